Source: an optimization exercise on an open RTL-to-GDS flow (aim: small area, a short achievable clock period and few clock cycles per item). Production flows keep margins and buffers that such runs may drop. At most, simulation tests tie the RTL to the original design; equivalence was not proved. Order is by start time. A run may have started before the one above it ended, and the first run may already hold edits. Not every run is shown, and edits may drop behaviour that the tests do not exercise. No functional check of the RTL was part of runs 3 to 7, 11, 14 to 16, 22, 32 and 35. No activity file was given, so power comes from the tool's default toggle rates.

$ cat flow/config.mk
export PLATFORM = sky130hd
export DESIGN_NAME = set_membership_table_top
export DESIGN_NICKNAME = set_membership_table_top
export VERILOG_FILES = /design/flow/design.v
export SDC_FILE = /design/flow/constraint.sdc
export NUM_CORES = 4
export LEC_CHECK = 0
export CAP_MARGIN = 20
export CORE_MARGIN = 2
export CORE_UTILIZATION = 40
export PLACE_DENSITY = 0.6
export SLEW_MARGIN = 20
$ cat flow/constraint.sdc
create_clock -name core_clock -period 3.4 [get_ports {clk}]
set_input_delay 0.6800 -clock core_clock [delete_from_list [all_inputs] [get_ports {clk}]]
set_output_delay 0.6800 -clock core_clock [all_outputs]
set_load 0.01 [all_outputs]
$ cat flow/design.v
package smt_pkg;
  localparam int CAPACITY = 16;
  localparam int KEY_BITS = 32;
  localparam int IDX_W = $clog2(CAPACITY);
  localparam int CNT_W = $clog2(CAPACITY + 1);
  localparam int COUNT_OUT_W = 5;
  localparam int REQ_W = 2;
  localparam int IN_DATA_W = ((KEY_BITS + 7) / 8) * 8;
  localparam int OUT_DATA_W = 8;
  localparam logic [REQ_W-1:0] REQ_LOOKUP = 2'd0;
  localparam logic [REQ_W-1:0] REQ_INSERT = 2'd1;
  localparam logic [REQ_W-1:0] REQ_REMOVE = 2'd2;
  typedef enum logic [1:0] {
    ST_IDLE,
    ST_MATCH,
    ST_UPDATE
  } state_t;
  typedef struct packed {
    logic load;
    logic match;
    logic commit;
  } cmd_t;
endpackage
module smt_ctrl (
  input  logic          clk,
  input  logic          rst_n,
  input  logic          in_tvalid,
  output logic          in_tready,
  output logic          out_tvalid,
  input  logic          out_tready,
  output smt_pkg::cmd_t cmd
);
  smt_pkg::state_t state_r, state_nxt;
  logic            out_valid_r, out_valid_nxt;
  logic            out_free;
  always_ff @(posedge clk) begin
    if (!rst_n) begin
      state_r     <= smt_pkg::ST_IDLE;
      out_valid_r <= 1'b0;
    end else begin
      state_r     <= state_nxt;
      out_valid_r <= out_valid_nxt;
    end
  end
  assign out_free   = !out_valid_r || out_tready;
  assign out_tvalid = out_valid_r;
  always_comb begin
    state_nxt  = state_r;
    in_tready  = 1'b0;
    cmd.load   = 1'b0;
    cmd.match  = 1'b0;
    cmd.commit = 1'b0;
    unique case (state_r)
      smt_pkg::ST_IDLE: begin
        in_tready = 1'b1;
        if (in_tvalid) begin
          cmd.load  = 1'b1;
          state_nxt = smt_pkg::ST_MATCH;
        end
      end
      smt_pkg::ST_MATCH: begin
        cmd.match = 1'b1;
        state_nxt = smt_pkg::ST_UPDATE;
      end
      smt_pkg::ST_UPDATE: begin
        if (out_free) begin
          cmd.commit = 1'b1;
          in_tready  = 1'b1;
          if (in_tvalid) begin
            cmd.load  = 1'b1;
            state_nxt = smt_pkg::ST_MATCH;
          end else begin
            state_nxt = smt_pkg::ST_IDLE;
          end
        end
      end
      default: state_nxt = smt_pkg::ST_IDLE;
    endcase
  end
  always_comb begin
    if (cmd.commit) begin
      out_valid_nxt = 1'b1;
    end else if (out_tready) begin
      out_valid_nxt = 1'b0;
    end else begin
      out_valid_nxt = out_valid_r;
    end
  end
endmodule
module smt_dpath (
  input  logic                            clk,
  input  logic                            rst_n,
  input  smt_pkg::cmd_t                   cmd,
  input  logic [smt_pkg::REQ_W-1:0]       req_in,
  input  logic [smt_pkg::KEY_BITS-1:0]    key_in,
  output logic                            was_present,
  output logic [smt_pkg::COUNT_OUT_W-1:0] entry_count,
  output logic                            dropped
);
  logic [smt_pkg::KEY_BITS-1:0]    store_r [smt_pkg::CAPACITY];
  logic [smt_pkg::KEY_BITS-1:0]    key_r;
  logic [smt_pkg::REQ_W-1:0]       req_r;
  logic [smt_pkg::CAPACITY-1:0]    hit_r, hit_nxt;
  logic [smt_pkg::CAPACITY-1:0]    shift_en;
  logic [smt_pkg::CNT_W-1:0]       count_r, count_nxt;
  logic                            was_present_r;
  logic [smt_pkg::COUNT_OUT_W-1:0] entry_count_r;
  logic                            dropped_r;
  logic [smt_pkg::CNT_W+smt_pkg::COUNT_OUT_W-1:0] count_wide;
  logic hit, full, is_ins, is_rem, do_ins, do_rem, drop;
  always_comb begin
    for (int i = 0; i < smt_pkg::CAPACITY; i++) begin
      hit_nxt[i] = (store_r[i] == key_r) && (smt_pkg::CNT_W'(i) < count_r);
    end
  end
  always_comb begin
    for (int i = 0; i < smt_pkg::CAPACITY; i++) begin
      shift_en[i] = |(hit_r & ~({smt_pkg::CAPACITY{1'b1}} << (i + 1)));
    end
  end
  assign hit    = |hit_r;
  assign full   = (count_r == smt_pkg::CNT_W'(smt_pkg::CAPACITY));
  assign is_ins = (req_r == smt_pkg::REQ_INSERT);
  assign is_rem = (req_r == smt_pkg::REQ_REMOVE);
  assign do_ins = is_ins && !hit && !full;
  assign do_rem = is_rem && hit;
  assign drop   = is_ins && !hit && full;
  always_comb begin
    priority if (do_ins) begin
      count_nxt = count_r + 1'b1;
    end else if (do_rem) begin
      count_nxt = count_r - 1'b1;
    end else begin
      count_nxt = count_r;
    end
  end
  assign count_wide = {{smt_pkg::COUNT_OUT_W{1'b0}}, count_nxt};
  always_ff @(posedge clk) begin
    if (!rst_n) begin
      count_r <= '0;
    end else if (cmd.commit) begin
      count_r <= count_nxt;
    end
  end
  always_ff @(posedge clk) begin
    if (cmd.load) begin
      key_r <= key_in;
      req_r <= req_in;
    end
    if (cmd.match) begin
      hit_r <= hit_nxt;
    end
    if (cmd.commit) begin
      was_present_r <= hit;
      entry_count_r <= count_wide[smt_pkg::COUNT_OUT_W-1:0];
      dropped_r     <= drop;
      if (do_ins) begin
        store_r[count_r[smt_pkg::IDX_W-1:0]] <= key_r;
      end
      if (do_rem) begin
        for (int i = 0; i < smt_pkg::CAPACITY - 1; i++) begin
          if (shift_en[i]) begin
            store_r[i] <= store_r[i+1];
          end
        end
      end
    end
  end
  assign was_present = was_present_r;
  assign entry_count = entry_count_r;
  assign dropped     = dropped_r;
endmodule
module set_membership_table_top (
  input  logic                           clk,
  input  logic                           rst_n,
  input  logic                           in_tvalid,
  output logic                           in_tready,
  input  logic [smt_pkg::IN_DATA_W-1:0]  in_tdata,   
  input  logic [smt_pkg::REQ_W-1:0]      in_tuser,   
  output logic                           out_tvalid,
  input  logic                           out_tready,
  output logic [smt_pkg::OUT_DATA_W-1:0] out_tdata   
);
  smt_pkg::cmd_t                   cmd;
  logic                            was_present;
  logic [smt_pkg::COUNT_OUT_W-1:0] entry_count;
  logic                            dropped;
  smt_ctrl u_ctrl (
    .clk        (clk),
    .rst_n      (rst_n),
    .in_tvalid  (in_tvalid),
    .in_tready  (in_tready),
    .out_tvalid (out_tvalid),
    .out_tready (out_tready),
    .cmd        (cmd)
  );
  smt_dpath u_dpath (
    .clk         (clk),
    .rst_n       (rst_n),
    .cmd         (cmd),
    .req_in      (in_tuser),
    .key_in      (in_tdata[smt_pkg::KEY_BITS-1:0]),
    .was_present (was_present),
    .entry_count (entry_count),
    .dropped     (dropped)
  );
  assign out_tdata = {1'b0, dropped, entry_count, was_present};
endmodule
$ cat flow/run.sh
#!/bin/bash
# synth_recipe.tcl (not shown) runs the flow's synth.tcl, then flattens the netlist and writes it again
# the make line also repeats each setting of config.mk as NAME=value (left out here)
make -C /OpenROAD-flow-scripts/flow DESIGN_CONFIG=/design/flow/config.mk WORK_HOME=/design/flow/orfs CLKGATE_MAP_FILE= SYNTH_SCRIPT=/design/flow/synth_recipe.tcl finish
==> flow_summary_export.csv, run 1 <==
group,metric,value,unit
cells_and_area,final.fill_count,6535,
cts,tritoncts.num_buffers,66,
timing,period_share,0.8798,
worst_setup_path,cp_num_buf_inv,3,
global_routing,overall_overflow_remaining_after_global_route,0,
min_path,hold_path_class,"register to register",
placed_design,dp_worst_setup_slack,0.2368,ns
cells_and_area,ff_latch_area,17250,um^2
cells_and_area,design.final.nets,2176,
placed_design,placedCellCount,3034,
yosys,ffs_latches_synth,577,
die,initial_core_util,0.4030,
cts,insertion_delay,0.62,ns
cells_and_area,non_filler_cell_area_final,34320,um^2
timing,slew_headroom,0.2279,
worst_setup_path,cp_data_required_time,3.88,ns
worst_setup_path,timing.critical_path.to_type,"register",
yosys,post_synth_xor_area_fraction,0.1511,
cts,cts_root_buf,"sky130_fd_sc_hd__clkbuf_16",
yosys,post-synth-top-area-cell,"sky130_fd_sc_hd__edfxtp_1",
yosys,synth_top_cell_area_share,0.5715,
worst_setup_path,cp_common_cell,"sky130_fd_sc_hd__buf_4",
cts,clkSinkCount,577,
worst_setup_path,worst-setup-path-type,"register to register",
worst_setup_path,timing.critical_path.slowest_cell_delay,0.80,ns
power_and_ir_drop,sequentialPowerShare,0.495,
timing,final-setup-viol-count,0,
cells_and_area,fin_cells,3149,
power_and_ir_drop,net-switching-power,3.773,mW
die,placementRows,100,
placed_design,gpl.final_weighted_congestion,0.8633,
yosys,synthAdderAreaFrac,0.002092,
die,placeableCoreArea,74200,um^2
yosys,synth_sequential_area_ratio,0.5768,
global_routing,grt_max_degree,35,
detailed_routing,postRouteWirelength,87.49,mm
cts,cts_hold_buf,0,
yosys,synth_comb_area_leader,"multiplexers",
cells_and_area,multi_input_comb_area,11930,um^2
timing,fin_hold_ws,0.4955,ns
global_routing,grt_pass1_vias,18041,
yosys,synth.area.top_cells,"sky130_fd_sc_hd__edfxtp_1, sky130_fd_sc_hd__mux2_2, sky130_fd_sc_hd__xor2_1, sky130_fd_sc_hd__xnor2_1, sky130_fd_sc_hd__nor4_1",
yosys,synth_enable_flop_cells,569,
yosys,netlist_top_cells_count,"sky130_fd_sc_hd__edfxtp_1, sky130_fd_sc_hd__mux2_2, sky130_fd_sc_hd__xor2_1, sky130_fd_sc_hd__xnor2_1, sky130_fd_sc_hd__clkbuf_1",
power_and_ir_drop,power_report.internal_total,12.53,mW
global_routing,first_pass_grt_wire_length,126.4,mm
yosys,synthDistinctLibCells,48,
placed_design,numPortBuffers,46,
power_and_ir_drop,power_frac_comb,0.081,
placed_design,postPlaceCellArea,32280,um^2
yosys,synth.area.mux_share,0.1821,
power_and_ir_drop,max-vdd-ir-drop,0.0004273,V
detailed_routing,drtAntennaViolNets,0,
detailed_routing,post_drt_via_cell_ratio,5.595,
global_routing,globalRouteTotalUtil,0.2255,
detailed_routing,wl_per_cell,27.78,um
die,die-area,76950,um^2
yosys,yosys.cell_count.top_type,"sky130_fd_sc_hd__edfxtp_1",
timing,rsz0062_at_grt,"no",
timing,finalWorstPathRequiredPeriod,2.991,ns
cts,total_setup_buffers_inserted_after_cts,0,
timing,tightestPinTransition,1.154,ns
cells_and_area,final_layout_size_suffix_gt1_frac,0.3102,
worst_setup_path,critical_path.cell_chain,"buf_4 > buf_4 > xor2_1 > nor4_1 > nand3_1 > a2111oi_0 > buf_4",
cts,htree_levels,3,
timing,tns,0,ns
detailed_routing,routed-via-count,17618,
worst_setup_path,crit_path_start_kind,"register",
yosys,synth.avg_cell_area,14.35,um^2
cells_and_area,synthToLayoutAreaGrowth,14.78,%
power_and_ir_drop,leakagePower,11.18,nW
power_and_ir_drop,p_clk_frac,0.424,
global_routing,grt_antenna_before_repair,2,
cts,cts_tree,"built",
timing,clock.fmax,334.3,MHz
yosys,async_reset_ff_frac,0,
status,status,"timing/DRC/antenna clean",
yosys,netlist_instances,2083,
timing,timing.final.hold_violations,0,
worst_setup_path,crit_fanout,13,
power_and_ir_drop,switching_share,0.2314,
die,pin_count,48,
worst_setup_path,critical_path_arrival,3.47,ns
detailed_routing,first_iter_violations,1632,
yosys,synthesis.yosys.warnings,2,
yosys,most_instantiated_flip_flop_cell_in_the_synthesis_netlist,"sky130_fd_sc_hd__edfxtp_1",
die,width_of_the_die,277.4,um
yosys,post_syn_area,29900,um^2
detailed_routing,first_pass_iters,5,
yosys,synth_compound_area_frac,0.01117,
die,height_of_the_die,277.4,um
flow_run,maxCapViolations,0,
yosys,postSynthNetCount,2126,
timing,worst_clock_skew,0.02698,ns
worst_setup_path,crit_path_top_delay_cell,"sky130_fd_sc_hd__a2111oi_0",
timing,setup_ws,0.4086,ns
detailed_routing,route.detailed.drc,0,
cts,clock_path_buffers,3,
worst_setup_path,critPathTopFamily,"buffers and inverters",
cts,cells_resized_by_post_cts_repair,0,
yosys,synth-simple-area-share,0.05122,
cts,worst_setup_hold_path_clk_slew,0.06,ns
placed_design,dp_hpwl,61.21,mm
timing,final_report_max_slew_violation_count,0,
power_and_ir_drop,power-per-cell-area,475.1,nW/um^2
-- worst min-delay path: stages (launching register included) --
cell and delay [ns]:
sky130_fd_sc_hd__dfxtp_1 0.32, sky130_fd_sc_hd__nand2b_1 0.06, sky130_fd_sc_hd__a21boi_0 0.06
-- area by class of cell --
cell class,count,area share
Sequential cell,577,0.5026
Multi-Input combinational cell,1315,0.3477
Timing Repair Buffer,170,0.05476
Clock buffer,86,0.05155
Tap cell,969,0.03533
Clock inverter,28,0.007693
Inverter,3,0.0003281
Antenna cell,1,0.00007292
-- placed cells by master (no fill, tap or decap), drive strengths merged, types with 2 or more instances in the layout --
cell type	instances
or4	3
and2	3
nand2b	8
a21boi	3
inv	7
a21oi	3
xnor2	220
or3	3
o311ai	2
a31o	9
mux2i	4
dfxtp	8
bufinv	4
ha	5
xor2	296
nor2	19
nor4	86
a22oi	3
and3	6
nand3	23
a31oi	2
nand4	63
buf	124
mux2	480
a2111oi	5
clkdlybuf4s50	46
clkbuf	86
clkinv	20
nor2b	5
nor3	23
edfxtp	569
o2111ai	2
o21ai	4
nand2	26
-- routing by layer --
layer | part of all wire | track usage | wire [um]
met5 | 0.00024 | 0 | 21
met2 | 0.48 | 0.3697 | 42100
met1 | 0.44 | 0.3102 | 38340
met4 | 0.027 | 0.06954 | 2393
met3 | 0.053 | 0.03125 | 4636
-- cells by family after synthesis --
kind of cell / after synthesis
adder cells (fa/ha/maj): 5
XOR/XNOR: 516
multiplexers: 484
other: 1
AND/OR/NAND/NOR: 270
flip-flops: 577
buffers and inverters: 191
AO/OA/AOI/OAI: 39
-- power by group through the flow --
stage                     clock (mW)  combinational, mW  sequential (mW)
after floorplan                    0              0.887             8.12
after global placement             0               1.30             8.21
after detailed placement           0               1.32             8.21
after CTS                       7.03               1.33             8.07
after global routing            7.26               1.42             8.07
final                           6.91               1.33             8.07
-- path summary, 6_finish.rpt --
path                      start  cells after the start  slack, ns                 end
max            u_dpath.key_r[4]                      7       0.41    u_dpath.hit_r[2]
min reg2reg  u_ctrl.out_valid_r                      2       0.50  u_ctrl.out_valid_r
max reg2reg    u_dpath.key_r[4]                      7       0.41    u_dpath.hit_r[2]
min          u_ctrl.out_valid_r                      2       0.50  u_ctrl.out_valid_r
-- sequential cells by signal (all words and copies together) (netlist names), 2 cells and up --
signal                 cells
u_dpath.store_r          512
u_dpath.key_r             32
u_dpath.hit_r             16
u_dpath.count_r            5
u_dpath.req_r              2
u_ctrl.state_r             2
u_dpath.entry_count_r      5
-- stage by stage --
stage | utilization | power (mW)
CTS | 0.4625 | 16.42
floorplan | - | 9.007
detailed placement | 0.4351 | 9.531
global placement | 0.4351 | 9.512
finish | 0.4625 | 16.30
global route | 0.4625 | 16.75
Testbench counts, summed over its fixed seeds: cycles 24,016, items 12,000.
==> inputs of run 2 (changes only) <==
==> flow/design.v (replaced) <==
package smt_pkg;
  localparam int CAPACITY = 16;
  localparam int KEY_BITS = 32;
  localparam int IDX_W = $clog2(CAPACITY);
  localparam int CNT_W = $clog2(CAPACITY + 1);
  localparam int COUNT_OUT_W = 5;
  localparam int REQ_W = 2;
  localparam int IN_DATA_W = ((KEY_BITS + 7) / 8) * 8;
  localparam int OUT_DATA_W = 8;
  localparam logic [REQ_W-1:0] REQ_LOOKUP = 2'd0;
  localparam logic [REQ_W-1:0] REQ_INSERT = 2'd1;
  localparam logic [REQ_W-1:0] REQ_REMOVE = 2'd2;
  typedef enum logic [1:0] {
    ST_IDLE,
    ST_MATCH,
    ST_UPDATE
  } state_t;
  typedef struct packed {
    logic load;
    logic match;
    logic commit;
  } cmd_t;
endpackage
module smt_ctrl (
  input  logic          clk,
  input  logic          rst_n,
  input  logic          in_tvalid,
  output logic          in_tready,
  input  logic          out_tvalid,
  input  logic          out_tready,
  output smt_pkg::cmd_t cmd
);
  logic       in_ready_r;
  logic [2:0] held_r, held_nxt;    
  logic       pop;
  assign cmd.load   = in_tvalid && in_ready_r;
  assign cmd.match  = 1'b0;
  assign cmd.commit = 1'b0;
  assign pop = out_tvalid && out_tready;
  always_comb begin
    held_nxt = held_r + {2'b0, cmd.load} - {2'b0, pop};
  end
  always_ff @(posedge clk) begin
    if (!rst_n) begin
      in_ready_r <= 1'b1;
      held_r     <= '0;
    end else begin
      in_ready_r <= held_nxt < 3'd4;
      held_r     <= held_nxt;
    end
  end
  assign in_tready = in_ready_r;
endmodule
module smt_dpath (
  input  logic                            clk,
  input  logic                            rst_n,
  input  smt_pkg::cmd_t                   cmd,
  input  logic                            out_tready,
  input  logic [smt_pkg::REQ_W-1:0]       req_in,
  input  logic [smt_pkg::KEY_BITS-1:0]    key_in,
  output logic                            out_tvalid,
  output logic                            was_present,
  output logic [smt_pkg::COUNT_OUT_W-1:0] entry_count,
  output logic                            dropped
);
  localparam int CAP   = smt_pkg::CAPACITY;
  localparam int RES_W = 1 + smt_pkg::COUNT_OUT_W + 1;
  localparam int QD    = 4;
  logic [smt_pkg::KEY_BITS-1:0] store_r [CAP];
  logic [CAP-1:0]               valid_r;
  logic [smt_pkg::CNT_W-1:0]    count_r, count_nxt;
  logic                         s1_valid_r;
  logic [smt_pkg::KEY_BITS-1:0] s1_key_r;
  logic [smt_pkg::REQ_W-1:0]    s1_req_r;
  logic [CAP-1:0]               s1_match;
  logic                         s1_same;
  logic                         s2_valid_r;
  logic [smt_pkg::KEY_BITS-1:0] s2_key_r;
  logic [smt_pkg::REQ_W-1:0]    s2_req_r;
  logic [CAP-1:0]               s2_match_r;
  logic                         s2_same_r;
  logic [CAP-1:0]               s2_wr_r;      
  logic [CAP-1:0]               match;
  logic [CAP-1:0]               free_first;
  logic [RES_W-1:0]             res;
  logic [RES_W-1:0]             q_r [QD];
  logic [QD-1:0]                q_occ_r;      
  logic                         push, pop;
  logic hit, full, is_ins, is_rem, do_ins, do_rem, drop;
  always_ff @(posedge clk) begin
    s1_key_r <= key_in;
    s1_req_r <= req_in;
  end
  always_comb begin
    for (int i = 0; i < CAP; i++) begin
      s1_match[i] = (store_r[i] == s1_key_r);
    end
  end
  assign s1_same = (s2_key_r == s1_key_r);
  always_ff @(posedge clk) begin
    s2_key_r   <= s1_key_r;
    s2_req_r   <= s1_req_r;
    s2_match_r <= s1_match;
    s2_same_r  <= s1_same;
    s2_wr_r    <= free_first;
  end
  always_ff @(posedge clk) begin
    if (!rst_n) begin
      s1_valid_r <= 1'b0;
      s2_valid_r <= 1'b0;
    end else begin
      s1_valid_r <= cmd.load;
      s2_valid_r <= s1_valid_r;
    end
  end
  always_comb begin
    for (int i = 0; i < CAP; i++) begin
      match[i] = valid_r[i] && (s2_wr_r[i] ? s2_same_r : s2_match_r[i]);
    end
  end
  always_comb begin
    for (int i = 0; i < CAP; i++) begin
      free_first[i] = !valid_r[i] && ((valid_r & ~({CAP{1'b1}} << i)) == ~({CAP{1'b1}} << i));
    end
  end
  assign hit    = |match;
  assign full   = count_r[smt_pkg::IDX_W];
  assign is_ins = (s2_req_r == smt_pkg::REQ_INSERT);
  assign is_rem = (s2_req_r == smt_pkg::REQ_REMOVE);
  assign do_ins = s2_valid_r && is_ins && !hit && !full;
  assign do_rem = s2_valid_r && is_rem && hit;
  assign drop   = is_ins && !hit && full;
  always_comb begin
    priority if (do_ins) begin
      count_nxt = count_r + 1'b1;
    end else if (do_rem) begin
      count_nxt = count_r - 1'b1;
    end else begin
      count_nxt = count_r;
    end
  end
  always_ff @(posedge clk) begin
    if (!rst_n) begin
      count_r <= '0;
      valid_r <= '0;
    end else begin
      count_r <= count_nxt;
      for (int i = 0; i < CAP; i++) begin
        if (do_ins && free_first[i]) begin
          valid_r[i] <= 1'b1;
        end else if (do_rem && match[i]) begin
          valid_r[i] <= 1'b0;
        end
      end
    end
  end
  always_ff @(posedge clk) begin
    for (int i = 0; i < CAP; i++) begin
      if (free_first[i]) begin
        store_r[i] <= s2_key_r;
      end
    end
  end
  assign res  = {drop, count_nxt, hit};
  assign push = s2_valid_r;
  assign pop  = q_occ_r[0] && out_tready;
  always_ff @(posedge clk) begin
    if (!rst_n) begin
      q_occ_r <= '0;
    end else begin
      for (int i = 0; i < QD; i++) begin
        if (pop) begin
          q_occ_r[i] <= (i + 1 < QD ? q_occ_r[(i + 1) % QD] : 1'b0) || (push && q_occ_r[i]);
        end else begin
          q_occ_r[i] <= q_occ_r[i] || (push && (i == 0 || q_occ_r[(i + QD - 1) % QD]));
        end
      end
    end
  end
  always_ff @(posedge clk) begin
    for (int i = 0; i < QD; i++) begin
      if (pop) begin
        if (i + 1 < QD && q_occ_r[(i + 1) % QD]) begin
          q_r[i] <= q_r[(i + 1) % QD];
        end else if (push && q_occ_r[i]) begin
          q_r[i] <= res;
        end
      end else if (push && !q_occ_r[i] && (i == 0 || q_occ_r[(i + QD - 1) % QD])) begin
        q_r[i] <= res;
      end
    end
  end
  assign out_tvalid  = q_occ_r[0];
  assign was_present = q_r[0][0];
  assign entry_count = q_r[0][smt_pkg::COUNT_OUT_W:1];
  assign dropped     = q_r[0][RES_W-1];
endmodule
module set_membership_table_top (
  input  logic                           clk,
  input  logic                           rst_n,
  input  logic                           in_tvalid,
  output logic                           in_tready,
  input  logic [smt_pkg::IN_DATA_W-1:0]  in_tdata,   
  input  logic [smt_pkg::REQ_W-1:0]      in_tuser,   
  output logic                           out_tvalid,
  input  logic                           out_tready,
  output logic [smt_pkg::OUT_DATA_W-1:0] out_tdata   
);
  smt_pkg::cmd_t                   cmd;
  logic                            was_present;
  logic [smt_pkg::COUNT_OUT_W-1:0] entry_count;
  logic                            dropped;
  smt_ctrl u_ctrl (
    .clk        (clk),
    .rst_n      (rst_n),
    .in_tvalid  (in_tvalid),
    .in_tready  (in_tready),
    .out_tvalid (out_tvalid),
    .out_tready (out_tready),
    .cmd        (cmd)
  );
  smt_dpath u_dpath (
    .clk         (clk),
    .rst_n       (rst_n),
    .cmd         (cmd),
    .out_tready  (out_tready),
    .req_in      (in_tuser),
    .key_in      (in_tdata[smt_pkg::KEY_BITS-1:0]),
    .out_tvalid  (out_tvalid),
    .was_present (was_present),
    .entry_count (entry_count),
    .dropped     (dropped)
  );
  assign out_tdata = {1'b0, dropped, entry_count, was_present};
endmodule
==> run 2 against run 1 <==
Net effect: still clean; routed wire length decreased by 17%; clock-buffer cell count increased by 19; final area decreased by 8.6%; via count decreased by 16%; synthesized cell count decreased by 17%; fmax increased by 6.8%; first-iteration DRC count decreased by 5.0%; clock skew increased by 0.0063 ns; register-to-register slack improved by 0.19 ns; sequential power increased by 13%; hold slack got worse by 0.17 ns.
==> flow_summary_export.csv, run 2 <==
group,metric,value,unit
cts,cts_tree,"built",
worst_setup_path,timing.critical_path.slowest_cell_delay,0.61,ns
worst_setup_path,critical_path_depth,7,
yosys,synth_sequential_area_ratio,0.7080,
status,status,"timing/DRC/antenna clean",
global_routing,grt_pass1_vias,14835,
die,pin_count,48,
die,initial_core_util,0.4044,
yosys,synth.avg_cell_area,15.39,um^2
worst_setup_path,critical_path_arrival,3.15,ns
detailed_routing,routed-via-count,14795,
cells_and_area,largest_reg_flops,512,
cells_and_area,non_filler_cell_area_final,31370,um^2
cts,clock_path_buffers,3,
detailed_routing,route.detailed.drc,0,
cells_and_area,final_layout_size_suffix_gt1_frac,0.1476,
yosys,synth.area.top_cells,"sky130_fd_sc_hd__edfxtp_1, sky130_fd_sc_hd__xor2_1, sky130_fd_sc_hd__dfxtp_1, sky130_fd_sc_hd__nor4_1, sky130_fd_sc_hd__clkbuf_1",
timing,period_share,0.8237,
yosys,ffs_latches_synth,672,
cells_and_area,final.fill_count,5686,
yosys,post-synth-top-area-cell,"sky130_fd_sc_hd__edfxtp_1",
cells_and_area,mostFrequentLayoutCell,"sky130_fd_sc_hd__xor2_1",
worst_setup_path,crit_path_start_kind,"register",
placed_design,numPortBuffers,46,
yosys,synthesis.yosys.warnings,4,
global_routing,overall_overflow_remaining_after_global_route,0,
timing,rsz0062_at_grt,"no",
yosys,most_instantiated_flip_flop_cell_in_the_synthesis_netlist,"sky130_fd_sc_hd__edfxtp_1",
timing,timing.final.hold_violations,0,
power_and_ir_drop,max-vdd-ir-drop,0.0004541,V
yosys,post_syn_area,26640,um^2
cts,cts_hold_buf,0,
cts,worst_setup_hold_path_clk_slew,0.06,ns
yosys,postSynthNetCount,1774,
cts,cts_root_buf,"sky130_fd_sc_hd__clkbuf_16",
timing,worst_clock_skew,0.03328,ns
cells_and_area,layout_top_registers,"u_dpath.store_r: 512 flops, u_dpath.s1_key_r: 32 flops, u_dpath.s2_key_r: 32 flops",
timing,final_report_max_slew_violation_count,0,
cts,insertion_delay,0.63,ns
worst_setup_path,crit_fanout,16,
global_routing,first_pass_grt_wire_length,103.8,mm
timing,slew_headroom,0.2686,
detailed_routing,post_drt_via_cell_ratio,5.254,
die,placeableCoreArea,65860,um^2
detailed_routing,first_iter_violations,1550,
worst_setup_path,critical_path.cell_chain,"mux2_2 > a22oi_1 > nand4_1 > buf_4 > or3b_1 > nand3_1 > a31oi_1",
placed_design,postPlaceCellArea,28910,um^2
yosys,synthDistinctLibCells,54,
power_and_ir_drop,fin_total_pwr,18.04,mW
die,height_of_the_die,262.1,um
global_routing,grt_antenna_before_repair,1,
worst_setup_path,cp_num_buf_inv,1,
placed_design,gpl.final_weighted_congestion,0.8215,
die,die-area,68670,um^2
worst_setup_path,timing.critical_path.to_type,"register",
worst_setup_path,r2r.worst_path.cells,7,
timing,clock.fmax,357.1,MHz
cts,total_setup_buffers_inserted_after_cts,0,
cts,clkSinkCount,672,
yosys,netlist_top_cells_count,"sky130_fd_sc_hd__xor2_1, sky130_fd_sc_hd__edfxtp_1, sky130_fd_sc_hd__nor4_1, sky130_fd_sc_hd__dfxtp_1, sky130_fd_sc_hd__clkbuf_1",
cts,tritoncts.num_buffers,74,
detailed_routing,postRouteWirelength,72.51,mm
cells_and_area,fin_util,0.4763,
timing,tns,0,ns
detailed_routing,wl_per_cell,25.75,um
detailed_routing,first_pass_iters,5,
min_path,hold_path_class,"register to register",
placed_design,dp_hpwl,45.66,mm
timing,tightestPinTransition,1.096,ns
worst_setup_path,worst-setup-path-type,"register to register",
worst_setup_path,critPathTopFamily,"simple AND/OR/NAND/NOR gates",
min_path,hold_path_depth,0,
cells_and_area,largest_register,"u_dpath.store_r",
global_routing,grt_max_degree,37,
global_routing,globalRouteTotalUtil,0.2138,
cts,cells_resized_by_post_cts_repair,0,
cts,htree_levels,3,
flow_run,maxCapViolations,0,
yosys,netlist_instances,1731,
cells_and_area,design.final.nets,1932,
detailed_routing,drtAntennaViolNets,0,
yosys,async_reset_ff_frac,0,
cells_and_area,mostFrequentLayoutCells,"sky130_fd_sc_hd__xor2_1, sky130_fd_sc_hd__edfxtp_1, sky130_fd_sc_hd__nor4_1, sky130_fd_sc_hd__dfxtp_1, sky130_fd_sc_hd__buf_4",
power_and_ir_drop,power-per-cell-area,575.2,nW/um^2
timing,finalWorstPathRequiredPeriod,2.801,ns
yosys,synth_top_cell_area_share,0.6088,
timing,final-setup-viol-count,0,
worst_setup_path,reg2reg_setup_slack,0.60,ns
power_and_ir_drop,leakagePower,11.01,nW
worst_setup_path,crit_path_top_delay_cell,"sky130_fd_sc_hd__or3b_1",
cells_and_area,synthToLayoutAreaGrowth,17.76,%
yosys,synth_enable_flop_cells,540,
die,placementRows,94,
die,width_of_the_die,262.1,um
yosys,yosys.cell_count.top_type,"sky130_fd_sc_hd__xor2_1",
worst_setup_path,cp_data_required_time,3.75,ns
## run 2: cells by family after synthesis
family,share of synthesized area
compound gates,0.02029
xor+xnor,0.1799
simple gates,0.06586
other cells,0.0001408
mux,0.008549
buf+inv,0.01470
fa+ha+maj,0.002631
flops,0.7080
## run 2: worst reg2reg max path, stage by stage, from the launching register on
cell	delay, ns
sky130_fd_sc_hd__dfxtp_1	0.48
sky130_fd_sc_hd__mux2_2	0.38
sky130_fd_sc_hd__a22oi_1	0.22
sky130_fd_sc_hd__nand4_1	0.24
sky130_fd_sc_hd__buf_4	0.25
sky130_fd_sc_hd__or3b_1	0.61
sky130_fd_sc_hd__nand3_1	0.28
sky130_fd_sc_hd__a31oi_1	0.10
## run 2: layout make-up
type | count | area, um^2 | share of cell area
flip-flops and latches | 672 | 18860 | 0.6012
multi-input cells | 963 | 7501 | 0.2391
clock buffers | 105 | 2121 | 0.06761
repair buffers | 162 | 1406 | 0.04483
well taps | 864 | 1081 | 0.03446
clock inverters | 33 | 339.1 | 0.01081
inverters | 16 | 60.06 | 0.001915
diodes | 1 | 2.502 | 0.00007977
## run 2: per-layer routing
metal | track usage | up-vias | wire (um)
li1 | - | 6595 | -
met1 | 0.2873 | 7610 | 31030
met2 | 0.3555 | 475 | 35190
met3 | 0.03791 | 115 | 4322
met4 | 0.06293 | 0 | 1965
met5 | 0 | - | 0
## run 2: report_power, final
part,switching (mW),internal (mW)
sequential,0.128,8.98
clock,3.28,4.76
combinational,0.559,0.334
total,3.97,14.1
## run 2: through the flow
stage          setup WS (ns)  hold slack, ns  instances
2_1_floorplan        0.06911          0.3096       1731
3_3_place_gp          0.4241          0.3139       2677
3_5_place_dp          0.4602          0.3121       2677
4_1_cts               0.5924          0.3263       2815
5_1_grt               0.4428          0.3332       2815
6_report              0.5993          0.3253       2816
## run 2: path summary, 6_finish.rpt
kind | endpoint | startpoint
max | u_dpath.q_r[1][2] | u_dpath.s2_same_r
min | u_dpath.s2_req_r[0] | u_dpath.s1_req_r[0]
max reg2reg | u_dpath.q_r[1][2] | u_dpath.s2_same_r
min reg2reg | u_dpath.s2_req_r[0] | u_dpath.s1_req_r[0]
Testbench counts for the RTL of run 2, summed over its fixed seeds: cycles 12,024, items 12,000.
==> inputs of run 3 (changes only) <==
--- a/flow/design.v
+++ b/flow/design.v
@@ -30,23 +30,27 @@
   input  logic          out_tready,
   output smt_pkg::cmd_t cmd
 );
-  logic       in_ready_r;
-  logic [2:0] held_r, held_nxt;    
+  logic       in_ready_r, in_ready_nxt;
+  logic [1:0] held_r;    
   logic       pop;
   assign cmd.load   = in_tvalid && in_ready_r;
   assign cmd.match  = 1'b0;
   assign cmd.commit = 1'b0;
   assign pop = out_tvalid && out_tready;
   always_comb begin
-    held_nxt = held_r + {2'b0, cmd.load} - {2'b0, pop};
+    unique case (held_r)
+      2'd2:    in_ready_nxt = !cmd.load || pop;
+      2'd3:    in_ready_nxt = pop;
+      default: in_ready_nxt = 1'b1;
+    endcase
   end
   always_ff @(posedge clk) begin
     if (!rst_n) begin
       in_ready_r <= 1'b1;
       held_r     <= '0;
     end else begin
-      in_ready_r <= held_nxt < 3'd4;
-      held_r     <= held_nxt;
+      in_ready_r <= in_ready_nxt;
+      held_r     <= held_r + {1'b0, cmd.load} - {1'b0, pop};
     end
   end
   assign in_tready = in_ready_r;
@@ -65,70 +69,57 @@
 );
   localparam int CAP   = smt_pkg::CAPACITY;
   localparam int RES_W = 1 + smt_pkg::COUNT_OUT_W + 1;
-  localparam int QD    = 4;
+  localparam int QD    = 3;
   logic [smt_pkg::KEY_BITS-1:0] store_r [CAP];
   logic [CAP-1:0]               valid_r;
   logic [smt_pkg::CNT_W-1:0]    count_r, count_nxt;
-  logic                         s1_valid_r;
-  logic [smt_pkg::KEY_BITS-1:0] s1_key_r;
-  logic [smt_pkg::REQ_W-1:0]    s1_req_r;
-  logic [CAP-1:0]               s1_match;
-  logic                         s1_same;
-  logic                         s2_valid_r;
-  logic [smt_pkg::KEY_BITS-1:0] s2_key_r;
-  logic [smt_pkg::REQ_W-1:0]    s2_req_r;
-  logic [CAP-1:0]               s2_match_r;
-  logic                         s2_same_r;
-  logic [CAP-1:0]               s2_wr_r;      
+  logic [CAP-1:0]               free_first;
+  logic [CAP-1:0]               cmp_match;
+  logic                         cmp_same;
+  logic                         upd_valid_r;
+  logic [smt_pkg::KEY_BITS-1:0] upd_key_r;
+  logic [smt_pkg::REQ_W-1:0]    upd_req_r;
+  logic [CAP-1:0]               upd_match_r;
   logic [CAP-1:0]               match;
-  logic [CAP-1:0]               free_first;
   logic [RES_W-1:0]             res;
   logic [RES_W-1:0]             q_r [QD];
   logic [QD-1:0]                q_occ_r;      
   logic                         push, pop;
   logic hit, full, is_ins, is_rem, do_ins, do_rem, drop;
-  always_ff @(posedge clk) begin
-    s1_key_r <= key_in;
-    s1_req_r <= req_in;
-  end
-  always_comb begin
-    for (int i = 0; i < CAP; i++) begin
-      s1_match[i] = (store_r[i] == s1_key_r);
-    end
-  end
-  assign s1_same = (s2_key_r == s1_key_r);
-  always_ff @(posedge clk) begin
-    s2_key_r   <= s1_key_r;
-    s2_req_r   <= s1_req_r;
-    s2_match_r <= s1_match;
-    s2_same_r  <= s1_same;
-    s2_wr_r    <= free_first;
-  end
-  always_ff @(posedge clk) begin
-    if (!rst_n) begin
-      s1_valid_r <= 1'b0;
-      s2_valid_r <= 1'b0;
-    end else begin
-      s1_valid_r <= cmd.load;
-      s2_valid_r <= s1_valid_r;
-    end
-  end
-  always_comb begin
-    for (int i = 0; i < CAP; i++) begin
-      match[i] = valid_r[i] && (s2_wr_r[i] ? s2_same_r : s2_match_r[i]);
-    end
-  end
   always_comb begin
     for (int i = 0; i < CAP; i++) begin
       free_first[i] = !valid_r[i] && ((valid_r & ~({CAP{1'b1}} << i)) == ~({CAP{1'b1}} << i));
+    end
+  end
+  assign cmp_same = (upd_key_r == key_in);
+  always_comb begin
+    for (int i = 0; i < CAP; i++) begin
+      cmp_match[i] = (valid_r[i] && (store_r[i] == key_in)) || (free_first[i] && cmp_same);
+    end
+  end
+  always_ff @(posedge clk) begin
+    upd_key_r   <= key_in;
+    upd_req_r   <= req_in;
+    upd_match_r <= cmp_match;
+  end
+  always_ff @(posedge clk) begin
+    if (!rst_n) begin
+      upd_valid_r <= 1'b0;
+    end else begin
+      upd_valid_r <= cmd.load;
+    end
+  end
+  always_comb begin
+    for (int i = 0; i < CAP; i++) begin
+      match[i] = valid_r[i] && upd_match_r[i];
     end
   end
   assign hit    = |match;
   assign full   = count_r[smt_pkg::IDX_W];
-  assign is_ins = (s2_req_r == smt_pkg::REQ_INSERT);
-  assign is_rem = (s2_req_r == smt_pkg::REQ_REMOVE);
-  assign do_ins = s2_valid_r && is_ins && !hit && !full;
-  assign do_rem = s2_valid_r && is_rem && hit;
+  assign is_ins = (upd_req_r == smt_pkg::REQ_INSERT);
+  assign is_rem = (upd_req_r == smt_pkg::REQ_REMOVE);
+  assign do_ins = upd_valid_r && is_ins && !hit && !full;
+  assign do_rem = upd_valid_r && is_rem && hit;
   assign drop   = is_ins && !hit && full;
   always_comb begin
     priority if (do_ins) begin
@@ -157,12 +148,12 @@
   always_ff @(posedge clk) begin
     for (int i = 0; i < CAP; i++) begin
       if (free_first[i]) begin
-        store_r[i] <= s2_key_r;
+        store_r[i] <= upd_key_r;
       end
     end
   end
   assign res  = {drop, count_nxt, hit};
-  assign push = s2_valid_r;
+  assign push = upd_valid_r;
   assign pop  = q_occ_r[0] && out_tready;
   always_ff @(posedge clk) begin
     if (!rst_n) begin
--- a/flow/config.mk
+++ b/flow/config.mk
@@ -5,8 +5,10 @@
 export SDC_FILE = /design/flow/constraint.sdc
 export NUM_CORES = 4
 export LEC_CHECK = 0
+export ABC_CLOCK_PERIOD_IN_PS = 1800
 export CAP_MARGIN = 20
 export CORE_MARGIN = 2
 export CORE_UTILIZATION = 40
 export PLACE_DENSITY = 0.6
+export SETUP_SLACK_MARGIN = 1.4
 export SLEW_MARGIN = 20
==> run 3 against run 2 <==
Net effect: core utilization grew 6.2 points; critical path depth grew 1; sequential cell count shrank 61; routed wire length grew 20%; register-to-register slack gained 0.38 ns; critical path type unchanged; critical endpoint is now u_dpath.store_r[13][28]; largest cell class unchanged.
==> flow_summary_export.csv, run 3 <==
group,metric,value,unit
status,status,"timing/DRC/antenna clean",
power_and_ir_drop,max-vdd-ir-drop,0.0003938,V
power_and_ir_drop,power-per-cell-area,492.8,nW/um^2
cells_and_area,final_layout_size_suffix_gt1_frac,0.2985,
cells_and_area,synthToLayoutAreaGrowth,32.84,%
timing,final-setup-viol-count,0,
yosys,netlist_instances,1631,
placed_design,placedCellCount,2553,
timing,fin_hold_ws,0.3448,ns
placed_design,gpl.final_weighted_congestion,0.9010,
yosys,post-synth-top-area-cell,"sky130_fd_sc_hd__edfxtp_1",
cts,insertion_delay,0.60,ns
cts,clkSinkCount,611,
cells_and_area,largest_reg_flops,512,
worst_setup_path,crit_path_start,"u_dpath.valid_r[6]",
global_routing,grt_max_degree,35,
detailed_routing,route.detailed.drc,0,
placed_design,numPortBuffers,46,
yosys,yosys.cell_count.top_type,"sky130_fd_sc_hd__edfxtp_1",
worst_setup_path,crit_path_top_delay_cell,"sky130_fd_sc_hd__or4_4",
worst_setup_path,cp_num_buf_inv,5,
worst_setup_path,critical_path.cell_chain,"nand3_2 > or4_4 > buf_6 > buf_6 > nor4b_4 > buf_6 > buf_6 > buf_6",
yosys,synth_enable_flop_cells,533,
worst_setup_path,crit_path_start_kind,"register",
cells_and_area,fin_cells,2904,
worst_setup_path,critical_path_arrival,2.74,ns
timing,timing.final.hold_violations,0,
worst_setup_path,timing.critical_path.to_type,"register",
yosys,synth.area.top_cells,"sky130_fd_sc_hd__edfxtp_1, sky130_fd_sc_hd__xnor2_1, sky130_fd_sc_hd__dfxtp_1, sky130_fd_sc_hd__xor2_1, sky130_fd_sc_hd__nand4_1",
global_routing,globalRouteMet1Util,0.3460,
timing,clock.fmax,412.6,MHz
power_and_ir_drop,sequentialPowerShare,0.502,
placed_design,dp_worst_setup_slack,-0.2985,ns
global_routing,grt_pass1_vias,15391,
placed_design,dp_hpwl,47.34,mm
cts,clock_path_buffers,3,
die,width_of_the_die,254.5,um
power_and_ir_drop,power_report.internal_total,12.74,mW
worst_setup_path,critical_path_depth,8,
power_and_ir_drop,switching_share,0.2252,
yosys,post_syn_area,25110,um^2
power_and_ir_drop,leakagePower,11.52,nW
yosys,ffs_latches_synth,611,
cells_and_area,mostFrequentLayoutCells,"sky130_fd_sc_hd__edfxtp_1, sky130_fd_sc_hd__xnor2_1, sky130_fd_sc_hd__buf_4, sky130_fd_sc_hd__xor2_1, sky130_fd_sc_hd__nand4_1",
global_routing,globalRouteTotalUtil,0.2637,
detailed_routing,drtAntennaViolNets,0,
cts,cts_root_buf,"sky130_fd_sc_hd__clkbuf_16",
cts,cts_hold_buf,0,
cells_and_area,insertedDiodeCount,0,
yosys,postSynthNetCount,1674,
die,height_of_the_die,254.5,um
timing,rsz0062_at_grt,"yes",
yosys,synth.avg_cell_area,15.39,um^2
cts,tritoncts.num_buffers,66,
worst_setup_path,timing.critical_path.slowest_cell_delay,0.53,ns
timing,worst_clock_skew,0.02655,ns
flow_run,maxCapViolations,0,
cells_and_area,layout_top_registers,"u_dpath.store_r: 512 flops, u_dpath.upd_key_r: 32 flops, u_dpath.q_r: 21 flops",
timing,slew_headroom,0.2591,
timing,tightestPinTransition,1.108,ns
global_routing,overall_overflow_remaining_after_global_route,0,
timing,period_share,0.7128,
yosys,most_instantiated_flip_flop_cell_in_the_synthesis_netlist,"sky130_fd_sc_hd__edfxtp_1",
worst_setup_path,reg2reg_setup_slack,0.98,ns
global_routing,first_pass_grt_wire_length,117.3,mm
global_routing,grt-busiest-layer,"met2",
detailed_routing,first_iter_violations,1983,
yosys,synth_top_cell_area_share,0.6374,
worst_setup_path,crit_fanout,5,
yosys,async_reset_ff_frac,0,
cts,htree_levels,3,
power_and_ir_drop,power_frac_comb,0.082,
detailed_routing,routed-via-count,16078,
cells_and_area,final.fill_count,4949,
worst_setup_path,r2r.worst_path.cells,8,
cells_and_area,mostFrequentLayoutCell,"sky130_fd_sc_hd__edfxtp_1",
worst_setup_path,crit-reg2reg-launch,"u_dpath.valid_r[6]",
timing,final_report_max_slew_violation_count,0,
detailed_routing,first_pass_iters,5,
worst_setup_path,cp_common_cell,"sky130_fd_sc_hd__buf_6",
global_routing,grt_antenna_before_repair,2,
cells_and_area,fin_util,0.5385,
yosys,synthDistinctLibCells,54,
detailed_routing,postRouteWirelength,87.34,mm
yosys,synthesis.yosys.warnings,4,
cts,worst_setup_hold_path_clk_slew,0.06,ns
die,pin_count,48,
global_routing,use_met3,0.04736,
die,initial_core_util,0.4054,
die,die-area,64790,um^2
cts,cts_tree,"built",
power_and_ir_drop,fin_total_pwr,16.44,mW
cells_and_area,design.final.nets,2061,
timing,finalWorstPathRequiredPeriod,2.423,ns
die,placementRows,91,
power_and_ir_drop,p_clk_frac,0.416,
yosys,synth_sequential_area_ratio,0.6996,
worst_setup_path,critPathTopFamily,"simple AND/OR/NAND/NOR gates",
yosys,netlist_top_cells_count,"sky130_fd_sc_hd__edfxtp_1, sky130_fd_sc_hd__xnor2_1, sky130_fd_sc_hd__xor2_1, sky130_fd_sc_hd__nand4_1, sky130_fd_sc_hd__dfxtp_1",
worst_setup_path,cp_data_required_time,3.71,ns
timing,setup_ws,0.9765,ns
detailed_routing,wl_per_cell,30.08,um
cells_and_area,largest_register,"u_dpath.store_r",
global_routing,use_met2,0.4272,
worst_setup_path,crit_end,"u_dpath.store_r[13][28]",
detailed_routing,post_drt_via_cell_ratio,5.537,
min_path,hold_path_class,"input pin to register",
worst_setup_path,destination_of_the_worst_register_to_register_timing_path,"u_dpath.store_r[13][28]",
power_and_ir_drop,net-switching-power,3.702,mW
die,placeableCoreArea,61940,um^2
worst_setup_path,worst-setup-path-type,"register to register",
-- run 3: cell count changes after synthesis, sizes merged, moves of 9 or more --
cell   delta
dfxtp    -54
nand3    +29
nand4    +67
nor2     -45
nor2b    +12
nor4     -89
o221a     -9
o41ai    +12
xnor2   +399
xor2    -405
-- run 3: power by group through the flow --
| stage | Clock, mW | Combinational [mW] | Sequential, mW |
|---|---|---|---|
| after floorplan | 0 | 0.531 | 8.45 |
| after global routing | 7.18 | 1.38 | 8.26 |
| final | 6.84 | 1.34 | 8.26 |
| after global placement | 0 | 1.06 | 8.43 |
| after CTS | 6.89 | 1.27 | 8.26 |
| after detailed placement | 0 | 1.06 | 8.43 |
-- run 3: worst register-to-register path, delay by kind of cell (launching register included) --
family / cells / cell delay (ns)
simple gates: 3 / 0.97
flops: 1 / 0.42
buf+inv: 5 / 0.74
-- run 3: timing repair --
| item | 4_1_cts | 5_1_grt |
|---|---|---|
| endpoints found under the setup margin | 333 | 370 |
| gates resized for setup | 220 | 158 |
| setup buffers | 162 | 44 |
| gates cloned | 16 | 11 |
| pin swaps | 46 | 62 |
-- run 3: area by class of cell --
type	instances	area (um^2)	share of cell area
clock buffers	99	1878	0.05631
flip-flops and latches	611	17630	0.5285
inverters	21	91.34	0.002738
multi-input cells	921	8035	0.2409
clock inverters	18	147.6	0.004426
well taps	837	1047	0.03140
repair buffers	397	4527	0.1357
-- run 3: metal layers --
| layer | up-vias | share of wire |
|---|---|---|
| li1 | 6729 | - |
| met1 | 8158 | 0.39 |
| met2 | 941 | 0.46 |
| met3 | 250 | 0.096 |
| met4 | 0 | 0.055 |
| met5 | - | 0 |
-- run 3: worst min path at each step --
stage | from | to | slack (ns) | depth (start not counted)
4_1_cts | u_ctrl.held_r[1] | u_ctrl.in_ready_r | 0.44 | 1
5_1_grt | in_tdata[6] | u_dpath.upd_key_r[6] | 0.32 | 1
2_1_floorplan | u_ctrl.held_r[1] | u_ctrl.in_ready_r | 0.39 | 1
3_3_place_gp | u_ctrl.held_r[1] | u_ctrl.in_ready_r | 0.40 | 1
6_report | in_tdata[6] | u_dpath.upd_key_r[6] | 0.34 | 1
3_5_place_dp | u_ctrl.held_r[1] | u_ctrl.in_ready_r | 0.41 | 1
-- run 3: per-stage QoR --
stage | TNS (ns) | cell area (um^2)
2_1_floorplan | 0 | 25490
3_3_place_gp | -0.4475 | 27630
3_5_place_dp | -0.5847 | 27630
4_1_cts | 0 | 32200
5_1_grt | 0 | 33350
6_report | 0 | 33350
-- run 3: cell families after synthesis --
group                    synth area share
AND/OR/NAND/NOR                   0.06802
buffers and inverters             0.01590
flip-flops                         0.6996
multiplexers                     0.006578
AO/OA/AOI/OAI                     0.01854
other                           0.0001493
XOR/XNOR                           0.1887
adder cells (fa/ha/maj)          0.002492
==> inputs of run 4 (changes only) <==
--- a/flow/config.mk
+++ b/flow/config.mk
@@ -5,10 +5,8 @@
 export SDC_FILE = /design/flow/constraint.sdc
 export NUM_CORES = 4
 export LEC_CHECK = 0
-export ABC_CLOCK_PERIOD_IN_PS = 1800
 export CAP_MARGIN = 20
 export CORE_MARGIN = 2
 export CORE_UTILIZATION = 40
 export PLACE_DENSITY = 0.6
-export SETUP_SLACK_MARGIN = 1.4
 export SLEW_MARGIN = 20
==> run 4 against run 3 <==
Net effect: critical path depth is 1 lower; via count is 7.3% lower; sequential power hardly changed; critical path type is now input pin to register; clock-buffer cell count stayed put; first-iteration DRC count is 19% lower; core utilization is 5.5 points lower; highest routed layer is now met5.
==> flow_summary_export.csv, run 4 <==
group,metric,value,unit
die,placementRows,91,
yosys,netlist_instances,1631,
cells_and_area,fin_util,0.4831,
power_and_ir_drop,net-switching-power,3.675,mW
cells_and_area,fin_cells,2694,
detailed_routing,routed-via-count,14905,
power_and_ir_drop,power_report.internal_total,13.02,mW
cells_and_area,largest_reg_flops,512,
power_and_ir_drop,p_clk_frac,0.440,
yosys,post_syn_area,25110,um^2
detailed_routing,postRouteWirelength,78.93,mm
yosys,ffs_latches_synth,611,
power_and_ir_drop,sequentialPowerShare,0.495,
cts,tritoncts.num_buffers,66,
timing,period_share,0.9135,
placed_design,numPortBuffers,46,
worst_setup_path,timing.critical_path.to_type,"register",
global_routing,globalRouteTotalUtil,0.2468,
cells_and_area,mostFrequentLayoutCell,"sky130_fd_sc_hd__edfxtp_1",
cells_and_area,synthToLayoutAreaGrowth,19.16,%
detailed_routing,first_iter_violations,1599,
yosys,yosys.cell_count.top_type,"sky130_fd_sc_hd__edfxtp_1",
timing,worst_clock_skew,0.02190,ns
power_and_ir_drop,switching_share,0.2201,
worst_setup_path,crit_fanout,9,
cts,clock_path_buffers,3,
yosys,synth.avg_cell_area,15.39,um^2
global_routing,overall_overflow_remaining_after_global_route,0,
placed_design,placedCellCount,2574,
min_path,hold_path_class,"register to register",
timing,slew_headroom,0.2450,
yosys,netlist_top_cells_count,"sky130_fd_sc_hd__edfxtp_1, sky130_fd_sc_hd__xnor2_1, sky130_fd_sc_hd__xor2_1, sky130_fd_sc_hd__nand4_1, sky130_fd_sc_hd__dfxtp_1",
timing,clock.fmax,322.0,MHz
worst_setup_path,timing.critical_path.slowest_cell_delay,0.92,ns
power_and_ir_drop,leakagePower,9.532,nW
cells_and_area,final_layout_size_suffix_gt1_frac,0.1459,
yosys,synthDistinctLibCells,54,
power_and_ir_drop,power-per-cell-area,558.0,nW/um^2
die,height_of_the_die,254.5,um
timing,tightestPinTransition,1.131,ns
yosys,post-synth-top-area-cell,"sky130_fd_sc_hd__edfxtp_1",
power_and_ir_drop,power_frac_comb,0.065,
cts,cts_tree,"built",
timing,finalWorstPathRequiredPeriod,3.106,ns
worst_setup_path,crit_path_start_kind,"input pin",
timing,final_report_max_slew_violation_count,0,
detailed_routing,route.detailed.drc,0,
cells_and_area,mostFrequentLayoutCells,"sky130_fd_sc_hd__edfxtp_1, sky130_fd_sc_hd__xnor2_1, sky130_fd_sc_hd__xor2_1, sky130_fd_sc_hd__buf_4, sky130_fd_sc_hd__nand4_1",
cells_and_area,design.final.nets,1849,
yosys,postSynthNetCount,1674,
power_and_ir_drop,max-vdd-ir-drop,0.0004708,V
worst_setup_path,cp_data_required_time,3.90,ns
placed_design,dp_hpwl,49.31,mm
cells_and_area,largest_register,"u_dpath.store_r",
cts,cells_resized_by_post_cts_repair,0,
yosys,synthesis.yosys.warnings,4,
detailed_routing,wl_per_cell,29.30,um
cts,clkSinkCount,611,
cells_and_area,layout_top_registers,"u_dpath.store_r: 512 flops, u_dpath.upd_key_r: 32 flops, u_dpath.q_r: 21 flops",
cells_and_area,insertedDiodeCount,0,
yosys,synth_sequential_area_ratio,0.6996,
die,die-area,64790,um^2
global_routing,first_pass_grt_wire_length,110.1,mm
detailed_routing,first_pass_iters,5,
cts,worst_setup_hold_path_clk_slew,0.06,ns
die,pin_count,48,
worst_setup_path,critPathTopFamily,"buffers and inverters",
status,status,"timing/DRC/antenna clean",
cts,cts_hold_buf,0,
worst_setup_path,worst-setup-path-type,"input pin to register",
timing,tns,0,ns
cts,cts_root_buf,"sky130_fd_sc_hd__clkbuf_16",
worst_setup_path,cp_num_buf_inv,2,
worst_setup_path,crit_path_top_delay_cell,"sky130_fd_sc_hd__clkdlybuf4s50_1",
detailed_routing,post_drt_via_cell_ratio,5.533,
worst_setup_path,cp_common_cell,"sky130_fd_sc_hd__nand4_1",
global_routing,grt_max_degree,35,
cts,total_setup_buffers_inserted_after_cts,0,
timing,final-setup-viol-count,0,
yosys,most_instantiated_flip_flop_cell_in_the_synthesis_netlist,"sky130_fd_sc_hd__edfxtp_1",
placed_design,gpl.final_weighted_congestion,0.8877,
global_routing,grt_pass1_vias,14471,
yosys,synth_enable_flop_cells,533,
detailed_routing,drtAntennaViolNets,0,
yosys,synth.area.top_cells,"sky130_fd_sc_hd__edfxtp_1, sky130_fd_sc_hd__xnor2_1, sky130_fd_sc_hd__dfxtp_1, sky130_fd_sc_hd__xor2_1, sky130_fd_sc_hd__nand4_1",
die,initial_core_util,0.4054,
cts,insertion_delay,0.61,ns
die,width_of_the_die,254.5,um
global_routing,grt_antenna_before_repair,3,
worst_setup_path,critical_path_arrival,3.61,ns
yosys,synth_top_cell_area_share,0.6374,
worst_setup_path,critical_path.cell_chain,"clkdlybuf4s50_1 > xnor2_1 > nand4_1 > nor4_1 > buf_4 > nand4_1 > o41ai_1",
yosys,async_reset_ff_frac,0,
flow_run,maxCapViolations,0,
timing,rsz0062_at_grt,"no",
die,placeableCoreArea,61940,um^2
timing,timing.final.hold_violations,0,
cts,htree_levels,3,
power_and_ir_drop,fin_total_pwr,16.70,mW
## run 4: cell counts after synthesis
No cell type changed its count.
## run 4: final timing paths
| check | endpoint | cells past startpoint | slack (ns) | from |
|---|---|---|---|---|
| worst min register to register | u_ctrl.in_ready_r | 1 | 0.42 | u_ctrl.held_r[1] |
| worst max-delay path | u_dpath.upd_match_r[8] | 7 | 0.29 | in_tdata[7] |
| worst max register to register | u_dpath.store_r[15][1] | 5 | 0.63 | u_dpath.valid_r[0] |
| worst min-delay path | u_ctrl.in_ready_r | 1 | 0.42 | u_ctrl.held_r[1] |
## run 4: metal layers
metal	part of all wire	GRT usage	wire length (um)
met1	0.42	0.3392	32860
met2	0.48	0.4044	37860
met3	0.074	0.03950	5867
met4	0.030	0.07469	2329
met5	0.00018	0	14
## run 4: stage by stage
stage	cell area, um^2	hold slack [ns]	worst slack [ns]
floorplan	25140	0.3892	-0.2772
CTS	29900	0.4164	0.3522
finish	29920	0.4157	0.2941
global route	29920	0.4294	0.2200
detailed placement	27700	0.4082	-0.2865
global placement	27700	0.3957	-0.2467
## run 4: final cells by class
class,count,area (um^2)
clock inverters,20,254.0
inverters,21,78.83
flip-flops and latches,611,17570
multi-input cells,920,7267
well taps,837,1047
clock buffers,99,1949
repair buffers,186,1757
fillers,5325,32020
## run 4: power by group through the flow
| stage | Clock [mW] | Sequential [mW] | Combinational, mW |
|---|---|---|---|
| after global routing | 7.72 | 8.27 | 1.12 |
| after detailed placement | 0 | 8.42 | 1.06 |
| after global placement | 0 | 8.42 | 1.06 |
| after floorplan | 0 | 8.45 | 0.495 |
| final | 7.35 | 8.26 | 1.08 |
| after CTS | 7.41 | 8.26 | 1.07 |
## run 4: cells by family after synthesis
family | share of synthesized area
DFF | 0.6996
and+or+nand+nor | 0.06802
other | 0.0001493
AOI/OAI and AO/OA | 0.01854
muxes | 0.006578
xor gates and xnor gates | 0.1887
adders and majority gates | 0.002492
buffers and inverters | 0.01590
==> inputs of run 5 (changes only) <==
--- a/flow/config.mk
+++ b/flow/config.mk
@@ -5,8 +5,10 @@
 export SDC_FILE = /design/flow/constraint.sdc
 export NUM_CORES = 4
 export LEC_CHECK = 0
+export ABC_CLOCK_PERIOD_IN_PS = 1800
 export CAP_MARGIN = 20
 export CORE_MARGIN = 2
-export CORE_UTILIZATION = 40
-export PLACE_DENSITY = 0.6
+export CORE_UTILIZATION = 60
+export PLACE_DENSITY = 0.75
+export SETUP_SLACK_MARGIN = 1.4
 export SLEW_MARGIN = 20
==> run 5 against run 4 <==
Net effect: sequential share of layout area fell by 5.2 points; core utilization grew 32 points; fmax rose by 28%; clock skew is essentially flat; combinational power up 27%; highest routed layer is now met4; clock power shrank 14%; critical endpoint is now u_dpath.store_r[8][17]; largest cell class unchanged; routed wire length grew 17%.
==> flow_summary_export.csv, run 5 <==
group,metric,value,unit
yosys,post_syn_area,25110,um^2
timing,timing.final.hold_violations,0,
timing,final-setup-viol-count,0,
yosys,async_reset_ff_frac,0,
cells_and_area,mostFrequentLayoutCell,"sky130_fd_sc_hd__edfxtp_1",
global_routing,grt_max_degree,35,
cells_and_area,design.final.nets,2044,
yosys,synth_top_cell_area_share,0.6374,
die,pin_count,48,
power_and_ir_drop,power_frac_comb,0.086,
die,placementRows,74,
timing,worst_clock_skew,0.02190,ns
die,die-area,43500,um^2
cells_and_area,largest_reg_flops,512,
power_and_ir_drop,max-vdd-ir-drop,0.0004580,V
placed_design,dp_hpwl,44.69,mm
yosys,ffs_latches_synth,611,
cts,insertion_delay,0.64,ns
global_routing,grt_pass1_vias,16745,
cts,worst_setup_hold_path_clk_slew,0.07,ns
worst_setup_path,r2r.worst_path.cells,5,
worst_setup_path,worst-setup-path-type,"register to register",
placed_design,placedCellCount,2243,
yosys,synth_sequential_area_ratio,0.6996,
worst_setup_path,crit-reg2reg-launch,"u_dpath.valid_r[2]",
min_path,holdPathEnd,"u_dpath.upd_key_r[13]",
power_and_ir_drop,leakagePower,11.39,nW
power_and_ir_drop,net-switching-power,3.707,mW
timing,period_share,0.7116,
timing,fin_hold_ws,0.3209,ns
cts,tritoncts.num_buffers,58,
flow_run,maxCapViolations,0,
power_and_ir_drop,power_report.internal_total,12.26,mW
detailed_routing,route.detailed.drc,0,
timing,finalWorstPathRequiredPeriod,2.419,ns
cells_and_area,non_filler_cell_area_final,32960,um^2
die,width_of_the_die,208.6,um
timing,tightestPinTransition,1.130,ns
yosys,post-synth-top-area-cell,"sky130_fd_sc_hd__edfxtp_1",
detailed_routing,first_pass_iters,6,
worst_setup_path,crit_fanout,24,
yosys,most_instantiated_flip_flop_cell_in_the_synthesis_netlist,"sky130_fd_sc_hd__edfxtp_1",
yosys,synth.area.top_cells,"sky130_fd_sc_hd__edfxtp_1, sky130_fd_sc_hd__xnor2_1, sky130_fd_sc_hd__dfxtp_1, sky130_fd_sc_hd__xor2_1, sky130_fd_sc_hd__nand4_1",
timing,clock.fmax,413.3,MHz
status,status,"timing/DRC/antenna clean",
detailed_routing,routed-via-count,17506,
placed_design,numPortBuffers,46,
yosys,netlist_top_cells_count,"sky130_fd_sc_hd__edfxtp_1, sky130_fd_sc_hd__xnor2_1, sky130_fd_sc_hd__xor2_1, sky130_fd_sc_hd__nand4_1, sky130_fd_sc_hd__dfxtp_1",
min_path,hold_path_depth,2,
worst_setup_path,reg2reg_setup_slack,0.98,ns
global_routing,globalRouteTotalUtil,0.3980,
detailed_routing,postRouteWirelength,92.71,mm
worst_setup_path,timing.critical_path.to_type,"register",
power_and_ir_drop,p_clk_frac,0.396,
timing,slew_headroom,0.2446,
power_and_ir_drop,sequentialPowerShare,0.518,
cells_and_area,fin_cells,2584,
global_routing,grt_antenna_before_repair,5,
yosys,synthDistinctLibCells,54,
cells_and_area,fin_util,0.8017,
yosys,postSynthNetCount,1674,
detailed_routing,post_drt_via_cell_ratio,6.775,
yosys,netlist_instances,1631,
global_routing,first_pass_grt_wire_length,120.0,mm
timing,rsz0062_at_grt,"yes",
cts,clkSinkCount,611,
detailed_routing,drtAntennaViolNets,0,
cts,clock_path_buffers,3,
die,initial_core_util,0.6108,
min_path,hold_path_class,"input pin to register",
worst_setup_path,timing.critical_path.slowest_cell_delay,0.72,ns
placed_design,gpl.final_weighted_congestion,0.9203,
cts,cts_root_buf,"sky130_fd_sc_hd__clkbuf_16",
power_and_ir_drop,switching_share,0.2322,
worst_setup_path,destination_of_the_worst_register_to_register_timing_path,"u_dpath.store_r[8][17]",
worst_setup_path,critical_path_arrival,2.75,ns
global_routing,overall_overflow_remaining_after_global_route,0,
detailed_routing,wl_per_cell,35.88,um
yosys,synth_enable_flop_cells,533,
die,placeableCoreArea,41110,um^2
placed_design,postPlaceCellArea,27170,um^2
worst_setup_path,cp_data_required_time,3.73,ns
cts,htree_levels,2,
cells_and_area,final_layout_size_suffix_gt1_frac,0.2932,
yosys,synthesis.yosys.warnings,4,
cts,cts_tree,"built",
detailed_routing,first_iter_violations,2917,
yosys,yosys.cell_count.top_type,"sky130_fd_sc_hd__edfxtp_1",
yosys,synth.avg_cell_area,15.39,um^2
worst_setup_path,crit_path_start_kind,"register",
worst_setup_path,critical_path.cell_chain,"buf_6 > nand4_4 > or3_1 > nor2_4 > buf_4",
cells_and_area,mostFrequentLayoutCells,"sky130_fd_sc_hd__edfxtp_1, sky130_fd_sc_hd__xnor2_1, sky130_fd_sc_hd__buf_4, sky130_fd_sc_hd__xor2_1, sky130_fd_sc_hd__nand4_1",
timing,final_report_max_slew_violation_count,0,
cells_and_area,layout_top_registers,"u_dpath.store_r: 512 flops, u_dpath.upd_key_r: 32 flops, u_dpath.q_r: 21 flops",
power_and_ir_drop,power-per-cell-area,484.5,nW/um^2
die,height_of_the_die,208.6,um
cells_and_area,synthToLayoutAreaGrowth,31.26,%
min_path,hold_path.startpoint,"in_tdata[13]",
timing,tns,0,ns
cells_and_area,largest_register,"u_dpath.store_r",
worst_setup_path,crit_path_top_delay_cell,"sky130_fd_sc_hd__nor2_4",
run 5: repair_timing:
item / 4_1_cts / 5_1_grt
hold buffers: 0 / 0
gates cloned: 30 / 3
setup endpoints to repair: 339 / 375
gates resized for setup: 226 / 154
setup buffers: 165 / 31
pin swaps: 45 / 60
run 5: stage by stage:
step / worst slack (ns) / power, mW
final: 0.9805 / 15.97
after floorplan: 0.5751 / 8.979
after detailed placement: 0.1659 / 9.453
after global placement: 0.1870 / 9.435
after CTS: 1.018 / 15.77
after global routing: 0.9378 / 16.22
run 5: critical path: cells and delay by family (launching register included):
family | cells | cell delay [ns]
buffers and inverters | 2 | 0.43
flip-flops | 1 | 0.37
AND/OR/NAND/NOR | 3 | 1.30
run 5: layout make-up:
| cell class | count | area (um^2) |
|---|---|---|
| Sequential cell | 611 | 17630 |
| Fill cell | 1996 | 8150 |
| Multi-Input combinational cell | 920 | 8013 |
| Timing Repair Buffer | 387 | 4737 |
| Clock buffer | 89 | 1662 |
| Tap cell | 532 | 665.6 |
| Clock inverter | 20 | 151.4 |
| Inverter | 21 | 85.08 |
| Timing Repair inverter | 2 | 15.01 |
| Antenna cell | 2 | 5.005 |
run 5: cells by family after synthesis:
group	share of synthesized area
simple gates	0.06802
flops	0.6996
xor+xnor	0.1887
fa+ha+maj	0.002492
buf+inv	0.01590
other cells	0.0001493
compound gates	0.01854
mux	0.006578
run 5: worst max-delay path by stage:
stage,startpoint,end,cells after the start
after floorplan,u_dpath.valid_r[0],u_dpath.valid_r[15],8
after global placement,in_tdata[28],u_dpath.upd_match_r[7],9
after detailed placement,in_tdata[28],u_dpath.upd_match_r[7],9
after CTS,u_dpath.valid_r[2],u_dpath.q_r[0][5],7
after global routing,u_dpath.valid_r[0],u_dpath.count_r[4],11
final,u_dpath.valid_r[2],u_dpath.store_r[8][17],5
run 5: metal layers:
metal	vias to the layer above	track usage	share of wire
met5	-	0	0
met4	0	0.2586	0.089
met3	514	0.1105	0.16
met2	1852	0.6030	0.44
met1	8443	0.5095	0.32
li1	6697	-	-
run 5: power groups by stage:
stage / registers [mW] / logic, mW / clock network (mW)
finish: 8.27 / 1.37 / 6.33
global route: 8.27 / 1.38 / 6.58
CTS: 8.26 / 1.24 / 6.26
detailed placement: 8.43 / 1.02 / 0
global placement: 8.43 / 1.01 / 0
floorplan: 8.45 / 0.531 / 0
==> inputs of run 6 (changes only) <==
--- a/flow/design.v
+++ b/flow/design.v
@@ -72,8 +72,9 @@
   localparam int QD    = 3;
   logic [smt_pkg::KEY_BITS-1:0] store_r [CAP];
   logic [CAP-1:0]               valid_r;
-  logic [smt_pkg::CNT_W-1:0]    count_r, count_nxt;
-  logic [CAP-1:0]               free_first;
+  logic [CAP-1:0]               free_r;       
+  logic [CAP-1:0]               free_nxt;     
+  logic [smt_pkg::CNT_W-1:0]    count_r, count_nxt, count_hit, count_miss;
   logic [CAP-1:0]               cmp_match;
   logic                         cmp_same;
   logic                         upd_valid_r;
@@ -81,20 +82,15 @@
   logic [smt_pkg::REQ_W-1:0]    upd_req_r;
   logic [CAP-1:0]               upd_match_r;
   logic [CAP-1:0]               match;
+  logic                         hit, full, is_ins, is_rem, ins_ok, rem_ok;
   logic [RES_W-1:0]             res;
   logic [RES_W-1:0]             q_r [QD];
   logic [QD-1:0]                q_occ_r;      
   logic                         push, pop;
-  logic hit, full, is_ins, is_rem, do_ins, do_rem, drop;
-  always_comb begin
-    for (int i = 0; i < CAP; i++) begin
-      free_first[i] = !valid_r[i] && ((valid_r & ~({CAP{1'b1}} << i)) == ~({CAP{1'b1}} << i));
-    end
-  end
   assign cmp_same = (upd_key_r == key_in);
   always_comb begin
     for (int i = 0; i < CAP; i++) begin
-      cmp_match[i] = (valid_r[i] && (store_r[i] == key_in)) || (free_first[i] && cmp_same);
+      cmp_match[i] = (valid_r[i] && (store_r[i] == key_in)) || (free_r[i] && cmp_same);
     end
   end
   always_ff @(posedge clk) begin
@@ -118,41 +114,42 @@
   assign full   = count_r[smt_pkg::IDX_W];
   assign is_ins = (upd_req_r == smt_pkg::REQ_INSERT);
   assign is_rem = (upd_req_r == smt_pkg::REQ_REMOVE);
-  assign do_ins = upd_valid_r && is_ins && !hit && !full;
-  assign do_rem = upd_valid_r && is_rem && hit;
-  assign drop   = is_ins && !hit && full;
-  always_comb begin
-    priority if (do_ins) begin
-      count_nxt = count_r + 1'b1;
-    end else if (do_rem) begin
-      count_nxt = count_r - 1'b1;
-    end else begin
-      count_nxt = count_r;
+  assign ins_ok = upd_valid_r && is_ins && !full;
+  assign rem_ok = upd_valid_r && is_rem;
+  assign count_hit  = rem_ok ? count_r - 1'b1 : count_r;
+  assign count_miss = ins_ok ? count_r + 1'b1 : count_r;
+  assign count_nxt  = hit ? count_hit : count_miss;
+  always_comb begin
+    for (int i = 0; i < CAP; i++) begin
+      free_nxt[i] = !(valid_r[i] || free_r[i]) &&
+                    (((valid_r | free_r) & ~({CAP{1'b1}} << i)) == ~({CAP{1'b1}} << i));
     end
   end
   always_ff @(posedge clk) begin
     if (!rst_n) begin
       count_r <= '0;
       valid_r <= '0;
+      free_r  <= CAP'(1);
     end else begin
       count_r <= count_nxt;
       for (int i = 0; i < CAP; i++) begin
-        if (do_ins && free_first[i]) begin
-          valid_r[i] <= 1'b1;
-        end else if (do_rem && match[i]) begin
-          valid_r[i] <= 1'b0;
-        end
-      end
-    end
-  end
-  always_ff @(posedge clk) begin
-    for (int i = 0; i < CAP; i++) begin
-      if (free_first[i]) begin
+        valid_r[i] <= (valid_r[i] && !(rem_ok && match[i])) || (ins_ok && free_r[i] && !hit);
+      end
+      if (ins_ok && !hit) begin
+        free_r <= free_nxt;
+      end else if (rem_ok && full) begin
+        free_r <= match;
+      end
+    end
+  end
+  always_ff @(posedge clk) begin
+    for (int i = 0; i < CAP; i++) begin
+      if (free_r[i]) begin
         store_r[i] <= upd_key_r;
       end
     end
   end
-  assign res  = {drop, count_nxt, hit};
+  assign res  = {upd_valid_r && is_ins && full && !hit, count_nxt, hit};
   assign push = upd_valid_r;
   assign pop  = q_occ_r[0] && out_tready;
   always_ff @(posedge clk) begin
--- a/flow/config.mk
+++ b/flow/config.mk
@@ -8,7 +8,7 @@
 export ABC_CLOCK_PERIOD_IN_PS = 1800
 export CAP_MARGIN = 20
 export CORE_MARGIN = 2
-export CORE_UTILIZATION = 60
-export PLACE_DENSITY = 0.75
+export CORE_UTILIZATION = 40
+export PLACE_DENSITY = 0.6
 export SETUP_SLACK_MARGIN = 1.4
 export SLEW_MARGIN = 20
==> run 6 against run 5 <==
Net effect: final area rose by 1.1%; clock-buffer cell count up 4; area after synthesis grew 3.6%; largest power group unchanged; still clean; critical path depth grew 3.
==> flow_summary_export.csv, run 6 <==
group,metric,value,unit
status,status,"timing/DRC/antenna clean",
yosys,synth.area.top_cells,"sky130_fd_sc_hd__edfxtp_1, sky130_fd_sc_hd__xnor2_1, sky130_fd_sc_hd__dfxtp_1, sky130_fd_sc_hd__xor2_1, sky130_fd_sc_hd__nand4_1",
die,initial_core_util,0.4042,
placed_design,gpl.final_weighted_congestion,0.8524,
yosys,synthDistinctLibCells,57,
worst_setup_path,critPathTopFamily,"simple AND/OR/NAND/NOR gates",
worst_setup_path,critical_path.cell_chain,"nand2_4 > nand4_1 > nor4_4 > buf_6 > inv_8 > mux2i_2 > xor2_2 > mux2_2",
worst_setup_path,crit_path_top_delay_cell,"sky130_fd_sc_hd__nor4_4",
timing,rsz0062_at_grt,"yes",
cts,worst_setup_hold_path_clk_slew,0.06,ns
worst_setup_path,cp_num_buf_inv,2,
power_and_ir_drop,power-per-cell-area,515.3,nW/um^2
timing,fin_hold_ws,0.3032,ns
die,pin_count,48,
yosys,most_instantiated_flip_flop_cell_in_the_synthesis_netlist,"sky130_fd_sc_hd__edfxtp_1",
yosys,synth_sequential_area_ratio,0.6877,
yosys,async_reset_ff_frac,0,
timing,final_report_max_slew_violation_count,0,
yosys,synth_top_cell_area_share,0.6154,
yosys,postSynthNetCount,1795,
min_path,hold_path_class,"input pin to register",
global_routing,grt_max_degree,38,
worst_setup_path,timing.critical_path.slowest_cell_delay,0.40,ns
timing,timing.final.hold_violations,0,
cells_and_area,non_filler_cell_area_final,33320,um^2
yosys,netlist_top_cells_count,"sky130_fd_sc_hd__edfxtp_1, sky130_fd_sc_hd__xnor2_1, sky130_fd_sc_hd__nand4_1, sky130_fd_sc_hd__nand2_1, sky130_fd_sc_hd__xor2_1",
timing,tightestPinTransition,0.7558,ns
worst_setup_path,cp_data_required_time,3.76,ns
cells_and_area,final.fill_count,5219,
detailed_routing,postRouteWirelength,88.37,mm
cells_and_area,ff_latch_area,18000,um^2
cells_and_area,multi_input_comb_area,8506,um^2
yosys,netlist_instances,1752,
yosys,yosys.cell_count.top_type,"sky130_fd_sc_hd__edfxtp_1",
cells_and_area,layout_top_registers,"u_dpath.store_r: 512 flops, u_dpath.upd_key_r: 32 flops, u_dpath.q_r: 21 flops",
worst_setup_path,worst-setup-path-type,"register to register",
global_routing,overall_overflow_remaining_after_global_route,0,
die,placeableCoreArea,64350,um^2
cells_and_area,mostFrequentLayoutCell,"sky130_fd_sc_hd__edfxtp_1",
placed_design,numPortBuffers,46,
worst_setup_path,timing.critical_path.to_type,"register",
yosys,synth.avg_cell_area,14.85,um^2
global_routing,first_pass_grt_wire_length,122.5,mm
yosys,ffs_latches_synth,627,
worst_setup_path,crit_path_start_kind,"register",
detailed_routing,post_drt_via_cell_ratio,5.559,
cells_and_area,largest_register,"u_dpath.store_r",
yosys,post_syn_area,26010,um^2
timing,final-setup-viol-count,0,
yosys,synth_enable_flop_cells,533,
placed_design,postPlaceCellArea,28410,um^2
yosys,post-synth-top-area-cell,"sky130_fd_sc_hd__edfxtp_1",
cells_and_area,design.final.nets,2117,
worst_setup_path,critical_path_arrival,2.51,ns
cts,tritoncts.num_buffers,68,
cells_and_area,final_layout_size_suffix_gt1_frac,0.2765,
cts,insertion_delay,0.62,ns
timing,clock.fmax,465.3,MHz
die,die-area,67080,um^2
detailed_routing,wl_per_cell,29.60,um
timing,slew_headroom,0.4946,
cts,cts_tree,"built",
timing,worst_clock_skew,0.01682,ns
die,placementRows,93,
cts,clock_path_buffers,3,
detailed_routing,route.detailed.drc,0,
detailed_routing,first_pass_iters,5,
flow_run,maxCapViolations,0,
cts,clkSinkCount,627,
timing,finalWorstPathRequiredPeriod,2.149,ns
worst_setup_path,crit_fanout,8,
detailed_routing,drtAntennaViolNets,0,
cells_and_area,mostFrequentLayoutCells,"sky130_fd_sc_hd__edfxtp_1, sky130_fd_sc_hd__xnor2_1, sky130_fd_sc_hd__buf_4, sky130_fd_sc_hd__nand4_1, sky130_fd_sc_hd__xor2_1",
global_routing,globalRouteTotalUtil,0.2646,
global_routing,grt_antenna_before_repair,3,
placed_design,dp_hpwl,50.25,mm
yosys,synthesis.yosys.warnings,4,
power_and_ir_drop,max-vdd-ir-drop,0.0005371,V
detailed_routing,first_iter_violations,2077,
cells_and_area,largest_reg_flops,512,
die,height_of_the_die,259.0,um
cells_and_area,synthToLayoutAreaGrowth,28.11,%
cts,cts_root_buf,"sky130_fd_sc_hd__clkbuf_16",
power_and_ir_drop,leakagePower,11.39,nW
detailed_routing,routed-via-count,16598,
global_routing,grt_pass1_vias,16034,
timing,period_share,0.6321,
cts,htree_levels,3,
die,width_of_the_die,259.0,um
-- run 6: what timing repair did --
action	CTS	global route
setup endpoints to repair	80	75
gates cloned	10	1
gates resized for setup	212	116
hold buffers	0	0
pin swaps	65	49
setup buffers	136	20
-- run 6: final cells by class --
class | count | share of cell area
flip-flops and latches | 627 | 0.5403
multi-input cells | 1026 | 0.2553
repair buffers | 333 | 0.1048
clock buffers | 93 | 0.05509
well taps | 855 | 0.03211
clock inverters | 33 | 0.01006
inverters | 18 | 0.002253
diodes | 1 | 0.00007510
-- run 6: report_power, final --
part           total [mW]  internal (mW)  switching (mW)
Sequential           8.53           8.45          0.0850
Clock                7.22           4.13            3.09
Combinational        1.41          0.592           0.822
Total                17.2           13.2            4.00
-- run 6: path summary, 6_finish.rpt --
kind | to | start | slack (ns) | cells past startpoint
max | u_dpath.q_r[1][4] | u_dpath.valid_r[9] | 1.25 | 8
min | u_dpath.upd_key_r[14] | in_tdata[14] | 0.30 | 1
min reg2reg | u_ctrl.in_ready_r | u_ctrl.held_r[1] | 0.42 | 1
max reg2reg | u_dpath.q_r[1][4] | u_dpath.valid_r[9] | 1.25 | 8
-- run 6: per-layer routing --
metal,track usage,vias to the layer above,share of wire
met1,0.3542,8521,0.39
li1,-,6998,-
met5,0,-,0
met3,0.04618,177,0.094
met4,0.1122,0,0.042
met2,0.4255,902,0.47
-- run 6: cells by family after synthesis --
logic type	after synthesis	synth area share
compound gates	95	0.02858
simple gates	370	0.07663
flops	627	0.6877
other cells	1	0.0001442
xor+xnor	543	0.1829
buf+inv	99	0.01669
mux	12	0.004955
fa+ha+maj	5	0.002405
-- run 6: per-stage QoR --
stage / util / TNS (ns) / instances / setup WS, ns / total power [mW]
2_1_floorplan: - / 0 / 1752 / 1.334 / 9.320
5_1_grt: 0.5178 / 0 / 2985 / 1.201 / 17.59
3_3_place_gp: 0.4415 / -0.02276 / 2692 / -0.01899 / 9.847
4_1_cts: 0.5083 / 0 / 2964 / 1.339 / 17.19
3_5_place_dp: 0.4415 / -0.02636 / 2692 / -0.01602 / 9.857
6_report: 0.5178 / 0 / 2986 / 1.251 / 17.17
==> inputs of run 7 (changes only) <==
--- a/flow/config.mk
+++ b/flow/config.mk
@@ -9,6 +9,8 @@
 export CAP_MARGIN = 20
 export CORE_MARGIN = 2
 export CORE_UTILIZATION = 40
+export CTS_CLUSTER_DIAMETER = 60
+export CTS_CLUSTER_SIZE = 30
 export PLACE_DENSITY = 0.6
 export SETUP_SLACK_MARGIN = 1.4
 export SLEW_MARGIN = 20
==> run 7 against run 6 <==
Net effect: die area stayed put; area after synthesis stayed put; via count is 2.0% lower; largest power group unchanged; highest routed layer is now met5.
==> flow_summary_export.csv, run 7 <==
group,metric,value,unit
detailed_routing,first_pass_iters,5,
die,width_of_the_die,259.0,um
cts,htree_levels,2,
timing,setup_ws,1.231,ns
worst_setup_path,worst-setup-path-type,"register to register",
cts,tritoncts.num_buffers,40,
detailed_routing,routed-wl-met2,40.23,mm
cells_and_area,largest_reg_flops,512,
yosys,synth_enable_flop_cells,533,
global_routing,first_pass_grt_wire_length,120.8,mm
placed_design,dp_worst_setup_slack,-0.01602,ns
yosys,synth.area.top_cells,"sky130_fd_sc_hd__edfxtp_1, sky130_fd_sc_hd__xnor2_1, sky130_fd_sc_hd__dfxtp_1, sky130_fd_sc_hd__xor2_1, sky130_fd_sc_hd__nand4_1",
yosys,netlist_top_cells_count,"sky130_fd_sc_hd__edfxtp_1, sky130_fd_sc_hd__xnor2_1, sky130_fd_sc_hd__nand4_1, sky130_fd_sc_hd__nand2_1, sky130_fd_sc_hd__xor2_1",
global_routing,grt_max_degree,38,
timing,final_report_max_slew_violation_count,0,
global_routing,overall_overflow_remaining_after_global_route,0,
die,die-area,67080,um^2
placed_design,numPortBuffers,46,
global_routing,globalRouteTotalUtil,0.2595,
detailed_routing,routed-via-count,16260,
cts,cts_root_buf,"sky130_fd_sc_hd__clkbuf_16",
die,placeableCoreArea,64350,um^2
detailed_routing,dr.max_layer_used,"met5",
yosys,synthesis.yosys.warnings,4,
timing,period_share,0.6378,
worst_setup_path,crit_fanout,8,
die,initial_core_util,0.4042,
timing,timing.final.hold_violations,0,
yosys,post_syn_area,26010,um^2
timing,final-setup-viol-count,0,
worst_setup_path,crit-reg2reg-launch,"u_dpath.upd_match_r[2]",
cells_and_area,largest_register,"u_dpath.store_r",
cells_and_area,mostFrequentLayoutCells,"sky130_fd_sc_hd__edfxtp_1, sky130_fd_sc_hd__xnor2_1, sky130_fd_sc_hd__buf_4, sky130_fd_sc_hd__nand4_1, sky130_fd_sc_hd__xor2_1",
flow_run,maxCapViolations,0,
yosys,postSynthNetCount,1795,
worst_setup_path,cp_data_required_time,3.76,ns
placed_design,gpl.final_weighted_congestion,0.8524,
placed_design,placedCellCount,2692,
cts,clkSinkCount,627,
yosys,post-synth-top-area-cell,"sky130_fd_sc_hd__edfxtp_1",
timing,rsz0062_at_grt,"yes",
detailed_routing,route.detailed.drc,0,
cells_and_area,fin_cells,2915,
yosys,synthDistinctLibCells,57,
detailed_routing,first_iter_violations,1982,
min_path,holdPathEnd,"u_dpath.upd_key_r[14]",
cts,cts_tree,"built",
min_path,hold_path_depth,1,
power_and_ir_drop,p_clk_frac,0.365,
min_path,hold_path_class,"input pin to register",
detailed_routing,postRouteWirelength,86.81,mm
power_and_ir_drop,leakagePower,10.94,nW
detailed_routing,met3WireLength,7.614,mm
power_and_ir_drop,power-per-cell-area,481.4,nW/um^2
cts,insertion_delay,0.63,ns
detailed_routing,drtAntennaViolNets,0,
die,height_of_the_die,259.0,um
timing,slew_headroom,0.4947,
min_path,hold_path.startpoint,"in_tdata[14]",
power_and_ir_drop,sequentialPowerShare,0.545,
power_and_ir_drop,switching_share,0.2594,
detailed_routing,wl_met1,34.94,mm
timing,tns,0,ns
global_routing,grt_antenna_before_repair,3,
detailed_routing,post_drt_via_cell_ratio,5.578,
worst_setup_path,crit_path_start_kind,"register",
cts,worst_setup_hold_path_clk_slew,0.12,ns
timing,worst_clock_skew,0.04740,ns
placed_design,postPlaceCellArea,28410,um^2
worst_setup_path,r2r.worst_path.cells,8,
power_and_ir_drop,power_report.internal_total,11.57,mW
yosys,netlist_instances,1752,
timing,tightestPinTransition,0.7555,ns
yosys,most_instantiated_flip_flop_cell_in_the_synthesis_netlist,"sky130_fd_sc_hd__edfxtp_1",
cells_and_area,insertedDiodeCount,0,
yosys,yosys.cell_count.top_type,"sky130_fd_sc_hd__edfxtp_1",
cells_and_area,mostFrequentLayoutCell,"sky130_fd_sc_hd__edfxtp_1",
die,placementRows,93,
power_and_ir_drop,power_frac_comb,0.089,
timing,finalWorstPathRequiredPeriod,2.169,ns
yosys,synth_top_cell_area_share,0.6154,
detailed_routing,wl_per_cell,29.78,um
worst_setup_path,critical_path_arrival,2.53,ns
worst_setup_path,destination_of_the_worst_register_to_register_timing_path,"u_dpath.q_r[0][1]",
cells_and_area,non_filler_cell_area_final,32440,um^2
placed_design,dp_hpwl,50.25,mm
timing,fin_hold_ws,0.4182,ns
cells_and_area,final_layout_size_suffix_gt1_frac,0.2544,
power_and_ir_drop,net-switching-power,4.052,mW
yosys,synth.avg_cell_area,14.85,um^2
cts,clock_path_buffers,3,
timing,clock.fmax,461.1,MHz
yosys,synth_sequential_area_ratio,0.6877,
power_and_ir_drop,max-vdd-ir-drop,0.0003422,V
worst_setup_path,timing.critical_path.to_type,"register",
status,status,"timing/DRC/antenna clean",
global_routing,grt_pass1_vias,15610,
yosys,ffs_latches_synth,627,
cells_and_area,layout_top_registers,"u_dpath.store_r: 512 flops, u_dpath.upd_key_r: 32 flops, u_dpath.q_r: 21 flops",
cells_and_area,synthToLayoutAreaGrowth,24.73,%
worst_setup_path,reg2reg_setup_slack,1.23,ns
cells_and_area,design.final.nets,2071,
yosys,async_reset_ff_frac,0,
die,pin_count,48,
## run 7: cell counts after synthesis
No cell type changed its count.
## run 7: worst max-delay path, cell delays in order (launching register included)
cell	delay (ns)
sky130_fd_sc_hd__dfxtp_4	0.38
sky130_fd_sc_hd__nand2_2	0.07
sky130_fd_sc_hd__nand4_1	0.16
sky130_fd_sc_hd__nor4_4	0.39
sky130_fd_sc_hd__buf_6	0.19
sky130_fd_sc_hd__inv_8	0.06
sky130_fd_sc_hd__mux2i_2	0.22
sky130_fd_sc_hd__xnor2_2	0.12
sky130_fd_sc_hd__mux2_2	0.29
## run 7: kinds of logic after synthesis
group / count (synthesis) / share of synthesized area
AND/OR/NAND/NOR: 370 / 0.07663
flip-flops: 627 / 0.6877
XOR/XNOR: 543 / 0.1829
AO/OA/AOI/OAI: 95 / 0.02858
multiplexers: 12 / 0.004955
other: 1 / 0.0001442
adder cells (fa/ha/maj): 5 / 0.002405
buffers and inverters: 99 / 0.01669
## run 7: routing by layer
metal  vias to the layer above  track usage
li1                       6870            -
met3                       175      0.03818
met1                      8386       0.3523
met2                       827       0.4164
met4                         2       0.1114
met5                         -            0
## run 7: layout make-up
type | count | area, um^2
Fill cell | 5293 | 31910
Clock buffer | 42 | 1051
Timing Repair Buffer | 315 | 3373
Sequential cell | 627 | 18000
Inverter | 18 | 75.07
Multi-Input combinational cell | 1026 | 8403
Clock inverter | 32 | 466.7
Tap cell | 855 | 1070
## run 7: how the worst max path moves through the flow
stage | startpoint | to | slack [ns] | depth (start not counted)
after global placement | in_tdata[9] | u_dpath.upd_match_r[15] | -0.02 | 9
after floorplan | u_dpath.valid_r[1] | u_dpath.q_r[0][1] | 1.33 | 7
after global routing | u_dpath.valid_r[4] | u_dpath.free_r[15] | 1.16 | 9
after CTS | u_dpath.upd_match_r[7] | u_dpath.q_r[1][4] | 1.28 | 8
after detailed placement | in_tdata[9] | u_dpath.upd_match_r[4] | -0.02 | 9
final | u_dpath.upd_match_r[2] | u_dpath.q_r[0][1] | 1.23 | 8
## run 7: through the flow
stage	total power [mW]	util
after floorplan	9.320	-
after global placement	9.847	0.4415
after detailed placement	9.857	0.4415
after CTS	15.62	0.4948
after global routing	15.98	0.5041
final	15.62	0.5041
## run 7: what timing repair did
action                                  in CTS  in global routing
resized for setup                          208                 85
hold buffers                                 0                  0
pin swaps                                   48                 45
endpoints found under the setup margin      80                 70
setup buffers                              116                 23
cloned                                       7                  3
## run 7: power by group through the flow
stage,logic [mW],clock network (mW),registers [mW]
final,1.40,5.71,8.52
after global routing,1.45,6.00,8.53
after CTS,1.35,5.75,8.52
after detailed placement,1.14,0,8.72
after global placement,1.14,0,8.71
after floorplan,0.585,0,8.73
==> inputs of run 8 (changes only) <==
==> flow/design.v (replaced) <==
package smt_pkg;
  localparam int CAPACITY = 16;
  localparam int KEY_BITS = 32;
  localparam int IDX_W = $clog2(CAPACITY);
  localparam int CNT_W = $clog2(CAPACITY + 1);
  localparam int COUNT_OUT_W = 5;
  localparam int REQ_W = 2;
  localparam int IN_DATA_W = ((KEY_BITS + 7) / 8) * 8;
  localparam int OUT_DATA_W = 8;
  localparam logic [REQ_W-1:0] REQ_LOOKUP = 2'd0;
  localparam logic [REQ_W-1:0] REQ_INSERT = 2'd1;
  localparam logic [REQ_W-1:0] REQ_REMOVE = 2'd2;
  typedef enum logic [1:0] {
    ST_IDLE,
    ST_MATCH,
    ST_UPDATE
  } state_t;
  typedef struct packed {
    logic load;
    logic match;
    logic commit;
  } cmd_t;
endpackage
module smt_ctrl (
  input  logic          clk,
  input  logic          rst_n,
  input  logic          in_tvalid,
  output logic          in_tready,
  output logic          out_tvalid,
  input  logic          out_tready,
  output smt_pkg::cmd_t cmd
);
  logic req_valid_r;    
  logic out_valid_r;
  logic out_free;
  always_ff @(posedge clk) begin
    if (!rst_n) begin
      req_valid_r <= 1'b0;
      out_valid_r <= 1'b0;
    end else begin
      req_valid_r <= cmd.load || (req_valid_r && !cmd.commit);
      out_valid_r <= cmd.commit || (out_valid_r && !out_tready);
    end
  end
  assign out_free   = !out_valid_r || out_tready;
  assign out_tvalid = out_valid_r;
  assign cmd.commit = req_valid_r && out_free;
  assign in_tready  = !req_valid_r || out_free;
  assign cmd.load   = in_tvalid && in_tready;
  assign cmd.match  = in_tready;
endmodule
module smt_dpath (
  input  logic                            clk,
  input  logic                            rst_n,
  input  smt_pkg::cmd_t                   cmd,
  input  logic [smt_pkg::REQ_W-1:0]       req_in,
  input  logic [smt_pkg::KEY_BITS-1:0]    key_in,
  output logic                            was_present,
  output logic [smt_pkg::COUNT_OUT_W-1:0] entry_count,
  output logic                            dropped
);
  localparam int CAP = smt_pkg::CAPACITY;
  logic [smt_pkg::KEY_BITS-1:0] store_r [CAP];
  logic [CAP-1:0]               valid_r;
  logic [CAP-1:0]               free_r;       
  logic [CAP-1:0]               free_nxt;     
  logic [smt_pkg::CNT_W-1:0]    count_r, count_nxt, count_hit, count_miss;
  logic [CAP-1:0]               cmp_match;
  logic                         cmp_same;
  logic [smt_pkg::KEY_BITS-1:0] upd_key_r;
  logic [smt_pkg::REQ_W-1:0]    upd_req_r;
  logic [CAP-1:0]               upd_match_r;
  logic [CAP-1:0]               match;
  logic                         hit, full, is_ins, is_rem, ins_ok, rem_ok;
  logic                            was_present_r;
  logic [smt_pkg::COUNT_OUT_W-1:0] entry_count_r;
  logic                            dropped_r;
  assign cmp_same = (upd_key_r == key_in);
  always_comb begin
    for (int i = 0; i < CAP; i++) begin
      cmp_match[i] = (valid_r[i] && (store_r[i] == key_in)) || (free_r[i] && cmp_same);
    end
  end
  always_ff @(posedge clk) begin
    if (cmd.match) begin
      upd_key_r   <= key_in;
      upd_req_r   <= req_in;
      upd_match_r <= cmp_match;
    end
  end
  always_comb begin
    for (int i = 0; i < CAP; i++) begin
      match[i] = valid_r[i] && upd_match_r[i];
    end
  end
  assign hit    = |match;
  assign full   = count_r[smt_pkg::IDX_W];
  assign is_ins = (upd_req_r == smt_pkg::REQ_INSERT);
  assign is_rem = (upd_req_r == smt_pkg::REQ_REMOVE);
  assign ins_ok = cmd.commit && is_ins && !full;
  assign rem_ok = cmd.commit && is_rem;
  assign count_hit  = rem_ok ? count_r - 1'b1 : count_r;
  assign count_miss = ins_ok ? count_r + 1'b1 : count_r;
  assign count_nxt  = hit ? count_hit : count_miss;
  always_comb begin
    for (int i = 0; i < CAP; i++) begin
      free_nxt[i] = !(valid_r[i] || free_r[i]) &&
                    (((valid_r | free_r) & ~({CAP{1'b1}} << i)) == ~({CAP{1'b1}} << i));
    end
  end
  always_ff @(posedge clk) begin
    if (!rst_n) begin
      count_r <= '0;
      valid_r <= '0;
      free_r  <= CAP'(1);
    end else begin
      count_r <= count_nxt;
      for (int i = 0; i < CAP; i++) begin
        valid_r[i] <= (valid_r[i] && !(rem_ok && match[i])) || (ins_ok && free_r[i] && !hit);
      end
      if (ins_ok && !hit) begin
        free_r <= free_nxt;
      end else if (rem_ok && full) begin
        free_r <= match;
      end
    end
  end
  always_ff @(posedge clk) begin
    for (int i = 0; i < CAP; i++) begin
      if (free_r[i]) begin
        store_r[i] <= upd_key_r;
      end
    end
  end
  always_ff @(posedge clk) begin
    if (cmd.commit) begin
      was_present_r <= hit;
      entry_count_r <= count_nxt;
      dropped_r     <= is_ins && full && !hit;
    end
  end
  assign was_present = was_present_r;
  assign entry_count = entry_count_r;
  assign dropped     = dropped_r;
endmodule
module set_membership_table_top (
  input  logic                           clk,
  input  logic                           rst_n,
  input  logic                           in_tvalid,
  output logic                           in_tready,
  input  logic [smt_pkg::IN_DATA_W-1:0]  in_tdata,   
  input  logic [smt_pkg::REQ_W-1:0]      in_tuser,   
  output logic                           out_tvalid,
  input  logic                           out_tready,
  output logic [smt_pkg::OUT_DATA_W-1:0] out_tdata   
);
  smt_pkg::cmd_t                   cmd;
  logic                            was_present;
  logic [smt_pkg::COUNT_OUT_W-1:0] entry_count;
  logic                            dropped;
  smt_ctrl u_ctrl (
    .clk        (clk),
    .rst_n      (rst_n),
    .in_tvalid  (in_tvalid),
    .in_tready  (in_tready),
    .out_tvalid (out_tvalid),
    .out_tready (out_tready),
    .cmd        (cmd)
  );
  smt_dpath u_dpath (
    .clk         (clk),
    .rst_n       (rst_n),
    .cmd         (cmd),
    .req_in      (in_tuser),
    .key_in      (in_tdata[smt_pkg::KEY_BITS-1:0]),
    .was_present (was_present),
    .entry_count (entry_count),
    .dropped     (dropped)
  );
  assign out_tdata = {1'b0, dropped, entry_count, was_present};
endmodule
--- a/flow/config.mk
+++ b/flow/config.mk
@@ -9,8 +9,6 @@
 export CAP_MARGIN = 20
 export CORE_MARGIN = 2
 export CORE_UTILIZATION = 40
-export CTS_CLUSTER_DIAMETER = 60
-export CTS_CLUSTER_SIZE = 30
 export PLACE_DENSITY = 0.6
 export SETUP_SLACK_MARGIN = 1.4
 export SLEW_MARGIN = 20
==> run 8 against run 7 <==
Net effect: register-to-register slack improved by 0.04 ns; final area decreased by 0.65%; highest routed layer is now met4; area after synthesis decreased by 2.3%; still clean on timing, DRC and antenna.
==> flow_summary_export.csv, run 8 <==
group,metric,value,unit
detailed_routing,drtAntennaViolNets,0,
detailed_routing,first_pass_iters,5,
detailed_routing,wl_per_cell,29.10,um
yosys,synth.area.top_cells,"sky130_fd_sc_hd__edfxtp_1, sky130_fd_sc_hd__xnor2_1, sky130_fd_sc_hd__xor2_1, sky130_fd_sc_hd__dfxtp_1, sky130_fd_sc_hd__nand4_1",
cts,clkSinkCount,608,
cts,tritoncts.num_buffers,61,
global_routing,globalRouteMet1Util,0.3358,
timing,tightestPinTransition,1.098,ns
yosys,post_syn_area,25420,um^2
global_routing,use_met2,0.4066,
timing,clock.fmax,470.5,MHz
cts,clock_path_buffers,3,
placed_design,dp_worst_setup_slack,-0.1925,ns
yosys,synthesis.yosys.warnings,3,
cells_and_area,non_filler_cell_area_final,32230,um^2
yosys,postSynthNetCount,1693,
timing,final-setup-viol-count,0,
placed_design,gpl.final_weighted_congestion,0.8662,
status,status,"timing/DRC/antenna clean",
global_routing,grt_antenna_before_repair,4,
cts,worst_setup_hold_path_clk_slew,0.06,ns
cells_and_area,fin_cells,2854,
cells_and_area,design.final.nets,1996,
yosys,most_instantiated_flip_flop_cell_in_the_synthesis_netlist,"sky130_fd_sc_hd__edfxtp_1",
die,placementRows,92,
worst_setup_path,worst-setup-path-type,"register to register",
global_routing,use_met3,0.04120,
min_path,hold_path_class,"register to register",
yosys,async_reset_ff_frac,0,
cells_and_area,mostFrequentLayoutCells,"sky130_fd_sc_hd__edfxtp_1, sky130_fd_sc_hd__xnor2_1, sky130_fd_sc_hd__buf_4, sky130_fd_sc_hd__xor2_1, sky130_fd_sc_hd__nand4_1",
yosys,synth_top_cell_area_share,0.6722,
timing,fin_hold_ws,0.5657,ns
die,pin_count,48,
timing,slew_headroom,0.2682,
cells_and_area,largest_reg_flops,512,
cells_and_area,largest_register,"u_dpath.store_r",
cells_and_area,mostFrequentLayoutCell,"sky130_fd_sc_hd__edfxtp_1",
global_routing,grt_max_degree,51,
cells_and_area,final_layout_size_suffix_gt1_frac,0.2501,
placed_design,dp_hpwl,46.81,mm
timing,worst_clock_skew,0.03580,ns
cts,cts_tree,"built",
die,height_of_the_die,256.1,um
timing,final_report_max_slew_violation_count,0,
cells_and_area,fin_util,0.5119,
cts,htree_levels,2,
yosys,synth_enable_flop_cells,569,
worst_setup_path,cp_data_required_time,3.85,ns
detailed_routing,post_drt_via_cell_ratio,5.542,
die,initial_core_util,0.4037,
cts,insertion_delay,0.64,ns
die,die-area,65570,um^2
worst_setup_path,crit_fanout,8,
cells_and_area,layout_top_registers,"u_dpath.store_r: 512 flops, u_dpath.upd_key_r: 32 flops",
power_and_ir_drop,power-per-cell-area,506.4,nW/um^2
worst_setup_path,reg2reg_setup_slack,1.27,ns
placed_design,postPlaceCellArea,27780,um^2
placed_design,numPortBuffers,46,
flow_run,maxCapViolations,0,
yosys,netlist_instances,1653,
global_routing,first_pass_grt_wire_length,115.2,mm
timing,timing.final.hold_violations,0,
global_routing,overall_overflow_remaining_after_global_route,0,
worst_setup_path,critical_path_arrival,2.57,ns
global_routing,grt-busiest-layer,"met2",
timing,rsz0062_at_grt,"yes",
detailed_routing,routed-via-count,15816,
cells_and_area,synthToLayoutAreaGrowth,26.80,%
global_routing,grt_pass1_vias,15176,
yosys,netlist_top_cells_count,"sky130_fd_sc_hd__edfxtp_1, sky130_fd_sc_hd__xnor2_1, sky130_fd_sc_hd__xor2_1, sky130_fd_sc_hd__nand4_1, sky130_fd_sc_hd__nand2_1",
timing,period_share,0.6251,
detailed_routing,first_iter_violations,1859,
placed_design,placedCellCount,2577,
die,width_of_the_die,256.1,um
min_path,hold_path.startpoint,"u_ctrl.req_valid_r",
cts,cts_root_buf,"sky130_fd_sc_hd__clkbuf_16",
timing,setup_ws,1.275,ns
timing,finalWorstPathRequiredPeriod,2.125,ns
die,placeableCoreArea,62970,um^2
global_routing,globalRouteTotalUtil,0.2496,
yosys,synthDistinctLibCells,47,
detailed_routing,route.detailed.drc,0,
power_and_ir_drop,leakagePower,10.91,nW
worst_setup_path,timing.critical_path.to_type,"register",
yosys,synth_sequential_area_ratio,0.7030,
yosys,synth.avg_cell_area,15.38,um^2
worst_setup_path,crit_path_start,"u_dpath.upd_key_r[29]",
timing,tns,0,ns
yosys,ffs_latches_synth,608,
worst_setup_path,crit-reg2reg-launch,"u_dpath.upd_key_r[29]",
yosys,post-synth-top-area-cell,"sky130_fd_sc_hd__edfxtp_1",
power_and_ir_drop,fin_total_pwr,16.32,mW
power_and_ir_drop,max-vdd-ir-drop,0.0005212,V
worst_setup_path,crit_path_start_kind,"register",
detailed_routing,postRouteWirelength,83.06,mm
yosys,yosys.cell_count.top_type,"sky130_fd_sc_hd__edfxtp_1",
run 8: cell types whose count changed after synthesis, sizes merged, moves of 13 or more:
cell    previous run  this run
a21boi            22         0
a22oi              1        16
dfxtp             94        39
edfxtp           533       569
inv               18         5
nand2            115        70
xnor2            447       424
xor2              96       122
run 8: timing repair:
action,in CTS,in global routing
resized for setup,184,86
setup endpoints to repair,66,59
gates cloned,3,4
setup buffers,135,20
pin swaps,39,65
hold buffers,0,0
run 8: kinds of logic (layout without fill, tap and decap cells):
group	after synthesis	after routing	synth area share
other	1	2	0.0001475
muxes	3	3	0.001181
adders and majority gates	2	2	0.0009844
buffers and inverters	84	437	0.01477
AOI/OAI and AO/OA	76	76	0.02102
and+or+nand+nor	333	334	0.07079
DFF	608	608	0.7030
xor gates and xnor gates	546	546	0.1881
run 8: worst paths after layout:
check	endpoint	cells past startpoint
setup / recovery	u_dpath.upd_match_r[7]	9
hold / removal	u_ctrl.out_valid_r	2
setup reg to reg	u_dpath.upd_match_r[7]	9
hold reg to reg	u_ctrl.out_valid_r	2
run 8: final cells by class:
type / count / area [um^2]
diodes: 1 / 2.502
clock buffers: 82 / 1667
clock inverters: 32 / 244.0
fillers: 5210 / 30740
inverters: 5 / 23.77
multi-input cells: 962 / 8006
flip-flops and latches: 608 / 17900
well taps: 846 / 1059
repair buffers: 318 / 3327
run 8: power breakdown:
group	leakage [nW]	total, mW	internal (mW)	switching [mW]
Sequential	5.61	8.41	8.32	0.0838
Combinational	4.36	1.45	0.610	0.840
Clock	0.937	6.47	3.60	2.87
run 8: worst max-delay path: stages, from the launching register on:
cell,delay [ns]
sky130_fd_sc_hd__edfxtp_1,0.43
sky130_fd_sc_hd__xor2_2,0.18
sky130_fd_sc_hd__nor4_4,0.38
sky130_fd_sc_hd__buf_4,0.19
sky130_fd_sc_hd__nand4_1,0.13
sky130_fd_sc_hd__nor2_4,0.20
sky130_fd_sc_hd__buf_12,0.13
sky130_fd_sc_hd__buf_16,0.15
sky130_fd_sc_hd__nand2_4,0.06
sky130_fd_sc_hd__o41ai_4,0.08
run 8: layer usage:
| layer | up-vias | part of all wire |
|---|---|---|
| met1 | 8195 | 0.40 |
| li1 | 6684 | - |
| met3 | 146 | 0.086 |
| met5 | - | 0 |
| met4 | 0 | 0.041 |
| met2 | 791 | 0.48 |
Testbench counts for the RTL of run 8, summed over its fixed seeds: cycles 12,016, items 12,000.
==> inputs of run 9 (changes only) <==
==> flow/flow/run.sh (new file) <==
#!/bin/bash
# The standard ORFS flow, run in two parts:
#  1. synthesis exactly as standard.sh makes it;
#  2. floorplan to final layout with two changes:
#     - the clock tree is built with larger sink clusters and without the
#       dummy loads CTS adds to balance it;
#     - delay cells are kept out of port buffering and timing repair, so the
#       port buffers are plain buffers.
# Each part's full output goes to its own log file in this folder; ORFS's
# per-step logs stay under orfs/logs/.
set -euo pipefail

bash standard.sh synth > flow_synth.log 2>&1

export CTS_ARGS="-sink_clustering_enable -repair_clock_nets -dont_use_dummy_load -sink_clustering_size ${SMT_CTS_SIZE:-30} -sink_clustering_max_diameter ${SMT_CTS_DIAM:-60}"
export DONT_USE_CELLS="sky130_fd_sc_hd__dlygate4sd1_1 sky130_fd_sc_hd__dlygate4sd2_1 sky130_fd_sc_hd__dlygate4sd3_1 sky130_fd_sc_hd__clkdlybuf4s15_1 sky130_fd_sc_hd__clkdlybuf4s15_2 sky130_fd_sc_hd__clkdlybuf4s18_1 sky130_fd_sc_hd__clkdlybuf4s18_2 sky130_fd_sc_hd__clkdlybuf4s25_1 sky130_fd_sc_hd__clkdlybuf4s25_2 sky130_fd_sc_hd__clkdlybuf4s50_1 sky130_fd_sc_hd__clkdlybuf4s50_2"

bash standard.sh > flow_layout.log 2>&1
==> flow/standard.sh (new file) <==
#!/bin/bash
# synth_recipe.tcl (not shown) runs the flow's synth.tcl, then flattens the netlist and writes it again
# the make line also repeats each setting of config.mk as NAME=value (left out here)
make -C /OpenROAD-flow-scripts/flow DESIGN_CONFIG=/design/flow/config.mk WORK_HOME=/design/flow/orfs CLKGATE_MAP_FILE= SYNTH_SCRIPT=/design/flow/synth_recipe.tcl "${@:-finish}"
removed: flow/run.sh
==> run 9 against run 8 <==
Net effect: combinational power about the same; highest routed layer unchanged; critical path type is now input pin to register; first-iteration DRC count fell by 2.5%; register-to-register slack improved by 0.02 ns; core utilization decreased by 1.0 points; non-clock buffer count increased by 10; fmax fell by 2.0%; still clean.
==> flow_summary_export.csv, run 9 <==
group,metric,value,unit
yosys,synth_enable_flop_cells,569,
cells_and_area,mostFrequentLayoutCell,"sky130_fd_sc_hd__edfxtp_1",
timing,timing.final.hold_violations,0,
yosys,post-synth-top-area-cell,"sky130_fd_sc_hd__edfxtp_1",
global_routing,grt_max_degree,51,
timing,rsz0062_at_grt,"yes",
die,placementRows,92,
yosys,most_instantiated_flip_flop_cell_in_the_synthesis_netlist,"sky130_fd_sc_hd__edfxtp_1",
timing,clock.fmax,461.2,MHz
detailed_routing,route.detailed.drc,0,
timing,tns,0,ns
detailed_routing,first_pass_iters,5,
global_routing,overall_overflow_remaining_after_global_route,0,
cts,tritoncts.num_buffers,41,
placed_design,dp_worst_setup_slack,-0.1925,ns
yosys,synthesis.yosys.warnings,3,
worst_setup_path,timing.critical_path.to_type,"register",
power_and_ir_drop,switching_share,0.2310,
cells_and_area,largest_reg_flops,512,
die,height_of_the_die,256.1,um
die,initial_core_util,0.4037,
detailed_routing,post_drt_via_cell_ratio,5.621,
cts,worst_setup_hold_path_clk_slew,0.08,ns
power_and_ir_drop,fin_total_pwr,14.41,mW
yosys,netlist_top_cells_count,"sky130_fd_sc_hd__edfxtp_1, sky130_fd_sc_hd__xnor2_1, sky130_fd_sc_hd__xor2_1, sky130_fd_sc_hd__nand4_1, sky130_fd_sc_hd__nand2_1",
power_and_ir_drop,p_clk_frac,0.315,
min_path,hold_path_class,"input pin to register",
timing,setup_ws,1.232,ns
yosys,yosys.cell_count.top_type,"sky130_fd_sc_hd__edfxtp_1",
cts,cts_hold_buf,0,
yosys,postSynthNetCount,1693,
detailed_routing,routed-via-count,15683,
yosys,ffs_latches_synth,608,
yosys,netlist_instances,1653,
placed_design,gpl.final_weighted_congestion,0.8662,
global_routing,globalRouteTotalUtil,0.2495,
timing,slew_headroom,0.2276,
die,die-area,65570,um^2
power_and_ir_drop,max-vdd-ir-drop,0.0004613,V
cells_and_area,fin_util,0.5014,
cells_and_area,insertedDiodeCount,0,
worst_setup_path,critical_path_arrival,2.56,ns
detailed_routing,wl_per_cell,29.75,um
detailed_routing,postRouteWirelength,83.02,mm
yosys,synthDistinctLibCells,47,
global_routing,grt_pass1_vias,14974,
detailed_routing,drtAntennaViolNets,0,
yosys,async_reset_ff_frac,0,
timing,tightestPinTransition,1.159,ns
power_and_ir_drop,sequentialPowerShare,0.582,
flow_run,maxCapViolations,0,
cells_and_area,design.final.nets,1986,
timing,worst_clock_skew,0.08100,ns
global_routing,first_pass_grt_wire_length,114.7,mm
timing,finalWorstPathRequiredPeriod,2.168,ns
timing,final-setup-viol-count,0,
worst_setup_path,crit_fanout,5,
cells_and_area,synthToLayoutAreaGrowth,24.21,%
power_and_ir_drop,net-switching-power,3.330,mW
cts,clkSinkCount,608,
yosys,synth.area.top_cells,"sky130_fd_sc_hd__edfxtp_1, sky130_fd_sc_hd__xnor2_1, sky130_fd_sc_hd__xor2_1, sky130_fd_sc_hd__dfxtp_1, sky130_fd_sc_hd__nand4_1",
worst_setup_path,crit_path_start_kind,"input pin",
cells_and_area,largest_register,"u_dpath.store_r",
cts,insertion_delay,0.61,ns
timing,final_report_max_slew_violation_count,0,
yosys,synth_sequential_area_ratio,0.7030,
cts,cts_tree,"built",
timing,period_share,0.6377,
cts,cts_root_buf,"sky130_fd_sc_hd__clkbuf_16",
cells_and_area,fin_cells,2790,
power_and_ir_drop,power_report.internal_total,11.08,mW
power_and_ir_drop,power_frac_comb,0.103,
cells_and_area,final_layout_size_suffix_gt1_frac,0.2551,
global_routing,grt_antenna_before_repair,3,
detailed_routing,first_iter_violations,1812,
worst_setup_path,worst-setup-path-type,"input pin to register",
yosys,synth_top_cell_area_share,0.6722,
cells_and_area,mostFrequentLayoutCells,"sky130_fd_sc_hd__edfxtp_1, sky130_fd_sc_hd__xnor2_1, sky130_fd_sc_hd__buf_4, sky130_fd_sc_hd__xor2_1, sky130_fd_sc_hd__nand4_1",
yosys,synth.avg_cell_area,15.38,um^2
placed_design,dp_hpwl,46.81,mm
die,pin_count,48,
yosys,post_syn_area,25420,um^2
cts,clock_path_buffers,3,
power_and_ir_drop,power-per-cell-area,456.6,nW/um^2
cts,htree_levels,2,
placed_design,placedCellCount,2577,
status,status,"timing/DRC/antenna clean",
die,placeableCoreArea,62970,um^2
worst_setup_path,cp_data_required_time,3.79,ns
die,width_of_the_die,256.1,um
cells_and_area,layout_top_registers,"u_dpath.store_r: 512 flops, u_dpath.upd_key_r: 32 flops",
placed_design,numPortBuffers,46,
power_and_ir_drop,leakagePower,10.64,nW
==> run 9: worst paths after layout <==
kind	startpoint	endpoint	slack [ns]	depth (start not counted)
worst max-delay path	in_tdata[23]	u_dpath.upd_match_r[11]	1.23	10
worst min-delay path	in_tdata[29]	u_dpath.upd_key_r[29]	0.47	2
worst min register to register	u_ctrl.req_valid_r	u_ctrl.out_valid_r	0.57	2
worst max register to register	u_dpath.upd_key_r[23]	u_dpath.upd_match_r[11]	1.29	8
==> run 9: layout make-up <==
cell class	instances	area (um^2)
clock buffer	41	1026
fill	5276	31400
inverter	5	26.28
multi-input combinational	962	8107
sequential	608	17900
tap	846	1059
timing repair buffer	328	3455
==> run 9: what timing repair did <==
action | in CTS | in global routing
pin swaps | 56 | 64
setup endpoints to repair | 67 | 58
gates resized for setup | 204 | 121
gates cloned | 6 | 1
setup buffers | 131 | 34
hold endpoints to repair | 0 | 0
==> run 9: kinds of logic after synthesis <==
kind of cell               count (synthesis)  synth area share
muxes                                      3          0.001181
DFF                                      608            0.7030
xor gates and xnor gates                 546            0.1881
other                                      1         0.0001475
adders and majority gates                  2         0.0009844
buffers and inverters                     84           0.01477
and+or+nand+nor                          333           0.07079
AOI/OAI and AO/OA                         76           0.02102
==> run 9: critical path, stage by stage <==
cell and delay [ns]:
sky130_fd_sc_hd__buf_6 0.10, sky130_fd_sc_hd__buf_12 0.11, sky130_fd_sc_hd__buf_12 0.12, sky130_fd_sc_hd__buf_6 0.11, sky130_fd_sc_hd__xnor2_2 0.14, sky130_fd_sc_hd__nand4_1 0.21
sky130_fd_sc_hd__nor4_2 0.33, sky130_fd_sc_hd__buf_4 0.20, sky130_fd_sc_hd__nand4_1 0.18, sky130_fd_sc_hd__o41ai_4 0.38
==> run 9: layer usage <==
metal  track usage  vias up  share of wire
met4       0.08837        0          0.038
met1        0.3364     8139           0.40
met5             0        -              0
met2        0.4124      776           0.48
met3       0.03644      152          0.082
li1              -     6616              -
==> run 9: per-stage QoR <==
step,area [um^2],hold slack (ns)
final,31570,0.4715
after CTS,30810,0.5574
after global placement,27780,0.5390
after global routing,31570,0.4703
after detailed placement,27780,0.5658
after floorplan,25820,0.4999
==> run 9: power by group through the flow <==
stage / clock network (mW) / logic [mW] / registers [mW]
5_1_grt: 4.83 / 1.54 / 8.41
2_1_floorplan: 0 / 0.592 / 8.60
3_5_place_dp: 0 / 1.13 / 8.59
3_3_place_gp: 0 / 1.12 / 8.59
4_1_cts: 4.59 / 1.40 / 8.39
6_report: 4.54 / 1.48 / 8.40
==> inputs of run 10 (changes only) <==
==> flow/run.sh (new file) <==
#!/bin/bash
# synth_recipe.tcl (not shown) runs the flow's synth.tcl, then flattens the netlist and writes it again
# the make line also repeats each setting of config.mk as NAME=value (left out here)
make -C /OpenROAD-flow-scripts/flow DESIGN_CONFIG=/design/flow/config.mk WORK_HOME=/design/flow/orfs CLKGATE_MAP_FILE= SYNTH_SCRIPT=/design/flow/synth_recipe.tcl finish
--- a/flow/config.mk
+++ b/flow/config.mk
@@ -9,6 +9,8 @@
 export CAP_MARGIN = 20
 export CORE_MARGIN = 2
 export CORE_UTILIZATION = 40
+export CTS_CLUSTER_DIAMETER = 60
+export CTS_CLUSTER_SIZE = 30
 export PLACE_DENSITY = 0.6
 export SETUP_SLACK_MARGIN = 1.4
 export SLEW_MARGIN = 20
removed: flow/flow/run.sh
removed: flow/standard.sh
==> run 10 against run 9 <==
Net effect: synthesized cell count unchanged; cell count up 1.9%; combinational power about the same; sequential power about the same; core utilization up 0.85 points; first-iteration DRC count up 1.4%; fmax up 1.0%; worst setup slack better by 0.022 ns; still clean on timing, DRC and antenna; die area unchanged; largest cell class unchanged.
==> flow_summary_export.csv, run 10 <==
group,metric,value,unit
timing,period_share,0.6312,
timing,tns,0,ns
worst_setup_path,worst-setup-path-type,"input pin to register",
worst_setup_path,crit_path_start_kind,"input pin",
cts,clock_path_buffers,3,
yosys,synth_top_cell_area_share,0.6722,
yosys,async_reset_ff_frac,0,
global_routing,overall_overflow_remaining_after_global_route,0,
die,placeableCoreArea,62970,um^2
yosys,ffs_latches_synth,608,
worst_setup_path,timing.critical_path.to_type,"register",
worst_setup_path,r2r.worst_path.cells,6,
detailed_routing,first_pass_iters,5,
yosys,postSynthNetCount,1693,
yosys,netlist_instances,1653,
cells_and_area,design.final.nets,2007,
worst_setup_path,crit_path_top_delay_cell,"sky130_fd_sc_hd__o41ai_2",
global_routing,grt_antenna_before_repair,4,
detailed_routing,post_drt_via_cell_ratio,5.535,
worst_setup_path,timing.critical_path.slowest_cell_delay,0.40,ns
detailed_routing,first_iter_violations,1837,
detailed_routing,routed-via-count,15742,
cells_and_area,mostFrequentLayoutCell,"sky130_fd_sc_hd__edfxtp_1",
power_and_ir_drop,switching_share,0.2533,
flow_run,maxCapViolations,0,
power_and_ir_drop,max-vdd-ir-drop,0.0004974,V
worst_setup_path,critical_path.cell_chain,"buf_6 > buf_12 > buf_12 > buf_8 > xnor2_2 > nand4_1 > nor4_2 > buf_4 > nand4_1 > o41ai_2",
die,die-area,65570,um^2
worst_setup_path,critical_path_arrival,2.55,ns
cts,cts_tree,"built",
die,placementRows,92,
detailed_routing,route.detailed.drc,0,
die,pin_count,48,
min_path,hold_path_class,"input pin to register",
global_routing,first_pass_grt_wire_length,115.2,mm
yosys,synth.area.top_cells,"sky130_fd_sc_hd__edfxtp_1, sky130_fd_sc_hd__xnor2_1, sky130_fd_sc_hd__xor2_1, sky130_fd_sc_hd__dfxtp_1, sky130_fd_sc_hd__nand4_1",
power_and_ir_drop,leakagePower,10.82,nW
die,height_of_the_die,256.1,um
yosys,most_instantiated_flip_flop_cell_in_the_synthesis_netlist,"sky130_fd_sc_hd__edfxtp_1",
detailed_routing,wl_per_cell,29.27,um
die,initial_core_util,0.4037,
global_routing,grt_max_degree,51,
placed_design,dp_hpwl,46.81,mm
yosys,post_syn_area,25420,um^2
global_routing,grt_pass1_vias,15072,
cts,worst_setup_hold_path_clk_slew,0.10,ns
cells_and_area,mostFrequentLayoutCells,"sky130_fd_sc_hd__edfxtp_1, sky130_fd_sc_hd__xnor2_1, sky130_fd_sc_hd__buf_4, sky130_fd_sc_hd__xor2_1, sky130_fd_sc_hd__nand4_1",
die,width_of_the_die,256.1,um
min_path,hold_path.startpoint,"in_tdata[28]",
cts,htree_levels,2,
power_and_ir_drop,p_clk_frac,0.359,
timing,final_report_max_slew_violation_count,0,
worst_setup_path,cp_data_required_time,3.80,ns
cts,tritoncts.num_buffers,41,
cells_and_area,layout_top_registers,"u_dpath.store_r: 512 flops, u_dpath.upd_key_r: 32 flops",
cells_and_area,multi_input_comb_area,8055,um^2
worst_setup_path,critPathTopFamily,"simple AND/OR/NAND/NOR gates",
cells_and_area,synthToLayoutAreaGrowth,26.32,%
global_routing,globalRouteTotalUtil,0.2499,
timing,clock.fmax,466.0,MHz
yosys,post-synth-top-area-cell,"sky130_fd_sc_hd__edfxtp_1",
yosys,yosys.cell_count.top_type,"sky130_fd_sc_hd__edfxtp_1",
yosys,synth_sequential_area_ratio,0.7030,
power_and_ir_drop,power_report.internal_total,11.53,mW
timing,finalWorstPathRequiredPeriod,2.146,ns
yosys,synth_enable_flop_cells,569,
cells_and_area,final_layout_size_suffix_gt1_frac,0.2693,
timing,worst_clock_skew,0.03284,ns
min_path,hold_path_depth,3,
placed_design,gpl.final_weighted_congestion,0.8662,
detailed_routing,postRouteWirelength,83.25,mm
cts,cts_root_buf,"sky130_fd_sc_hd__clkbuf_16",
timing,tightestPinTransition,1.116,ns
power_and_ir_drop,sequentialPowerShare,0.544,
worst_setup_path,destination_of_the_worst_register_to_register_timing_path,"u_dpath.upd_match_r[0]",
detailed_routing,drtAntennaViolNets,0,
power_and_ir_drop,power-per-cell-area,480.9,nW/um^2
cells_and_area,insertedDiodeCount,0,
worst_setup_path,crit-reg2reg-launch,"u_dpath.store_r[0][17]",
timing,rsz0062_at_grt,"yes",
cells_and_area,final.fill_count,5208,
worst_setup_path,crit_fanout,2,
power_and_ir_drop,power_frac_comb,0.097,
cts,insertion_delay,0.61,ns
cells_and_area,ff_latch_area,17900,um^2
placed_design,numPortBuffers,46,
yosys,synthesis.yosys.warnings,3,
timing,timing.final.hold_violations,0,
timing,final-setup-viol-count,0,
power_and_ir_drop,fin_total_pwr,15.44,mW
cts,cts_hold_buf,0,
timing,fin_hold_ws,0.4997,ns
worst_setup_path,cp_num_buf_inv,5,
worst_setup_path,reg2reg_setup_slack,1.29,ns
cells_and_area,largest_register,"u_dpath.store_r",
yosys,synthDistinctLibCells,47,
cts,clkSinkCount,608,
yosys,synth.avg_cell_area,15.38,um^2
status,status,"timing/DRC/antenna clean",
power_and_ir_drop,net-switching-power,3.911,mW
yosys,netlist_top_cells_count,"sky130_fd_sc_hd__edfxtp_1, sky130_fd_sc_hd__xnor2_1, sky130_fd_sc_hd__xor2_1, sky130_fd_sc_hd__nand4_1, sky130_fd_sc_hd__nand2_1",
timing,slew_headroom,0.2560,
min_path,holdPathEnd,"u_dpath.upd_key_r[28]",
cells_and_area,largest_reg_flops,512,
[run 10: metrics by stage]
step	cell area (um^2)	std cells	setup slack, ns	util
after floorplan	25820	1653	1.316	-
after global placement	27780	2577	-0.1245	0.4412
after detailed placement	27780	2577	-0.1925	0.4412
after CTS	31190	2789	1.270	0.4954
after global routing	32110	2844	1.236	0.5099
final	32110	2844	1.254	0.5099
[run 10: per-layer routing]
metal / track usage / up-vias / wire length, um
li1: - / 6698 / -
met1: 0.3397 / 8058 / 32830
met2: 0.4076 / 822 / 39690
met3: 0.03258 / 164 / 7027
met4: 0.09990 / 0 / 3698
met5: 0 / - / 0
[run 10: power by group through the flow]
stage | registers [mW] | clock network (mW) | logic (mW)
after floorplan | 8.60 | 0 | 0.592
after global placement | 8.59 | 0 | 1.12
after detailed placement | 8.59 | 0 | 1.13
after CTS | 8.39 | 5.57 | 1.40
after global routing | 8.41 | 5.86 | 1.56
final | 8.39 | 5.54 | 1.50
[run 10: worst min-delay path, delay by kind of cell]
family	cells	cell delay, ns
buf+inv	3	0.32
[run 10: logic make-up after synthesis]
| family | count (synthesis) | share of synthesized area |
|---|---|---|
| compound gates | 76 | 0.02102 |
| xor+xnor | 546 | 0.1881 |
| fa+ha+maj | 2 | 0.0009844 |
| buf+inv | 84 | 0.01477 |
| flops | 608 | 0.7030 |
| mux | 3 | 0.001181 |
| other cells | 1 | 0.0001475 |
| simple gates | 333 | 0.07079 |
[run 10: area by class of cell]
| cell class | instances | share of cell area |
|---|---|---|
| Inverter | 5 | 0.0007404 |
| Timing Repair Buffer | 349 | 0.1125 |
| Multi-Input combinational cell | 962 | 0.2509 |
| Tap cell | 846 | 0.03297 |
| Sequential cell | 608 | 0.5575 |
| Clock inverter | 32 | 0.01341 |
| Clock buffer | 42 | 0.03207 |
[run 10: worst max-delay path by stage]
stage / from / to / cells past startpoint
floorplan: out_tready / in_tready / 2
global placement: in_tdata[15] / u_dpath.upd_match_r[0] / 8
detailed placement: in_tdata[15] / u_dpath.upd_match_r[0] / 8
CTS: u_dpath.upd_key_r[23] / u_dpath.upd_match_r[7] / 8
global route: in_tdata[23] / u_dpath.upd_match_r[11] / 10
finish: in_tdata[23] / u_dpath.upd_match_r[11] / 10
[run 10: what timing repair did]
action                                  CTS  global route
endpoints found under the setup margin   66            58
setup buffers                           134            54
cloned                                    4             1
pin swaps                                31            56
gates resized for setup                 189           118
==> inputs of run 11 (changes only) <==
--- a/flow/design.v
+++ b/flow/design.v
@@ -70,6 +70,8 @@
   logic [smt_pkg::KEY_BITS-1:0] upd_key_r;
   logic [smt_pkg::REQ_W-1:0]    upd_req_r;
   logic [CAP-1:0]               upd_match_r;
+  logic                         upd_same_r;   
+  logic [CAP-1:0]               upd_slot_r;   
   logic [CAP-1:0]               match;
   logic                         hit, full, is_ins, is_rem, ins_ok, rem_ok;
   logic                            was_present_r;
@@ -78,7 +80,7 @@
   assign cmp_same = (upd_key_r == key_in);
   always_comb begin
     for (int i = 0; i < CAP; i++) begin
-      cmp_match[i] = (valid_r[i] && (store_r[i] == key_in)) || (free_r[i] && cmp_same);
+      cmp_match[i] = valid_r[i] && (store_r[i] == key_in);
     end
   end
   always_ff @(posedge clk) begin
@@ -86,11 +88,13 @@
       upd_key_r   <= key_in;
       upd_req_r   <= req_in;
       upd_match_r <= cmp_match;
+      upd_same_r  <= cmp_same;
+      upd_slot_r  <= free_r;
     end
   end
   always_comb begin
     for (int i = 0; i < CAP; i++) begin
-      match[i] = valid_r[i] && upd_match_r[i];
+      match[i] = valid_r[i] && (upd_match_r[i] || (upd_same_r && upd_slot_r[i]));
     end
   end
   assign hit    = |match;
==> flow/flow/run.sh (new file) <==
#!/bin/bash
# The standard ORFS flow, run in two parts:
#  1. synthesis exactly as standard.sh makes it;
#  2. floorplan to final layout with two changes:
#     - the clock tree is built with larger sink clusters and without the
#       dummy loads CTS adds to balance it;
#     - delay cells are kept out of port buffering and timing repair, so the
#       port buffers are plain buffers (flow/dont_use.tcl, run before each
#       OpenROAD step).
# Each part's full output goes to its own log file in this folder; ORFS's
# per-step logs stay under orfs/logs/.
set -euo pipefail
W=$(pwd)

bash standard.sh synth > "$W/flow_synth.log" 2>&1

export CTS_ARGS="-sink_clustering_enable -repair_clock_nets -dont_use_dummy_load -sink_clustering_size 30 -sink_clustering_max_diameter 60"
for step in FLOORPLAN GLOBAL_PLACE_SKIP_IO IO_PLACEMENT GLOBAL_PLACE RESIZE DETAIL_PLACE REPAIR_TIMING_POST_PLACE CTS GLOBAL_ROUTE DETAIL_ROUTE FILLCELL; do
  export PRE_${step}_TCL="$W/flow/dont_use.tcl"
done

bash standard.sh > "$W/flow_layout.log" 2>&1
==> flow/flow/dont_use.tcl (new file) <==
# Keep delay cells out of port buffering and timing repair.
set_dont_use [get_lib_cells {sky130_fd_sc_hd__dlygate* sky130_fd_sc_hd__clkdlybuf*}]
==> flow/standard.sh (new file) <==
#!/bin/bash
# synth_recipe.tcl (not shown) runs the flow's synth.tcl, then flattens the netlist and writes it again
# the make line also repeats each setting of config.mk as NAME=value (left out here)
make -C /OpenROAD-flow-scripts/flow DESIGN_CONFIG=/design/flow/config.mk WORK_HOME=/design/flow/orfs CLKGATE_MAP_FILE= SYNTH_SCRIPT=/design/flow/synth_recipe.tcl "${@:-finish}"
--- a/flow/config.mk
+++ b/flow/config.mk
@@ -9,8 +9,6 @@
 export CAP_MARGIN = 20
 export CORE_MARGIN = 2
 export CORE_UTILIZATION = 40
-export CTS_CLUSTER_DIAMETER = 60
-export CTS_CLUSTER_SIZE = 30
 export PLACE_DENSITY = 0.6
 export SETUP_SLACK_MARGIN = 1.4
 export SLEW_MARGIN = 20
removed: flow/run.sh
==> run 11 against run 10 <==
Net effect: still clean; critical endpoint is now u_dpath.free_r[6]; area after synthesis grew 2.7%; total power shrank 5.9%; highest routed layer unchanged; register-to-register slack lost 0.34 ns; fmax shrank 12%; routed wire length grew 2.3%.
==> flow_summary_export.csv, run 11 <==
group,metric,value,unit
die,height_of_the_die,259.4,um
yosys,post-synth-top-area-cell,"sky130_fd_sc_hd__edfxtp_1",
die,width_of_the_die,259.4,um
cells_and_area,largest_register,"u_dpath.store_r",
die,pin_count,48,
timing,timing.final.hold_violations,0,
cts,tritoncts.num_buffers,42,
yosys,synth.area.top_cells,"sky130_fd_sc_hd__edfxtp_1, sky130_fd_sc_hd__xnor2_1, sky130_fd_sc_hd__xor2_1, sky130_fd_sc_hd__dfxtp_1, sky130_fd_sc_hd__nand4_1",
worst_setup_path,worst-setup-path-type,"register to register",
cts,worst_setup_hold_path_clk_slew,0.10,ns
detailed_routing,route.detailed.drc,0,
timing,tightestPinTransition,1.157,ns
worst_setup_path,timing.critical_path.to_type,"register",
cells_and_area,mostFrequentLayoutCells,"sky130_fd_sc_hd__edfxtp_1, sky130_fd_sc_hd__xnor2_1, sky130_fd_sc_hd__nand4_1, sky130_fd_sc_hd__xor2_1, sky130_fd_sc_hd__buf_1",
yosys,ffs_latches_synth,625,
die,initial_core_util,0.4048,
cts,clkSinkCount,625,
cells_and_area,multi_input_comb_area,7943,um^2
power_and_ir_drop,leakagePower,9.561,nW
cts,cts_root_buf,"sky130_fd_sc_hd__clkbuf_16",
yosys,post_syn_area,26100,um^2
yosys,yosys.cell_count.top_type,"sky130_fd_sc_hd__edfxtp_1",
cells_and_area,final_layout_size_suffix_gt1_frac,0.1644,
timing,clock.fmax,407.8,MHz
detailed_routing,postRouteWirelength,85.19,mm
yosys,synth.avg_cell_area,15.50,um^2
yosys,most_instantiated_flip_flop_cell_in_the_synthesis_netlist,"sky130_fd_sc_hd__edfxtp_1",
detailed_routing,first_iter_violations,2117,
timing,rsz0062_at_grt,"yes",
cells_and_area,largest_reg_flops,512,
yosys,netlist_top_cells_count,"sky130_fd_sc_hd__edfxtp_1, sky130_fd_sc_hd__xnor2_1, sky130_fd_sc_hd__nand4_1, sky130_fd_sc_hd__xor2_1, sky130_fd_sc_hd__nand2_1",
yosys,netlist_instances,1684,
placed_design,gpl.final_weighted_congestion,0.8687,
timing,finalWorstPathRequiredPeriod,2.452,ns
cells_and_area,synthToLayoutAreaGrowth,15.56,%
yosys,synthesis.yosys.warnings,3,
die,placeableCoreArea,64460,um^2
cells_and_area,mostFrequentLayoutCell,"sky130_fd_sc_hd__edfxtp_1",
placed_design,dp_hpwl,52.95,mm
cells_and_area,ff_latch_area,18430,um^2
die,die-area,67300,um^2
global_routing,grt_pass1_vias,14948,
detailed_routing,drtAntennaViolNets,0,
global_routing,first_pass_grt_wire_length,116.3,mm
global_routing,grt_max_degree,49,
timing,tns,0,ns
die,placementRows,93,
worst_setup_path,crit_fanout,6,
detailed_routing,routed-via-count,15726,
yosys,synth_enable_flop_cells,586,
cells_and_area,layout_top_registers,"u_dpath.store_r: 512 flops, u_dpath.upd_key_r: 32 flops",
worst_setup_path,cp_data_required_time,3.88,ns
cts,insertion_delay,0.64,ns
detailed_routing,post_drt_via_cell_ratio,5.723,
flow_run,maxCapViolations,0,
status,status,"timing/DRC/antenna clean",
timing,worst_clock_skew,0.1032,ns
detailed_routing,wl_per_cell,31.00,um
placed_design,numPortBuffers,46,
cts,cts_tree,"built",
global_routing,overall_overflow_remaining_after_global_route,0,
timing,slew_headroom,0.2284,
detailed_routing,first_pass_iters,5,
timing,final_report_max_slew_violation_count,0,
power_and_ir_drop,max-vdd-ir-drop,0.0003706,V
cells_and_area,design.final.nets,1934,
worst_setup_path,critical_path_arrival,2.93,ns
yosys,synth_sequential_area_ratio,0.7043,
power_and_ir_drop,power-per-cell-area,482.0,nW/um^2
timing,final-setup-viol-count,0,
worst_setup_path,crit_path_start_kind,"register",
yosys,synthDistinctLibCells,51,
placed_design,placedCellCount,2630,
global_routing,globalRouteTotalUtil,0.2497,
cts,htree_levels,2,
cts,clock_path_buffers,3,
cells_and_area,final.fill_count,5583,
global_routing,grt_antenna_before_repair,6,
min_path,hold_path_class,"input pin to register",
yosys,async_reset_ff_frac,0,
yosys,synth_top_cell_area_share,0.6743,
cells_and_area,fin_cells,2748,
timing,period_share,0.7212,
yosys,postSynthNetCount,1724,
## run 11: report_power, final
| part | switching [mW] | internal, mW | leakage (nW) |
|---|---|---|---|
| Clock | 2.48 | 2.19 | 0.518 |
| Sequential | 0.107 | 8.56 | 5.82 |
| Combinational | 0.793 | 0.407 | 3.22 |
| Total | 3.38 | 11.2 | 9.56 |
## run 11: path summary, 6_finish.rpt
| path | start | to | slack (ns) | cells past startpoint |
|---|---|---|---|---|
| worst min register to register | u_dpath.count_r[0] | u_dpath.count_r[0] | 0.52 | 2 |
| worst min-delay path | in_tuser[0] | u_dpath.upd_req_r[0] | 0.28 | 1 |
| worst max-delay path | u_dpath.upd_same_r | u_dpath.free_r[6] | 0.95 | 14 |
| worst max register to register | u_dpath.upd_same_r | u_dpath.free_r[6] | 0.95 | 14 |
## run 11: stage by stage
| stage | total power [mW] | hold slack, ns | setup slack, ns | cell area [um^2] | util |
|---|---|---|---|---|---|
| final | 14.54 | 0.2774 | 0.9480 | 30160 | 0.4678 |
| after global routing | 14.88 | 0.2796 | 0.8805 | 30150 | 0.4677 |
| after CTS | 14.55 | 0.2549 | 1.031 | 29620 | 0.4595 |
| after detailed placement | 9.927 | 0.5050 | 0.1628 | 27800 | 0.4312 |
| after global placement | 9.914 | 0.4910 | 0.1587 | 27800 | 0.4312 |
| after floorplan | 9.473 | 0.4731 | 1.270 | 26660 | - |
## run 11: cell families after synthesis
family	count (synthesis)	synth area share
DFF	625	0.7043
xor gates and xnor gates	548	0.1839
other	1	0.0001437
adders and majority gates	2	0.0009588
buffers and inverters	87	0.01338
muxes	6	0.002302
and+or+nand+nor	324	0.06976
AOI/OAI and AO/OA	91	0.02527
## run 11: what timing repair did
action | CTS | global route
setup endpoints to repair | 62 | 77
gates resized for setup | 113 | 91
hold endpoints to repair | 0 | 0
pin swaps | 25 | 39
setup buffers | 46 | 23
hold buffers | 0 | 0
cloned | 3 | 3
## run 11: routing by layer
metal,share of wire,global-route usage,up-vias
li1,-,-,6563
met1,0.40,0.3549,8176
met2,0.47,0.4001,874
met3,0.10,0.04042,113
met4,0.027,0.06402,0
met5,0,0,-
## run 11: area by class of cell
| cell class | instances | share of cell area |
|---|---|---|
| repair buffers | 249 | 0.05464 |
| well taps | 855 | 0.03548 |
| inverters | 4 | 0.0004979 |
| flip-flops and latches | 625 | 0.6111 |
| diodes | 1 | 0.00008298 |
| clock buffers | 42 | 0.03485 |
| multi-input cells | 972 | 0.2634 |
## run 11: worst max-delay path, cell delays in order (launching register included)
cell	delay, ns
sky130_fd_sc_hd__edfxtp_1	0.39
sky130_fd_sc_hd__buf_6	0.15
sky130_fd_sc_hd__buf_6	0.12
sky130_fd_sc_hd__buf_1	0.08
sky130_fd_sc_hd__buf_1	0.08
sky130_fd_sc_hd__a21o_1	0.17
sky130_fd_sc_hd__a22oi_2	0.21
sky130_fd_sc_hd__nand4_1	0.14
sky130_fd_sc_hd__buf_6	0.16
sky130_fd_sc_hd__nor3b_4	0.21
sky130_fd_sc_hd__buf_6	0.17
sky130_fd_sc_hd__buf_8	0.12
sky130_fd_sc_hd__clkbuf_16	0.15
sky130_fd_sc_hd__a21oi_1	0.05
sky130_fd_sc_hd__o21a_1	0.17
==> inputs of run 12 (changes only) <==
--- a/flow/design.v
+++ b/flow/design.v
@@ -70,8 +70,6 @@
   logic [smt_pkg::KEY_BITS-1:0] upd_key_r;
   logic [smt_pkg::REQ_W-1:0]    upd_req_r;
   logic [CAP-1:0]               upd_match_r;
-  logic                         upd_same_r;   
-  logic [CAP-1:0]               upd_slot_r;   
   logic [CAP-1:0]               match;
   logic                         hit, full, is_ins, is_rem, ins_ok, rem_ok;
   logic                            was_present_r;
@@ -80,7 +78,7 @@
   assign cmp_same = (upd_key_r == key_in);
   always_comb begin
     for (int i = 0; i < CAP; i++) begin
-      cmp_match[i] = valid_r[i] && (store_r[i] == key_in);
+      cmp_match[i] = (valid_r[i] && (store_r[i] == key_in)) || (free_r[i] && cmp_same);
     end
   end
   always_ff @(posedge clk) begin
@@ -88,13 +86,11 @@
       upd_key_r   <= key_in;
       upd_req_r   <= req_in;
       upd_match_r <= cmp_match;
-      upd_same_r  <= cmp_same;
-      upd_slot_r  <= free_r;
     end
   end
   always_comb begin
     for (int i = 0; i < CAP; i++) begin
-      match[i] = valid_r[i] && (upd_match_r[i] || (upd_same_r && upd_slot_r[i]));
+      match[i] = valid_r[i] && upd_match_r[i];
     end
   end
   assign hit    = |match;
==> run 12 against run 11 <==
Net effect: sequential power fell by 2.9%; worst setup slack improved by 0.31 ns; routed wire length fell by 3.3%; still clean on timing, DRC and antenna; fmax rose by 14%.
==> flow_summary_export.csv, run 12 <==
group,metric,value,unit
status,status,"timing/DRC/antenna clean",
timing,slew_headroom,0.1737,
placed_design,dp_worst_setup_slack,0.2352,ns
power_and_ir_drop,power-per-cell-area,480.8,nW/um^2
worst_setup_path,crit_path_top_delay_cell,"sky130_fd_sc_hd__edfxtp_1",
worst_setup_path,worst-setup-path-type,"register to register",
yosys,synthDistinctLibCells,47,
detailed_routing,postRouteWirelength,82.35,mm
cells_and_area,layout_top_registers,"u_dpath.store_r: 512 flops, u_dpath.upd_key_r: 32 flops",
global_routing,grt_max_degree,38,
timing,final-setup-viol-count,0,
yosys,netlist_instances,1653,
yosys,most_instantiated_flip_flop_cell_in_the_synthesis_netlist,"sky130_fd_sc_hd__edfxtp_1",
worst_setup_path,crit_fanout,7,
detailed_routing,routed-via-count,15309,
yosys,synth.area.top_cells,"sky130_fd_sc_hd__edfxtp_1, sky130_fd_sc_hd__xnor2_1, sky130_fd_sc_hd__xor2_1, sky130_fd_sc_hd__dfxtp_1, sky130_fd_sc_hd__nand4_1",
cts,cts_tree,"built",
timing,clock.fmax,466.7,MHz
detailed_routing,first_pass_iters,6,
detailed_routing,drtAntennaViolNets,0,
power_and_ir_drop,leakagePower,9.147,nW
die,initial_core_util,0.4037,
worst_setup_path,crit_path_start_kind,"register",
global_routing,first_pass_grt_wire_length,113.3,mm
yosys,synth_sequential_area_ratio,0.7030,
worst_setup_path,critPathTopFamily,"simple AND/OR/NAND/NOR gates",
timing,final_report_max_slew_violation_count,0,
cts,cts_root_buf,"sky130_fd_sc_hd__clkbuf_16",
worst_setup_path,crit_path_start,"u_dpath.upd_match_r[10]",
timing,setup_ws,1.257,ns
min_path,hold_path.startpoint,"in_tuser[0]",
cells_and_area,mostFrequentLayoutCells,"sky130_fd_sc_hd__edfxtp_1, sky130_fd_sc_hd__xnor2_1, sky130_fd_sc_hd__xor2_1, sky130_fd_sc_hd__nand4_1, sky130_fd_sc_hd__buf_1",
cts,htree_levels,2,
cells_and_area,largest_reg_flops,512,
yosys,synthesis.yosys.warnings,3,
cts,cts_hold_buf,0,
placed_design,numPortBuffers,46,
cells_and_area,final_layout_size_suffix_gt1_frac,0.1681,
cts,tritoncts.num_buffers,41,
yosys,post-synth-top-area-cell,"sky130_fd_sc_hd__edfxtp_1",
yosys,synth_top_cell_area_share,0.6722,
yosys,async_reset_ff_frac,0,
yosys,synth.avg_cell_area,15.38,um^2
worst_setup_path,crit-reg2reg-launch,"u_dpath.upd_match_r[10]",
worst_setup_path,cp_data_required_time,3.72,ns
die,height_of_the_die,256.1,um
die,placeableCoreArea,62970,um^2
detailed_routing,first_iter_violations,1929,
placed_design,dp_hpwl,52.81,mm
global_routing,grt_antenna_before_repair,5,
cts,clkSinkCount,608,
yosys,post_syn_area,25420,um^2
cells_and_area,design.final.nets,1886,
flow_run,maxCapViolations,0,
worst_setup_path,cp_num_buf_inv,3,
global_routing,globalRouteTotalUtil,0.2461,
cts,worst_setup_hold_path_clk_slew,0.10,ns
timing,rsz0062_at_grt,"yes",
cells_and_area,final.fill_count,5442,
min_path,hold_path_class,"input pin to register",
timing,worst_clock_skew,0.1021,ns
yosys,yosys.cell_count.top_type,"sky130_fd_sc_hd__edfxtp_1",
detailed_routing,post_drt_via_cell_ratio,5.689,
yosys,ffs_latches_synth,608,
cells_and_area,largest_register,"u_dpath.store_r",
die,placementRows,92,
timing,finalWorstPathRequiredPeriod,2.143,ns
worst_setup_path,critical_path.cell_chain,"nand2_2 > nand4_1 > buf_2 > nor4_4 > buf_6 > inv_8 > a221oi_4 > a21oi_1",
cts,insertion_delay,0.62,ns
timing,period_share,0.6302,
cells_and_area,synthToLayoutAreaGrowth,15.64,%
cells_and_area,fin_util,0.4668,
worst_setup_path,timing.critical_path.to_type,"register",
cts,clock_path_buffers,3,
worst_setup_path,timing.critical_path.slowest_cell_delay,0.51,ns
yosys,postSynthNetCount,1693,
timing,tns,0,ns
cells_and_area,mostFrequentLayoutCell,"sky130_fd_sc_hd__edfxtp_1",
detailed_routing,route.detailed.drc,0,
yosys,synth_enable_flop_cells,569,
die,width_of_the_die,256.1,um
power_and_ir_drop,max-vdd-ir-drop,0.0003707,V
worst_setup_path,critical_path_arrival,2.46,ns
die,pin_count,48,
yosys,netlist_top_cells_count,"sky130_fd_sc_hd__edfxtp_1, sky130_fd_sc_hd__xnor2_1, sky130_fd_sc_hd__xor2_1, sky130_fd_sc_hd__nand4_1, sky130_fd_sc_hd__nand2_1",
global_routing,overall_overflow_remaining_after_global_route,0,
timing,timing.final.hold_violations,0,
die,die-area,65570,um^2
global_routing,grt_pass1_vias,14700,
timing,tightestPinTransition,1.238,ns
detailed_routing,wl_per_cell,30.60,um
placed_design,gpl.final_weighted_congestion,0.8690,
==> run 12: changes by cell type in the layout (fill, tap and decap cells not counted), sizes merged, moves of 7 or more <==
cell	delta
xnor2	-26
nor2	+24
xor2	+24
buf	-17
edfxtp	-17
a21boi	-16
a21o	-15
o41ai	+13
nor4	-9
o21a	-8
a22oi	+7
a31oi	+7
nand2	-7
==> run 12: final timing paths <==
kind / endpoint / slack, ns / cells after the start
setup / recovery: u_dpath.entry_count_r[1] / 1.26 / 8
setup reg to reg: u_dpath.entry_count_r[1] / 1.26 / 8
hold / removal: u_dpath.upd_req_r[0] / 0.28 / 1
hold reg to reg: u_dpath.free_r[8] / 0.55 / 3
==> run 12: layout make-up <==
cell class	count	area, um^2	area share
diodes	1	2.502	0.00008514
clock buffers	41	1026	0.03491
inverters	5	26.28	0.0008940
multi-input cells	962	7895	0.2686
flip-flops and latches	608	17900	0.6090
well taps	846	1059	0.03601
repair buffers	228	1484	0.05049
==> run 12: kinds of logic after synthesis <==
group                    after synthesis  share of synthesized area
XOR/XNOR                             546                     0.1881
adder cells (fa/ha/maj)                2                  0.0009844
AND/OR/NAND/NOR                      333                    0.07079
AO/OA/AOI/OAI                         76                    0.02102
multiplexers                           3                   0.001181
flip-flops                           608                     0.7030
buffers and inverters                 84                    0.01477
other                                  1                  0.0001475
==> run 12: through the flow <==
step	instance area, um^2	hold slack, ns	total power, mW	std cells
final	29390	0.2805	14.13	2691
after global routing	29390	0.2683	14.49	2690
after CTS	28860	0.2554	14.15	2678
after detailed placement	27050	0.5538	9.643	2594
after global placement	27040	0.5432	9.634	2594
after floorplan	25820	0.4999	9.196	1653
==> run 12: metal layers <==
layer	global-route usage	part of all wire	up-vias
met5	0	0	-
met4	0.1006	0.049	0
met3	0.03763	0.086	153
met2	0.3983	0.47	820
met1	0.3324	0.39	7928
li1	-	-	6408
==> run 12: timing repair <==
| item | 4_1_cts | 5_1_grt |
|---|---|---|
| endpoints found under the setup margin | 74 | 59 |
| gates resized for setup | 129 | 98 |
| pin swaps | 33 | 43 |
| gates cloned | 0 | 4 |
| setup buffers | 43 | 8 |
==> run 12: power by group <==
group / internal, mW / switching [mW]
logic: 0.397 / 0.776
registers: 8.31 / 0.106
clock network: 2.14 / 2.40
Testbench counts for the RTL of run 12, summed over its fixed seeds: cycles 12,016, items 12,000.
==> inputs of run 13 (changes only) <==
--- a/flow/config.mk
+++ b/flow/config.mk
@@ -10,5 +10,5 @@
 export CORE_MARGIN = 2
 export CORE_UTILIZATION = 40
 export PLACE_DENSITY = 0.6
-export SETUP_SLACK_MARGIN = 1.4
+export SETUP_SLACK_MARGIN = 1.7
 export SLEW_MARGIN = 20
==> run 13 against run 12 <==
Net effect: worst setup slack worse by 0.055 ns; die area unchanged; sequential power hardly changed; cell count up 0.22%; first-iteration DRC count is 4.3% higher; hold slack better by 0.019 ns; final area up 0.49%; clock skew fell by 0.011 ns; critical path depth is 2 higher; largest cell class unchanged; highest routed layer is now met5.
==> flow_summary_export.csv, run 13 <==
group,metric,value,unit
power_and_ir_drop,power-per-cell-area,481.0,nW/um^2
power_and_ir_drop,leakagePower,9.225,nW
detailed_routing,post_drt_via_cell_ratio,5.666,
cts,clkSinkCount,608,
worst_setup_path,r2r.worst_path.cells,10,
die,placementRows,92,
detailed_routing,route.detailed.drc,0,
timing,setup_ws,1.202,ns
yosys,post_syn_area,25420,um^2
yosys,postSynthNetCount,1693,
cts,cts_tree,"built",
cts,cts_root_buf,"sky130_fd_sc_hd__clkbuf_16",
global_routing,grt_pass1_vias,14816,
cts,htree_levels,2,
global_routing,overall_overflow_remaining_after_global_route,0,
timing,clock.fmax,455.0,MHz
timing,timing.final.hold_violations,0,
die,height_of_the_die,256.1,um
worst_setup_path,critical_path.cell_chain,"xor2_1 > nor4_2 > buf_1 > nand4_1 > buf_4 > nor2_4 > buf_6 > buf_16 > nand2_4 > o41ai_2",
placed_design,numPortBuffers,46,
global_routing,grt_max_degree,37,
detailed_routing,first_pass_iters,5,
worst_setup_path,critical_path_depth,10,
worst_setup_path,critical_path_arrival,2.58,ns
worst_setup_path,timing.critical_path.to_type,"register",
detailed_routing,drtAntennaViolNets,0,
power_and_ir_drop,max-vdd-ir-drop,0.0004025,V
timing,tightestPinTransition,1.157,ns
yosys,synth_sequential_area_ratio,0.7030,
timing,finalWorstPathRequiredPeriod,2.198,ns
detailed_routing,routed-via-count,15280,
worst_setup_path,crit_path_start_kind,"register",
timing,tns,0,ns
cts,tritoncts.num_buffers,42,
placed_design,dp_worst_setup_slack,-0.1351,ns
global_routing,grt_antenna_before_repair,4,
cts,worst_setup_hold_path_clk_slew,0.08,ns
cells_and_area,fin_cells,2697,
cts,clock_path_buffers,3,
yosys,netlist_top_cells_count,"sky130_fd_sc_hd__edfxtp_1, sky130_fd_sc_hd__xnor2_1, sky130_fd_sc_hd__xor2_1, sky130_fd_sc_hd__nand4_1, sky130_fd_sc_hd__nand2_1",
yosys,yosys.cell_count.top_type,"sky130_fd_sc_hd__edfxtp_1",
cells_and_area,largest_reg_flops,512,
timing,period_share,0.6464,
yosys,synth.avg_cell_area,15.38,um^2
cells_and_area,fin_util,0.4691,
die,placeableCoreArea,62970,um^2
yosys,async_reset_ff_frac,0,
worst_setup_path,cp_num_buf_inv,4,
cells_and_area,final_layout_size_suffix_gt1_frac,0.1875,
die,initial_core_util,0.4037,
yosys,post-synth-top-area-cell,"sky130_fd_sc_hd__edfxtp_1",
timing,rsz0062_at_grt,"yes",
timing,final_report_max_slew_violation_count,0,
status,status,"timing/DRC/antenna clean",
detailed_routing,postRouteWirelength,83.78,mm
detailed_routing,wl_per_cell,31.06,um
yosys,synthesis.yosys.warnings,3,
flow_run,maxCapViolations,0,
cts,insertion_delay,0.62,ns
cells_and_area,mostFrequentLayoutCells,"sky130_fd_sc_hd__edfxtp_1, sky130_fd_sc_hd__xnor2_1, sky130_fd_sc_hd__xor2_1, sky130_fd_sc_hd__nand4_1, sky130_fd_sc_hd__buf_1",
yosys,netlist_instances,1653,
global_routing,globalRouteTotalUtil,0.2514,
yosys,synth.area.top_cells,"sky130_fd_sc_hd__edfxtp_1, sky130_fd_sc_hd__xnor2_1, sky130_fd_sc_hd__xor2_1, sky130_fd_sc_hd__dfxtp_1, sky130_fd_sc_hd__nand4_1",
placed_design,placedCellCount,2591,
yosys,synth_enable_flop_cells,569,
cells_and_area,design.final.nets,1893,
yosys,synthDistinctLibCells,47,
cells_and_area,insertedDiodeCount,0,
cells_and_area,mostFrequentLayoutCell,"sky130_fd_sc_hd__edfxtp_1",
yosys,most_instantiated_flip_flop_cell_in_the_synthesis_netlist,"sky130_fd_sc_hd__edfxtp_1",
yosys,synth_top_cell_area_share,0.6722,
cells_and_area,layout_top_registers,"u_dpath.store_r: 512 flops, u_dpath.upd_key_r: 32 flops",
timing,worst_clock_skew,0.09152,ns
timing,final-setup-viol-count,0,
worst_setup_path,crit_fanout,4,
placed_design,gpl.final_weighted_congestion,0.8490,
worst_setup_path,worst-setup-path-type,"register to register",
cells_and_area,synthToLayoutAreaGrowth,16.21,%
detailed_routing,first_iter_violations,2011,
die,die-area,65570,um^2
worst_setup_path,crit_path_top_delay_cell,"sky130_fd_sc_hd__edfxtp_1",
worst_setup_path,critPathTopFamily,"simple AND/OR/NAND/NOR gates",
min_path,hold_path_class,"input pin to register",
die,width_of_the_die,256.1,um
min_path,hold_path_depth,1,
cells_and_area,largest_register,"u_dpath.store_r",
worst_setup_path,cp_data_required_time,3.78,ns
worst_setup_path,timing.critical_path.slowest_cell_delay,0.47,ns
yosys,ffs_latches_synth,608,
global_routing,first_pass_grt_wire_length,115.0,mm
timing,slew_headroom,0.2286,
placed_design,dp_hpwl,52.69,mm
die,pin_count,48,
## run 13: cell types whose count changed in the layout (fill, tap and decap cells not counted), moves of 4 or more
cell / delta
sky130_fd_sc_hd__buf_1: -14
sky130_fd_sc_hd__clkbuf_2: +11
sky130_fd_sc_hd__buf_2: -8
sky130_fd_sc_hd__buf_4: +7
sky130_fd_sc_hd__buf_6: +6
sky130_fd_sc_hd__dfxtp_4: +6
sky130_fd_sc_hd__clkbuf_4: +5
sky130_fd_sc_hd__nand2_1: -5
sky130_fd_sc_hd__nor4_1: +5
sky130_fd_sc_hd__a22oi_1: -4
sky130_fd_sc_hd__a22oi_2: +4
## run 13: layout make-up
class | instances | area (um^2)
clock buffer | 42 | 1051
fill | 5392 | 33430
inverter | 5 | 30.03
multi-input combinational | 963 | 7915
sequential | 608 | 17920
tap | 846 | 1059
timing repair buffer | 233 | 1564
## run 13: routing by layer
layer / GRT usage / wire length [um] / up-vias
met4: 0.1046 / 3843 / 2
met5: 0 / 12 / -
met1: 0.3424 / 33710 / 7899
met3: 0.03803 / 7214 / 156
li1: - / - / 6421
met2: 0.4033 / 39000 / 802
## run 13: repair_timing
action / CTS / global route
setup buffers: 44 / 15
gates cloned: 4 / 0
resized for setup: 157 / 71
pin swaps: 37 / 31
hold buffers: 0 / 0
endpoints found under the setup margin: 158 / 132
## run 13: path summary, 6_finish.rpt
kind | from | slack [ns] | end
setup reg to reg | u_dpath.upd_key_r[7] | 1.20 | u_dpath.upd_match_r[0]
hold / removal | in_tuser[1] | 0.30 | u_dpath.upd_req_r[1]
setup / recovery | u_dpath.upd_key_r[7] | 1.20 | u_dpath.upd_match_r[0]
hold reg to reg | u_dpath.upd_key_r[4] | 0.54 | u_dpath.store_r[2][4]
## run 13: power breakdown
group	internal, mW	switching, mW
sequential	8.31	0.108
clock	2.19	2.44
combinational	0.394	0.772
total	10.9	3.32
## run 13: logic make-up (layout without fill, tap and decap cells)
logic type | count (synthesis) | after routing | share of synthesized area
multiplexers | 3 | 3 | 0.001181
buffers and inverters | 84 | 280 | 0.01477
AO/OA/AOI/OAI | 76 | 76 | 0.02102
other | 1 | 1 | 0.0001475
AND/OR/NAND/NOR | 333 | 335 | 0.07079
XOR/XNOR | 546 | 546 | 0.1881
flip-flops | 608 | 608 | 0.7030
adder cells (fa/ha/maj) | 2 | 2 | 0.0009844
## run 13: stage by stage
stage	total power, mW	hold WS, ns	area, um^2
floorplan	9.218	0.5062	26110
global placement	9.648	0.5099	27160
detailed placement	9.650	0.5277	27170
CTS	14.21	0.2768	29170
global route	14.54	0.2952	29540
finish	14.21	0.2993	29540
==> inputs of run 14 (changes only) <==
--- a/flow/design.v
+++ b/flow/design.v
@@ -30,22 +30,27 @@
   input  logic          out_tready,
   output smt_pkg::cmd_t cmd
 );
-  logic req_valid_r;    
-  logic out_valid_r;
+  logic req_valid_r, req_valid_nxt;    
+  logic out_valid_r, out_valid_nxt;
+  logic idle_r;                        
   logic out_free;
+  assign req_valid_nxt = cmd.load || (req_valid_r && !cmd.commit);
+  assign out_valid_nxt = cmd.commit || (out_valid_r && !out_tready);
   always_ff @(posedge clk) begin
     if (!rst_n) begin
       req_valid_r <= 1'b0;
       out_valid_r <= 1'b0;
+      idle_r      <= 1'b1;
     end else begin
-      req_valid_r <= cmd.load || (req_valid_r && !cmd.commit);
-      out_valid_r <= cmd.commit || (out_valid_r && !out_tready);
+      req_valid_r <= req_valid_nxt;
+      out_valid_r <= out_valid_nxt;
+      idle_r      <= !req_valid_nxt || !out_valid_nxt;
     end
   end
   assign out_free   = !out_valid_r || out_tready;
   assign out_tvalid = out_valid_r;
   assign cmd.commit = req_valid_r && out_free;
-  assign in_tready  = !req_valid_r || out_free;
+  assign in_tready  = idle_r || out_tready;
   assign cmd.load   = in_tvalid && in_tready;
   assign cmd.match  = in_tready;
 endmodule
--- a/flow/config.mk
+++ b/flow/config.mk
@@ -10,5 +10,5 @@
 export CORE_MARGIN = 2
 export CORE_UTILIZATION = 40
 export PLACE_DENSITY = 0.6
-export SETUP_SLACK_MARGIN = 1.7
+export SETUP_SLACK_MARGIN = 1.4
 export SLEW_MARGIN = 20
==> run 14 against run 13 <==
Net effect: worst setup slack got worse by 0.10 ns; global-route usage increased by 1.1 points; cell count increased by 1.4%; core utilization increased by 0.52 points; critical path type unchanged; largest power group unchanged; highest routed layer is now met4.
==> flow_summary_export.csv, run 14 <==
group,metric,value,unit
status,status,"timing/DRC/antenna clean",
yosys,ffs_latches_synth,609,
die,die-area,65620,um^2
cts,worst_setup_hold_path_clk_slew,0.06,ns
worst_setup_path,timing.critical_path.to_type,"register",
cells_and_area,largest_register,"u_dpath.store_r",
yosys,post-synth-top-area-cell,"sky130_fd_sc_hd__edfxtp_1",
timing,tightestPinTransition,1.172,ns
detailed_routing,first_iter_violations,2063,
global_routing,overall_overflow_remaining_after_global_route,0,
placed_design,dp_worst_setup_slack,-0.3184,ns
cts,clkSinkCount,609,
worst_setup_path,cp_data_required_time,3.60,ns
cts,tritoncts.num_buffers,41,
yosys,async_reset_ff_frac,0,
min_path,hold_path.startpoint,"in_tuser[1]",
yosys,most_instantiated_flip_flop_cell_in_the_synthesis_netlist,"sky130_fd_sc_hd__edfxtp_1",
cts,clock_path_buffers,3,
die,placementRows,92,
detailed_routing,route.detailed.drc,0,
flow_run,maxCapViolations,0,
detailed_routing,drtAntennaViolNets,0,
yosys,synth_top_cell_area_share,0.6717,
placed_design,numPortBuffers,46,
yosys,netlist_instances,1650,
worst_setup_path,crit-reg2reg-launch,"u_dpath.free_r[8]",
cts,insertion_delay,0.64,ns
timing,rsz0062_at_grt,"yes",
die,pin_count,48,
die,height_of_the_die,256.2,um
detailed_routing,first_pass_iters,7,
detailed_routing,post_drt_via_cell_ratio,5.739,
power_and_ir_drop,fin_total_pwr,14.27,mW
timing,tns,0,ns
power_and_ir_drop,power-per-cell-area,477.7,nW/um^2
cells_and_area,layout_top_registers,"u_dpath.store_r: 512 flops, u_dpath.upd_key_r: 32 flops",
timing,worst_clock_skew,0.1187,ns
cts,cts_tree,"built",
min_path,holdPathEnd,"u_dpath.upd_req_r[1]",
worst_setup_path,r2r.worst_path.cells,2,
cells_and_area,mostFrequentLayoutCell,"sky130_fd_sc_hd__edfxtp_1",
yosys,synth.avg_cell_area,15.42,um^2
cells_and_area,fin_cells,2735,
yosys,synth.area.top_cells,"sky130_fd_sc_hd__edfxtp_1, sky130_fd_sc_hd__xnor2_1, sky130_fd_sc_hd__xor2_1, sky130_fd_sc_hd__dfxtp_1, sky130_fd_sc_hd__nand4_1",
cells_and_area,ff_latch_area,17980,um^2
cts,cts_hold_buf,0,
global_routing,grt_pass1_vias,15291,
timing,final_report_max_slew_violation_count,0,
global_routing,first_pass_grt_wire_length,120.1,mm
cells_and_area,final.fill_count,5463,
yosys,postSynthNetCount,1690,
cells_and_area,insertedDiodeCount,0,
worst_setup_path,destination_of_the_worst_register_to_register_timing_path,"u_dpath.store_r[8][23]",
worst_setup_path,reg2reg_setup_slack,1.10,ns
yosys,post_syn_area,25440,um^2
timing,slew_headroom,0.2188,
min_path,hold_path_depth,1,
placed_design,gpl.final_weighted_congestion,0.8667,
placed_design,placedCellCount,2586,
timing,fin_hold_ws,0.3218,ns
die,placeableCoreArea,62970,um^2
detailed_routing,routed-via-count,15697,
global_routing,globalRouteTotalUtil,0.2624,
timing,clock.fmax,435.0,MHz
cells_and_area,largest_reg_flops,512,
yosys,synthesis.yosys.warnings,3,
yosys,synthDistinctLibCells,52,
timing,setup_ws,1.101,ns
global_routing,grt_antenna_before_repair,4,
timing,period_share,0.6761,
min_path,hold_path_class,"input pin to register",
timing,finalWorstPathRequiredPeriod,2.299,ns
die,width_of_the_die,256.2,um
detailed_routing,postRouteWirelength,87.02,mm
cells_and_area,multi_input_comb_area,7980,um^2
power_and_ir_drop,max-vdd-ir-drop,0.0004693,V
cells_and_area,synthToLayoutAreaGrowth,17.42,%
timing,final-setup-viol-count,0,
cells_and_area,final_layout_size_suffix_gt1_frac,0.1837,
cts,cts_root_buf,"sky130_fd_sc_hd__clkbuf_16",
placed_design,dp_hpwl,53.38,mm
yosys,yosys.cell_count.top_type,"sky130_fd_sc_hd__edfxtp_1",
detailed_routing,wl_per_cell,31.82,um
yosys,synth_sequential_area_ratio,0.7032,
cells_and_area,mostFrequentLayoutCells,"sky130_fd_sc_hd__edfxtp_1, sky130_fd_sc_hd__xnor2_1, sky130_fd_sc_hd__nand4_1, sky130_fd_sc_hd__buf_1, sky130_fd_sc_hd__xor2_1",
worst_setup_path,critical_path_arrival,2.50,ns
power_and_ir_drop,leakagePower,9.459,nW
worst_setup_path,worst-setup-path-type,"register to register",
yosys,netlist_top_cells_count,"sky130_fd_sc_hd__edfxtp_1, sky130_fd_sc_hd__xnor2_1, sky130_fd_sc_hd__nand4_1, sky130_fd_sc_hd__xor2_1, sky130_fd_sc_hd__clkbuf_1",
timing,timing.final.hold_violations,0,
yosys,synth_enable_flop_cells,569,
die,initial_core_util,0.4040,
worst_setup_path,crit_fanout,14,
global_routing,grt_max_degree,38,
worst_setup_path,crit_path_start_kind,"register",
cts,htree_levels,2,
cells_and_area,design.final.nets,1931,
-- run 14: worst max-delay path, cell delays in order (launching register included) --
cell and delay (ns):
sky130_fd_sc_hd__dfxtp_4 0.35, sky130_fd_sc_hd__buf_1 0.63, sky130_fd_sc_hd__buf_1 0.93
-- run 14: what timing repair did --
| action | 4_1_cts | 5_1_grt |
|---|---|---|
| resized for setup | 163 | 102 |
| setup buffers | 73 | 28 |
| pin swaps | 48 | 48 |
| gates cloned | 4 | 1 |
| setup endpoints to repair | 59 | 60 |
-- run 14: cells by family (layout without fill, tap and decap cells) --
kind of cell,count (synthesis),count (layout),share of synthesized area
flops,609,609,0.7032
fa+ha+maj,2,2,0.0009837
compound gates,79,79,0.02150
buf+inv,85,323,0.01303
other cells,1,1,0.0001474
simple gates,324,325,0.07157
xor+xnor,547,547,0.1884
mux,3,3,0.001181
-- run 14: per-stage QoR --
stage / utilization / area, um^2
3_5_place_dp: 0.4302 / 27080
6_report: 0.4743 / 29870
5_1_grt: 0.4743 / 29870
2_1_floorplan: - / 26190
3_3_place_gp: 0.4300 / 27070
4_1_cts: 0.4644 / 29240
-- run 14: per-layer routing --
metal | routed length, um | track usage
met5 | 0 | 0
met4 | 3754 | 0.09357
met1 | 34410 | 0.3555
met2 | 41600 | 0.4355
met3 | 7251 | 0.03321
-- run 14: how the worst max path moves through the flow --
stage | startpoint | cells after the start | end
after floorplan | u_dpath.free_r[0] | 6 | u_dpath.free_r[15]
after detailed placement | in_tdata[21] | 7 | u_dpath.upd_match_r[4]
after global placement | in_tdata[21] | 7 | u_dpath.upd_match_r[4]
final | u_dpath.free_r[8] | 2 | u_dpath.store_r[8][23]
after global routing | u_dpath.upd_match_r[10] | 10 | u_dpath.free_r[14]
after CTS | u_dpath.valid_r[1] | 6 | u_dpath.free_r[15]
-- run 14: final cells by class --
cell class                      count  area share
Timing Repair Buffer              277     0.06024
Multi-Input combinational cell    957      0.2672
Sequential cell                   609      0.6019
Tap cell                          846     0.03544
Clock buffer                       41     0.03435
Inverter                            5   0.0008797
-- run 14: power breakdown --
part / internal (mW) / switching, mW / leakage, nW
clock network: 2.14 / 2.45 / 0.505
registers: 8.33 / 0.0889 / 5.63
logic: 0.423 / 0.840 / 3.33
==> inputs of run 15 (changes only) <==
--- a/flow/config.mk
+++ b/flow/config.mk
@@ -5,7 +5,7 @@
 export SDC_FILE = /design/flow/constraint.sdc
 export NUM_CORES = 4
 export LEC_CHECK = 0
-export ABC_CLOCK_PERIOD_IN_PS = 1800
+export ABC_CLOCK_PERIOD_IN_PS = 1400
 export CAP_MARGIN = 20
 export CORE_MARGIN = 2
 export CORE_UTILIZATION = 40
==> run 15 against run 14 <==
Net effect: total power is the same; register-to-register slack is essentially flat; sequential share of layout area is the same; worst setup slack is the same; routed wire length is the same; clock skew is the same; combinational power is essentially flat; first-iteration DRC count is the same; final area is the same; largest power group unchanged.
==> flow_summary_export.csv, run 15 <==
group,metric,value,unit
cells_and_area,fin_util,0.4743,
cts,cts_root_buf,"sky130_fd_sc_hd__clkbuf_16",
worst_setup_path,timing.critical_path.to_type,"register",
yosys,synth.avg_cell_area,15.42,um^2
cells_and_area,design.final.nets,1931,
placed_design,placedCellCount,2586,
worst_setup_path,cp_data_required_time,3.60,ns
timing,timing.final.hold_violations,0,
detailed_routing,first_iter_violations,2063,
die,width_of_the_die,256.2,um
cells_and_area,final.fill_count,5463,
cells_and_area,ff_latch_area,17980,um^2
cts,clkSinkCount,609,
cells_and_area,largest_reg_flops,512,
cells_and_area,synthToLayoutAreaGrowth,17.42,%
yosys,synth.area.top_cells,"sky130_fd_sc_hd__edfxtp_1, sky130_fd_sc_hd__xnor2_1, sky130_fd_sc_hd__xor2_1, sky130_fd_sc_hd__dfxtp_1, sky130_fd_sc_hd__nand4_1",
placed_design,dp_hpwl,53.38,mm
yosys,synth_top_cell_area_share,0.6717,
yosys,netlist_top_cells_count,"sky130_fd_sc_hd__edfxtp_1, sky130_fd_sc_hd__xnor2_1, sky130_fd_sc_hd__nand4_1, sky130_fd_sc_hd__xor2_1, sky130_fd_sc_hd__clkbuf_1",
timing,period_share,0.6761,
power_and_ir_drop,max-vdd-ir-drop,0.0004693,V
placed_design,gpl.final_weighted_congestion,0.8667,
cells_and_area,fin_cells,2735,
global_routing,grt_antenna_before_repair,4,
cells_and_area,insertedDiodeCount,0,
global_routing,overall_overflow_remaining_after_global_route,0,
die,initial_core_util,0.4040,
placed_design,postPlaceCellArea,27080,um^2
die,pin_count,48,
yosys,synth_sequential_area_ratio,0.7032,
timing,worst_clock_skew,0.1187,ns
yosys,netlist_instances,1650,
yosys,synthDistinctLibCells,52,
yosys,synthesis.yosys.warnings,3,
global_routing,grt_pass1_vias,15291,
detailed_routing,postRouteWirelength,87.02,mm
timing,clock.fmax,435.0,MHz
yosys,postSynthNetCount,1690,
timing,final-setup-viol-count,0,
worst_setup_path,crit_path_start_kind,"register",
cts,insertion_delay,0.64,ns
worst_setup_path,crit_fanout,14,
cts,tritoncts.num_buffers,41,
global_routing,first_pass_grt_wire_length,120.1,mm
timing,setup_ws,1.101,ns
detailed_routing,post_drt_via_cell_ratio,5.739,
status,status,"timing/DRC/antenna clean",
global_routing,grt_max_degree,38,
power_and_ir_drop,power-per-cell-area,477.7,nW/um^2
cells_and_area,mostFrequentLayoutCells,"sky130_fd_sc_hd__edfxtp_1, sky130_fd_sc_hd__xnor2_1, sky130_fd_sc_hd__nand4_1, sky130_fd_sc_hd__buf_1, sky130_fd_sc_hd__xor2_1",
cts,htree_levels,2,
detailed_routing,routed-via-count,15697,
die,height_of_the_die,256.2,um
yosys,post_syn_area,25440,um^2
yosys,most_instantiated_flip_flop_cell_in_the_synthesis_netlist,"sky130_fd_sc_hd__edfxtp_1",
detailed_routing,wl_per_cell,31.82,um
cells_and_area,non_filler_cell_area_final,29870,um^2
worst_setup_path,worst-setup-path-type,"register to register",
cts,clock_path_buffers,3,
timing,tightestPinTransition,1.172,ns
timing,slew_headroom,0.2188,
power_and_ir_drop,leakagePower,9.459,nW
die,die-area,65620,um^2
cts,cts_tree,"built",
placed_design,numPortBuffers,46,
cells_and_area,final_layout_size_suffix_gt1_frac,0.1837,
timing,rsz0062_at_grt,"yes",
detailed_routing,route.detailed.drc,0,
detailed_routing,drtAntennaViolNets,0,
cells_and_area,mostFrequentLayoutCell,"sky130_fd_sc_hd__edfxtp_1",
yosys,async_reset_ff_frac,0,
cts,cts_hold_buf,0,
cells_and_area,largest_register,"u_dpath.store_r",
cts,worst_setup_hold_path_clk_slew,0.06,ns
yosys,ffs_latches_synth,609,
cells_and_area,multi_input_comb_area,7980,um^2
die,placementRows,92,
min_path,hold_path_class,"input pin to register",
yosys,post-synth-top-area-cell,"sky130_fd_sc_hd__edfxtp_1",
flow_run,maxCapViolations,0,
yosys,yosys.cell_count.top_type,"sky130_fd_sc_hd__edfxtp_1",
cells_and_area,layout_top_registers,"u_dpath.store_r: 512 flops, u_dpath.upd_key_r: 32 flops",
worst_setup_path,critical_path_arrival,2.50,ns
placed_design,dp_worst_setup_slack,-0.3184,ns
detailed_routing,first_pass_iters,7,
timing,final_report_max_slew_violation_count,0,
global_routing,globalRouteTotalUtil,0.2624,
yosys,synth_enable_flop_cells,569,
timing,finalWorstPathRequiredPeriod,2.299,ns
die,placeableCoreArea,62970,um^2
-- run 15: repair_timing --
item,in CTS,in global routing
setup buffers,73,28
gates cloned,4,1
setup endpoints to repair,59,60
pin swaps,48,48
gates resized for setup,163,102
-- run 15: cells by family (layout without fill, tap and decap cells) --
logic type	count (synthesis)	in the layout	share of synthesized area
xor gates and xnor gates	547	547	0.1884
muxes	3	3	0.001181
DFF	609	609	0.7032
other	1	1	0.0001474
buffers and inverters	85	323	0.01303
and+or+nand+nor	324	325	0.07157
AOI/OAI and AO/OA	79	79	0.02150
adders and majority gates	2	2	0.0009837
-- run 15: path summary, 6_finish.rpt --
kind / to / from / slack, ns / cells past startpoint
max reg2reg: u_dpath.store_r[8][23] / u_dpath.free_r[8] / 1.10 / 2
max: u_dpath.store_r[8][23] / u_dpath.free_r[8] / 1.10 / 2
min reg2reg: u_dpath.valid_r[11] / u_dpath.valid_r[11] / 0.55 / 2
min: u_dpath.upd_req_r[1] / in_tuser[1] / 0.32 / 1
-- run 15: cell type report --
type	instances	area share
multi-input cells	957	0.2672
flip-flops and latches	609	0.6019
inverters	5	0.0008797
well taps	846	0.03544
repair buffers	277	0.06024
clock buffers	41	0.03435
-- run 15: through the flow --
stage | TNS (ns) | power (mW) | hold slack [ns]
final | 0 | 14.27 | 0.3218
after floorplan | 0 | 9.267 | 0.4897
after global placement | -0.3075 | 9.693 | 0.5402
after detailed placement | -0.3503 | 9.704 | 0.5594
after global routing | 0 | 14.60 | 0.3229
after CTS | 0 | 14.25 | 0.3232
-- run 15: power by group --
part	switching, mW	internal, mW	total (mW)	leakage (nW)
logic	0.840	0.423	1.26	3.33
registers	0.0889	8.33	8.42	5.63
clock network	2.45	2.14	4.58	0.505
total	3.38	10.9	14.3	9.46
-- run 15: worst max-delay path, cell delays in order (launching register included) --
cell and delay [ns]:
sky130_fd_sc_hd__dfxtp_4 0.35, sky130_fd_sc_hd__buf_1 0.63, sky130_fd_sc_hd__buf_1 0.93
-- run 15: metal layers --
| metal | vias up | GRT usage | part of all wire |
|---|---|---|---|
| li1 | 6507 | - | - |
| met4 | 0 | 0.09357 | 0.043 |
| met2 | 902 | 0.4355 | 0.48 |
| met3 | 178 | 0.03321 | 0.083 |
| met1 | 8110 | 0.3555 | 0.40 |
| met5 | - | 0 | 0 |
==> inputs of run 16 (changes only) <==
==> flow/flow/dont_use.tcl (replaced) <==
# Keep delay cells out of port buffering and timing repair.
set_dont_use [get_lib_cells {sky130_fd_sc_hd__dlygate* sky130_fd_sc_hd__clkdlybuf*}]
# Aim repair at sharp edges on every net, so high-fanout nets get buffered.
set_max_transition 0.5 [current_design]
--- a/flow/config.mk
+++ b/flow/config.mk
@@ -5,7 +5,7 @@
 export SDC_FILE = /design/flow/constraint.sdc
 export NUM_CORES = 4
 export LEC_CHECK = 0
-export ABC_CLOCK_PERIOD_IN_PS = 1400
+export ABC_CLOCK_PERIOD_IN_PS = 1800
 export CAP_MARGIN = 20
 export CORE_MARGIN = 2
 export CORE_UTILIZATION = 40
==> run 16 against run 15 <==
Net effect: first-iteration DRC count shrank 3.6%; clock skew shrank 0.023 ns; sequential share of layout area shrank 0.46 points; area after synthesis is the same; via count shrank 0.60%; final area grew 0.74%; synthesized cell count is the same; non-clock buffer count shrank 16; core utilization grew 0.35 points; die area is the same; sequential power is essentially flat; cell count shrank 0.59%.
==> flow_summary_export.csv, run 16 <==
group,metric,value,unit
cells_and_area,design.final.nets,1915,
timing,finalWorstPathRequiredPeriod,2.218,ns
global_routing,grt_antenna_before_repair,4,
placed_design,numPortBuffers,46,
timing,timing.final.hold_violations,0,
worst_setup_path,cp_data_required_time,3.91,ns
placed_design,gpl.final_weighted_congestion,0.9058,
detailed_routing,post_drt_via_cell_ratio,5.739,
yosys,postSynthNetCount,1690,
worst_setup_path,crit-reg2reg-launch,"u_dpath.upd_match_r[3]",
min_path,hold_path.startpoint,"in_tuser[0]",
timing,final_report_max_slew_violation_count,0,
cells_and_area,insertedDiodeCount,0,
yosys,synth.area.top_cells,"sky130_fd_sc_hd__edfxtp_1, sky130_fd_sc_hd__xnor2_1, sky130_fd_sc_hd__xor2_1, sky130_fd_sc_hd__dfxtp_1, sky130_fd_sc_hd__nand4_1",
cts,htree_levels,2,
yosys,synth.area.mux_share,0.001181,
die,placementRows,92,
yosys,synth_sequential_area_ratio,0.7032,
worst_setup_path,timing.critical_path.to_type,"register",
timing,worst_clock_skew,0.09571,ns
worst_setup_path,critical_path_arrival,2.73,ns
yosys,synthDistinctLibCells,52,
global_routing,grt_pass1_vias,14898,
cts,cts_root_buf,"sky130_fd_sc_hd__clkbuf_16",
cells_and_area,final_layout_size_suffix_gt1_frac,0.2007,
die,initial_core_util,0.4040,
cells_and_area,largest_reg_flops,512,
cts,insertion_delay,0.63,ns
worst_setup_path,worst-setup-path-type,"register to register",
die,pin_count,48,
worst_setup_path,crit_path_start_kind,"register",
flow_run,maxCapViolations,0,
yosys,ffs_latches_synth,609,
die,height_of_the_die,256.2,um
global_routing,first_pass_grt_wire_length,116.8,mm
cells_and_area,mostFrequentLayoutCells,"sky130_fd_sc_hd__edfxtp_1, sky130_fd_sc_hd__xnor2_1, sky130_fd_sc_hd__nand4_1, sky130_fd_sc_hd__xor2_1, sky130_fd_sc_hd__buf_4",
yosys,synth_compound_area_frac,0.02150,
power_and_ir_drop,max-vdd-ir-drop,0.0004800,V
yosys,synth_top_cell_area_share,0.6717,
global_routing,globalRouteTotalUtil,0.2544,
power_and_ir_drop,power-per-cell-area,474.7,nW/um^2
yosys,synth-simple-area-share,0.07157,
global_routing,overall_overflow_remaining_after_global_route,0,
die,placeableCoreArea,62970,um^2
yosys,yosys.cell_count.top_type,"sky130_fd_sc_hd__edfxtp_1",
timing,rsz0062_at_grt,"yes",
yosys,most_instantiated_flip_flop_cell_in_the_synthesis_netlist,"sky130_fd_sc_hd__edfxtp_1",
yosys,post_synth_xor_area_fraction,0.1884,
detailed_routing,drtAntennaViolNets,0,
yosys,synthAdderAreaFrac,0.0009838,
detailed_routing,routed-via-count,15603,
cts,cts_hold_buf,0,
yosys,post-synth-top-area-cell,"sky130_fd_sc_hd__edfxtp_1",
detailed_routing,wl_per_cell,31.07,um
yosys,synth_enable_flop_cells,569,
power_and_ir_drop,fin_total_pwr,14.28,mW
cts,clkSinkCount,609,
placed_design,dp_worst_setup_slack,0.1269,ns
cells_and_area,fin_util,0.4778,
timing,slew_headroom,0.1421,
yosys,synth.avg_cell_area,15.42,um^2
timing,clock.fmax,451.0,MHz
timing,final-setup-viol-count,0,
power_and_ir_drop,leakagePower,9.526,nW
timing,tns,0,ns
worst_setup_path,crit_path_start,"u_dpath.upd_match_r[3]",
cts,cts_tree,"built",
power_and_ir_drop,power_report.internal_total,10.95,mW
global_routing,grt_max_degree,29,
yosys,synth_comb_area_leader,"XOR/XNOR gates",
yosys,netlist_instances,1650,
power_and_ir_drop,switching_share,0.2332,
cts,tritoncts.num_buffers,42,
power_and_ir_drop,power_frac_comb,0.089,
cells_and_area,layout_top_registers,"u_dpath.store_r: 512 flops, u_dpath.upd_key_r: 32 flops",
power_and_ir_drop,net-switching-power,3.331,mW
cells_and_area,synthToLayoutAreaGrowth,18.29,%
placed_design,dp_hpwl,55.80,mm
yosys,netlist_top_cells_count,"sky130_fd_sc_hd__edfxtp_1, sky130_fd_sc_hd__xnor2_1, sky130_fd_sc_hd__nand4_1, sky130_fd_sc_hd__xor2_1, sky130_fd_sc_hd__clkbuf_1",
detailed_routing,route.detailed.drc,0,
timing,tightestPinTransition,0.4290,ns
yosys,async_reset_ff_frac,0,
timing,period_share,0.6522,
power_and_ir_drop,p_clk_frac,0.322,
die,die-area,65620,um^2
power_and_ir_drop,sequentialPowerShare,0.589,
cells_and_area,mostFrequentLayoutCell,"sky130_fd_sc_hd__edfxtp_1",
status,status,"timing/DRC/antenna clean",
timing,fin_hold_ws,0.2656,ns
cells_and_area,largest_register,"u_dpath.store_r",
timing,setup_ws,1.182,ns
cts,worst_setup_hold_path_clk_slew,0.09,ns
detailed_routing,first_iter_violations,1988,
die,width_of_the_die,256.2,um
min_path,hold_path_class,"input pin to register",
detailed_routing,postRouteWirelength,84.47,mm
yosys,post_syn_area,25440,um^2
yosys,synthesis.yosys.warnings,3,
cts,clock_path_buffers,3,
worst_setup_path,crit_fanout,9,
detailed_routing,first_pass_iters,5,
## run 16: worst max-delay path, stage by stage (launching register included)
cell and delay, ns:
sky130_fd_sc_hd__edfxtp_1 0.51, sky130_fd_sc_hd__a22oi_2 0.22, sky130_fd_sc_hd__nand3_2 0.10, sky130_fd_sc_hd__nor4_4 0.29, sky130_fd_sc_hd__buf_6 0.17, sky130_fd_sc_hd__buf_8 0.12, sky130_fd_sc_hd__nand2_8 0.09, sky130_fd_sc_hd__or4_1 0.48
sky130_fd_sc_hd__a21oi_1 0.14
## run 16: area by class of cell
type / count / area [um^2]
Sequential cell: 609 / 17970
Multi-Input combinational cell: 956 / 7983
Fill cell: 5432 / 32880
Timing Repair Buffer: 261 / 1997
Inverter: 5 / 26.28
Tap cell: 846 / 1059
Clock buffer: 42 / 1051
## run 16: what timing repair did
item | in CTS | in global routing
gates cloned | 3 | 0
endpoints found under the setup margin | 58 | 59
pin swaps | 26 | 55
setup buffers | 49 | 10
gates resized for setup | 115 | 94
## run 16: logic make-up (layout without fill, tap and decap cells)
logic type	count (synthesis)	after routing
compound gates	79	79
xor+xnor	547	547
fa+ha+maj	2	2
buf+inv	85	308
flops	609	609
mux	3	3
other cells	1	1
simple gates	324	324
## run 16: stage by stage
step | instance area (um^2) | std cells
final | 30090 | 2719
after detailed placement | 27750 | 2613
after global routing | 30090 | 2719
after floorplan | 26190 | 1650
after CTS | 29570 | 2707
after global placement | 27500 | 2600
## run 16: path summary, 6_finish.rpt
| kind | endpoint | slack, ns | cells after the start |
|---|---|---|---|
| min | u_dpath.upd_req_r[0] | 0.27 | 1 |
| max | u_dpath.free_r[6] | 1.18 | 8 |
| max reg2reg | u_dpath.free_r[6] | 1.18 | 8 |
| min reg2reg | u_ctrl.req_valid_r | 0.58 | 2 |
## run 16: layer usage
layer	wire length, um	up-vias	GRT usage
met3	6949	145	0.03055
met1	33950	8177	0.3504
li1	-	6468	-
met2	40160	813	0.4171
met5	0	-	0
met4	3407	0	0.09032
## run 16: power by group through the flow
stage / clock, mW / sequential, mW / combinational, mW
after floorplan: 0 / 8.63 / 0.635
after global placement: 0 / 8.59 / 1.14
after detailed placement: 0 / 8.59 / 1.16
after CTS: 4.65 / 8.41 / 1.23
after global routing: 4.89 / 8.42 / 1.32
final: 4.60 / 8.41 / 1.27
==> inputs of run 17 (changes only) <==
--- a/flow/design.v
+++ b/flow/design.v
@@ -30,27 +30,22 @@
   input  logic          out_tready,
   output smt_pkg::cmd_t cmd
 );
-  logic req_valid_r, req_valid_nxt;    
-  logic out_valid_r, out_valid_nxt;
-  logic idle_r;                        
+  logic req_valid_r;    
+  logic out_valid_r;
   logic out_free;
-  assign req_valid_nxt = cmd.load || (req_valid_r && !cmd.commit);
-  assign out_valid_nxt = cmd.commit || (out_valid_r && !out_tready);
   always_ff @(posedge clk) begin
     if (!rst_n) begin
       req_valid_r <= 1'b0;
       out_valid_r <= 1'b0;
-      idle_r      <= 1'b1;
     end else begin
-      req_valid_r <= req_valid_nxt;
-      out_valid_r <= out_valid_nxt;
-      idle_r      <= !req_valid_nxt || !out_valid_nxt;
+      req_valid_r <= cmd.load || (req_valid_r && !cmd.commit);
+      out_valid_r <= cmd.commit || (out_valid_r && !out_tready);
     end
   end
   assign out_free   = !out_valid_r || out_tready;
   assign out_tvalid = out_valid_r;
   assign cmd.commit = req_valid_r && out_free;
-  assign in_tready  = idle_r || out_tready;
+  assign in_tready  = !req_valid_r || out_free;
   assign cmd.load   = in_tvalid && in_tready;
   assign cmd.match  = in_tready;
 endmodule
==> run 17 against run 16 <==
Net effect: still clean on timing, DRC and antenna; clock power rose by 2%; fmax grew 2.0%; sequential power is essentially flat; non-clock buffer count decreased by 4; largest power group unchanged.
==> flow_summary_export.csv, run 17 <==
group,metric,value,unit
yosys,synthesis.yosys.warnings,3,
placed_design,numPortBuffers,46,
timing,period_share,0.6397,
flow_run,maxCapViolations,0,
worst_setup_path,cp_data_required_time,3.72,ns
power_and_ir_drop,p_clk_frac,0.328,
yosys,synth.avg_cell_area,15.38,um^2
yosys,synthDistinctLibCells,47,
power_and_ir_drop,power_frac_comb,0.086,
yosys,post_syn_area,25420,um^2
power_and_ir_drop,leakagePower,9.504,nW
global_routing,first_pass_grt_wire_length,114.2,mm
timing,rsz0062_at_grt,"yes",
cells_and_area,final.fill_count,5410,
power_and_ir_drop,max-vdd-ir-drop,0.0004747,V
min_path,hold_path_class,"input pin to register",
die,initial_core_util,0.4037,
worst_setup_path,worst-setup-path-type,"register to register",
die,pin_count,48,
timing,tns,0,ns
power_and_ir_drop,sequentialPowerShare,0.586,
worst_setup_path,reg2reg_setup_slack,1.23,ns
cts,insertion_delay,0.63,ns
cts,cts_root_buf,"sky130_fd_sc_hd__clkbuf_16",
global_routing,grt_max_degree,29,
yosys,ffs_latches_synth,608,
yosys,synth_enable_flop_cells,569,
timing,clock.fmax,459.8,MHz
power_and_ir_drop,switching_share,0.2338,
timing,final-setup-viol-count,0,
detailed_routing,drtAntennaViolNets,0,
detailed_routing,postRouteWirelength,82.57,mm
timing,fin_hold_ws,0.3133,ns
worst_setup_path,critical_path_arrival,2.50,ns
cells_and_area,largest_reg_flops,512,
worst_setup_path,cp_common_cell,"sky130_fd_sc_hd__buf_1",
cells_and_area,design.final.nets,1916,
min_path,hold_path_depth,1,
cells_and_area,mostFrequentLayoutCells,"sky130_fd_sc_hd__edfxtp_1, sky130_fd_sc_hd__xnor2_1, sky130_fd_sc_hd__xor2_1, sky130_fd_sc_hd__nand4_1, sky130_fd_sc_hd__buf_1",
yosys,synth_sequential_area_ratio,0.7030,
worst_setup_path,crit_fanout,5,
power_and_ir_drop,fin_total_pwr,14.31,mW
global_routing,globalRouteTotalUtil,0.2493,
timing,worst_clock_skew,0.08922,ns
cts,clock_path_buffers,3,
yosys,netlist_instances,1653,
yosys,post-synth-top-area-cell,"sky130_fd_sc_hd__edfxtp_1",
worst_setup_path,r2r.worst_path.cells,16,
detailed_routing,post_drt_via_cell_ratio,5.630,
min_path,hold_path.startpoint,"in_tuser[1]",
die,height_of_the_die,256.1,um
worst_setup_path,crit_path_start_kind,"register",
yosys,postSynthNetCount,1693,
detailed_routing,wl_per_cell,30.33,um
yosys,yosys.cell_count.top_type,"sky130_fd_sc_hd__edfxtp_1",
worst_setup_path,critical_path.cell_chain,"buf_1 > buf_1 > buf_1 > buf_1 > buf_1 > buf_1 > buf_1 > buf_1 > buf_1 > buf_1 > buf_1 > buf_1 > buf_1 > buf_1 > buf_1 > buf_6",
status,status,"timing/DRC/antenna clean",
global_routing,grt_pass1_vias,14939,
worst_setup_path,destination_of_the_worst_register_to_register_timing_path,"u_dpath.store_r[14][10]",
worst_setup_path,crit_path_top_delay_cell,"sky130_fd_sc_hd__edfxtp_1",
global_routing,overall_overflow_remaining_after_global_route,0,
worst_setup_path,critPathTopFamily,"buffers and inverters",
timing,setup_ws,1.225,ns
yosys,synth_top_cell_area_share,0.6722,
timing,timing.final.hold_violations,0,
worst_setup_path,timing.critical_path.to_type,"register",
power_and_ir_drop,net-switching-power,3.346,mW
yosys,synth.area.top_cells,"sky130_fd_sc_hd__edfxtp_1, sky130_fd_sc_hd__xnor2_1, sky130_fd_sc_hd__xor2_1, sky130_fd_sc_hd__dfxtp_1, sky130_fd_sc_hd__nand4_1",
yosys,async_reset_ff_frac,0,
detailed_routing,first_pass_iters,6,
cts,worst_setup_hold_path_clk_slew,0.10,ns
cts,clkSinkCount,608,
cts,htree_levels,2,
global_routing,grt_antenna_before_repair,4,
die,die-area,65570,um^2
worst_setup_path,crit-reg2reg-launch,"u_dpath.upd_key_r[10]",
cells_and_area,mostFrequentLayoutCell,"sky130_fd_sc_hd__edfxtp_1",
cts,cts_tree,"built",
timing,slew_headroom,0.03325,
min_path,holdPathEnd,"u_dpath.upd_req_r[1]",
timing,tightestPinTransition,0.4834,ns
cells_and_area,final_layout_size_suffix_gt1_frac,0.1804,
detailed_routing,route.detailed.drc,0,
cells_and_area,synthToLayoutAreaGrowth,17.24,%
cells_and_area,largest_register,"u_dpath.store_r",
worst_setup_path,timing.critical_path.slowest_cell_delay,0.42,ns
yosys,most_instantiated_flip_flop_cell_in_the_synthesis_netlist,"sky130_fd_sc_hd__edfxtp_1",
yosys,netlist_top_cells_count,"sky130_fd_sc_hd__edfxtp_1, sky130_fd_sc_hd__xnor2_1, sky130_fd_sc_hd__xor2_1, sky130_fd_sc_hd__nand4_1, sky130_fd_sc_hd__nand2_1",
timing,finalWorstPathRequiredPeriod,2.175,ns
worst_setup_path,cp_num_buf_inv,16,
cells_and_area,non_filler_cell_area_final,29800,um^2
placed_design,postPlaceCellArea,27670,um^2
die,placeableCoreArea,62970,um^2
die,width_of_the_die,256.1,um
cts,cts_hold_buf,0,
power_and_ir_drop,power-per-cell-area,480.3,nW/um^2
placed_design,dp_hpwl,53.88,mm
cts,tritoncts.num_buffers,43,
placed_design,dp_worst_setup_slack,0.5026,ns
placed_design,gpl.final_weighted_congestion,0.8900,
power_and_ir_drop,power_report.internal_total,10.97,mW
detailed_routing,routed-via-count,15326,
die,placementRows,92,
timing,final_report_max_slew_violation_count,0,
detailed_routing,first_iter_violations,2105,
cells_and_area,layout_top_registers,"u_dpath.store_r: 512 flops, u_dpath.upd_key_r: 32 flops",
-- run 17: cell type report --
cell class / count / area, um^2 / area share
sequential: 608 / 17930 / 0.6017
multi-input combinational: 961 / 7863 / 0.2639
timing repair buffer: 257 / 1838 / 0.06168
clock buffer: 43 / 1076 / 0.03611
tap: 846 / 1059 / 0.03552
inverter: 5 / 28.78 / 0.0009657
antenna: 2 / 5.005 / 0.0001680
-- run 17: per-stage QoR --
step	utilization	instances
after global routing	0.4732	2721
final	0.4733	2722
after global placement	0.4354	2593
after detailed placement	0.4394	2604
after floorplan	-	1653
after CTS	0.4672	2711
-- run 17: how the worst max path moves through the flow --
stage | start | endpoint | cells after the start | slack [ns]
global route | u_dpath.upd_match_r[10] | u_dpath.free_r[6] | 11 | 1.18
floorplan | out_tready | in_tready | 2 | 1.32
global placement | in_tdata[2] | u_dpath.upd_match_r[5] | 6 | 0.17
finish | u_dpath.upd_key_r[10] | u_dpath.store_r[14][10] | 16 | 1.23
detailed placement | in_tdata[22] | u_dpath.upd_match_r[7] | 7 | 0.50
CTS | u_dpath.upd_match_r[10] | u_dpath.entry_count_r[1] | 8 | 1.25
-- run 17: routing by layer --
metal  vias up  GRT usage  part of all wire
met2       880     0.4020              0.47
met1      7798     0.3246              0.38
met5         -          0           0.00040
li1       6464          -                 -
met4         4     0.1166             0.050
met3       180    0.04961             0.099
-- run 17: power groups by stage --
stage          sequential (mW)  clock, mW  combinational (mW)
3_5_place_dp              8.56          0                1.13
4_1_cts                   8.39       4.73                1.19
2_1_floorplan             8.60          0               0.592
5_1_grt                   8.40       4.96                1.28
3_3_place_gp              8.56          0                1.10
6_report                  8.39       4.69                1.23
-- run 17: worst register-to-register path: cells and delay by family, from the launching register on --
family                 cells  cell delay, ns
buffers and inverters     16            1.48
flip-flops                 1            0.42
-- run 17: cell families (layout without fill, tap and decap cells) --
family	Yosys count	after routing	share of synthesized area
adders and majority gates	2	2	0.0009844
muxes	3	3	0.001181
AOI/OAI and AO/OA	76	76	0.02102
other	1	3	0.0001475
buffers and inverters	84	305	0.01477
xor gates and xnor gates	546	546	0.1881
DFF	608	608	0.7030
and+or+nand+nor	333	333	0.07079
-- run 17: timing repair --
| item | CTS | global route |
|---|---|---|
| pin swaps | 29 | 21 |
| cloned | 1 | 0 |
| setup buffers | 63 | 7 |
| resized for setup | 81 | 67 |
| endpoints found under the setup margin | 57 | 64 |
Testbench counts for the RTL of run 17, summed over its fixed seeds: cycles 12,016, items 12,000.
==> inputs of run 18 (changes only) <==
==> flow/flow/dont_use.tcl (replaced) <==
# Keep delay cells out of port buffering and timing repair.
set_dont_use [get_lib_cells {sky130_fd_sc_hd__dlygate* sky130_fd_sc_hd__clkdlybuf*}]
--- a/flow/config.mk
+++ b/flow/config.mk
@@ -10,5 +10,5 @@
 export CORE_MARGIN = 2
 export CORE_UTILIZATION = 40
 export PLACE_DENSITY = 0.6
-export SETUP_SLACK_MARGIN = 1.4
+export SETUP_SLACK_MARGIN = 1.2
 export SLEW_MARGIN = 20
==> run 18 against run 17 <==
Net effect: still clean; clock skew decreased by 0.026 ns; synthesized cell count unchanged; non-clock buffer count decreased by 7; clock-buffer cell count decreased by 3; core utilization decreased by 1.4 points; largest power group unchanged.
==> flow_summary_export.csv, run 18 <==
group,metric,value,unit
yosys,synth_enable_flop_cells,569,
min_path,hold_path_class,"input pin to register",
timing,tightestPinTransition,1.187,ns
cells_and_area,design.final.nets,1906,
power_and_ir_drop,leakagePower,8.945,nW
timing,timing.final.hold_violations,0,
yosys,netlist_instances,1653,
yosys,ffs_latches_synth,608,
cells_and_area,final.fill_count,5505,
placed_design,dp_hpwl,52.30,mm
die,width_of_the_die,256.1,um
yosys,synthDistinctLibCells,47,
die,height_of_the_die,256.1,um
cts,cts_root_buf,"sky130_fd_sc_hd__clkbuf_16",
timing,final-setup-viol-count,0,
cells_and_area,fin_util,0.4593,
yosys,postSynthNetCount,1693,
cells_and_area,final_layout_size_suffix_gt1_frac,0.1314,
cts,cts_tree,"built",
yosys,synth_top_cell_area_share,0.6722,
global_routing,grt_pass1_vias,14394,
timing,clock.fmax,447.9,MHz
global_routing,overall_overflow_remaining_after_global_route,0,
worst_setup_path,critical_path_arrival,2.65,ns
yosys,synth_sequential_area_ratio,0.7030,
die,die-area,65570,um^2
timing,finalWorstPathRequiredPeriod,2.232,ns
yosys,synth.area.top_cells,"sky130_fd_sc_hd__edfxtp_1, sky130_fd_sc_hd__xnor2_1, sky130_fd_sc_hd__xor2_1, sky130_fd_sc_hd__dfxtp_1, sky130_fd_sc_hd__nand4_1",
cells_and_area,mostFrequentLayoutCell,"sky130_fd_sc_hd__edfxtp_1",
yosys,post_syn_area,25420,um^2
cells_and_area,layout_top_registers,"u_dpath.store_r: 512 flops, u_dpath.upd_key_r: 32 flops",
detailed_routing,wl_per_cell,30.07,um
yosys,yosys.cell_count.top_type,"sky130_fd_sc_hd__edfxtp_1",
global_routing,grt_max_degree,39,
yosys,synth.avg_cell_area,15.38,um^2
status,status,"timing/DRC/antenna clean",
cells_and_area,mostFrequentLayoutCells,"sky130_fd_sc_hd__edfxtp_1, sky130_fd_sc_hd__xnor2_1, sky130_fd_sc_hd__xor2_1, sky130_fd_sc_hd__nand4_1, sky130_fd_sc_hd__buf_1",
yosys,synthesis.yosys.warnings,3,
placed_design,numPortBuffers,46,
cells_and_area,insertedDiodeCount,0,
detailed_routing,first_pass_iters,5,
flow_run,maxCapViolations,0,
cells_and_area,non_filler_cell_area_final,28920,um^2
global_routing,globalRouteTotalUtil,0.2451,
worst_setup_path,crit_fanout,3,
detailed_routing,routed-via-count,15217,
detailed_routing,route.detailed.drc,0,
detailed_routing,drtAntennaViolNets,0,
cells_and_area,ff_latch_area,17900,um^2
worst_setup_path,cp_data_required_time,3.82,ns
yosys,post-synth-top-area-cell,"sky130_fd_sc_hd__edfxtp_1",
worst_setup_path,timing.critical_path.to_type,"register",
detailed_routing,first_iter_violations,1936,
timing,rsz0062_at_grt,"yes",
cts,clkSinkCount,608,
cts,cts_hold_buf,0,
yosys,most_instantiated_flip_flop_cell_in_the_synthesis_netlist,"sky130_fd_sc_hd__edfxtp_1",
die,placementRows,92,
die,pin_count,48,
placed_design,gpl.final_weighted_congestion,0.8641,
power_and_ir_drop,max-vdd-ir-drop,0.0002806,V
die,initial_core_util,0.4037,
yosys,async_reset_ff_frac,0,
cts,htree_levels,2,
cells_and_area,synthToLayoutAreaGrowth,13.78,%
yosys,netlist_top_cells_count,"sky130_fd_sc_hd__edfxtp_1, sky130_fd_sc_hd__xnor2_1, sky130_fd_sc_hd__xor2_1, sky130_fd_sc_hd__nand4_1, sky130_fd_sc_hd__nand2_1",
cells_and_area,largest_reg_flops,512,
cells_and_area,multi_input_comb_area,7512,um^2
timing,slew_headroom,0.2088,
die,placeableCoreArea,62970,um^2
detailed_routing,post_drt_via_cell_ratio,5.615,
worst_setup_path,worst-setup-path-type,"register to register",
power_and_ir_drop,power-per-cell-area,485.7,nW/um^2
cts,clock_path_buffers,3,
cts,tritoncts.num_buffers,40,
cts,worst_setup_hold_path_clk_slew,0.08,ns
timing,final_report_max_slew_violation_count,0,
cells_and_area,largest_register,"u_dpath.store_r",
worst_setup_path,crit_path_start_kind,"register",
global_routing,grt_antenna_before_repair,3,
global_routing,first_pass_grt_wire_length,112.7,mm
placed_design,postPlaceCellArea,27020,um^2
detailed_routing,postRouteWirelength,81.50,mm
timing,worst_clock_skew,0.06318,ns
timing,period_share,0.6566,
cts,insertion_delay,0.61,ns
run 18: path summary, 6_finish.rpt:
kind	end	cells after the start	startpoint	slack, ns
hold / removal	u_dpath.upd_req_r[1]	1	in_tuser[1]	0.29
hold reg to reg	u_dpath.store_r[0][25]	0	u_dpath.upd_key_r[25]	0.50
setup / recovery	u_ctrl.req_valid_r	19	u_ctrl.out_valid_r	1.17
setup reg to reg	u_ctrl.req_valid_r	19	u_ctrl.out_valid_r	1.17
run 18: cell families after synthesis:
logic type,share of synthesized area
adder cells (fa/ha/maj),0.0009844
buffers and inverters,0.01477
flip-flops,0.7030
AO/OA/AOI/OAI,0.02102
XOR/XNOR,0.1881
AND/OR/NAND/NOR,0.07079
multiplexers,0.001181
other,0.0001475
run 18: critical path, cell delays in order (launching register included):
cell                      delay (ns)
sky130_fd_sc_hd__dfxtp_2        0.33
sky130_fd_sc_hd__nor2b_4        0.12
sky130_fd_sc_hd__buf_1          0.08
sky130_fd_sc_hd__buf_2          0.11
sky130_fd_sc_hd__buf_6          0.10
sky130_fd_sc_hd__buf_1          0.08
sky130_fd_sc_hd__buf_1          0.09
sky130_fd_sc_hd__buf_1          0.09
sky130_fd_sc_hd__buf_1          0.08
sky130_fd_sc_hd__buf_2          0.12
sky130_fd_sc_hd__buf_1          0.08
sky130_fd_sc_hd__buf_1          0.09
sky130_fd_sc_hd__buf_1          0.09
sky130_fd_sc_hd__buf_1          0.08
sky130_fd_sc_hd__buf_1          0.08
sky130_fd_sc_hd__buf_1          0.08
sky130_fd_sc_hd__buf_1          0.08
sky130_fd_sc_hd__buf_4          0.13
sky130_fd_sc_hd__a21oi_2        0.11
sky130_fd_sc_hd__nor2_1         0.05
run 18: repair_timing:
action,4_1_cts,5_1_grt
setup buffers,22,53
pin swaps,10,30
resized for setup,65,80
endpoints found under the setup margin,50,37
run 18: routing by layer:
metal,share of wire,global-route usage,vias up
met1,0.41,0.3381,7891
li1,-,-,6438
met2,0.47,0.3939,777
met4,0.029,0.06774,0
met5,0,0,-
met3,0.094,0.05041,111
run 18: cell type report:
| type | instances | area share |
|---|---|---|
| tap | 846 | 0.03660 |
| multi-input combinational | 961 | 0.2598 |
| inverter | 5 | 0.0006490 |
| timing repair buffer | 250 | 0.04958 |
| clock buffer | 40 | 0.03461 |
| sequential | 608 | 0.6188 |
run 18: metrics by stage:
step / std cells / setup TNS [ns] / hold slack (ns) / worst slack, ns / total power [mW]
6_report: 2710 / 0 / 0.2890 / 1.168 / 14.05
5_1_grt: 2710 / 0 / 0.2631 / 1.033 / 14.38
4_1_cts: 2657 / 0 / 0.2626 / 1.167 / 14.04
3_5_place_dp: 2595 / -0.3712 / 0.4877 / -0.3126 / 9.637
3_3_place_gp: 2594 / -0.2840 / 0.4879 / -0.2840 / 9.624
2_1_floorplan: 1653 / 0 / 0.4999 / 1.203 / 9.159
run 18: report_power, final:
part / total [mW] / internal [mW] / switching (mW)
Clock: 4.48 / 2.09 / 2.39
Combinational: 1.14 / 0.389 / 0.748
Sequential: 8.43 / 8.32 / 0.113
==> inputs of run 19 (changes only) <==
--- a/flow/config.mk
+++ b/flow/config.mk
@@ -8,7 +8,7 @@
 export ABC_CLOCK_PERIOD_IN_PS = 1800
 export CAP_MARGIN = 20
 export CORE_MARGIN = 2
-export CORE_UTILIZATION = 40
-export PLACE_DENSITY = 0.6
-export SETUP_SLACK_MARGIN = 1.2
+export CORE_UTILIZATION = 50
+export PLACE_DENSITY = 0.7
+export SETUP_SLACK_MARGIN = 1.4
 export SLEW_MARGIN = 20
==> run 19 against run 18 <==
Net effect: routed wire length shrank 2.0%; non-clock buffer count increased by 14; total power fell by 1.5%; sequential share of layout area fell by 1.2 points; clock-buffer cell count decreased by 4; critical endpoint is now u_dpath.upd_match_r[10]; area after synthesis is the same; worst setup slack got worse by 0.058 ns; fmax down 2.5%; cell count is 6.0% lower.
==> flow_summary_export.csv, run 19 <==
group,metric,value,unit
cells_and_area,mostFrequentLayoutCells,"sky130_fd_sc_hd__edfxtp_1, sky130_fd_sc_hd__xnor2_1, sky130_fd_sc_hd__xor2_1, sky130_fd_sc_hd__nand4_1, sky130_fd_sc_hd__buf_1",
global_routing,use_met2,0.4654,
global_routing,first_pass_grt_wire_length,110.4,mm
yosys,netlist_instances,1653,
yosys,synthesis.yosys.warnings,3,
yosys,netlist_top_cells_count,"sky130_fd_sc_hd__edfxtp_1, sky130_fd_sc_hd__xnor2_1, sky130_fd_sc_hd__xor2_1, sky130_fd_sc_hd__nand4_1, sky130_fd_sc_hd__nand2_1",
min_path,hold_path_class,"input pin to register",
global_routing,grt_max_degree,51,
timing,worst_clock_skew,0.05407,ns
status,status,"timing/DRC/antenna clean",
detailed_routing,postRouteWirelength,79.87,mm
die,pin_count,48,
placed_design,dp_hpwl,49.56,mm
yosys,synth_top_cell_area_share,0.6722,
die,height_of_the_die,229.5,um
timing,tightestPinTransition,1.201,ns
die,width_of_the_die,229.5,um
detailed_routing,first_pass_iters,5,
global_routing,globalRouteMet1Util,0.4195,
yosys,synth.area.top_cells,"sky130_fd_sc_hd__edfxtp_1, sky130_fd_sc_hd__xnor2_1, sky130_fd_sc_hd__xor2_1, sky130_fd_sc_hd__dfxtp_1, sky130_fd_sc_hd__nand4_1",
power_and_ir_drop,power-per-cell-area,469.3,nW/um^2
timing,clock.fmax,436.6,MHz
worst_setup_path,r2r.worst_path.cells,9,
yosys,synth_sequential_area_ratio,0.7030,
min_path,holdPathEnd,"u_dpath.upd_req_r[0]",
cells_and_area,multi_input_comb_area,8020,um^2
yosys,post-synth-top-area-cell,"sky130_fd_sc_hd__edfxtp_1",
cells_and_area,mostFrequentLayoutCell,"sky130_fd_sc_hd__edfxtp_1",
cts,insertion_delay,0.59,ns
detailed_routing,post_drt_via_cell_ratio,6.165,
flow_run,maxCapViolations,0,
timing,period_share,0.6737,
timing,final_report_max_slew_violation_count,0,
cells_and_area,ff_latch_area,17910,um^2
cts,clock_path_buffers,3,
worst_setup_path,crit_path_start,"u_dpath.store_r[10][10]",
timing,rsz0062_at_grt,"yes",
worst_setup_path,critical_path_arrival,2.73,ns
global_routing,overall_overflow_remaining_after_global_route,0,
worst_setup_path,worst-setup-path-type,"register to register",
power_and_ir_drop,max-vdd-ir-drop,0.0003545,V
cells_and_area,design.final.nets,1916,
yosys,postSynthNetCount,1693,
cells_and_area,largest_reg_flops,512,
cells_and_area,final_layout_size_suffix_gt1_frac,0.1772,
min_path,hold_path_depth,1,
cells_and_area,fin_util,0.5879,
detailed_routing,wl_per_cell,31.35,um
global_routing,use_met3,0.06549,
yosys,synth_enable_flop_cells,569,
global_routing,grt-busiest-layer,"met2",
detailed_routing,first_iter_violations,2425,
cells_and_area,final.fill_count,3784,
timing,timing.final.hold_violations,0,
cts,cts_root_buf,"sky130_fd_sc_hd__clkbuf_16",
yosys,synth.avg_cell_area,15.38,um^2
cells_and_area,layout_top_registers,"u_dpath.store_r: 512 flops, u_dpath.upd_key_r: 32 flops",
yosys,post_syn_area,25420,um^2
detailed_routing,routed-via-count,15708,
cells_and_area,synthToLayoutAreaGrowth,16.05,%
cts,cts_hold_buf,0,
die,placementRows,82,
min_path,hold_path.startpoint,"in_tuser[0]",
yosys,yosys.cell_count.top_type,"sky130_fd_sc_hd__edfxtp_1",
timing,tns,0,ns
yosys,most_instantiated_flip_flop_cell_in_the_synthesis_netlist,"sky130_fd_sc_hd__edfxtp_1",
die,placeableCoreArea,50170,um^2
cts,tritoncts.num_buffers,36,
worst_setup_path,crit_path_start_kind,"register",
worst_setup_path,timing.critical_path.to_type,"register",
yosys,synthDistinctLibCells,47,
worst_setup_path,cp_data_required_time,3.84,ns
die,die-area,52650,um^2
cts,cts_tree,"built",
global_routing,grt_antenna_before_repair,1,
yosys,ffs_latches_synth,608,
placed_design,gpl.final_weighted_congestion,0.9063,
global_routing,globalRouteTotalUtil,0.3003,
worst_setup_path,reg2reg_setup_slack,1.11,ns
worst_setup_path,destination_of_the_worst_register_to_register_timing_path,"u_dpath.upd_match_r[10]",
cts,htree_levels,2,
die,initial_core_util,0.5066,
worst_setup_path,crit-reg2reg-launch,"u_dpath.store_r[10][10]",
power_and_ir_drop,leakagePower,9.438,nW
detailed_routing,drtAntennaViolNets,0,
yosys,async_reset_ff_frac,0,
placed_design,numPortBuffers,46,
timing,final-setup-viol-count,0,
global_routing,grt_pass1_vias,14798,
cts,clkSinkCount,608,
cells_and_area,largest_register,"u_dpath.store_r",
timing,slew_headroom,0.1996,
timing,finalWorstPathRequiredPeriod,2.291,ns
detailed_routing,route.detailed.drc,0,
cts,worst_setup_hold_path_clk_slew,0.08,ns
worst_setup_path,crit_fanout,1,
run 19: worst max-delay path, cell delays in order (launching register included):
cell and delay [ns]:
sky130_fd_sc_hd__edfxtp_1 0.41, sky130_fd_sc_hd__xnor2_2 0.30, sky130_fd_sc_hd__nand4_1 0.16, sky130_fd_sc_hd__buf_6 0.16, sky130_fd_sc_hd__nor4_2 0.19, sky130_fd_sc_hd__buf_2 0.18, sky130_fd_sc_hd__nand4_1 0.17, sky130_fd_sc_hd__buf_4 0.21
sky130_fd_sc_hd__o41ai_2 0.20, sky130_fd_sc_hd__buf_4 0.18
run 19: logic make-up after synthesis:
kind of cell | synth area share
simple gates | 0.07079
mux | 0.001181
compound gates | 0.02102
other cells | 0.0001475
buf+inv | 0.01477
fa+ha+maj | 0.0009844
xor+xnor | 0.1881
flops | 0.7030
run 19: layout make-up:
cell class / instances / share of cell area
Multi-Input combinational cell: 961 / 0.2719
Timing Repair Buffer: 264 / 0.06091
Tap cell: 672 / 0.02850
Clock buffer: 36 / 0.03054
Sequential cell: 608 / 0.6071
Antenna cell: 2 / 0.0001697
Inverter: 5 / 0.0008908
run 19: how the worst max path moves through the flow:
stage	end	cells after the start	slack (ns)
floorplan	in_tready	2	1.32
global placement	u_dpath.upd_match_r[0]	6	0.14
detailed placement	u_dpath.upd_match_r[7]	7	-0.01
CTS	u_dpath.upd_match_r[10]	9	1.12
global route	u_dpath.upd_match_r[10]	9	1.06
finish	u_dpath.upd_match_r[10]	9	1.11
run 19: repair_timing:
| action | 4_1_cts | 5_1_grt |
|---|---|---|
| endpoints found under the setup margin | 59 | 59 |
| gates resized for setup | 158 | 104 |
| cloned | 1 | 1 |
| pin swaps | 32 | 64 |
| setup buffers | 39 | 48 |
run 19: where the power goes:
| part | switching (mW) | internal (mW) | total, mW |
|---|---|---|---|
| clock network | 2.31 | 1.89 | 4.20 |
| logic | 0.796 | 0.426 | 1.22 |
| registers | 0.105 | 8.31 | 8.42 |
| total | 3.21 | 10.6 | 13.8 |
run 19: per-stage QoR:
step / setup slack [ns] / hold WS [ns] / area (um^2) / instances / total power, mW
3_5_place_dp: -0.01276 / 0.5114 / 26840 / 2419 / 9.625
6_report: 1.109 / 0.3003 / 29500 / 2548 / 13.84
2_1_floorplan: 1.316 / 0.4999 / 25820 / 1653 / 9.196
4_1_cts: 1.125 / 0.2841 / 28700 / 2495 / 13.75
5_1_grt: 1.063 / 0.2991 / 29490 / 2546 / 14.15
3_3_place_gp: 0.1377 / 0.5136 / 26830 / 2418 / 9.610
run 19: routing by layer:
layer | share of wire | vias to the layer above
met5 | 0 | -
met4 | 0.041 | 0
met3 | 0.12 | 171
met2 | 0.46 | 1080
met1 | 0.38 | 7998
li1 | - | 6459
==> inputs of run 20 (changes only) <==
--- a/flow/config.mk
+++ b/flow/config.mk
@@ -8,7 +8,7 @@
 export ABC_CLOCK_PERIOD_IN_PS = 1800
 export CAP_MARGIN = 20
 export CORE_MARGIN = 2
-export CORE_UTILIZATION = 50
-export PLACE_DENSITY = 0.7
-export SETUP_SLACK_MARGIN = 1.4
+export CORE_UTILIZATION = 40
+export PLACE_DENSITY = 0.6
+export SETUP_SLACK_MARGIN = 1.5
 export SLEW_MARGIN = 20
==> run 20 against run 19 <==
Net effect: clock skew up 0.030 ns; non-clock buffer count down 3; routed wire length up 2.1%; combinational power about the same; sequential share of layout area down 0.41 points; via count down 2.7%; synthesized cell count unchanged.
==> flow_summary_export.csv, run 20 <==
group,metric,value,unit
power_and_ir_drop,sequentialPowerShare,0.597,
power_and_ir_drop,power-per-cell-area,474.4,nW/um^2
timing,timing.final.hold_violations,0,
cells_and_area,mostFrequentLayoutCells,"sky130_fd_sc_hd__edfxtp_1, sky130_fd_sc_hd__xnor2_1, sky130_fd_sc_hd__xor2_1, sky130_fd_sc_hd__nand4_1, sky130_fd_sc_hd__buf_1",
cells_and_area,design.final.nets,1918,
yosys,async_reset_ff_frac,0,
global_routing,first_pass_grt_wire_length,113.7,mm
detailed_routing,route.detailed.drc,0,
detailed_routing,first_iter_violations,1931,
worst_setup_path,worst-setup-path-type,"input pin to register",
flow_run,maxCapViolations,0,
yosys,synth_top_cell_area_share,0.6722,
worst_setup_path,r2r.worst_path.cells,5,
timing,worst_clock_skew,0.08440,ns
worst_setup_path,timing.critical_path.to_type,"register",
yosys,postSynthNetCount,1693,
worst_setup_path,crit-reg2reg-launch,"u_dpath.store_r[7][30]",
worst_setup_path,timing.critical_path.slowest_cell_delay,0.49,ns
power_and_ir_drop,power_report.internal_total,10.83,mW
yosys,yosys.cell_count.top_type,"sky130_fd_sc_hd__edfxtp_1",
timing,clock.fmax,461.4,MHz
detailed_routing,routed-wl-met2,38.93,mm
die,placementRows,92,
timing,setup_ws,1.233,ns
global_routing,overall_overflow_remaining_after_global_route,0,
global_routing,grt_antenna_before_repair,5,
cells_and_area,fin_cells,2722,
yosys,synth_enable_flop_cells,569,
timing,final-setup-viol-count,0,
yosys,most_instantiated_flip_flop_cell_in_the_synthesis_netlist,"sky130_fd_sc_hd__edfxtp_1",
worst_setup_path,crit_path_top_delay_cell,"sky130_fd_sc_hd__o41ai_2",
worst_setup_path,crit_fanout,8,
global_routing,globalRouteTotalUtil,0.2467,
timing,period_share,0.6375,
timing,slew_headroom,0.1993,
yosys,synth.avg_cell_area,15.38,um^2
status,status,"timing/DRC/antenna clean",
detailed_routing,post_drt_via_cell_ratio,5.617,
power_and_ir_drop,fin_total_pwr,14.09,mW
yosys,post_syn_area,25420,um^2
timing,fin_hold_ws,0.2811,ns
yosys,synthDistinctLibCells,47,
cells_and_area,insertedDiodeCount,0,
die,die-area,65570,um^2
power_and_ir_drop,net-switching-power,3.267,mW
timing,final_report_max_slew_violation_count,0,
timing,tightestPinTransition,1.200,ns
cts,clock_path_buffers,3,
cells_and_area,layout_top_registers,"u_dpath.store_r: 512 flops, u_dpath.upd_key_r: 32 flops",
cts,htree_levels,2,
die,placeableCoreArea,62970,um^2
power_and_ir_drop,max-vdd-ir-drop,0.0004315,V
timing,rsz0062_at_grt,"yes",
yosys,synth.area.top_cells,"sky130_fd_sc_hd__edfxtp_1, sky130_fd_sc_hd__xnor2_1, sky130_fd_sc_hd__xor2_1, sky130_fd_sc_hd__dfxtp_1, sky130_fd_sc_hd__nand4_1",
worst_setup_path,crit_path_start,"in_tdata[10]",
yosys,ffs_latches_synth,608,
min_path,hold_path_class,"input pin to register",
cts,insertion_delay,0.61,ns
detailed_routing,wl_met1,32.47,mm
detailed_routing,routed-via-count,15290,
power_and_ir_drop,power_frac_comb,0.085,
yosys,netlist_top_cells_count,"sky130_fd_sc_hd__edfxtp_1, sky130_fd_sc_hd__xnor2_1, sky130_fd_sc_hd__xor2_1, sky130_fd_sc_hd__nand4_1, sky130_fd_sc_hd__nand2_1",
worst_setup_path,critical_path.cell_chain,"clkbuf_4 > buf_8 > xnor2_1 > nand4_1 > nor4_4 > nand4_1 > o41ai_2",
cells_and_area,largest_register,"u_dpath.store_r",
placed_design,placedCellCount,2588,
timing,finalWorstPathRequiredPeriod,2.167,ns
worst_setup_path,crit_path_start_kind,"input pin",
die,pin_count,48,
detailed_routing,dr.max_layer_used,"met4",
power_and_ir_drop,p_clk_frac,0.318,
die,width_of_the_die,256.1,um
yosys,post-synth-top-area-cell,"sky130_fd_sc_hd__edfxtp_1",
global_routing,grt_max_degree,37,
power_and_ir_drop,switching_share,0.2318,
cts,worst_setup_hold_path_clk_slew,0.09,ns
yosys,synthesis.yosys.warnings,3,
detailed_routing,first_pass_iters,5,
cts,cts_tree,"built",
min_path,hold_path_depth,1,
cts,cts_root_buf,"sky130_fd_sc_hd__clkbuf_16",
detailed_routing,wl_per_cell,29.97,um
cts,cts_hold_buf,0,
yosys,synth_sequential_area_ratio,0.7030,
detailed_routing,met3WireLength,7.091,mm
placed_design,numPortBuffers,46,
worst_setup_path,critical_path_arrival,2.53,ns
die,initial_core_util,0.4037,
power_and_ir_drop,leakagePower,9.210,nW
detailed_routing,postRouteWirelength,81.57,mm
detailed_routing,drtAntennaViolNets,0,
cells_and_area,largest_reg_flops,512,
die,height_of_the_die,256.1,um
cts,tritoncts.num_buffers,40,
worst_setup_path,cp_data_required_time,3.76,ns
cells_and_area,synthToLayoutAreaGrowth,16.88,%
worst_setup_path,cp_common_cell,"sky130_fd_sc_hd__nand4_1",
placed_design,gpl.final_weighted_congestion,0.8449,
cts,clkSinkCount,608,
cells_and_area,final.fill_count,5428,
min_path,hold_path.startpoint,"in_tuser[0]",
placed_design,dp_hpwl,51.36,mm
cells_and_area,final_layout_size_suffix_gt1_frac,0.1871,
global_routing,grt_pass1_vias,14612,
yosys,netlist_instances,1653,
placed_design,dp_worst_setup_slack,-0.04011,ns
cells_and_area,mostFrequentLayoutCell,"sky130_fd_sc_hd__edfxtp_1",
run 20: critical path, delay by kind of cell:
kind | cells | cell delay, ns
xor gates and xnor gates | 1 | 0.17
AOI/OAI and AO/OA | 1 | 0.49
and+or+nand+nor | 3 | 0.83
buffers and inverters | 2 | 0.36
run 20: stage by stage:
step	util	instance area, um^2	setup TNS, ns
global placement	0.4290	27010	-0.2858
finish	0.4718	29710	0
CTS	0.4620	29090	0
detailed placement	0.4294	27040	-0.04011
floorplan	-	25950	0
global route	0.4718	29710	0
run 20: repair_timing:
item / CTS / global route
resized for setup: 153 / 129
gates cloned: 1 / 0
setup buffers: 72 / 21
pin swaps: 40 / 79
endpoints found under the setup margin: 71 / 71
run 20: kinds of logic (layout without fill, tap and decap cells):
family / Yosys count / in the layout / share of synthesized area
compound gates: 76 / 76 / 0.02102
simple gates: 333 / 334 / 0.07079
mux: 3 / 3 / 0.001181
fa+ha+maj: 2 / 2 / 0.0009844
other cells: 1 / 1 / 0.0001475
flops: 608 / 608 / 0.7030
buf+inv: 84 / 306 / 0.01477
xor+xnor: 546 / 546 / 0.1881
run 20: worst paths after layout:
| kind | end | slack [ns] |
|---|---|---|
| max | u_dpath.upd_match_r[7] | 1.23 |
| min | u_dpath.upd_req_r[0] | 0.28 |
| max reg2reg | u_dpath.upd_match_r[7] | 1.25 |
| min reg2reg | u_dpath.store_r[11][17] | 0.58 |
run 20: power groups by stage:
stage               registers, mW  clock network (mW)  logic [mW]
detailed placement           8.61                   0        1.02
global route                 8.42                4.77        1.26
global placement             8.60                   0        1.02
floorplan                    8.60                   0       0.608
finish                       8.41                4.48        1.20
CTS                          8.41                4.54        1.15
run 20: metal layers:
| layer | track usage | vias to the layer above |
|---|---|---|
| met5 | 0 | - |
| met4 | 0.07960 | 0 |
| met3 | 0.03367 | 136 |
| met2 | 0.4057 | 763 |
| met1 | 0.3391 | 7925 |
| li1 | - | 6466 |
run 20: final cells by class:
class                   instances  area (um^2)  share of cell area
flip-flops and latches        608        17910              0.6029
multi-input cells             962         7985              0.2688
repair buffers                261         1724             0.05804
well taps                     846         1059             0.03563
clock buffers                  40         1001             0.03370
inverters                       5        26.28           0.0008845
==> inputs of run 21 (changes only) <==
--- a/flow/config.mk
+++ b/flow/config.mk
@@ -5,10 +5,10 @@
 export SDC_FILE = /design/flow/constraint.sdc
 export NUM_CORES = 4
 export LEC_CHECK = 0
-export ABC_CLOCK_PERIOD_IN_PS = 1800
 export CAP_MARGIN = 20
 export CORE_MARGIN = 2
 export CORE_UTILIZATION = 40
+export GPL_TIMING_DRIVEN = 0
 export PLACE_DENSITY = 0.6
-export SETUP_SLACK_MARGIN = 1.5
+export SETUP_SLACK_MARGIN = 1.4
 export SLEW_MARGIN = 20
==> run 21 against run 20 <==
Net effect: die area unchanged; routed wire length increased by 8.6%; sequential share of layout area decreased by 1.7 points; global-route usage increased by 1.9 points; clock power increased by 3%; clock-buffer cell count increased by 2; non-clock buffer count increased by 36; still clean; largest cell class unchanged; cell count increased by 1.4%; highest routed layer is now met5; critical path depth increased by 1; clock skew increased by 0.0037 ns; sequential power about the same.
==> flow_summary_export.csv, run 21 <==
group,metric,value,unit
flow_run,maxCapViolations,0,
die,die-area,65570,um^2
yosys,synth.area.top_cells,"sky130_fd_sc_hd__edfxtp_1, sky130_fd_sc_hd__xnor2_1, sky130_fd_sc_hd__xor2_1, sky130_fd_sc_hd__dfxtp_1, sky130_fd_sc_hd__nand4_1",
cts,htree_levels,2,
cells_and_area,insertedDiodeCount,0,
global_routing,first_pass_grt_wire_length,119.5,mm
yosys,post_syn_area,25420,um^2
status,status,"timing/DRC/antenna clean",
worst_setup_path,worst-setup-path-type,"input pin to register",
global_routing,globalRouteTotalUtil,0.2657,
yosys,netlist_top_cells_count,"sky130_fd_sc_hd__edfxtp_1, sky130_fd_sc_hd__xnor2_1, sky130_fd_sc_hd__xor2_1, sky130_fd_sc_hd__nand4_1, sky130_fd_sc_hd__nand2_1",
worst_setup_path,r2r.worst_path.cells,5,
cells_and_area,final_layout_size_suffix_gt1_frac,0.1891,
die,height_of_the_die,256.1,um
timing,timing.final.hold_violations,0,
worst_setup_path,reg2reg_setup_slack,1.10,ns
detailed_routing,routed-via-count,15768,
yosys,ffs_latches_synth,608,
cells_and_area,mostFrequentLayoutCells,"sky130_fd_sc_hd__edfxtp_1, sky130_fd_sc_hd__xnor2_1, sky130_fd_sc_hd__xor2_1, sky130_fd_sc_hd__nand4_1, sky130_fd_sc_hd__buf_1",
worst_setup_path,crit-reg2reg-launch,"u_dpath.store_r[0][2]",
yosys,most_instantiated_flip_flop_cell_in_the_synthesis_netlist,"sky130_fd_sc_hd__edfxtp_1",
worst_setup_path,crit_path_start_kind,"input pin",
yosys,synth_enable_flop_cells,569,
timing,final_report_max_slew_violation_count,0,
global_routing,overall_overflow_remaining_after_global_route,0,
detailed_routing,route.detailed.drc,0,
cells_and_area,synthToLayoutAreaGrowth,20.36,%
timing,worst_clock_skew,0.08808,ns
placed_design,gpl.final_weighted_congestion,0.8817,
die,placeableCoreArea,62970,um^2
die,pin_count,48,
yosys,synthesis.yosys.warnings,3,
yosys,synth_top_cell_area_share,0.6722,
timing,clock.fmax,435.5,MHz
worst_setup_path,crit_fanout,10,
cells_and_area,mostFrequentLayoutCell,"sky130_fd_sc_hd__edfxtp_1",
placed_design,postPlaceCellArea,27390,um^2
global_routing,grt_antenna_before_repair,3,
placed_design,numPortBuffers,46,
yosys,postSynthNetCount,1693,
placed_design,dp_worst_setup_slack,-0.2084,ns
min_path,hold_path_class,"input pin to register",
cts,clkSinkCount,608,
timing,final-setup-viol-count,0,
timing,finalWorstPathRequiredPeriod,2.296,ns
die,width_of_the_die,256.1,um
yosys,synth_sequential_area_ratio,0.7030,
cells_and_area,largest_reg_flops,512,
worst_setup_path,cp_data_required_time,3.77,ns
detailed_routing,first_pass_iters,5,
yosys,post-synth-top-area-cell,"sky130_fd_sc_hd__edfxtp_1",
cts,tritoncts.num_buffers,42,
yosys,netlist_instances,1653,
power_and_ir_drop,leakagePower,9.932,nW
detailed_routing,post_drt_via_cell_ratio,5.713,
die,initial_core_util,0.4037,
detailed_routing,postRouteWirelength,88.57,mm
worst_setup_path,crit_path_start,"in_tdata[23]",
min_path,hold_path.startpoint,"in_tdata[25]",
detailed_routing,first_iter_violations,2119,
cts,insertion_delay,0.64,ns
yosys,synth.avg_cell_area,15.38,um^2
worst_setup_path,timing.critical_path.to_type,"register",
timing,fin_hold_ws,0.2659,ns
timing,period_share,0.6754,
yosys,synthDistinctLibCells,47,
yosys,yosys.cell_count.top_type,"sky130_fd_sc_hd__edfxtp_1",
global_routing,grt_max_degree,37,
timing,rsz0062_at_grt,"yes",
yosys,async_reset_ff_frac,0,
global_routing,grt_pass1_vias,14869,
cts,cts_root_buf,"sky130_fd_sc_hd__clkbuf_16",
cts,cts_tree,"built",
placed_design,dp_hpwl,50.34,mm
worst_setup_path,destination_of_the_worst_register_to_register_timing_path,"u_dpath.upd_match_r[0]",
cells_and_area,layout_top_registers,"u_dpath.store_r: 512 flops, u_dpath.upd_key_r: 32 flops",
worst_setup_path,critical_path_arrival,2.66,ns
worst_setup_path,crit_end,"u_dpath.upd_match_r[0]",
cts,clock_path_buffers,3,
power_and_ir_drop,max-vdd-ir-drop,0.0004092,V
timing,slew_headroom,0.2727,
power_and_ir_drop,power-per-cell-area,469.8,nW/um^2
detailed_routing,wl_per_cell,32.09,um
cells_and_area,design.final.nets,1956,
detailed_routing,drtAntennaViolNets,0,
timing,tightestPinTransition,1.091,ns
cts,cts_hold_buf,0,
timing,setup_ws,1.104,ns
cells_and_area,largest_register,"u_dpath.store_r",
die,placementRows,92,
cts,worst_setup_hold_path_clk_slew,0.08,ns
cells_and_area,non_filler_cell_area_final,30590,um^2
run 21: cell families after synthesis:
kind of cell	count (synthesis)	synth area share
flip-flops	608	0.7030
XOR/XNOR	546	0.1881
AND/OR/NAND/NOR	333	0.07079
buffers and inverters	84	0.01477
AO/OA/AOI/OAI	76	0.02102
multiplexers	3	0.001181
adder cells (fa/ha/maj)	2	0.0009844
other	1	0.0001475
run 21: what timing repair did:
action | 4_1_cts | 5_1_grt
pin swaps | 50 | 40
hold endpoints to repair | 0 | 0
resized for setup | 169 | 83
cloned | 3 | 0
setup buffers | 117 | 36
endpoints found under the setup margin | 59 | 58
run 21: stage by stage:
| step | utilization | TNS [ns] | power, mW | instances |
|---|---|---|---|---|
| global placement | 0.4296 | -1.295 | 9.650 | 2545 |
| detailed placement | 0.4350 | -0.2835 | 9.698 | 2562 |
| floorplan | - | 0 | 9.196 | 1653 |
| global route | 0.4859 | 0 | 14.70 | 2760 |
| CTS | 0.4781 | 0 | 14.34 | 2724 |
| finish | 0.4859 | 0 | 14.37 | 2760 |
run 21: worst max-delay path: stages:
cell                      delay (ns)
sky130_fd_sc_hd__buf_1          0.10
sky130_fd_sc_hd__buf_6          0.17
sky130_fd_sc_hd__buf_12         0.21
sky130_fd_sc_hd__xnor2_1        0.14
sky130_fd_sc_hd__nand4_1        0.16
sky130_fd_sc_hd__nor4_4         0.38
sky130_fd_sc_hd__nand4_1        0.37
sky130_fd_sc_hd__o41ai_2        0.44
run 21: final cells by class:
class	count	area [um^2]
multi-input cells	962	7931
repair buffers	218	1585
plain buffers	79	1015
flip-flops and latches	608	17920
fillers	5430	32370
well taps	846	1059
clock buffers	42	1051
inverters	5	26.28
run 21: metal layers:
layer | vias up | global-route usage | routed length [um]
met3 | 197 | 0.04120 | 8473
met1 | 8128 | 0.3527 | 34050
met2 | 899 | 0.4304 | 40970
met4 | 2 | 0.1226 | 5062
li1 | 6542 | - | -
met5 | - | 0 | 16
run 21: how the worst min path moves through the flow:
stage | to | cells past startpoint
4_1_cts | u_dpath.upd_key_r[17] | 1
6_report | u_dpath.upd_key_r[25] | 1
2_1_floorplan | u_dpath.valid_r[14] | 2
3_3_place_gp | u_dpath.valid_r[14] | 2
5_1_grt | u_dpath.upd_key_r[25] | 1
3_5_place_dp | u_dpath.count_r[4] | 1
run 21: report_power, final:
part	internal, mW	switching, mW	total [mW]
Clock	2.19	2.43	4.62
Combinational	0.510	0.836	1.35
Sequential	8.31	0.0965	8.40
==> inputs of run 22 (changes only) <==
--- a/flow/design.v
+++ b/flow/design.v
@@ -26,35 +26,40 @@
   input  logic          rst_n,
   input  logic          in_tvalid,
   output logic          in_tready,
-  output logic          out_tvalid,
+  input  logic          out_tvalid,
   input  logic          out_tready,
   output smt_pkg::cmd_t cmd
 );
-  logic req_valid_r;    
-  logic out_valid_r;
-  logic out_free;
-  always_ff @(posedge clk) begin
-    if (!rst_n) begin
-      req_valid_r <= 1'b0;
-      out_valid_r <= 1'b0;
-    end else begin
-      req_valid_r <= cmd.load || (req_valid_r && !cmd.commit);
-      out_valid_r <= cmd.commit || (out_valid_r && !out_tready);
-    end
-  end
-  assign out_free   = !out_valid_r || out_tready;
-  assign out_tvalid = out_valid_r;
-  assign cmd.commit = req_valid_r && out_free;
-  assign in_tready  = !req_valid_r || out_free;
+  logic [1:0] held_r, held_nxt;
+  logic       pop;
+  logic       ready_any_r;     
+  logic       ready_pop_r;     
+  assign pop        = out_tvalid && out_tready;
+  assign in_tready  = ready_any_r || (ready_pop_r && out_tready);
   assign cmd.load   = in_tvalid && in_tready;
-  assign cmd.match  = in_tready;
+  assign cmd.match  = 1'b0;
+  assign cmd.commit = 1'b0;
+  assign held_nxt = held_r + {1'b0, cmd.load} - {1'b0, pop};
+  always_ff @(posedge clk) begin
+    if (!rst_n) begin
+      held_r      <= '0;
+      ready_any_r <= 1'b1;
+      ready_pop_r <= 1'b0;
+    end else begin
+      held_r      <= held_nxt;
+      ready_any_r <= held_nxt <= 2'd1;
+      ready_pop_r <= held_nxt == 2'd2;
+    end
+  end
 endmodule
 module smt_dpath (
   input  logic                            clk,
   input  logic                            rst_n,
   input  smt_pkg::cmd_t                   cmd,
+  input  logic                            out_tready,
   input  logic [smt_pkg::REQ_W-1:0]       req_in,
   input  logic [smt_pkg::KEY_BITS-1:0]    key_in,
+  output logic                            out_tvalid,
   output logic                            was_present,
   output logic [smt_pkg::COUNT_OUT_W-1:0] entry_count,
   output logic                            dropped
@@ -67,14 +72,17 @@
   logic [smt_pkg::CNT_W-1:0]    count_r, count_nxt, count_hit, count_miss;
   logic [CAP-1:0]               cmp_match;
   logic                         cmp_same;
+  logic                         upd_valid_r;
   logic [smt_pkg::KEY_BITS-1:0] upd_key_r;
   logic [smt_pkg::REQ_W-1:0]    upd_req_r;
   logic [CAP-1:0]               upd_match_r;
   logic [CAP-1:0]               match;
   logic                         hit, full, is_ins, is_rem, ins_ok, rem_ok;
-  logic                            was_present_r;
-  logic [smt_pkg::COUNT_OUT_W-1:0] entry_count_r;
-  logic                            dropped_r;
+  localparam int RES_W = 1 + smt_pkg::COUNT_OUT_W + 1;
+  logic [RES_W-1:0] res;
+  logic [RES_W-1:0] out_r, spare_r;
+  logic             out_valid_r, spare_valid_r;
+  logic             pop;
   assign cmp_same = (upd_key_r == key_in);
   always_comb begin
     for (int i = 0; i < CAP; i++) begin
@@ -82,10 +90,15 @@
     end
   end
   always_ff @(posedge clk) begin
-    if (cmd.match) begin
-      upd_key_r   <= key_in;
-      upd_req_r   <= req_in;
-      upd_match_r <= cmp_match;
+    upd_key_r   <= key_in;
+    upd_req_r   <= req_in;
+    upd_match_r <= cmp_match;
+  end
+  always_ff @(posedge clk) begin
+    if (!rst_n) begin
+      upd_valid_r <= 1'b0;
+    end else begin
+      upd_valid_r <= cmd.load;
     end
   end
   always_comb begin
@@ -97,8 +110,8 @@
   assign full   = count_r[smt_pkg::IDX_W];
   assign is_ins = (upd_req_r == smt_pkg::REQ_INSERT);
   assign is_rem = (upd_req_r == smt_pkg::REQ_REMOVE);
-  assign ins_ok = cmd.commit && is_ins && !full;
-  assign rem_ok = cmd.commit && is_rem;
+  assign ins_ok = upd_valid_r && is_ins && !full;
+  assign rem_ok = upd_valid_r && is_rem;
   assign count_hit  = rem_ok ? count_r - 1'b1 : count_r;
   assign count_miss = ins_ok ? count_r + 1'b1 : count_r;
   assign count_nxt  = hit ? count_hit : count_miss;
@@ -132,16 +145,31 @@
       end
     end
   end
-  always_ff @(posedge clk) begin
-    if (cmd.commit) begin
-      was_present_r <= hit;
-      entry_count_r <= count_nxt;
-      dropped_r     <= is_ins && full && !hit;
-    end
-  end
-  assign was_present = was_present_r;
-  assign entry_count = entry_count_r;
-  assign dropped     = dropped_r;
+  assign res = {is_ins && full && !hit, count_nxt, hit};
+  assign pop = out_valid_r && out_tready;
+  always_ff @(posedge clk) begin
+    if (!rst_n) begin
+      out_valid_r   <= 1'b0;
+      spare_valid_r <= 1'b0;
+    end else begin
+      out_valid_r   <= upd_valid_r || spare_valid_r || (out_valid_r && !out_tready);
+      spare_valid_r <= spare_valid_r ? (!pop || upd_valid_r) : (upd_valid_r && out_valid_r && !pop);
+    end
+  end
+  always_ff @(posedge clk) begin
+    if (pop && spare_valid_r) begin
+      out_r <= spare_r;
+    end else if (upd_valid_r && (pop || !out_valid_r)) begin
+      out_r <= res;
+    end
+    if (upd_valid_r) begin
+      spare_r <= res;
+    end
+  end
+  assign out_tvalid  = out_valid_r;
+  assign was_present = out_r[0];
+  assign entry_count = out_r[smt_pkg::COUNT_OUT_W:1];
+  assign dropped     = out_r[RES_W-1];
 endmodule
 module set_membership_table_top (
   input  logic                           clk,
@@ -171,8 +199,10 @@
     .clk         (clk),
     .rst_n       (rst_n),
     .cmd         (cmd),
+    .out_tready  (out_tready),
     .req_in      (in_tuser),
     .key_in      (in_tdata[smt_pkg::KEY_BITS-1:0]),
+    .out_tvalid  (out_tvalid),
     .was_present (was_present),
     .entry_count (entry_count),
     .dropped     (dropped)
--- a/flow/config.mk
+++ b/flow/config.mk
@@ -5,10 +5,10 @@
 export SDC_FILE = /design/flow/constraint.sdc
 export NUM_CORES = 4
 export LEC_CHECK = 0
+export ABC_CLOCK_PERIOD_IN_PS = 1800
 export CAP_MARGIN = 20
 export CORE_MARGIN = 2
 export CORE_UTILIZATION = 40
-export GPL_TIMING_DRIVEN = 0
 export PLACE_DENSITY = 0.6
 export SETUP_SLACK_MARGIN = 1.4
 export SLEW_MARGIN = 20
==> run 22 against run 21 <==
Net effect: clock power decreased by 0.9%; first-iteration DRC count decreased by 11%; routed wire length decreased by 9.3%; critical path depth unchanged; combinational power decreased by 16%; sequential share of layout area increased by 2.2 points; clock-buffer cell count decreased by 1; hold slack got worse by 0.068 ns.
==> flow_summary_export.csv, run 22 <==
group,metric,value,unit
flow_run,maxCapViolations,0,
worst_setup_path,crit_fanout,13,
worst_setup_path,timing.critical_path.to_type,"register",
worst_setup_path,reg2reg_setup_slack,1.30,ns
timing,clock.fmax,476.8,MHz
cts,htree_levels,2,
power_and_ir_drop,max-vdd-ir-drop,0.0003772,V
cts,cts_root_buf,"sky130_fd_sc_hd__clkbuf_16",
yosys,post_syn_area,25460,um^2
timing,tns,0,ns
die,initial_core_util,0.4044,
die,die-area,65690,um^2
yosys,netlist_instances,1698,
cts,clock_path_buffers,3,
timing,rsz0062_at_grt,"yes",
yosys,synth_sequential_area_ratio,0.6942,
die,width_of_the_die,256.3,um
cells_and_area,layout_top_registers,"u_dpath.store_r: 512 flops, u_dpath.upd_key_r: 32 flops",
global_routing,overall_overflow_remaining_after_global_route,0,
yosys,synth_comb_area_leader,"XOR/XNOR gates",
global_routing,grt_max_degree,47,
die,placeableCoreArea,62970,um^2
placed_design,dp_worst_setup_slack,0.2357,ns
cells_and_area,insertedDiodeCount,0,
cts,cts_tree,"built",
worst_setup_path,critPathTopFamily,"simple AND/OR/NAND/NOR gates",
placed_design,gpl.final_weighted_congestion,0.8879,
cells_and_area,design.final.nets,1940,
worst_setup_path,critical_path_arrival,2.62,ns
cts,clkSinkCount,620,
die,height_of_the_die,256.3,um
cells_and_area,ff_latch_area,17780,um^2
yosys,async_reset_ff_frac,0,
global_routing,grt_antenna_before_repair,2,
die,pin_count,48,
worst_setup_path,cp_data_required_time,3.93,ns
placed_design,numPortBuffers,46,
cts,insertion_delay,0.62,ns
cts,tritoncts.num_buffers,41,
timing,timing.final.hold_violations,0,
cells_and_area,mostFrequentLayoutCells,"sky130_fd_sc_hd__edfxtp_1, sky130_fd_sc_hd__xnor2_1, sky130_fd_sc_hd__xor2_1, sky130_fd_sc_hd__nand4_1, sky130_fd_sc_hd__buf_1",
power_and_ir_drop,power-per-cell-area,485.1,nW/um^2
yosys,synth.area.top_cells,"sky130_fd_sc_hd__edfxtp_1, sky130_fd_sc_hd__xnor2_1, sky130_fd_sc_hd__dfxtp_1, sky130_fd_sc_hd__xor2_1, sky130_fd_sc_hd__nand4_1",
cells_and_area,final_layout_size_suffix_gt1_frac,0.1588,
timing,slew_headroom,0.1994,
worst_setup_path,crit_path_start_kind,"register",
global_routing,first_pass_grt_wire_length,111.7,mm
yosys,synth.avg_cell_area,15.00,um^2
detailed_routing,first_iter_violations,1892,
timing,final-setup-viol-count,0,
detailed_routing,routed-via-count,15135,
yosys,synth_top_cell_area_share,0.6203,
worst_setup_path,worst-setup-path-type,"register to register",
cells_and_area,final.fill_count,5526,
placed_design,dp_hpwl,52.39,mm
yosys,synth_enable_flop_cells,526,
yosys,synth-simple-area-share,0.07238,
detailed_routing,route.detailed.drc,0,
min_path,hold_path.startpoint,"in_tuser[0]",
cts,cts_hold_buf,0,
cells_and_area,multi_input_comb_area,7943,um^2
power_and_ir_drop,fin_total_pwr,14.20,mW
cells_and_area,synthToLayoutAreaGrowth,14.94,%
worst_setup_path,cp_common_cell,"sky130_fd_sc_hd__buf_6",
yosys,yosys.cell_count.top_type,"sky130_fd_sc_hd__edfxtp_1",
global_routing,globalRouteTotalUtil,0.2409,
min_path,holdPathEnd,"u_dpath.upd_req_r[0]",
worst_setup_path,critical_path.cell_chain,"a22oi_2 > nand3_2 > nor4_4 > buf_6 > buf_6 > nand2_2 > nor4b_1 > o21a_1",
timing,worst_clock_skew,0.06232,ns
yosys,post_synth_xor_area_fraction,0.1888,
yosys,post-synth-top-area-cell,"sky130_fd_sc_hd__edfxtp_1",
cells_and_area,largest_register,"u_dpath.store_r",
timing,period_share,0.6169,
yosys,postSynthNetCount,1740,
min_path,hold_path_depth,1,
yosys,ffs_latches_synth,620,
yosys,most_instantiated_flip_flop_cell_in_the_synthesis_netlist,"sky130_fd_sc_hd__edfxtp_1",
yosys,synthDistinctLibCells,49,
yosys,synthAdderAreaFrac,0.001966,
yosys,synth.area.mux_share,0.004226,
power_and_ir_drop,leakagePower,9.242,nW
cells_and_area,mostFrequentLayoutCell,"sky130_fd_sc_hd__edfxtp_1",
yosys,netlist_top_cells_count,"sky130_fd_sc_hd__edfxtp_1, sky130_fd_sc_hd__xnor2_1, sky130_fd_sc_hd__xor2_1, sky130_fd_sc_hd__nand4_1, sky130_fd_sc_hd__nand2_1",
worst_setup_path,destination_of_the_worst_register_to_register_timing_path,"u_dpath.free_r[4]",
cells_and_area,largest_reg_flops,512,
detailed_routing,postRouteWirelength,80.37,mm
yosys,synth_compound_area_frac,0.02290,
worst_setup_path,r2r.worst_path.cells,8,
worst_setup_path,timing.critical_path.slowest_cell_delay,0.41,ns
global_routing,grt_pass1_vias,14416,
timing,tightestPinTransition,1.201,ns
worst_setup_path,cp_num_buf_inv,2,
timing,finalWorstPathRequiredPeriod,2.097,ns
detailed_routing,first_pass_iters,7,
timing,final_report_max_slew_violation_count,0,
detailed_routing,wl_per_cell,29.31,um
detailed_routing,drtAntennaViolNets,0,
worst_setup_path,crit_path_top_delay_cell,"sky130_fd_sc_hd__nor4b_1",
yosys,synthesis.yosys.warnings,3,
die,placementRows,92,
cts,worst_setup_hold_path_clk_slew,0.08,ns
status,status,"timing/DRC/antenna clean",
detailed_routing,post_drt_via_cell_ratio,5.520,
timing,setup_ws,1.303,ns
min_path,hold_path_class,"input pin to register",
worst_setup_path,crit-reg2reg-launch,"u_dpath.valid_r[1]",
run 22: cell count changes after synthesis, moves of 5 or more:
cell | before | now
sky130_fd_sc_hd__dfxtp_1 | 39 | 94
sky130_fd_sc_hd__edfxtp_1 | 569 | 526
sky130_fd_sc_hd__nand2_1 | 69 | 99
sky130_fd_sc_hd__nor2_1 | 42 | 16
sky130_fd_sc_hd__a21boi_0 | 0 | 21
sky130_fd_sc_hd__a22oi_1 | 16 | 3
sky130_fd_sc_hd__clkbuf_1 | 35 | 48
sky130_fd_sc_hd__buf_2 | 39 | 27
sky130_fd_sc_hd__a21oi_1 | 15 | 9
sky130_fd_sc_hd__mux2_2 | 0 | 6
sky130_fd_sc_hd__nand3_1 | 25 | 31
sky130_fd_sc_hd__o21ai_0 | 8 | 14
sky130_fd_sc_hd__o21a_1 | 0 | 5
run 22: worst max-delay path by stage:
stage | cells past startpoint | slack, ns | from | to
after global placement | 9 | 0.17 | in_tdata[30] | u_dpath.upd_match_r[11]
after detailed placement | 9 | 0.24 | in_tdata[30] | u_dpath.upd_match_r[11]
after global routing | 8 | 1.24 | u_dpath.valid_r[1] | u_dpath.free_r[8]
final | 8 | 1.30 | u_dpath.valid_r[1] | u_dpath.free_r[4]
after floorplan | 8 | 1.40 | in_tdata[29] | u_dpath.upd_match_r[8]
after CTS | 7 | 1.33 | in_tdata[9] | u_dpath.upd_match_r[11]
run 22: cell type report:
type	count	area share
clock buffer	41	0.03506
inverter	6	0.001026
multi-input combinational	991	0.2714
sequential	620	0.6075
tap	846	0.03617
timing repair buffer	238	0.04891
run 22: cells by family after synthesis:
family / count (synthesis)
compound gates: 83
flops: 620
fa+ha+maj: 4
xor+xnor: 549
buf+inv: 88
simple gates: 343
other cells: 1
mux: 10
run 22: metrics by stage:
step | instances | hold WS, ns | area [um^2] | utilization
floorplan | 1698 | 0.4579 | 25750 | -
global placement | 2637 | 0.4925 | 27030 | 0.4293
detailed placement | 2637 | 0.5060 | 27040 | 0.4295
CTS | 2699 | 0.1866 | 28580 | 0.4539
global route | 2742 | 0.1841 | 29270 | 0.4648
finish | 2742 | 0.1984 | 29270 | 0.4648
run 22: worst reg2reg max path, delay by kind of cell, from the launching register on:
| kind | cells | cell delay [ns] |
|---|---|---|
| simple gates | 4 | 1.02 |
| flops | 1 | 0.38 |
| compound gates | 2 | 0.36 |
| buf+inv | 2 | 0.30 |
run 22: per-layer routing:
metal,track usage,vias to the layer above,wire length [um]
met5,0,-,0
met4,0.07586,0,2622
met3,0.04083,123,6940
met2,0.3825,666,37250
met1,0.3383,7846,33560
li1,-,6500,-
run 22: repair_timing:
item                       4_1_cts  5_1_grt
pin swaps                       16       36
setup endpoints to repair       62       56
cloned                           0        1
gates resized for setup        117      114
setup buffers                   21       41
run 22: report_power, final:
part | switching [mW] | leakage (nW) | internal (mW)
registers | 0.124 | 5.59 | 8.37
logic | 0.727 | 3.15 | 0.399
clock network | 2.44 | 0.505 | 2.14
==> inputs of run 23 (changes only) <==
==> flow/design.v: back to that of run 8 <==
--- a/flow/config.mk
+++ b/flow/config.mk
@@ -5,10 +5,9 @@
 export SDC_FILE = /design/flow/constraint.sdc
 export NUM_CORES = 4
 export LEC_CHECK = 0
-export ABC_CLOCK_PERIOD_IN_PS = 1800
-export CAP_MARGIN = 20
+export CAP_MARGIN = 5
 export CORE_MARGIN = 2
 export CORE_UTILIZATION = 40
 export PLACE_DENSITY = 0.6
 export SETUP_SLACK_MARGIN = 1.4
-export SLEW_MARGIN = 20
+export SLEW_MARGIN = 5
==> run 23 against run 22 <==
Net effect: global-route usage grew 0.57 points; still clean; area after synthesis is 0.18% lower; synthesized cell count fell by 2.7%; highest routed layer unchanged.
==> flow_summary_export.csv, run 23 <==
group,metric,value,unit
detailed_routing,first_iter_violations,2102,
die,initial_core_util,0.4037,
timing,timing.final.hold_violations,0,
power_and_ir_drop,p_clk_frac,0.320,
cells_and_area,layout_top_registers,"u_dpath.store_r: 512 flops, u_dpath.upd_key_r: 32 flops",
placed_design,dp_hpwl,53.09,mm
die,width_of_the_die,256.1,um
cts,worst_setup_hold_path_clk_slew,0.11,ns
yosys,synthesis.yosys.warnings,3,
yosys,post_syn_area,25420,um^2
power_and_ir_drop,net-switching-power,3.304,mW
cells_and_area,mostFrequentLayoutCells,"sky130_fd_sc_hd__edfxtp_1, sky130_fd_sc_hd__xnor2_1, sky130_fd_sc_hd__xor2_1, sky130_fd_sc_hd__nand4_1, sky130_fd_sc_hd__buf_1",
status,status,"timing/DRC/antenna clean",
worst_setup_path,cp_data_required_time,3.91,ns
cts,insertion_delay,0.63,ns
yosys,post-synth-top-area-cell,"sky130_fd_sc_hd__edfxtp_1",
cells_and_area,final_layout_size_suffix_gt1_frac,0.1651,
worst_setup_path,critical_path_arrival,2.66,ns
timing,worst_clock_skew,0.1103,ns
power_and_ir_drop,power_report.internal_total,10.81,mW
cells_and_area,multi_input_comb_area,7883,um^2
worst_setup_path,worst-setup-path-type,"register to register",
timing,slew_headroom,0.06600,
power_and_ir_drop,power_frac_comb,0.083,
detailed_routing,first_pass_iters,7,
cts,cts_tree,"built",
global_routing,grt_pass1_vias,14619,
yosys,synth.avg_cell_area,15.38,um^2
die,die-area,65570,um^2
die,placeableCoreArea,62970,um^2
flow_run,maxCapViolations,0,
yosys,synth.area.top_cells,"sky130_fd_sc_hd__edfxtp_1, sky130_fd_sc_hd__xnor2_1, sky130_fd_sc_hd__xor2_1, sky130_fd_sc_hd__dfxtp_1, sky130_fd_sc_hd__nand4_1",
detailed_routing,routed-via-count,15165,
global_routing,globalRouteTotalUtil,0.2466,
timing,tns,0,ns
timing,tightestPinTransition,1.401,ns
yosys,synth_enable_flop_cells,569,
timing,finalWorstPathRequiredPeriod,2.151,ns
cells_and_area,ff_latch_area,17900,um^2
power_and_ir_drop,sequentialPowerShare,0.597,
cts,cts_root_buf,"sky130_fd_sc_hd__clkbuf_16",
timing,clock.fmax,464.9,MHz
global_routing,first_pass_grt_wire_length,113.4,mm
min_path,hold_path_class,"input pin to register",
timing,final-setup-viol-count,0,
placed_design,numPortBuffers,46,
timing,rsz0062_at_grt,"yes",
die,height_of_the_die,256.1,um
detailed_routing,wl_per_cell,30.36,um
yosys,synth_sequential_area_ratio,0.7030,
cells_and_area,final.fill_count,5496,
yosys,most_instantiated_flip_flop_cell_in_the_synthesis_netlist,"sky130_fd_sc_hd__edfxtp_1",
placed_design,placedCellCount,2595,
yosys,synthDistinctLibCells,47,
yosys,postSynthNetCount,1693,
worst_setup_path,timing.critical_path.to_type,"register",
cts,clock_path_buffers,3,
detailed_routing,postRouteWirelength,82.01,mm
yosys,netlist_instances,1653,
yosys,synth_top_cell_area_share,0.6722,
die,pin_count,48,
cts,clkSinkCount,608,
power_and_ir_drop,max-vdd-ir-drop,0.0005849,V
cells_and_area,mostFrequentLayoutCell,"sky130_fd_sc_hd__edfxtp_1",
die,placementRows,92,
worst_setup_path,crit_fanout,3,
global_routing,overall_overflow_remaining_after_global_route,0,
power_and_ir_drop,switching_share,0.2342,
cells_and_area,synthToLayoutAreaGrowth,15.82,%
cts,tritoncts.num_buffers,40,
worst_setup_path,crit_path_start_kind,"register",
yosys,ffs_latches_synth,608,
cts,htree_levels,2,
cells_and_area,design.final.nets,1895,
timing,fin_hold_ws,0.2868,ns
yosys,yosys.cell_count.top_type,"sky130_fd_sc_hd__edfxtp_1",
timing,period_share,0.6326,
placed_design,gpl.final_weighted_congestion,0.8690,
detailed_routing,route.detailed.drc,0,
cells_and_area,fin_cells,2701,
detailed_routing,post_drt_via_cell_ratio,5.615,
power_and_ir_drop,power-per-cell-area,479.3,nW/um^2
worst_setup_path,reg2reg_setup_slack,1.25,ns
timing,final_report_max_slew_violation_count,0,
cells_and_area,largest_register,"u_dpath.store_r",
detailed_routing,drtAntennaViolNets,0,
power_and_ir_drop,leakagePower,9.193,nW
yosys,async_reset_ff_frac,0,
global_routing,grt_max_degree,38,
global_routing,grt_antenna_before_repair,4,
yosys,netlist_top_cells_count,"sky130_fd_sc_hd__edfxtp_1, sky130_fd_sc_hd__xnor2_1, sky130_fd_sc_hd__xor2_1, sky130_fd_sc_hd__nand4_1, sky130_fd_sc_hd__nand2_1",
cells_and_area,largest_reg_flops,512,
-- run 23: changes by cell type in the layout (fill, tap and decap cells not counted), moves of 7 or more --
cell,before,now
sky130_fd_sc_hd__a22oi_2,2,11
sky130_fd_sc_hd__dfxtp_1,49,21
sky130_fd_sc_hd__dfxtp_2,27,14
sky130_fd_sc_hd__buf_4,25,13
sky130_fd_sc_hd__buf_6,13,20
sky130_fd_sc_hd__nor2_1,15,41
sky130_fd_sc_hd__nand2_1,89,59
sky130_fd_sc_hd__xnor2_1,413,406
sky130_fd_sc_hd__buf_2,61,74
sky130_fd_sc_hd__buf_1,104,90
sky130_fd_sc_hd__dfxtp_4,18,4
sky130_fd_sc_hd__edfxtp_1,526,569
sky130_fd_sc_hd__a21boi_0,21,0
-- run 23: path summary, 6_finish.rpt --
kind,from,to,depth (start not counted)
max,u_dpath.upd_match_r[10],u_dpath.free_r[14],10
min,in_tuser[0],u_dpath.upd_req_r[0],1
max reg2reg,u_dpath.upd_match_r[10],u_dpath.free_r[14],10
min reg2reg,u_dpath.free_r[4],u_dpath.free_r[4],2
-- run 23: cell type report --
type / count / area share
tap: 846 / 0.03596
sequential: 608 / 0.6081
inverter: 5 / 0.0008926
clock buffer: 40 / 0.03400
timing repair buffer: 238 / 0.05313
antenna: 2 / 0.0001700
multi-input combinational: 962 / 0.2678
-- run 23: metrics by stage --
step,cell area [um^2],utilization,setup slack (ns),power [mW]
floorplan,25820,-,1.316,9.196
global placement,27040,0.4294,0.03988,9.634
detailed placement,27060,0.4297,0.03553,9.644
CTS,28920,0.4594,1.275,14.11
global route,29430,0.4675,1.172,14.43
finish,29440,0.4675,1.249,14.11
-- run 23: power by group through the flow --
stage	combinational, mW	sequential, mW	clock [mW]
floorplan	0.592	8.60	0
global placement	1.02	8.61	0
detailed placement	1.02	8.62	0
CTS	1.15	8.42	4.55
global route	1.23	8.43	4.77
finish	1.17	8.42	4.52
-- run 23: what timing repair did --
action                     in CTS  in global routing
hold buffers                    0                  0
resized for setup             139                 89
pin swaps                      38                 43
setup endpoints to repair      90                 59
setup buffers                  48                 14
gates cloned                    0                  2
-- run 23: kinds of logic (layout without fill, tap and decap cells) --
family | after synthesis | count (layout) | synth area share
other | 1 | 3 | 0.0001475
AND/OR/NAND/NOR | 333 | 334 | 0.07079
AO/OA/AOI/OAI | 76 | 76 | 0.02102
multiplexers | 3 | 3 | 0.001181
adder cells (fa/ha/maj) | 2 | 2 | 0.0009844
XOR/XNOR | 546 | 546 | 0.1881
flip-flops | 608 | 608 | 0.7030
buffers and inverters | 84 | 283 | 0.01477
-- run 23: worst max-delay path: stages, from the launching register on --
cell	delay, ns
sky130_fd_sc_hd__edfxtp_1	0.52
sky130_fd_sc_hd__nand2_2	0.12
sky130_fd_sc_hd__nand4_1	0.12
sky130_fd_sc_hd__buf_2	0.16
sky130_fd_sc_hd__buf_6	0.11
sky130_fd_sc_hd__nor3b_4	0.20
sky130_fd_sc_hd__nand2_2	0.10
sky130_fd_sc_hd__buf_1	0.13
sky130_fd_sc_hd__buf_2	0.13
sky130_fd_sc_hd__nor4_2	0.24
sky130_fd_sc_hd__o221a_2	0.21
-- run 23: layer usage --
metal / wire length, um / up-vias / GRT usage
li1: - / 6422 / -
met1: 32970 / 7831 / 0.3393
met2: 39170 / 786 / 0.4005
met3: 6874 / 126 / 0.03436
met4: 2988 / 0 / 0.08869
met5: 0 / - / 0
Testbench counts for the RTL of run 23, summed over its fixed seeds: cycles 12,016, items 12,000.
==> inputs of run 24 (changes only) <==
--- a/flow/design.v
+++ b/flow/design.v
@@ -26,35 +26,40 @@
   input  logic          rst_n,
   input  logic          in_tvalid,
   output logic          in_tready,
-  output logic          out_tvalid,
+  input  logic          out_tvalid,
   input  logic          out_tready,
   output smt_pkg::cmd_t cmd
 );
-  logic req_valid_r;    
-  logic out_valid_r;
-  logic out_free;
-  always_ff @(posedge clk) begin
-    if (!rst_n) begin
-      req_valid_r <= 1'b0;
-      out_valid_r <= 1'b0;
-    end else begin
-      req_valid_r <= cmd.load || (req_valid_r && !cmd.commit);
-      out_valid_r <= cmd.commit || (out_valid_r && !out_tready);
-    end
-  end
-  assign out_free   = !out_valid_r || out_tready;
-  assign out_tvalid = out_valid_r;
-  assign cmd.commit = req_valid_r && out_free;
-  assign in_tready  = !req_valid_r || out_free;
+  logic [1:0] held_r, held_nxt;
+  logic       pop;
+  logic       ready_any_r;     
+  logic       ready_pop_r;     
+  assign pop        = out_tvalid && out_tready;
+  assign in_tready  = ready_any_r || (ready_pop_r && out_tready);
   assign cmd.load   = in_tvalid && in_tready;
-  assign cmd.match  = in_tready;
+  assign cmd.match  = 1'b0;
+  assign cmd.commit = 1'b0;
+  assign held_nxt = held_r + {1'b0, cmd.load} - {1'b0, pop};
+  always_ff @(posedge clk) begin
+    if (!rst_n) begin
+      held_r      <= '0;
+      ready_any_r <= 1'b1;
+      ready_pop_r <= 1'b0;
+    end else begin
+      held_r      <= held_nxt;
+      ready_any_r <= held_nxt <= 2'd1;
+      ready_pop_r <= held_nxt == 2'd2;
+    end
+  end
 endmodule
 module smt_dpath (
   input  logic                            clk,
   input  logic                            rst_n,
   input  smt_pkg::cmd_t                   cmd,
+  input  logic                            out_tready,
   input  logic [smt_pkg::REQ_W-1:0]       req_in,
   input  logic [smt_pkg::KEY_BITS-1:0]    key_in,
+  output logic                            out_tvalid,
   output logic                            was_present,
   output logic [smt_pkg::COUNT_OUT_W-1:0] entry_count,
   output logic                            dropped
@@ -64,17 +69,21 @@
   logic [CAP-1:0]               valid_r;
   logic [CAP-1:0]               free_r;       
   logic [CAP-1:0]               free_nxt;     
+  logic [CAP-1:0]               free_keep;    
   logic [smt_pkg::CNT_W-1:0]    count_r, count_nxt, count_hit, count_miss;
   logic [CAP-1:0]               cmp_match;
   logic                         cmp_same;
+  logic                         upd_valid_r;
   logic [smt_pkg::KEY_BITS-1:0] upd_key_r;
   logic [smt_pkg::REQ_W-1:0]    upd_req_r;
   logic [CAP-1:0]               upd_match_r;
   logic [CAP-1:0]               match;
-  logic                         hit, full, is_ins, is_rem, ins_ok, rem_ok;
-  logic                            was_present_r;
-  logic [smt_pkg::COUNT_OUT_W-1:0] entry_count_r;
-  logic                            dropped_r;
+  logic                         hit, full, is_ins, is_rem, ins_ok, rem_ok, ins_new;
+  localparam int RES_W = 1 + smt_pkg::COUNT_OUT_W + 1;
+  logic [RES_W-1:0] res;
+  logic [RES_W-1:0] out_r, spare_r;
+  logic             out_valid_r, spare_valid_r;
+  logic             pop;
   assign cmp_same = (upd_key_r == key_in);
   always_comb begin
     for (int i = 0; i < CAP; i++) begin
@@ -82,10 +91,15 @@
     end
   end
   always_ff @(posedge clk) begin
-    if (cmd.match) begin
-      upd_key_r   <= key_in;
-      upd_req_r   <= req_in;
-      upd_match_r <= cmp_match;
+    upd_key_r   <= key_in;
+    upd_req_r   <= req_in;
+    upd_match_r <= cmp_match;
+  end
+  always_ff @(posedge clk) begin
+    if (!rst_n) begin
+      upd_valid_r <= 1'b0;
+    end else begin
+      upd_valid_r <= cmd.load;
     end
   end
   always_comb begin
@@ -97,8 +111,8 @@
   assign full   = count_r[smt_pkg::IDX_W];
   assign is_ins = (upd_req_r == smt_pkg::REQ_INSERT);
   assign is_rem = (upd_req_r == smt_pkg::REQ_REMOVE);
-  assign ins_ok = cmd.commit && is_ins && !full;
-  assign rem_ok = cmd.commit && is_rem;
+  assign ins_ok = upd_valid_r && is_ins && !full;
+  assign rem_ok = upd_valid_r && is_rem;
   assign count_hit  = rem_ok ? count_r - 1'b1 : count_r;
   assign count_miss = ins_ok ? count_r + 1'b1 : count_r;
   assign count_nxt  = hit ? count_hit : count_miss;
@@ -108,6 +122,12 @@
                     (((valid_r | free_r) & ~({CAP{1'b1}} << i)) == ~({CAP{1'b1}} << i));
     end
   end
+  assign ins_new = ins_ok && !hit;
+  always_comb begin
+    for (int i = 0; i < CAP; i++) begin
+      free_keep[i] = free_r[i] || (rem_ok && full && match[i]);
+    end
+  end
   always_ff @(posedge clk) begin
     if (!rst_n) begin
       count_r <= '0;
@@ -116,13 +136,9 @@
     end else begin
       count_r <= count_nxt;
       for (int i = 0; i < CAP; i++) begin
-        valid_r[i] <= (valid_r[i] && !(rem_ok && match[i])) || (ins_ok && free_r[i] && !hit);
+        valid_r[i] <= (valid_r[i] && !(rem_ok && match[i])) || (ins_new && free_r[i]);
       end
-      if (ins_ok && !hit) begin
-        free_r <= free_nxt;
-      end else if (rem_ok && full) begin
-        free_r <= match;
-      end
+      free_r <= ins_new ? free_nxt : free_keep;
     end
   end
   always_ff @(posedge clk) begin
@@ -132,16 +148,31 @@
       end
     end
   end
-  always_ff @(posedge clk) begin
-    if (cmd.commit) begin
-      was_present_r <= hit;
-      entry_count_r <= count_nxt;
-      dropped_r     <= is_ins && full && !hit;
-    end
-  end
-  assign was_present = was_present_r;
-  assign entry_count = entry_count_r;
-  assign dropped     = dropped_r;
+  assign res = {is_ins && full && !hit, count_nxt, hit};
+  assign pop = out_valid_r && out_tready;
+  always_ff @(posedge clk) begin
+    if (!rst_n) begin
+      out_valid_r   <= 1'b0;
+      spare_valid_r <= 1'b0;
+    end else begin
+      out_valid_r   <= upd_valid_r || spare_valid_r || (out_valid_r && !out_tready);
+      spare_valid_r <= spare_valid_r ? (!pop || upd_valid_r) : (upd_valid_r && out_valid_r && !pop);
+    end
+  end
+  always_ff @(posedge clk) begin
+    if (pop && spare_valid_r) begin
+      out_r <= spare_r;
+    end else if (upd_valid_r && (pop || !out_valid_r)) begin
+      out_r <= res;
+    end
+    if (upd_valid_r) begin
+      spare_r <= res;
+    end
+  end
+  assign out_tvalid  = out_valid_r;
+  assign was_present = out_r[0];
+  assign entry_count = out_r[smt_pkg::COUNT_OUT_W:1];
+  assign dropped     = out_r[RES_W-1];
 endmodule
 module set_membership_table_top (
   input  logic                           clk,
@@ -171,8 +202,10 @@
     .clk         (clk),
     .rst_n       (rst_n),
     .cmd         (cmd),
+    .out_tready  (out_tready),
     .req_in      (in_tuser),
     .key_in      (in_tdata[smt_pkg::KEY_BITS-1:0]),
+    .out_tvalid  (out_tvalid),
     .was_present (was_present),
     .entry_count (entry_count),
     .dropped     (dropped)
--- a/flow/flow/run.sh
+++ b/flow/flow/run.sh
@@ -6,7 +6,8 @@
 #       dummy loads CTS adds to balance it;
 #     - delay cells are kept out of port buffering and timing repair, so the
 #       port buffers are plain buffers (flow/dont_use.tcl, run before each
-#       OpenROAD step).
+#       OpenROAD step);
+#     - after global routing, one more setup repair pass (flow/post_grt.tcl).
 # Each part's full output goes to its own log file in this folder; ORFS's
 # per-step logs stay under orfs/logs/.
 set -euo pipefail
@@ -19,4 +20,6 @@
   export PRE_${step}_TCL="$W/flow/dont_use.tcl"
 done
 
+export POST_GLOBAL_ROUTE_TCL="$W/flow/post_grt.tcl"
+
 bash standard.sh > "$W/flow_layout.log" 2>&1
==> flow/flow/post_grt.tcl (new file) <==
# One more setup repair on global-route parasitics, then re-legalise and
# re-route the nets it touched, as global_route.tcl does after its own repair.
repair_timing -setup -setup_margin $::env(SETUP_SLACK_MARGIN) -repair_tns 100
global_route -start_incremental
detailed_placement
global_route -end_incremental
--- a/flow/config.mk
+++ b/flow/config.mk
@@ -5,9 +5,9 @@
 export SDC_FILE = /design/flow/constraint.sdc
 export NUM_CORES = 4
 export LEC_CHECK = 0
-export CAP_MARGIN = 5
+export CAP_MARGIN = 20
 export CORE_MARGIN = 2
 export CORE_UTILIZATION = 40
 export PLACE_DENSITY = 0.6
 export SETUP_SLACK_MARGIN = 1.4
-export SLEW_MARGIN = 5
+export SLEW_MARGIN = 20
==> run 24 against run 23 <==
Net effect: still clean on timing, DRC and antenna; global-route usage fell by 0.14 points; first-iteration DRC count fell by 14%; fmax is 2.8% higher; total power shrank 0.53%; sequential power is essentially flat; sequential share of layout area decreased by 0.69 points; worst setup slack better by 0.059 ns; core utilization is 0.32 points higher; critical path depth shrank 2; clock-buffer cell count did not move; hold slack lost 0.091 ns; area after synthesis hardly changed; critical path type unchanged.
==> flow_summary_export.csv, run 24 <==
group,metric,value,unit
global_routing,overall_overflow_remaining_after_global_route,0,
yosys,synthDistinctLibCells,49,
yosys,synth_sequential_area_ratio,0.6959,
min_path,hold_path.startpoint,"in_tuser[0]",
worst_setup_path,worst-setup-path-type,"register to register",
min_path,holdPathEnd,"u_dpath.upd_req_r[0]",
detailed_routing,post_drt_via_cell_ratio,5.602,
global_routing,globalRouteTotalUtil,0.2452,
cells_and_area,synthToLayoutAreaGrowth,16.69,%
worst_setup_path,timing.critical_path.slowest_cell_delay,0.38,ns
die,die-area,65540,um^2
yosys,synth.avg_cell_area,15.16,um^2
cts,cts_root_buf,"sky130_fd_sc_hd__clkbuf_16",
yosys,postSynthNetCount,1718,
timing,finalWorstPathRequiredPeriod,2.092,ns
detailed_routing,postRouteWirelength,81.94,mm
detailed_routing,wl_per_cell,29.92,um
die,placementRows,92,
placed_design,gpl.final_weighted_congestion,0.8958,
timing,fin_hold_ws,0.1956,ns
placed_design,dp_hpwl,52.51,mm
yosys,most_instantiated_flip_flop_cell_in_the_synthesis_netlist,"sky130_fd_sc_hd__edfxtp_1",
cells_and_area,mostFrequentLayoutCells,"sky130_fd_sc_hd__edfxtp_1, sky130_fd_sc_hd__xnor2_1, sky130_fd_sc_hd__xor2_1, sky130_fd_sc_hd__nand4_1, sky130_fd_sc_hd__buf_1",
placed_design,postPlaceCellArea,27040,um^2
power_and_ir_drop,max-vdd-ir-drop,0.0003429,V
timing,final_report_max_slew_violation_count,0,
timing,tightestPinTransition,1.233,ns
cts,clock_path_buffers,3,
flow_run,maxCapViolations,0,
detailed_routing,first_pass_iters,7,
cells_and_area,non_filler_cell_area_final,29640,um^2
power_and_ir_drop,power-per-cell-area,473.5,nW/um^2
cells_and_area,mostFrequentLayoutCell,"sky130_fd_sc_hd__edfxtp_1",
cts,cells_resized_by_post_cts_repair,143,
yosys,synth_enable_flop_cells,526,
yosys,synth.area.top_cells,"sky130_fd_sc_hd__edfxtp_1, sky130_fd_sc_hd__xnor2_1, sky130_fd_sc_hd__dfxtp_1, sky130_fd_sc_hd__xor2_1, sky130_fd_sc_hd__nand4_1",
worst_setup_path,reg2reg_setup_slack,1.31,ns
timing,period_share,0.6153,
die,width_of_the_die,256,um
global_routing,grt_max_degree,38,
cts,htree_levels,2,
min_path,hold_path_class,"input pin to register",
yosys,synth_top_cell_area_share,0.6218,
timing,slew_headroom,0.1781,
die,placeableCoreArea,62970,um^2
power_and_ir_drop,leakagePower,9.528,nW
power_and_ir_drop,fin_total_pwr,14.04,mW
timing,final-setup-viol-count,0,
status,status,"timing/DRC/antenna clean",
cells_and_area,largest_register,"u_dpath.store_r",
die,pin_count,48,
cts,tritoncts.num_buffers,40,
yosys,async_reset_ff_frac,0,
cells_and_area,final_layout_size_suffix_gt1_frac,0.1907,
min_path,hold_path_depth,1,
worst_setup_path,crit_path_start_kind,"register",
detailed_routing,routed-via-count,15345,
yosys,netlist_instances,1676,
global_routing,grt_pass1_vias,14842,
cts,clkSinkCount,620,
worst_setup_path,crit_fanout,6,
worst_setup_path,r2r.worst_path.cells,8,
cts,cts_tree,"built",
cts,worst_setup_hold_path_clk_slew,0.09,ns
placed_design,numPortBuffers,46,
cells_and_area,insertedDiodeCount,0,
global_routing,first_pass_grt_wire_length,113.2,mm
die,height_of_the_die,256,um
yosys,synthesis.yosys.warnings,3,
worst_setup_path,critical_path.cell_chain,"a22oi_2 > nand2_2 > nor4_4 > buf_6 > buf_6 > mux2i_2 > xor2_1 > mux2_4",
cells_and_area,layout_top_registers,"u_dpath.store_r: 512 flops, u_dpath.upd_key_r: 32 flops",
yosys,ffs_latches_synth,620,
worst_setup_path,critPathTopFamily,"multiplexers",
cts,total_setup_buffers_inserted_after_cts,40,
detailed_routing,drtAntennaViolNets,0,
cells_and_area,largest_reg_flops,512,
detailed_routing,first_iter_violations,1809,
cts,insertion_delay,0.61,ns
die,initial_core_util,0.4034,
cells_and_area,design.final.nets,1937,
worst_setup_path,cp_num_buf_inv,2,
timing,worst_clock_skew,0.06586,ns
worst_setup_path,crit_path_top_delay_cell,"sky130_fd_sc_hd__dfxtp_1",
timing,timing.final.hold_violations,0,
worst_setup_path,destination_of_the_worst_register_to_register_timing_path,"u_dpath.out_r[3]",
yosys,netlist_top_cells_count,"sky130_fd_sc_hd__edfxtp_1, sky130_fd_sc_hd__xnor2_1, sky130_fd_sc_hd__xor2_1, sky130_fd_sc_hd__nand4_1, sky130_fd_sc_hd__dfxtp_1",
worst_setup_path,cp_common_cell,"sky130_fd_sc_hd__buf_6",
yosys,post-synth-top-area-cell,"sky130_fd_sc_hd__edfxtp_1",
cts,cts_hold_buf,0,
timing,clock.fmax,478.0,MHz
worst_setup_path,timing.critical_path.to_type,"register",
worst_setup_path,cp_data_required_time,3.74,ns
global_routing,grt_antenna_before_repair,2,
yosys,post_syn_area,25400,um^2
yosys,yosys.cell_count.top_type,"sky130_fd_sc_hd__edfxtp_1",
worst_setup_path,crit-reg2reg-launch,"u_dpath.upd_match_r[10]",
worst_setup_path,critical_path_arrival,2.43,ns
detailed_routing,route.detailed.drc,0,
==> run 24: changes by cell type after synthesis, sizes merged, moves of 6 or more <==
cell / previous run / this run
nor2: 42 / 50
o21a: 0 / 10
nand2: 70 / 47
edfxtp: 569 / 526
nand3: 25 / 18
nand4: 116 / 110
dfxtp: 39 / 94
a22oi: 16 / 24
==> run 24: area by class of cell <==
type | instances | area [um^2]
fillers | 5415 | 33320
clock buffers | 40 | 1001
repair buffers | 258 | 1690
multi-input cells | 966 | 8035
well taps | 846 | 1059
inverters | 9 | 36.28
flip-flops and latches | 620 | 17820
==> run 24: power by group <==
part | internal (mW) | leakage [nW] | switching, mW | total [mW]
sequential | 8.32 | 5.59 | 0.0858 | 8.41
combinational | 0.404 | 3.45 | 0.727 | 1.13
clock | 2.09 | 0.493 | 2.41 | 4.50
total | 10.8 | 9.53 | 3.22 | 14.0
==> run 24: cell families after synthesis <==
logic type	after synthesis	synth area share
AO/OA/AOI/OAI	94	0.02606
XOR/XNOR	549	0.1893
adder cells (fa/ha/maj)	4	0.001970
buffers and inverters	91	0.01586
flip-flops	620	0.6959
multiplexers	9	0.003793
other	1	0.0001476
AND/OR/NAND/NOR	308	0.06699
==> run 24: worst max path at each step <==
| stage | to | cells past startpoint | startpoint |
|---|---|---|---|
| 6_report | u_dpath.out_r[3] | 8 | u_dpath.upd_match_r[10] |
| 3_3_place_gp | u_dpath.upd_match_r[9] | 7 | in_tdata[26] |
| 4_1_cts | u_dpath.upd_match_r[9] | 7 | in_tdata[13] |
| 2_1_floorplan | u_dpath.upd_match_r[9] | 8 | in_tdata[15] |
| 3_5_place_dp | u_dpath.upd_match_r[9] | 7 | in_tdata[26] |
==> run 24: metrics by stage <==
stage	util	setup TNS (ns)	setup slack [ns]	instances
after floorplan	-	0	1.400	1676
after global placement	0.4292	-0.1323	-0.1323	2617
after detailed placement	0.4294	-0.1069	-0.1069	2618
after CTS	0.4569	0	1.337	2698
final	0.4708	0	1.308	2739
==> run 24: metal layers <==
metal	wire length, um	vias to the layer above	GRT usage	share of wire
li1	-	6494	-	-
met1	32520	7920	0.3317	0.40
met2	39040	776	0.4043	0.48
met3	7009	155	0.03476	0.086
met4	3368	0	0.08821	0.041
met5	0	-	0	0
Testbench counts for the RTL of run 24, summed over its fixed seeds: cycles 12,016, items 12,000.
==> inputs of run 25 (changes only) <==
--- a/flow/flow/run.sh
+++ b/flow/flow/run.sh
@@ -6,8 +6,7 @@
 #       dummy loads CTS adds to balance it;
 #     - delay cells are kept out of port buffering and timing repair, so the
 #       port buffers are plain buffers (flow/dont_use.tcl, run before each
-#       OpenROAD step);
-#     - after global routing, one more setup repair pass (flow/post_grt.tcl).
+#       OpenROAD step).
 # Each part's full output goes to its own log file in this folder; ORFS's
 # per-step logs stay under orfs/logs/.
 set -euo pipefail
@@ -20,6 +19,4 @@
   export PRE_${step}_TCL="$W/flow/dont_use.tcl"
 done
 
-export POST_GLOBAL_ROUTE_TCL="$W/flow/post_grt.tcl"
-
 bash standard.sh > "$W/flow_layout.log" 2>&1
--- a/flow/config.mk
+++ b/flow/config.mk
@@ -9,5 +9,5 @@
 export CORE_MARGIN = 2
 export CORE_UTILIZATION = 40
 export PLACE_DENSITY = 0.6
-export SETUP_SLACK_MARGIN = 1.4
+export SETUP_SLACK_MARGIN = 1.3
 export SLEW_MARGIN = 20
removed: flow/flow/post_grt.tcl
==> run 25 against run 24 <==
Net effect: final area is 2.9% lower; clock power is 2% higher; combinational power is 6% lower; largest power group unchanged; non-clock buffer count is 43 lower; register-to-register slack worse by 0.04 ns.
==> flow_summary_export.csv, run 25 <==
group,metric,value,unit
power_and_ir_drop,max-vdd-ir-drop,0.0003469,V
cells_and_area,non_filler_cell_area_final,28790,um^2
status,status,"timing/DRC/antenna clean",
timing,period_share,0.6287,
detailed_routing,postRouteWirelength,80.03,mm
global_routing,grt_pass1_vias,14551,
cells_and_area,mostFrequentLayoutCell,"sky130_fd_sc_hd__edfxtp_1",
timing,tightestPinTransition,1.163,ns
cts,worst_setup_hold_path_clk_slew,0.09,ns
detailed_routing,post_drt_via_cell_ratio,5.580,
placed_design,postPlaceCellArea,27020,um^2
die,width_of_the_die,256,um
die,placementRows,92,
worst_setup_path,timing.critical_path.to_type,"register",
placed_design,dp_hpwl,52.02,mm
cells_and_area,synthToLayoutAreaGrowth,13.33,%
timing,worst_clock_skew,0.1117,ns
timing,clock.fmax,467.8,MHz
cts,clkSinkCount,620,
die,placeableCoreArea,62970,um^2
yosys,synth_sequential_area_ratio,0.6959,
global_routing,globalRouteTotalUtil,0.2431,
flow_run,maxCapViolations,0,
yosys,netlist_top_cells_count,"sky130_fd_sc_hd__edfxtp_1, sky130_fd_sc_hd__xnor2_1, sky130_fd_sc_hd__xor2_1, sky130_fd_sc_hd__nand4_1, sky130_fd_sc_hd__dfxtp_1",
cts,clock_path_buffers,3,
placed_design,gpl.final_weighted_congestion,0.8561,
cells_and_area,layout_top_registers,"u_dpath.store_r: 512 flops, u_dpath.upd_key_r: 32 flops",
die,pin_count,48,
die,initial_core_util,0.4034,
placed_design,numPortBuffers,46,
yosys,most_instantiated_flip_flop_cell_in_the_synthesis_netlist,"sky130_fd_sc_hd__edfxtp_1",
yosys,post-synth-top-area-cell,"sky130_fd_sc_hd__edfxtp_1",
worst_setup_path,cp_data_required_time,3.87,ns
worst_setup_path,worst-setup-path-type,"input pin to register",
detailed_routing,wl_per_cell,29.67,um
cts,cts_root_buf,"sky130_fd_sc_hd__clkbuf_16",
cells_and_area,design.final.nets,1895,
die,height_of_the_die,256,um
worst_setup_path,critical_path_arrival,2.61,ns
cells_and_area,largest_reg_flops,512,
worst_setup_path,crit_path_start_kind,"input pin",
power_and_ir_drop,leakagePower,8.987,nW
yosys,synthDistinctLibCells,49,
cts,htree_levels,2,
detailed_routing,drtAntennaViolNets,0,
global_routing,first_pass_grt_wire_length,112.3,mm
yosys,netlist_instances,1676,
timing,timing.final.hold_violations,0,
cells_and_area,mostFrequentLayoutCells,"sky130_fd_sc_hd__edfxtp_1, sky130_fd_sc_hd__xnor2_1, sky130_fd_sc_hd__xor2_1, sky130_fd_sc_hd__nand4_1, sky130_fd_sc_hd__buf_1",
global_routing,overall_overflow_remaining_after_global_route,0,
min_path,hold_path_class,"input pin to register",
yosys,synth.area.top_cells,"sky130_fd_sc_hd__edfxtp_1, sky130_fd_sc_hd__xnor2_1, sky130_fd_sc_hd__dfxtp_1, sky130_fd_sc_hd__xor2_1, sky130_fd_sc_hd__nand4_1",
yosys,postSynthNetCount,1718,
detailed_routing,first_pass_iters,5,
worst_setup_path,reg2reg_setup_slack,1.27,ns
yosys,synth_enable_flop_cells,526,
yosys,yosys.cell_count.top_type,"sky130_fd_sc_hd__edfxtp_1",
timing,tns,0,ns
global_routing,grt_max_degree,38,
detailed_routing,first_iter_violations,1895,
yosys,synth.avg_cell_area,15.16,um^2
cells_and_area,final.fill_count,5547,
timing,slew_headroom,0.2244,
timing,final_report_max_slew_violation_count,0,
cells_and_area,insertedDiodeCount,0,
cells_and_area,final_layout_size_suffix_gt1_frac,0.1394,
worst_setup_path,crit_fanout,12,
yosys,async_reset_ff_frac,0,
timing,rsz0062_at_grt,"yes",
detailed_routing,route.detailed.drc,0,
detailed_routing,routed-via-count,15050,
cells_and_area,largest_register,"u_dpath.store_r",
cts,insertion_delay,0.65,ns
cts,tritoncts.num_buffers,42,
yosys,synth_top_cell_area_share,0.6218,
cts,cts_tree,"built",
global_routing,grt_antenna_before_repair,4,
yosys,synthesis.yosys.warnings,3,
die,die-area,65540,um^2
yosys,post_syn_area,25400,um^2
timing,final-setup-viol-count,0,
timing,finalWorstPathRequiredPeriod,2.138,ns
power_and_ir_drop,power-per-cell-area,489.2,nW/um^2
yosys,ffs_latches_synth,620,
[run 25: logic make-up after synthesis]
| logic type | Yosys count | share of synthesized area |
|---|---|---|
| multiplexers | 9 | 0.003793 |
| XOR/XNOR | 549 | 0.1893 |
| flip-flops | 620 | 0.6959 |
| AND/OR/NAND/NOR | 308 | 0.06699 |
| adder cells (fa/ha/maj) | 4 | 0.001970 |
| AO/OA/AOI/OAI | 94 | 0.02606 |
| buffers and inverters | 91 | 0.01586 |
| other | 1 | 0.0001476 |
[run 25: path summary, 6_finish.rpt]
kind	startpoint	end	cells after the start
setup / recovery	in_tdata[6]	u_dpath.upd_match_r[2]	7
hold / removal	in_tuser[0]	u_dpath.upd_req_r[0]	1
setup reg to reg	u_dpath.store_r[8][15]	u_dpath.upd_match_r[8]	6
hold reg to reg	u_dpath.upd_key_r[9]	u_dpath.store_r[6][9]	0
[run 25: power breakdown]
part           switching (mW)  internal, mW  total (mW)
logic                   0.695         0.361        1.06
clock network            2.42          2.19        4.60
registers              0.0969          8.33        8.42
total                    3.21          10.9        14.1
[run 25: cell type report]
class,count,area (um^2),area share
Sequential cell,620,17780,0.6175
Multi-Input combinational cell,965,7639,0.2653
Timing Repair Buffer,215,1229,0.04268
Tap cell,846,1059,0.03677
Clock buffer,42,1051,0.03651
Inverter,9,36.28,0.001260
[run 25: layer usage]
layer,vias up,GRT usage,share of wire
met5,-,0,0.00016
met4,2,0.07521,0.031
met3,123,0.03327,0.087
met2,734,0.3973,0.47
met1,7786,0.3374,0.41
li1,6405,-,-
[run 25: stage by stage]
| stage | setup slack [ns] | utilization | hold WS (ns) | cells | power, mW |
|---|---|---|---|---|---|
| 3_5_place_dp | 0.1119 | 0.4291 | 0.5012 | 2617 | 9.595 |
| 4_1_cts | 1.245 | 0.4509 | 0.1604 | 2673 | 14.13 |
| 2_1_floorplan | 1.305 | - | 0.4806 | 1676 | 9.141 |
| 3_3_place_gp | 0.1077 | 0.4289 | 0.4906 | 2617 | 9.586 |
| 6_report | 1.262 | 0.4572 | 0.1894 | 2697 | 14.08 |
| 5_1_grt | 1.256 | 0.4572 | 0.1780 | 2697 | 14.45 |
[run 25: timing repair]
action	in CTS	in global routing
cloned	0	0
setup endpoints to repair	64	37
resized for setup	69	82
hold endpoints to repair	0	0
hold buffers	0	0
pin swaps	4	26
setup buffers	14	24
[run 25: critical path, stage by stage]
cell,delay (ns)
sky130_fd_sc_hd__buf_2,0.32
sky130_fd_sc_hd__buf_6,0.30
sky130_fd_sc_hd__xnor2_1,0.15
sky130_fd_sc_hd__nand4_1,0.21
sky130_fd_sc_hd__nor4_1,0.34
sky130_fd_sc_hd__nand4_1,0.14
sky130_fd_sc_hd__o41ai_1,0.47
==> inputs of run 26 (changes only) <==
--- a/flow/config.mk
+++ b/flow/config.mk
@@ -5,9 +5,10 @@
 export SDC_FILE = /design/flow/constraint.sdc
 export NUM_CORES = 4
 export LEC_CHECK = 0
+export ABC_CLOCK_PERIOD_IN_PS = 1800
 export CAP_MARGIN = 20
 export CORE_MARGIN = 2
 export CORE_UTILIZATION = 40
 export PLACE_DENSITY = 0.6
-export SETUP_SLACK_MARGIN = 1.3
+export SETUP_SLACK_MARGIN = 1.4
 export SLEW_MARGIN = 20
==> run 26 against run 25 <==
Net effect: via count increased by 1.7%; fmax increased by 1.7%; clock power decreased by 2%; final area increased by 2.5%; core utilization increased by 1.2 points; non-clock buffer count increased by 39; synthesized cell count unchanged; still clean.
==> flow_summary_export.csv, run 26 <==
group,metric,value,unit
status,status,"timing/DRC/antenna clean",
cts,cts_root_buf,"sky130_fd_sc_hd__clkbuf_16",
power_and_ir_drop,fin_total_pwr,14.03,mW
power_and_ir_drop,sequentialPowerShare,0.599,
global_routing,grt_antenna_before_repair,2,
yosys,ffs_latches_synth,620,
detailed_routing,postRouteWirelength,81.67,mm
yosys,synth_top_cell_area_share,0.6218,
worst_setup_path,cp_num_buf_inv,2,
yosys,postSynthNetCount,1718,
yosys,post_syn_area,25400,um^2
timing,tns,0,ns
yosys,synth_enable_flop_cells,526,
worst_setup_path,crit_path_start_kind,"register",
detailed_routing,wl_per_cell,29.86,um
yosys,netlist_instances,1676,
yosys,most_instantiated_flip_flop_cell_in_the_synthesis_netlist,"sky130_fd_sc_hd__edfxtp_1",
cells_and_area,mostFrequentLayoutCell,"sky130_fd_sc_hd__edfxtp_1",
timing,final_report_max_slew_violation_count,0,
power_and_ir_drop,net-switching-power,3.224,mW
global_routing,globalRouteTotalUtil,0.2452,
power_and_ir_drop,power_report.internal_total,10.81,mW
timing,slew_headroom,0.1822,
cells_and_area,largest_register,"u_dpath.store_r",
detailed_routing,first_iter_violations,1852,
cts,cts_tree,"built",
worst_setup_path,crit_path_start,"u_dpath.upd_match_r[10]",
worst_setup_path,crit_end,"u_dpath.out_r[3]",
yosys,yosys.cell_count.top_type,"sky130_fd_sc_hd__edfxtp_1",
cells_and_area,largest_reg_flops,512,
worst_setup_path,critical_path.cell_chain,"a22oi_2 > nand2_2 > nor4_4 > buf_6 > buf_6 > mux2i_2 > xor2_1 > mux2_4",
die,placeableCoreArea,62970,um^2
cells_and_area,final.fill_count,5428,
power_and_ir_drop,power_frac_comb,0.080,
worst_setup_path,critPathTopFamily,"multiplexers",
cts,cts_hold_buf,0,
timing,final-setup-viol-count,0,
placed_design,dp_hpwl,52.51,mm
timing,setup_ws,1.298,ns
cts,htree_levels,2,
detailed_routing,route.detailed.drc,0,
worst_setup_path,timing.critical_path.slowest_cell_delay,0.38,ns
global_routing,first_pass_grt_wire_length,113.2,mm
detailed_routing,routed-via-count,15303,
placed_design,placedCellCount,2618,
yosys,netlist_top_cells_count,"sky130_fd_sc_hd__edfxtp_1, sky130_fd_sc_hd__xnor2_1, sky130_fd_sc_hd__xor2_1, sky130_fd_sc_hd__nand4_1, sky130_fd_sc_hd__dfxtp_1",
yosys,synth.area.top_cells,"sky130_fd_sc_hd__edfxtp_1, sky130_fd_sc_hd__xnor2_1, sky130_fd_sc_hd__dfxtp_1, sky130_fd_sc_hd__xor2_1, sky130_fd_sc_hd__nand4_1",
min_path,hold_path_class,"input pin to register",
worst_setup_path,destination_of_the_worst_register_to_register_timing_path,"u_dpath.out_r[3]",
cts,clock_path_buffers,3,
global_routing,overall_overflow_remaining_after_global_route,0,
cts,worst_setup_hold_path_clk_slew,0.09,ns
worst_setup_path,cp_common_cell,"sky130_fd_sc_hd__buf_6",
yosys,synthDistinctLibCells,49,
timing,rsz0062_at_grt,"yes",
flow_run,maxCapViolations,0,
worst_setup_path,crit-reg2reg-launch,"u_dpath.upd_match_r[10]",
worst_setup_path,reg2reg_setup_slack,1.30,ns
cells_and_area,insertedDiodeCount,0,
die,height_of_the_die,256,um
cells_and_area,mostFrequentLayoutCells,"sky130_fd_sc_hd__edfxtp_1, sky130_fd_sc_hd__xnor2_1, sky130_fd_sc_hd__xor2_1, sky130_fd_sc_hd__nand4_1, sky130_fd_sc_hd__buf_1",
worst_setup_path,r2r.worst_path.cells,8,
power_and_ir_drop,power-per-cell-area,475.5,nW/um^2
power_and_ir_drop,switching_share,0.2297,
timing,timing.final.hold_violations,0,
global_routing,grt_max_degree,38,
placed_design,dp_worst_setup_slack,-0.1069,ns
worst_setup_path,crit_path_top_delay_cell,"sky130_fd_sc_hd__dfxtp_1",
worst_setup_path,critical_path_depth,8,
timing,clock.fmax,475.7,MHz
cells_and_area,fin_cells,2735,
die,initial_core_util,0.4034,
worst_setup_path,worst-setup-path-type,"register to register",
yosys,synth_sequential_area_ratio,0.6959,
worst_setup_path,crit_fanout,6,
detailed_routing,drtAntennaViolNets,0,
timing,period_share,0.6183,
cells_and_area,synthToLayoutAreaGrowth,16.20,%
timing,finalWorstPathRequiredPeriod,2.102,ns
die,pin_count,48,
cts,clkSinkCount,620,
timing,tightestPinTransition,1.227,ns
cells_and_area,final_layout_size_suffix_gt1_frac,0.1863,
worst_setup_path,timing.critical_path.to_type,"register",
detailed_routing,first_pass_iters,5,
die,width_of_the_die,256,um
power_and_ir_drop,leakagePower,9.352,nW
cells_and_area,design.final.nets,1933,
global_routing,grt_pass1_vias,14842,
placed_design,numPortBuffers,46,
timing,fin_hold_ws,0.1949,ns
cts,insertion_delay,0.61,ns
yosys,post-synth-top-area-cell,"sky130_fd_sc_hd__edfxtp_1",
power_and_ir_drop,p_clk_frac,0.321,
cts,tritoncts.num_buffers,40,
placed_design,gpl.final_weighted_congestion,0.8958,
yosys,async_reset_ff_frac,0,
power_and_ir_drop,max-vdd-ir-drop,0.0003423,V
yosys,synthesis.yosys.warnings,3,
die,placementRows,92,
worst_setup_path,critical_path_arrival,2.44,ns
timing,worst_clock_skew,0.06431,ns
worst_setup_path,cp_data_required_time,3.74,ns
detailed_routing,post_drt_via_cell_ratio,5.595,
die,die-area,65540,um^2
yosys,synth.avg_cell_area,15.16,um^2
cells_and_area,layout_top_registers,"u_dpath.store_r: 512 flops, u_dpath.upd_key_r: 32 flops",
[run 26: cell count changes in the layout (fill, tap and decap cells not counted), moves of 10 or more]
cell,change
sky130_fd_sc_hd__o41ai_1,-10
sky130_fd_sc_hd__nor4_2,+14
sky130_fd_sc_hd__nor4_1,-15
sky130_fd_sc_hd__buf_2,+17
sky130_fd_sc_hd__dfxtp_1,-12
sky130_fd_sc_hd__nand2_2,+11
sky130_fd_sc_hd__nand2_1,-11
sky130_fd_sc_hd__dfxtp_4,+11
[run 26: cell type report]
| type | instances | area, um^2 | area share |
|---|---|---|---|
| Sequential cell | 620 | 17820 | 0.6037 |
| Inverter | 9 | 36.28 | 0.001229 |
| Tap cell | 846 | 1059 | 0.03586 |
| Timing Repair Buffer | 254 | 1644 | 0.05570 |
| Clock buffer | 40 | 1001 | 0.03391 |
| Multi-Input combinational cell | 966 | 7958 | 0.2696 |
[run 26: power groups by stage]
stage	Sequential, mW	Combinational [mW]	Clock, mW
after floorplan	8.60	0.563	0
final	8.41	1.13	4.50
after detailed placement	8.61	0.982	0
after global placement	8.60	0.974	0
after global routing	8.42	1.18	4.80
after CTS	8.42	1.06	4.56
[run 26: worst min path at each step]
| stage | start | endpoint | slack, ns | cells past startpoint |
|---|---|---|---|---|
| 6_report | in_tuser[0] | u_dpath.upd_req_r[0] | 0.19 | 1 |
| 5_1_grt | in_tuser[0] | u_dpath.upd_req_r[0] | 0.19 | 1 |
| 4_1_cts | in_tuser[0] | u_dpath.upd_req_r[0] | 0.18 | 1 |
| 3_5_place_dp | u_dpath.spare_valid_r | u_dpath.spare_valid_r | 0.51 | 2 |
| 3_3_place_gp | u_dpath.spare_valid_r | u_dpath.spare_valid_r | 0.49 | 2 |
| 2_1_floorplan | u_dpath.spare_valid_r | u_dpath.spare_valid_r | 0.48 | 2 |
[run 26: metrics by stage]
| stage | utilization | instance area (um^2) |
|---|---|---|
| 4_1_cts | 0.4569 | 28770 |
| 2_1_floorplan | - | 25680 |
| 5_1_grt | 0.4688 | 29520 |
| 6_report | 0.4688 | 29520 |
| 3_5_place_dp | 0.4294 | 27040 |
| 3_3_place_gp | 0.4292 | 27020 |
[run 26: per-layer routing]
layer,vias up,global-route usage,share of wire
met5,-,0,0
met4,0,0.08821,0.044
met3,165,0.03476,0.082
met2,782,0.4043,0.47
met1,7872,0.3317,0.40
li1,6484,-,-
[run 26: what timing repair did]
| action | in CTS | in global routing |
|---|---|---|
| setup buffers | 40 | 34 |
| endpoints found under the setup margin | 78 | 69 |
| pin swaps | 24 | 45 |
| resized for setup | 143 | 140 |
| cloned | 0 | 3 |
[run 26: logic make-up after synthesis]
| family | after synthesis | share of synthesized area |
|---|---|---|
| AND/OR/NAND/NOR | 308 | 0.06699 |
| multiplexers | 9 | 0.003793 |
| buffers and inverters | 91 | 0.01586 |
| AO/OA/AOI/OAI | 94 | 0.02606 |
| XOR/XNOR | 549 | 0.1893 |
| flip-flops | 620 | 0.6959 |
| other | 1 | 0.0001476 |
| adder cells (fa/ha/maj) | 4 | 0.001970 |
==> inputs of run 27 (changes only) <==
--- a/flow/design.v
+++ b/flow/design.v
@@ -81,8 +81,10 @@
   logic                         hit, full, is_ins, is_rem, ins_ok, rem_ok, ins_new;
   localparam int RES_W = 1 + smt_pkg::COUNT_OUT_W + 1;
   logic [RES_W-1:0] res;
-  logic [RES_W-1:0] out_r, spare_r;
-  logic             out_valid_r, spare_valid_r;
+  logic [RES_W-1:0] res_r [2];
+  logic             wr_sel_r, rd_sel_r;    
+  logic [1:0]       res_count_r;           
+  logic             out_valid_r;
   logic             pop;
   assign cmp_same = (upd_key_r == key_in);
   always_comb begin
@@ -152,27 +154,28 @@
   assign pop = out_valid_r && out_tready;
   always_ff @(posedge clk) begin
     if (!rst_n) begin
-      out_valid_r   <= 1'b0;
-      spare_valid_r <= 1'b0;
-    end else begin
-      out_valid_r   <= upd_valid_r || spare_valid_r || (out_valid_r && !out_tready);
-      spare_valid_r <= spare_valid_r ? (!pop || upd_valid_r) : (upd_valid_r && out_valid_r && !pop);
-    end
-  end
-  always_ff @(posedge clk) begin
-    if (pop && spare_valid_r) begin
-      out_r <= spare_r;
-    end else if (upd_valid_r && (pop || !out_valid_r)) begin
-      out_r <= res;
-    end
-    if (upd_valid_r) begin
-      spare_r <= res;
+      wr_sel_r    <= 1'b0;
+      rd_sel_r    <= 1'b0;
+      res_count_r <= '0;
+      out_valid_r <= 1'b0;
+    end else begin
+      wr_sel_r    <= wr_sel_r ^ upd_valid_r;
+      rd_sel_r    <= rd_sel_r ^ pop;
+      res_count_r <= res_count_r + {1'b0, upd_valid_r} - {1'b0, pop};
+      out_valid_r <= (res_count_r + {1'b0, upd_valid_r} - {1'b0, pop}) != 2'd0;
+    end
+  end
+  always_ff @(posedge clk) begin
+    for (int j = 0; j < 2; j++) begin
+      if (upd_valid_r && wr_sel_r == 1'(j)) begin
+        res_r[j] <= res;
+      end
     end
   end
   assign out_tvalid  = out_valid_r;
-  assign was_present = out_r[0];
-  assign entry_count = out_r[smt_pkg::COUNT_OUT_W:1];
-  assign dropped     = out_r[RES_W-1];
+  assign was_present = res_r[rd_sel_r][0];
+  assign entry_count = res_r[rd_sel_r][smt_pkg::COUNT_OUT_W:1];
+  assign dropped     = res_r[rd_sel_r][RES_W-1];
 endmodule
 module set_membership_table_top (
   input  logic                           clk,
==> run 27 against run 26 <==
Net effect: global-route usage shrank 0.17 points; clock skew grew 0.034 ns; worst setup slack lost 0.024 ns; highest routed layer unchanged; synthesized cell count grew 0.54%; clock-buffer cell count is the same; critical endpoint is now out_tdata[2]; core utilization shrank 0.22 points; non-clock buffer count shrank 23; sequential cell count grew 3.
==> flow_summary_export.csv, run 27 <==
group,metric,value,unit
worst_setup_path,crit_path_start_kind,"register",
timing,timing.final.hold_violations,0,
worst_setup_path,reg2reg_setup_slack,1.35,ns
cells_and_area,largest_register,"u_dpath.store_r",
yosys,synth-simple-area-share,0.06608,
timing,finalWorstPathRequiredPeriod,2.127,ns
cells_and_area,final_layout_size_suffix_gt1_frac,0.1719,
worst_setup_path,crit_path_start,"u_dpath.rd_sel_r",
cells_and_area,fin_cells,2719,
yosys,synth.area.mux_share,0.004277,
detailed_routing,first_iter_violations,1848,
cts,cts_tree,"built",
detailed_routing,routed-via-count,15118,
cells_and_area,mostFrequentLayoutCell,"sky130_fd_sc_hd__edfxtp_1",
global_routing,grt_max_degree,38,
die,die-area,65660,um^2
cells_and_area,synthToLayoutAreaGrowth,15.43,%
global_routing,overall_overflow_remaining_after_global_route,0,
yosys,synth_sequential_area_ratio,0.6970,
placed_design,placedCellCount,2624,
placed_design,postPlaceCellArea,27120,um^2
placed_design,dp_hpwl,53.26,mm
power_and_ir_drop,power_frac_comb,0.100,
cts,tritoncts.num_buffers,40,
yosys,ffs_latches_synth,623,
yosys,netlist_top_cells_count,"sky130_fd_sc_hd__edfxtp_1, sky130_fd_sc_hd__xnor2_1, sky130_fd_sc_hd__nand4_1, sky130_fd_sc_hd__xor2_1, sky130_fd_sc_hd__dfxtp_1",
yosys,postSynthNetCount,1731,
cells_and_area,non_filler_cell_area_final,29380,um^2
yosys,async_reset_ff_frac,0,
timing,clock.fmax,470.2,MHz
yosys,post-synth-top-area-cell,"sky130_fd_sc_hd__edfxtp_1",
detailed_routing,route.detailed.drc,0,
power_and_ir_drop,power-per-cell-area,498.1,nW/um^2
cells_and_area,mostFrequentLayoutCells,"sky130_fd_sc_hd__edfxtp_1, sky130_fd_sc_hd__xnor2_1, sky130_fd_sc_hd__nand4_1, sky130_fd_sc_hd__xor2_1, sky130_fd_sc_hd__buf_1",
yosys,netlist_instances,1685,
status,status,"timing/DRC/antenna clean",
power_and_ir_drop,fin_total_pwr,14.63,mW
cells_and_area,largest_reg_flops,512,
detailed_routing,drtAntennaViolNets,0,
yosys,post_synth_xor_area_fraction,0.1896,
worst_setup_path,crit_fanout,8,
yosys,most_instantiated_flip_flop_cell_in_the_synthesis_netlist,"sky130_fd_sc_hd__edfxtp_1",
power_and_ir_drop,net-switching-power,3.471,mW
yosys,synth_enable_flop_cells,526,
yosys,synth_compound_area_frac,0.02488,
timing,setup_ws,1.273,ns
power_and_ir_drop,switching_share,0.2372,
yosys,synth_comb_area_leader,"XOR/XNOR gates",
timing,final_report_max_slew_violation_count,0,
detailed_routing,postRouteWirelength,80.78,mm
worst_setup_path,worst-setup-path-type,"register to output port",
die,height_of_the_die,256.2,um
worst_setup_path,crit-reg2reg-launch,"u_dpath.store_r[0][5]",
worst_setup_path,critical_path_arrival,1.45,ns
global_routing,globalRouteTotalUtil,0.2435,
yosys,synth_top_cell_area_share,0.6206,
power_and_ir_drop,leakagePower,9.152,nW
power_and_ir_drop,power_report.internal_total,11.16,mW
power_and_ir_drop,p_clk_frac,0.308,
die,placeableCoreArea,62970,um^2
cells_and_area,final.fill_count,5563,
power_and_ir_drop,sequentialPowerShare,0.592,
cts,htree_levels,2,
worst_setup_path,timing.critical_path.to_type,"output port",
cts,clkSinkCount,623,
die,placementRows,92,
placed_design,numPortBuffers,46,
cts,worst_setup_hold_path_clk_slew,0.08,ns
worst_setup_path,cp_data_required_time,2.72,ns
cts,insertion_delay,0.61,ns
placed_design,gpl.final_weighted_congestion,0.8902,
yosys,post_syn_area,25450,um^2
cts,clock_path_buffers,3,
timing,slew_headroom,0.2323,
timing,rsz0062_at_grt,"yes",
die,width_of_the_die,256.2,um
detailed_routing,first_pass_iters,5,
die,initial_core_util,0.4042,
cells_and_area,design.final.nets,1921,
worst_setup_path,r2r.worst_path.cells,5,
yosys,synth.avg_cell_area,15.10,um^2
timing,fin_hold_ws,0.2011,ns
detailed_routing,post_drt_via_cell_ratio,5.560,
timing,tightestPinTransition,1.152,ns
global_routing,grt_pass1_vias,14633,
min_path,hold_path_class,"input pin to register",
timing,tns,0,ns
cts,cts_root_buf,"sky130_fd_sc_hd__clkbuf_16",
global_routing,first_pass_grt_wire_length,113.0,mm
cells_and_area,layout_top_registers,"u_dpath.store_r: 512 flops, u_dpath.upd_key_r: 32 flops",
cells_and_area,insertedDiodeCount,0,
worst_setup_path,crit_end,"out_tdata[2]",
power_and_ir_drop,max-vdd-ir-drop,0.0004744,V
yosys,synth.area.top_cells,"sky130_fd_sc_hd__edfxtp_1, sky130_fd_sc_hd__xnor2_1, sky130_fd_sc_hd__dfxtp_1, sky130_fd_sc_hd__xor2_1, sky130_fd_sc_hd__nand4_1",
yosys,yosys.cell_count.top_type,"sky130_fd_sc_hd__edfxtp_1",
detailed_routing,wl_per_cell,29.71,um
cts,cts_hold_buf,0,
die,pin_count,48,
timing,period_share,0.6255,
timing,worst_clock_skew,0.09802,ns
flow_run,maxCapViolations,0,
placed_design,dp_worst_setup_slack,0.1849,ns
yosys,synthAdderAreaFrac,0.003933,
worst_setup_path,destination_of_the_worst_register_to_register_timing_path,"u_dpath.upd_match_r[0]",
cells_and_area,fin_util,0.4666,
timing,final-setup-viol-count,0,
yosys,synthDistinctLibCells,46,
yosys,synthesis.yosys.warnings,4,
global_routing,grt_antenna_before_repair,2,
-- run 27: cell count changes in the layout (fill, tap and decap cells not counted), sizes merged, moves of 16 or more --
cell   previous run  this run
nor2             50        25
xnor2           426       452
xor2            123        99
buf             224       197
a22oi            24         8
nand2            48        73
-- run 27: area by class of cell --
class	count	area (um^2)	area share
clock buffer	40	1001	0.03407
inverter	9	41.29	0.001406
multi-input combinational	970	7928	0.2699
sequential	623	17840	0.6071
tap	846	1059	0.03603
timing repair buffer	231	1513	0.05149
-- run 27: critical path, cell delays in order (launching register included) --
cell                      delay, ns
sky130_fd_sc_hd__dfxtp_4       0.43
sky130_fd_sc_hd__mux2_4        0.32
sky130_fd_sc_hd__buf_6         0.12
-- run 27: worst min-delay path by stage --
stage,startpoint,end,cells past startpoint
final,in_tuser[1],u_dpath.upd_req_r[1],1
after detailed placement,u_dpath.valid_r[3],u_dpath.valid_r[3],2
after floorplan,u_dpath.valid_r[15],u_dpath.valid_r[15],2
after global routing,in_tuser[1],u_dpath.upd_req_r[1],1
after CTS,in_tuser[1],u_dpath.upd_req_r[1],1
after global placement,u_ctrl.held_r[0],u_ctrl.ready_pop_r,2
-- run 27: kinds of logic (layout without fill, tap and decap cells) --
| kind of cell | count (synthesis) | count (layout) |
|---|---|---|
| AO/OA/AOI/OAI | 92 | 92 |
| XOR/XNOR | 551 | 551 |
| adder cells (fa/ha/maj) | 8 | 8 |
| buffers and inverters | 92 | 280 |
| flip-flops | 623 | 623 |
| multiplexers | 10 | 10 |
| other | 1 | 1 |
| AND/OR/NAND/NOR | 308 | 308 |
-- run 27: repair_timing --
item                                    CTS  global route
setup buffers                            27            27
pin swaps                                28            40
gates cloned                              1             0
gates resized for setup                 143           112
endpoints found under the setup margin   69            80
-- run 27: layer usage --
layer	GRT usage	routed length (um)	up-vias
met5	0	0	-
met4	0.08853	3185	0
met3	0.03173	6340	131
met2	0.4009	38770	708
met1	0.3311	32490	7810
li1	-	-	6469
-- run 27: power groups by stage --
stage	Clock, mW	Combinational, mW	Sequential [mW]
after floorplan	0	0.809	8.84
after global placement	0	1.27	8.84
after detailed placement	0	1.29	8.85
after CTS	4.56	1.43	8.67
after global routing	4.82	1.55	8.68
final	4.51	1.47	8.66
Testbench counts for the RTL of run 27, summed over its fixed seeds: cycles 12,016, items 12,000.
==> inputs of run 28 (changes only) <==
--- a/flow/flow/run.sh
+++ b/flow/flow/run.sh
@@ -14,7 +14,7 @@
 
 bash standard.sh synth > "$W/flow_synth.log" 2>&1
 
-export CTS_ARGS="-sink_clustering_enable -repair_clock_nets -dont_use_dummy_load -sink_clustering_size 30 -sink_clustering_max_diameter 60"
+export CTS_ARGS="-sink_clustering_enable -repair_clock_nets -dont_use_dummy_load -sink_clustering_size 30 -sink_clustering_max_diameter 60 -root_buf sky130_fd_sc_hd__clkbuf_16 -buf_list {sky130_fd_sc_hd__clkbuf_8 sky130_fd_sc_hd__clkbuf_16}"
 for step in FLOORPLAN GLOBAL_PLACE_SKIP_IO IO_PLACEMENT GLOBAL_PLACE RESIZE DETAIL_PLACE REPAIR_TIMING_POST_PLACE CTS GLOBAL_ROUTE DETAIL_ROUTE FILLCELL; do
   export PRE_${step}_TCL="$W/flow/dont_use.tcl"
 done
==> run 28 against run 27 <==
Net effect: fmax stayed put; critical endpoint unchanged; critical path type unchanged; synthesized cell count stayed put; still clean; critical path depth stayed put; non-clock buffer count stayed put; cell count stayed put; area after synthesis stayed put.
==> flow_summary_export.csv, run 28 <==
group,metric,value,unit
cts,clkSinkCount,623,
cells_and_area,largest_register,"u_dpath.store_r",
cells_and_area,non_filler_cell_area_final,29380,um^2
cts,htree_levels,2,
timing,finalWorstPathRequiredPeriod,2.127,ns
yosys,post-synth-top-area-cell,"sky130_fd_sc_hd__edfxtp_1",
yosys,synthesis.yosys.warnings,4,
yosys,synthDistinctLibCells,46,
placed_design,dp_worst_setup_slack,0.1849,ns
worst_setup_path,r2r.worst_path.cells,5,
detailed_routing,first_pass_iters,5,
yosys,synth_top_cell_area_share,0.6206,
flow_run,maxCapViolations,0,
cells_and_area,mostFrequentLayoutCell,"sky130_fd_sc_hd__edfxtp_1",
detailed_routing,drtAntennaViolNets,0,
cells_and_area,fin_util,0.4666,
cts,cts_tree,"built",
cells_and_area,synthToLayoutAreaGrowth,15.43,%
worst_setup_path,critical_path.cell_chain,"mux2_4 > buf_6",
yosys,synth_enable_flop_cells,526,
yosys,synth.avg_cell_area,15.10,um^2
placed_design,dp_hpwl,53.26,mm
die,width_of_the_die,256.2,um
global_routing,globalRouteTotalUtil,0.2435,
cells_and_area,design.final.nets,1921,
worst_setup_path,crit-reg2reg-launch,"u_dpath.store_r[0][5]",
yosys,postSynthNetCount,1731,
yosys,netlist_instances,1685,
cells_and_area,final_layout_size_suffix_gt1_frac,0.1719,
global_routing,grt_antenna_before_repair,2,
detailed_routing,first_iter_violations,1848,
timing,tns,0,ns
cts,cts_hold_buf,0,
detailed_routing,wl_per_cell,29.71,um
placed_design,numPortBuffers,46,
power_and_ir_drop,max-vdd-ir-drop,0.0004744,V
die,height_of_the_die,256.2,um
placed_design,gpl.final_weighted_congestion,0.8902,
timing,rsz0062_at_grt,"yes",
min_path,hold_path_class,"input pin to register",
cts,cts_root_buf,"sky130_fd_sc_hd__clkbuf_16",
die,pin_count,48,
cells_and_area,fin_cells,2719,
yosys,synth_sequential_area_ratio,0.6970,
timing,tightestPinTransition,1.152,ns
cts,insertion_delay,0.61,ns
die,placementRows,92,
timing,timing.final.hold_violations,0,
cells_and_area,largest_reg_flops,512,
power_and_ir_drop,fin_total_pwr,14.63,mW
global_routing,grt_pass1_vias,14633,
timing,clock.fmax,470.2,MHz
cells_and_area,insertedDiodeCount,0,
worst_setup_path,worst-setup-path-type,"register to output port",
detailed_routing,postRouteWirelength,80.78,mm
cells_and_area,layout_top_registers,"u_dpath.store_r: 512 flops, u_dpath.upd_key_r: 32 flops",
timing,final_report_max_slew_violation_count,0,
detailed_routing,route.detailed.drc,0,
worst_setup_path,critPathTopFamily,"flip-flops",
die,initial_core_util,0.4042,
power_and_ir_drop,power-per-cell-area,498.1,nW/um^2
detailed_routing,post_drt_via_cell_ratio,5.560,
worst_setup_path,timing.critical_path.to_type,"output port",
yosys,most_instantiated_flip_flop_cell_in_the_synthesis_netlist,"sky130_fd_sc_hd__edfxtp_1",
worst_setup_path,reg2reg_setup_slack,1.35,ns
yosys,yosys.cell_count.top_type,"sky130_fd_sc_hd__edfxtp_1",
timing,period_share,0.6255,
yosys,post_syn_area,25450,um^2
min_path,holdPathEnd,"u_dpath.upd_req_r[1]",
timing,fin_hold_ws,0.2011,ns
global_routing,overall_overflow_remaining_after_global_route,0,
cts,worst_setup_hold_path_clk_slew,0.08,ns
yosys,async_reset_ff_frac,0,
cts,tritoncts.num_buffers,40,
worst_setup_path,cp_num_buf_inv,1,
worst_setup_path,crit_path_top_delay_cell,"sky130_fd_sc_hd__dfxtp_4",
worst_setup_path,cp_data_required_time,2.72,ns
min_path,hold_path_depth,1,
placed_design,placedCellCount,2624,
cts,clock_path_buffers,3,
power_and_ir_drop,leakagePower,9.152,nW
worst_setup_path,critical_path_arrival,1.45,ns
worst_setup_path,timing.critical_path.slowest_cell_delay,0.43,ns
timing,setup_ws,1.273,ns
status,status,"timing/DRC/antenna clean",
timing,slew_headroom,0.2323,
yosys,synth.area.top_cells,"sky130_fd_sc_hd__edfxtp_1, sky130_fd_sc_hd__xnor2_1, sky130_fd_sc_hd__dfxtp_1, sky130_fd_sc_hd__xor2_1, sky130_fd_sc_hd__nand4_1",
worst_setup_path,destination_of_the_worst_register_to_register_timing_path,"u_dpath.upd_match_r[0]",
min_path,hold_path.startpoint,"in_tuser[1]",
die,placeableCoreArea,62970,um^2
worst_setup_path,crit_fanout,8,
yosys,ffs_latches_synth,623,
die,die-area,65660,um^2
detailed_routing,routed-via-count,15118,
global_routing,first_pass_grt_wire_length,113.0,mm
placed_design,postPlaceCellArea,27120,um^2
global_routing,grt_max_degree,38,
timing,worst_clock_skew,0.09802,ns
timing,final-setup-viol-count,0,
worst_setup_path,crit_path_start_kind,"register",
cells_and_area,mostFrequentLayoutCells,"sky130_fd_sc_hd__edfxtp_1, sky130_fd_sc_hd__xnor2_1, sky130_fd_sc_hd__nand4_1, sky130_fd_sc_hd__xor2_1, sky130_fd_sc_hd__buf_1",
yosys,netlist_top_cells_count,"sky130_fd_sc_hd__edfxtp_1, sky130_fd_sc_hd__xnor2_1, sky130_fd_sc_hd__nand4_1, sky130_fd_sc_hd__xor2_1, sky130_fd_sc_hd__dfxtp_1",
run 28: cell counts after synthesis:
Identical to the previous run, type by type.
run 28: how the worst max path moves through the flow:
| stage | from | endpoint | slack [ns] | depth (start not counted) |
|---|---|---|---|---|
| final | u_dpath.rd_sel_r | out_tdata[2] | 1.27 | 2 |
| after floorplan | u_dpath.free_r[1] | u_dpath.free_r[14] | 0.84 | 7 |
| after CTS | u_dpath.rd_sel_r | out_tdata[4] | 1.25 | 2 |
| after global placement | in_tdata[9] | u_dpath.upd_match_r[7] | 0.24 | 7 |
| after detailed placement | in_tdata[19] | u_dpath.upd_match_r[14] | 0.18 | 7 |
| after global routing | u_dpath.rd_sel_r | out_tdata[2] | 1.23 | 2 |
run 28: final cells by class:
type | count | area, um^2
timing repair buffer | 231 | 1513
inverter | 9 | 41.29
clock buffer | 40 | 1001
sequential | 623 | 17840
fill | 5563 | 33590
tap | 846 | 1059
multi-input combinational | 970 | 7928
run 28: logic make-up after synthesis:
family,after synthesis,synth area share
mux,10,0.004278
simple gates,308,0.06608
flops,623,0.6970
buf+inv,92,0.01411
fa+ha+maj,8,0.003933
xor+xnor,551,0.1896
other cells,1,0.0001474
compound gates,92,0.02488
run 28: worst register-to-register path: stages, from the launching register on:
cell                       delay (ns)
sky130_fd_sc_hd__edfxtp_1        0.38
sky130_fd_sc_hd__xnor2_1         0.20
sky130_fd_sc_hd__nand4_1         0.42
sky130_fd_sc_hd__nor4_2          0.40
sky130_fd_sc_hd__nand4_1         0.28
sky130_fd_sc_hd__o41ai_2         0.28
run 28: repair_timing:
item | in CTS | in global routing
pin swaps | 28 | 40
cloned | 1 | 0
resized for setup | 143 | 112
setup endpoints to repair | 69 | 80
setup buffers | 27 | 27
run 28: power breakdown:
| group | internal (mW) | switching (mW) |
|---|---|---|
| Sequential | 8.51 | 0.153 |
| Combinational | 0.565 | 0.901 |
| Clock | 2.09 | 2.42 |
run 28: layer usage:
layer  up-vias  global-route usage  routed length (um)
met2       708              0.4009               38770
met3       131             0.03173                6340
met5         -                   0                   0
met1      7810              0.3311               32490
met4         0             0.08853                3185
li1       6469                   -                   -
==> inputs of run 29 (changes only) <==
--- a/flow/flow/run.sh
+++ b/flow/flow/run.sh
@@ -14,7 +14,7 @@
 
 bash standard.sh synth > "$W/flow_synth.log" 2>&1
 
-export CTS_ARGS="-sink_clustering_enable -repair_clock_nets -dont_use_dummy_load -sink_clustering_size 30 -sink_clustering_max_diameter 60 -root_buf sky130_fd_sc_hd__clkbuf_16 -buf_list {sky130_fd_sc_hd__clkbuf_8 sky130_fd_sc_hd__clkbuf_16}"
+export CTS_ARGS="-sink_clustering_enable -repair_clock_nets -dont_use_dummy_load -sink_clustering_size 30 -sink_clustering_max_diameter 60"
 for step in FLOORPLAN GLOBAL_PLACE_SKIP_IO IO_PLACEMENT GLOBAL_PLACE RESIZE DETAIL_PLACE REPAIR_TIMING_POST_PLACE CTS GLOBAL_ROUTE DETAIL_ROUTE FILLCELL; do
   export PRE_${step}_TCL="$W/flow/dont_use.tcl"
 done
--- a/flow/config.mk
+++ b/flow/config.mk
@@ -5,10 +5,9 @@
 export SDC_FILE = /design/flow/constraint.sdc
 export NUM_CORES = 4
 export LEC_CHECK = 0
-export ABC_CLOCK_PERIOD_IN_PS = 1800
 export CAP_MARGIN = 20
 export CORE_MARGIN = 2
 export CORE_UTILIZATION = 40
-export PLACE_DENSITY = 0.6
+export PLACE_DENSITY = 0.7
 export SETUP_SLACK_MARGIN = 1.4
 export SLEW_MARGIN = 20
==> run 29 against run 28 <==
Net effect: still clean; largest power group unchanged; synthesized cell count is the same; register-to-register slack lost 0.09 ns; sequential power hardly changed; hold slack better by 0.026 ns; clock-buffer cell count decreased by 5; routed wire length decreased by 5.1%; die area stayed put; non-clock buffer count down 25.
==> flow_summary_export.csv, run 29 <==
group,metric,value,unit
status,status,"timing/DRC/antenna clean",
cells_and_area,largest_register,"u_dpath.store_r",
power_and_ir_drop,power_report.internal_total,10.92,mW
timing,timing.final.hold_violations,0,
placed_design,numPortBuffers,46,
cells_and_area,design.final.nets,1891,
flow_run,maxCapViolations,0,
min_path,hold_path.startpoint,"in_tuser[0]",
worst_setup_path,crit_fanout,1,
power_and_ir_drop,fin_total_pwr,14.30,mW
placed_design,placedCellCount,2618,
min_path,holdPathEnd,"u_dpath.upd_req_r[0]",
cts,htree_levels,2,
timing,clock.fmax,468.2,MHz
power_and_ir_drop,leakagePower,9.099,nW
placed_design,dp_hpwl,49.70,mm
worst_setup_path,worst-setup-path-type,"register to register",
yosys,synth.avg_cell_area,15.10,um^2
yosys,yosys.cell_count.top_type,"sky130_fd_sc_hd__edfxtp_1",
worst_setup_path,crit-reg2reg-launch,"u_dpath.store_r[5][11]",
yosys,synth_top_cell_area_share,0.6206,
cells_and_area,layout_top_registers,"u_dpath.store_r: 512 flops, u_dpath.upd_key_r: 32 flops",
die,placementRows,92,
cells_and_area,insertedDiodeCount,0,
timing,final_report_max_slew_violation_count,0,
power_and_ir_drop,switching_share,0.2359,
detailed_routing,drtAntennaViolNets,0,
power_and_ir_drop,power_frac_comb,0.101,
yosys,most_instantiated_flip_flop_cell_in_the_synthesis_netlist,"sky130_fd_sc_hd__edfxtp_1",
yosys,async_reset_ff_frac,0,
worst_setup_path,crit_path_start_kind,"register",
cells_and_area,fin_cells,2689,
timing,worst_clock_skew,0.08311,ns
yosys,synth_sequential_area_ratio,0.6970,
power_and_ir_drop,sequentialPowerShare,0.607,
cells_and_area,final_layout_size_suffix_gt1_frac,0.1693,
timing,tns,0,ns
power_and_ir_drop,net-switching-power,3.372,mW
timing,slew_headroom,0.1855,
worst_setup_path,timing.critical_path.to_type,"register",
timing,period_share,0.6282,
detailed_routing,routed-via-count,15358,
die,initial_core_util,0.4042,
worst_setup_path,r2r.worst_path.cells,7,
yosys,synth.area.top_cells,"sky130_fd_sc_hd__edfxtp_1, sky130_fd_sc_hd__xnor2_1, sky130_fd_sc_hd__dfxtp_1, sky130_fd_sc_hd__xor2_1, sky130_fd_sc_hd__nand4_1",
yosys,synth_enable_flop_cells,526,
cts,cts_hold_buf,0,
cells_and_area,largest_reg_flops,512,
global_routing,grt_pass1_vias,14639,
cts,cts_tree,"built",
cts,tritoncts.num_buffers,35,
global_routing,first_pass_grt_wire_length,107.3,mm
die,pin_count,48,
timing,tightestPinTransition,1.222,ns
cells_and_area,non_filler_cell_area_final,29310,um^2
die,width_of_the_die,256.2,um
yosys,post_syn_area,25450,um^2
detailed_routing,first_pass_iters,5,
detailed_routing,post_drt_via_cell_ratio,5.711,
cells_and_area,fin_util,0.4655,
min_path,hold_path_class,"input pin to register",
detailed_routing,wl_per_cell,28.51,um
yosys,postSynthNetCount,1731,
cts,worst_setup_hold_path_clk_slew,0.10,ns
die,die-area,65660,um^2
worst_setup_path,critical_path_arrival,2.62,ns
worst_setup_path,crit_path_start,"u_dpath.store_r[5][11]",
worst_setup_path,destination_of_the_worst_register_to_register_timing_path,"u_dpath.upd_match_r[5]",
yosys,netlist_instances,1685,
placed_design,gpl.final_weighted_congestion,0.9222,
placed_design,postPlaceCellArea,27080,um^2
worst_setup_path,reg2reg_setup_slack,1.26,ns
timing,rsz0062_at_grt,"yes",
power_and_ir_drop,p_clk_frac,0.292,
power_and_ir_drop,max-vdd-ir-drop,0.0003779,V
global_routing,grt_antenna_before_repair,3,
min_path,hold_path_depth,1,
detailed_routing,route.detailed.drc,0,
yosys,synthDistinctLibCells,46,
power_and_ir_drop,power-per-cell-area,487.7,nW/um^2
cells_and_area,final.fill_count,5438,
detailed_routing,first_iter_violations,2257,
detailed_routing,postRouteWirelength,76.65,mm
cts,clkSinkCount,623,
global_routing,globalRouteTotalUtil,0.2289,
yosys,synthesis.yosys.warnings,4,
timing,finalWorstPathRequiredPeriod,2.136,ns
global_routing,overall_overflow_remaining_after_global_route,0,
yosys,post-synth-top-area-cell,"sky130_fd_sc_hd__edfxtp_1",
worst_setup_path,cp_data_required_time,3.88,ns
cells_and_area,mostFrequentLayoutCells,"sky130_fd_sc_hd__edfxtp_1, sky130_fd_sc_hd__xnor2_1, sky130_fd_sc_hd__nand4_1, sky130_fd_sc_hd__xor2_1, sky130_fd_sc_hd__nand2_1",
cells_and_area,synthToLayoutAreaGrowth,15.17,%
die,placeableCoreArea,62970,um^2
cts,insertion_delay,0.61,ns
yosys,ffs_latches_synth,623,
cts,cts_root_buf,"sky130_fd_sc_hd__clkbuf_16",
die,height_of_the_die,256.2,um
global_routing,grt_max_degree,38,
yosys,netlist_top_cells_count,"sky130_fd_sc_hd__edfxtp_1, sky130_fd_sc_hd__xnor2_1, sky130_fd_sc_hd__nand4_1, sky130_fd_sc_hd__xor2_1, sky130_fd_sc_hd__dfxtp_1",
timing,final-setup-viol-count,0,
cts,clock_path_buffers,3,
cells_and_area,mostFrequentLayoutCell,"sky130_fd_sc_hd__edfxtp_1",
-- run 29: worst max path at each step --
stage,to,slack [ns],cells after the start
global route,u_dpath.free_r[14],1.26,6
floorplan,u_dpath.free_r[14],0.84,7
CTS,u_dpath.free_r[14],1.17,5
finish,u_dpath.upd_match_r[5],1.26,7
detailed placement,u_dpath.upd_match_r[15],-0.14,7
global placement,u_dpath.upd_match_r[15],-0.14,7
-- run 29: per-stage QoR --
| stage | setup WS (ns) | hold WS (ns) |
|---|---|---|
| 6_report | 1.264 | 0.2271 |
| 5_1_grt | 1.261 | 0.2208 |
| 4_1_cts | 1.165 | 0.2129 |
| 3_5_place_dp | -0.1398 | 0.4822 |
| 3_3_place_gp | -0.1371 | 0.4768 |
| 2_1_floorplan | 0.8407 | 0.4754 |
-- run 29: power groups by stage --
stage | clock network [mW] | registers [mW] | logic [mW]
after floorplan | 0 | 8.84 | 0.809
after global placement | 0 | 8.85 | 1.21
after detailed placement | 0 | 8.86 | 1.24
after CTS | 4.20 | 8.68 | 1.36
after global routing | 4.46 | 8.70 | 1.52
final | 4.17 | 8.68 | 1.44
-- run 29: per-layer routing --
layer / routed length (um) / vias to the layer above / track usage
met2: 35890 / 976 / 0.3686
li1: - / 6416 / -
met5: 13 / - / 0
met4: 3762 / 2 / 0.09893
met1: 29230 / 7766 / 0.3042
met3: 7754 / 198 / 0.04191
-- run 29: kinds of logic after synthesis --
kind of cell / Yosys count / synth area share
flops: 623 / 0.6970
xor+xnor: 551 / 0.1896
simple gates: 308 / 0.06608
compound gates: 92 / 0.02488
buf+inv: 92 / 0.01411
mux: 10 / 0.004278
fa+ha+maj: 8 / 0.003933
other cells: 1 / 0.0001474
-- run 29: repair_timing --
action,CTS,global route
hold endpoints to repair,0,0
resized for setup,163,129
pin swaps,34,48
setup endpoints to repair,69,81
setup buffers,26,7
cloned,0,2
-- run 29: layout make-up --
cell class / count / area, um^2 / share of cell area
well taps: 846 / 1059 / 0.03611
clock buffers: 35 / 875.8 / 0.02988
multi-input cells: 970 / 8010 / 0.2733
repair buffers: 206 / 1486 / 0.05071
flip-flops and latches: 623 / 17840 / 0.6086
inverters: 9 / 41.29 / 0.001409
-- run 29: critical path, stage by stage (launching register included) --
cell and delay [ns]:
sky130_fd_sc_hd__edfxtp_1 0.43, sky130_fd_sc_hd__xnor2_2 0.31, sky130_fd_sc_hd__nand4_1 0.30, sky130_fd_sc_hd__nor4_2 0.24
sky130_fd_sc_hd__buf_4 0.21, sky130_fd_sc_hd__nand4_1 0.15, sky130_fd_sc_hd__buf_6 0.16, sky130_fd_sc_hd__o41ai_2 0.20
==> inputs of run 30 (changes only) <==
--- a/flow/config.mk
+++ b/flow/config.mk
@@ -8,6 +8,6 @@
 export CAP_MARGIN = 20
 export CORE_MARGIN = 2
 export CORE_UTILIZATION = 40
-export PLACE_DENSITY = 0.7
+export PLACE_DENSITY = 0.5
 export SETUP_SLACK_MARGIN = 1.4
 export SLEW_MARGIN = 20
==> run 30 against run 29 <==
Net effect: still clean; fmax down 0.56%; global-route usage up 2.8 points; clock power up 19%; sequential cell count unchanged; area after synthesis unchanged; final area up 0.74%; critical path depth unchanged; total power up 5.6%; cell count up 0.78%; combinational power about the same; sequential share of layout area down 0.46 points; clock-buffer cell count up 12; critical path type unchanged; critical endpoint is now u_dpath.free_r[14]; largest cell class unchanged; largest power group unchanged.
==> flow_summary_export.csv, run 30 <==
group,metric,value,unit
worst_setup_path,crit_fanout,2,
yosys,most_instantiated_flip_flop_cell_in_the_synthesis_netlist,"sky130_fd_sc_hd__edfxtp_1",
min_path,hold_path_class,"input pin to register",
placed_design,gpl.final_weighted_congestion,0.8408,
status,status,"timing/DRC/antenna clean",
worst_setup_path,destination_of_the_worst_register_to_register_timing_path,"u_dpath.free_r[14]",
detailed_routing,routed-wl-met2,41.05,mm
cts,clkSinkCount,623,
cts,cts_hold_buf,0,
timing,timing.final.hold_violations,0,
detailed_routing,postRouteWirelength,84.33,mm
yosys,synth_sequential_area_ratio,0.6970,
min_path,hold_path_depth,1,
cts,worst_setup_hold_path_clk_slew,0.09,ns
worst_setup_path,worst-setup-path-type,"register to register",
timing,worst_clock_skew,0.05737,ns
min_path,hold_path.startpoint,"in_tuser[0]",
placed_design,placedCellCount,2628,
detailed_routing,wl_met1,36.69,mm
cells_and_area,mostFrequentLayoutCell,"sky130_fd_sc_hd__edfxtp_1",
power_and_ir_drop,max-vdd-ir-drop,0.0003021,V
flow_run,maxCapViolations,0,
cells_and_area,non_filler_cell_area_final,29530,um^2
yosys,post_syn_area,25450,um^2
cells_and_area,largest_register,"u_dpath.store_r",
cells_and_area,mostFrequentLayoutCells,"sky130_fd_sc_hd__edfxtp_1, sky130_fd_sc_hd__xnor2_1, sky130_fd_sc_hd__nand4_1, sky130_fd_sc_hd__xor2_1, sky130_fd_sc_hd__nand2_1",
global_routing,grt_max_degree,38,
timing,fin_hold_ws,0.1890,ns
global_routing,grt_antenna_before_repair,3,
timing,final-setup-viol-count,0,
die,height_of_the_die,256.2,um
worst_setup_path,cp_data_required_time,3.91,ns
detailed_routing,wl_per_cell,31.12,um
timing,final_report_max_slew_violation_count,0,
placed_design,numPortBuffers,46,
cells_and_area,largest_reg_flops,512,
yosys,ffs_latches_synth,623,
worst_setup_path,timing.critical_path.to_type,"register",
die,width_of_the_die,256.2,um
detailed_routing,routed-via-count,14805,
placed_design,postPlaceCellArea,27170,um^2
cts,tritoncts.num_buffers,47,
detailed_routing,first_pass_iters,5,
timing,finalWorstPathRequiredPeriod,2.148,ns
yosys,async_reset_ff_frac,0,
yosys,synthDistinctLibCells,46,
timing,period_share,0.6317,
yosys,synth_enable_flop_cells,526,
cells_and_area,final.fill_count,5545,
die,placeableCoreArea,62970,um^2
detailed_routing,first_iter_violations,1565,
cells_and_area,synthToLayoutAreaGrowth,16.03,%
placed_design,dp_hpwl,55.19,mm
yosys,post-synth-top-area-cell,"sky130_fd_sc_hd__edfxtp_1",
cells_and_area,final_layout_size_suffix_gt1_frac,0.1733,
cells_and_area,fin_cells,2710,
yosys,synth.avg_cell_area,15.10,um^2
yosys,yosys.cell_count.top_type,"sky130_fd_sc_hd__edfxtp_1",
yosys,synth_top_cell_area_share,0.6206,
worst_setup_path,r2r.worst_path.cells,7,
die,pin_count,48,
cells_and_area,multi_input_comb_area,7939,um^2
global_routing,globalRouteTotalUtil,0.2568,
yosys,netlist_instances,1685,
min_path,holdPathEnd,"u_dpath.upd_req_r[0]",
cells_and_area,insertedDiodeCount,0,
placed_design,dp_worst_setup_slack,0.1074,ns
yosys,netlist_top_cells_count,"sky130_fd_sc_hd__edfxtp_1, sky130_fd_sc_hd__xnor2_1, sky130_fd_sc_hd__nand4_1, sky130_fd_sc_hd__xor2_1, sky130_fd_sc_hd__dfxtp_1",
worst_setup_path,reg2reg_setup_slack,1.25,ns
die,placementRows,92,
worst_setup_path,critical_path_arrival,2.65,ns
timing,clock.fmax,465.6,MHz
cells_and_area,layout_top_registers,"u_dpath.store_r: 512 flops, u_dpath.upd_key_r: 32 flops",
power_and_ir_drop,power-per-cell-area,511.3,nW/um^2
timing,setup_ws,1.252,ns
power_and_ir_drop,leakagePower,9.215,nW
cts,cts_tree,"built",
worst_setup_path,crit_path_start_kind,"register",
cts,insertion_delay,0.61,ns
detailed_routing,route.detailed.drc,0,
worst_setup_path,crit-reg2reg-launch,"u_dpath.valid_r[0]",
yosys,postSynthNetCount,1731,
die,initial_core_util,0.4042,
cts,htree_levels,2,
detailed_routing,drtAntennaViolNets,0,
detailed_routing,post_drt_via_cell_ratio,5.463,
yosys,synth.area.top_cells,"sky130_fd_sc_hd__edfxtp_1, sky130_fd_sc_hd__xnor2_1, sky130_fd_sc_hd__dfxtp_1, sky130_fd_sc_hd__xor2_1, sky130_fd_sc_hd__nand4_1",
timing,slew_headroom,0.2457,
detailed_routing,dr.max_layer_used,"met4",
die,die-area,65660,um^2
cells_and_area,design.final.nets,1912,
yosys,synthesis.yosys.warnings,4,
global_routing,overall_overflow_remaining_after_global_route,0,
cts,clock_path_buffers,3,
timing,rsz0062_at_grt,"yes",
detailed_routing,met3WireLength,4.151,mm
timing,tightestPinTransition,1.131,ns
cts,cts_root_buf,"sky130_fd_sc_hd__clkbuf_16",
global_routing,first_pass_grt_wire_length,117.4,mm
cells_and_area,ff_latch_area,17840,um^2
global_routing,grt_pass1_vias,14676,
## run 30: cell types whose count changed in the layout (fill, tap and decap cells not counted), sizes merged
cell | before | now
buf | 177 | 179
clkbuf | 64 | 83
## run 30: cells by family after synthesis
family	synth area share
compound gates	0.02488
xor+xnor	0.1896
fa+ha+maj	0.003933
buf+inv	0.01411
flops	0.6970
mux	0.004278
other cells	0.0001474
simple gates	0.06608
## run 30: layout make-up
type | count | area share
multi-input cells | 970 | 0.2689
inverters | 9 | 0.001568
repair buffers | 215 | 0.04987
well taps | 846 | 0.03585
flip-flops and latches | 623 | 0.6040
clock buffers | 47 | 0.03983
## run 30: routing by layer
layer / up-vias / global-route usage
li1: 6446 / -
met1: 7776 / 0.3550
met2: 490 / 0.4330
met3: 93 / 0.02382
met4: 0 / 0.07277
met5: - / 0
## run 30: stage by stage
stage	power (mW)	TNS [ns]	util
finish	15.10	0	0.4690
detailed placement	10.16	0	0.4315
floorplan	9.651	0	-
global placement	10.15	-0.1117	0.4310
CTS	15.16	0	0.4626
global route	15.56	0	0.4690
## run 30: critical path: stages (launching register included)
cell	delay [ns]
sky130_fd_sc_hd__dfxtp_4	0.36
sky130_fd_sc_hd__buf_1	0.10
sky130_fd_sc_hd__o22a_4	0.15
sky130_fd_sc_hd__o21ai_4	0.05
sky130_fd_sc_hd__or3_4	0.34
sky130_fd_sc_hd__or4_4	0.43
sky130_fd_sc_hd__or4_4	0.43
sky130_fd_sc_hd__a211oi_2	0.18
## run 30: worst max-delay path by stage
stage	endpoint	depth (start not counted)	slack [ns]	from
after floorplan	u_dpath.free_r[14]	7	0.84	u_dpath.free_r[1]
after global placement	u_dpath.upd_match_r[14]	8	-0.11	in_tdata[21]
after detailed placement	u_dpath.upd_match_r[11]	7	0.11	in_tdata[16]
after CTS	out_tdata[1]	2	1.21	u_dpath.rd_sel_r
after global routing	u_dpath.free_r[14]	7	1.19	u_dpath.valid_r[0]
final	u_dpath.free_r[14]	7	1.25	u_dpath.valid_r[0]
## run 30: power breakdown
part | leakage (nW) | internal [mW] | total, mW | switching (mW)
sequential | 5.61 | 8.51 | 8.68 | 0.166
clock | 0.579 | 2.44 | 4.97 | 2.53
combinational | 3.02 | 0.556 | 1.45 | 0.896
## run 30: timing repair
action,4_1_cts,5_1_grt
pin swaps,45,30
gates cloned,0,0
gates resized for setup,169,95
setup buffers,28,6
setup endpoints to repair,71,49
==> inputs of run 31 (changes only) <==
--- a/flow/design.v
+++ b/flow/design.v
@@ -82,7 +82,9 @@
   localparam int RES_W = 1 + smt_pkg::COUNT_OUT_W + 1;
   logic [RES_W-1:0] res;
   logic [RES_W-1:0] res_r [2];
-  logic             wr_sel_r, rd_sel_r;    
+  logic [RES_W-1:0] out_res;
+  logic             wr_sel_r;              
+  logic [1:0]       rd_sel_r;              
   logic [1:0]       res_count_r;           
   logic             out_valid_r;
   logic             pop;
@@ -155,12 +157,14 @@
   always_ff @(posedge clk) begin
     if (!rst_n) begin
       wr_sel_r    <= 1'b0;
-      rd_sel_r    <= 1'b0;
+      rd_sel_r    <= 2'b01;
       res_count_r <= '0;
       out_valid_r <= 1'b0;
     end else begin
       wr_sel_r    <= wr_sel_r ^ upd_valid_r;
-      rd_sel_r    <= rd_sel_r ^ pop;
+      if (pop) begin
+        rd_sel_r <= {rd_sel_r[0], rd_sel_r[1]};
+      end
       res_count_r <= res_count_r + {1'b0, upd_valid_r} - {1'b0, pop};
       out_valid_r <= (res_count_r + {1'b0, upd_valid_r} - {1'b0, pop}) != 2'd0;
     end
@@ -173,9 +177,15 @@
     end
   end
   assign out_tvalid  = out_valid_r;
-  assign was_present = res_r[rd_sel_r][0];
-  assign entry_count = res_r[rd_sel_r][smt_pkg::COUNT_OUT_W:1];
-  assign dropped     = res_r[rd_sel_r][RES_W-1];
+  always_comb begin
+    out_res = '0;
+    for (int j = 0; j < 2; j++) begin
+      out_res = out_res | (res_r[j] & {RES_W{rd_sel_r[j]}});
+    end
+  end
+  assign was_present = out_res[0];
+  assign entry_count = out_res[smt_pkg::COUNT_OUT_W:1];
+  assign dropped     = out_res[RES_W-1];
 endmodule
 module set_membership_table_top (
   input  logic                           clk,
--- a/flow/config.mk
+++ b/flow/config.mk
@@ -5,9 +5,10 @@
 export SDC_FILE = /design/flow/constraint.sdc
 export NUM_CORES = 4
 export LEC_CHECK = 0
+export ABC_CLOCK_PERIOD_IN_PS = 1800
 export CAP_MARGIN = 20
 export CORE_MARGIN = 2
 export CORE_UTILIZATION = 40
-export PLACE_DENSITY = 0.5
+export PLACE_DENSITY = 0.6
 export SETUP_SLACK_MARGIN = 1.4
 export SLEW_MARGIN = 20
==> run 31 against run 30 <==
Net effect: still clean on timing, DRC and antenna; first-iteration DRC count grew 36%; clock power shrank about 10%; clock skew rose by 0.014 ns; synthesized cell count grew 0.42%; area after synthesis rose by 0.41%; non-clock buffer count is 8 higher; via count rose by 4.3%; critical path depth grew 1; critical path type is now input pin to register; highest routed layer unchanged.
==> flow_summary_export.csv, run 31 <==
group,metric,value,unit
die,pin_count,48,
yosys,yosys.cell_count.top_type,"sky130_fd_sc_hd__edfxtp_1",
die,placeableCoreArea,63080,um^2
worst_setup_path,crit_path_start_kind,"input pin",
global_routing,grt_pass1_vias,14593,
cts,cts_tree,"built",
status,status,"timing/DRC/antenna clean",
placed_design,numPortBuffers,46,
timing,final_report_max_slew_violation_count,0,
cells_and_area,mostFrequentLayoutCell,"sky130_fd_sc_hd__edfxtp_1",
yosys,async_reset_ff_frac,0,
cells_and_area,synthToLayoutAreaGrowth,14.43,%
timing,finalWorstPathRequiredPeriod,2.009,ns
yosys,postSynthNetCount,1738,
worst_setup_path,reg2reg_setup_slack,1.41,ns
yosys,synth.avg_cell_area,15.10,um^2
global_routing,grt_max_degree,38,
cells_and_area,non_filler_cell_area_final,29240,um^2
timing,rsz0062_at_grt,"yes",
timing,fin_hold_ws,0.1836,ns
power_and_ir_drop,max-vdd-ir-drop,0.0004084,V
worst_setup_path,critical_path_arrival,2.48,ns
timing,period_share,0.5910,
yosys,netlist_top_cells_count,"sky130_fd_sc_hd__edfxtp_1, sky130_fd_sc_hd__xnor2_1, sky130_fd_sc_hd__nand4_1, sky130_fd_sc_hd__xor2_1, sky130_fd_sc_hd__dfxtp_1",
power_and_ir_drop,leakagePower,9.126,nW
worst_setup_path,worst-setup-path-type,"input pin to register",
placed_design,gpl.final_weighted_congestion,0.8844,
yosys,ffs_latches_synth,624,
yosys,netlist_instances,1692,
worst_setup_path,cp_data_required_time,3.87,ns
die,height_of_the_die,256.8,um
yosys,synth_enable_flop_cells,526,
timing,worst_clock_skew,0.07134,ns
detailed_routing,routed-via-count,15443,
timing,timing.final.hold_violations,0,
cells_and_area,final_layout_size_suffix_gt1_frac,0.1561,
cts,insertion_delay,0.61,ns
detailed_routing,first_pass_iters,5,
timing,setup_ws,1.391,ns
detailed_routing,post_drt_via_cell_ratio,5.684,
placed_design,dp_hpwl,54.35,mm
cells_and_area,largest_reg_flops,512,
detailed_routing,drtAntennaViolNets,0,
worst_setup_path,timing.critical_path.to_type,"register",
cts,clock_path_buffers,3,
yosys,synth_sequential_area_ratio,0.6949,
timing,tightestPinTransition,1.258,ns
timing,slew_headroom,0.1614,
timing,tns,0,ns
yosys,synth_top_cell_area_share,0.6181,
die,placementRows,92,
min_path,hold_path_class,"input pin to register",
yosys,synth.area.top_cells,"sky130_fd_sc_hd__edfxtp_1, sky130_fd_sc_hd__xnor2_1, sky130_fd_sc_hd__dfxtp_1, sky130_fd_sc_hd__xor2_1, sky130_fd_sc_hd__nand4_1",
yosys,most_instantiated_flip_flop_cell_in_the_synthesis_netlist,"sky130_fd_sc_hd__edfxtp_1",
die,initial_core_util,0.4051,
yosys,synthesis.yosys.warnings,4,
cts,cts_hold_buf,0,
power_and_ir_drop,fin_total_pwr,14.65,mW
cts,clkSinkCount,624,
timing,clock.fmax,497.7,MHz
die,die-area,65920,um^2
cells_and_area,fin_cells,2717,
global_routing,first_pass_grt_wire_length,114.8,mm
cts,tritoncts.num_buffers,39,
timing,final-setup-viol-count,0,
yosys,post_syn_area,25550,um^2
cts,htree_levels,2,
cells_and_area,fin_util,0.4636,
placed_design,dp_worst_setup_slack,-0.1127,ns
power_and_ir_drop,power-per-cell-area,500.8,nW/um^2
die,width_of_the_die,256.8,um
global_routing,overall_overflow_remaining_after_global_route,0,
cells_and_area,largest_register,"u_dpath.store_r",
yosys,synthDistinctLibCells,47,
cells_and_area,mostFrequentLayoutCells,"sky130_fd_sc_hd__edfxtp_1, sky130_fd_sc_hd__xnor2_1, sky130_fd_sc_hd__nand4_1, sky130_fd_sc_hd__xor2_1, sky130_fd_sc_hd__buf_1",
detailed_routing,wl_per_cell,30.34,um
cts,cts_root_buf,"sky130_fd_sc_hd__clkbuf_16",
detailed_routing,first_iter_violations,2135,
global_routing,globalRouteTotalUtil,0.2477,
global_routing,grt_antenna_before_repair,4,
placed_design,placedCellCount,2644,
detailed_routing,route.detailed.drc,0,
cells_and_area,design.final.nets,1918,
cts,worst_setup_hold_path_clk_slew,0.09,ns
placed_design,postPlaceCellArea,27180,um^2
cells_and_area,layout_top_registers,"u_dpath.store_r: 512 flops, u_dpath.upd_key_r: 32 flops",
flow_run,maxCapViolations,0,
detailed_routing,postRouteWirelength,82.43,mm
worst_setup_path,crit_fanout,5,
yosys,post-synth-top-area-cell,"sky130_fd_sc_hd__edfxtp_1",
==> run 31: routing by layer <==
| layer | share of wire | GRT usage |
|---|---|---|
| met1 | 0.40 | 0.3587 |
| met2 | 0.46 | 0.3860 |
| met3 | 0.11 | 0.03747 |
| met4 | 0.028 | 0.07397 |
| met5 | 0 | 0 |
==> run 31: area by class of cell <==
class | count | area, um^2
inverter | 10 | 37.54
fill | 5616 | 33840
timing repair buffer | 223 | 1431
multi-input combinational | 974 | 7874
clock buffer | 39 | 975.9
sequential | 624 | 17860
tap | 846 | 1059
antenna | 1 | 2.502
==> run 31: cells by family after synthesis <==
| logic type | Yosys count | synth area share |
|---|---|---|
| compound gates | 97 | 0.02590 |
| xor+xnor | 550 | 0.1885 |
| fa+ha+maj | 8 | 0.003917 |
| buf+inv | 94 | 0.01763 |
| flops | 624 | 0.6949 |
| mux | 3 | 0.001175 |
| other cells | 1 | 0.0001467 |
| simple gates | 315 | 0.06786 |
==> run 31: worst paths after layout <==
kind / from / end / cells past startpoint
worst max-delay path: in_tdata[28] / u_dpath.upd_match_r[7] / 8
worst min-delay path: in_tuser[0] / u_dpath.upd_req_r[0] / 1
worst max register to register: u_dpath.upd_key_r[30] / u_dpath.upd_match_r[6] / 10
worst min register to register: u_dpath.upd_key_r[27] / u_dpath.store_r[5][27] / 0
==> run 31: power breakdown <==
group	leakage [nW]	internal [mW]	switching, mW
clock network	0.481	2.04	2.42
registers	5.62	8.54	0.200
logic	3.02	0.537	0.901
==> run 31: worst max-delay path, cell delays in order <==
cell	delay [ns]
sky130_fd_sc_hd__buf_1	0.13
sky130_fd_sc_hd__buf_12	0.15
sky130_fd_sc_hd__buf_4	0.17
sky130_fd_sc_hd__xnor2_1	0.12
sky130_fd_sc_hd__nand4_1	0.39
sky130_fd_sc_hd__nor4_2	0.32
sky130_fd_sc_hd__nand4_1	0.14
sky130_fd_sc_hd__o41ai_1	0.36
==> run 31: timing repair <==
item,4_1_cts,5_1_grt
resized for setup,116,125
endpoints found under the setup margin,90,72
cloned,0,2
setup buffers,18,13
pin swaps,15,34
Testbench counts for the RTL of run 31, summed over its fixed seeds: cycles 12,016, items 12,000.
==> inputs of run 32 (changes only) <==
--- a/flow/design.v
+++ b/flow/design.v
@@ -91,7 +91,7 @@
   assign cmp_same = (upd_key_r == key_in);
   always_comb begin
     for (int i = 0; i < CAP; i++) begin
-      cmp_match[i] = (valid_r[i] && (store_r[i] == key_in)) || (free_r[i] && cmp_same);
+      cmp_match[i] = free_r[i] ? cmp_same : (store_r[i] == key_in);
     end
   end
   always_ff @(posedge clk) begin
==> run 32 against run 31 <==
Net effect: cell count fell by 1.3%; clock-buffer cell count rose by 3; clock skew rose by 0.011 ns; fmax fell by 1.4%; die area rose by 0.27%; largest cell class unchanged; global-route usage fell by 0.37 points; first-iteration DRC count fell by 13%; synthesized cell count fell by 0.30%.
==> flow_summary_export.csv, run 32 <==
group,metric,value,unit
cts,tritoncts.num_buffers,42,
cts,cts_hold_buf,0,
detailed_routing,first_pass_iters,5,
detailed_routing,routed-via-count,15262,
global_routing,overall_overflow_remaining_after_global_route,0,
worst_setup_path,timing.critical_path.to_type,"register",
timing,finalWorstPathRequiredPeriod,2.037,ns
placed_design,placedCellCount,2605,
timing,final_report_max_slew_violation_count,0,
detailed_routing,route.detailed.drc,0,
cells_and_area,fin_cells,2682,
yosys,netlist_top_cells_count,"sky130_fd_sc_hd__edfxtp_1, sky130_fd_sc_hd__xnor2_1, sky130_fd_sc_hd__xor2_1, sky130_fd_sc_hd__dfxtp_1, sky130_fd_sc_hd__nand4_1",
timing,slew_headroom,0.2633,
power_and_ir_drop,max-vdd-ir-drop,0.0003969,V
die,initial_core_util,0.4055,
power_and_ir_drop,net-switching-power,3.503,mW
timing,clock.fmax,490.8,MHz
yosys,synthDistinctLibCells,50,
min_path,hold_path_class,"input pin to register",
cells_and_area,layout_top_registers,"u_dpath.store_r: 512 flops, u_dpath.upd_key_r: 32 flops",
cells_and_area,final_layout_size_suffix_gt1_frac,0.1416,
detailed_routing,wl_met1,32.50,mm
cts,htree_levels,2,
cells_and_area,synthToLayoutAreaGrowth,12.39,%
yosys,netlist_instances,1687,
yosys,post_synth_xor_area_fraction,0.1873,
worst_setup_path,crit_end,"u_dpath.upd_match_r[2]",
flow_run,maxCapViolations,0,
yosys,synthAdderAreaFrac,0.003906,
detailed_routing,post_drt_via_cell_ratio,5.691,
worst_setup_path,crit_fanout,12,
worst_setup_path,crit_path_start_kind,"register",
cells_and_area,final.fill_count,5560,
yosys,synth_comb_area_leader,"XOR/XNOR gates",
die,placeableCoreArea,63200,um^2
power_and_ir_drop,power-per-cell-area,510.1,nW/um^2
die,width_of_the_die,257.1,um
power_and_ir_drop,switching_share,0.2384,
yosys,synth.avg_cell_area,15.19,um^2
detailed_routing,wl_per_cell,30.51,um
cells_and_area,largest_reg_flops,512,
worst_setup_path,crit-reg2reg-launch,"u_dpath.upd_key_r[29]",
power_and_ir_drop,power_report.internal_total,11.19,mW
power_and_ir_drop,p_clk_frac,0.316,
worst_setup_path,r2r.worst_path.cells,6,
worst_setup_path,reg2reg_setup_slack,1.36,ns
timing,period_share,0.5992,
global_routing,first_pass_grt_wire_length,113.3,mm
placed_design,numPortBuffers,46,
yosys,most_instantiated_flip_flop_cell_in_the_synthesis_netlist,"sky130_fd_sc_hd__edfxtp_1",
timing,timing.final.hold_violations,0,
global_routing,grt_pass1_vias,14927,
die,placementRows,92,
worst_setup_path,destination_of_the_worst_register_to_register_timing_path,"u_dpath.upd_match_r[2]",
yosys,ffs_latches_synth,624,
yosys,postSynthNetCount,1733,
timing,worst_clock_skew,0.08236,ns
cells_and_area,mostFrequentLayoutCell,"sky130_fd_sc_hd__edfxtp_1",
yosys,synth.area.mux_share,0.001563,
cells_and_area,insertedDiodeCount,0,
cells_and_area,mostFrequentLayoutCells,"sky130_fd_sc_hd__edfxtp_1, sky130_fd_sc_hd__xnor2_1, sky130_fd_sc_hd__xor2_1, sky130_fd_sc_hd__nand4_1, sky130_fd_sc_hd__buf_1",
power_and_ir_drop,sequentialPowerShare,0.593,
status,status,"timing/DRC/antenna clean",
yosys,synthesis.yosys.warnings,4,
cells_and_area,design.final.nets,1884,
min_path,hold_path.startpoint,"in_tuser[0]",
yosys,synth-simple-area-share,0.06748,
worst_setup_path,critical_path_arrival,2.55,ns
timing,tns,0,ns
detailed_routing,drtAntennaViolNets,0,
global_routing,globalRouteTotalUtil,0.2440,
yosys,async_reset_ff_frac,0,
cells_and_area,largest_register,"u_dpath.store_r",
yosys,synth_compound_area_frac,0.02959,
timing,final-setup-viol-count,0,
yosys,post_syn_area,25620,um^2
yosys,synth.area.top_cells,"sky130_fd_sc_hd__edfxtp_1, sky130_fd_sc_hd__xnor2_1, sky130_fd_sc_hd__dfxtp_1, sky130_fd_sc_hd__xor2_1, sky130_fd_sc_hd__nand4_1",
worst_setup_path,cp_data_required_time,3.91,ns
placed_design,dp_hpwl,51.88,mm
worst_setup_path,crit_path_start,"u_dpath.upd_key_r[29]",
power_and_ir_drop,power_frac_comb,0.092,
yosys,post-synth-top-area-cell,"sky130_fd_sc_hd__edfxtp_1",
die,height_of_the_die,257.1,um
cts,insertion_delay,0.62,ns
yosys,synth_sequential_area_ratio,0.6930,
detailed_routing,postRouteWirelength,81.84,mm
cts,worst_setup_hold_path_clk_slew,0.09,ns
yosys,synth_top_cell_area_share,0.6164,
power_and_ir_drop,leakagePower,8.944,nW
global_routing,grt_antenna_before_repair,2,
yosys,yosys.cell_count.top_type,"sky130_fd_sc_hd__edfxtp_1",
cts,clock_path_buffers,3,
timing,tightestPinTransition,1.105,ns
global_routing,grt_max_degree,38,
placed_design,gpl.final_weighted_congestion,0.8814,
die,pin_count,48,
detailed_routing,routed-wl-met2,39.56,mm
die,die-area,66100,um^2
detailed_routing,met3WireLength,6.206,mm
cts,cts_root_buf,"sky130_fd_sc_hd__clkbuf_16",
worst_setup_path,worst-setup-path-type,"register to register",
cts,clkSinkCount,624,
timing,rsz0062_at_grt,"yes",
detailed_routing,dr.max_layer_used,"met4",
yosys,synth_enable_flop_cells,526,
cts,cts_tree,"built",
detailed_routing,first_iter_violations,1866,
## run 32: worst min-delay path by stage
stage	endpoint	cells after the start
floorplan	u_dpath.count_r[3]	2
global placement	u_dpath.store_r[4][12]	0
detailed placement	u_dpath.store_r[4][12]	0
CTS	u_dpath.upd_req_r[1]	1
global route	u_dpath.upd_req_r[1]	1
finish	u_dpath.upd_req_r[0]	1
## run 32: cell families (layout without fill, tap and decap cells)
kind of cell	Yosys count	count (layout)
DFF	624	624
AOI/OAI and AO/OA	99	99
muxes	4	4
adders and majority gates	8	8
and+or+nand+nor	305	305
buffers and inverters	98	247
other	1	1
xor gates and xnor gates	548	548
## run 32: layer usage
layer / vias up / track usage
li1: 6428 / -
met1: 7940 / 0.3244
met2: 743 / 0.4051
met3: 151 / 0.03201
met4: 0 / 0.09851
met5: - / 0
## run 32: power groups by stage
stage	clock, mW	sequential [mW]	combinational [mW]
5_1_grt	4.93	8.72	1.43
4_1_cts	4.69	8.71	1.30
3_5_place_dp	0	8.91	1.23
6_report	4.64	8.71	1.35
2_1_floorplan	0	8.85	0.740
3_3_place_gp	0	8.90	1.21
## run 32: repair_timing
item / CTS / global route
gates cloned: 1 / 3
resized for setup: 49 / 64
setup buffers: 23 / 7
setup endpoints to repair: 75 / 61
pin swaps: 4 / 12
## run 32: worst max-delay path: stages, from the launching register on
cell                      delay, ns
sky130_fd_sc_hd__dfxtp_2       0.50
sky130_fd_sc_hd__xor2_1        0.27
sky130_fd_sc_hd__nor4_4        0.37
sky130_fd_sc_hd__nand4_1       0.20
sky130_fd_sc_hd__nor2_4        0.23
sky130_fd_sc_hd__buf_6         0.22
sky130_fd_sc_hd__a32o_1        0.18
## run 32: layout make-up
cell class	instances	area, um^2	share of cell area
Sequential cell	624	17850	0.6200
Multi-Input combinational cell	965	7666	0.2662
Timing Repair Buffer	191	1109	0.03849
Tap cell	846	1059	0.03676
Clock buffer	42	1051	0.03649
Inverter	13	55.05	0.001912
Timing Repair inverter	1	5.005	0.0001738
## run 32: stage by stage
step                      power, mW  hold slack, ns  instance area (um^2)  worst slack (ns)    util
final                         14.69          0.1846                 28800             1.363  0.4557
after global routing          15.08          0.1571                 28800             1.340  0.4557
after CTS                     14.70          0.1564                 28500             1.362  0.4510
after detailed placement      10.13          0.5063                 27120            0.4166  0.4291
after global placement        10.11          0.5109                 27100            0.4528  0.4289
after floorplan               9.593          0.4834                 25700             1.399       -
==> inputs of run 33 (changes only) <==
--- a/flow/design.v
+++ b/flow/design.v
@@ -91,7 +91,7 @@
   assign cmp_same = (upd_key_r == key_in);
   always_comb begin
     for (int i = 0; i < CAP; i++) begin
-      cmp_match[i] = free_r[i] ? cmp_same : (store_r[i] == key_in);
+      cmp_match[i] = (valid_r[i] && (store_r[i] == key_in)) || (free_r[i] && cmp_same);
     end
   end
   always_ff @(posedge clk) begin
--- a/flow/config.mk
+++ b/flow/config.mk
@@ -5,10 +5,9 @@
 export SDC_FILE = /design/flow/constraint.sdc
 export NUM_CORES = 4
 export LEC_CHECK = 0
-export ABC_CLOCK_PERIOD_IN_PS = 1800
 export CAP_MARGIN = 20
 export CORE_MARGIN = 2
 export CORE_UTILIZATION = 40
 export PLACE_DENSITY = 0.6
-export SETUP_SLACK_MARGIN = 1.4
+export SETUP_SLACK_MARGIN = 1.55
 export SLEW_MARGIN = 20
==> run 33 against run 32 <==
Net effect: via count is 0.13% higher; clock-buffer cell count is 1 lower; non-clock buffer count is 29 higher; routed wire length is 0.90% lower; sequential power is 0.6% higher; critical endpoint is now out_tdata[5]; highest routed layer is now met5.
==> flow_summary_export.csv, run 33 <==
group,metric,value,unit
status,status,"timing/DRC/antenna clean",
power_and_ir_drop,max-vdd-ir-drop,0.0003716,V
worst_setup_path,crit_path_start,"u_dpath.rd_sel_r[0]",
cells_and_area,final_layout_size_suffix_gt1_frac,0.1990,
yosys,synth_compound_area_frac,0.02590,
timing,period_share,0.5945,
timing,slew_headroom,0.1975,
global_routing,grt_antenna_before_repair,2,
cts,cts_root_buf,"sky130_fd_sc_hd__clkbuf_16",
global_routing,grt_max_degree,37,
timing,finalWorstPathRequiredPeriod,2.021,ns
yosys,synth_sequential_area_ratio,0.6949,
yosys,synthAdderAreaFrac,0.003917,
yosys,post_syn_area,25550,um^2
detailed_routing,post_drt_via_cell_ratio,5.627,
global_routing,globalRouteTotalUtil,0.2433,
timing,rsz0062_at_grt,"yes",
yosys,synthDistinctLibCells,47,
detailed_routing,routed-via-count,15282,
detailed_routing,route.detailed.drc,0,
placed_design,gpl.final_weighted_congestion,0.9019,
timing,worst_clock_skew,0.1125,ns
yosys,ffs_latches_synth,624,
detailed_routing,first_pass_iters,7,
cells_and_area,mostFrequentLayoutCells,"sky130_fd_sc_hd__edfxtp_1, sky130_fd_sc_hd__xnor2_1, sky130_fd_sc_hd__nand4_1, sky130_fd_sc_hd__xor2_1, sky130_fd_sc_hd__buf_1",
yosys,synth.area.mux_share,0.001175,
timing,setup_ws,1.379,ns
cells_and_area,largest_reg_flops,512,
cells_and_area,mostFrequentLayoutCell,"sky130_fd_sc_hd__edfxtp_1",
cts,clkSinkCount,624,
timing,tightestPinTransition,1.204,ns
placed_design,dp_worst_setup_slack,0.4415,ns
global_routing,use_met2,0.3835,
global_routing,use_met3,0.03737,
power_and_ir_drop,leakagePower,9.438,nW
die,initial_core_util,0.4051,
global_routing,grt-busiest-layer,"met2",
timing,tns,0,ns
detailed_routing,postRouteWirelength,81.10,mm
cts,htree_levels,2,
die,height_of_the_die,256.8,um
flow_run,maxCapViolations,0,
worst_setup_path,cp_data_required_time,2.72,ns
detailed_routing,wl_per_cell,29.86,um
yosys,synth_top_cell_area_share,0.6181,
cts,clock_path_buffers,3,
yosys,synth.avg_cell_area,15.10,um^2
cells_and_area,synthToLayoutAreaGrowth,16.49,%
yosys,netlist_top_cells_count,"sky130_fd_sc_hd__edfxtp_1, sky130_fd_sc_hd__xnor2_1, sky130_fd_sc_hd__nand4_1, sky130_fd_sc_hd__xor2_1, sky130_fd_sc_hd__dfxtp_1",
global_routing,globalRouteMet1Util,0.3462,
cells_and_area,final.fill_count,5542,
timing,clock.fmax,494.7,MHz
timing,timing.final.hold_violations,0,
cts,tritoncts.num_buffers,41,
global_routing,first_pass_grt_wire_length,113.0,mm
yosys,post_synth_xor_area_fraction,0.1885,
placed_design,dp_hpwl,52.21,mm
cts,cts_hold_buf,0,
yosys,netlist_instances,1692,
yosys,post-synth-top-area-cell,"sky130_fd_sc_hd__edfxtp_1",
worst_setup_path,critical_path_arrival,1.34,ns
yosys,synthesis.yosys.warnings,4,
die,width_of_the_die,256.8,um
timing,final_report_max_slew_violation_count,0,
cts,worst_setup_hold_path_clk_slew,0.08,ns
global_routing,overall_overflow_remaining_after_global_route,0,
yosys,synth.area.top_cells,"sky130_fd_sc_hd__edfxtp_1, sky130_fd_sc_hd__xnor2_1, sky130_fd_sc_hd__dfxtp_1, sky130_fd_sc_hd__xor2_1, sky130_fd_sc_hd__nand4_1",
yosys,synth-simple-area-share,0.06786,
cells_and_area,design.final.nets,1917,
cts,insertion_delay,0.65,ns
cells_and_area,largest_register,"u_dpath.store_r",
die,pin_count,48,
yosys,synth_comb_area_leader,"XOR/XNOR gates",
power_and_ir_drop,power-per-cell-area,499.9,nW/um^2
cells_and_area,layout_top_registers,"u_dpath.store_r: 512 flops, u_dpath.upd_key_r: 32 flops",
yosys,yosys.cell_count.top_type,"sky130_fd_sc_hd__edfxtp_1",
cts,cts_tree,"built",
worst_setup_path,timing.critical_path.to_type,"output port",
global_routing,grt_pass1_vias,14583,
min_path,hold_path.startpoint,"in_tuser[1]",
worst_setup_path,crit_fanout,8,
timing,final-setup-viol-count,0,
detailed_routing,drtAntennaViolNets,0,
detailed_routing,first_iter_violations,1906,
yosys,postSynthNetCount,1738,
yosys,most_instantiated_flip_flop_cell_in_the_synthesis_netlist,"sky130_fd_sc_hd__edfxtp_1",
die,die-area,65920,um^2
worst_setup_path,crit-reg2reg-launch,"u_dpath.upd_match_r[7]",
yosys,synth_enable_flop_cells,526,
placed_design,numPortBuffers,46,
die,placeableCoreArea,63080,um^2
die,placementRows,92,
worst_setup_path,worst-setup-path-type,"register to output port",
min_path,hold_path_class,"input pin to register",
yosys,async_reset_ff_frac,0,
worst_setup_path,crit_path_start_kind,"register",
[run 33: cell types whose count changed after synthesis, sizes merged, moves of 16 or more]
cell	delta
xnor2	+62
xor2	-60
nand2	+43
nor3	-26
nand4	+19
a22oi	-16
o41ai	+16
[run 33: worst max-delay path: stages, from the launching register on]
cell and delay, ns:
sky130_fd_sc_hd__dfxtp_4 0.38, sky130_fd_sc_hd__a22o_1 0.25, sky130_fd_sc_hd__buf_6 0.12
[run 33: metal layers]
layer	vias up	part of all wire
li1	6476	-
met1	7925	0.41
met2	761	0.46
met3	118	0.086
met4	2	0.036
met5	-	0.00016
[run 33: report_power, final]
group | internal, mW | leakage (nW) | switching [mW] | total, mW
Sequential | 8.55 | 5.63 | 0.215 | 8.76
Combinational | 0.600 | 3.31 | 0.913 | 1.51
Clock | 2.14 | 0.505 | 2.47 | 4.61
Total | 11.3 | 9.44 | 3.60 | 14.9
[run 33: worst paths after layout]
kind	endpoint	slack [ns]	cells after the start
max	out_tdata[5]	1.38	2
max reg2reg	u_dpath.count_r[1]	1.39	9
min	u_dpath.upd_req_r[1]	0.18	1
min reg2reg	u_dpath.store_r[10][22]	0.46	0
[run 33: what timing repair did]
item / in CTS / in global routing
setup endpoints to repair: 97 / 74
cloned: 5 / 0
gates resized for setup: 206 / 132
pin swaps: 37 / 72
setup buffers: 24 / 13
[run 33: cells by family after synthesis]
group	count (synthesis)
multiplexers	3
adder cells (fa/ha/maj)	8
buffers and inverters	94
AO/OA/AOI/OAI	97
XOR/XNOR	550
flip-flops	624
other	1
AND/OR/NAND/NOR	315
[run 33: final cells by class]
type	count	area (um^2)	area share
inverter	10	47.55	0.001597
sequential	624	17870	0.6002
multi-input combinational	974	8203	0.2756
clock buffer	41	1026	0.03447
antenna	1	2.502	0.00008406
timing repair buffer	220	1565	0.05258
tap	846	1059	0.03556
[run 33: stage by stage]
stage               cells  total power, mW  cell area, um^2  hold slack [ns]  utilization
global placement     2632            10.22            27150           0.5044       0.4305
detailed placement   2632            10.24            27160           0.5063       0.4306
finish               2716            14.88            29770           0.1769       0.4719
CTS                  2702            14.83            29160           0.1619       0.4623
floorplan            1692            9.738            26080           0.4708            -
global route         2715            15.29            29770           0.1660       0.4719
Testbench counts for the RTL of run 33, summed over its fixed seeds: cycles 12,016, items 12,000.
==> inputs of run 34 (changes only) <==
--- a/flow/design.v
+++ b/flow/design.v
@@ -67,9 +67,7 @@
   localparam int CAP = smt_pkg::CAPACITY;
   logic [smt_pkg::KEY_BITS-1:0] store_r [CAP];
   logic [CAP-1:0]               valid_r;
-  logic [CAP-1:0]               free_r;       
-  logic [CAP-1:0]               free_nxt;     
-  logic [CAP-1:0]               free_keep;    
+  logic [CAP-1:0]               free;         
   logic [smt_pkg::CNT_W-1:0]    count_r, count_nxt, count_hit, count_miss;
   logic [CAP-1:0]               cmp_match;
   logic                         cmp_same;
@@ -91,7 +89,7 @@
   assign cmp_same = (upd_key_r == key_in);
   always_comb begin
     for (int i = 0; i < CAP; i++) begin
-      cmp_match[i] = (valid_r[i] && (store_r[i] == key_in)) || (free_r[i] && cmp_same);
+      cmp_match[i] = (valid_r[i] && (store_r[i] == key_in)) || (free[i] && cmp_same);
     end
   end
   always_ff @(posedge clk) begin
@@ -122,32 +120,24 @@
   assign count_nxt  = hit ? count_hit : count_miss;
   always_comb begin
     for (int i = 0; i < CAP; i++) begin
-      free_nxt[i] = !(valid_r[i] || free_r[i]) &&
-                    (((valid_r | free_r) & ~({CAP{1'b1}} << i)) == ~({CAP{1'b1}} << i));
+      free[i] = !valid_r[i] && ((valid_r & ~({CAP{1'b1}} << i)) == ~({CAP{1'b1}} << i));
     end
   end
   assign ins_new = ins_ok && !hit;
-  always_comb begin
-    for (int i = 0; i < CAP; i++) begin
-      free_keep[i] = free_r[i] || (rem_ok && full && match[i]);
-    end
-  end
   always_ff @(posedge clk) begin
     if (!rst_n) begin
       count_r <= '0;
       valid_r <= '0;
-      free_r  <= CAP'(1);
     end else begin
       count_r <= count_nxt;
       for (int i = 0; i < CAP; i++) begin
-        valid_r[i] <= (valid_r[i] && !(rem_ok && match[i])) || (ins_new && free_r[i]);
-      end
-      free_r <= ins_new ? free_nxt : free_keep;
-    end
-  end
-  always_ff @(posedge clk) begin
-    for (int i = 0; i < CAP; i++) begin
-      if (free_r[i]) begin
+        valid_r[i] <= (valid_r[i] && !(rem_ok && match[i])) || (ins_new && free[i]);
+      end
+    end
+  end
+  always_ff @(posedge clk) begin
+    for (int i = 0; i < CAP; i++) begin
+      if (free[i]) begin
         store_r[i] <= upd_key_r;
       end
     end
--- a/flow/config.mk
+++ b/flow/config.mk
@@ -9,5 +9,5 @@
 export CORE_MARGIN = 2
 export CORE_UTILIZATION = 40
 export PLACE_DENSITY = 0.6
-export SETUP_SLACK_MARGIN = 1.55
+export SETUP_SLACK_MARGIN = 1.4
 export SLEW_MARGIN = 20
==> run 34 against run 33 <==
Net effect: combinational power shrank 23%; largest power group unchanged; non-clock buffer count rose by 8; total power fell by 6.0%; sequential cell count decreased by 16; clock power is 2% lower; clock skew shrank 0.015 ns; still clean on timing, DRC and antenna.
==> flow_summary_export.csv, run 34 <==
group,metric,value,unit
status,status,"timing/DRC/antenna clean",
timing,final-setup-viol-count,0,
global_routing,globalRouteTotalUtil,0.2464,
yosys,post-synth-top-area-cell,"sky130_fd_sc_hd__edfxtp_1",
timing,slew_headroom,0.2066,
cells_and_area,insertedDiodeCount,0,
global_routing,first_pass_grt_wire_length,109.2,mm
worst_setup_path,crit_fanout,11,
die,height_of_the_die,254.0,um
cells_and_area,final_layout_size_suffix_gt1_frac,0.1473,
worst_setup_path,critical_path.cell_chain,"clkbuf_4 > buf_2 > xor2_1 > nor4_1 > nand3_1 > o22ai_1",
yosys,synthesis.yosys.warnings,4,
global_routing,grt_pass1_vias,14222,
cells_and_area,design.final.nets,1854,
yosys,synthDistinctLibCells,53,
detailed_routing,post_drt_via_cell_ratio,5.539,
cts,clkSinkCount,608,
cts,worst_setup_hold_path_clk_slew,0.09,ns
power_and_ir_drop,max-vdd-ir-drop,0.0005182,V
cts,cts_tree,"built",
yosys,synth.avg_cell_area,15.47,um^2
yosys,ffs_latches_synth,608,
worst_setup_path,cp_num_buf_inv,2,
yosys,yosys.cell_count.top_type,"sky130_fd_sc_hd__edfxtp_1",
timing,worst_clock_skew,0.09769,ns
placed_design,gpl.final_weighted_congestion,0.9119,
worst_setup_path,timing.critical_path.slowest_cell_delay,0.44,ns
cts,cts_hold_buf,0,
yosys,synth.area.top_cells,"sky130_fd_sc_hd__edfxtp_1, sky130_fd_sc_hd__xnor2_1, sky130_fd_sc_hd__xor2_1, sky130_fd_sc_hd__dfxtp_1, sky130_fd_sc_hd__nand4_1",
cells_and_area,largest_register,"u_dpath.store_r",
power_and_ir_drop,fin_total_pwr,13.99,mW
cells_and_area,largest_reg_flops,512,
timing,final_report_max_slew_violation_count,0,
timing,rsz0062_at_grt,"yes",
yosys,most_instantiated_flip_flop_cell_in_the_synthesis_netlist,"sky130_fd_sc_hd__edfxtp_1",
die,pin_count,48,
timing,tightestPinTransition,1.190,ns
timing,tns,0,ns
yosys,async_reset_ff_frac,0,
yosys,post_syn_area,25000,um^2
detailed_routing,routed-via-count,14639,
placed_design,postPlaceCellArea,26700,um^2
cells_and_area,non_filler_cell_area_final,28670,um^2
global_routing,grt_max_degree,35,
worst_setup_path,timing.critical_path.to_type,"register",
detailed_routing,wl_per_cell,29.99,um
power_and_ir_drop,leakagePower,9.170,nW
detailed_routing,first_pass_iters,5,
worst_setup_path,crit_path_top_delay_cell,"sky130_fd_sc_hd__nor4_1",
yosys,synth_top_cell_area_share,0.6319,
detailed_routing,postRouteWirelength,79.25,mm
cells_and_area,final.fill_count,5441,
die,die-area,64500,um^2
yosys,synth_sequential_area_ratio,0.6976,
global_routing,overall_overflow_remaining_after_global_route,0,
worst_setup_path,crit_path_start_kind,"input pin",
cts,tritoncts.num_buffers,41,
die,placementRows,91,
timing,finalWorstPathRequiredPeriod,2.047,ns
worst_setup_path,critical_path_arrival,2.55,ns
worst_setup_path,critPathTopFamily,"simple AND/OR/NAND/NOR gates",
cells_and_area,mostFrequentLayoutCell,"sky130_fd_sc_hd__edfxtp_1",
power_and_ir_drop,power-per-cell-area,488.0,nW/um^2
detailed_routing,drtAntennaViolNets,0,
worst_setup_path,cp_data_required_time,3.90,ns
timing,timing.final.hold_violations,0,
die,initial_core_util,0.4050,
timing,period_share,0.6020,
worst_setup_path,worst-setup-path-type,"input pin to register",
detailed_routing,first_iter_violations,1663,
yosys,netlist_instances,1616,
flow_run,maxCapViolations,0,
cts,clock_path_buffers,3,
die,placeableCoreArea,61710,um^2
cells_and_area,mostFrequentLayoutCells,"sky130_fd_sc_hd__edfxtp_1, sky130_fd_sc_hd__xnor2_1, sky130_fd_sc_hd__xor2_1, sky130_fd_sc_hd__buf_1, sky130_fd_sc_hd__nand4_1",
cts,htree_levels,2,
cts,cts_root_buf,"sky130_fd_sc_hd__clkbuf_16",
die,width_of_the_die,254.0,um
yosys,synth_enable_flop_cells,526,
yosys,netlist_top_cells_count,"sky130_fd_sc_hd__edfxtp_1, sky130_fd_sc_hd__xnor2_1, sky130_fd_sc_hd__xor2_1, sky130_fd_sc_hd__nand4_1, sky130_fd_sc_hd__dfxtp_1",
cts,insertion_delay,0.63,ns
placed_design,dp_hpwl,51.01,mm
cells_and_area,layout_top_registers,"u_dpath.store_r: 512 flops, u_dpath.upd_key_r: 32 flops",
global_routing,grt_antenna_before_repair,3,
detailed_routing,route.detailed.drc,0,
yosys,postSynthNetCount,1662,
timing,clock.fmax,488.6,MHz
cells_and_area,synthToLayoutAreaGrowth,14.69,%
min_path,hold_path_class,"input pin to register",
placed_design,numPortBuffers,46,
-- run 34: cell count changes in the layout (fill, tap and decap cells not counted), sizes merged, moves of 8 or more --
cell | previous run | this run
o32ai | 0 | 10
xnor2 | 451 | 301
a21oi | 26 | 7
o41ai | 16 | 0
dfxtp | 98 | 82
nand4 | 115 | 92
a22oi | 8 | 16
a31oi | 12 | 0
xor2 | 99 | 246
inv | 9 | 20
nor3 | 7 | 19
nand2 | 78 | 39
nor4 | 50 | 71
-- run 34: through the flow --
step	cells	hold slack (ns)	util	setup slack [ns]
after floorplan	1616	0.4851	-	1.041
after global routing	2643	0.2071	0.4645	1.346
after detailed placement	2546	0.5069	0.4326	0.2225
final	2643	0.2176	0.4645	1.353
after global placement	2545	0.4932	0.4322	0.1961
after CTS	2624	0.1946	0.4590	1.401
-- run 34: logic make-up after synthesis --
logic type,after synthesis,synth area share
muxes,4,0.001802
adders and majority gates,8,0.004005
AOI/OAI and AO/OA,56,0.01737
xor gates and xnor gates,547,0.1917
DFF,608,0.6976
buffers and inverters,100,0.01967
and+or+nand+nor,292,0.06773
other,1,0.0001500
-- run 34: path summary, 6_finish.rpt --
kind / endpoint / slack [ns] / start / cells after the start
worst max register to register: u_dpath.store_r[14][10] / 1.38 / u_dpath.valid_r[2] / 6
worst max-delay path: u_dpath.upd_match_r[11] / 1.35 / in_tdata[8] / 6
worst min-delay path: u_dpath.upd_req_r[1] / 0.22 / in_tuser[1] / 1
worst min register to register: u_dpath.store_r[14][25] / 0.49 / u_dpath.upd_key_r[25] / 0
-- run 34: per-layer routing --
layer,share of wire,track usage,vias to the layer above
met4,0.054,0.1294,2
met1,0.40,0.3300,7569
li1,-,-,6207
met2,0.47,0.3909,681
met5,0.00014,0,-
met3,0.074,0.03452,180
-- run 34: final cells by class --
class                      instances  area (um^2)  share of cell area
inverter                          21        81.33            0.002837
sequential                       608        17500              0.6105
tap                              837         1047             0.03653
timing repair buffer             228         1518             0.05294
multi-input combinational        908         7492              0.2614
clock buffer                      41         1026             0.03579
-- run 34: worst reg2reg max path: cells and delay by family, from the launching register on --
| family | cells | cell delay [ns] |
|---|---|---|
| buffers and inverters | 2 | 0.36 |
| and+or+nand+nor | 4 | 0.93 |
| DFF | 1 | 0.40 |
-- run 34: report_power, final --
part	switching, mW	leakage, nW	internal, mW	total [mW]
sequential	0.0931	5.47	8.21	8.31
combinational	0.772	3.20	0.397	1.17
clock	2.38	0.505	2.14	4.51
-- run 34: what timing repair did --
| action | in CTS | in global routing |
|---|---|---|
| gates resized for setup | 100 | 65 |
| setup endpoints to repair | 377 | 190 |
| pin swaps | 18 | 27 |
| cloned | 2 | 2 |
| setup buffers | 35 | 17 |
| hold endpoints to repair | 0 | 0 |
Testbench counts for the RTL of run 34, summed over its fixed seeds: cycles 12,016, items 12,000.
==> inputs of run 35 (changes only) <==
--- a/flow/design.v
+++ b/flow/design.v
@@ -89,7 +89,7 @@
   assign cmp_same = (upd_key_r == key_in);
   always_comb begin
     for (int i = 0; i < CAP; i++) begin
-      cmp_match[i] = (valid_r[i] && (store_r[i] == key_in)) || (free[i] && cmp_same);
+      cmp_match[i] = free[i] ? cmp_same : (store_r[i] == key_in);
     end
   end
   always_ff @(posedge clk) begin
==> run 35 against run 34 <==
Net effect: still clean on timing, DRC and antenna; critical path depth up 1; die area is 0.24% lower; core utilization is 0.68 points higher; combinational power about the same; critical path type is now register to register; largest power group unchanged.
==> flow_summary_export.csv, run 35 <==
group,metric,value,unit
timing,period_share,0.6400,
global_routing,grt_antenna_before_repair,0,
die,placementRows,91,
worst_setup_path,destination_of_the_worst_register_to_register_timing_path,"u_dpath.upd_match_r[2]",
die,initial_core_util,0.4040,
timing,timing.final.hold_violations,0,
worst_setup_path,crit_path_start_kind,"register",
power_and_ir_drop,power_report.internal_total,10.87,mW
timing,worst_clock_skew,0.07420,ns
yosys,netlist_top_cells_count,"sky130_fd_sc_hd__edfxtp_1, sky130_fd_sc_hd__xnor2_1, sky130_fd_sc_hd__nand4_1, sky130_fd_sc_hd__dfxtp_1, sky130_fd_sc_hd__xor2_1",
cts,clkSinkCount,608,
placed_design,placedCellCount,2527,
flow_run,maxCapViolations,0,
cells_and_area,final_layout_size_suffix_gt1_frac,0.1568,
cts,worst_setup_hold_path_clk_slew,0.08,ns
cells_and_area,mostFrequentLayoutCell,"sky130_fd_sc_hd__edfxtp_1",
yosys,synth_enable_flop_cells,526,
worst_setup_path,critical_path_depth,7,
cells_and_area,insertedDiodeCount,0,
power_and_ir_drop,sequentialPowerShare,0.589,
worst_setup_path,r2r.worst_path.cells,7,
worst_setup_path,critPathTopFamily,"simple AND/OR/NAND/NOR gates",
power_and_ir_drop,p_clk_frac,0.329,
cells_and_area,layout_top_registers,"u_dpath.store_r: 512 flops, u_dpath.upd_key_r: 32 flops",
cells_and_area,largest_reg_flops,512,
yosys,synth.area.top_cells,"sky130_fd_sc_hd__edfxtp_1, sky130_fd_sc_hd__xnor2_1, sky130_fd_sc_hd__dfxtp_1, sky130_fd_sc_hd__nand4_1, sky130_fd_sc_hd__xor2_1",
worst_setup_path,cp_data_required_time,3.91,ns
worst_setup_path,cp_common_cell,"sky130_fd_sc_hd__nand4_1",
cts,htree_levels,2,
yosys,post_syn_area,24930,um^2
yosys,synthesis.yosys.warnings,4,
yosys,netlist_instances,1604,
detailed_routing,route.detailed.drc,0,
yosys,synth.avg_cell_area,15.54,um^2
cts,insertion_delay,0.62,ns
yosys,yosys.cell_count.top_type,"sky130_fd_sc_hd__edfxtp_1",
cells_and_area,final.fill_count,5411,
detailed_routing,wl_per_cell,30.50,um
worst_setup_path,reg2reg_setup_slack,1.22,ns
yosys,async_reset_ff_frac,0,
placed_design,dp_hpwl,49.46,mm
cells_and_area,largest_register,"u_dpath.store_r",
cts,tritoncts.num_buffers,43,
detailed_routing,first_pass_iters,5,
worst_setup_path,crit-reg2reg-launch,"u_dpath.store_r[2][18]",
power_and_ir_drop,power_frac_comb,0.082,
global_routing,grt_max_degree,35,
die,width_of_the_die,253.7,um
worst_setup_path,crit_path_start,"u_dpath.store_r[2][18]",
timing,slew_headroom,0.1933,
die,pin_count,48,
power_and_ir_drop,net-switching-power,3.270,mW
min_path,hold_path_class,"input pin to register",
placed_design,numPortBuffers,46,
die,die-area,64350,um^2
yosys,synth_top_cell_area_share,0.6335,
detailed_routing,wl_met1,32.03,mm
detailed_routing,met3WireLength,7.181,mm
cells_and_area,synthToLayoutAreaGrowth,16.64,%
timing,finalWorstPathRequiredPeriod,2.176,ns
worst_setup_path,critical_path.cell_chain,"xnor2_1 > nand4_1 > or4_4 > nor4_4 > buf_2 > nand4_1 > o32ai_1",
cts,cts_tree,"built",
placed_design,gpl.final_weighted_congestion,0.8534,
detailed_routing,post_drt_via_cell_ratio,5.493,
detailed_routing,drtAntennaViolNets,0,
yosys,postSynthNetCount,1650,
cts,clock_path_buffers,3,
timing,tightestPinTransition,1.210,ns
global_routing,overall_overflow_remaining_after_global_route,0,
cts,cts_hold_buf,0,
timing,final-setup-viol-count,0,
global_routing,first_pass_grt_wire_length,108.1,mm
cts,cts_root_buf,"sky130_fd_sc_hd__clkbuf_16",
die,placeableCoreArea,61710,um^2
yosys,synth_sequential_area_ratio,0.6993,
power_and_ir_drop,max-vdd-ir-drop,0.0005735,V
detailed_routing,routed-wl-met2,38.92,mm
detailed_routing,dr.max_layer_used,"met4",
global_routing,grt_pass1_vias,13892,
timing,final_report_max_slew_violation_count,0,
yosys,most_instantiated_flip_flop_cell_in_the_synthesis_netlist,"sky130_fd_sc_hd__edfxtp_1",
worst_setup_path,critical_path_arrival,2.69,ns
power_and_ir_drop,switching_share,0.2312,
worst_setup_path,cp_num_buf_inv,1,
status,status,"timing/DRC/antenna clean",
cells_and_area,mostFrequentLayoutCells,"sky130_fd_sc_hd__edfxtp_1, sky130_fd_sc_hd__xnor2_1, sky130_fd_sc_hd__nand4_1, sky130_fd_sc_hd__buf_1, sky130_fd_sc_hd__xor2_1",
global_routing,globalRouteTotalUtil,0.2428,
die,height_of_the_die,253.7,um
detailed_routing,routed-via-count,14546,
cells_and_area,fin_util,0.4713,
worst_setup_path,crit_fanout,1,
worst_setup_path,worst-setup-path-type,"register to register",
timing,rsz0062_at_grt,"yes",
power_and_ir_drop,power-per-cell-area,486.2,nW/um^2
detailed_routing,postRouteWirelength,80.77,mm
cells_and_area,design.final.nets,1859,
worst_setup_path,timing.critical_path.slowest_cell_delay,0.61,ns
cells_and_area,fin_cells,2648,
worst_setup_path,timing.critical_path.to_type,"register",
yosys,post-synth-top-area-cell,"sky130_fd_sc_hd__edfxtp_1",
worst_setup_path,crit_end,"u_dpath.upd_match_r[2]",
power_and_ir_drop,leakagePower,8.921,nW
timing,tns,0,ns
worst_setup_path,crit_path_top_delay_cell,"sky130_fd_sc_hd__or4_4",
yosys,synthDistinctLibCells,47,
detailed_routing,first_iter_violations,1931,
timing,clock.fmax,459.5,MHz
yosys,ffs_latches_synth,608,
-- run 35: cell types whose count changed after synthesis, moves of 6 or more --
cell / delta
sky130_fd_sc_hd__clkbuf_1: +29
sky130_fd_sc_hd__o32ai_1: -9
sky130_fd_sc_hd__nor3_1: -12
sky130_fd_sc_hd__nand3_1: -15
sky130_fd_sc_hd__nor2_1: -6
sky130_fd_sc_hd__nand4_1: +39
sky130_fd_sc_hd__xor2_1: -182
sky130_fd_sc_hd__buf_2: -32
sky130_fd_sc_hd__xnor2_1: +185
sky130_fd_sc_hd__mux2i_1: +13
sky130_fd_sc_hd__nand2_1: +22
sky130_fd_sc_hd__nor4_1: -25
sky130_fd_sc_hd__inv_1: -7
-- run 35: how the worst min path moves through the flow --
stage                                      from                      to  slack, ns  cells after the start
after floorplan             u_dpath.valid_r[15]     u_dpath.valid_r[15]       0.48                      2
after global placement    u_dpath.upd_key_r[30]  u_dpath.store_r[5][30]       0.49                      0
after detailed placement   u_dpath.upd_key_r[4]  u_dpath.store_r[13][4]       0.50                      0
after CTS                           in_tuser[1]    u_dpath.upd_req_r[1]       0.15                      1
after global routing                in_tuser[1]    u_dpath.upd_req_r[1]       0.17                      1
final                               in_tuser[1]    u_dpath.upd_req_r[1]       0.18                      1
-- run 35: cells by family after synthesis --
group / after synthesis / synth area share
other: 1 / 0.0001504
AO/OA/AOI/OAI: 39 / 0.01124
buffers and inverters: 88 / 0.01556
flip-flops: 608 / 0.6993
XOR/XNOR: 550 / 0.1932
AND/OR/NAND/NOR: 293 / 0.06950
adder cells (fa/ha/maj): 8 / 0.004015
multiplexers: 17 / 0.007025
-- run 35: power groups by stage --
stage          registers, mW  logic [mW]  clock network (mW)
2_1_floorplan           8.47       0.654                   0
3_3_place_gp            8.49        1.09                   0
3_5_place_dp            8.49        1.10                   0
4_1_cts                 8.33        1.13                4.72
5_1_grt                 8.33        1.22                4.94
6_report                8.33        1.16                4.66
-- run 35: cell type report --
| cell class | count | area, um^2 | share of cell area |
|---|---|---|---|
| clock buffer | 43 | 1076 | 0.03700 |
| multi-input combinational | 908 | 7427 | 0.2554 |
| inverter | 13 | 51.30 | 0.001764 |
| tap | 837 | 1047 | 0.03601 |
| sequential | 608 | 17490 | 0.6014 |
| timing repair buffer | 239 | 1991 | 0.06845 |
-- run 35: through the flow --
stage	area (um^2)	power [mW]	setup slack, ns	hold WS [ns]
global placement	26590	9.578	0.1036	0.4950
global route	29080	14.50	1.133	0.1699
CTS	28280	14.18	1.250	0.1506
floorplan	25040	9.126	0.8161	0.4783
detailed placement	26610	9.596	0.1459	0.5049
finish	29080	14.14	1.224	0.1753
-- run 35: timing repair --
action                                  in CTS  in global routing
setup buffers                               35                 22
pin swaps                                   13                 24
cloned                                       5                 16
endpoints found under the setup margin     325                356
gates resized for setup                     89                 89
-- run 35: layer usage --
layer,global-route usage,vias to the layer above
met5,0,-
met4,0.07294,0
met3,0.03104,119
met2,0.4045,746
met1,0.3330,7491
li1,-,6190
==> inputs of run 36 (changes only) <==
--- a/flow/design.v
+++ b/flow/design.v
@@ -89,7 +89,7 @@
   assign cmp_same = (upd_key_r == key_in);
   always_comb begin
     for (int i = 0; i < CAP; i++) begin
-      cmp_match[i] = free[i] ? cmp_same : (store_r[i] == key_in);
+      cmp_match[i] = (valid_r[i] && (store_r[i] == key_in)) || (free[i] && cmp_same);
     end
   end
   always_ff @(posedge clk) begin
==> flow/flow/dont_use.tcl (replaced) <==
# Keep delay cells out of port buffering and timing repair.
set_dont_use [get_lib_cells {sky130_fd_sc_hd__dlygate* sky130_fd_sc_hd__clkdlybuf*}]
# Aim repair at sharp edges on every net, so high-fanout nets get buffered.
set_max_transition 0.5 [current_design]
==> run 36 against run 35 <==
Net effect: highest routed layer is now met5; critical path type is now input pin to register; non-clock buffer count grew 27; final area increased by 1.8%; register-to-register slack better by 0.17 ns; sequential share of layout area down 0.86 points; routed wire length shrank 1.9%; combinational power grew 4%; critical path depth grew 1; fmax grew 7.8%; area after synthesis rose by 0.25%; first-iteration DRC count fell by 7.8%; cell count increased by 1.2%.
==> flow_summary_export.csv, run 36 <==
group,metric,value,unit
die,pin_count,48,
yosys,postSynthNetCount,1662,
yosys,post-synth-top-area-cell,"sky130_fd_sc_hd__edfxtp_1",
global_routing,first_pass_grt_wire_length,109.7,mm
cts,clkSinkCount,608,
cells_and_area,largest_register,"u_dpath.store_r",
power_and_ir_drop,max-vdd-ir-drop,0.0004054,V
min_path,hold_path_depth,1,
cells_and_area,synthToLayoutAreaGrowth,18.42,%
detailed_routing,wl_per_cell,29.58,um
timing,rsz0062_at_grt,"yes",
detailed_routing,first_pass_iters,5,
power_and_ir_drop,switching_share,0.2323,
detailed_routing,first_iter_violations,1780,
placed_design,dp_worst_setup_slack,0.4109,ns
detailed_routing,route.detailed.drc,0,
yosys,netlist_instances,1616,
worst_setup_path,cp_data_required_time,3.87,ns
worst_setup_path,worst-setup-path-type,"input pin to register",
cells_and_area,largest_reg_flops,512,
cts,cts_tree,"built",
worst_setup_path,crit_fanout,13,
timing,tns,0,ns
timing,final_report_max_slew_violation_count,0,
yosys,synth_comb_area_leader,"XOR/XNOR gates",
worst_setup_path,destination_of_the_worst_register_to_register_timing_path,"u_dpath.upd_match_r[6]",
power_and_ir_drop,power-per-cell-area,472.4,nW/um^2
yosys,post_syn_area,25000,um^2
power_and_ir_drop,power_report.internal_total,10.73,mW
power_and_ir_drop,power_frac_comb,0.087,
cells_and_area,mostFrequentLayoutCell,"sky130_fd_sc_hd__edfxtp_1",
cts,insertion_delay,0.61,ns
global_routing,grt_pass1_vias,14161,
yosys,synthAdderAreaFrac,0.004005,
detailed_routing,routed-via-count,14714,
placed_design,postPlaceCellArea,27640,um^2
cells_and_area,layout_top_registers,"u_dpath.store_r: 512 flops, u_dpath.upd_key_r: 32 flops",
global_routing,overall_overflow_remaining_after_global_route,0,
worst_setup_path,crit_path_start_kind,"input pin",
timing,clock.fmax,495.2,MHz
cts,clock_path_buffers,3,
cells_and_area,ff_latch_area,17550,um^2
die,width_of_the_die,254.0,um
timing,tightestPinTransition,0.3925,ns
yosys,synth.area.top_cells,"sky130_fd_sc_hd__edfxtp_1, sky130_fd_sc_hd__xnor2_1, sky130_fd_sc_hd__xor2_1, sky130_fd_sc_hd__dfxtp_1, sky130_fd_sc_hd__nand4_1",
worst_setup_path,r2r.worst_path.cells,8,
cells_and_area,final.fill_count,5322,
die,die-area,64500,um^2
yosys,yosys.cell_count.top_type,"sky130_fd_sc_hd__edfxtp_1",
placed_design,dp_hpwl,52.01,mm
worst_setup_path,timing.critical_path.to_type,"register",
die,initial_core_util,0.4050,
die,height_of_the_die,254.0,um
cells_and_area,design.final.nets,1891,
timing,finalWorstPathRequiredPeriod,2.019,ns
power_and_ir_drop,p_clk_frac,0.319,
detailed_routing,postRouteWirelength,79.27,mm
cts,cts_root_buf,"sky130_fd_sc_hd__clkbuf_16",
cells_and_area,insertedDiodeCount,0,
timing,slew_headroom,0.2149,
yosys,synth_sequential_area_ratio,0.6976,
worst_setup_path,critical_path_arrival,2.49,ns
yosys,synth_enable_flop_cells,526,
cells_and_area,final_layout_size_suffix_gt1_frac,0.2116,
detailed_routing,post_drt_via_cell_ratio,5.490,
yosys,synth.avg_cell_area,15.47,um^2
min_path,hold_path.startpoint,"in_tuser[0]",
yosys,synth_compound_area_frac,0.01737,
cells_and_area,mostFrequentLayoutCells,"sky130_fd_sc_hd__edfxtp_1, sky130_fd_sc_hd__xnor2_1, sky130_fd_sc_hd__xor2_1, sky130_fd_sc_hd__nand4_1, sky130_fd_sc_hd__buf_1",
timing,timing.final.hold_violations,0,
worst_setup_path,crit-reg2reg-launch,"u_dpath.store_r[6][10]",
flow_run,maxCapViolations,0,
cts,tritoncts.num_buffers,40,
yosys,ffs_latches_synth,608,
power_and_ir_drop,fin_total_pwr,13.98,mW
yosys,synth-simple-area-share,0.06773,
yosys,synth.area.mux_share,0.001802,
power_and_ir_drop,sequentialPowerShare,0.594,
timing,setup_ws,1.381,ns
power_and_ir_drop,net-switching-power,3.248,mW
power_and_ir_drop,leakagePower,9.558,nW
placed_design,numPortBuffers,46,
yosys,post_synth_xor_area_fraction,0.1917,
global_routing,globalRouteTotalUtil,0.2463,
cts,htree_levels,2,
min_path,hold_path_class,"input pin to register",
cts,worst_setup_hold_path_clk_slew,0.07,ns
yosys,synthesis.yosys.warnings,4,
die,placeableCoreArea,61710,um^2
timing,worst_clock_skew,0.08547,ns
placed_design,gpl.final_weighted_congestion,0.8936,
cells_and_area,multi_input_comb_area,7941,um^2
yosys,async_reset_ff_frac,0,
yosys,synth_top_cell_area_share,0.6319,
die,placementRows,91,
min_path,holdPathEnd,"u_dpath.upd_req_r[0]",
worst_setup_path,reg2reg_setup_slack,1.39,ns
detailed_routing,drtAntennaViolNets,0,
global_routing,grt_antenna_before_repair,3,
yosys,netlist_top_cells_count,"sky130_fd_sc_hd__edfxtp_1, sky130_fd_sc_hd__xnor2_1, sky130_fd_sc_hd__xor2_1, sky130_fd_sc_hd__nand4_1, sky130_fd_sc_hd__dfxtp_1",
timing,period_share,0.5939,
cts,cts_hold_buf,0,
global_routing,grt_max_degree,33,
status,status,"timing/DRC/antenna clean",
cells_and_area,non_filler_cell_area_final,29600,um^2
yosys,synthDistinctLibCells,53,
timing,final-setup-viol-count,0,
yosys,most_instantiated_flip_flop_cell_in_the_synthesis_netlist,"sky130_fd_sc_hd__edfxtp_1",
[run 36: changes by cell type after synthesis, moves of 6 or more]
cell / before / now
sky130_fd_sc_hd__clkbuf_1: 35 / 6
sky130_fd_sc_hd__buf_2: 35 / 67
sky130_fd_sc_hd__mux2i_1: 16 / 3
sky130_fd_sc_hd__inv_1: 10 / 17
sky130_fd_sc_hd__o32ai_1: 1 / 10
sky130_fd_sc_hd__nand4_1: 128 / 89
sky130_fd_sc_hd__nand2_1: 57 / 35
sky130_fd_sc_hd__xnor2_1: 486 / 301
sky130_fd_sc_hd__nand3_1: 7 / 22
sky130_fd_sc_hd__xor2_1: 64 / 246
sky130_fd_sc_hd__nor2_1: 24 / 30
sky130_fd_sc_hd__nor4_1: 45 / 70
sky130_fd_sc_hd__nor3_1: 6 / 18
[run 36: kinds of logic after synthesis]
kind of cell	count (synthesis)
adder cells (fa/ha/maj)	8
flip-flops	608
AO/OA/AOI/OAI	56
other	1
XOR/XNOR	547
multiplexers	4
AND/OR/NAND/NOR	292
buffers and inverters	100
[run 36: cell type report]
cell class                      count  share of cell area
Timing Repair Buffer              266             0.06662
Sequential cell                   608              0.5928
Tap cell                          837             0.03538
Multi-Input combinational cell    908              0.2683
Clock buffer                       40             0.03382
Inverter                           21            0.003086
[run 36: power by group through the flow]
stage	registers [mW]	clock network (mW)	logic (mW)
2_1_floorplan	8.47	0	0.640
3_3_place_gp	8.49	0	1.12
3_5_place_dp	8.49	0	1.16
4_1_cts	8.32	4.52	1.18
5_1_grt	8.32	4.75	1.28
6_report	8.31	4.46	1.21
[run 36: critical path, stage by stage]
cell and delay, ns:
sky130_fd_sc_hd__buf_4 0.29, sky130_fd_sc_hd__clkbuf_4 0.27, sky130_fd_sc_hd__xnor2_1 0.15, sky130_fd_sc_hd__nand4_1 0.16
sky130_fd_sc_hd__nor4_1 0.39, sky130_fd_sc_hd__buf_1 0.24, sky130_fd_sc_hd__nand4_1 0.17, sky130_fd_sc_hd__o32ai_4 0.14
[run 36: repair_timing]
action,in CTS,in global routing
pin swaps,16,15
setup endpoints to repair,342,195
resized for setup,52,90
gates cloned,3,2
setup buffers,24,24
[run 36: stage by stage]
step           std cells  hold slack (ns)    util
2_1_floorplan       1616           0.4851       -
3_3_place_gp        2573           0.4800  0.4433
3_5_place_dp        2585           0.4808  0.4479
4_1_cts             2652           0.1956  0.4709
5_1_grt             2680           0.2129  0.4796
6_report            2680           0.2150  0.4796
[run 36: per-layer routing]
| layer | track usage | wire [um] |
|---|---|---|
| met5 | 0 | 11 |
| met4 | 0.08471 | 2879 |
| met3 | 0.03677 | 6112 |
| met2 | 0.4098 | 38270 |
| met1 | 0.3299 | 32000 |
[run 36: worst max path at each step]
stage / from / end / slack (ns) / cells past startpoint
3_3_place_gp: in_tdata[30] / u_dpath.upd_match_r[6] / 0.009 / 8
5_1_grt: u_dpath.upd_key_r[15] / u_dpath.upd_match_r[2] / 1.35 / 7
6_report: in_tdata[21] / u_dpath.upd_match_r[2] / 1.38 / 8
2_1_floorplan: u_dpath.valid_r[1] / u_dpath.valid_r[13] / 1.04 / 7
4_1_cts: u_dpath.store_r[6][10] / u_dpath.upd_match_r[6] / 1.38 / 8
3_5_place_dp: in_tdata[30] / u_dpath.upd_match_r[6] / 0.41 / 10
Testbench counts for the RTL of run 36, summed over its fixed seeds: cycles 12,016, items 12,000.
==> inputs of run 37 (changes only) <==
==> flow/flow/dont_use.tcl (replaced) <==
# Keep delay cells out of port buffering and timing repair.
set_dont_use [get_lib_cells {sky130_fd_sc_hd__dlygate* sky130_fd_sc_hd__clkdlybuf*}]
--- a/flow/config.mk
+++ b/flow/config.mk
@@ -7,7 +7,7 @@
 export LEC_CHECK = 0
 export CAP_MARGIN = 20
 export CORE_MARGIN = 2
-export CORE_UTILIZATION = 40
-export PLACE_DENSITY = 0.6
+export CORE_UTILIZATION = 45
+export PLACE_DENSITY = 0.65
 export SETUP_SLACK_MARGIN = 1.4
 export SLEW_MARGIN = 20
==> run 37 against run 36 <==
Net effect: sequential cell count did not move; core utilization is 3.6 points higher; critical path depth shrank 1; fmax fell by 1.7%; first-iteration DRC count is 16% higher; worst setup slack lost 0.034 ns; clock-buffer cell count is 1 higher; largest cell class unchanged.
==> flow_summary_export.csv, run 37 <==
group,metric,value,unit
status,status,"timing/DRC/antenna clean",
cells_and_area,ff_latch_area,17500,um^2
yosys,synthesis.yosys.warnings,4,
global_routing,first_pass_grt_wire_length,105.8,mm
worst_setup_path,critPathTopFamily,"simple AND/OR/NAND/NOR gates",
worst_setup_path,critical_path_arrival,2.54,ns
cells_and_area,design.final.nets,1838,
cells_and_area,mostFrequentLayoutCell,"sky130_fd_sc_hd__edfxtp_1",
cells_and_area,fin_util,0.5152,
power_and_ir_drop,power-per-cell-area,493.5,nW/um^2
yosys,synth_sequential_area_ratio,0.6976,
global_routing,overall_overflow_remaining_after_global_route,0,
worst_setup_path,worst-setup-path-type,"input pin to register",
timing,clock.fmax,487.1,MHz
yosys,netlist_top_cells_count,"sky130_fd_sc_hd__edfxtp_1, sky130_fd_sc_hd__xnor2_1, sky130_fd_sc_hd__xor2_1, sky130_fd_sc_hd__nand4_1, sky130_fd_sc_hd__dfxtp_1",
worst_setup_path,critical_path.cell_chain,"clkbuf_2 > buf_6 > xnor2_1 > nand4_1 > nor4_1 > nand4_1 > o32ai_1",
global_routing,globalRouteMet1Util,0.3698,
yosys,post_syn_area,25000,um^2
cells_and_area,largest_register,"u_dpath.store_r",
cells_and_area,synthToLayoutAreaGrowth,13.33,%
cells_and_area,fin_cells,2538,
yosys,netlist_instances,1616,
worst_setup_path,crit_path_start_kind,"input pin",
yosys,post-synth-top-area-cell,"sky130_fd_sc_hd__edfxtp_1",
timing,final_report_max_slew_violation_count,0,
timing,worst_clock_skew,0.06157,ns
timing,tns,0,ns
cts,tritoncts.num_buffers,41,
cells_and_area,mostFrequentLayoutCells,"sky130_fd_sc_hd__edfxtp_1, sky130_fd_sc_hd__xnor2_1, sky130_fd_sc_hd__xor2_1, sky130_fd_sc_hd__nand4_1, sky130_fd_sc_hd__buf_1",
worst_setup_path,crit_fanout,16,
placed_design,placedCellCount,2455,
worst_setup_path,cp_num_buf_inv,2,
detailed_routing,post_drt_via_cell_ratio,5.771,
cells_and_area,largest_reg_flops,512,
detailed_routing,first_pass_iters,5,
cells_and_area,final_layout_size_suffix_gt1_frac,0.1503,
worst_setup_path,reg2reg_setup_slack,1.37,ns
timing,tightestPinTransition,1.164,ns
timing,timing.final.hold_violations,0,
cts,insertion_delay,0.61,ns
timing,final-setup-viol-count,0,
min_path,hold_path_class,"input pin to register",
timing,slew_headroom,0.2242,
yosys,synth_top_cell_area_share,0.6319,
die,die-area,57450,um^2
global_routing,use_met2,0.4290,
yosys,postSynthNetCount,1662,
placed_design,numPortBuffers,46,
cts,worst_setup_hold_path_clk_slew,0.08,ns
cts,htree_levels,2,
placed_design,gpl.final_weighted_congestion,0.8815,
die,placeableCoreArea,54990,um^2
yosys,synth_enable_flop_cells,526,
cells_and_area,multi_input_comb_area,7441,um^2
worst_setup_path,crit_path_top_delay_cell,"sky130_fd_sc_hd__buf_6",
worst_setup_path,cp_common_cell,"sky130_fd_sc_hd__nand4_1",
global_routing,grt_antenna_before_repair,1,
detailed_routing,postRouteWirelength,76.17,mm
detailed_routing,drtAntennaViolNets,0,
cells_and_area,insertedDiodeCount,0,
worst_setup_path,timing.critical_path.to_type,"register",
power_and_ir_drop,leakagePower,9.065,nW
worst_setup_path,cp_data_required_time,3.88,ns
global_routing,globalRouteTotalUtil,0.2662,
cells_and_area,final.fill_count,4575,
placed_design,dp_hpwl,48.92,mm
yosys,yosys.cell_count.top_type,"sky130_fd_sc_hd__edfxtp_1",
power_and_ir_drop,max-vdd-ir-drop,0.0003472,V
detailed_routing,wl_per_cell,30.01,um
flow_run,maxCapViolations,0,
timing,rsz0062_at_grt,"yes",
timing,period_share,0.6039,
worst_setup_path,timing.critical_path.slowest_cell_delay,0.34,ns
cells_and_area,layout_top_registers,"u_dpath.store_r: 512 flops, u_dpath.upd_key_r: 32 flops",
cts,cts_root_buf,"sky130_fd_sc_hd__clkbuf_16",
cts,clock_path_buffers,3,
yosys,most_instantiated_flip_flop_cell_in_the_synthesis_netlist,"sky130_fd_sc_hd__edfxtp_1",
die,height_of_the_die,239.7,um
yosys,async_reset_ff_frac,0,
yosys,synth.area.top_cells,"sky130_fd_sc_hd__edfxtp_1, sky130_fd_sc_hd__xnor2_1, sky130_fd_sc_hd__xor2_1, sky130_fd_sc_hd__dfxtp_1, sky130_fd_sc_hd__nand4_1",
die,pin_count,48,
cts,cts_tree,"built",
yosys,synth.avg_cell_area,15.47,um^2
detailed_routing,first_iter_violations,2071,
global_routing,grt-busiest-layer,"met2",
timing,finalWorstPathRequiredPeriod,2.053,ns
yosys,synthDistinctLibCells,53,
detailed_routing,route.detailed.drc,0,
detailed_routing,routed-via-count,14648,
yosys,ffs_latches_synth,608,
die,initial_core_util,0.4546,
global_routing,grt_pass1_vias,14007,
global_routing,grt_max_degree,35,
cts,clkSinkCount,608,
die,width_of_the_die,239.7,um
power_and_ir_drop,fin_total_pwr,13.98,mW
global_routing,use_met3,0.03192,
die,placementRows,86,
==> run 37: cell counts after synthesis <==
Identical to the previous run, type by type.
==> run 37: per-stage QoR <==
step	setup slack [ns]	cell area, um^2	hold WS (ns)
after floorplan	1.041	25160	0.4851
after global placement	0.2269	26540	0.4982
after detailed placement	0.1746	26550	0.5068
after CTS	1.331	27980	0.1802
final	1.347	28330	0.1959
after global routing	1.309	28330	0.1833
==> run 37: report_power, final <==
part | switching [mW] | leakage (nW) | internal, mW
sequential | 0.0965 | 5.47 | 8.22
combinational | 0.756 | 3.09 | 0.391
clock | 2.38 | 0.505 | 2.14
total | 3.23 | 9.06 | 10.7
==> run 37: layout make-up <==
type	instances	area share
Tap cell	748	0.03304
Clock buffer	41	0.03622
Timing Repair Buffer	212	0.04713
Multi-Input combinational cell	908	0.2627
Inverter	21	0.003048
Sequential cell	608	0.6179
==> run 37: routing by layer <==
layer  vias up  part of all wire
met3       142             0.090
met1      7561              0.40
li1       6172                 -
met5         -           0.00014
met4         2             0.044
met2       771              0.46
==> run 37: kinds of logic after synthesis <==
logic type,Yosys count,share of synthesized area
mux,4,0.001802
fa+ha+maj,8,0.004005
buf+inv,100,0.01967
simple gates,292,0.06773
xor+xnor,547,0.1917
compound gates,56,0.01737
flops,608,0.6976
other cells,1,0.0001500
==> run 37: final timing paths <==
check | cells past startpoint | end | from
max | 7 | u_dpath.upd_match_r[2] | in_tdata[12]
min | 1 | u_dpath.upd_req_r[1] | in_tuser[1]
max reg2reg | 5 | u_dpath.store_r[14][17] | u_dpath.valid_r[0]
min reg2reg | 0 | u_dpath.store_r[7][11] | u_dpath.upd_key_r[11]
==> run 37: repair_timing <==
item,4_1_cts,5_1_grt
setup buffers,14,25
setup endpoints to repair,411,274
resized for setup,100,45
pin swaps,12,10
hold buffers,0,0
cloned,0,2
==> run 37: worst reg2reg max path, cell delays in order (launching register included) <==
cell and delay (ns):
sky130_fd_sc_hd__dfxtp_4 0.43, sky130_fd_sc_hd__nand4_4 0.20, sky130_fd_sc_hd__nor3_4 0.27, sky130_fd_sc_hd__nand3_4 0.15, sky130_fd_sc_hd__and4bb_4 0.48, sky130_fd_sc_hd__buf_8 0.18
==> inputs of run 38 (changes only) <==
--- a/flow/design.v
+++ b/flow/design.v
@@ -10,15 +10,8 @@
   localparam logic [REQ_W-1:0] REQ_LOOKUP = 2'd0;
   localparam logic [REQ_W-1:0] REQ_INSERT = 2'd1;
   localparam logic [REQ_W-1:0] REQ_REMOVE = 2'd2;
-  typedef enum logic [1:0] {
-    ST_IDLE,
-    ST_MATCH,
-    ST_UPDATE
-  } state_t;
   typedef struct packed {
-    logic load;
-    logic match;
-    logic commit;
+    logic load;      
   } cmd_t;
 endpackage
 module smt_ctrl (
@@ -37,8 +30,6 @@
   assign pop        = out_tvalid && out_tready;
   assign in_tready  = ready_any_r || (ready_pop_r && out_tready);
   assign cmd.load   = in_tvalid && in_tready;
-  assign cmd.match  = 1'b0;
-  assign cmd.commit = 1'b0;
   assign held_nxt = held_r + {1'b0, cmd.load} - {1'b0, pop};
   always_ff @(posedge clk) begin
     if (!rst_n) begin
--- a/flow/config.mk
+++ b/flow/config.mk
@@ -7,7 +7,7 @@
 export LEC_CHECK = 0
 export CAP_MARGIN = 20
 export CORE_MARGIN = 2
-export CORE_UTILIZATION = 45
-export PLACE_DENSITY = 0.65
+export CORE_UTILIZATION = 40
+export PLACE_DENSITY = 0.6
 export SETUP_SLACK_MARGIN = 1.4
 export SLEW_MARGIN = 20
==> run 38 against run 37 <==
Net effect: still clean; register-to-register slack about the same; core utilization decreased by 5.1 points; largest cell class unchanged; sequential power about the same; critical endpoint is now u_dpath.upd_match_r[11]; combinational power about the same; global-route usage decreased by 2.0 points; clock skew increased by 0.036 ns; final area increased by 1.2%.
==> flow_summary_export.csv, run 38 <==
group,metric,value,unit
yosys,yosys.cell_count.top_type,"sky130_fd_sc_hd__edfxtp_1",
detailed_routing,first_iter_violations,1663,
timing,tightestPinTransition,1.190,ns
worst_setup_path,timing.critical_path.to_type,"register",
worst_setup_path,worst-setup-path-type,"input pin to register",
power_and_ir_drop,power_report.internal_total,10.75,mW
placed_design,placedCellCount,2546,
detailed_routing,first_pass_iters,5,
global_routing,grt_antenna_before_repair,3,
global_routing,overall_overflow_remaining_after_global_route,0,
power_and_ir_drop,max-vdd-ir-drop,0.0005182,V
power_and_ir_drop,net-switching-power,3.242,mW
die,pin_count,48,
timing,final_report_max_slew_violation_count,0,
detailed_routing,postRouteWirelength,79.25,mm
yosys,synth_top_cell_area_share,0.6319,
power_and_ir_drop,p_clk_frac,0.323,
detailed_routing,wl_per_cell,29.99,um
cells_and_area,synthToLayoutAreaGrowth,14.69,%
die,placeableCoreArea,61710,um^2
yosys,synth.avg_cell_area,15.47,um^2
yosys,netlist_instances,1616,
cells_and_area,mostFrequentLayoutCells,"sky130_fd_sc_hd__edfxtp_1, sky130_fd_sc_hd__xnor2_1, sky130_fd_sc_hd__xor2_1, sky130_fd_sc_hd__buf_1, sky130_fd_sc_hd__nand4_1",
power_and_ir_drop,switching_share,0.2318,
detailed_routing,route.detailed.drc,0,
timing,tns,0,ns
cts,cts_hold_buf,0,
timing,rsz0062_at_grt,"yes",
yosys,synthesis.yosys.warnings,4,
cells_and_area,layout_top_registers,"u_dpath.store_r: 512 flops, u_dpath.upd_key_r: 32 flops",
yosys,ffs_latches_synth,608,
cells_and_area,largest_reg_flops,512,
cells_and_area,ff_latch_area,17500,um^2
yosys,synth_sequential_area_ratio,0.6976,
die,placementRows,91,
placed_design,gpl.final_weighted_congestion,0.9119,
yosys,netlist_top_cells_count,"sky130_fd_sc_hd__edfxtp_1, sky130_fd_sc_hd__xnor2_1, sky130_fd_sc_hd__xor2_1, sky130_fd_sc_hd__nand4_1, sky130_fd_sc_hd__dfxtp_1",
timing,worst_clock_skew,0.09769,ns
yosys,post-synth-top-area-cell,"sky130_fd_sc_hd__edfxtp_1",
min_path,hold_path_class,"input pin to register",
cells_and_area,design.final.nets,1854,
cells_and_area,mostFrequentLayoutCell,"sky130_fd_sc_hd__edfxtp_1",
global_routing,globalRouteTotalUtil,0.2464,
power_and_ir_drop,power-per-cell-area,488.0,nW/um^2
cts,worst_setup_hold_path_clk_slew,0.09,ns
timing,final-setup-viol-count,0,
timing,slew_headroom,0.2066,
timing,timing.final.hold_violations,0,
placed_design,postPlaceCellArea,26700,um^2
cts,clkSinkCount,608,
worst_setup_path,crit_path_start_kind,"input pin",
cts,clock_path_buffers,3,
detailed_routing,post_drt_via_cell_ratio,5.539,
status,status,"timing/DRC/antenna clean",
worst_setup_path,reg2reg_setup_slack,1.38,ns
die,width_of_the_die,254.0,um
cells_and_area,multi_input_comb_area,7492,um^2
worst_setup_path,cp_data_required_time,3.90,ns
placed_design,numPortBuffers,46,
timing,setup_ws,1.353,ns
global_routing,grt_max_degree,35,
yosys,synthDistinctLibCells,53,
cts,htree_levels,2,
cts,insertion_delay,0.63,ns
timing,clock.fmax,488.6,MHz
yosys,post_syn_area,25000,um^2
yosys,synth_enable_flop_cells,526,
global_routing,grt_pass1_vias,14222,
placed_design,dp_hpwl,51.01,mm
power_and_ir_drop,power_frac_comb,0.084,
yosys,synth.area.top_cells,"sky130_fd_sc_hd__edfxtp_1, sky130_fd_sc_hd__xnor2_1, sky130_fd_sc_hd__xor2_1, sky130_fd_sc_hd__dfxtp_1, sky130_fd_sc_hd__nand4_1",
yosys,async_reset_ff_frac,0,
worst_setup_path,critical_path_arrival,2.55,ns
cts,tritoncts.num_buffers,41,
cells_and_area,largest_register,"u_dpath.store_r",
yosys,postSynthNetCount,1662,
cts,cts_tree,"built",
power_and_ir_drop,sequentialPowerShare,0.594,
global_routing,first_pass_grt_wire_length,109.2,mm
die,initial_core_util,0.4050,
worst_setup_path,crit_fanout,11,
cells_and_area,insertedDiodeCount,0,
cells_and_area,final_layout_size_suffix_gt1_frac,0.1473,
cells_and_area,final.fill_count,5441,
yosys,most_instantiated_flip_flop_cell_in_the_synthesis_netlist,"sky130_fd_sc_hd__edfxtp_1",
cells_and_area,fin_cells,2643,
die,die-area,64500,um^2
flow_run,maxCapViolations,0,
cells_and_area,non_filler_cell_area_final,28670,um^2
timing,finalWorstPathRequiredPeriod,2.047,ns
die,height_of_the_die,254.0,um
power_and_ir_drop,leakagePower,9.170,nW
cells_and_area,fin_util,0.4645,
timing,period_share,0.6020,
detailed_routing,routed-via-count,14639,
cts,cts_root_buf,"sky130_fd_sc_hd__clkbuf_16",
placed_design,dp_worst_setup_slack,0.2225,ns
detailed_routing,drtAntennaViolNets,0,
[run 38: cell counts after synthesis]
Identical to the previous run, type by type.
[run 38: final timing paths]
path	start	end	cells past startpoint
max reg2reg	u_dpath.valid_r[2]	u_dpath.store_r[14][10]	6
min reg2reg	u_dpath.upd_key_r[25]	u_dpath.store_r[14][25]	0
max	in_tdata[8]	u_dpath.upd_match_r[11]	6
min	in_tuser[1]	u_dpath.upd_req_r[1]	1
[run 38: cell families after synthesis]
logic type	after synthesis	synth area share
buffers and inverters	100	0.01967
multiplexers	4	0.001802
AND/OR/NAND/NOR	292	0.06773
other	1	0.0001500
flip-flops	608	0.6976
XOR/XNOR	547	0.1917
adder cells (fa/ha/maj)	8	0.004005
AO/OA/AOI/OAI	56	0.01737
[run 38: power groups by stage]
stage	registers, mW	logic, mW	clock network [mW]
2_1_floorplan	8.47	0.640	0
3_3_place_gp	8.48	1.09	0
3_5_place_dp	8.48	1.10	0
4_1_cts	8.31	1.14	4.58
5_1_grt	8.32	1.23	4.82
6_report	8.31	1.17	4.51
[run 38: what timing repair did]
action,CTS,global route
setup buffers,35,17
pin swaps,18,27
gates resized for setup,100,65
setup endpoints to repair,377,190
cloned,2,2
[run 38: cell type report]
| type | count | share of cell area |
|---|---|---|
| clock buffers | 41 | 0.03579 |
| repair buffers | 228 | 0.05294 |
| inverters | 21 | 0.002837 |
| multi-input cells | 908 | 0.2614 |
| flip-flops and latches | 608 | 0.6105 |
| well taps | 837 | 0.03653 |
[run 38: critical path: stages]
cell and delay, ns:
sky130_fd_sc_hd__clkbuf_4 0.33, sky130_fd_sc_hd__buf_2 0.39, sky130_fd_sc_hd__xor2_1 0.12, sky130_fd_sc_hd__nor4_1 0.44, sky130_fd_sc_hd__nand3_1 0.37, sky130_fd_sc_hd__o22ai_1 0.20
[run 38: metrics by stage]
| stage | hold slack [ns] | power [mW] |
|---|---|---|
| 2_1_floorplan | 0.4851 | 9.112 |
| 3_3_place_gp | 0.4932 | 9.568 |
| 3_5_place_dp | 0.5069 | 9.586 |
| 4_1_cts | 0.1946 | 14.03 |
| 5_1_grt | 0.2071 | 14.37 |
| 6_report | 0.2176 | 13.99 |
[run 38: metal layers]
metal,global-route usage,wire (um)
met5,0,11
met3,0.03452,5868
met2,0.3909,37040
met1,0.3300,32040
met4,0.1294,4292
Testbench counts for the RTL of run 38, summed over its fixed seeds: cycles 12,016, items 12,000.
==> inputs of run 39 (changes only) <==
--- a/flow/flow/run.sh
+++ b/flow/flow/run.sh
@@ -14,7 +14,7 @@
 
 bash standard.sh synth > "$W/flow_synth.log" 2>&1
 
-export CTS_ARGS="-sink_clustering_enable -repair_clock_nets -dont_use_dummy_load -sink_clustering_size 30 -sink_clustering_max_diameter 60"
+export CTS_ARGS="-sink_clustering_enable -repair_clock_nets -dont_use_dummy_load -sink_clustering_size 25 -sink_clustering_max_diameter 50"
 for step in FLOORPLAN GLOBAL_PLACE_SKIP_IO IO_PLACEMENT GLOBAL_PLACE RESIZE DETAIL_PLACE REPAIR_TIMING_POST_PLACE CTS GLOBAL_ROUTE DETAIL_ROUTE FILLCELL; do
   export PRE_${step}_TCL="$W/flow/dont_use.tcl"
 done
==> run 39 against run 38 <==
Net effect: final area rose by 2.9%; sequential share of layout area is 1.7 points lower; cell count rose by 1.5%; fmax fell by 4.3%; global-route usage up 0.17 points; sequential cell count is the same; non-clock buffer count grew 23; area after synthesis stayed put; via count is 2.0% higher; first-iteration DRC count decreased by 7.0%.
==> flow_summary_export.csv, run 39 <==
group,metric,value,unit
status,status,"timing/DRC/antenna clean",
cells_and_area,synthToLayoutAreaGrowth,18.04,%
global_routing,overall_overflow_remaining_after_global_route,0,
timing,finalWorstPathRequiredPeriod,2.139,ns
yosys,post_syn_area,25000,um^2
yosys,ffs_latches_synth,608,
yosys,yosys.cell_count.top_type,"sky130_fd_sc_hd__edfxtp_1",
cts,cts_root_buf,"sky130_fd_sc_hd__clkbuf_16",
power_and_ir_drop,max-vdd-ir-drop,0.0004400,V
die,placeableCoreArea,61710,um^2
timing,final_report_max_slew_violation_count,0,
cts,tritoncts.num_buffers,58,
yosys,synth_comb_area_leader,"XOR/XNOR gates",
placed_design,postPlaceCellArea,26700,um^2
cts,clock_path_buffers,3,
cells_and_area,non_filler_cell_area_final,29500,um^2
detailed_routing,first_pass_iters,5,
power_and_ir_drop,sequentialPowerShare,0.553,
detailed_routing,wl_per_cell,30.22,um
min_path,hold_path.startpoint,"in_tuser[0]",
yosys,synth_top_cell_area_share,0.6319,
yosys,synth_enable_flop_cells,526,
min_path,hold_path_class,"input pin to register",
yosys,synth_compound_area_frac,0.01737,
die,height_of_the_die,254.0,um
die,pin_count,48,
yosys,async_reset_ff_frac,0,
die,die-area,64500,um^2
yosys,synth-simple-area-share,0.06773,
placed_design,gpl.final_weighted_congestion,0.9119,
power_and_ir_drop,switching_share,0.2297,
global_routing,first_pass_grt_wire_length,110.1,mm
worst_setup_path,critical_path_arrival,2.45,ns
power_and_ir_drop,net-switching-power,3.455,mW
timing,tns,0,ns
placed_design,dp_hpwl,51.01,mm
cells_and_area,final_layout_size_suffix_gt1_frac,0.1696,
timing,rsz0062_at_grt,"yes",
cells_and_area,layout_top_registers,"u_dpath.store_r: 512 flops, u_dpath.upd_key_r: 32 flops",
power_and_ir_drop,leakagePower,9.568,nW
worst_setup_path,crit-reg2reg-launch,"u_dpath.valid_r[7]",
flow_run,maxCapViolations,0,
power_and_ir_drop,fin_total_pwr,15.04,mW
die,initial_core_util,0.4050,
yosys,synthDistinctLibCells,53,
detailed_routing,drtAntennaViolNets,0,
global_routing,grt_pass1_vias,14403,
cells_and_area,largest_reg_flops,512,
cts,cts_hold_buf,0,
yosys,synth_sequential_area_ratio,0.6976,
cells_and_area,mostFrequentLayoutCells,"sky130_fd_sc_hd__edfxtp_1, sky130_fd_sc_hd__xnor2_1, sky130_fd_sc_hd__xor2_1, sky130_fd_sc_hd__buf_1, sky130_fd_sc_hd__nand4_1",
cts,insertion_delay,0.68,ns
placed_design,placedCellCount,2546,
power_and_ir_drop,power_report.internal_total,11.58,mW
cts,cts_tree,"built",
worst_setup_path,worst-setup-path-type,"register to register",
timing,fin_hold_ws,0.1775,ns
timing,worst_clock_skew,0.1252,ns
timing,tightestPinTransition,1.217,ns
worst_setup_path,cp_data_required_time,3.71,ns
cells_and_area,largest_register,"u_dpath.store_r",
yosys,postSynthNetCount,1662,
global_routing,grt_max_degree,35,
cells_and_area,final.fill_count,5351,
cells_and_area,design.final.nets,1894,
yosys,netlist_instances,1616,
power_and_ir_drop,power_frac_comb,0.078,
timing,period_share,0.6291,
timing,final-setup-viol-count,0,
yosys,synth.area.top_cells,"sky130_fd_sc_hd__edfxtp_1, sky130_fd_sc_hd__xnor2_1, sky130_fd_sc_hd__xor2_1, sky130_fd_sc_hd__dfxtp_1, sky130_fd_sc_hd__nand4_1",
yosys,post-synth-top-area-cell,"sky130_fd_sc_hd__edfxtp_1",
global_routing,grt_antenna_before_repair,5,
yosys,most_instantiated_flip_flop_cell_in_the_synthesis_netlist,"sky130_fd_sc_hd__edfxtp_1",
worst_setup_path,crit_path_start,"u_dpath.valid_r[7]",
cts,htree_levels,2,
yosys,synthesis.yosys.warnings,4,
detailed_routing,postRouteWirelength,81.09,mm
timing,slew_headroom,0.1885,
yosys,post_synth_xor_area_fraction,0.1917,
placed_design,numPortBuffers,46,
cells_and_area,fin_cells,2683,
detailed_routing,first_iter_violations,1546,
cts,clkSinkCount,608,
detailed_routing,route.detailed.drc,0,
power_and_ir_drop,p_clk_frac,0.369,
cells_and_area,mostFrequentLayoutCell,"sky130_fd_sc_hd__edfxtp_1",
yosys,netlist_top_cells_count,"sky130_fd_sc_hd__edfxtp_1, sky130_fd_sc_hd__xnor2_1, sky130_fd_sc_hd__xor2_1, sky130_fd_sc_hd__nand4_1, sky130_fd_sc_hd__dfxtp_1",
yosys,synth.avg_cell_area,15.47,um^2
yosys,synthAdderAreaFrac,0.004005,
worst_setup_path,crit_path_start_kind,"register",
die,placementRows,91,
timing,timing.final.hold_violations,0,
detailed_routing,post_drt_via_cell_ratio,5.567,
power_and_ir_drop,power-per-cell-area,509.8,nW/um^2
die,width_of_the_die,254.0,um
cts,worst_setup_hold_path_clk_slew,0.08,ns
detailed_routing,routed-via-count,14935,
yosys,synth.area.mux_share,0.001802,
cells_and_area,insertedDiodeCount,0,
global_routing,globalRouteTotalUtil,0.2481,
timing,clock.fmax,467.5,MHz
worst_setup_path,timing.critical_path.to_type,"register",
worst_setup_path,crit_fanout,7,
[run 39: final timing paths]
path | to | slack (ns) | cells after the start
setup / recovery | u_dpath.store_r[15][9] | 1.26 | 9
hold / removal | u_dpath.upd_req_r[0] | 0.18 | 1
setup reg to reg | u_dpath.store_r[15][9] | 1.26 | 9
hold reg to reg | u_dpath.store_r[14][25] | 0.49 | 0
[run 39: stage by stage]
stage	utilization	worst slack [ns]
2_1_floorplan	-	1.041
3_3_place_gp	0.4322	0.1961
3_5_place_dp	0.4326	0.2225
4_1_cts	0.4670	1.320
5_1_grt	0.4781	1.160
6_report	0.4781	1.261
[run 39: cells by family (layout without fill, tap and decap cells)]
logic type      count (synthesis)  in the layout
fa+ha+maj                       8              8
other cells                     1              1
xor+xnor                      547            547
simple gates                  292            292
mux                             4              4
compound gates                 56             56
buf+inv                       100            330
flops                         608            608
[run 39: layout make-up]
type / count / area [um^2] / share of cell area
Clock buffer: 58 / 1451 / 0.04919
Inverter: 21 / 86.33 / 0.002926
Multi-Input combinational cell: 908 / 7495 / 0.2540
Sequential cell: 608 / 17510 / 0.5933
Timing Repair Buffer: 251 / 1918 / 0.06501
Tap cell: 837 / 1047 / 0.03550
[run 39: worst max-delay path: stages, from the launching register on]
cell                      delay [ns]
sky130_fd_sc_hd__dfxtp_4        0.40
sky130_fd_sc_hd__nand4_1        0.22
sky130_fd_sc_hd__nor3_4         0.26
sky130_fd_sc_hd__buf_6          0.13
sky130_fd_sc_hd__nand3_4        0.11
sky130_fd_sc_hd__buf_6          0.16
sky130_fd_sc_hd__buf_6          0.13
sky130_fd_sc_hd__nor2_4         0.15
sky130_fd_sc_hd__buf_8          0.16
sky130_fd_sc_hd__buf_12         0.14
[run 39: power groups by stage]
stage,Clock [mW],Sequential [mW],Combinational (mW)
2_1_floorplan,0,8.47,0.640
4_1_cts,5.61,8.32,1.15
5_1_grt,5.86,8.32,1.23
3_3_place_gp,0,8.48,1.09
3_5_place_dp,0,8.48,1.10
6_report,5.55,8.32,1.17
[run 39: what timing repair did]
item                       4_1_cts  5_1_grt
gates cloned                     3       13
pin swaps                       25       23
resized for setup              113       74
setup endpoints to repair      356      165
setup buffers                   40       23
[run 39: per-layer routing]
metal | global-route usage | vias to the layer above | share of wire
li1 | - | 6291 | -
met1 | 0.3279 | 7622 | 0.39
met2 | 0.3926 | 802 | 0.46
met3 | 0.03769 | 218 | 0.083
met4 | 0.1383 | 2 | 0.061
met5 | 0 | - | 0.00022

## what the ideal ports hide
In the flow no input, the clock included, has a driving cell. The finished layouts below were timed again as built, in two steps.
Step 1 sets driving cells, clkbuf_16 on the clock port and buf_2 on the other inputs (assumed; they add their load-dependent delay and slew).
Step 2 adds t to the input delays and takes it off the output delays; t is the mean of the earliest and latest rising clock arrival at the registers after step 1. Input paths then give back, and output paths get back, about the clock's delay inside the block.
a / b / c = no drivers / after step 1 / after step 2; a / b = the first two.
run | shift t [ns] | setup slack, ns | latest minus earliest clock arrival (ns) | cell pins on the clock port's net
run 1 | 0.666 | 0.409 / 0.409 / 0.223 | 0.027 / 0.028 | 1
run 2 | 0.671 | 0.599 / 0.599 / 0.447 | 0.033 / 0.033 | 1
run 3 | 0.645 | 0.977 / 0.977 / 0.742 | 0.028 / 0.027 | 1
run 4 | 0.653 | 0.294 / 0.327 / -0.326 | 0.022 / 0.022 | 1
run 5 | 0.689 | 0.981 / 0.981 / 0.491 | 0.023 / 0.023 | 1
run 6 | 0.665 | 1.251 / 1.251 / 0.698 | 0.020 / 0.020 | 1
run 7 | 0.667 | 1.231 / 1.231 / 0.695 | 0.048 / 0.048 | 1
run 8 | 0.683 | 1.275 / 1.236 / 0.640 | 0.036 / 0.037 | 1
run 9 | 0.628 | 1.232 / 1.263 / 0.635 | 0.083 / 0.082 | 1
run 10 | 0.658 | 1.254 / 1.262 / 0.626 | 0.039 / 0.040 | 1
run 11 | 0.645 | 0.948 / 0.948 / 0.660 | 0.103 / 0.103 | 1
run 12 | 0.633 | 1.257 / 1.257 / 0.688 | 0.103 / 0.103 | 1
run 13 | 0.635 | 1.202 / 1.202 / 0.603 | 0.092 / 0.092 | 1
run 14 | 0.639 | 1.101 / 1.101 / 0.624 | 0.119 / 0.120 | 1
run 15 | 0.639 | 1.101 / 1.101 / 0.624 | 0.119 / 0.120 | 1
run 16 | 0.642 | 1.182 / 1.182 / 0.576 | 0.097 / 0.097 | 1
run 17 | 0.646 | 1.225 / 1.225 / 0.682 | 0.093 / 0.093 | 1
run 18 | 0.641 | 1.168 / 1.108 / 0.564 | 0.063 / 0.063 | 1
run 19 | 0.623 | 1.109 / 1.109 / 0.603 | 0.064 / 0.065 | 1
run 20 | 0.625 | 1.233 / 1.246 / 0.636 | 0.086 / 0.086 | 1
run 21 | 0.657 | 1.104 / 1.105 / 0.477 | 0.088 / 0.089 | 1
run 22 | 0.647 | 1.303 / 1.303 / 0.737 | 0.066 / 0.066 | 1
run 23 | 0.637 | 1.249 / 1.249 / 0.722 | 0.110 / 0.111 | 1
run 24 | 0.633 | 1.308 / 1.308 / 0.776 | 0.076 / 0.076 | 1
run 25 | 0.650 | 1.262 / 1.267 / 0.639 | 0.116 / 0.116 | 1
run 26 | 0.634 | 1.298 / 1.298 / 0.767 | 0.074 / 0.074 | 1
run 27 | 0.623 | 1.273 / 1.213 / 0.748 | 0.098 / 0.098 | 1
run 28 | 0.623 | 1.273 / 1.213 / 0.748 | 0.098 / 0.098 | 1
run 29 | 0.619 | 1.264 / 1.255 / 0.767 | 0.097 / 0.097 | 1
run 30 | 0.647 | 1.252 / 1.189 / 0.698 | 0.057 / 0.058 | 1
run 31 | 0.632 | 1.391 / 1.352 / 0.785 | 0.073 / 0.074 | 1
run 32 | 0.634 | 1.363 / 1.323 / 0.771 | 0.096 / 0.096 | 1
run 33 | 0.657 | 1.379 / 1.317 / 0.800 | 0.116 / 0.117 | 1
run 34 | 0.648 | 1.353 / 1.376 / 0.746 | 0.098 / 0.099 | 1
run 35 | 0.642 | 1.224 / 1.224 / 0.702 | 0.082 / 0.082 | 1
run 36 | 0.629 | 1.381 / 1.375 / 0.794 | 0.097 / 0.097 | 1
run 37 | 0.634 | 1.347 / 1.351 / 0.749 | 0.075 / 0.076 | 1
run 38 | 0.648 | 1.353 / 1.376 / 0.746 | 0.098 / 0.099 | 1
run 39 | 0.680 | 1.261 / 1.261 / 0.668 | 0.126 / 0.126 | 1
With both steps, setup timing fails in run 4, where it was met with ideal ports. For run 8, which loses most, drivers alone change the setup slack by -0.039 ns; drivers and shift together by -0.635 ns.
